This design comes from an exercise in tuning for small area and a short achievable clock period on the open sky130 flow, not from production work.
RTL that was checked went through simulation tests only; none was proved equivalent to the original.
Runs are listed by start time; runs that overlapped did not see each other's results, and the first one shown may already differ from the original design.
Some runs may be left out. An edit can pass the tests and still lose a function that they never use.
For runs 3 to 11, 13, 19 and 41, only the layout was checked, not whether the RTL still works.

==> design/flow/design.v <==
module pst_brain_core #(
  parameter logic [7:0] THRESHOLD    = 8'd200,
  parameter logic [7:0] PHASE_TOL    = 8'd20,
  parameter logic [7:0] ETA_LTP      = 8'd4,
  parameter logic [7:0] ETA_LTD      = 8'd2,
  parameter logic [2:0] W_SHIFT      = 3'd3,
  parameter logic [7:0] DECAY_PERIOD = 8'd2,
  parameter logic [7:0] ERR_WIN      = 8'd3,
  parameter logic [7:0] ERR_THR      = 8'd5,
  parameter logic [7:0] SLOT_A_INIT  = 8'd0,
  parameter logic [7:0] SLOT_B_INIT  = 8'd213
) (
  input  logic       clk,
  input  logic       rst,
  input  logic [7:0] cur0,
  input  logic [7:0] cur1,
  input  logic [7:0] cur2,
  input  logic [7:0] cur3,
  output logic [7:0] phase0,
  output logic [7:0] phase1,
  output logic [7:0] phase2,
  output logic [7:0] phase3,
  output logic [2:0] winner,
  output logic [7:0] winner_score,
  output logic [7:0] winner_rel,
  output logic [7:0] w_ab,
  output logic [7:0] w_ac,
  output logic [7:0] w_ad,
  output logic [7:0] w_bc,
  output logic [7:0] w_bd,
  output logic [7:0] w_cd,
  output logic [7:0] seq_slot_A,
  output logic [7:0] seq_slot_B,
  output logic       seq_force_valid,
  output logic [7:0] seq_force_pred,
  output logic [7:0] pred_out,
  output logic [7:0] pred_err,
  output logic       reward_out,
  output logic [2:0] gamma_cnt,
  output logic [2:0] theta_cnt,
  output logic       theta_tick,
  output logic       episode_last,
  output logic [2:0] ep_winner,
  output logic [3:0] ep_strength,
  output logic       ep_valid,
  output logic       exploit_mode,
  output logic       explore_mode,
  output logic [1:0] confidence_level,
  output logic       err_explore,
  output logic       delta_tick,
  output logic [2:0] topic_winner,
  output logic [2:0] topic_strength,
  output logic       topic_valid
);
  localparam logic [7:0] PERIOD = (DECAY_PERIOD == 8'd0) ? 8'd1 : DECAY_PERIOD;
  logic [7:0]  r_cnt;
  logic [15:0] r_acc    [4];
  logic [3:0]  r_spiked;
  logic [7:0]  r_ph_cur [4];
  logic [7:0]  r_phase  [4];
  logic [7:0]  r_w      [6];
  logic [2:0]  r_winner;
  logic [7:0]  r_win_score, r_win_rel, r_slot_a, r_slot_b, r_pred, r_pred_err;
  logic        r_reward, r_err_explore;
  logic [1:0]  r_rew_run, r_force_left, r_conf;
  logic [7:0]  r_err_run, r_dcnt;
  logic [2:0]  r_gamma_cnt, r_theta_cnt;
  logic [3:0]  r_win_cnt [6];
  logic [2:0]  r_ep_cnt  [6];
  logic        r_theta_tick, r_delta_tick, r_ep_valid, r_topic_valid;
  logic [2:0]  r_ep_winner, r_topic_winner, r_topic_strength;
  logic [3:0]  r_ep_strength;
  logic [7:0]  w_cur [4];
  logic [15:0] w_acc_sum [4];
  logic [3:0]  w_spiked_eff, w_fire;
  logic [7:0]  w_ph_fin [4];
  logic        w_gamma_end, w_explore;
  assign w_cur[0]    = cur0;
  assign w_cur[1]    = cur1;
  assign w_cur[2]    = cur2;
  assign w_cur[3]    = cur3;
  assign w_gamma_end = (r_cnt == 8'd255);
  assign w_explore   = (r_conf <= 2'd1) | r_err_explore;
  always_comb begin
    for (int c = 0; c < 4; c++) begin
      w_spiked_eff[c] = (r_cnt != 8'd0) && r_spiked[c];
      w_acc_sum[c]    = ((r_cnt == 8'd0) ? 16'd0 : r_acc[c]) + {8'd0, w_cur[c]};
      w_fire[c]       = !w_spiked_eff[c] && (w_acc_sum[c] >= {8'd0, THRESHOLD});
      if (w_spiked_eff[c])  w_ph_fin[c] = r_ph_cur[c];
      else if (w_fire[c])   w_ph_fin[c] = r_cnt;
      else                  w_ph_fin[c] = 8'd255;
    end
  end
  function automatic logic [1:0] pair_a(input int p);
    case (p)
      0, 1, 2: pair_a = 2'd0;
      3, 4:    pair_a = 2'd1;
      default: pair_a = 2'd2;
    endcase
  endfunction
  function automatic logic [1:0] pair_b(input int p);
    case (p)
      0:       pair_b = 2'd1;
      1, 3:    pair_b = 2'd2;
      default: pair_b = 2'd3;
    endcase
  endfunction
  logic [7:0] w_rel [6];
  logic [7:0] w_score [6];
  logic [5:0] w_coh;
  logic [7:0] v_a, v_b, v_diff;
  logic [2:0] v_bias;
  logic [9:0] v_sum;
  logic       v_valid;
  always_comb begin
    v_a = '0; v_b = '0; v_diff = '0; v_bias = '0; v_sum = '0; v_valid = 1'b0;
    w_coh = '0;
    for (int p = 0; p < 6; p++) begin
      v_a      = w_ph_fin[pair_a(p)];
      v_b      = w_ph_fin[pair_b(p)];
      v_diff   = (v_a > v_b) ? (v_a - v_b) : (v_b - v_a);
      v_valid  = (v_a != 8'd255) && (v_b != 8'd255);
      w_rel[p] = v_valid ? (8'd255 - v_diff) : 8'd0;
      w_coh[p] = v_valid && (v_diff <= PHASE_TOL);
      v_bias   = ((!w_explore && r_ep_valid && r_ep_winner == 3'(p)) ? 3'd4 : 3'd0) +
                 ((!w_explore && r_topic_valid && r_topic_winner == 3'(p)) ? 3'd2 : 3'd0);
      v_sum    = 10'(w_rel[p] >> 1) + 10'(r_w[p] >> W_SHIFT) + 10'(v_bias);
      w_score[p] = (v_sum > 10'd255) ? 8'd255 : v_sum[7:0];
    end
  end
  logic [2:0] w_winner;
  logic [7:0] w_best, w_best_rel;
  always_comb begin
    w_winner   = 3'd0;
    w_best     = w_score[0];
    w_best_rel = w_rel[0];
    for (int p = 1; p < 6; p++) begin
      if (w_score[p] > w_best) begin
        w_winner   = 3'(p);
        w_best     = w_score[p];
        w_best_rel = w_rel[p];
      end
    end
  end
  logic [7:0] w_pred, w_err, w_err_run;
  logic       w_reward, w_hi_err, w_decay_now;
  logic [1:0] w_rew_run;
  always_comb begin
    if (r_winner == 3'd0)      w_pred = r_slot_a;
    else if (r_winner == 3'd5) w_pred = r_slot_b;
    else                       w_pred = r_win_score;
    w_err       = (w_best > w_pred) ? (w_best - w_pred) : (w_pred - w_best);
    w_reward    = (w_err < ERR_THR);
    w_hi_err    = (w_err > ERR_THR);
    w_rew_run   = !w_reward ? 2'd0 : ((r_rew_run == 2'd2) ? 2'd2 : r_rew_run + 2'd1);
    w_err_run   = !w_hi_err ? 8'd0 : ((r_err_run == 8'd255) ? 8'd255 : r_err_run + 8'd1);
    w_decay_now = (r_dcnt >= PERIOD - 8'd1);
  end
  logic [7:0] w_w_next [6];
  logic [8:0] v_inc;
  always_comb begin
    v_inc = '0;
    for (int p = 0; p < 6; p++) begin
      w_w_next[p] = r_w[p];
      v_inc       = {1'b0, r_w[p]} + {1'b0, ETA_LTP};
      if (w_winner == 3'(p)) begin
        if (w_coh[p]) w_w_next[p] = (v_inc > 9'd240) ? 8'd240 : v_inc[7:0];
      end else if (w_decay_now) begin
        w_w_next[p] = (r_w[p] > ETA_LTD) ? (r_w[p] - ETA_LTD) : 8'd0;
      end
    end
  end
  logic [3:0] w_win_cnt_new [6];
  logic [2:0] w_ep_cnt_new  [6];
  logic [2:0] w_ep_win, w_topic_win, w_topic_str;
  logic [3:0] w_ep_str;
  logic [1:0] w_conf_new;
  always_comb begin
    for (int p = 0; p < 6; p++)
      w_win_cnt_new[p] = r_win_cnt[p] + ((w_winner == 3'(p)) ? 4'd1 : 4'd0);
    w_ep_win = 3'd0;
    w_ep_str = w_win_cnt_new[0];
    for (int p = 1; p < 6; p++)
      if (w_win_cnt_new[p] > w_ep_str) begin
        w_ep_win = 3'(p);
        w_ep_str = w_win_cnt_new[p];
      end
    for (int p = 0; p < 6; p++)
      w_ep_cnt_new[p] = r_ep_cnt[p] + ((w_ep_win == 3'(p)) ? 3'd1 : 3'd0);
    w_topic_win = 3'd0;
    w_topic_str = w_ep_cnt_new[0];
    for (int p = 1; p < 6; p++)
      if (w_ep_cnt_new[p] > w_topic_str) begin
        w_topic_win = 3'(p);
        w_topic_str = w_ep_cnt_new[p];
      end
    w_conf_new = r_conf;
    if (w_ep_str >= 4'd7)      w_conf_new = (r_conf == 2'd3) ? 2'd3 : r_conf + 2'd1;
    else if (w_ep_str <= 4'd5) w_conf_new = (r_conf == 2'd0) ? 2'd0 : r_conf - 2'd1;
  end
  always_ff @(posedge clk or posedge rst) begin
    if (rst) begin
      r_cnt <= '0; r_spiked <= '0;
      for (int c = 0; c < 4; c++) begin
        r_acc[c] <= '0; r_ph_cur[c] <= '0; r_phase[c] <= 8'd255;
      end
      for (int p = 0; p < 6; p++) begin
        r_w[p] <= 8'd128; r_win_cnt[p] <= '0; r_ep_cnt[p] <= '0;
      end
      r_winner <= '0; r_win_score <= '0; r_win_rel <= '0;
      r_slot_a <= SLOT_A_INIT; r_slot_b <= SLOT_B_INIT;
      r_pred <= '0; r_pred_err <= '0; r_reward <= 1'b0;
      r_rew_run <= '0; r_force_left <= '0; r_err_run <= '0; r_err_explore <= 1'b0;
      r_dcnt <= '0; r_gamma_cnt <= '0; r_theta_cnt <= '0; r_conf <= 2'd2;
      r_theta_tick <= 1'b0; r_delta_tick <= 1'b0; r_ep_valid <= 1'b0; r_topic_valid <= 1'b0;
      r_ep_winner <= '0; r_ep_strength <= '0; r_topic_winner <= '0; r_topic_strength <= '0;
    end else begin
      r_cnt        <= r_cnt + 8'd1;
      r_theta_tick <= 1'b0;
      r_delta_tick <= 1'b0;
      for (int c = 0; c < 4; c++) begin
        r_acc[c]    <= w_acc_sum[c];
        r_spiked[c] <= w_spiked_eff[c] | w_fire[c];
        if (w_fire[c]) r_ph_cur[c] <= r_cnt;
      end
      if (w_gamma_end) begin
        for (int c = 0; c < 4; c++) r_phase[c] <= w_ph_fin[c];
        for (int p = 0; p < 6; p++) r_w[p] <= w_w_next[p];
        r_winner    <= w_winner;
        r_win_score <= w_best;
        r_win_rel   <= w_best_rel;
        r_slot_a    <= w_score[0];
        r_slot_b    <= w_score[5];
        r_pred      <= w_pred;
        r_pred_err  <= w_err;
        r_reward    <= w_reward;
        r_rew_run   <= w_rew_run;
        if (w_rew_run == 2'd2)         r_force_left <= 2'd2;
        else if (r_force_left != 2'd0) r_force_left <= r_force_left - 2'd1;
        r_err_run <= w_err_run;
        if (w_reward)                    r_err_explore <= 1'b0;
        else if (w_err_run >= ERR_WIN)   r_err_explore <= 1'b1;
        r_dcnt      <= w_decay_now ? 8'd0 : r_dcnt + 8'd1;
        r_gamma_cnt <= r_gamma_cnt + 3'd1;
        if (r_gamma_cnt == 3'd7) begin
          for (int p = 0; p < 6; p++) r_win_cnt[p] <= '0;
          r_ep_winner   <= w_ep_win;
          r_ep_strength <= w_ep_str;
          r_ep_valid    <= 1'b1;
          r_conf        <= w_conf_new;
          r_theta_tick  <= 1'b1;
          if (r_theta_cnt == 3'd4) begin
            r_theta_cnt <= '0;
            for (int p = 0; p < 6; p++) r_ep_cnt[p] <= '0;
            r_topic_winner   <= w_topic_win;
            r_topic_strength <= w_topic_str;
            r_topic_valid    <= 1'b1;
            r_delta_tick     <= 1'b1;
          end else begin
            r_theta_cnt <= r_theta_cnt + 3'd1;
            for (int p = 0; p < 6; p++) r_ep_cnt[p] <= w_ep_cnt_new[p];
          end
        end else begin
          for (int p = 0; p < 6; p++) r_win_cnt[p] <= w_win_cnt_new[p];
        end
      end
    end
  end
  assign phase0 = r_phase[0];
  assign phase1 = r_phase[1];
  assign phase2 = r_phase[2];
  assign phase3 = r_phase[3];
  assign winner = r_winner;
  assign winner_score = r_win_score;
  assign winner_rel   = r_win_rel;
  assign w_ab = r_w[0];
  assign w_ac = r_w[1];
  assign w_ad = r_w[2];
  assign w_bc = r_w[3];
  assign w_bd = r_w[4];
  assign w_cd = r_w[5];
  assign seq_slot_A      = r_slot_a;
  assign seq_slot_B      = r_slot_b;
  assign seq_force_valid = (r_force_left != 2'd0);
  assign seq_force_pred  = seq_force_valid ? r_pred : 8'd0;
  assign pred_out        = r_pred;
  assign pred_err        = r_pred_err;
  assign reward_out      = r_reward;
  assign gamma_cnt       = r_gamma_cnt;
  assign theta_cnt       = r_theta_cnt;
  assign theta_tick      = r_theta_tick;
  assign episode_last    = (r_gamma_cnt == 3'd7);
  assign ep_winner       = r_ep_winner;
  assign ep_strength     = r_ep_strength;
  assign ep_valid        = r_ep_valid;
  assign exploit_mode    = (r_conf == 2'd3);
  assign explore_mode    = w_explore;
  assign confidence_level = r_conf;
  assign err_explore     = r_err_explore;
  assign delta_tick      = r_delta_tick;
  assign topic_winner    = r_topic_winner;
  assign topic_strength  = r_topic_strength;
  assign topic_valid     = r_topic_valid;
endmodule
==> design/flow/run.sh <==
#!/bin/bash
# synth_recipe.tcl (not shown) runs the flow's synth.tcl, then flattens the netlist and writes it again
# the make line also repeats each setting of config.mk as NAME=value (left out here)
make -C /OpenROAD-flow-scripts/flow DESIGN_CONFIG=/design/flow/config.mk WORK_HOME=/design/flow/orfs CLKGATE_MAP_FILE= SYNTH_SCRIPT=/design/flow/synth_recipe.tcl finish
==> design/flow/config.mk <==
export PLATFORM = sky130hd
export DESIGN_NAME = pst_brain_core
export DESIGN_NICKNAME = pst_brain_core
export VERILOG_FILES = /design/flow/design.v
export SDC_FILE = /design/flow/constraint.sdc
export NUM_CORES = 4
export LEC_CHECK = 0
export CAP_MARGIN = 20
export CORE_MARGIN = 2
export CORE_UTILIZATION = 40
export SLEW_MARGIN = 20
==> design/flow/constraint.sdc <==
create_clock -name core_clock -period 40.0 [get_ports {clk}]
set_input_delay 8.0000 -clock core_clock [delete_from_list [all_inputs] [get_ports {clk}]]
set_output_delay 8.0000 -clock core_clock [all_outputs]
set_load 0.01 [all_outputs]
==> results of run 1 <==
[flip-flops by register name, indices dropped and copies added (netlist names), 8 cells and up]
| register | flops |
|---|---|
| r_acc | 64 |
| r_w | 42 |
| r_ph_cur | 32 |
| r_phase | 32 |
| r_win_cnt | 24 |
| r_ep_cnt | 18 |
| r_cnt | 8 |
| r_dcnt | 8 |
| r_err_run | 8 |
| r_pred | 8 |
| r_pred_err | 8 |
| r_slot_a | 8 |
| r_slot_b | 8 |
| r_win_rel | 8 |
| r_win_score | 8 |
[cell type report]
| cell class | count | area [µm²] |
|---|---|---|
| flip-flops and latches | 322 | 8110 |
| multi-input cells | 2725 | 19100 |
| clock inverters | 19 | 277 |
| well taps | 950 | 1190 |
| clock buffers | 61 | 1230 |
| fillers | 7009 | 37800 |
| inverters | 240 | 916 |
| repair buffers | 258 | 2450 |
[synth_stat cells (9+ instances only)]
cell type	n
a211oi_1	21
a21o_1	53
a21boi_0	10
nand3_1	102
or2_2	20
nor3_1	50
and3_1	35
or3_1	19
nand2b_1	37
o21bai_1	17
a211o_1	9
mux2i_1	55
dfrtp_1	278
nand4_1	31
o2bb2ai_1	9
and2_1	63
nor4_1	22
xnor2_1	96
nor2_1	264
inv_1	235
o31ai_1	54
clkbuf_1	124
dfstp_2	44
a21oi_1	222
o21ai_0	283
nor2b_1	53
o211ai_1	23
a22oi_1	11
buf_1	11
o22ai_1	39
fa_1	30
xor2_1	59
ha_1	312
nor3b_1	9
nand2_1	351
a221oi_1	19
o221ai_1	19
o22a_1	10
mux2_2	57
a31oi_1	36
a22o_1	9
o21a_1	25
o21ai_1	14
[worst min-delay path, delay by kind of cell (launching register included)]
kind,cells,cell delay [ps]
DFF,1,370
and+or+nand+nor,2,90
[metal layers]
layer / vias to the layer above / GRT usage [%] / wire [µm]
met2: 733 / 36.8 / 38900
met5: - / 0 / 0
met1: 12422 / 35.3 / 43300
met4: 0 / 6.41 / 2400
met3: 126 / 3.17 / 4930
li1: 12647 / - / -
[kinds of logic (layout without fill, tap and decap cells)]
| group | Yosys count | in the layout | share of synthesized area [%] |
|---|---|---|---|
| simple gates | 1098 | 1098 | 18.4 |
| compound gates | 1004 | 1004 | 22.9 |
| buf+inv | 389 | 578 | 5.25 |
| fa+ha+maj | 348 | 348 | 16.0 |
| flops | 322 | 322 | 28.4 |
| xor+xnor | 155 | 155 | 4.75 |
| mux | 114 | 114 | 4.28 |
| other cells | 1 | 6 | 0.0131 |
[final timing paths]
kind                                    startpoint                             to  slack (ps)  cells after the start
min in group asynchronous                      rst          r_acc[2][8]$_DFF_PP0_        7990                      2
setup reg to reg                r_cnt[1]$_DFF_PP0_  r_topic_winner[1]$_DFFE_PP0P_        7640                    154
setup / recovery                           cur1[0]  r_topic_winner[1]$_DFFE_PP0P_        2370                    149
hold / removal             r_slot_b[2]$_DFFE_PP1P_        r_slot_b[2]$_DFFE_PP1P_         470                      2
max in group asynchronous                      rst     r_ep_cnt[2][2]$_DFFE_PP0P_       30520                      3
hold reg to reg            r_slot_b[2]$_DFFE_PP1P_        r_slot_b[2]$_DFFE_PP1P_         470                      2
[cells in the final DEF, fill, tap and decap left out, types with 62 or more instances in the layout]
cell,n
o21ai_0,278
ha_1,312
nor2_1,264
xnor2_1,95
nand3_1,101
a21oi_1,218
clkdlybuf4s50_1,197
inv_1,234
and2_1,62
nand2_1,348
dfrtp_1,278
[timing repair]
item / CTS / global route
endpoints found under the hold margin: 0 / 0
gates resized for setup: 0 / 35
setup endpoints to repair: 0 / 6
setup buffers: 0 / 12
[stage by stage]
stage	setup TNS (ps)	worst slack [ps]	cells	hold slack [ps]
6_report	0	2370	4575	467
5_1_grt	-38.1	-38.1	4575	484
4_1_cts	0	518	4563	470
3_5_place_dp	-44.2	-44.2	4483	461
3_3_place_gp	0	619	4483	456
2_1_floorplan	0	2000	3436	445
==> run notes, run 1 <==
Core region area: 71100 µm²
Fin crit period: 37630 ps
Fraction of synthesized cell area taken by the top area cell type: 24.3%
Crit path capture type: register
Startpoint Class: primary input
CTS Root Cell: clkbuf_16
Cell types with the largest area share after synthesis: dfrtp_1 24%, ha_1 14%, o21ai_0 5.0%, nand2_1 4.6%, dfstp_2 4.0%
Starting density of the core: 40.2%
Port-buffer cells: 197
Synthesis-to-finish area growth: 16.6%
Total of hold buffers inserted after clock tree synthesis: 0
Startpoint-to-endpoint class of the critical path: primary input to register
Fin crit share: 94.1%
Count of inserted antenna diode cells: 0
CTS tree: built
Std cell rows: 98
Most prevalent standard cell on the critical path: ha_1
Crit path arrival time: 38130 ps
DR vias/cell: 5.67
DRC errors left: 0
Initial antenna violation count: 0
Required time reported for the critical path endpoint: 40490 ps
Worst-path maximum fanout: 19
Kind of path behind the tightest hold check: register to register
Avg WL per Cell: 19.6 µm
First-pass GRT wire length: 142000 µm
Number of enable-type register cells in the synthesized netlist: 0
Antenna viol nets, final: 0
Worst-case headroom to the max-slew limit: 33.2%
Mean area per synthesized cell: 8.33 µm²
Unique masters post-synth: 105
DRC violation total after the first TritonRoute iteration: 1991
Final standard cell utilization of the core: 46.8%
Count of final hold-check violations: 0
Share of synthesized area occupied by flip-flops and latches: 28.4%
CP max stage delay: 490 ps
Slowest cell on the critical path: a221o_2
Final instance area: 33300 µm²
Number of primary I/O pins: 204
Largest area contributor in the netlist: dfrtp_1
Die width: 271 µm
Setup-violating endpoint count in the final report: 0
All-Layer GR Usage: 24.0%
Initial DRT Pass Iterations: 6
Largest buffer count on any clock path: 3
Run status: finished clean
Number of clock sinks: 322
CTS clock-pin slew for the worst setup and hold paths: 60 ps
Worst Skew: 34.6 ps
TritonCTS Buffers: 43
Skew-Pair Late Insertion Delay: 600 ps
Largest net degree at the start of global routing: 150
Number of H-tree levels: 2
Synth async-reset ratio: 100%
Post-Synthesis Cell Area: 28600 µm²
Primary flip-flop cell chosen by synthesis mapping: dfrtp_1
HPWL after detailed placement: 67900 µm
Via count: 25928
Count of state elements after synthesis: 322
Family of cells with the greatest summed delay on the critical path: compound AO/OA/AOI/OAI gates
Total overflow reported by the global router: 0
Total Routed Length: 89500 µm
Layout cell share with drive strength beyond 1: 9.02%
Highest attainable clock frequency: 0.0266 GHz
Die Area: 73600 µm²
Bufs and invs on worst path: 12
Post-detailed-placement cell area: 31600 µm²
Transition time at the pin with the least slew margin: 993 ps
Vias in the first global route: 24790
Max cap viols: 0
Routability-driven placement congestion ratio: 0.965
Die Span Y: 271 µm
Final layout net count: 3966
Fin. max-slew vios: 0
Instance count of the mapped netlist: 3431
Number of warnings printed during yosys synthesis: 15
Power of run 1 is not shown: default switching activity piles up to over one toggle a cycle in this logic, so the estimate is an artifact.
==> run 2: changes to the inputs <==
==> design/flow/design.v (replaced) <==
module pst_brain_core (
  input  logic       clk,
  input  logic       rst,
  input  logic [7:0] cur0,
  input  logic [7:0] cur1,
  input  logic [7:0] cur2,
  input  logic [7:0] cur3,
  output logic [7:0] phase0,
  output logic [7:0] phase1,
  output logic [7:0] phase2,
  output logic [7:0] phase3,
  output logic [2:0] winner,
  output logic [7:0] winner_score,
  output logic [7:0] winner_rel,
  output logic [7:0] w_ab,
  output logic [7:0] w_ac,
  output logic [7:0] w_ad,
  output logic [7:0] w_bc,
  output logic [7:0] w_bd,
  output logic [7:0] w_cd,
  output logic [7:0] seq_slot_A,
  output logic [7:0] seq_slot_B,
  output logic       seq_force_valid,
  output logic [7:0] seq_force_pred,
  output logic [7:0] pred_out,
  output logic [7:0] pred_err,
  output logic       reward_out,
  output logic [2:0] gamma_cnt,
  output logic [2:0] theta_cnt,
  output logic       theta_tick,
  output logic       episode_last,
  output logic [2:0] ep_winner,
  output logic [3:0] ep_strength,
  output logic       ep_valid,
  output logic       exploit_mode,
  output logic       explore_mode,
  output logic [1:0] confidence_level,
  output logic       err_explore,
  output logic       delta_tick,
  output logic [2:0] topic_winner,
  output logic [2:0] topic_strength,
  output logic       topic_valid
);
  logic [7:0] r_cnt;
  logic [3:0] r_sp;
  logic [7:0] r_v     [4];
  logic [7:0] r_phase [4];
  logic [6:0] r_w     [6];
  logic [2:0] r_winner;
  logic [7:0] r_win_score, r_win_rel, r_slot_a, r_slot_b, r_pred, r_pred_err;
  logic       r_reward, r_err_explore, r_dcnt;
  logic [1:0] r_rew_run, r_force_left, r_conf, r_err_run;
  logic [2:0] r_gamma_cnt, r_theta_cnt;
  logic [2:0] r_win_cnt [6];
  logic [2:0] r_ep_cnt  [6];
  logic       r_theta_tick, r_delta_tick, r_ep_valid, r_topic_valid;
  logic [2:0] r_ep_winner, r_topic_winner, r_topic_strength;
  logic [3:0] r_ep_strength;
  logic [7:0] w_cur [4];
  assign w_cur[0] = cur0;
  assign w_cur[1] = cur1;
  assign w_cur[2] = cur2;
  assign w_cur[3] = cur3;
  logic w_gamma_end, w_explore;
  assign w_gamma_end = &r_cnt;
  assign w_explore   = ~r_conf[1] | r_err_explore;
  logic [3:0] w_fire;
  logic [8:0] w_rem [4];
  always_comb begin
    for (int c = 0; c < 4; c++) begin
      w_rem[c]  = {1'b0, r_v[c]} - {1'b0, w_cur[c]};
      w_fire[c] = ~r_sp[c] & (w_rem[c][8] | (w_rem[c][7:0] == 8'd0));
    end
  end
  logic [7:0] w_ph [4];
  always_comb
    for (int c = 0; c < 4; c++) w_ph[c] = r_sp[c] ? r_v[c] : 8'd255;
  function automatic logic [1:0] pair_a(input int p);
    case (p)
      0, 1, 2: pair_a = 2'd0;
      3, 4:    pair_a = 2'd1;
      default: pair_a = 2'd2;
    endcase
  endfunction
  function automatic logic [1:0] pair_b(input int p);
    case (p)
      0:       pair_b = 2'd1;
      1, 3:    pair_b = 2'd2;
      default: pair_b = 2'd3;
    endcase
  endfunction
  logic [7:0] w_rel [6];
  logic [7:0] w_score [6];
  logic [5:0] w_coh;
  logic [2:0] w_bias [6];
  logic [7:0] q_a, q_b, q_diff;
  logic       q_valid;
  always_comb begin
    q_a = '0; q_b = '0; q_diff = '0; q_valid = 1'b0;
    for (int p = 0; p < 6; p++) begin
      q_a     = r_v[pair_a(p)];
      q_b     = r_v[pair_b(p)];
      q_diff  = (q_a > q_b) ? (q_a - q_b) : (q_b - q_a);
      q_valid = r_sp[pair_a(p)] & r_sp[pair_b(p)];
      w_rel[p]  = q_valid ? ~q_diff : 8'd0;
      w_coh[p]  = q_valid & (q_diff <= 8'd20);
      w_bias[p] = {~w_explore & r_ep_valid & (r_ep_winner == 3'(p)),
                   ~w_explore & r_topic_valid & (r_topic_winner == 3'(p)), 1'b0};
      w_score[p] = {1'b0, w_rel[p][7:1]} + {3'b0, r_w[p][6:2]} + {5'b0, w_bias[p]};
    end
  end
  logic       t01, t23, t45, tA, tB;
  logic [7:0] s01, s23, s45, sA;
  logic [2:0] i01, i23, i45, iA;
  logic [2:0] w_winner;
  logic [7:0] w_best;
  always_comb begin
    t01 = w_score[1] > w_score[0];
    t23 = w_score[3] > w_score[2];
    t45 = w_score[5] > w_score[4];
    s01 = t01 ? w_score[1] : w_score[0];
    s23 = t23 ? w_score[3] : w_score[2];
    s45 = t45 ? w_score[5] : w_score[4];
    i01 = t01 ? 3'd1 : 3'd0;
    i23 = t23 ? 3'd3 : 3'd2;
    i45 = t45 ? 3'd5 : 3'd4;
    tA  = s23 > s01;
    sA  = tA ? s23 : s01;
    iA  = tA ? i23 : i01;
    tB  = s45 > sA;
    w_best   = tB ? s45 : sA;
    w_winner = tB ? i45 : iA;
  end
  logic [5:0] w_win1h;
  always_comb
    for (int p = 0; p < 6; p++) w_win1h[p] = (w_winner == 3'(p));
  logic [7:0] w_best_rel;
  always_comb begin
    w_best_rel = 8'd0;
    for (int p = 0; p < 6; p++) w_best_rel = w_best_rel | (w_win1h[p] ? w_rel[p] : 8'd0);
  end
  logic [7:0] w_pred, w_err;
  logic       w_reward, w_hi_err;
  logic [1:0] w_rew_run, w_err_run;
  always_comb begin
    if (r_winner == 3'd0)      w_pred = r_slot_a;
    else if (r_winner == 3'd5) w_pred = r_slot_b;
    else                       w_pred = r_win_score;
    w_err     = (w_best > w_pred) ? (w_best - w_pred) : (w_pred - w_best);
    w_reward  = (w_err < 8'd5);
    w_hi_err  = (w_err > 8'd5);
    w_rew_run = !w_reward ? 2'd0 : ((r_rew_run == 2'd2) ? 2'd2 : r_rew_run + 2'd1);
    w_err_run = !w_hi_err ? 2'd0 : ((r_err_run == 2'd3) ? 2'd3 : r_err_run + 2'd1);
  end
  logic [6:0] w_w_next [6];
  always_comb begin
    for (int p = 0; p < 6; p++) begin
      w_w_next[p] = r_w[p];
      if (w_win1h[p]) begin
        if (w_coh[p]) w_w_next[p] = (r_w[p] >= 7'd118) ? 7'd120 : r_w[p] + 7'd2;
      end else if (r_dcnt) begin
        w_w_next[p] = (r_w[p] != 7'd0) ? r_w[p] - 7'd1 : 7'd0;
      end
    end
  end
  logic [2:0] v_b, v_m, v_cw;
  logic       v_hit;
  logic [2:0] w_ep_win;
  logic [3:0] w_ep_str;
  always_comb begin
    v_b = 3'd0;
    v_m = r_win_cnt[0];
    for (int p = 1; p < 6; p++)
      if (r_win_cnt[p] > v_m) begin
        v_b = 3'(p);
        v_m = r_win_cnt[p];
      end
    v_cw = 3'd0;
    for (int p = 0; p < 6; p++) v_cw = v_cw | (w_win1h[p] ? r_win_cnt[p] : 3'd0);
    v_hit    = (v_cw == v_m);
    w_ep_win = (v_hit | ((v_cw + 3'd1 == v_m) & (w_winner < v_b))) ? w_winner : v_b;
    w_ep_str = {1'b0, v_m} + {3'd0, v_hit};
  end
  logic [2:0] u_b, u_m, u_cw;
  logic       u_hit;
  logic [2:0] w_topic_win, w_topic_str;
  always_comb begin
    u_b = 3'd0;
    u_m = r_ep_cnt[0];
    for (int p = 1; p < 6; p++)
      if (r_ep_cnt[p] > u_m) begin
        u_b = 3'(p);
        u_m = r_ep_cnt[p];
      end
    u_cw = 3'd0;
    for (int p = 0; p < 6; p++) u_cw = u_cw | ((w_ep_win == 3'(p)) ? r_ep_cnt[p] : 3'd0);
    u_hit       = (u_cw == u_m);
    w_topic_win = (u_hit | ((u_cw + 3'd1 == u_m) & (w_ep_win < u_b))) ? w_ep_win : u_b;
    w_topic_str = u_m + {2'd0, u_hit};
  end
  logic [1:0] w_conf_new;
  always_comb begin
    w_conf_new = r_conf;
    if (w_ep_str >= 4'd7)      w_conf_new = (r_conf == 2'd3) ? 2'd3 : r_conf + 2'd1;
    else if (w_ep_str <= 4'd5) w_conf_new = (r_conf == 2'd0) ? 2'd0 : r_conf - 2'd1;
  end
  always_ff @(posedge clk or posedge rst) begin
    if (rst) begin
      r_cnt <= '0;
      r_sp  <= '0;
      for (int c = 0; c < 4; c++) begin
        r_v[c] <= 8'd200; r_phase[c] <= 8'd255;
      end
      for (int p = 0; p < 6; p++) begin
        r_w[p] <= 7'd64; r_win_cnt[p] <= '0; r_ep_cnt[p] <= '0;
      end
      r_winner <= '0; r_win_score <= '0; r_win_rel <= '0;
      r_slot_a <= 8'd0; r_slot_b <= 8'd213;
      r_pred <= '0; r_pred_err <= '0; r_reward <= 1'b0;
      r_rew_run <= '0; r_force_left <= '0; r_err_run <= '0; r_err_explore <= 1'b0;
      r_dcnt <= 1'b0; r_gamma_cnt <= '0; r_theta_cnt <= '0; r_conf <= 2'd2;
      r_theta_tick <= 1'b0; r_delta_tick <= 1'b0; r_ep_valid <= 1'b0; r_topic_valid <= 1'b0;
      r_ep_winner <= '0; r_ep_strength <= '0; r_topic_winner <= '0; r_topic_strength <= '0;
    end else begin
      r_cnt        <= r_cnt + 8'd1;
      r_theta_tick <= 1'b0;
      r_delta_tick <= 1'b0;
      for (int c = 0; c < 4; c++) begin
        if (w_gamma_end) begin
          r_sp[c] <= 1'b0;
          r_v[c]  <= 8'd200;
        end else if (w_fire[c]) begin
          r_sp[c] <= 1'b1;
          r_v[c]  <= r_cnt;
        end else if (!r_sp[c]) begin
          r_v[c]  <= w_rem[c][7:0];
        end
      end
      if (w_gamma_end) begin
        for (int c = 0; c < 4; c++) r_phase[c] <= w_ph[c];
        for (int p = 0; p < 6; p++) r_w[p] <= w_w_next[p];
        r_winner    <= w_winner;
        r_win_score <= w_best;
        r_win_rel   <= w_best_rel;
        r_slot_a    <= w_score[0];
        r_slot_b    <= w_score[5];
        r_pred      <= w_pred;
        r_pred_err  <= w_err;
        r_reward    <= w_reward;
        r_rew_run   <= w_rew_run;
        if (w_rew_run == 2'd2)         r_force_left <= 2'd2;
        else if (r_force_left != 2'd0) r_force_left <= r_force_left - 2'd1;
        r_err_run <= w_err_run;
        if (w_reward)                  r_err_explore <= 1'b0;
        else if (w_err_run == 2'd3)    r_err_explore <= 1'b1;
        r_dcnt      <= ~r_dcnt;
        r_gamma_cnt <= r_gamma_cnt + 3'd1;
        if (r_gamma_cnt == 3'd7) begin
          for (int p = 0; p < 6; p++) r_win_cnt[p] <= '0;
          r_ep_winner   <= w_ep_win;
          r_ep_strength <= w_ep_str;
          r_ep_valid    <= 1'b1;
          r_conf        <= w_conf_new;
          r_theta_tick  <= 1'b1;
          if (r_theta_cnt == 3'd4) begin
            r_theta_cnt <= '0;
            for (int p = 0; p < 6; p++) r_ep_cnt[p] <= '0;
            r_topic_winner   <= w_topic_win;
            r_topic_strength <= w_topic_str;
            r_topic_valid    <= 1'b1;
            r_delta_tick     <= 1'b1;
          end else begin
            r_theta_cnt <= r_theta_cnt + 3'd1;
            for (int p = 0; p < 6; p++)
              r_ep_cnt[p] <= r_ep_cnt[p] + ((w_ep_win == 3'(p)) ? 3'd1 : 3'd0);
          end
        end else begin
          for (int p = 0; p < 6; p++) r_win_cnt[p] <= r_win_cnt[p] + {2'd0, w_win1h[p]};
        end
      end
    end
  end
  assign phase0 = r_phase[0];
  assign phase1 = r_phase[1];
  assign phase2 = r_phase[2];
  assign phase3 = r_phase[3];
  assign winner = r_winner;
  assign winner_score = r_win_score;
  assign winner_rel   = r_win_rel;
  assign w_ab = {r_w[0], 1'b0};
  assign w_ac = {r_w[1], 1'b0};
  assign w_ad = {r_w[2], 1'b0};
  assign w_bc = {r_w[3], 1'b0};
  assign w_bd = {r_w[4], 1'b0};
  assign w_cd = {r_w[5], 1'b0};
  assign seq_slot_A      = r_slot_a;
  assign seq_slot_B      = r_slot_b;
  assign seq_force_valid = (r_force_left != 2'd0);
  assign seq_force_pred  = seq_force_valid ? r_pred : 8'd0;
  assign pred_out        = r_pred;
  assign pred_err        = r_pred_err;
  assign reward_out      = r_reward;
  assign gamma_cnt       = r_gamma_cnt;
  assign theta_cnt       = r_theta_cnt;
  assign theta_tick      = r_theta_tick;
  assign episode_last    = (r_gamma_cnt == 3'd7);
  assign ep_winner       = r_ep_winner;
  assign ep_strength     = r_ep_strength;
  assign ep_valid        = r_ep_valid;
  assign exploit_mode    = (r_conf == 2'd3);
  assign explore_mode    = w_explore;
  assign confidence_level = r_conf;
  assign err_explore     = r_err_explore;
  assign delta_tick      = r_delta_tick;
  assign topic_winner    = r_topic_winner;
  assign topic_strength  = r_topic_strength;
  assign topic_valid     = r_topic_valid;
endmodule
==> run notes, run 2 <==
Largest buffer count on any clock path: 3 (unchanged)
CTS Root Cell: clkbuf_16
Biggest register: r_w
Setup-violating endpoint count in the final report: 0 (unchanged)
TritonCTS Buffers: 31 (-28%)
Kind of path behind the tightest hold check: register to register
Fin crit period: 16440 ps (-21190 ps)
Highest attainable clock frequency: 0.0608 GHz (+130%)
Routability-driven placement congestion ratio: 1.00 (+3.7%)
Starting density of the core: 40.4% (+0.22 points)
All-Layer GR Usage: 27.5% (+3.5 points)
Library cell with the highest instance count after synthesis: ha_1
Core region area: 57600 µm² (-19%)
Synth async-reset ratio: 100% (unchanged)
Most used cells in the layout excluding fill and tap cells: 324 x ha_1, 311 x nand2_1, 263 x o21ai_0
Number of cells in the design after placement: 3731 (-17%)
Die Span Y: 245 µm (-9.6%)
Avg WL per Cell: 22.1 µm (+13%)
Synthesis-to-finish area growth: 16.9%
Largest area contributor in the netlist: dfrtp_1
GR peak layer: met2
Worst-path maximum fanout: 14 (-5)
Worst Skew: 27.5 ps (-7.08 ps)
Die width: 245 µm (-9.6%)
Slowest cell on the critical path: dfrtp_1
Initial antenna violation count: 0 (unchanged)
Number of warnings printed during yosys synthesis: 13 (-2)
Max cap viols: 0 (unchanged)
Port-buffer cells: 197 (unchanged)
Number of flip-flops under the largest register name: 42 (-34%)
Post-Synthesis Cell Area: 23300 µm² (-19%)
Via count: 21935 (-15%)
Worst-case headroom to the max-slew limit: 27.9% (-5.3 points)
Skew-Pair Late Insertion Delay: 610 ps (about the same)
Met1 Track Usage GR: 38.7% (+3.4 points)
Global Route met2 Usage: 43.7% (+6.9 points)
Layout cell share with drive strength beyond 1: 6.12% (-2.9 points)
Share of synthesized area occupied by flip-flops and latches: 26.0% (-2.4 points)
Count of final hold-check violations: 0 (unchanged)
Instance count of the mapped netlist: 2852 (-17%)
Total overflow reported by the global router: 0 (unchanged)
Number of enable-type register cells in the synthesized netlist: 0 (unchanged)
Antenna viol nets, final: 0 (unchanged)
DRC violation total after the first TritonRoute iteration: 1885 (-5.3%)
Count of state elements after synthesis: 239 (-26%)
Unrepaired setup endpoints after global routing: false
DR vias/cell: 5.79 (+2.1%)
CTS clock-pin slew for the worst setup and hold paths: 70 ps (about the same)
Initial DRT Pass Iterations: 5 (-1)
Count of inserted antenna diode cells: 0 (unchanged)
Run status: finished clean
Final layout net count: 3394 (-14%)
Fin crit share: 41.1% (-53 points)
Primary flip-flop cell chosen by synthesis mapping: dfrtp_1
Total of hold buffers inserted after clock tree synthesis: 0 (unchanged)
Cell types with the largest area share after synthesis: dfrtp_1 20%, ha_1 17%, dfstp_2 6.3%, o21ai_0 5.7%, nand2_1 5.0%
Largest regs: r_w x42, r_phase x32, r_v x32
Vias in the first global route: 21526 (-13%)
Startpoint Class: register
Transition time at the pin with the least slew margin: 1080 ps (+88.1 ps)
Mean area per synthesized cell: 8.16 µm² (-2.1%)
Fin. max-slew vios: 0 (unchanged)
CP max stage delay: 760 ps (+270 ps)
Setup_tns: 0 ps (unchanged)
Crit path capture type: register
Sequential Area: 6050 µm² (-25%)
CTS tree: built
Largest net degree at the start of global routing: 124 (-17%)
Count of placed standard cells in the final layout, fillers left out: 3790 (-17%)
Startpoint-to-endpoint class of the critical path: register to register
Number of buffers inserted by post-CTS setup repair: 0 (unchanged)
Required time reported for the critical path endpoint: 40520 ps (+30 ps)
HPWL after detailed placement: 66700 µm (-1.8%)
Fraction of synthesized cell area taken by the top area cell type: 19.7% (-4.7 points)
Number of clock sinks: 239 (-26%)
Std cell rows: 88 (-10%)
Unique masters post-synth: 83 (-21%)
Final critical-path setup slack: 23560 ps (+21190 ps)
Most common cell after layout, fill and taps aside: ha_1
Number of primary I/O pins: 204 (unchanged)
Most prevalent standard cell on the critical path: ha_1
First-pass GRT wire length: 129000 µm (-9.4%)
Multi-input gate area in the final layout: 15900 µm² (-17%)
Total Routed Length: 83800 µm (-6.4%)
Filler cell count: 5579 (-20%)
Crit path arrival time: 16960 ps (-21170 ps)
DRC errors left: 0 (unchanged)
Pre-CTS setup slack: 23880 ps (+23920 ps)
Die Area: 60100 µm² (-18%)
Number of H-tree levels: 1 (-1)
Synth cell count leaders: 324 x ha_1, 311 x nand2_1, 263 x o21ai_0
Met3 Usage GRT: 3.65% (+0.49 points)
Quantity of gates resized following cts: 0 (unchanged)
==> run 2: changes by cell type after synthesis, moves of 34 or more <==
cell / previous run / this run
mux2_2: 57 / 21
clkbuf_1: 124 / 85
and2_1: 63 / 8
a21oi_1: 222 / 188
nand2_1: 351 / 311
o31ai_1: 54 / 8
dfrtp_1: 278 / 183
==> run 2: logic make-up (layout without fill, tap and decap cells) <==
logic type	after synthesis	in the layout	share of synthesized area, %
flip-flops	239	239	26.0
buffers and inverters	359	527	5.99
adder cells (fa/ha/maj)	361	361	20.6
XOR/XNOR	118	118	4.52
other	1	6	0.0161
multiplexers	94	94	4.16
AO/OA/AOI/OAI	786	786	21.1
AND/OR/NAND/NOR	894	894	17.7
==> run 2: area by class of cell <==
type / count / area share [%]
Clock buffer: 41 / 3.28
Clock inverter: 17 / 1.27
Inverter: 252 / 3.50
Multi-Input combinational cell: 2259 / 58.3
Sequential cell: 239 / 22.2
Tap cell: 765 / 3.52
Timing Repair Buffer: 217 / 7.86
==> run 2: critical path: cells and delay by family, from the launching register on <==
kind / cells / cell delay, ps
mux: 1 / 340
fa+ha+maj: 10 / 3440
compound gates: 29 / 5640
xor+xnor: 4 / 830
simple gates: 20 / 3670
buf+inv: 6 / 1630
flops: 1 / 760
==> run 2: path summary, 6_finish.rpt <==
path                                    startpoint                       endpoint  slack [ps]  depth (start not counted)
min in group asynchronous                      rst    r_force_left[1]$_DFFE_PP0P_        8010                          2
max reg2reg                  r_v[1][1]$_DFFE_PP0P_  r_topic_winner[1]$_DFFE_PP0P_       23560                         70
max in group asynchronous                      rst            r_sp[2]$_DFFE_PP0P_       30790                          3
min                        r_slot_b[2]$_DFFE_PP1P_        r_slot_b[2]$_DFFE_PP1P_         470                          2
min reg2reg                r_slot_b[2]$_DFFE_PP1P_        r_slot_b[2]$_DFFE_PP1P_         470                          2
max                          r_v[1][1]$_DFFE_PP0P_  r_topic_winner[1]$_DFFE_PP0P_       23560                         70
==> run 2: routing by layer <==
metal | up-vias | routed length (µm)
li1 | 10300 | -
met1 | 10700 | 38500
met2 | 800 | 37100
met3 | 135 | 5380
met4 | 0 | 2810
met5 | - | 0
==> run 2: per-stage QoR <==
stage / instance area, µm² / hold slack, ps / util (%)
after floorplan: 23300 / 449 / -
after global routing: 27200 / 489 / 47.2
after detailed placement: 26000 / 460 / 45.1
after CTS: 27200 / 469 / 47.2
after global placement: 26000 / 454 / 45.1
final: 27200 / 470 / 47.2
Power of run 2 is not shown: the default activity estimate is doubtful for this run.
==> run 3: changes to the inputs <==
--- a/design/flow/design.v
+++ b/design/flow/design.v
@@ -56,6 +56,22 @@
   logic       r_theta_tick, r_delta_tick, r_ep_valid, r_topic_valid;
   logic [2:0] r_ep_winner, r_topic_winner, r_topic_strength;
   logic [3:0] r_ep_strength;
+  function automatic logic [8:0] addc8(input logic [7:0] a, input logic [7:0] b,
+                                       input logic ci);
+    logic       c;
+    logic [7:0] s;
+    c = ci;
+    for (int i = 0; i < 8; i++) begin
+      s[i] = a[i] ^ b[i] ^ c;
+      c    = (a[i] & b[i]) | (c & (a[i] ^ b[i]));
+    end
+    addc8 = {c, s};
+  endfunction
+  function automatic logic gt8(input logic [7:0] a, input logic [7:0] b);
+    logic [8:0] r;
+    r = addc8(a, ~b, 1'b0);
+    gt8 = r[8];
+  endfunction
   logic [7:0] w_cur [4];
   assign w_cur[0] = cur0;
   assign w_cur[1] = cur1;
@@ -68,8 +84,8 @@
   logic [8:0] w_rem [4];
   always_comb begin
     for (int c = 0; c < 4; c++) begin
-      w_rem[c]  = {1'b0, r_v[c]} - {1'b0, w_cur[c]};
-      w_fire[c] = ~r_sp[c] & (w_rem[c][8] | (w_rem[c][7:0] == 8'd0));
+      w_rem[c]  = addc8(r_v[c], ~w_cur[c], 1'b1);
+      w_fire[c] = ~r_sp[c] & ~w_rem[c][8];
     end
   end
   logic [7:0] w_ph [4];
@@ -92,21 +108,23 @@
   logic [7:0] w_rel [6];
   logic [7:0] w_score [6];
   logic [5:0] w_coh;
-  logic [2:0] w_bias [6];
-  logic [7:0] q_a, q_b, q_diff;
+  logic [5:0] w_wb [6];
+  logic [8:0] q_t1, q_t2, q_wb, q_sc;
   logic       q_valid;
   always_comb begin
-    q_a = '0; q_b = '0; q_diff = '0; q_valid = 1'b0;
+    q_t1 = '0; q_t2 = '0; q_wb = '0; q_sc = '0; q_valid = 1'b0;
     for (int p = 0; p < 6; p++) begin
-      q_a     = r_v[pair_a(p)];
-      q_b     = r_v[pair_b(p)];
-      q_diff  = (q_a > q_b) ? (q_a - q_b) : (q_b - q_a);
+      q_t1    = addc8(r_v[pair_a(p)], ~r_v[pair_b(p)], 1'b0);
+      q_t2    = addc8(r_v[pair_b(p)], ~r_v[pair_a(p)], 1'b0);
       q_valid = r_sp[pair_a(p)] & r_sp[pair_b(p)];
-      w_rel[p]  = q_valid ? ~q_diff : 8'd0;
-      w_coh[p]  = q_valid & (q_diff <= 8'd20);
-      w_bias[p] = {~w_explore & r_ep_valid & (r_ep_winner == 3'(p)),
-                   ~w_explore & r_topic_valid & (r_topic_winner == 3'(p)), 1'b0};
-      w_score[p] = {1'b0, w_rel[p][7:1]} + {3'b0, r_w[p][6:2]} + {5'b0, w_bias[p]};
+      w_rel[p] = ~q_valid ? 8'd0 : (q_t1[8] ? q_t2[7:0] : q_t1[7:0]);
+      w_coh[p] = q_valid & gt8(w_rel[p], 8'd234);
+      q_wb     = addc8({3'b0, r_w[p][6:2]},
+                       {5'b0, ~w_explore & r_ep_valid & (r_ep_winner == 3'(p)),
+                        ~w_explore & r_topic_valid & (r_topic_winner == 3'(p)), 1'b0}, 1'b0);
+      w_wb[p]  = q_wb[5:0];
+      q_sc     = addc8({1'b0, w_rel[p][7:1]}, {2'b0, w_wb[p]}, 1'b0);
+      w_score[p] = q_sc[7:0];
     end
   end
   logic       t01, t23, t45, tA, tB;
@@ -115,19 +133,19 @@
   logic [2:0] w_winner;
   logic [7:0] w_best;
   always_comb begin
-    t01 = w_score[1] > w_score[0];
-    t23 = w_score[3] > w_score[2];
-    t45 = w_score[5] > w_score[4];
+    t01 = gt8(w_score[1], w_score[0]);
+    t23 = gt8(w_score[3], w_score[2]);
+    t45 = gt8(w_score[5], w_score[4]);
     s01 = t01 ? w_score[1] : w_score[0];
     s23 = t23 ? w_score[3] : w_score[2];
     s45 = t45 ? w_score[5] : w_score[4];
     i01 = t01 ? 3'd1 : 3'd0;
     i23 = t23 ? 3'd3 : 3'd2;
     i45 = t45 ? 3'd5 : 3'd4;
-    tA  = s23 > s01;
+    tA  = gt8(s23, s01);
     sA  = tA ? s23 : s01;
     iA  = tA ? i23 : i01;
-    tB  = s45 > sA;
+    tB  = gt8(s45, sA);
     w_best   = tB ? s45 : sA;
     w_winner = tB ? i45 : iA;
   end
@@ -135,32 +153,48 @@
   always_comb
     for (int p = 0; p < 6; p++) w_win1h[p] = (w_winner == 3'(p));
   logic [7:0] w_best_rel;
+  logic [6:0] w_win_w;
+  logic       w_win_coh;
   always_comb begin
     w_best_rel = 8'd0;
-    for (int p = 0; p < 6; p++) w_best_rel = w_best_rel | (w_win1h[p] ? w_rel[p] : 8'd0);
+    w_win_w    = 7'd0;
+    w_win_coh  = 1'b0;
+    for (int p = 0; p < 6; p++) begin
+      w_best_rel = w_best_rel | (w_win1h[p] ? w_rel[p] : 8'd0);
+      w_win_w    = w_win_w | (w_win1h[p] ? r_w[p] : 7'd0);
+      w_win_coh  = w_win_coh | (w_win1h[p] & w_coh[p]);
+    end
   end
   logic [7:0] w_pred, w_err;
+  logic [8:0] q_e1, q_e2;
   logic       w_reward, w_hi_err;
   logic [1:0] w_rew_run, w_err_run;
   always_comb begin
     if (r_winner == 3'd0)      w_pred = r_slot_a;
     else if (r_winner == 3'd5) w_pred = r_slot_b;
     else                       w_pred = r_win_score;
-    w_err     = (w_best > w_pred) ? (w_best - w_pred) : (w_pred - w_best);
-    w_reward  = (w_err < 8'd5);
-    w_hi_err  = (w_err > 8'd5);
+    q_e1      = addc8(w_best, ~w_pred, 1'b1);
+    q_e2      = addc8(w_pred, ~w_best, 1'b1);
+    w_err     = q_e1[8] ? q_e1[7:0] : q_e2[7:0];
+    w_reward  = ~gt8(w_err, 8'd4);
+    w_hi_err  = gt8(w_err, 8'd5);
     w_rew_run = !w_reward ? 2'd0 : ((r_rew_run == 2'd2) ? 2'd2 : r_rew_run + 2'd1);
     w_err_run = !w_hi_err ? 2'd0 : ((r_err_run == 2'd3) ? 2'd3 : r_err_run + 2'd1);
   end
+  logic [6:0] w_inc;
+  logic [8:0] q_inc, q_dec;
   logic [6:0] w_w_next [6];
   always_comb begin
+    q_dec = '0;
+    q_inc = addc8({1'b0, w_win_w}, 8'd2, 1'b0);
+    w_inc = gt8({1'b0, w_win_w}, 8'd117) ? 7'd120 : q_inc[6:0];
     for (int p = 0; p < 6; p++) begin
-      w_w_next[p] = r_w[p];
-      if (w_win1h[p]) begin
-        if (w_coh[p]) w_w_next[p] = (r_w[p] >= 7'd118) ? 7'd120 : r_w[p] + 7'd2;
-      end else if (r_dcnt) begin
-        w_w_next[p] = (r_w[p] != 7'd0) ? r_w[p] - 7'd1 : 7'd0;
+      if (w_win1h[p])  w_w_next[p] = w_win_coh ? w_inc : r_w[p];
+      else if (r_dcnt) begin
+        q_dec = addc8({1'b0, r_w[p]}, 8'hFF, 1'b0);
+        w_w_next[p] = (r_w[p] != 7'd0) ? q_dec[6:0] : 7'd0;
       end
+      else             w_w_next[p] = r_w[p];
     end
   end
   logic [2:0] v_b, v_m, v_cw;
@@ -171,14 +205,14 @@
     v_b = 3'd0;
     v_m = r_win_cnt[0];
     for (int p = 1; p < 6; p++)
-      if (r_win_cnt[p] > v_m) begin
+      if (gt8({5'd0, r_win_cnt[p]}, {5'd0, v_m})) begin
         v_b = 3'(p);
         v_m = r_win_cnt[p];
       end
     v_cw = 3'd0;
     for (int p = 0; p < 6; p++) v_cw = v_cw | (w_win1h[p] ? r_win_cnt[p] : 3'd0);
     v_hit    = (v_cw == v_m);
-    w_ep_win = (v_hit | ((v_cw + 3'd1 == v_m) & (w_winner < v_b))) ? w_winner : v_b;
+    w_ep_win = (v_hit | ((v_cw + 3'd1 == v_m) & gt8({5'd0, v_b}, {5'd0, w_winner}))) ? w_winner : v_b;
     w_ep_str = {1'b0, v_m} + {3'd0, v_hit};
   end
   logic [2:0] u_b, u_m, u_cw;
@@ -188,14 +222,14 @@
     u_b = 3'd0;
     u_m = r_ep_cnt[0];
     for (int p = 1; p < 6; p++)
-      if (r_ep_cnt[p] > u_m) begin
+      if (gt8({5'd0, r_ep_cnt[p]}, {5'd0, u_m})) begin
         u_b = 3'(p);
         u_m = r_ep_cnt[p];
       end
     u_cw = 3'd0;
     for (int p = 0; p < 6; p++) u_cw = u_cw | ((w_ep_win == 3'(p)) ? r_ep_cnt[p] : 3'd0);
     u_hit       = (u_cw == u_m);
-    w_topic_win = (u_hit | ((u_cw + 3'd1 == u_m) & (w_ep_win < u_b))) ? w_ep_win : u_b;
+    w_topic_win = (u_hit | ((u_cw + 3'd1 == u_m) & gt8({5'd0, u_b}, {5'd0, w_ep_win}))) ? w_ep_win : u_b;
     w_topic_str = u_m + {2'd0, u_hit};
   end
   logic [1:0] w_conf_new;
@@ -209,7 +243,7 @@
       r_cnt <= '0;
       r_sp  <= '0;
       for (int c = 0; c < 4; c++) begin
-        r_v[c] <= 8'd200; r_phase[c] <= 8'd255;
+        r_v[c] <= 8'd199; r_phase[c] <= 8'd255;
       end
       for (int p = 0; p < 6; p++) begin
         r_w[p] <= 7'd64; r_win_cnt[p] <= '0; r_ep_cnt[p] <= '0;
@@ -228,7 +262,7 @@
       for (int c = 0; c < 4; c++) begin
         if (w_gamma_end) begin
           r_sp[c] <= 1'b0;
-          r_v[c]  <= 8'd200;
+          r_v[c]  <= 8'd199;
         end else if (w_fire[c]) begin
           r_sp[c] <= 1'b1;
           r_v[c]  <= r_cnt;
==> run notes, run 3 <==
Run status: finished clean
Number of clock sinks: 239 (unchanged)
First-pass GRT wire length: 111000 µm (-14%)
End point of the critical path: r_topic_winner[1]$_DFFE_PP0P_
Fin. max-slew vios: 0 (unchanged)
Synthesis-to-finish area growth: 17.2%
Kind of path behind the tightest hold check: register to register
DRC errors left: 0 (unchanged)
Fraction of synthesized cell area taken by the top area cell type: 20.7% (+0.98 points)
Largest buffer count on any clock path: 3 (unchanged)
Cell types with the largest area share after synthesis: dfrtp_1 21%, fa_1 15%, ha_1 12%, dfstp_2 7.9%, inv_1 5.1%
Bufs and invs on worst path: 9 (+3)
All-Layer GR Usage: 26.5% (-1.0 points)
Initial DRT Pass Iterations: 6 (+1)
Mean area per synthesized cell: 8.79 µm² (+7.8%)
Count of state elements after synthesis: 239 (unchanged)
FF-to-FF setup slack: 22140 ps (-1420 ps)
Synth cell count leaders: 289 x inv_1, 271 x nand2_1, 241 x nor2_1
DRC violation total after the first TritonRoute iteration: 1413 (-25%)
Unique masters post-synth: 92 (+11%)
CP max stage delay: 680 ps (-80 ps)
Instance count of the mapped netlist: 2411 (-15%)
Unrepaired setup endpoints after global routing: false
Starting density of the core: 40.4% (about the same)
Global Route met2 Usage: 47.0% (+3.3 points)
Via count: 18234 (-17%)
Most used cells in the layout excluding fill and tap cells: 288 x inv_1, 271 x nand2_1, 240 x nor2_1
Port-buffer cells: 197 (unchanged)
Family of cells with the greatest summed delay on the critical path: adder cells
Routability-driven placement congestion ratio: 1.01 (+0.48%)
Std cell rows: 84 (-4.5%)
Die Area: 54800 µm² (-8.8%)
Crit path arrival time: 18300 ps (+1340 ps)
Slowest cell on the critical path: clkinv_1
Pre-CTS setup slack: 22450 ps (-1420 ps)
Layout cell share with drive strength beyond 1: 7.73% (+1.6 points)
CTS Root Cell: clkbuf_16
Startpoint-to-endpoint class of the critical path: register to register
Number of enable-type register cells in the synthesized netlist: 0 (unchanged)
Required time reported for the critical path endpoint: 40440 ps (-80 ps)
Most prevalent standard cell on the critical path: fa_1
Largest area contributor in the netlist: dfrtp_1
Count of inserted antenna diode cells: 0 (unchanged)
Biggest register: r_w
Number of primary I/O pins: 204 (unchanged)
Primary flip-flop cell chosen by synthesis mapping: dfrtp_1
Startpoint Class: register
Setup_tns: 0 ps (unchanged)
Met3 Usage GRT: 2.63% (-1.0 points)
Worst-path maximum fanout: 20 (+6)
Final layout net count: 2947 (-13%)
CTS tree: built
Worst-case headroom to the max-slew limit: 26.5% (-1.4 points)
TritonCTS Buffers: 30 (-3.2%)
Total Routed Length: 72100 µm (-14%)
Transition time at the pin with the least slew margin: 1070 ps (-6.71 ps)
Quantity of gates resized following cts: 0 (unchanged)
Setup-violating endpoint count in the final report: 0 (unchanged)
Worst Skew: 53.9 ps (+26.4 ps)
Worst setup path startpoint: r_v[1][0]$_DFFE_PP1P_
Largest net degree at the start of global routing: 105 (-15%)
Die Span Y: 234 µm (-4.5%)
CTS clock-pin slew for the worst setup and hold paths: 60 ps (about the same)
Highest attainable clock frequency: 0.0560 GHz (-7.9%)
GR peak layer: met2
Synth async-reset ratio: 100% (unchanged)
Crit path capture type: register
HPWL after detailed placement: 57600 µm (-14%)
Total overflow reported by the global router: 0 (unchanged)
Reg2Reg Launch Point: r_v[1][0]$_DFFE_PP1P_
Max cap viols: 0 (unchanged)
Vias in the first global route: 18315 (-15%)
Fin crit share: 44.7% (+3.5 points)
Core region area: 52400 µm² (-8.9%)
Antenna viol nets, final: 0 (unchanged)
Initial antenna violation count: 1 (+1)
Final critical-path setup slack: 22140 ps (-1420 ps)
Number of flip-flops under the largest register name: 42 (unchanged)
Library cell with the highest instance count after synthesis: inv_1
Number of warnings printed during yosys synthesis: 13 (unchanged)
Number of gates on the worst path with buffers counted: 64 (-8.6%)
Skew-Pair Late Insertion Delay: 610 ps (about the same)
Number of buffers inserted by post-CTS setup repair: 0 (unchanged)
Total of hold buffers inserted after clock tree synthesis: 0 (unchanged)
Register-to-Register Path Depth: 64 (-8.6%)
DR vias/cell: 5.59 (-3.4%)
Most common cell after layout, fill and taps aside: inv_1
Post-Synthesis Cell Area: 21200 µm² (-8.9%)
Die width: 234 µm (-4.5%)
Capturing point of the worst reg2reg path: r_topic_winner[1]$_DFFE_PP0P_
Filler cell count: 5016 (-10%)
Share of synthesized area occupied by flip-flops and latches: 28.6% (+2.6 points)
Fin crit period: 17860 ps (+1420 ps)
Count of final hold-check violations: 0 (unchanged)
Avg WL per Cell: 22.1 µm (about the same)
Largest regs: r_w x42, r_phase x32, r_v x32
Number of H-tree levels: 1 (unchanged)
Met1 Track Usage GR: 33.1% (-5.7 points)
==> run 3: metal layers <==
layer  wire length, µm  part of all wire (%)
met2             36500                    51
met5                13                 0.018
met4              2960                   4.1
met1             29500                    41
met3              3130                   4.3
==> run 3: worst min-delay path by stage <==
stage                                      start                           end  slack [ps]  cells past startpoint
finish              r_ep_strength[1]$_DFFE_PP0P_  r_ep_strength[1]$_DFFE_PP0P_         470                      2
global route             r_slot_b[6]$_DFFE_PP1P_       r_slot_b[6]$_DFFE_PP1P_         500                      2
CTS                 r_ep_strength[1]$_DFFE_PP0P_  r_ep_strength[1]$_DFFE_PP0P_         480                      2
global placement    r_ep_strength[2]$_DFFE_PP0P_  r_ep_strength[2]$_DFFE_PP0P_         460                      2
floorplan               r_rew_run[1]$_DFFE_PP0P_      r_rew_run[1]$_DFFE_PP0P_         450                      2
detailed placement       r_slot_b[6]$_DFFE_PP1P_       r_slot_b[6]$_DFFE_PP1P_         470                      2
==> run 3: area by class of cell <==
type | count | area [µm²] | area share (%)
inverter | 294 | 1110 | 4.47
clock buffer | 43 | 892 | 3.59
multi-input combinational | 1769 | 13600 | 54.7
clock inverter | 13 | 178 | 0.715
timing repair buffer | 217 | 2140 | 8.62
tap | 688 | 861 | 3.46
sequential | 239 | 6060 | 24.4
==> run 3: cell families (layout without fill, tap and decap cells) <==
family	Yosys count	count (layout)	synth area share, %
multiplexers	92	92	4.62
AO/OA/AOI/OAI	560	560	16.5
other	1	6	0.0177
flip-flops	239	239	28.6
XOR/XNOR	23	23	0.950
AND/OR/NAND/NOR	726	726	15.0
buffers and inverters	408	567	7.39
adder cells (fa/ha/maj)	362	362	26.9
==> run 3: tightest hold or removal path, cell delays in order (launching register included) <==
cell and delay [ps]:
dfrtp_1 340, nand2_1 50, nand2_1 50
==> run 3: through the flow <==
step                      std cells  instance area [µm²]  hold slack [ps]  utilization, %
after floorplan                2416                21200              450               -
after global placement         3206                23800              457            45.3
after detailed placement       3206                23800              466            45.3
after CTS                      3262                24800              480            47.3
after global routing           3263                24800              501            47.4
final                          3263                24800              474            47.4
Power of run 3 is not shown: the default activity estimate is doubtful for this run.
==> run 4: changes to the inputs <==
--- a/design/flow/design.v
+++ b/design/flow/design.v
@@ -56,6 +56,8 @@
   logic       r_theta_tick, r_delta_tick, r_ep_valid, r_topic_valid;
   logic [2:0] r_ep_winner, r_topic_winner, r_topic_strength;
   logic [3:0] r_ep_strength;
+  logic [7:0] r_es  [6];
+  logic [5:0] r_erl, r_ecoh;
   function automatic logic [8:0] addc8(input logic [7:0] a, input logic [7:0] b,
                                        input logic ci);
     logic       c;
@@ -67,10 +69,19 @@
     end
     addc8 = {c, s};
   endfunction
-  function automatic logic gt8(input logic [7:0] a, input logic [7:0] b);
-    logic [8:0] r;
-    r = addc8(a, ~b, 1'b0);
-    gt8 = r[8];
+  function automatic logic [1:0] pair_a(input int p);
+    case (p)
+      0, 1, 2: pair_a = 2'd0;
+      3, 4:    pair_a = 2'd1;
+      default: pair_a = 2'd2;
+    endcase
+  endfunction
+  function automatic logic [1:0] pair_b(input int p);
+    case (p)
+      0:       pair_b = 2'd1;
+      1, 3:    pair_b = 2'd2;
+      default: pair_b = 2'd3;
+    endcase
   endfunction
   logic [7:0] w_cur [4];
   assign w_cur[0] = cur0;
@@ -84,86 +95,88 @@
   logic [8:0] w_rem [4];
   always_comb begin
     for (int c = 0; c < 4; c++) begin
-      w_rem[c]  = addc8(r_v[c], ~w_cur[c], 1'b1);
-      w_fire[c] = ~r_sp[c] & ~w_rem[c][8];
+      w_rem[c]  = {1'b0, r_v[c]} - {1'b0, w_cur[c]};
+      w_fire[c] = ~r_sp[c] & w_rem[c][8];
     end
   end
   logic [7:0] w_ph [4];
   always_comb
     for (int c = 0; c < 4; c++) w_ph[c] = r_sp[c] ? r_v[c] : 8'd255;
-  function automatic logic [1:0] pair_a(input int p);
-    case (p)
-      0, 1, 2: pair_a = 2'd0;
-      3, 4:    pair_a = 2'd1;
-      default: pair_a = 2'd2;
-    endcase
-  endfunction
-  function automatic logic [1:0] pair_b(input int p);
-    case (p)
-      0:       pair_b = 2'd1;
-      1, 3:    pair_b = 2'd2;
-      default: pair_b = 2'd3;
-    endcase
-  endfunction
-  logic [7:0] w_rel [6];
-  logic [7:0] w_score [6];
-  logic [5:0] w_coh;
   logic [5:0] w_wb [6];
-  logic [8:0] q_t1, q_t2, q_wb, q_sc;
-  logic       q_valid;
+  logic [8:0] q_wb;
   always_comb begin
-    q_t1 = '0; q_t2 = '0; q_wb = '0; q_sc = '0; q_valid = 1'b0;
+    q_wb = '0;
     for (int p = 0; p < 6; p++) begin
-      q_t1    = addc8(r_v[pair_a(p)], ~r_v[pair_b(p)], 1'b0);
-      q_t2    = addc8(r_v[pair_b(p)], ~r_v[pair_a(p)], 1'b0);
-      q_valid = r_sp[pair_a(p)] & r_sp[pair_b(p)];
-      w_rel[p] = ~q_valid ? 8'd0 : (q_t1[8] ? q_t2[7:0] : q_t1[7:0]);
-      w_coh[p] = q_valid & gt8(w_rel[p], 8'd234);
-      q_wb     = addc8({3'b0, r_w[p][6:2]},
-                       {5'b0, ~w_explore & r_ep_valid & (r_ep_winner == 3'(p)),
-                        ~w_explore & r_topic_valid & (r_topic_winner == 3'(p)), 1'b0}, 1'b0);
-      w_wb[p]  = q_wb[5:0];
-      q_sc     = addc8({1'b0, w_rel[p][7:1]}, {2'b0, w_wb[p]}, 1'b0);
-      w_score[p] = q_sc[7:0];
+      q_wb = addc8({3'b0, r_w[p][6:2]},
+                   {5'b0, ~w_explore & r_ep_valid & (r_ep_winner == 3'(p)),
+                    ~w_explore & r_topic_valid & (r_topic_winner == 3'(p)), 1'b0}, 1'b0);
+      w_wb[p] = q_wb[5:0];
     end
   end
-  logic       t01, t23, t45, tA, tB;
-  logic [7:0] s01, s23, s45, sA;
-  logic [2:0] i01, i23, i45, iA;
+  logic [7:0] e_ph [4];
+  logic [7:0] e_rel [6];
+  logic [7:0] e_score [6];
+  logic [5:0] e_coh;
+  logic [8:0] q_t1, q_t2, q_sc;
+  always_comb begin
+    q_t1 = '0; q_t2 = '0; q_sc = '0;
+    for (int c = 0; c < 4; c++) e_ph[c] = r_sp[c] ? r_v[c] : 8'd254;
+    for (int p = 0; p < 6; p++) begin
+      q_t1 = addc8(e_ph[pair_a(p)], ~e_ph[pair_b(p)], 1'b0);
+      q_t2 = addc8(e_ph[pair_b(p)], ~e_ph[pair_a(p)], 1'b0);
+      e_rel[p] = q_t1[8] ? q_t2[7:0] : q_t1[7:0];
+      e_coh[p] = (e_rel[p] >= 8'd235);
+      q_sc = addc8({1'b0, e_rel[p][7:1]}, {2'b0, w_wb[p]}, 1'b0);
+      e_score[p] = q_sc[7:0];
+    end
+  end
+  logic [5:0] w_valid;
+  logic [7:0] w_score [6];
+  always_comb
+    for (int p = 0; p < 6; p++) begin
+      w_valid[p] = r_sp[pair_a(p)] & r_sp[pair_b(p)];
+      w_score[p] = w_valid[p] ? r_es[p] : {2'b0, w_wb[p]};
+    end
+  logic [5:0] gt [6];
+  logic [5:0] w_win1h;
   logic [2:0] w_winner;
   logic [7:0] w_best;
   always_comb begin
-    t01 = gt8(w_score[1], w_score[0]);
-    t23 = gt8(w_score[3], w_score[2]);
-    t45 = gt8(w_score[5], w_score[4]);
-    s01 = t01 ? w_score[1] : w_score[0];
-    s23 = t23 ? w_score[3] : w_score[2];
-    s45 = t45 ? w_score[5] : w_score[4];
-    i01 = t01 ? 3'd1 : 3'd0;
-    i23 = t23 ? 3'd3 : 3'd2;
-    i45 = t45 ? 3'd5 : 3'd4;
-    tA  = gt8(s23, s01);
-    sA  = tA ? s23 : s01;
-    iA  = tA ? i23 : i01;
-    tB  = gt8(s45, sA);
-    w_best   = tB ? s45 : sA;
-    w_winner = tB ? i45 : iA;
+    for (int p = 0; p < 6; p++) begin
+      gt[p] = 6'd0;
+      for (int q = 0; q < p; q++) gt[p][q] = (w_score[p] > w_score[q]);
+    end
+    for (int p = 0; p < 6; p++) begin
+      w_win1h[p] = 1'b1;
+      for (int q = 0; q < 6; q++) begin
+        if (q < p) w_win1h[p] = w_win1h[p] & gt[p][q];
+        if (q > p) w_win1h[p] = w_win1h[p] & ~gt[q][p];
+      end
+    end
+    w_winner = {w_win1h[4] | w_win1h[5], w_win1h[2] | w_win1h[3], w_win1h[1] | w_win1h[3] | w_win1h[5]};
+    w_best = 8'd0;
+    for (int p = 0; p < 6; p++) w_best = w_best | (w_win1h[p] ? w_score[p] : 8'd0);
   end
-  logic [5:0] w_win1h;
-  always_comb
-    for (int p = 0; p < 6; p++) w_win1h[p] = (w_winner == 3'(p));
+  logic [5:0] w_win_wb;
+  logic [6:0] w_win_rel7;
   logic [7:0] w_best_rel;
   logic [6:0] w_win_w;
-  logic       w_win_coh;
+  logic       w_win_coh, w_win_valid, w_win_rl;
   always_comb begin
-    w_best_rel = 8'd0;
-    w_win_w    = 7'd0;
-    w_win_coh  = 1'b0;
+    w_win_wb    = 6'd0;
+    w_win_w     = 7'd0;
+    w_win_coh   = 1'b0;
+    w_win_valid = 1'b0;
+    w_win_rl    = 1'b0;
     for (int p = 0; p < 6; p++) begin
-      w_best_rel = w_best_rel | (w_win1h[p] ? w_rel[p] : 8'd0);
-      w_win_w    = w_win_w | (w_win1h[p] ? r_w[p] : 7'd0);
-      w_win_coh  = w_win_coh | (w_win1h[p] & w_coh[p]);
+      w_win_wb    = w_win_wb | (w_win1h[p] ? w_wb[p] : 6'd0);
+      w_win_w     = w_win_w | (w_win1h[p] ? r_w[p] : 7'd0);
+      w_win_coh   = w_win_coh | (w_win1h[p] & w_valid[p] & r_ecoh[p]);
+      w_win_valid = w_win_valid | (w_win1h[p] & w_valid[p]);
+      w_win_rl    = w_win_rl | (w_win1h[p] & r_erl[p]);
     end
+    w_win_rel7 = w_best[6:0] - {1'b0, w_win_wb};
+    w_best_rel = w_win_valid ? {w_win_rel7, w_win_rl} : 8'd0;
   end
   logic [7:0] w_pred, w_err;
   logic [8:0] q_e1, q_e2;
@@ -173,63 +186,67 @@
     if (r_winner == 3'd0)      w_pred = r_slot_a;
     else if (r_winner == 3'd5) w_pred = r_slot_b;
     else                       w_pred = r_win_score;
-    q_e1      = addc8(w_best, ~w_pred, 1'b1);
-    q_e2      = addc8(w_pred, ~w_best, 1'b1);
-    w_err     = q_e1[8] ? q_e1[7:0] : q_e2[7:0];
-    w_reward  = ~gt8(w_err, 8'd4);
-    w_hi_err  = gt8(w_err, 8'd5);
+    q_e1      = {1'b0, w_best} - {1'b0, w_pred};
+    q_e2      = {1'b0, w_pred} - {1'b0, w_best};
+    w_err     = q_e1[8] ? q_e2[7:0] : q_e1[7:0];
+    w_reward  = (w_err < 8'd5);
+    w_hi_err  = (w_err > 8'd5);
     w_rew_run = !w_reward ? 2'd0 : ((r_rew_run == 2'd2) ? 2'd2 : r_rew_run + 2'd1);
     w_err_run = !w_hi_err ? 2'd0 : ((r_err_run == 2'd3) ? 2'd3 : r_err_run + 2'd1);
   end
   logic [6:0] w_inc;
-  logic [8:0] q_inc, q_dec;
   logic [6:0] w_w_next [6];
   always_comb begin
-    q_dec = '0;
-    q_inc = addc8({1'b0, w_win_w}, 8'd2, 1'b0);
-    w_inc = gt8({1'b0, w_win_w}, 8'd117) ? 7'd120 : q_inc[6:0];
+    w_inc = (w_win_w >= 7'd118) ? 7'd120 : w_win_w + 7'd2;
     for (int p = 0; p < 6; p++) begin
       if (w_win1h[p])  w_w_next[p] = w_win_coh ? w_inc : r_w[p];
-      else if (r_dcnt) begin
-        q_dec = addc8({1'b0, r_w[p]}, 8'hFF, 1'b0);
-        w_w_next[p] = (r_w[p] != 7'd0) ? q_dec[6:0] : 7'd0;
-      end
+      else if (r_dcnt) w_w_next[p] = (r_w[p] != 7'd0) ? r_w[p] - 7'd1 : 7'd0;
       else             w_w_next[p] = r_w[p];
     end
   end
-  logic [2:0] v_b, v_m, v_cw;
-  logic       v_hit;
+  logic [2:0] v_b, v_m;
+  logic [5:0] v_eq, v_take, w_ep1h;
+  logic       v_hit, v_sel;
   logic [2:0] w_ep_win;
   logic [3:0] w_ep_str;
   always_comb begin
     v_b = 3'd0;
     v_m = r_win_cnt[0];
     for (int p = 1; p < 6; p++)
-      if (gt8({5'd0, r_win_cnt[p]}, {5'd0, v_m})) begin
+      if (r_win_cnt[p] > v_m) begin
         v_b = 3'(p);
         v_m = r_win_cnt[p];
       end
-    v_cw = 3'd0;
-    for (int p = 0; p < 6; p++) v_cw = v_cw | (w_win1h[p] ? r_win_cnt[p] : 3'd0);
-    v_hit    = (v_cw == v_m);
-    w_ep_win = (v_hit | ((v_cw + 3'd1 == v_m) & gt8({5'd0, v_b}, {5'd0, w_winner}))) ? w_winner : v_b;
+    for (int p = 0; p < 6; p++) begin
+      v_eq[p]   = (r_win_cnt[p] == v_m);
+      v_take[p] = v_eq[p] | ((r_win_cnt[p] + 3'd1 == v_m) & (3'(p) < v_b));
+    end
+    v_hit = |(w_win1h & v_eq);
+    v_sel = |(w_win1h & v_take);
+    for (int p = 0; p < 6; p++)
+      w_ep1h[p] = v_sel ? w_win1h[p] : (v_b == 3'(p));
+    w_ep_win = {w_ep1h[4] | w_ep1h[5], w_ep1h[2] | w_ep1h[3], w_ep1h[1] | w_ep1h[3] | w_ep1h[5]};
     w_ep_str = {1'b0, v_m} + {3'd0, v_hit};
   end
-  logic [2:0] u_b, u_m, u_cw;
-  logic       u_hit;
+  logic [2:0] u_b, u_m;
+  logic [5:0] u_eq, u_take;
+  logic       u_hit, u_sel;
   logic [2:0] w_topic_win, w_topic_str;
   always_comb begin
     u_b = 3'd0;
     u_m = r_ep_cnt[0];
     for (int p = 1; p < 6; p++)
-      if (gt8({5'd0, r_ep_cnt[p]}, {5'd0, u_m})) begin
+      if (r_ep_cnt[p] > u_m) begin
         u_b = 3'(p);
         u_m = r_ep_cnt[p];
       end
-    u_cw = 3'd0;
-    for (int p = 0; p < 6; p++) u_cw = u_cw | ((w_ep_win == 3'(p)) ? r_ep_cnt[p] : 3'd0);
-    u_hit       = (u_cw == u_m);
-    w_topic_win = (u_hit | ((u_cw + 3'd1 == u_m) & gt8({5'd0, u_b}, {5'd0, w_ep_win}))) ? w_ep_win : u_b;
+    for (int p = 0; p < 6; p++) begin
+      u_eq[p]   = (r_ep_cnt[p] == u_m);
+      u_take[p] = u_eq[p] | ((r_ep_cnt[p] + 3'd1 == u_m) & (3'(p) < u_b));
+    end
+    u_hit = |(w_ep1h & u_eq);
+    u_sel = |(w_ep1h & u_take);
+    w_topic_win = u_sel ? w_ep_win : u_b;
     w_topic_str = u_m + {2'd0, u_hit};
   end
   logic [1:0] w_conf_new;
@@ -238,6 +255,12 @@
     if (w_ep_str >= 4'd7)      w_conf_new = (r_conf == 2'd3) ? 2'd3 : r_conf + 2'd1;
     else if (w_ep_str <= 4'd5) w_conf_new = (r_conf == 2'd0) ? 2'd0 : r_conf - 2'd1;
   end
+  always_ff @(posedge clk)
+    for (int p = 0; p < 6; p++) begin
+      r_es[p]   <= e_score[p];
+      r_erl[p]  <= e_rel[p][0];
+      r_ecoh[p] <= e_coh[p];
+    end
   always_ff @(posedge clk or posedge rst) begin
     if (rst) begin
       r_cnt <= '0;
@@ -306,7 +329,7 @@
           end else begin
             r_theta_cnt <= r_theta_cnt + 3'd1;
             for (int p = 0; p < 6; p++)
-              r_ep_cnt[p] <= r_ep_cnt[p] + ((w_ep_win == 3'(p)) ? 3'd1 : 3'd0);
+              r_ep_cnt[p] <= r_ep_cnt[p] + {2'd0, w_ep1h[p]};
           end
         end else begin
           for (int p = 0; p < 6; p++) r_win_cnt[p] <= r_win_cnt[p] + {2'd0, w_win1h[p]};
==> run notes, run 4 <==
Run status: finished clean
HPWL after detailed placement: 69300 µm (+20%)
All-Layer GR Usage: 26.9% (+0.43 points)
CTS clock-pin slew for the worst setup and hold paths: 60 ps (about the same)
Register-to-Register Path Depth: 38 (-41%)
Family of cells with the greatest summed delay on the critical path: compound AO/OA/AOI/OAI gates
Fin crit share: 27.1% (-18 points)
Fin crit period: 10830 ps (-7030 ps)
Total of hold buffers inserted after clock tree synthesis: 0 (unchanged)
Largest regs: r_es x48, r_w x42
Unique masters post-synth: 90 (-2.2%)
Required time reported for the critical path endpoint: 40470 ps (+30 ps)
Most used cells in the layout excluding fill and tap cells: 303 x ha_1, 300 x inv_1, 290 x nand2_1
Slowest cell on the critical path: o21ai_1
Reg2Reg Launch Point: r_win_cnt[0][2]$_DFFE_PP0P_
Avg WL per Cell: 22.4 µm (+1.4%)
Mean area per synthesized cell: 8.72 µm² (-0.87%)
Initial DRT Pass Iterations: 6 (unchanged)
Biggest register: r_es
Fraction of synthesized cell area taken by the top area cell type: 17.1% (-3.6 points)
Std cell rows: 92 (+9.5%)
Worst Hold Slack: 462 ps (-11.4 ps)
Number of gates on the worst path with buffers counted: 38 (-41%)
Number of enable-type register cells in the synthesized netlist: 0 (unchanged)
DRC violation total after the first TritonRoute iteration: 1733 (+23%)
CTS tree: built
Core region area: 63300 µm² (+21%)
TritonCTS Buffers: 39 (+30%)
Antenna viol nets, final: 0 (unchanged)
Routability-driven placement congestion ratio: 0.966 (-4.0%)
DRC errors left: 0 (unchanged)
Worst-case headroom to the max-slew limit: 23.0% (-3.6 points)
Transition time at the pin with the least slew margin: 1120 ps (+49.3 ps)
Number of flip-flops under the largest register name: 48 (+14%)
Share of synthesized area occupied by flip-flops and latches: 28.3% (-0.31 points)
Synth cell count leaders: 303 x ha_1, 301 x inv_1, 290 x nand2_1
Max cap viols: 0 (unchanged)
Number of warnings printed during yosys synthesis: 17 (+4)
Filler cell count: 6132 (+22%)
End point of the critical path: r_topic_strength[2]$_DFFE_PP0P_
Count of inserted antenna diode cells: 0 (unchanged)
Layout cell share with drive strength beyond 1: 7.38% (-0.35 points)
FF-to-FF setup slack: 29170 ps (+7030 ps)
Bufs and invs on worst path: 2 (-7)
Count of state elements after synthesis: 299 (+25%)
Total overflow reported by the global router: 0 (unchanged)
Largest area contributor in the netlist: dfrtp_1
Count of final hold-check violations: 0 (unchanged)
Die Area: 66200 µm² (+21%)
Capturing point of the worst reg2reg path: r_topic_strength[2]$_DFFE_PP0P_
Cell types with the largest area share after synthesis: dfrtp_1 17%, ha_1 15%, fa_1 9.4%, dfstp_2 6.5%, o21ai_0 5.0%
Synthesis-to-finish area growth: 16.8%
Crit path arrival time: 11300 ps (-7000 ps)
Worst Skew: 37.2 ps (-16.7 ps)
Starting density of the core: 40.6% (+0.14 points)
Fin. max-slew vios: 0 (unchanged)
Skew-Pair Late Insertion Delay: 580 ps (-30 ps)
Number of clock sinks: 299 (+25%)
Total Routed Length: 89400 µm (+24%)
Largest net degree at the start of global routing: 118 (+12%)
Setup_tns: 0 ps (unchanged)
Die Span Y: 257 µm (+9.9%)
Quantity of gates resized following cts: 0 (unchanged)
Via count: 22983 (+26%)
Initial antenna violation count: 0 (-1)
Highest attainable clock frequency: 0.0923 GHz (+65%)
Die width: 257 µm (+9.9%)
Startpoint Class: register
Crit path capture type: register
Unrepaired setup endpoints after global routing: false
Kind of path behind the tightest hold check: register to register
Post-Synthesis Cell Area: 25700 µm² (+21%)
Most common cell after layout, fill and taps aside: ha_1
CTS Root Cell: clkbuf_16
Number of H-tree levels: 2 (+1)
Primary flip-flop cell chosen by synthesis mapping: dfrtp_1
Largest buffer count on any clock path: 3 (unchanged)
Startpoint-to-endpoint class of the critical path: register to register
Instance count of the mapped netlist: 2946 (+22%)
Worst-path maximum fanout: 12 (-40%)
First-pass GRT wire length: 138000 µm (+25%)
Most prevalent standard cell on the critical path: ha_1
Worst setup path startpoint: r_win_cnt[0][2]$_DFFE_PP0P_
Number of buffers inserted by post-CTS setup repair: 0 (unchanged)
DR vias/cell: 5.76 (+3.1%)
Vias in the first global route: 23006 (+26%)
CP max stage delay: 680 ps (about the same)
Library cell with the highest instance count after synthesis: ha_1
Synth async-reset ratio: 79.9% (-20 points)
Port-buffer cells: 197 (unchanged)
Number of primary I/O pins: 204 (unchanged)
Setup-violating endpoint count in the final report: 0 (unchanged)
Final layout net count: 3573 (+21%)
-- run 4: how the worst min path moves through the flow --
stage,from,to,slack (ps),cells after the start
after floorplan,r_ep_cnt[0][2]$_DFFE_PP0P_,r_ep_cnt[0][2]$_DFFE_PP0P_,450,1
after global placement,r_phase[3][2]$_DFFE_PP1P_,r_phase[3][2]$_DFFE_PP1P_,450,2
after detailed placement,r_phase[3][2]$_DFFE_PP1P_,r_phase[3][2]$_DFFE_PP1P_,460,2
after global routing,r_phase[3][2]$_DFFE_PP1P_,r_phase[3][2]$_DFFE_PP1P_,470,2
after CTS,r_phase[3][2]$_DFFE_PP1P_,r_phase[3][2]$_DFFE_PP1P_,460,2
final,r_phase[3][2]$_DFFE_PP1P_,r_phase[3][2]$_DFFE_PP1P_,460,2
-- run 4: through the flow --
step	cell area, µm²	instances	worst slack [ps]	utilization [%]
after floorplan	25700	2951	25550	-
after global placement	28600	3918	28710	45.2
after detailed placement	28600	3919	28680	45.2
after CTS	30000	3990	29270	47.3
after global routing	30000	3991	28340	47.4
final	30000	3991	29170	47.4
-- run 4: area by class of cell --
cell class / instances / area (µm²) / share of cell area, %
Multi-Input combinational cell: 2227 / 16800 / 56.1
Tap cell: 846 / 1060 / 3.53
Sequential cell: 299 / 7260 / 24.2
Clock buffer: 58 / 1160 / 3.87
Inverter: 306 / 1160 / 3.86
Timing Repair Buffer: 242 / 2310 / 7.69
Clock inverter: 13 / 209 / 0.697
-- run 4: routing by layer --
metal / vias to the layer above / GRT usage [%] / share of wire, %
met2: 822 / 46.3 / 48
met5: - / 0 / 0
met1: 11193 / 33.3 / 41
met4: 0 / 13.5 / 5.6
li1: 10724 / - / -
met3: 244 / 3.20 / 5.3
-- run 4: kinds of logic after synthesis --
kind of cell | count (synthesis) | share of synthesized area, %
compound gates | 768 | 18.9
other cells | 1 | 0.0146
fa+ha+maj | 424 | 24.2
flops | 299 | 28.3
simple gates | 858 | 16.0
mux | 83 | 3.33
buf+inv | 425 | 6.31
xor+xnor | 88 | 3.00
-- run 4: worst register-to-register path, delay by kind of cell (launching register included) --
family                     cells  cell delay (ps)
AOI/OAI and AO/OA             14             5220
xor gates and xnor gates       1              120
adders and majority gates      7             1890
buffers and inverters          2              230
DFF                            1              510
and+or+nand+nor               14             2790
Power of run 4 is not shown: the default activity estimate is doubtful for this run.
==> run 5: changes to the inputs <==
--- a/design/flow/config.mk
+++ b/design/flow/config.mk
@@ -7,5 +7,6 @@
 export LEC_CHECK = 0
 export CAP_MARGIN = 20
 export CORE_MARGIN = 2
-export CORE_UTILIZATION = 40
+export CORE_UTILIZATION = 85
+export CTS_BUF_LIST = sky130_fd_sc_hd__clkbuf_2 sky130_fd_sc_hd__clkbuf_4
 export SLEW_MARGIN = 20
==> run notes, run 5 <==
Synth cell count leaders: 303 x ha_1, 301 x inv_1, 290 x nand2_1
Largest area contributor in the netlist: dfrtp_1
Synth async-reset ratio: 79.9% (unchanged)
Starting density of the core: 86.4% (+46 points)
Port-buffer cells: 197 (unchanged)
Number of enable-type register cells in the synthesized netlist: 0 (unchanged)
Unique masters post-synth: 90 (unchanged)
Die Span Y: 178 µm (-31%)
Fraction of synthesized cell area taken by the top area cell type: 17.1% (unchanged)
Library cell with the highest instance count after synthesis: ha_1
Mean area per synthesized cell: 8.72 µm² (unchanged)
Share of synthesized area occupied by flip-flops and latches: 28.3% (unchanged)
Number of primary I/O pins: 204 (unchanged)
Cell types with the largest area share after synthesis: dfrtp_1 17%, ha_1 15%, fa_1 9.4%, dfstp_2 6.5%, o21ai_0 5.0%
Last stage: 3_3_place_gp
Count of state elements after synthesis: 299 (unchanged)
Run status: did not finish
Std cell rows: 63 (-32%)
Post-Synthesis Cell Area: 25700 µm² (unchanged)
Die width: 178 µm (-31%)
Number of warnings printed during yosys synthesis: 17 (unchanged)
Primary flip-flop cell chosen by synthesis mapping: dfrtp_1
Error that halted the flow: [ERROR GPL-0301] Utilization 100.370 % exceeds 100%.
Instance count of the mapped netlist: 2946 (unchanged)
run 5: cell counts after synthesis:
No cell type changed its count.
run 5: cells by family after synthesis:
logic type | count (synthesis) | share of synthesized area [%]
xor gates and xnor gates | 88 | 3.00
other | 1 | 0.0146
muxes | 83 | 3.33
and+or+nand+nor | 858 | 16.0
buffers and inverters | 425 | 6.31
adders and majority gates | 424 | 24.2
AOI/OAI and AO/OA | 768 | 18.9
DFF | 299 | 28.3
==> run 6: changes to the inputs <==
--- a/design/flow/config.mk
+++ b/design/flow/config.mk
@@ -7,6 +7,6 @@
 export LEC_CHECK = 0
 export CAP_MARGIN = 20
 export CORE_MARGIN = 2
-export CORE_UTILIZATION = 85
-export CTS_BUF_LIST = sky130_fd_sc_hd__clkbuf_2 sky130_fd_sc_hd__clkbuf_4
+export CORE_UTILIZATION = 70
+export CTS_BUF_LIST = sky130_fd_sc_hd__clkbuf_4 sky130_fd_sc_hd__clkbuf_8
 export SLEW_MARGIN = 20
==> run notes, run 6 <==
Final layout net count: 3577
Largest area contributor in the netlist: dfrtp_1
Slowest cell on the critical path: mux2i_1
Unrepaired setup endpoints after global routing: false
Share of synthesized area occupied by flip-flops and latches: 28.3% (unchanged)
HPWL after detailed placement: 64600 µm
Quantity of gates resized following cts: 0
Unique masters post-synth: 90 (unchanged)
Most used cells in the layout excluding fill and tap cells: 303 x ha_1, 300 x inv_1, 290 x nand2_1
Reg2Reg Launch Point: r_conf[1]$_DFFE_PP1P_
Number of H-tree levels: 2
Most common cell after layout, fill and taps aside: ha_1
Largest regs: r_es x48, r_w x42
Largest net degree at the start of global routing: 124
Starting density of the core: 70.6% (-16 points)
Met3 Usage GRT: 10.1%
Antenna viol nets, final: 0
Total Routed Length: 86300 µm
Highest attainable clock frequency: 0.0906 GHz
CTS tree: built
Bufs and invs on worst path: 6
Number of enable-type register cells in the synthesized netlist: 0 (unchanged)
Synth async-reset ratio: 79.9% (unchanged)
Count of final hold-check violations: 0
TritonCTS Buffers: 51
Initial antenna violation count: 1
Number of clock sinks: 299
Number of buffers inserted by post-CTS setup repair: 0
Crit path capture type: register
Fin crit share: 27.6%
Final standard cell utilization of the core: 80.3%
Instance count of the mapped netlist: 2946 (unchanged)
Number of warnings printed during yosys synthesis: 17 (unchanged)
Die width: 196 µm (+10%)
Met1 Track Usage GR: 58.0%
Via count: 24568
Std cell rows: 70 (+11%)
Port-buffer cells: 197 (unchanged)
Biggest register: r_es
Max cap viols: 0
GR peak layer: met2
Worst-case headroom to the max-slew limit: 23.4%
Core region area: 36300 µm²
Cell types with the largest area share after synthesis: dfrtp_1 17%, ha_1 15%, fa_1 9.4%, dfstp_2 6.5%, o21ai_0 5.0%
Primary flip-flop cell chosen by synthesis mapping: dfrtp_1
Startpoint Class: register
DR vias/cell: 6.77
Library cell with the highest instance count after synthesis: ha_1
Filler cell count: 2214
Number of primary I/O pins: 204 (unchanged)
Global Route met2 Usage: 71.8%
Transition time at the pin with the least slew margin: 1140 ps
Run status: finished clean
Avg WL per Cell: 23.8 µm
Mean area per synthesized cell: 8.72 µm² (unchanged)
Required time reported for the critical path endpoint: 40540 ps
Fin. max-slew vios: 0
All-Layer GR Usage: 45.3%
Setup-violating endpoint count in the final report: 0
Post-Synthesis Cell Area: 25700 µm² (unchanged)
First-pass GRT wire length: 134000 µm
Count of state elements after synthesis: 299 (unchanged)
DRC violation total after the first TritonRoute iteration: 2833
Total of hold buffers inserted after clock tree synthesis: 0
Crit path arrival time: 11580 ps
Fin crit period: 11040 ps
Largest buffer count on any clock path: 3
Synthesis-to-finish area growth: 13.7%
CP max stage delay: 750 ps
Kind of path behind the tightest hold check: register to register
Skew-Pair Late Insertion Delay: 670 ps
Number of flip-flops under the largest register name: 48
CTS clock-pin slew for the worst setup and hold paths: 60 ps
Synth cell count leaders: 303 x ha_1, 301 x inv_1, 290 x nand2_1
Setup_tns: 0 ps
Routability-driven placement congestion ratio: 1.04
Family of cells with the greatest summed delay on the critical path: compound AO/OA/AOI/OAI gates
Startpoint of the most critical hold path: r_phase[3][2]$_DFFE_PP1P_
CTS Root Cell: clkbuf_8
Worst Skew: 50.9 ps
Startpoint-to-endpoint class of the critical path: register to register
DRC errors left: 0
Vias in the first global route: 24406
Worst setup path startpoint: r_conf[1]$_DFFE_PP1P_
Die Area: 38200 µm²
Fraction of synthesized cell area taken by the top area cell type: 17.1% (unchanged)
Layout cell share with drive strength beyond 1: 8.04%
Die Span Y: 196 µm (+10%)
Worst-path maximum fanout: 19
Initial DRT Pass Iterations: 8
Total overflow reported by the global router: 0
-- run 6: cell counts after synthesis --
No cell type changed its count.
-- run 6: worst paths after layout --
path	to	slack, ps	cells after the start
min	r_phase[3][2]$_DFFE_PP1P_	470	2
max	r_rew_run[1]$_DFFE_PP0P_	28960	37
max in group asynchronous	r_w[3][3]$_DFFE_PP0P_	30650	3
min in group asynchronous	r_pred_err[1]$_DFFE_PP0P_	7880	2
max reg2reg	r_rew_run[1]$_DFFE_PP0P_	28960	37
min reg2reg	r_phase[3][2]$_DFFE_PP1P_	470	2
-- run 6: worst min-delay path, cell delays in order, from the launching register on --
cell     delay, ps
dfstp_2        370
nand2_1         50
nand2_1         40
-- run 6: metal layers --
layer  part of all wire [%]  vias to the layer above  wire, µm
li1                       -                    10724         -
met1                     37                    11715     31700
met2                     45                     1730     39000
met3                     12                      399     10400
met4                    6.1                        0      5230
met5                      0                        -         0
-- run 6: layout make-up --
type                            count  area, µm²  share of cell area, %
Antenna cell                        1       2.50                0.00858
Clock inverter                      6       38.8                  0.133
Sequential cell                   299       7260                   24.9
Multi-Input combinational cell   2227      16800                   57.7
Tap cell                          468        586                   2.01
Inverter                          306       1160                   3.96
Timing Repair Buffer              234       2250                   7.70
Clock buffer                       86       1060                   3.63
-- run 6: per-stage QoR --
step                cell area [µm²]  hold slack (ps)  worst slack, ps  std cells
finish                        29200              469            28960       3627
global route                  29200              487            28390       3626
CTS                           29200              466            29250       3625
detailed placement            28100              456            28590       3533
global placement              28100              450            28790       3533
floorplan                     25700              450            25550       2951
-- run 6: cell families after synthesis --
group	synth area share, %
xor gates and xnor gates	3.00
buffers and inverters	6.31
muxes	3.33
adders and majority gates	24.2
other	0.0146
DFF	28.3
and+or+nand+nor	16.0
AOI/OAI and AO/OA	18.9
Power of run 6 is not shown: the default activity estimate is doubtful for this run.
==> run 7: changes to the inputs <==
--- a/design/flow/design.v
+++ b/design/flow/design.v
@@ -42,7 +42,7 @@
   output logic       topic_valid
 );
   logic [7:0] r_cnt;
-  logic [3:0] r_sp;
+  logic [3:0] r_sp, r_jf;
   logic [7:0] r_v     [4];
   logic [7:0] r_phase [4];
   logic [6:0] r_w     [6];
@@ -56,6 +56,8 @@
   logic       r_theta_tick, r_delta_tick, r_ep_valid, r_topic_valid;
   logic [2:0] r_ep_winner, r_topic_winner, r_topic_strength;
   logic [3:0] r_ep_strength;
+  logic [2:0] r_vb, r_vm, r_ub, r_um;
+  logic       r_explore;
   logic [7:0] r_es  [6];
   logic [5:0] r_erl, r_ecoh;
   function automatic logic [8:0] addc8(input logic [7:0] a, input logic [7:0] b,
@@ -90,10 +92,12 @@
   assign w_cur[3] = cur3;
   logic w_gamma_end, w_explore;
   assign w_gamma_end = &r_cnt;
-  assign w_explore   = ~r_conf[1] | r_err_explore;
+  assign w_explore   = r_explore;
   logic [3:0] w_fire;
   logic [8:0] w_rem [4];
+  logic [7:0] w_cnt_m1;
   always_comb begin
+    w_cnt_m1 = r_cnt - 8'd1;
     for (int c = 0; c < 4; c++) begin
       w_rem[c]  = {1'b0, r_v[c]} - {1'b0, w_cur[c]};
       w_fire[c] = ~r_sp[c] & w_rem[c][8];
@@ -101,7 +105,7 @@
   end
   logic [7:0] w_ph [4];
   always_comb
-    for (int c = 0; c < 4; c++) w_ph[c] = r_sp[c] ? r_v[c] : 8'd255;
+    for (int c = 0; c < 4; c++) w_ph[c] = !r_sp[c] ? 8'd255 : (r_jf[c] ? 8'd254 : r_v[c]);
   logic [5:0] w_wb [6];
   logic [8:0] q_wb;
   always_comb begin
@@ -120,7 +124,7 @@
   logic [8:0] q_t1, q_t2, q_sc;
   always_comb begin
     q_t1 = '0; q_t2 = '0; q_sc = '0;
-    for (int c = 0; c < 4; c++) e_ph[c] = r_sp[c] ? r_v[c] : 8'd254;
+    for (int c = 0; c < 4; c++) e_ph[c] = !r_sp[c] ? 8'd254 : (r_jf[c] ? 8'd253 : r_v[c]);
     for (int p = 0; p < 6; p++) begin
       q_t1 = addc8(e_ph[pair_a(p)], ~e_ph[pair_b(p)], 1'b0);
       q_t2 = addc8(e_ph[pair_b(p)], ~e_ph[pair_a(p)], 1'b0);
@@ -210,13 +214,8 @@
   logic [2:0] w_ep_win;
   logic [3:0] w_ep_str;
   always_comb begin
-    v_b = 3'd0;
-    v_m = r_win_cnt[0];
-    for (int p = 1; p < 6; p++)
-      if (r_win_cnt[p] > v_m) begin
-        v_b = 3'(p);
-        v_m = r_win_cnt[p];
-      end
+    v_b = r_vb;
+    v_m = r_vm;
     for (int p = 0; p < 6; p++) begin
       v_eq[p]   = (r_win_cnt[p] == v_m);
       v_take[p] = v_eq[p] | ((r_win_cnt[p] + 3'd1 == v_m) & (3'(p) < v_b));
@@ -233,13 +232,8 @@
   logic       u_hit, u_sel;
   logic [2:0] w_topic_win, w_topic_str;
   always_comb begin
-    u_b = 3'd0;
-    u_m = r_ep_cnt[0];
-    for (int p = 1; p < 6; p++)
-      if (r_ep_cnt[p] > u_m) begin
-        u_b = 3'(p);
-        u_m = r_ep_cnt[p];
-      end
+    u_b = r_ub;
+    u_m = r_um;
     for (int p = 0; p < 6; p++) begin
       u_eq[p]   = (r_ep_cnt[p] == u_m);
       u_take[p] = u_eq[p] | ((r_ep_cnt[p] + 3'd1 == u_m) & (3'(p) < u_b));
@@ -249,11 +243,16 @@
     w_topic_win = u_sel ? w_ep_win : u_b;
     w_topic_str = u_m + {2'd0, u_hit};
   end
-  logic [1:0] w_conf_new;
+  logic [1:0] w_conf_new, w_conf_next;
+  logic       w_errx_next;
   always_comb begin
     w_conf_new = r_conf;
     if (w_ep_str >= 4'd7)      w_conf_new = (r_conf == 2'd3) ? 2'd3 : r_conf + 2'd1;
     else if (w_ep_str <= 4'd5) w_conf_new = (r_conf == 2'd0) ? 2'd0 : r_conf - 2'd1;
+    w_conf_next = (r_gamma_cnt == 3'd7) ? w_conf_new : r_conf;
+    if (w_reward)                  w_errx_next = 1'b0;
+    else if (w_err_run == 2'd3)    w_errx_next = 1'b1;
+    else                           w_errx_next = r_err_explore;
   end
   always_ff @(posedge clk)
     for (int p = 0; p < 6; p++) begin
@@ -265,6 +264,9 @@
     if (rst) begin
       r_cnt <= '0;
       r_sp  <= '0;
+      r_jf  <= '0;
+      r_vb <= '0; r_vm <= '0; r_ub <= '0; r_um <= '0;
+      r_explore <= 1'b0;
       for (int c = 0; c < 4; c++) begin
         r_v[c] <= 8'd199; r_phase[c] <= 8'd255;
       end
@@ -285,12 +287,13 @@
       for (int c = 0; c < 4; c++) begin
         if (w_gamma_end) begin
           r_sp[c] <= 1'b0;
+          r_jf[c] <= 1'b0;
           r_v[c]  <= 8'd199;
-        end else if (w_fire[c]) begin
-          r_sp[c] <= 1'b1;
-          r_v[c]  <= r_cnt;
-        end else if (!r_sp[c]) begin
-          r_v[c]  <= w_rem[c][7:0];
+        end else begin
+          r_sp[c] <= r_sp[c] | w_fire[c];
+          r_jf[c] <= w_fire[c];
+          if (r_jf[c])       r_v[c] <= w_cnt_m1;
+          else if (!r_sp[c]) r_v[c] <= w_rem[c][7:0];
         end
       end
       if (w_gamma_end) begin
@@ -308,12 +311,14 @@
         if (w_rew_run == 2'd2)         r_force_left <= 2'd2;
         else if (r_force_left != 2'd0) r_force_left <= r_force_left - 2'd1;
         r_err_run <= w_err_run;
-        if (w_reward)                  r_err_explore <= 1'b0;
-        else if (w_err_run == 2'd3)    r_err_explore <= 1'b1;
+        r_err_explore <= w_errx_next;
+        r_explore     <= ~w_conf_next[1] | w_errx_next;
         r_dcnt      <= ~r_dcnt;
         r_gamma_cnt <= r_gamma_cnt + 3'd1;
         if (r_gamma_cnt == 3'd7) begin
           for (int p = 0; p < 6; p++) r_win_cnt[p] <= '0;
+          r_vb <= '0;
+          r_vm <= '0;
           r_ep_winner   <= w_ep_win;
           r_ep_strength <= w_ep_str;
           r_ep_valid    <= 1'b1;
@@ -322,6 +327,8 @@
           if (r_theta_cnt == 3'd4) begin
             r_theta_cnt <= '0;
             for (int p = 0; p < 6; p++) r_ep_cnt[p] <= '0;
+            r_ub <= '0;
+            r_um <= '0;
             r_topic_winner   <= w_topic_win;
             r_topic_strength <= w_topic_str;
             r_topic_valid    <= 1'b1;
@@ -330,9 +337,13 @@
             r_theta_cnt <= r_theta_cnt + 3'd1;
             for (int p = 0; p < 6; p++)
               r_ep_cnt[p] <= r_ep_cnt[p] + {2'd0, w_ep1h[p]};
+            r_ub <= w_topic_win;
+            r_um <= w_topic_str;
           end
         end else begin
           for (int p = 0; p < 6; p++) r_win_cnt[p] <= r_win_cnt[p] + {2'd0, w_win1h[p]};
+          r_vb <= w_ep_win;
+          r_vm <= w_ep_str[2:0];
         end
       end
     end
--- a/design/flow/config.mk
+++ b/design/flow/config.mk
@@ -7,6 +7,5 @@
 export LEC_CHECK = 0
 export CAP_MARGIN = 20
 export CORE_MARGIN = 2
-export CORE_UTILIZATION = 70
-export CTS_BUF_LIST = sky130_fd_sc_hd__clkbuf_4 sky130_fd_sc_hd__clkbuf_8
+export CORE_UTILIZATION = 40
 export SLEW_MARGIN = 20
==> run notes, run 7 <==
DRC violation total after the first TritonRoute iteration: 1565 (-45%)
Unique masters post-synth: 105 (+17%)
Startpoint-to-endpoint class of the critical path: register to output pin
Largest buffer count on any clock path: 3 (unchanged)
DRC errors left: 0 (unchanged)
Required time reported for the critical path endpoint: 32000 ps (-8540 ps)
Library cell with the highest instance count after synthesis: nand2_1
Crit path arrival time: 2300 ps (-9280 ps)
Routability-driven placement congestion ratio: 0.943 (-9.1%)
Unrepaired setup endpoints after global routing: false
Sequential Area: 7690 µm² (+5.9%)
Port-buffer cells: 197 (unchanged)
First-pass GRT wire length: 132000 µm (-1.8%)
Synth async-reset ratio: 81.0% (+1.1 points)
Initial antenna violation count: 0 (-1)
Count of final hold-check violations: 0 (unchanged)
Transition time at the pin with the least slew margin: 1050 ps (-83.1 ps)
Number of cells in the design after placement: 3789 (+7.2%)
CTS Root Cell: clkbuf_16
All-Layer GR Usage: 25.9% (-19 points)
Worst Hold Slack: 457 ps (-12.1 ps)
Skew-Pair Late Insertion Delay: 610 ps (-60 ps)
Filler cell count: 6014 (+170%)
Number of buffers inserted by post-CTS setup repair: 0 (unchanged)
Starting density of the core: 40.4% (-30 points)
Fin crit share: 25.8% (-1.8 points)
Total of hold buffers inserted after clock tree synthesis: 0 (unchanged)
Startpoint Class: register
Total overflow reported by the global router: 0 (unchanged)
Multi-input gate area in the final layout: 16100 µm² (-4.4%)
Number of primary I/O pins: 204 (unchanged)
Primary flip-flop cell chosen by synthesis mapping: dfrtp_1
Synth cell count leaders: 362 x nand2_1, 282 x inv_1, 267 x ha_1
Post-Synthesis Cell Area: 25400 µm² (-1.2%)
Core region area: 62900 µm² (+73%)
Crit path capture type: output pin
Final standard cell utilization of the core: 47.2% (-33 points)
Number of H-tree levels: 2 (unchanged)
Avg WL per Cell: 22.2 µm (-6.6%)
Fraction of synthesized cell area taken by the top area cell type: 18.9% (+1.9 points)
Run status: finished clean
Cell types with the largest area share after synthesis: dfrtp_1 19%, ha_1 13%, fa_1 9.5%, dfstp_2 6.6%, nand2_1 5.4%
Fin. max-slew vios: 0 (unchanged)
HPWL after detailed placement: 66200 µm (+2.5%)
Setup-violating endpoint count in the final report: 0 (unchanged)
Setup_tns: 0 ps (unchanged)
Count of state elements after synthesis: 316 (+5.7%)
Number of flip-flops under the largest register name: 48 (unchanged)
Instance count of the mapped netlist: 2825 (-4.1%)
Fin crit period: 10300 ps (-734 ps)
Share of synthesized area occupied by flip-flops and latches: 30.3% (+2.0 points)
Final layout net count: 3408 (-4.7%)
Number of warnings printed during yosys synthesis: 17 (unchanged)
TritonCTS Buffers: 41 (-20%)
Most used cells in the layout excluding fill and tap cells: 362 x nand2_1, 281 x inv_1, 267 x ha_1
Synthesis-to-finish area growth: 17.0%
Worst Skew: 25.6 ps (-25.3 ps)
Kind of path behind the tightest hold check: register to register
Total Routed Length: 85900 µm (-0.44%)
DR vias/cell: 5.69 (-16%)
Highest attainable clock frequency: 0.0970 GHz (+7.1%)
Die width: 256 µm (+31%)
Number of enable-type register cells in the synthesized netlist: 0 (unchanged)
Layout cell share with drive strength beyond 1: 7.98% (-0.060 points)
Largest net degree at the start of global routing: 148 (+19%)
Vias in the first global route: 22095 (-9.5%)
Count of placed standard cells in the final layout, fillers left out: 3865 (+6.6%)
CTS clock-pin slew for the worst setup and hold paths: 60 ps (about the same)
Biggest register: r_es
Die Area: 65500 µm² (+71%)
Via count: 21991 (-10%)
Worst-path maximum fanout: 11 (-8)
Antenna viol nets, final: 0 (unchanged)
Quantity of gates resized following cts: 0 (unchanged)
Largest area contributor in the netlist: dfrtp_1
Most common cell after layout, fill and taps aside: nand2_1
Count of inserted antenna diode cells: 0 (-1)
Number of clock sinks: 316 (+5.7%)
Std cell rows: 92 (+31%)
Max cap viols: 0 (unchanged)
Initial DRT Pass Iterations: 7 (-1)
Mean area per synthesized cell: 8.98 µm² (+3.1%)
Largest regs: r_es x48, r_w x42
Worst-case headroom to the max-slew limit: 28.9% (+5.5 points)
Die Span Y: 256 µm (+31%)
CTS tree: built
-- run 7: changes by cell type after synthesis, moves of 15 or more --
cell	before	now
a211oi_1	12	28
a21oi_1	186	130
a22o_1	27	10
a22oi_1	27	9
dfrtp_1	175	192
ha_1	303	267
inv_1	301	282
nand2_1	290	362
nor2_1	201	141
o21ai_0	255	240
xor2_1	28	47
-- run 7: critical path, cell delays in order, from the launching register on --
cell	delay (ps)
dfrtp_1	390
inv_1	90
ha_1	500
inv_1	180
clkdlybuf4s50_1	530
-- run 7: layer usage --
layer / track usage (%) / vias to the layer above / share of wire [%]
met5: 0 / - / 0
met1: 32.6 / 10826 / 41
li1: - / 10213 / -
met2: 44.1 / 745 / 49
met4: 12.5 / 0 / 4.8
met3: 3.15 / 207 / 5.2
-- run 7: cell type report --
| type | instances | area share, % |
|---|---|---|
| Tap cell | 846 | 3.57 |
| Multi-Input combinational cell | 2106 | 54.2 |
| Sequential cell | 316 | 25.9 |
| Inverter | 286 | 3.65 |
| Clock inverter | 20 | 1.08 |
| Timing Repair Buffer | 235 | 7.66 |
| Clock buffer | 56 | 3.92 |
-- run 7: kinds of logic after synthesis --
| logic type | share of synthesized area [%] |
|---|---|
| and+or+nand+nor | 15.1 |
| AOI/OAI and AO/OA | 17.6 |
| buffers and inverters | 6.42 |
| adders and majority gates | 22.9 |
| DFF | 30.3 |
| xor gates and xnor gates | 4.21 |
| muxes | 3.42 |
| other | 0.0148 |
-- run 7: final timing paths --
kind	startpoint	endpoint	slack [ps]	cells past startpoint
worst min-delay path	r_phase[0][1]$_DFFE_PP1P_	r_phase[0][1]$_DFFE_PP1P_	460	2
worst min register to register	r_phase[0][1]$_DFFE_PP1P_	r_phase[0][1]$_DFFE_PP1P_	460	2
worst max register to register	r_explore$_DFFE_PP0P_	r_explore$_DFFE_PP0P_	30410	33
worst max-delay path	r_force_left[0]$_DFFE_PP0P_	seq_force_valid	29700	4
max in group asynchronous	rst	r_sp[1]$_DFF_PP0_	30720	3
min in group asynchronous	rst	r_win_cnt[3][1]$_DFFE_PP0P_	7940	2
-- run 7: per-stage QoR --
stage | setup WS [ps] | cell area (µm²)
3_3_place_gp | 29550 | 28200
4_1_cts | 29630 | 29700
2_1_floorplan | 25060 | 25400
3_5_place_dp | 29510 | 28200
5_1_grt | 29540 | 29700
6_report | 29700 | 29700
Power of run 7 is not shown: the default activity estimate is doubtful for this run.
==> run 8: changes to the inputs <==
==> design/flow/flow/run.sh (new file) <==
#!/bin/bash
set -euo pipefail
bash standard.sh BUFFER_PORTS_ARGS="-buffer_cell sky130_fd_sc_hd__buf_1" finish > standard.log 2>&1
==> design/flow/standard.sh (new file) <==
#!/bin/bash
# synth_recipe.tcl (not shown) runs the flow's synth.tcl, then flattens the netlist and writes it again
# the make line also repeats each setting of config.mk as NAME=value (left out here)
make -C /OpenROAD-flow-scripts/flow DESIGN_CONFIG=/design/flow/config.mk WORK_HOME=/design/flow/orfs CLKGATE_MAP_FILE= SYNTH_SCRIPT=/design/flow/synth_recipe.tcl "${@:-finish}"
removed: design/flow/run.sh
==> run notes, run 8 <==
Run status: finished clean
DRC errors left: 0 (unchanged)
Quantity of gates resized following cts: 0 (unchanged)
Critical Path, Cell by Cell: ha_1 > ha_1 > buf_1
Library cell with the highest instance count after synthesis: nand2_1
Multi-input gate area in the final layout: 16100 µm² (about the same)
Worst Hold Slack: 452 ps (-4.14 ps)
Final instance area: 28400 µm² (-4.3%)
Number of cells in the design after placement: 3789 (unchanged)
CTS clock-pin slew for the worst setup and hold paths: 60 ps (about the same)
Number of flip-flops under the largest register name: 48 (unchanged)
Crit path arrival time: 2160 ps (-140 ps)
Biggest register: r_es
Via count: 21999 (+0.036%)
Count of final hold-check violations: 0 (unchanged)
Largest buffer count on any clock path: 3 (unchanged)
Number of warnings printed during yosys synthesis: 17 (unchanged)
Number of gates on the worst path with buffers counted: 3 (-1)
Die Span Y: 256 µm (unchanged)
Number of buffers inserted by post-CTS setup repair: 0 (unchanged)
Setup-violating endpoint count in the final report: 0 (unchanged)
Register-to-Register Path Depth: 28 (-15%)
Primary flip-flop cell chosen by synthesis mapping: dfrtp_1
Number of enable-type register cells in the synthesized netlist: 0 (unchanged)
Setup_tns: 0 ps (unchanged)
Largest net degree at the start of global routing: 123 (-17%)
Required time reported for the critical path endpoint: 32000 ps (about the same)
Unique masters post-synth: 105 (unchanged)
TritonCTS Buffers: 41 (unchanged)
Core region area: 62900 µm² (unchanged)
Avg WL per Cell: 21.9 µm (-1.2%)
Kind of path behind the tightest hold check: register to register
Slowest cell on the critical path: ha_1
Initial antenna violation count: 0 (unchanged)
Most prevalent standard cell on the critical path: ha_1
Fin crit share: 25.4% (-0.36 points)
Total Routed Length: 84800 µm (-1.2%)
Synthesis-to-finish area growth: 11.9%
Antenna viol nets, final: 0 (unchanged)
Cell types with the largest area share after synthesis: dfrtp_1 19%, ha_1 13%, fa_1 9.5%, dfstp_2 6.6%, nand2_1 5.4%
CP max stage delay: 790 ps (+260 ps)
DRC violation total after the first TritonRoute iteration: 1627 (+4.0%)
Most common cell after layout, fill and taps aside: nand2_1
Fin. max-slew vios: 0 (unchanged)
Count of inserted antenna diode cells: 0 (unchanged)
Max cap viols: 0 (unchanged)
Transition time at the pin with the least slew margin: 1090 ps (+38.6 ps)
CTS tree: built
CTS Root Cell: clkbuf_16
Vias in the first global route: 22043 (-0.24%)
Unrepaired setup endpoints after global routing: false
Post-Synthesis Cell Area: 25400 µm² (unchanged)
Synth async-reset ratio: 81.0% (unchanged)
Die Area: 65500 µm² (unchanged)
Die width: 256 µm (unchanged)
Final layout net count: 3409 (+0.029%)
Count of placed standard cells in the final layout, fillers left out: 3866 (+0.026%)
Largest regs: r_es x48, r_w x42
Number of primary I/O pins: 204 (unchanged)
Worst Skew: 34.2 ps (+8.57 ps)
Routability-driven placement congestion ratio: 0.949 (+0.61%)
Total of hold buffers inserted after clock tree synthesis: 0 (unchanged)
Fraction of synthesized cell area taken by the top area cell type: 18.9% (unchanged)
Number of H-tree levels: 2 (unchanged)
Synth cell count leaders: 362 x nand2_1, 282 x inv_1, 267 x ha_1
FF-to-FF setup slack: 30120 ps (-290 ps)
Startpoint Class: register
Share of synthesized area occupied by flip-flops and latches: 30.3% (unchanged)
Fin crit period: 10160 ps (-145 ps)
Crit path capture type: output pin
Largest area contributor in the netlist: dfrtp_1
Bufs and invs on worst path: 1 (-2)
Family of cells with the greatest summed delay on the critical path: adder cells
Starting density of the core: 40.4% (unchanged)
Highest attainable clock frequency: 0.0984 GHz (+1.4%)
Sequential Area: 7690 µm² (unchanged)
First-pass GRT wire length: 131000 µm (-0.74%)
Number of clock sinks: 316 (unchanged)
DR vias/cell: 5.69 (about the same)
Most used cells in the layout excluding fill and tap cells: 362 x nand2_1, 281 x inv_1, 267 x ha_1
WHS Path Cells: 2 (unchanged)
Std cell rows: 92 (unchanged)
All-Layer GR Usage: 25.6% (-0.28 points)
Skew-Pair Late Insertion Delay: 610 ps (about the same)
Startpoint-to-endpoint class of the critical path: register to output pin
Mean area per synthesized cell: 8.98 µm² (unchanged)
Layout cell share with drive strength beyond 1: 7.98% (about the same)
Instance count of the mapped netlist: 2825 (unchanged)
Worst-path maximum fanout: 30 (+19)
Filler cell count: 6128 (+1.9%)
Initial DRT Pass Iterations: 8 (+1)
Total overflow reported by the global router: 0 (unchanged)
HPWL after detailed placement: 65600 µm (-0.92%)
Post-detailed-placement cell area: 26900 µm² (-4.4%)
Count of state elements after synthesis: 316 (unchanged)
Port-buffer cells: 197 (unchanged)
Worst-case headroom to the max-slew limit: 26.3% (-2.6 points)
## run 8: cell counts after synthesis
No cell type changed its count.
## run 8: worst register-to-register path, delay by kind of cell (launching register included)
family / cells / cell delay [ps]
adders and majority gates: 4 / 1490
buffers and inverters: 2 / 430
AOI/OAI and AO/OA: 12 / 3200
DFF: 1 / 520
and+or+nand+nor: 8 / 2890
muxes: 2 / 1230
## run 8: metrics by stage
step / util [%] / setup WS, ps
after global placement: 42.9 / 29950
final: 45.2 / 29840
after CTS: 45.1 / 29800
after global routing: 45.2 / 29670
after detailed placement: 42.9 / 29850
after floorplan: - / 25060
## run 8: final cells by class
cell class	count	area share, %
multi-input combinational	2106	56.7
sequential	316	27.1
clock buffer	61	4.27
inverter	286	3.81
tap	846	3.73
timing repair buffer	236	3.63
clock inverter	15	0.789
## run 8: routing by layer
metal	vias to the layer above	GRT usage, %	wire length [µm]
li1	10191	-	-
met1	10810	31.9	34500
met2	801	44.2	41600
met3	197	3.50	4680
met4	0	11.3	4020
met5	-	0	0
## run 8: cell families after synthesis
family	after synthesis	synth area share, %
xor gates and xnor gates	121	4.21
AOI/OAI and AO/OA	691	17.6
DFF	316	30.3
and+or+nand+nor	814	15.1
adders and majority gates	392	22.9
buffers and inverters	408	6.42
muxes	82	3.42
other	1	0.0148
## run 8: path summary, 6_finish.rpt
path                                             from                            to
max reg2reg                     r_explore$_DFFE_PP0P_         r_explore$_DFFE_PP0P_
min in group asynchronous                         rst  r_ep_strength[0]$_DFFE_PP0P_
max in group asynchronous                         rst         r_w[4][4]$_DFFE_PP0P_
min reg2reg                 r_phase[0][1]$_DFFE_PP1P_     r_phase[0][1]$_DFFE_PP1P_
min                         r_phase[0][1]$_DFFE_PP1P_     r_phase[0][1]$_DFFE_PP1P_
max                        r_gamma_cnt[0]$_DFFE_PP0P_                  episode_last
Power of run 8 is not shown: the default activity estimate is doubtful for this run.
==> run 9: changes to the inputs <==
--- a/design/flow/design.v
+++ b/design/flow/design.v
@@ -57,9 +57,9 @@
   logic [2:0] r_ep_winner, r_topic_winner, r_topic_strength;
   logic [3:0] r_ep_strength;
   logic [2:0] r_vb, r_vm, r_ub, r_um;
-  logic       r_explore;
+  logic       r_explore, r_fv;
+  logic [7:0] r_fpred;
   logic [7:0] r_es  [6];
-  logic [5:0] r_erl, r_ecoh;
   function automatic logic [8:0] addc8(input logic [7:0] a, input logic [7:0] b,
                                        input logic ci);
     logic       c;
@@ -120,7 +120,6 @@
   logic [7:0] e_ph [4];
   logic [7:0] e_rel [6];
   logic [7:0] e_score [6];
-  logic [5:0] e_coh;
   logic [8:0] q_t1, q_t2, q_sc;
   always_comb begin
     q_t1 = '0; q_t2 = '0; q_sc = '0;
@@ -129,7 +128,6 @@
       q_t1 = addc8(e_ph[pair_a(p)], ~e_ph[pair_b(p)], 1'b0);
       q_t2 = addc8(e_ph[pair_b(p)], ~e_ph[pair_a(p)], 1'b0);
       e_rel[p] = q_t1[8] ? q_t2[7:0] : q_t1[7:0];
-      e_coh[p] = (e_rel[p] >= 8'd235);
       q_sc = addc8({1'b0, e_rel[p][7:1]}, {2'b0, w_wb[p]}, 1'b0);
       e_score[p] = q_sc[7:0];
     end
@@ -175,12 +173,12 @@
     for (int p = 0; p < 6; p++) begin
       w_win_wb    = w_win_wb | (w_win1h[p] ? w_wb[p] : 6'd0);
       w_win_w     = w_win_w | (w_win1h[p] ? r_w[p] : 7'd0);
-      w_win_coh   = w_win_coh | (w_win1h[p] & w_valid[p] & r_ecoh[p]);
       w_win_valid = w_win_valid | (w_win1h[p] & w_valid[p]);
-      w_win_rl    = w_win_rl | (w_win1h[p] & r_erl[p]);
+      w_win_rl    = w_win_rl | (w_win1h[p] & ~(w_ph[pair_a(p)][0] ^ w_ph[pair_b(p)][0]));
     end
     w_win_rel7 = w_best[6:0] - {1'b0, w_win_wb};
     w_best_rel = w_win_valid ? {w_win_rel7, w_win_rl} : 8'd0;
+    w_win_coh  = w_win_valid & ({w_win_rel7, w_win_rl} >= 8'd235);
   end
   logic [7:0] w_pred, w_err;
   logic [8:0] q_e1, q_e2;
@@ -243,6 +241,12 @@
     w_topic_win = u_sel ? w_ep_win : u_b;
     w_topic_str = u_m + {2'd0, u_hit};
   end
+  logic [1:0] w_force_next;
+  always_comb begin
+    if (w_rew_run == 2'd2)         w_force_next = 2'd2;
+    else if (r_force_left != 2'd0) w_force_next = r_force_left - 2'd1;
+    else                           w_force_next = 2'd0;
+  end
   logic [1:0] w_conf_new, w_conf_next;
   logic       w_errx_next;
   always_comb begin
@@ -257,8 +261,6 @@
   always_ff @(posedge clk)
     for (int p = 0; p < 6; p++) begin
       r_es[p]   <= e_score[p];
-      r_erl[p]  <= e_rel[p][0];
-      r_ecoh[p] <= e_coh[p];
     end
   always_ff @(posedge clk or posedge rst) begin
     if (rst) begin
@@ -267,6 +269,7 @@
       r_jf  <= '0;
       r_vb <= '0; r_vm <= '0; r_ub <= '0; r_um <= '0;
       r_explore <= 1'b0;
+      r_fv <= 1'b0; r_fpred <= '0;
       for (int c = 0; c < 4; c++) begin
         r_v[c] <= 8'd199; r_phase[c] <= 8'd255;
       end
@@ -308,8 +311,9 @@
         r_pred_err  <= w_err;
         r_reward    <= w_reward;
         r_rew_run   <= w_rew_run;
-        if (w_rew_run == 2'd2)         r_force_left <= 2'd2;
-        else if (r_force_left != 2'd0) r_force_left <= r_force_left - 2'd1;
+        r_force_left <= w_force_next;
+        r_fv         <= (w_force_next != 2'd0);
+        r_fpred      <= (w_force_next != 2'd0) ? w_pred : 8'd0;
         r_err_run <= w_err_run;
         r_err_explore <= w_errx_next;
         r_explore     <= ~w_conf_next[1] | w_errx_next;
@@ -363,8 +367,8 @@
   assign w_cd = {r_w[5], 1'b0};
   assign seq_slot_A      = r_slot_a;
   assign seq_slot_B      = r_slot_b;
-  assign seq_force_valid = (r_force_left != 2'd0);
-  assign seq_force_pred  = seq_force_valid ? r_pred : 8'd0;
+  assign seq_force_valid = r_fv;
+  assign seq_force_pred  = r_fpred;
   assign pred_out        = r_pred;
   assign pred_err        = r_pred_err;
   assign reward_out      = r_reward;
==> design/flow/run.sh (new file) <==
#!/bin/bash
# synth_recipe.tcl (not shown) runs the flow's synth.tcl, then flattens the netlist and writes it again
# the make line also repeats each setting of config.mk as NAME=value (left out here)
make -C /OpenROAD-flow-scripts/flow DESIGN_CONFIG=/design/flow/config.mk WORK_HOME=/design/flow/orfs CLKGATE_MAP_FILE= SYNTH_SCRIPT=/design/flow/synth_recipe.tcl finish
--- a/design/flow/config.mk
+++ b/design/flow/config.mk
@@ -5,6 +5,7 @@
 export SDC_FILE = /design/flow/constraint.sdc
 export NUM_CORES = 4
 export LEC_CHECK = 0
+export ABC_AREA = 1
 export CAP_MARGIN = 20
 export CORE_MARGIN = 2
 export CORE_UTILIZATION = 40
removed: design/flow/flow/run.sh
removed: design/flow/standard.sh
==> run notes, run 9 <==
Kind of path behind the tightest hold check: register to register
Setup-violating endpoint count in the final report: 0 (unchanged)
Number of primary I/O pins: 204 (unchanged)
Largest buffer count on any clock path: 3 (unchanged)
Setup_tns: 0 ps (unchanged)
Total overflow reported by the global router: 0 (unchanged)
Die width: 255 µm (-0.39%)
First-pass GRT wire length: 124000 µm (-5.0%)
All-Layer GR Usage: 25.0% (-0.61 points)
Initial antenna violation count: 0 (unchanged)
Biggest register: r_es
Crit path arrival time: 1890 ps (-270 ps)
Worst Hold Slack: 449 ps (-3.17 ps)
Count of final hold-check violations: 0 (unchanged)
Avg WL per Cell: 19.0 µm (-13%)
Fraction of synthesized cell area taken by the top area cell type: 20.0% (+1.0 points)
Max cap viols: 0 (unchanged)
Die Area: 64900 µm² (-0.78%)
CTS clock-pin slew for the worst setup and hold paths: 60 ps (about the same)
Fin crit period: 9890 ps (-267 ps)
Unrepaired setup endpoints after global routing: false
Total Routed Length: 80600 µm (-5.0%)
Critical Path, Cell by Cell: ha_1 > ha_1 > clkdlybuf4s50_1
Quantity of gates resized following cts: 0 (unchanged)
Antenna viol nets, final: 0 (unchanged)
Required time reported for the critical path endpoint: 32000 ps (about the same)
Instance count of the mapped netlist: 3176 (+12%)
DRC violation total after the first TritonRoute iteration: 1670 (+2.6%)
Fin crit share: 24.7% (-0.67 points)
Count of inserted antenna diode cells: 0 (unchanged)
Number of H-tree levels: 2 (unchanged)
Largest regs: r_es x48, r_w x42
Cell types with the largest area share after synthesis: dfrtp_1 20%, ha_1 13%, nand2_1 11%, fa_1 9.6%, dfstp_2 6.7%
Sequential Area: 7670 µm² (-0.20%)
Vias in the first global route: 20966 (-4.9%)
Number of enable-type register cells in the synthesized netlist: 0 (unchanged)
Highest attainable clock frequency: 0.101 GHz (+2.7%)
Via count: 22006 (+0.032%)
Primary flip-flop cell chosen by synthesis mapping: dfrtp_1
Number of clock sinks: 313 (-0.95%)
Worst Skew: 24.3 ps (-9.90 ps)
Share of synthesized area occupied by flip-flops and latches: 30.5% (+0.18 points)
TritonCTS Buffers: 39 (-4.9%)
Fin. max-slew vios: 0 (unchanged)
Worst-case headroom to the max-slew limit: 17.4% (-8.9 points)
Starting density of the core: 40.6% (+0.27 points)
Number of flip-flops under the largest register name: 48 (unchanged)
Largest net degree at the start of global routing: 168 (+37%)
Skew-Pair Late Insertion Delay: 570 ps (-40 ps)
Initial DRT Pass Iterations: 6 (-2)
Run status: finished clean
Crit path capture type: output pin
CTS tree: built
Bufs and invs on worst path: 1 (unchanged)
Most common cell after layout, fill and taps aside: nand2_1
Final layout net count: 3777 (+11%)
DR vias/cell: 5.19 (-8.7%)
DRC errors left: 0 (unchanged)
Most prevalent standard cell on the critical path: ha_1
Worst-path maximum fanout: 3 (-90%)
Startpoint-to-endpoint class of the critical path: register to output pin
Library cell with the highest instance count after synthesis: nand2_1
Filler cell count: 6209 (+1.3%)
Mean area per synthesized cell: 7.93 µm² (-12%)
Routability-driven placement congestion ratio: 0.966 (+1.7%)
Layout cell share with drive strength beyond 1: 7.71% (-0.27 points)
Startpoint Class: register
Post-Synthesis Cell Area: 25200 µm² (-0.79%)
HPWL after detailed placement: 62000 µm (-5.4%)
Slowest cell on the critical path: clkdlybuf4s50_1
CTS Root Cell: clkbuf_16
Synth cell count leaders: 768 x nand2_1, 426 x inv_1, 252 x ha_1
Std cell rows: 91 (-1.1%)
Family of cells with the greatest summed delay on the critical path: buffers and inverters
Unique masters post-synth: 60 (-43%)
Transition time at the pin with the least slew margin: 1230 ps (+132 ps)
Count of state elements after synthesis: 313 (-0.95%)
Synthesis-to-finish area growth: 17.1%
Core region area: 61900 µm² (-1.4%)
Die Span Y: 255 µm (-0.39%)
Number of warnings printed during yosys synthesis: 17 (unchanged)
CP max stage delay: 500 ps (-290 ps)
Total of hold buffers inserted after clock tree synthesis: 0 (unchanged)
Number of buffers inserted by post-CTS setup repair: 0 (unchanged)
Largest area contributor in the netlist: dfrtp_1
Multi-input gate area in the final layout: 15400 µm² (-4.1%)
Port-buffer cells: 197 (unchanged)
Most used cells in the layout excluding fill and tap cells: 768 x nand2_1, 424 x inv_1, 252 x ha_1
Synth async-reset ratio: 84.7% (+3.7 points)
## run 9: cell count changes after synthesis, moves of 41 or more
| cell | change |
|---|---|
| nand2_1 | +406 |
| inv_1 | +144 |
| nand3_1 | +85 |
| nor2_1 | +65 |
| xor2_1 | +45 |
| o21ai_0 | -44 |
| xnor2_1 | -41 |
## run 9: final timing paths
path                       slack (ps)  cells after the start                        to                  startpoint
setup / recovery                30110                      3              episode_last  r_gamma_cnt[0]$_DFFE_PP0P_
hold / removal                    450                      2   r_slot_b[2]$_DFFE_PP1P_          r_es[5][2]$_DFF_P_
setup reg to reg                31180                     39    r_fpred[7]$_DFFE_PP0P_       r_explore$_DFFE_PP0P_
hold reg to reg                   450                      2   r_slot_b[2]$_DFFE_PP1P_          r_es[5][2]$_DFF_P_
max in group asynchronous       30590                      3  r_err_run[0]$_DFFE_PP0P_                         rst
min in group asynchronous        8000                      2     r_v[2][5]$_DFFE_PP0P_                         rst
## run 9: area by class of cell
class	instances	share of cell area [%]
Multi-Input combinational cell	2324	52.3
Sequential cell	313	26.0
Timing Repair Buffer	241	7.85
Inverter	451	5.78
Clock buffer	61	4.01
Tap cell	837	3.55
Clock inverter	9	0.446
## run 9: cells by family (layout without fill, tap and decap cells)
family          after synthesis  in the layout  synth area share, %
simple gates               1281           1281                 21.7
buf+inv                     544            762                 8.32
compound gates              513            513                 11.9
fa+ha+maj                   373            373                 22.2
flops                       313            313                 30.5
xor+xnor                    124            124                 4.31
mux                          27             27                 1.11
other cells                   1              6               0.0149
## run 9: stage by stage
stage,util [%],std cells,setup WS (ps),instance area (µm²)
3_3_place_gp,45.5,4165,29660,28200
2_1_floorplan,-,3181,24810,25200
4_1_cts,47.6,4235,30060,29500
6_report,47.6,4236,30110,29500
5_1_grt,47.6,4236,29970,29500
3_5_place_dp,45.5,4165,29620,28200
## run 9: worst min-delay path, stage by stage, from the launching register on
cell,delay [ps]
dfxtp_1,300
nand2_1,70
a31oi_1,80
## run 9: routing by layer
layer | GRT usage, % | vias to the layer above | part of all wire [%]
li1 | - | 10736 | -
met3 | 4.37 | 138 | 7.5
met4 | 7.39 | 0 | 3.0
met5 | 0 | - | 0
met1 | 35.4 | 10389 | 46
met2 | 39.1 | 743 | 44
Power of run 9 is not shown: the default activity estimate is doubtful for this run.
==> run 10: changes to the inputs <==
--- a/design/flow/design.v
+++ b/design/flow/design.v
@@ -60,6 +60,8 @@
   logic       r_explore, r_fv;
   logic [7:0] r_fpred;
   logic [7:0] r_es  [6];
+  logic [5:0] r_wb  [6];
+  logic       r_elast, r_exploit;
   function automatic logic [8:0] addc8(input logic [7:0] a, input logic [7:0] b,
                                        input logic ci);
     logic       c;
@@ -137,27 +139,29 @@
   always_comb
     for (int p = 0; p < 6; p++) begin
       w_valid[p] = r_sp[pair_a(p)] & r_sp[pair_b(p)];
-      w_score[p] = w_valid[p] ? r_es[p] : {2'b0, w_wb[p]};
+      w_score[p] = w_valid[p] ? r_es[p] : {2'b0, r_wb[p]};
     end
-  logic [5:0] gt [6];
+  logic       t01, t23, t45, gBA, gCA, gCB, wA, wB, wC;
+  logic [7:0] s01, s23, s45;
   logic [5:0] w_win1h;
   logic [2:0] w_winner;
   logic [7:0] w_best;
   always_comb begin
-    for (int p = 0; p < 6; p++) begin
-      gt[p] = 6'd0;
-      for (int q = 0; q < p; q++) gt[p][q] = (w_score[p] > w_score[q]);
-    end
-    for (int p = 0; p < 6; p++) begin
-      w_win1h[p] = 1'b1;
-      for (int q = 0; q < 6; q++) begin
-        if (q < p) w_win1h[p] = w_win1h[p] & gt[p][q];
-        if (q > p) w_win1h[p] = w_win1h[p] & ~gt[q][p];
-      end
-    end
-    w_winner = {w_win1h[4] | w_win1h[5], w_win1h[2] | w_win1h[3], w_win1h[1] | w_win1h[3] | w_win1h[5]};
-    w_best = 8'd0;
-    for (int p = 0; p < 6; p++) w_best = w_best | (w_win1h[p] ? w_score[p] : 8'd0);
+    t01 = w_score[1] > w_score[0];
+    t23 = w_score[3] > w_score[2];
+    t45 = w_score[5] > w_score[4];
+    s01 = t01 ? w_score[1] : w_score[0];
+    s23 = t23 ? w_score[3] : w_score[2];
+    s45 = t45 ? w_score[5] : w_score[4];
+    gBA = s23 > s01;
+    gCA = s45 > s01;
+    gCB = s45 > s23;
+    wA  = ~gBA & ~gCA;
+    wB  = gBA & ~gCB;
+    wC  = gCA & gCB;
+    w_win1h  = {wC & t45, wC & ~t45, wB & t23, wB & ~t23, wA & t01, wA & ~t01};
+    w_winner = {wC, wB, w_win1h[1] | w_win1h[3] | w_win1h[5]};
+    w_best   = (wA ? s01 : 8'd0) | (wB ? s23 : 8'd0) | (wC ? s45 : 8'd0);
   end
   logic [5:0] w_win_wb;
   logic [6:0] w_win_rel7;
@@ -171,7 +175,7 @@
     w_win_valid = 1'b0;
     w_win_rl    = 1'b0;
     for (int p = 0; p < 6; p++) begin
-      w_win_wb    = w_win_wb | (w_win1h[p] ? w_wb[p] : 6'd0);
+      w_win_wb    = w_win_wb | (w_win1h[p] ? r_wb[p] : 6'd0);
       w_win_w     = w_win_w | (w_win1h[p] ? r_w[p] : 7'd0);
       w_win_valid = w_win_valid | (w_win1h[p] & w_valid[p]);
       w_win_rl    = w_win_rl | (w_win1h[p] & ~(w_ph[pair_a(p)][0] ^ w_ph[pair_b(p)][0]));
@@ -261,6 +265,7 @@
   always_ff @(posedge clk)
     for (int p = 0; p < 6; p++) begin
       r_es[p]   <= e_score[p];
+      r_wb[p]   <= w_wb[p];
     end
   always_ff @(posedge clk or posedge rst) begin
     if (rst) begin
@@ -270,6 +275,7 @@
       r_vb <= '0; r_vm <= '0; r_ub <= '0; r_um <= '0;
       r_explore <= 1'b0;
       r_fv <= 1'b0; r_fpred <= '0;
+      r_elast <= 1'b0; r_exploit <= 1'b0;
       for (int c = 0; c < 4; c++) begin
         r_v[c] <= 8'd199; r_phase[c] <= 8'd255;
       end
@@ -317,6 +323,8 @@
         r_err_run <= w_err_run;
         r_err_explore <= w_errx_next;
         r_explore     <= ~w_conf_next[1] | w_errx_next;
+        r_exploit     <= (w_conf_next == 2'd3);
+        r_elast       <= (r_gamma_cnt == 3'd6);
         r_dcnt      <= ~r_dcnt;
         r_gamma_cnt <= r_gamma_cnt + 3'd1;
         if (r_gamma_cnt == 3'd7) begin
@@ -375,11 +383,11 @@
   assign gamma_cnt       = r_gamma_cnt;
   assign theta_cnt       = r_theta_cnt;
   assign theta_tick      = r_theta_tick;
-  assign episode_last    = (r_gamma_cnt == 3'd7);
+  assign episode_last    = r_elast;
   assign ep_winner       = r_ep_winner;
   assign ep_strength     = r_ep_strength;
   assign ep_valid        = r_ep_valid;
-  assign exploit_mode    = (r_conf == 2'd3);
+  assign exploit_mode    = r_exploit;
   assign explore_mode    = w_explore;
   assign confidence_level = r_conf;
   assign err_explore     = r_err_explore;
==> design/flow/flow/run.sh (new file) <==
#!/bin/bash
set -euo pipefail
bash standard.sh BUFFER_PORTS_ARGS="-buffer_cell sky130_fd_sc_hd__buf_1" finish > standard.log 2>&1
==> design/flow/standard.sh (new file) <==
#!/bin/bash
# synth_recipe.tcl (not shown) runs the flow's synth.tcl, then flattens the netlist and writes it again
# the make line also repeats each setting of config.mk as NAME=value (left out here)
make -C /OpenROAD-flow-scripts/flow DESIGN_CONFIG=/design/flow/config.mk WORK_HOME=/design/flow/orfs CLKGATE_MAP_FILE= SYNTH_SCRIPT=/design/flow/synth_recipe.tcl "${@:-finish}"
removed: design/flow/run.sh
==> run notes, run 10 <==
Final layout net count: 3486 (-7.7%)
Die Area: 63100 µm² (-2.9%)
Library cell with the highest instance count after synthesis: nand2_1
Transition time at the pin with the least slew margin: 1100 ps (-130 ps)
End point of the critical path: w_cd[3]
Number of flip-flops under the largest register name: 48 (unchanged)
Fin crit share: 23.6% (-1.1 points)
Bufs and invs on worst path: 1 (unchanged)
FF-to-FF setup slack: 31180 ps (about the same)
Synth cell count leaders: 711 x nand2_1, 363 x inv_1, 213 x nor2_1
Max cap viols: 0 (unchanged)
Startpoint Class: register
Largest buffer count on any clock path: 3 (unchanged)
Reg2Reg Launch Point: r_sp[3]$_DFF_PP0_
Post-Synthesis Cell Area: 24400 µm² (-3.0%)
Primary flip-flop cell chosen by synthesis mapping: dfrtp_1
Final standard cell utilization of the core: 45.6% (-2.0 points)
CTS Root Cell: clkbuf_16
Worst-case headroom to the max-slew limit: 26.7% (+9.3 points)
DRC violation total after the first TritonRoute iteration: 1462 (-12%)
Largest area contributor in the netlist: dfrtp_1
Worst Skew: 27.3 ps (+3.03 ps)
Worst setup path startpoint: r_w[5][2]$_DFFE_PP0P_
Total Routed Length: 73700 µm (-8.5%)
Number of enable-type register cells in the synthesized netlist: 0 (unchanged)
Port-buffer cells: 197 (unchanged)
Count of state elements after synthesis: 351 (+12%)
Run status: finished clean
Number of warnings printed during yosys synthesis: 17 (unchanged)
Setup_tns: 0 ps (unchanged)
Family of cells with the greatest summed delay on the critical path: flip-flops
Required time reported for the critical path endpoint: 32000 ps (about the same)
Std cell rows: 90 (-1.1%)
Number of clock sinks: 351 (+12%)
Via count: 20358 (-7.5%)
Number of primary I/O pins: 204 (unchanged)
Highest attainable clock frequency: 0.106 GHz (+4.8%)
All-Layer GR Usage: 23.5% (-1.5 points)
Fin crit period: 9440 ps (-455 ps)
HPWL after detailed placement: 57000 µm (-8.1%)
Initial antenna violation count: 0 (unchanged)
Largest net degree at the start of global routing: 139 (-17%)
Critical Path, Cell by Cell: buf_1
Synth async-reset ratio: 76.1% (-8.6 points)
Total of hold buffers inserted after clock tree synthesis: 0 (unchanged)
Die Span Y: 251 µm (-1.5%)
Slowest cell on the critical path: dfrtp_1
Routability-driven placement congestion ratio: 0.906 (-6.2%)
Synthesis-to-finish area growth: 12.7%
Largest regs: r_es x48, r_w x42, r_wb x36
Setup-violating endpoint count in the final report: 0 (unchanged)
Quantity of gates resized following cts: 0 (unchanged)
Unique masters post-synth: 62 (+3.3%)
Core region area: 60400 µm² (-2.6%)
Fraction of synthesized cell area taken by the top area cell type: 20.8% (+0.81 points)
Most used cells in the layout excluding fill and tap cells: 710 x nand2_1, 361 x inv_1, 213 x nor2_1
Initial DRT Pass Iterations: 5 (-1)
Capturing point of the worst reg2reg path: r_fpred[6]$_DFFE_PP0P_
Skew-Pair Late Insertion Delay: 590 ps (+20 ps)
Fin. max-slew vios: 0 (unchanged)
Die width: 251 µm (-1.5%)
Share of synthesized area occupied by flip-flops and latches: 34.6% (+4.1 points)
First-pass GRT wire length: 115000 µm (-7.2%)
Count of final hold-check violations: 0 (unchanged)
Most common cell after layout, fill and taps aside: nand2_1
CTS clock-pin slew for the worst setup and hold paths: 60 ps (about the same)
DRC errors left: 0 (unchanged)
DR vias/cell: 5.14 (-1.1%)
Instance count of the mapped netlist: 2956 (-6.9%)
Cell types with the largest area share after synthesis: dfrtp_1 21%, nand2_1 11%, fa_1 9.9%, ha_1 9.6%, dfstp_2 6.9%
Biggest register: r_es
Number of buffers inserted by post-CTS setup repair: 0 (unchanged)
Total overflow reported by the global router: 0 (unchanged)
Antenna viol nets, final: 0 (unchanged)
Layout cell share with drive strength beyond 1: 8.68% (+0.97 points)
Startpoint-to-endpoint class of the critical path: register to output pin
Count of inserted antenna diode cells: 0 (unchanged)
Starting density of the core: 40.5% (-0.17 points)
CP max stage delay: 640 ps (+140 ps)
Avg WL per Cell: 18.6 µm (-2.2%)
Crit path capture type: output pin
TritonCTS Buffers: 43 (+10%)
Vias in the first global route: 19792 (-5.6%)
Mean area per synthesized cell: 8.26 µm² (+4.3%)
Worst-path maximum fanout: 8 (+5)
Register-to-Register Path Depth: 42 (+7.7%)
Crit path arrival time: 1440 ps (-450 ps)
Filler cell count: 6064 (-2.3%)
Number of gates on the worst path with buffers counted: 1 (-2)
CTS tree: built
Number of H-tree levels: 2 (unchanged)
Kind of path behind the tightest hold check: register to register
Unrepaired setup endpoints after global routing: false
==> run 10: per-stage QoR <==
stage / setup WS, ps / std cells / hold slack (ps) / instance area, µm²
floorplan: 24750 / 2961 / 428 / 24400
finish: 30560 / 3961 / 482 / 27500
global route: 30260 / 3961 / 504 / 27500
global placement: 30030 / 3881 / 463 / 26000
CTS: 30530 / 3961 / 486 / 27500
detailed placement: 30010 / 3881 / 469 / 26000
==> run 10: area by class of cell <==
type	count	area, µm²	share of cell area [%]
Multi-Input combinational cell	2131	14100	51.2
Clock buffer	58	1220	4.45
Inverter	391	1480	5.38
Tap cell	782	978	3.55
Clock inverter	22	340	1.24
Timing Repair Buffer	226	970	3.52
Sequential cell	351	8440	30.7
==> run 10: cells by family after synthesis <==
kind of cell | after synthesis | synth area share [%]
AOI/OAI and AO/OA | 466 | 11.3
xor gates and xnor gates | 126 | 4.52
adders and majority gates | 308 | 19.5
buffers and inverters | 479 | 7.88
DFF | 351 | 34.6
muxes | 31 | 1.30
other | 1 | 0.0154
and+or+nand+nor | 1194 | 21.0
==> run 10: worst min-delay path by stage <==
stage	startpoint	endpoint	cells after the start
2_1_floorplan	r_es[5][6]$_DFF_P_	r_slot_b[6]$_DFFE_PP1P_	2
3_3_place_gp	r_pred[0]$_DFFE_PP0P_	r_pred[0]$_DFFE_PP0P_	2
3_5_place_dp	r_pred[2]$_DFFE_PP0P_	r_pred[2]$_DFFE_PP0P_	2
4_1_cts	r_pred[0]$_DFFE_PP0P_	r_pred[0]$_DFFE_PP0P_	2
5_1_grt	r_ep_strength[3]$_DFFE_PP0P_	r_ep_strength[3]$_DFFE_PP0P_	2
6_report	r_force_left[0]$_DFFE_PP0P_	r_force_left[0]$_DFFE_PP0P_	2
==> run 10: metal layers <==
metal  GRT usage, %  up-vias  share of wire [%]  routed length, µm
met4           7.21        0                3.1               2270
li1               -     9933                  -                  -
met1           30.7     9770                 43              32100
met2           40.5      529                 49              35900
met5              0        -                  0                  0
met3           3.33      126                4.8               3520
Power of run 10 is not shown: the default activity estimate is doubtful for this run.
==> run 11: changes to the inputs <==
--- a/design/flow/design.v
+++ b/design/flow/design.v
@@ -60,8 +60,6 @@
   logic       r_explore, r_fv;
   logic [7:0] r_fpred;
   logic [7:0] r_es  [6];
-  logic [5:0] r_wb  [6];
-  logic       r_elast, r_exploit;
   function automatic logic [8:0] addc8(input logic [7:0] a, input logic [7:0] b,
                                        input logic ci);
     logic       c;
@@ -139,7 +137,7 @@
   always_comb
     for (int p = 0; p < 6; p++) begin
       w_valid[p] = r_sp[pair_a(p)] & r_sp[pair_b(p)];
-      w_score[p] = w_valid[p] ? r_es[p] : {2'b0, r_wb[p]};
+      w_score[p] = w_valid[p] ? r_es[p] : {2'b0, w_wb[p]};
     end
   logic       t01, t23, t45, gBA, gCA, gCB, wA, wB, wC;
   logic [7:0] s01, s23, s45;
@@ -175,7 +173,7 @@
     w_win_valid = 1'b0;
     w_win_rl    = 1'b0;
     for (int p = 0; p < 6; p++) begin
-      w_win_wb    = w_win_wb | (w_win1h[p] ? r_wb[p] : 6'd0);
+      w_win_wb    = w_win_wb | (w_win1h[p] ? w_wb[p] : 6'd0);
       w_win_w     = w_win_w | (w_win1h[p] ? r_w[p] : 7'd0);
       w_win_valid = w_win_valid | (w_win1h[p] & w_valid[p]);
       w_win_rl    = w_win_rl | (w_win1h[p] & ~(w_ph[pair_a(p)][0] ^ w_ph[pair_b(p)][0]));
@@ -265,7 +263,6 @@
   always_ff @(posedge clk)
     for (int p = 0; p < 6; p++) begin
       r_es[p]   <= e_score[p];
-      r_wb[p]   <= w_wb[p];
     end
   always_ff @(posedge clk or posedge rst) begin
     if (rst) begin
@@ -275,7 +272,6 @@
       r_vb <= '0; r_vm <= '0; r_ub <= '0; r_um <= '0;
       r_explore <= 1'b0;
       r_fv <= 1'b0; r_fpred <= '0;
-      r_elast <= 1'b0; r_exploit <= 1'b0;
       for (int c = 0; c < 4; c++) begin
         r_v[c] <= 8'd199; r_phase[c] <= 8'd255;
       end
@@ -323,8 +319,6 @@
         r_err_run <= w_err_run;
         r_err_explore <= w_errx_next;
         r_explore     <= ~w_conf_next[1] | w_errx_next;
-        r_exploit     <= (w_conf_next == 2'd3);
-        r_elast       <= (r_gamma_cnt == 3'd6);
         r_dcnt      <= ~r_dcnt;
         r_gamma_cnt <= r_gamma_cnt + 3'd1;
         if (r_gamma_cnt == 3'd7) begin
@@ -383,11 +377,11 @@
   assign gamma_cnt       = r_gamma_cnt;
   assign theta_cnt       = r_theta_cnt;
   assign theta_tick      = r_theta_tick;
-  assign episode_last    = r_elast;
+  assign episode_last    = (r_gamma_cnt == 3'd7);
   assign ep_winner       = r_ep_winner;
   assign ep_strength     = r_ep_strength;
   assign ep_valid        = r_ep_valid;
-  assign exploit_mode    = r_exploit;
+  assign exploit_mode    = (r_conf == 2'd3);
   assign explore_mode    = w_explore;
   assign confidence_level = r_conf;
   assign err_explore     = r_err_explore;
==> run notes, run 11 <==
Antenna viol nets, final: 0 (unchanged)
Number of clock sinks: 313 (-11%)
Startpoint Class: register
Post-Synthesis Cell Area: 23600 µm² (-3.3%)
Total overflow reported by the global router: 0 (unchanged)
Count of final hold-check violations: 0 (unchanged)
Startpoint of the most critical hold path: r_dcnt$_DFFE_PP0P_
Mean area per synthesized cell: 8.07 µm² (-2.4%)
Kind of path behind the tightest hold check: register to register
First-pass GRT wire length: 112000 µm (-3.0%)
Synth cell count leaders: 755 x nand2_1, 370 x inv_1, 248 x o21ai_0
Run status: finished clean
Initial DRT Pass Iterations: 6 (+1)
Largest net degree at the start of global routing: 153 (+10%)
Instance count of the mapped netlist: 2928 (-0.95%)
Count of state elements after synthesis: 313 (-11%)
Initial antenna violation count: 0 (unchanged)
Synth async-reset ratio: 84.7% (+8.6 points)
Transition time at the pin with the least slew margin: 1110 ps (+18.8 ps)
Starting density of the core: 40.2% (-0.23 points)
Fin crit share: 24.0% (+0.42 points)
Core region area: 58700 µm² (-2.8%)
Setup-violating endpoint count in the final report: 0 (unchanged)
Layout cell share with drive strength beyond 1: 7.87% (-0.81 points)
DRC errors left: 0 (unchanged)
Highest attainable clock frequency: 0.104 GHz (-1.7%)
Crit path capture type: output pin
Biggest register: r_es
Synthesis-to-finish area growth: 12.5%
Total Routed Length: 71800 µm (-2.6%)
Share of synthesized area occupied by flip-flops and latches: 32.5% (-2.1 points)
Quantity of gates resized following cts: 0 (unchanged)
Worst Skew: 20.8 ps (-6.50 ps)
Routability-driven placement congestion ratio: 0.915 (+0.99%)
DRC violation total after the first TritonRoute iteration: 1409 (-3.6%)
FF-to-FF setup slack: 30470 ps (-710 ps)
Port-buffer cells: 197 (unchanged)
Worst-case headroom to the max-slew limit: 25.0% (-1.7 points)
Max cap viols: 0 (unchanged)
Largest regs: r_es x48, r_w x42
Primary flip-flop cell chosen by synthesis mapping: dfrtp_1
Required time reported for the critical path endpoint: 32000 ps (about the same)
CTS clock-pin slew for the worst setup and hold paths: 60 ps (about the same)
Register-to-Register Path Depth: 44 (+4.8%)
DR vias/cell: 5.17 (+0.64%)
Die width: 247 µm (-1.6%)
Number of warnings printed during yosys synthesis: 16 (-1)
Number of primary I/O pins: 204 (unchanged)
Std cell rows: 89 (-1.1%)
Largest buffer count on any clock path: 3 (unchanged)
All-Layer GR Usage: 23.7% (+0.13 points)
Final layout net count: 3451 (-1.0%)
CTS Root Cell: clkbuf_16
Die Area: 61000 µm² (-3.3%)
Setup_tns: 0 ps (unchanged)
Library cell with the highest instance count after synthesis: nand2_1
Vias in the first global route: 19305 (-2.5%)
Most used cells in the layout excluding fill and tap cells: 755 x nand2_1, 368 x inv_1, 248 x o21ai_0
Most common cell after layout, fill and taps aside: nand2_1
Crit path arrival time: 1600 ps (+160 ps)
Unique masters post-synth: 69 (+11%)
Startpoint-to-endpoint class of the critical path: register to output pin
Largest area contributor in the netlist: dfrtp_1
Via count: 20234 (-0.61%)
Total of hold buffers inserted after clock tree synthesis: 0 (unchanged)
Die Span Y: 247 µm (-1.6%)
Fin crit period: 9600 ps (+167 ps)
Avg WL per Cell: 18.3 µm (-1.4%)
TritonCTS Buffers: 39 (-9.3%)
CTS tree: built
Number of enable-type register cells in the synthesized netlist: 0 (unchanged)
Unrepaired setup endpoints after global routing: false
Number of flip-flops under the largest register name: 48 (unchanged)
Skew-Pair Late Insertion Delay: 570 ps (-20 ps)
HPWL after detailed placement: 56200 µm (-1.4%)
Number of buffers inserted by post-CTS setup repair: 0 (unchanged)
Fin. max-slew vios: 0 (unchanged)
Hold-critical path endpoint: r_dcnt$_DFFE_PP0P_
Number of H-tree levels: 2 (unchanged)
Worst-path maximum fanout: 4 (-4)
Cell types with the largest area share after synthesis: dfrtp_1 21%, nand2_1 12%, fa_1 10%, ha_1 9.9%, dfstp_2 7.1%
Capturing point of the worst reg2reg path: r_fpred[5]$_DFFE_PP0P_
Fraction of synthesized cell area taken by the top area cell type: 21.3% (+0.50 points)
Count of inserted antenna diode cells: 0 (unchanged)
WHS Path Cells: 1 (-1)
Reg2Reg Launch Point: r_explore$_DFFE_PP0P_
run 11: final cells by class:
class / count / area [µm²]
Clock inverter: 22 / 317
Sequential cell: 313 / 7670
Inverter: 388 / 1470
Fill cell: 5901 / 32100
Timing Repair Buffer: 221 / 932
Tap cell: 773 / 967
Clock buffer: 49 / 1070
Multi-Input combinational cell: 2146 / 14100
run 11: layer usage:
layer | wire length, µm | up-vias | GRT usage [%] | share of wire, %
met5 | 0 | - | 0 | 0
met4 | 2350 | 0 | 7.81 | 3.3
met3 | 3720 | 119 | 3.13 | 5.2
met2 | 33700 | 534 | 38.8 | 47
met1 | 32000 | 9702 | 32.2 | 45
li1 | - | 9879 | - | -
run 11: cell families after synthesis:
group	share of synthesized area, %
fa+ha+maj	20.2
compound gates	13.0
flops	32.5
xor+xnor	4.04
simple gates	21.3
other cells	0.0159
mux	1.17
buf+inv	7.82
run 11: worst max-delay path, stage by stage (launching register included):
cell and delay, ps:
dfrtp_1 420, ha_1 220, ha_1 250, buf_1 160
run 11: metrics by stage:
step	cell area, µm²	hold slack [ps]	setup WS (ps)	instances	util (%)
floorplan	23600	428	24810	2933	-
global placement	25200	464	30080	3841	42.9
detailed placement	25200	467	30030	3841	42.9
CTS	26600	481	30360	3912	45.3
global route	26600	503	29560	3912	45.3
finish	26600	483	30400	3912	45.3
run 11: how the worst max path moves through the flow:
stage                                          start                      to  cells after the start
final                     r_gamma_cnt[0]$_DFFE_PP0P_            episode_last                      3
after global placement                       cur2[0]       r_sp[2]$_DFF_PP0_                     12
after detailed placement                     cur0[0]       r_sp[0]$_DFF_PP0_                     12
after global routing           r_explore$_DFFE_PP0P_  r_fpred[0]$_DFFE_PP0P_                     45
after floorplan                                  rst      r_cnt[0]$_DFF_PP0_                      1
after CTS                 r_gamma_cnt[0]$_DFFE_PP0P_            episode_last                      3
Power of run 11 is not shown: the default activity estimate is doubtful for this run.
==> run 12: changes to the inputs <==
--- a/design/flow/design.v
+++ b/design/flow/design.v
@@ -60,6 +60,8 @@
   logic       r_explore, r_fv;
   logic [7:0] r_fpred;
   logic [7:0] r_es  [6];
+  logic [5:0] r_el;
+  logic       r_elast, r_exploit;
   function automatic logic [8:0] addc8(input logic [7:0] a, input logic [7:0] b,
                                        input logic ci);
     logic       c;
@@ -117,21 +119,13 @@
       w_wb[p] = q_wb[5:0];
     end
   end
-  logic [7:0] e_ph [4];
-  logic [7:0] e_rel [6];
-  logic [7:0] e_score [6];
-  logic [8:0] q_t1, q_t2, q_sc;
-  always_comb begin
-    q_t1 = '0; q_t2 = '0; q_sc = '0;
-    for (int c = 0; c < 4; c++) e_ph[c] = !r_sp[c] ? 8'd254 : (r_jf[c] ? 8'd253 : r_v[c]);
+  logic [7:0] e_init [6];
+  logic [5:0] e_dec;
+  always_comb
     for (int p = 0; p < 6; p++) begin
-      q_t1 = addc8(e_ph[pair_a(p)], ~e_ph[pair_b(p)], 1'b0);
-      q_t2 = addc8(e_ph[pair_b(p)], ~e_ph[pair_a(p)], 1'b0);
-      e_rel[p] = q_t1[8] ? q_t2[7:0] : q_t1[7:0];
-      q_sc = addc8({1'b0, e_rel[p][7:1]}, {2'b0, w_wb[p]}, 1'b0);
-      e_score[p] = q_sc[7:0];
+      e_init[p] = 8'd127 + {2'b0, w_wb[p]};
+      e_dec[p]  = r_sp[pair_a(p)] ^ r_sp[pair_b(p)];
     end
-  end
   logic [5:0] w_valid;
   logic [7:0] w_score [6];
   always_comb
@@ -176,7 +170,7 @@
       w_win_wb    = w_win_wb | (w_win1h[p] ? w_wb[p] : 6'd0);
       w_win_w     = w_win_w | (w_win1h[p] ? r_w[p] : 7'd0);
       w_win_valid = w_win_valid | (w_win1h[p] & w_valid[p]);
-      w_win_rl    = w_win_rl | (w_win1h[p] & ~(w_ph[pair_a(p)][0] ^ w_ph[pair_b(p)][0]));
+      w_win_rl    = w_win_rl | (w_win1h[p] & r_el[p]);
     end
     w_win_rel7 = w_best[6:0] - {1'b0, w_win_wb};
     w_best_rel = w_win_valid ? {w_win_rel7, w_win_rl} : 8'd0;
@@ -262,7 +256,13 @@
   end
   always_ff @(posedge clk)
     for (int p = 0; p < 6; p++) begin
-      r_es[p]   <= e_score[p];
+      if (r_cnt == 8'd0) begin
+        r_es[p] <= e_init[p];
+        r_el[p] <= 1'b1;
+      end else if (e_dec[p]) begin
+        if (!r_el[p]) r_es[p] <= r_es[p] - 8'd1;
+        r_el[p] <= ~r_el[p];
+      end
     end
   always_ff @(posedge clk or posedge rst) begin
     if (rst) begin
@@ -272,6 +272,7 @@
       r_vb <= '0; r_vm <= '0; r_ub <= '0; r_um <= '0;
       r_explore <= 1'b0;
       r_fv <= 1'b0; r_fpred <= '0;
+      r_elast <= 1'b0; r_exploit <= 1'b0;
       for (int c = 0; c < 4; c++) begin
         r_v[c] <= 8'd199; r_phase[c] <= 8'd255;
       end
@@ -319,6 +320,8 @@
         r_err_run <= w_err_run;
         r_err_explore <= w_errx_next;
         r_explore     <= ~w_conf_next[1] | w_errx_next;
+        r_exploit     <= (w_conf_next == 2'd3);
+        r_elast       <= (r_gamma_cnt == 3'd6);
         r_dcnt      <= ~r_dcnt;
         r_gamma_cnt <= r_gamma_cnt + 3'd1;
         if (r_gamma_cnt == 3'd7) begin
@@ -377,11 +380,11 @@
   assign gamma_cnt       = r_gamma_cnt;
   assign theta_cnt       = r_theta_cnt;
   assign theta_tick      = r_theta_tick;
-  assign episode_last    = (r_gamma_cnt == 3'd7);
+  assign episode_last    = r_elast;
   assign ep_winner       = r_ep_winner;
   assign ep_strength     = r_ep_strength;
   assign ep_valid        = r_ep_valid;
-  assign exploit_mode    = (r_conf == 2'd3);
+  assign exploit_mode    = r_exploit;
   assign explore_mode    = w_explore;
   assign confidence_level = r_conf;
   assign err_explore     = r_err_explore;
==> run notes, run 12 <==
Cell types with the largest area share after synthesis: dfrtp_1 22%, nand2_1 12%, ha_1 11%, dfstp_2 7.4%, inv_1 6.4%
Required time reported for the critical path endpoint: 40480 ps (+8480 ps)
Met1 Track Usage GR: 33.4% (+1.2 points)
GR peak layer: met2
Biggest register: r_es
Number of clock sinks: 321 (+2.6%)
Run status: finished clean
Adder-cell share of the synthesized area: 11.8% (-8.3 points)
Reg2Reg Launch Point: r_explore$_DFFE_PP0P_
Core region area: 56400 µm² (-3.9%)
Total Routed Length: 69000 µm (-3.9%)
Total overflow reported by the global router: 0 (unchanged)
Largest area contributor in the netlist: dfrtp_1
Largest regs: r_es x48, r_w x42
Crit path capture type: register
Total of hold buffers inserted after clock tree synthesis: 0 (unchanged)
CP max stage delay: 740 ps (+320 ps)
Die Area: 59000 µm² (-3.3%)
Unrepaired setup endpoints after global routing: false
CTS tree: built
End point of the critical path: r_fpred[6]$_DFFE_PP0P_
HPWL after detailed placement: 51900 µm (-7.6%)
Number of H-tree levels: 2 (unchanged)
DRC violation total after the first TritonRoute iteration: 1752 (+24%)
Dominant combinational cell family by area after synthesis: simple AND/OR/NAND/NOR gates
Routability-driven placement congestion ratio: 0.937 (+2.4%)
Fin crit share: 23.8% (-0.17 points)
Crit path arrival time: 10010 ps (+8410 ps)
Synth cell count leaders: 724 x nand2_1, 389 x inv_1, 291 x nor2_1
DRC errors left: 0 (unchanged)
Highest attainable clock frequency: 0.105 GHz (+0.71%)
CTS clock-pin slew for the worst setup and hold paths: 60 ps (about the same)
Number of primary I/O pins: 204 (unchanged)
Slowest cell on the critical path: o21ai_0
Kind of path behind the tightest hold check: register to register
Antenna viol nets, final: 0 (unchanged)
Die Span Y: 243 µm (-1.6%)
Die width: 243 µm (-1.6%)
Xor-xnor portion of the synthesized cell area: 5.06% (+1.0 points)
Met3 Usage GRT: 3.24% (+0.11 points)
Synthesized-area fraction occupied by and/or/nand/nor cells: 24.1% (+2.8 points)
Worst-path maximum fanout: 17 (+13)
Count of state elements after synthesis: 321 (+2.6%)
Family of cells with the greatest summed delay on the critical path: compound AO/OA/AOI/OAI gates
Worst setup path startpoint: r_explore$_DFFE_PP0P_
Register-to-Register Path Depth: 45 (+2.3%)
DR vias/cell: 5.20 (+0.57%)
Synth async-reset ratio: 83.2% (-1.5 points)
Vias in the first global route: 19271 (-0.18%)
Count of final hold-check violations: 0 (unchanged)
Synthesis-to-finish area growth: 12.2%
Max cap viols: 0 (unchanged)
TritonCTS Buffers: 41 (+5.1%)
Multiplexer fraction of the synthesized cell area: 0.351% (-0.82 points)
Bufs and invs on worst path: 4 (+3)
Via count: 20615 (+1.9%)
Most used cells in the layout excluding fill and tap cells: 724 x nand2_1, 387 x inv_1, 290 x nor2_1
Most common cell after layout, fill and taps aside: nand2_1
Number of flip-flops under the largest register name: 48 (unchanged)
Startpoint Class: register
Fin crit period: 9540 ps (-68.2 ps)
Initial antenna violation count: 0 (unchanged)
Global Route met2 Usage: 36.2% (-2.6 points)
Share of synthesized area occupied by flip-flops and latches: 36.4% (+4.0 points)
All-Layer GR Usage: 23.1% (-0.56 points)
Skew-Pair Late Insertion Delay: 570 ps (about the same)
Quantity of gates resized following cts: 0 (unchanged)
Initial DRT Pass Iterations: 5 (-1)
Instance count of the mapped netlist: 3012 (+2.9%)
Setup-violating endpoint count in the final report: 0 (unchanged)
Std cell rows: 87 (-2.2%)
Number of warnings printed during yosys synthesis: 14 (-2)
Port-buffer cells: 197 (unchanged)
Layout cell share with drive strength beyond 1: 7.55% (-0.32 points)
Starting density of the core: 40.5% (+0.25 points)
Primary flip-flop cell chosen by synthesis mapping: dfrtp_1
Worst Skew: 22.0 ps (+1.21 ps)
Number of buffers inserted by post-CTS setup repair: 0 (unchanged)
Most prevalent standard cell on the critical path: nand2_1
Unique masters post-synth: 61 (-12%)
Fraction of synthesized cell area taken by the top area cell type: 22.2% (+0.95 points)
Number of enable-type register cells in the synthesized netlist: 48 (+48)
Transition time at the pin with the least slew margin: 972 ps (-142 ps)
CTS Root Cell: clkbuf_16
Final layout net count: 3416 (-1.0%)
Mean area per synthesized cell: 7.58 µm² (-6.0%)
Fin. max-slew vios: 0 (unchanged)
Startpoint-to-endpoint class of the critical path: register to register
Library cell with the highest instance count after synthesis: nand2_1
Avg WL per Cell: 17.4 µm (-5.1%)
Worst-case headroom to the max-slew limit: 34.5% (+9.5 points)
Number of gates on the worst path with buffers counted: 45 (+42)
Setup_tns: 0 ps (unchanged)
First-pass GRT wire length: 109000 µm (-2.7%)
Largest buffer count on any clock path: 3 (unchanged)
Largest net degree at the start of global routing: 156 (+2.0%)
FF-to-FF setup slack: 30460 ps (about the same)
Count of inserted antenna diode cells: 0 (unchanged)
Post-Synthesis Cell Area: 22800 µm² (-3.3%)
Synthesized-area fraction occupied by ao, oa, aoi and oai cells: 13.7% (+0.64 points)
Capturing point of the worst reg2reg path: r_fpred[6]$_DFFE_PP0P_
run 12: cell types whose count changed in the layout (fill, tap and decap cells not counted), moves of 14 or more:
cell	delta
xor2_1	+21
dfxtp_1	-42
o21ai_0	+17
fa_1	-108
nand2_1	-31
inv_1	+19
nand3_1	+16
mux2i_1	-14
edfxtp_1	+48
a31oi_1	+21
nor2_1	+129
run 12: cell families after synthesis:
kind of cell               after synthesis
DFF                                    321
AOI/OAI and AO/OA                      538
other                                    1
buffers and inverters                  502
adders and majority gates              208
xor gates and xnor gates               132
and+or+nand+nor                       1302
muxes                                    8
run 12: final cells by class:
class                   count  area, µm²
clock buffers              62       1210
clock inverters            14        175
fillers                  5848      30800
inverters                 405       1530
multi-input cells        2194      12600
flip-flops and latches    321       8320
well taps                 756        946
repair buffers            211        857
run 12: per-stage QoR:
step           instance area, µm²  instances  util, %  setup slack (ps)  hold slack (ps)
2_1_floorplan               22900       3017        -             24750              450
3_3_place_gp                24200       3887     43.0             29970              459
3_5_place_dp                24200       3887     43.0             29960              464
4_1_cts                     25600       3963     45.4             30520              477
5_1_grt                     25600       3963     45.4             29500              493
6_report                    25600       3963     45.4             30460              477
run 12: how the worst min path moves through the flow:
stage / from / endpoint / slack (ps) / cells after the start
floorplan: r_force_left[0]$_DFFE_PP0P_ / r_force_left[0]$_DFFE_PP0P_ / 450 / 2
global placement: r_phase[1][2]$_DFFE_PP1P_ / r_phase[1][2]$_DFFE_PP1P_ / 460 / 2
detailed placement: r_pred_err[2]$_DFFE_PP0P_ / r_pred_err[2]$_DFFE_PP0P_ / 460 / 2
CTS: r_phase[0][2]$_DFFE_PP1P_ / r_phase[0][2]$_DFFE_PP1P_ / 480 / 2
global route: r_phase[3][2]$_DFFE_PP1P_ / r_phase[3][2]$_DFFE_PP1P_ / 490 / 2
finish: r_phase[0][2]$_DFFE_PP1P_ / r_phase[0][2]$_DFFE_PP1P_ / 480 / 2
run 12: routing by layer:
metal / vias up / wire length (µm) / share of wire (%)
met5: - / 0 / 0
met4: 0 / 1730 / 2.5
met3: 100 / 4170 / 6.0
met2: 616 / 30500 / 44
met1: 9720 / 32700 / 47
li1: 10179 / - / -
run 12: worst register-to-register path, delay by kind of cell, from the launching register on:
| family | cells | cell delay (ps) |
|---|---|---|
| AO/OA/AOI/OAI | 11 | 3120 |
| XOR/XNOR | 1 | 160 |
| adder cells (fa/ha/maj) | 8 | 2340 |
| buffers and inverters | 4 | 360 |
| flip-flops | 1 | 490 |
| AND/OR/NAND/NOR | 21 | 3000 |
Power of run 12 is not shown: the default activity estimate is doubtful for this run.
==> run 13: changes to the inputs <==
--- a/design/flow/design.v
+++ b/design/flow/design.v
@@ -61,6 +61,7 @@
   logic [7:0] r_fpred;
   logic [7:0] r_es  [6];
   logic [5:0] r_el;
+  logic [5:0] r_wb  [6];
   logic       r_elast, r_exploit;
   function automatic logic [8:0] addc8(input logic [7:0] a, input logic [7:0] b,
                                        input logic ci);
@@ -131,7 +132,7 @@
   always_comb
     for (int p = 0; p < 6; p++) begin
       w_valid[p] = r_sp[pair_a(p)] & r_sp[pair_b(p)];
-      w_score[p] = w_valid[p] ? r_es[p] : {2'b0, w_wb[p]};
+      w_score[p] = w_valid[p] ? r_es[p] : {2'b0, r_wb[p]};
     end
   logic       t01, t23, t45, gBA, gCA, gCB, wA, wB, wC;
   logic [7:0] s01, s23, s45;
@@ -167,7 +168,7 @@
     w_win_valid = 1'b0;
     w_win_rl    = 1'b0;
     for (int p = 0; p < 6; p++) begin
-      w_win_wb    = w_win_wb | (w_win1h[p] ? w_wb[p] : 6'd0);
+      w_win_wb    = w_win_wb | (w_win1h[p] ? r_wb[p] : 6'd0);
       w_win_w     = w_win_w | (w_win1h[p] ? r_w[p] : 7'd0);
       w_win_valid = w_win_valid | (w_win1h[p] & w_valid[p]);
       w_win_rl    = w_win_rl | (w_win1h[p] & r_el[p]);
@@ -263,6 +264,7 @@
         if (!r_el[p]) r_es[p] <= r_es[p] - 8'd1;
         r_el[p] <= ~r_el[p];
       end
+      r_wb[p] <= w_wb[p];
     end
   always_ff @(posedge clk or posedge rst) begin
     if (rst) begin
==> run notes, run 13 <==
Run status: finished clean
Skew-Pair Late Insertion Delay: 590 ps (+20 ps)
Startpoint Class: register
Largest buffer count on any clock path: 3 (unchanged)
Quantity of gates resized following cts: 0 (unchanged)
Total overflow reported by the global router: 0 (unchanged)
Die Span Y: 247 µm (+1.5%)
Starting density of the core: 40.6% (+0.15 points)
Core region area: 57900 µm² (+2.7%)
CP max stage delay: 660 ps (-80 ps)
Family of cells with the greatest summed delay on the critical path: flip-flops
Count of state elements after synthesis: 357 (+11%)
Most used cells in the layout excluding fill and tap cells: 749 x nand2_1, 350 x inv_1, 249 x o21ai_0
Count of final hold-check violations: 0 (unchanged)
Primary flip-flop cell chosen by synthesis mapping: dfrtp_1
Transition time at the pin with the least slew margin: 1030 ps (+58.6 ps)
Filler cell count: 5968 (+2.1%)
Via count: 20594 (-0.10%)
Number of enable-type register cells in the synthesized netlist: 48 (unchanged)
Avg WL per Cell: 17.8 µm (+2.3%)
Layout cell share with drive strength beyond 1: 7.07% (-0.48 points)
Xor-xnor portion of the synthesized cell area: 5.25% (+0.18 points)
Worst-case headroom to the max-slew limit: 31.3% (-3.2 points)
Most common cell after layout, fill and taps aside: nand2_1
Number of warnings printed during yosys synthesis: 15 (+1)
Unrepaired setup endpoints after global routing: false
Share of synthesized area occupied by flip-flops and latches: 38.4% (+2.0 points)
Mean area per synthesized cell: 7.86 µm² (+3.7%)
Max cap viols: 0 (unchanged)
Number of H-tree levels: 2 (unchanged)
Largest net degree at the start of global routing: 118 (-24%)
Unique masters post-synth: 67 (+9.8%)
Routability-driven placement congestion ratio: 0.908 (-3.1%)
Cell types with the largest area share after synthesis: dfrtp_1 22%, nand2_1 12%, ha_1 11%, dfstp_2 7.1%, edfxtp_1 6.1%
Total of hold buffers inserted after clock tree synthesis: 0 (unchanged)
Number of primary I/O pins: 204 (unchanged)
Number of flip-flops under the largest register name: 48 (unchanged)
Setup-violating endpoint count in the final report: 0 (unchanged)
Startpoint-to-endpoint class of the critical path: register to output pin
Final layout net count: 3407 (-0.26%)
Worst Skew: 35.0 ps (+13.0 ps)
Worst Hold Slack: 460 ps (-17.5 ps)
Fin crit period: 9500 ps (-40.5 ps)
Synth cell count leaders: 749 x nand2_1, 351 x inv_1, 249 x o21ai_0
Dominant combinational cell family by area after synthesis: simple AND/OR/NAND/NOR gates
Initial DRT Pass Iterations: 6 (+1)
Synthesized-area fraction occupied by and/or/nand/nor cells: 23.1% (-1.0 points)
Synthesis-to-finish area growth: 12.1% (about the same)
DRC errors left: 0 (unchanged)
Bufs and invs on worst path: 1 (-3)
Die width: 247 µm (+1.5%)
Library cell with the highest instance count after synthesis: nand2_1
Adder-cell share of the synthesized area: 11.7% (-0.14 points)
Fin. max-slew vios: 0 (unchanged)
Number of cells in the design after placement: 3880 (-0.18%)
Final standard cell utilization of the core: 45.6% (+0.14 points)
HPWL after detailed placement: 53000 µm (+2.0%)
Std cell rows: 88 (+1.1%)
DRC violation total after the first TritonRoute iteration: 1419 (-19%)
TritonCTS Buffers: 44 (+7.3%)
Post-Synthesis Cell Area: 23500 µm² (+3.1%)
Die Area: 60800 µm² (+3.0%)
Count of placed standard cells in the final layout, fillers left out: 3962 (-0.025%)
Crit path arrival time: 1500 ps (-8510 ps)
Required time reported for the critical path endpoint: 32000 ps (-8480 ps)
Number of buffers inserted by post-CTS setup repair: 0 (unchanged)
First-pass GRT wire length: 110000 µm (+0.72%)
Initial antenna violation count: 0 (unchanged)
Instance count of the mapped netlist: 2995 (-0.56%)
Biggest register: r_es
All-Layer GR Usage: 23.1% (-0.044 points)
Synth async-reset ratio: 74.8% (-8.4 points)
Fin crit share: 23.7% (-0.10 points)
Count of inserted antenna diode cells: 0 (unchanged)
CTS Root Cell: clkbuf_16
Multiplexer fraction of the synthesized cell area: 0.478% (+0.13 points)
Antenna viol nets, final: 0 (unchanged)
Largest regs: r_es x48, r_w x42, r_wb x36
Largest area contributor in the netlist: dfrtp_1
Slowest cell on the critical path: dfstp_2
Crit path capture type: output pin
Fraction of synthesized cell area taken by the top area cell type: 21.6% (-0.67 points)
Critical Path, Cell by Cell: buf_1
Worst-path maximum fanout: 7 (-10)
Setup_tns: 0 ps (unchanged)
DR vias/cell: 5.20 (about the same)
CTS clock-pin slew for the worst setup and hold paths: 60 ps (about the same)
CTS tree: built
Total Routed Length: 70600 µm (+2.2%)
Kind of path behind the tightest hold check: register to register
Port-buffer cells: 197 (unchanged)
Highest attainable clock frequency: 0.105 GHz (+0.43%)
Number of clock sinks: 357 (+11%)
Vias in the first global route: 19326 (+0.29%)
Synthesized-area fraction occupied by ao, oa, aoi and oai cells: 13.3% (-0.35 points)
run 13: metrics by stage:
step / setup slack, ps / instance area (µm²)
after floorplan: 24750 / 23600
after global placement: 30010 / 24900
after detailed placement: 29960 / 24900
after CTS: 30440 / 26400
after global routing: 29710 / 26400
final: 30500 / 26400
run 13: tightest hold or removal path, stage by stage (launching register included):
cell and delay (ps):
dfstp_2 370, nand2_1 50, nand2_1 40
run 13: kinds of logic (layout without fill, tap and decap cells):
logic type / after synthesis / after routing
xor+xnor: 141 / 141
mux: 11 / 11
simple gates: 1283 / 1283
compound gates: 533 / 533
other cells: 1 / 6
fa+ha+maj: 212 / 212
buf+inv: 457 / 654
flops: 357 / 357
run 13: final timing paths:
kind,start,end,slack (ps),cells after the start
worst max-delay path,r_w[5][6]$_DFFE_PP1P_,w_cd[7],30500,1
worst min-delay path,r_phase[0][2]$_DFFE_PP1P_,r_phase[0][2]$_DFFE_PP1P_,460,2
worst max register to register,r_sp[2]$_DFF_PP0_,r_fpred[4]$_DFFE_PP0P_,30560,43
worst min register to register,r_phase[0][2]$_DFFE_PP1P_,r_phase[0][2]$_DFFE_PP1P_,460,2
max in group asynchronous,rst,r_slot_b[1]$_DFFE_PP0P_,30800,3
min in group asynchronous,rst,r_theta_cnt[1]$_DFFE_PP0P_,7550,2
run 13: area by class of cell:
cell class | count | area, µm² | share of cell area, %
clock buffers | 61 | 1240 | 4.69
clock inverters | 21 | 251 | 0.953
inverters | 362 | 1370 | 5.19
multi-input cells | 2186 | 12700 | 48.1
flip-flops and latches | 357 | 9040 | 34.3
well taps | 765 | 957 | 3.63
repair buffers | 210 | 837 | 3.17
run 13: routing by layer:
layer	vias to the layer above	track usage, %	wire, µm
met1	9743	33.1	33200
li1	10203	-	-
met4	0	5.76	1570
met3	100	3.71	4570
met5	-	0	0
met2	548	36.1	31200
Power of run 13 is not shown: the default activity estimate is doubtful for this run.
==> run 14: changes to the inputs <==
--- a/design/flow/design.v
+++ b/design/flow/design.v
@@ -61,7 +61,6 @@
   logic [7:0] r_fpred;
   logic [7:0] r_es  [6];
   logic [5:0] r_el;
-  logic [5:0] r_wb  [6];
   logic       r_elast, r_exploit;
   function automatic logic [8:0] addc8(input logic [7:0] a, input logic [7:0] b,
                                        input logic ci);
@@ -132,7 +131,7 @@
   always_comb
     for (int p = 0; p < 6; p++) begin
       w_valid[p] = r_sp[pair_a(p)] & r_sp[pair_b(p)];
-      w_score[p] = w_valid[p] ? r_es[p] : {2'b0, r_wb[p]};
+      w_score[p] = w_valid[p] ? r_es[p] : {2'b0, w_wb[p]};
     end
   logic       t01, t23, t45, gBA, gCA, gCB, wA, wB, wC;
   logic [7:0] s01, s23, s45;
@@ -168,7 +167,7 @@
     w_win_valid = 1'b0;
     w_win_rl    = 1'b0;
     for (int p = 0; p < 6; p++) begin
-      w_win_wb    = w_win_wb | (w_win1h[p] ? r_wb[p] : 6'd0);
+      w_win_wb    = w_win_wb | (w_win1h[p] ? w_wb[p] : 6'd0);
       w_win_w     = w_win_w | (w_win1h[p] ? r_w[p] : 7'd0);
       w_win_valid = w_win_valid | (w_win1h[p] & w_valid[p]);
       w_win_rl    = w_win_rl | (w_win1h[p] & r_el[p]);
@@ -264,7 +263,6 @@
         if (!r_el[p]) r_es[p] <= r_es[p] - 8'd1;
         r_el[p] <= ~r_el[p];
       end
-      r_wb[p] <= w_wb[p];
     end
   always_ff @(posedge clk or posedge rst) begin
     if (rst) begin
==> design/flow/flow/run.sh (replaced) <==
#!/bin/bash
set -euo pipefail
bash standard.sh BUFFER_PORTS_ARGS="-buffer_cell sky130_fd_sc_hd__buf_1" SETUP_SLACK_MARGIN=31 finish > standard.log 2>&1
==> run notes, run 14 <==
Run status: finished clean
GR peak layer: met2
First-pass GRT wire length: 115000 µm (+4.4%)
Number of enable-type register cells in the synthesized netlist: 48 (unchanged)
Routability-driven placement congestion ratio: 0.921 (+1.4%)
Kind of path behind the tightest hold check: register to register
Die Span Y: 243 µm (-1.5%)
Bufs and invs on worst path: 5 (+4)
Count of placed standard cells in the final layout, fillers left out: 4143 (+4.6%)
Total Routed Length: 74000 µm (+4.9%)
Die width: 243 µm (-1.5%)
CTS Root Cell: clkbuf_16
Primary flip-flop cell chosen by synthesis mapping: dfrtp_1
Via count: 21546 (+4.6%)
Biggest register: r_es
Fin crit share: 23.5% (-0.27 points)
Fin. max-slew vios: 0 (unchanged)
Unrepaired setup endpoints after global routing: true
Slowest cell on the critical path: or2_4
Worst-case headroom to the max-slew limit: 39.2% (+7.9 points)
TritonCTS Buffers: 40 (-9.1%)
Std cell rows: 87 (-1.1%)
Antenna viol nets, final: 0 (unchanged)
Total overflow reported by the global router: 0 (unchanged)
Most used cells in the layout excluding fill and tap cells: 712 x nand2_1, 374 x inv_1, 281 x nor2_1
Initial antenna violation count: 1 (+1)
Port-buffer cells: 197 (unchanged)
All-Layer GR Usage: 24.4% (+1.4 points)
Max cap viols: 0 (unchanged)
Library cell with the highest instance count after synthesis: nand2_1
Crit path capture type: register
Share of synthesized area occupied by flip-flops and latches: 36.4% (-2.0 points)
Number of primary I/O pins: 204 (unchanged)
Synth async-reset ratio: 83.2% (+8.4 points)
Skew-Pair Late Insertion Delay: 580 ps (about the same)
DRC violation total after the first TritonRoute iteration: 1933 (+36%)
Count of state elements after synthesis: 321 (-10%)
Avg WL per Cell: 17.9 µm (+0.27%)
Cell types with the largest area share after synthesis: dfrtp_1 22%, nand2_1 12%, ha_1 11%, dfstp_2 7.4%, inv_1 6.4%
Mean area per synthesized cell: 7.58 µm² (-3.5%)
Number of warnings printed during yosys synthesis: 14 (-1)
CP max stage delay: 230 ps (-430 ps)
Synthesis-to-finish area growth: 25.5%
Layout cell share with drive strength beyond 1: 21.7% (+15 points)
Critical Path, Cell by Cell: buf_8 > inv_4 > ha_4 > nand2_4 > nor2_4 > a211oi_2 > inv_1 > nand2_1 > inv_1 > o21ai_2 > nand2_1 > nand2_1 > inv_1 > o21ai_1 > nand2_1 > or2_4 > nand3_2 > a32oi_1
Core region area: 56400 µm² (-2.6%)
Final layout net count: 3596 (+5.5%)
Startpoint Class: primary input
Number of H-tree levels: 2 (unchanged)
FF-to-FF setup slack: 31560 ps (+1000 ps)
CTS clock-pin slew for the worst setup and hold paths: 60 ps (about the same)
Worst Skew: 20.9 ps (-14.0 ps)
Number of clock sinks: 321 (-10%)
CTS tree: built
Starting density of the core: 40.5% (-0.15 points)
Number of flip-flops under the largest register name: 48 (unchanged)
Synth cell count leaders: 724 x nand2_1, 389 x inv_1, 291 x nor2_1
Setup-violating endpoint count in the final report: 0 (unchanged)
Instance count of the mapped netlist: 3012 (+0.57%)
DRC errors left: 0 (unchanged)
Met1 Track Usage GR: 35.2% (+2.1 points)
Multi-input gate area in the final layout: 13200 µm² (+3.7%)
HPWL after detailed placement: 51800 µm (-2.2%)
Startpoint-to-endpoint class of the critical path: primary input to register
Global Route met2 Usage: 37.8% (+1.7 points)
Family of cells with the greatest summed delay on the critical path: simple AND/OR/NAND/NOR gates
Fin crit period: 9390 ps (-109 ps)
Post-Synthesis Cell Area: 22800 µm² (-3.0%)
Transition time at the pin with the least slew margin: 906 ps (-125 ps)
Worst-path maximum fanout: 2 (-5)
Worst Hold Slack: 478 ps (+18.6 ps)
Met3 Usage GRT: 3.26% (-0.45 points)
Vias in the first global route: 20219 (+4.6%)
Initial DRT Pass Iterations: 5 (-1)
Filler cell count: 5472 (-8.3%)
Required time reported for the critical path endpoint: 40480 ps (+8480 ps)
Unique masters post-synth: 61 (-9.0%)
Number of cells in the design after placement: 3892 (+0.31%)
Largest net degree at the start of global routing: 115 (-2.5%)
Highest attainable clock frequency: 0.107 GHz (+1.2%)
Largest buffer count on any clock path: 3 (unchanged)
Count of final hold-check violations: 0 (unchanged)
DR vias/cell: 5.20 (about the same)
Sequential Area: 8360 µm² (-7.5%)
Die Area: 59000 µm² (-2.9%)
Fraction of synthesized cell area taken by the top area cell type: 22.2% (+0.67 points)
Crit path arrival time: 9860 ps (+8360 ps)
Largest regs: r_es x48, r_w x42
Setup_tns: 0 ps (unchanged)
Largest area contributor in the netlist: dfrtp_1
Most prevalent standard cell on the critical path: nand2_1
Most common cell after layout, fill and taps aside: nand2_1
[run 14: cell count changes in the layout (fill, tap and decap cells not counted), sizes merged, moves of 12 or more]
cell / change
nor2: +51
inv: +45
clkbuf: +51
dfxtp: -36
buf: +127
xnor2: -27
nand2: -18
xor2: +18
nand3: -17
a22o: +12
o21ai: +13
[run 14: cell families (layout without fill, tap and decap cells)]
logic type,Yosys count,in the layout,synth area share [%]
AND/OR/NAND/NOR,1302,1303,24.1
XOR/XNOR,132,132,5.06
flip-flops,321,321,36.4
adder cells (fa/ha/maj),208,208,11.8
AO/OA/AOI/OAI,538,539,13.7
buffers and inverters,502,869,8.53
multiplexers,8,8,0.351
other,1,7,0.0164
[run 14: final timing paths]
path | from | end | cells after the start
max in group asynchronous | rst | r_w[5][6]$_DFFE_PP1P_ | 5
setup reg to reg | r_topic_winner[1]$_DFFE_PP0P_ | r_fpred[2]$_DFFE_PP0P_ | 51
hold reg to reg | r_phase[2][2]$_DFFE_PP1P_ | r_phase[2][2]$_DFFE_PP1P_ | 2
setup / recovery | cur1[1] | r_v[1][7]$_DFFE_PP1P_ | 18
hold / removal | r_phase[2][2]$_DFFE_PP1P_ | r_phase[2][2]$_DFFE_PP1P_ | 2
min in group asynchronous | rst | r_gamma_cnt[0]$_DFFE_PP0P_ | 2
[run 14: per-layer routing]
metal	share of wire (%)	vias up
met5	0	-
met2	44	703
met4	3.1	0
met1	47	10154
li1	-	10564
met3	5.9	125
[run 14: layout make-up]
| cell class | instances | area share [%] |
|---|---|---|
| Tap cell | 756 | 3.30 |
| Clock buffer | 63 | 4.29 |
| Inverter | 405 | 5.49 |
| Timing Repair Buffer | 387 | 11.2 |
| Timing Repair inverter | 3 | 0.0611 |
| Sequential cell | 321 | 29.2 |
| Multi-Input combinational cell | 2196 | 46.0 |
| Antenna cell | 1 | 0.00873 |
| Clock inverter | 11 | 0.511 |
[run 14: stage by stage]
step	area, µm²	util (%)	worst slack [ps]
after floorplan	23100	-	28530
after global placement	24500	43.5	28830
after detailed placement	24500	43.5	28800
after CTS	27700	49.2	30690
after global routing	28700	50.8	30580
final	28700	50.8	30610
[run 14: tightest hold or removal path, delay by kind of cell, from the launching register on]
family | cells | cell delay [ps]
DFF | 1 | 370
and+or+nand+nor | 2 | 110
[run 14: what timing repair did]
action                     CTS  global route
setup endpoints to repair  372           275
setup buffers              125            43
pin swaps                   53            46
hold buffers                 0             0
resized for setup          307           200
gates cloned                 3             3
Power of run 14 is not shown: the default activity estimate is doubtful for this run.
==> run 15: changes to the inputs <==
==> design/flow/flow/run.sh (replaced) <==
#!/bin/bash
set -euo pipefail
bash standard.sh BUFFER_PORTS_ARGS="-buffer_cell sky130_fd_sc_hd__buf_1" finish > standard.log 2>&1
--- a/design/flow/config.mk
+++ b/design/flow/config.mk
@@ -8,5 +8,5 @@
 export ABC_AREA = 1
 export CAP_MARGIN = 20
 export CORE_MARGIN = 2
-export CORE_UTILIZATION = 40
+export CORE_UTILIZATION = 60
 export SLEW_MARGIN = 20
==> run notes, run 15 <==
Final layout net count: 3413 (-5.1%)
Crit path capture type: register
Fraction of synthesized cell area taken by the top area cell type: 22.2% (unchanged)
Synth async-reset ratio: 83.2% (unchanged)
Primary flip-flop cell chosen by synthesis mapping: dfrtp_1
Reg2Reg Launch Point: r_topic_winner[1]$_DFFE_PP0P_
Count of state elements after synthesis: 321 (unchanged)
Core region area: 37600 µm² (-33%)
Count of placed standard cells in the final layout, fillers left out: 3711 (-10%)
Total of hold buffers inserted after clock tree synthesis: 0 (unchanged)
Synth cell count leaders: 724 x nand2_1, 389 x inv_1, 291 x nor2_1
Capturing point of the worst reg2reg path: r_fv$_DFFE_PP0P_
HPWL after detailed placement: 50000 µm (-3.4%)
Total overflow reported by the global router: 0 (unchanged)
CTS Root Cell: clkbuf_16
Synthesized-area fraction occupied by ao, oa, aoi and oai cells: 13.7% (unchanged)
Setup-violating endpoint count in the final report: 0 (unchanged)
Vias in the first global route: 19883 (-1.7%)
Crit path arrival time: 10050 ps (+190 ps)
Std cell rows: 71 (-18%)
Biggest register: r_es
Number of warnings printed during yosys synthesis: 14 (unchanged)
Antenna viol nets, final: 0 (unchanged)
Starting density of the core: 60.8% (+20 points)
Avg WL per Cell: 18.0 µm (+0.78%)
Largest regs: r_es x48, r_w x42
Total Routed Length: 66800 µm (-9.7%)
Most used cells in the layout excluding fill and tap cells: 724 x nand2_1, 387 x inv_1, 291 x nor2_1
Skew-Pair Late Insertion Delay: 580 ps (about the same)
Post-Synthesis Cell Area: 22800 µm² (unchanged)
Die Span Y: 199 µm (-18%)
Kind of path behind the tightest hold check: register to register
Count of final hold-check violations: 0 (unchanged)
Quantity of gates resized following cts: 0 (-100%)
Fin crit share: 23.9% (+0.44 points)
Initial antenna violation count: 1 (unchanged)
Most common cell after layout, fill and taps aside: nand2_1
Startpoint-to-endpoint class of the critical path: primary input to register
CTS tree: built
Dominant combinational cell family by area after synthesis: simple AND/OR/NAND/NOR gates
Number of cells in the design after placement: 3640 (-6.5%)
Setup_tns: 0 ps (unchanged)
Library cell with the highest instance count after synthesis: nand2_1
Run status: finished clean
Startpoint of the most critical hold path: r_phase[3][2]$_DFFE_PP1P_
Number of enable-type register cells in the synthesized netlist: 48 (unchanged)
Routability-driven placement congestion ratio: 0.992 (+7.7%)
Mean area per synthesized cell: 7.58 µm² (unchanged)
TritonCTS Buffers: 39 (-2.5%)
Max cap viols: 0 (unchanged)
Adder-cell share of the synthesized area: 11.8% (unchanged)
Fin. max-slew vios: 0 (unchanged)
Synthesized-area fraction occupied by and/or/nand/nor cells: 24.1% (unchanged)
Number of clock sinks: 321 (unchanged)
Unrepaired setup endpoints after global routing: false
Hold-critical path endpoint: r_phase[3][2]$_DFFE_PP1P_
DRC errors left: 0 (unchanged)
Worst Skew: 21.2 ps (+0.292 ps)
Largest net degree at the start of global routing: 109 (-5.2%)
FF-to-FF setup slack: 30620 ps (-940 ps)
Cell types with the largest area share after synthesis: dfrtp_1 22%, nand2_1 12%, ha_1 11%, dfstp_2 7.4%, inv_1 6.4%
Largest buffer count on any clock path: 3 (unchanged)
Die Area: 39600 µm² (-33%)
Highest attainable clock frequency: 0.105 GHz (-1.8%)
Initial DRT Pass Iterations: 6 (+1)
Count of inserted antenna diode cells: 0 (-1)
Number of primary I/O pins: 204 (unchanged)
Multiplexer fraction of the synthesized cell area: 0.351% (unchanged)
Share of synthesized area occupied by flip-flops and latches: 36.4% (unchanged)
DR vias/cell: 5.72 (+10%)
Via count: 21245 (-1.4%)
Port-buffer cells: 197 (unchanged)
All-Layer GR Usage: 33.6% (+9.1 points)
Number of buffers inserted by post-CTS setup repair: 0 (-100%)
First-pass GRT wire length: 105000 µm (-8.6%)
Xor-xnor portion of the synthesized cell area: 5.06% (unchanged)
Synthesis-to-finish area growth: 10.7%
Number of flip-flops under the largest register name: 48 (unchanged)
Largest area contributor in the netlist: dfrtp_1
Number of H-tree levels: 2 (unchanged)
Instance count of the mapped netlist: 3012 (unchanged)
Required time reported for the critical path endpoint: 40490 ps (about the same)
DRC violation total after the first TritonRoute iteration: 1625 (-16%)
Transition time at the pin with the least slew margin: 1090 ps (+184 ps)
Register-to-Register Path Depth: 48 (-5.9%)
Die width: 199 µm (-18%)
CTS clock-pin slew for the worst setup and hold paths: 60 ps (about the same)
Startpoint Class: primary input
Worst-path maximum fanout: 2 (unchanged)
Unique masters post-synth: 61 (unchanged)
WHS Path Cells: 2 (unchanged)
Layout cell share with drive strength beyond 1: 7.53% (-14 points)
Fin crit period: 9560 ps (+176 ps)
Worst-case headroom to the max-slew limit: 27.1% (-12 points)
## run 15: cell types whose count changed in the layout (fill, tap and decap cells not counted), moves of 18 or more
| cell | delta |
|---|---|
| buf_4 | -154 |
| o21ai_0 | +68 |
| dfrtp_1 | +31 |
| buf_6 | -114 |
| clkbuf_2 | -49 |
| o21ai_1 | -48 |
| buf_2 | -21 |
| o21ai_2 | -18 |
| dfrtp_2 | -31 |
| buf_1 | +172 |
## run 15: cell families (layout without fill, tap and decap cells)
kind of cell	after synthesis	after routing
compound gates	538	538
simple gates	1302	1302
fa+ha+maj	208	208
flops	321	321
buf+inv	502	685
other cells	1	6
mux	8	8
xor+xnor	132	132
## run 15: cell type report
class	instances	area [µm²]
multi-input cells	2194	12600
clock inverters	17	189
flip-flops and latches	321	8320
repair buffers	210	861
fillers	3257	12300
clock buffers	53	1150
well taps	511	639
inverters	405	1530
## run 15: worst max-delay path by stage
stage                                        startpoint                      to  slack (ps)  cells after the start
after global routing         r_ep_winner[1]$_DFFE_PP0P_  r_fpred[0]$_DFFE_PP0P_       29750                     48
after floorplan                                     rst      r_cnt[0]$_DFF_PP0_       24750                      1
final                                           cur1[1]   r_v[1][7]$_DFFE_PP1P_       30440                     18
after global placement                          cur2[1]   r_v[2][7]$_DFFE_PP1P_       30010                     18
after CTS                 r_topic_winner[1]$_DFFE_PP0P_        r_fv$_DFFE_PP0P_       30430                     48
after detailed placement                        cur2[1]   r_v[2][7]$_DFFE_PP1P_       29960                     18
## run 15: critical path, cell delays in order
cell	delay [ps]
buf_1	130
inv_1	60
ha_1	280
nand2_1	60
nor2_1	40
a211oi_1	170
inv_1	90
nand2_1	70
inv_1	50
o21ai_0	130
nand2_1	80
nand2_1	70
inv_1	50
o21ai_0	190
nand2_1	110
or2_2	290
nand3_1	80
a32oi_1	90
## run 15: layer usage
metal  vias to the layer above  global-route usage (%)  routed length [µm]
li1                      10191                       -                   -
met1                     10056                    45.2               28900
met2                       850                    54.6               30600
met3                       146                    4.96                4760
met4                         2                    13.5                2480
met5                         -                       0                  13
## run 15: per-stage QoR
step | hold WS (ps) | cell area [µm²] | utilization, % | setup slack, ps
3_3_place_gp | 460 | 23900 | 63.6 | 30010
5_1_grt | 488 | 25300 | 67.3 | 29750
3_5_place_dp | 456 | 23900 | 63.6 | 29960
6_report | 464 | 25300 | 67.3 | 30440
4_1_cts | 466 | 25200 | 67.2 | 30430
2_1_floorplan | 450 | 22900 | - | 24750
Power of run 15 is not shown: the default activity estimate is doubtful for this run.
==> run 16: changes to the inputs <==
--- a/design/flow/design.v
+++ b/design/flow/design.v
@@ -58,7 +58,6 @@
   logic [3:0] r_ep_strength;
   logic [2:0] r_vb, r_vm, r_ub, r_um;
   logic       r_explore, r_fv;
-  logic [7:0] r_fpred;
   logic [7:0] r_es  [6];
   logic [5:0] r_el;
   logic       r_elast, r_exploit;
@@ -271,7 +270,7 @@
       r_jf  <= '0;
       r_vb <= '0; r_vm <= '0; r_ub <= '0; r_um <= '0;
       r_explore <= 1'b0;
-      r_fv <= 1'b0; r_fpred <= '0;
+      r_fv <= 1'b0;
       r_elast <= 1'b0; r_exploit <= 1'b0;
       for (int c = 0; c < 4; c++) begin
         r_v[c] <= 8'd199; r_phase[c] <= 8'd255;
@@ -316,7 +315,6 @@
         r_rew_run   <= w_rew_run;
         r_force_left <= w_force_next;
         r_fv         <= (w_force_next != 2'd0);
-        r_fpred      <= (w_force_next != 2'd0) ? w_pred : 8'd0;
         r_err_run <= w_err_run;
         r_err_explore <= w_errx_next;
         r_explore     <= ~w_conf_next[1] | w_errx_next;
@@ -373,7 +371,7 @@
   assign seq_slot_A      = r_slot_a;
   assign seq_slot_B      = r_slot_b;
   assign seq_force_valid = r_fv;
-  assign seq_force_pred  = r_fpred;
+  assign seq_force_pred  = r_fv ? r_pred : 8'd0;
   assign pred_out        = r_pred;
   assign pred_err        = r_pred_err;
   assign reward_out      = r_reward;
--- a/design/flow/config.mk
+++ b/design/flow/config.mk
@@ -8,5 +8,8 @@
 export ABC_AREA = 1
 export CAP_MARGIN = 20
 export CORE_MARGIN = 2
-export CORE_UTILIZATION = 60
+export CORE_UTILIZATION = 70
+export CTS_BUF_LIST = sky130_fd_sc_hd__clkbuf_8
+export CTS_CLUSTER_DIAMETER = 60
+export CTS_CLUSTER_SIZE = 16
 export SLEW_MARGIN = 20
==> run notes, run 16 <==
Run status: finished clean
Adder-cell share of the synthesized area: 12.0% (+0.17 points)
First-pass GRT wire length: 107000 µm (+2.6%)
Startpoint Class: register
Bufs and invs on worst path: 11 (+6)
Required time reported for the critical path endpoint: 40480 ps (about the same)
Die width: 184 µm (-7.7%)
Total of hold buffers inserted after clock tree synthesis: 0 (unchanged)
Fraction of synthesized cell area taken by the top area cell type: 21.6% (-0.66 points)
Multiplexer fraction of the synthesized cell area: 0.398% (+0.048 points)
Unrepaired setup endpoints after global routing: false
Most common cell after layout, fill and taps aside: nand2_1
Dominant combinational cell family by area after synthesis: simple AND/OR/NAND/NOR gates
Number of enable-type register cells in the synthesized netlist: 48 (unchanged)
Max cap viols: 0 (unchanged)
Setup-violating endpoint count in the final report: 0 (unchanged)
Post-Synthesis Cell Area: 22600 µm² (-0.99%)
Number of clock sinks: 313 (-2.5%)
Setup_tns: 0 ps (unchanged)
All-Layer GR Usage: 40.5% (+6.9 points)
Worst-path maximum fanout: 21 (+19)
Number of primary I/O pins: 204 (unchanged)
Synthesized-area fraction occupied by ao, oa, aoi and oai cells: 13.1% (-0.53 points)
Skew-Pair Late Insertion Delay: 600 ps (+20 ps)
Worst Skew: 32.3 ps (+11.0 ps)
Initial DRT Pass Iterations: 8 (+2)
Crit path arrival time: 10700 ps (+650 ps)
Largest area contributor in the netlist: dfrtp_1
DR vias/cell: 6.10 (+6.6%)
Number of warnings printed during yosys synthesis: 14 (unchanged)
Cell types with the largest area share after synthesis: dfrtp_1 22%, nand2_1 12%, ha_1 11%, dfstp_2 7.4%, edfxtp_1 6.4%
Synth cell count leaders: 729 x nand2_1, 356 x inv_1, 245 x o21ai_0
Pre-CTS setup slack: 29980 ps (+18.0 ps)
Fin. max-slew vios: 0 (unchanged)
Library cell with the highest instance count after synthesis: nand2_1
CP max stage delay: 1040 ps (+750 ps)
Number of flip-flops under the largest register name: 48 (unchanged)
Fin crit share: 25.5% (+1.6 points)
Crit path capture type: register
Die Span Y: 184 µm (-7.7%)
Largest net degree at the start of global routing: 111 (+1.8%)
Layout cell share with drive strength beyond 1: 7.25% (-0.28 points)
Via count: 21546 (+1.4%)
DRC errors left: 0 (unchanged)
Unique masters post-synth: 65 (+6.6%)
Number of cells in the design after placement: 3470 (-4.7%)
Count of state elements after synthesis: 313 (-2.5%)
Antenna viol nets, final: 0 (unchanged)
Std cell rows: 65 (-8.5%)
Largest buffer count on any clock path: 3 (unchanged)
Count of final hold-check violations: 0 (unchanged)
Synthesized-area fraction occupied by and/or/nand/nor cells: 24.4% (+0.31 points)
Total overflow reported by the global router: 0 (unchanged)
Most used cells in the layout excluding fill and tap cells: 729 x nand2_1, 359 x inv_1, 245 x o21ai_0
Startpoint-to-endpoint class of the critical path: register to register
Quantity of gates resized following cts: 0 (unchanged)
Largest regs: r_es x48, r_w x42
Mean area per synthesized cell: 7.67 µm² (+1.2%)
Worst-case headroom to the max-slew limit: 18.8% (-8.2 points)
Family of cells with the greatest summed delay on the critical path: compound AO/OA/AOI/OAI gates
Starting density of the core: 71.3% (+11 points)
CTS Root Cell: clkbuf_8
Initial antenna violation count: 0 (-1)
Fin crit period: 10220 ps (+653 ps)
Count of placed standard cells in the final layout, fillers left out: 3531 (-4.9%)
Port-buffer cells: 197 (unchanged)
Synth async-reset ratio: 82.7% (-0.43 points)
Kind of path behind the tightest hold check: register to register
Worst Hold Slack: 466 ps (+1.66 ps)
Number of buffers inserted by post-CTS setup repair: 0 (unchanged)
TritonCTS Buffers: 34 (-13%)
Routability-driven placement congestion ratio: 1.02 (+2.6%)
Slowest cell on the critical path: a2111oi_0
Share of synthesized area occupied by flip-flops and latches: 35.9% (-0.52 points)
DRC violation total after the first TritonRoute iteration: 2192 (+35%)
Transition time at the pin with the least slew margin: 1190 ps (+96.8 ps)
CTS tree: built
Number of H-tree levels: 2 (unchanged)
Highest attainable clock frequency: 0.0979 GHz (-6.4%)
Instance count of the mapped netlist: 2948 (-2.1%)
Final critical-path setup slack: 29780 ps (-653 ps)
HPWL after detailed placement: 50900 µm (+1.7%)
Avg WL per Cell: 19.4 µm (+7.6%)
CTS clock-pin slew for the worst setup and hold paths: 100 ps (+40 ps)
Most prevalent standard cell on the critical path: inv_1
Biggest register: r_es
Die Area: 33800 µm² (-15%)
Synthesis-to-finish area growth: 7.34%
Vias in the first global route: 20413 (+2.7%)
Total Routed Length: 68400 µm (+2.4%)
Final layout net count: 3347 (-1.9%)
Xor-xnor portion of the synthesized cell area: 5.97% (+0.90 points)
Primary flip-flop cell chosen by synthesis mapping: dfrtp_1
Core region area: 31700 µm² (-16%)
Count of inserted antenna diode cells: 0 (unchanged)
## run 16: stage by stage
stage	area [µm²]	util [%]
2_1_floorplan	22600	-
3_3_place_gp	23600	74.3
3_5_place_dp	23600	74.3
4_1_cts	24300	76.5
5_1_grt	24300	76.5
6_report	24300	76.5
## run 16: kinds of logic after synthesis
logic type	count (synthesis)
compound gates	508
xor+xnor	154
fa+ha+maj	209
buf+inv	472
flops	313
mux	9
other cells	1
simple gates	1282
## run 16: worst paths after layout
kind	depth (start not counted)	start	to	slack [ps]
max in group asynchronous	3	rst	r_v[0][3]$_DFFE_PP0P_	31040
worst min-delay path	2	r_phase[0][3]$_DFFE_PP1P_	r_phase[0][3]$_DFFE_PP1P_	470
worst max-delay path	47	r_topic_valid$_DFFE_PP0P_	r_w[3][2]$_DFFE_PP0P_	29780
worst max register to register	47	r_topic_valid$_DFFE_PP0P_	r_w[3][2]$_DFFE_PP0P_	29780
min in group asynchronous	2	rst	r_gamma_cnt[0]$_DFFE_PP0P_	7570
worst min register to register	2	r_phase[0][3]$_DFFE_PP1P_	r_phase[0][3]$_DFFE_PP1P_	470
## run 16: layout make-up
| cell class | count | area [µm²] |
|---|---|---|
| tap | 402 | 503 |
| multi-input combinational | 2168 | 12700 |
| sequential | 313 | 8120 |
| clock inverter | 25 | 209 |
| fill | 2400 | 7450 |
| inverter | 379 | 1430 |
| clock buffer | 36 | 495 |
| timing repair buffer | 208 | 826 |
## run 16: worst reg2reg max path: cells and delay by family, from the launching register on
kind | cells | cell delay [ps]
compound gates | 7 | 3590
simple gates | 22 | 2850
fa+ha+maj | 7 | 2100
buf+inv | 11 | 1170
flops | 1 | 390
## run 16: layer usage
metal | GRT usage, % | part of all wire, % | vias to the layer above
met3 | 9.15 | 11 | 223
met4 | 17.9 | 4.5 | 0
met1 | 53.3 | 39 | 10071
met5 | 0 | 0 | -
li1 | - | - | 10011
met2 | 64.2 | 45 | 1241
Power of run 16 is not shown: the default activity estimate is doubtful for this run.
==> run 17: changes to the inputs <==
--- a/design/flow/config.mk
+++ b/design/flow/config.mk
@@ -5,10 +5,9 @@
 export SDC_FILE = /design/flow/constraint.sdc
 export NUM_CORES = 4
 export LEC_CHECK = 0
-export ABC_AREA = 1
 export CAP_MARGIN = 20
 export CORE_MARGIN = 2
-export CORE_UTILIZATION = 70
+export CORE_UTILIZATION = 60
 export CTS_BUF_LIST = sky130_fd_sc_hd__clkbuf_8
 export CTS_CLUSTER_DIAMETER = 60
 export CTS_CLUSTER_SIZE = 16
==> run notes, run 17 <==
Total of hold buffers inserted after clock tree synthesis: 0 (unchanged)
Number of enable-type register cells in the synthesized netlist: 48 (unchanged)
Fin crit share: 27.6% (+2.0 points)
Antenna viol nets, final: 0 (unchanged)
Layout cell share with drive strength beyond 1: 7.06% (-0.20 points)
DRC violation total after the first TritonRoute iteration: 1740 (-21%)
Die Span Y: 198 µm (+7.8%)
CTS clock-pin slew for the worst setup and hold paths: 90 ps (about the same)
Number of warnings printed during yosys synthesis: 14 (unchanged)
Final layout net count: 3009 (-10%)
Run status: finished clean
Initial antenna violation count: 0 (unchanged)
Largest buffer count on any clock path: 3 (unchanged)
Register-to-Register Path Depth: 38 (-19%)
Vias in the first global route: 19414 (-4.9%)
Mean area per synthesized cell: 8.59 µm² (+12%)
Avg WL per Cell: 21.0 µm (+8.3%)
Multiplexer fraction of the synthesized cell area: 4.93% (+4.5 points)
Startpoint Class: register
Most common cell after layout, fill and taps aside: nand2_1
Library cell with the highest instance count after synthesis: nand2_1
TritonCTS Buffers: 34 (unchanged)
Crit path arrival time: 11530 ps (+830 ps)
DR vias/cell: 6.16 (+0.88%)
HPWL after detailed placement: 52300 µm (+2.8%)
CTS tree: built
Cell types with the largest area share after synthesis: dfrtp_1 22%, ha_1 11%, dfstp_2 7.4%, nand2_1 7.1%, edfxtp_1 6.4%
Die Area: 39200 µm² (+16%)
Family of cells with the greatest summed delay on the critical path: compound AO/OA/AOI/OAI gates
First-pass GRT wire length: 107000 µm (-0.19%)
Slowest cell on the critical path: nor2_1
Fin crit period: 11030 ps (+812 ps)
Setup-violating endpoint count in the final report: 0 (unchanged)
Core region area: 37400 µm² (+18%)
DRC errors left: 0 (unchanged)
Synthesized-area fraction occupied by and/or/nand/nor cells: 17.6% (-6.8 points)
Most prevalent standard cell on the critical path: ha_1
Routability-driven placement congestion ratio: 1.03 (+1.7%)
Worst-case headroom to the max-slew limit: 28.4% (+9.6 points)
Std cell rows: 71 (+9.2%)
Largest net degree at the start of global routing: 121 (+9.0%)
Number of H-tree levels: 2 (unchanged)
Count of state elements after synthesis: 313 (unchanged)
Post-Synthesis Cell Area: 22600 µm² (about the same)
Worst-path maximum fanout: 41 (+95%)
Fin. max-slew vios: 0 (unchanged)
Crit path capture type: register
Number of flip-flops under the largest register name: 48 (unchanged)
Synthesized-area fraction occupied by ao, oa, aoi and oai cells: 17.7% (+4.6 points)
Synth async-reset ratio: 82.7% (unchanged)
Port-buffer cells: 197 (unchanged)
Transition time at the pin with the least slew margin: 1040 ps (-143 ps)
Xor-xnor portion of the synthesized cell area: 6.71% (+0.74 points)
Unrepaired setup endpoints after global routing: false
CTS Root Cell: clkbuf_8
Reg2Reg Launch Point: r_explore$_DFFE_PP0P_
Biggest register: r_es
Count of final hold-check violations: 0 (unchanged)
Skew-Pair Late Insertion Delay: 640 ps (+40 ps)
Number of clock sinks: 313 (unchanged)
Bufs and invs on worst path: 5 (-6)
All-Layer GR Usage: 35.2% (-5.3 points)
Required time reported for the critical path endpoint: 40500 ps (+20 ps)
Total overflow reported by the global router: 0 (unchanged)
Via count: 20325 (-5.7%)
Initial DRT Pass Iterations: 5 (-3)
Total Routed Length: 69200 µm (+1.3%)
Adder-cell share of the synthesized area: 12.0% (about the same)
Dominant combinational cell family by area after synthesis: compound AO/OA/AOI/OAI gates
Starting density of the core: 60.4% (-11 points)
Synthesis-to-finish area growth: 8.47%
Most used cells in the layout excluding fill and tap cells: 428 x nand2_1, 272 x o21ai_0, 197 x buf_1
Synth cell count leaders: 428 x nand2_1, 276 x o21ai_0, 196 x ha_1
Worst Skew: 54.3 ps (+22.0 ps)
Highest attainable clock frequency: 0.0907 GHz (-7.4%)
Unique masters post-synth: 88 (+35%)
Share of synthesized area occupied by flip-flops and latches: 35.9% (about the same)
FF-to-FF setup slack: 28970 ps (-810 ps)
Die width: 198 µm (+7.8%)
WHS Path Cells: 2 (unchanged)
Largest area contributor in the netlist: dfrtp_1
Hold-critical path endpoint: r_phase[2][5]$_DFFE_PP1P_
Startpoint of the most critical hold path: r_phase[2][5]$_DFFE_PP1P_
Capturing point of the worst reg2reg path: r_force_left[0]$_DFFE_PP0P_
Instance count of the mapped netlist: 2630 (-11%)
Count of inserted antenna diode cells: 0 (unchanged)
Fraction of synthesized cell area taken by the top area cell type: 21.6% (about the same)
Largest regs: r_es x48, r_w x42
Startpoint-to-endpoint class of the critical path: register to register
Number of primary I/O pins: 204 (unchanged)
Quantity of gates resized following cts: 0 (unchanged)
Kind of path behind the tightest hold check: register to register
CP max stage delay: 740 ps (-300 ps)
Primary flip-flop cell chosen by synthesis mapping: dfrtp_1
Setup_tns: 0 ps (unchanged)
Max cap viols: 0 (unchanged)
Number of buffers inserted by post-CTS setup repair: 0 (unchanged)
-- run 17: changes by cell type after synthesis, moves of 27 or more --
cell	delta
inv_1	-185
nand2_1	-301
clkbuf_1	+29
nor2_1	-84
nand3_1	-75
o21ai_0	+31
a211oi_1	+27
mux2i_1	+75
-- run 17: metal layers --
layer	GRT usage [%]	wire length (µm)	share of wire (%)
met5	0	0	0
met4	15.1	3090	4.5
met3	6.68	5320	7.7
met2	56.5	32100	46
met1	46.7	28700	42
-- run 17: cell families after synthesis --
logic type      count (synthesis)
other cells                     1
flops                         313
compound gates                651
buf+inv                       300
xor+xnor                      173
simple gates                  875
fa+ha+maj                     209
mux                           108
-- run 17: cell type report --
cell class              instances  area [µm²]
multi-input cells            2022       13400
well taps                     511         639
flip-flops and latches        313        8120
inverters                     174         661
clock inverters                24         262
fillers                      3187       12900
repair buffers                221         932
clock buffers                  37         509
-- run 17: worst min-delay path: stages (launching register included) --
cell	delay, ps
dfstp_2	380
nand2_1	40
nand2_1	40
-- run 17: worst max path at each step --
| stage | from | end | slack, ps | cells past startpoint |
|---|---|---|---|---|
| floorplan | rst | r_cnt[0]$_DFF_PP0_ | 24980 | 1 |
| global placement | r_explore$_DFFE_PP0P_ | r_force_left[0]$_DFFE_PP0P_ | 29440 | 41 |
| detailed placement | r_explore$_DFFE_PP0P_ | r_force_left[0]$_DFFE_PP0P_ | 29240 | 41 |
| CTS | r_ep_winner[2]$_DFFE_PP0P_ | r_force_left[0]$_DFFE_PP0P_ | 29160 | 38 |
| global route | r_sp[1]$_DFF_PP0_ | r_force_left[0]$_DFFE_PP0P_ | 28370 | 36 |
| finish | r_explore$_DFFE_PP0P_ | r_force_left[0]$_DFFE_PP0P_ | 28970 | 38 |
-- run 17: stage by stage --
step / utilization [%] / instance area (µm²) / hold WS [ps] / setup slack [ps] / instances
floorplan: - / 22600 / 449 / 24980 / 2635
global placement: 63.4 / 23700 / 441 / 29440 / 3240
detailed placement: 63.4 / 23700 / 443 / 29240 / 3240
CTS: 65.4 / 24500 / 457 / 29160 / 3301
global route: 65.5 / 24500 / 473 / 28370 / 3302
finish: 65.5 / 24500 / 454 / 28970 / 3302
Power of run 17 is not shown: the default activity estimate is doubtful for this run.
==> run 18: changes to the inputs <==
--- a/design/flow/config.mk
+++ b/design/flow/config.mk
@@ -5,6 +5,7 @@
 export SDC_FILE = /design/flow/constraint.sdc
 export NUM_CORES = 4
 export LEC_CHECK = 0
+export ABC_AREA = 1
 export CAP_MARGIN = 20
 export CORE_MARGIN = 2
 export CORE_UTILIZATION = 60
==> run notes, run 18 <==
Port-buffer cells: 197 (unchanged)
Fin crit share: 24.0% (-3.6 points)
Startpoint-to-endpoint class of the critical path: register to register
Worst Hold Slack: 465 ps (+10.6 ps)
Total of hold buffers inserted after clock tree synthesis: 0 (unchanged)
Run status: finished clean
Synth cell count leaders: 729 x nand2_1, 356 x inv_1, 245 x o21ai_0
TritonCTS Buffers: 31 (-8.8%)
Synth async-reset ratio: 82.7% (unchanged)
Number of clock sinks: 313 (unchanged)
Met3 Usage GRT: 6.08% (-0.60 points)
Count of state elements after synthesis: 313 (unchanged)
Largest net degree at the start of global routing: 125 (+3.3%)
Count of inserted antenna diode cells: 0 (unchanged)
Setup_tns: 0 ps (unchanged)
Primary flip-flop cell chosen by synthesis mapping: dfrtp_1
Worst-case headroom to the max-slew limit: 33.3% (+4.9 points)
Total Routed Length: 68500 µm (-1.1%)
Global Route met2 Usage: 55.5% (-0.93 points)
Core region area: 37400 µm² (unchanged)
Highest attainable clock frequency: 0.104 GHz (+15%)
Starting density of the core: 60.5% (about the same)
Post-Synthesis Cell Area: 22600 µm² (about the same)
Fraction of synthesized cell area taken by the top area cell type: 21.6% (about the same)
Startpoint of the most critical hold path: r_phase[3][3]$_DFFE_PP1P_
Largest buffer count on any clock path: 3 (unchanged)
FF-to-FF setup slack: 30420 ps (+1450 ps)
CTS tree: built
Max cap viols: 0 (unchanged)
Layout cell share with drive strength beyond 1: 7.38% (+0.32 points)
DR vias/cell: 5.76 (-6.5%)
First-pass GRT wire length: 107000 µm (-0.55%)
Die width: 198 µm (about the same)
CTS Root Cell: clkbuf_8
Final layout net count: 3348 (+11%)
Die Area: 39300 µm² (about the same)
All-Layer GR Usage: 34.8% (-0.45 points)
Register-to-Register Path Depth: 47 (+24%)
Biggest register: r_es
Number of warnings printed during yosys synthesis: 14 (unchanged)
Reg2Reg Launch Point: r_explore$_DFFE_PP0P_
Largest area contributor in the netlist: dfrtp_1
Most used cells in the layout excluding fill and tap cells: 729 x nand2_1, 359 x inv_1, 245 x o21ai_0
Kind of path behind the tightest hold check: register to register
Transition time at the pin with the least slew margin: 1000 ps (-44.0 ps)
Initial antenna violation count: 0 (unchanged)
Share of synthesized area occupied by flip-flops and latches: 35.9% (about the same)
Required time reported for the critical path endpoint: 40580 ps (+80 ps)
Worst Skew: 28.4 ps (-25.8 ps)
Library cell with the highest instance count after synthesis: nand2_1
Instance count of the mapped netlist: 2948 (+12%)
Number of flip-flops under the largest register name: 48 (unchanged)
Via count: 20954 (+3.1%)
Cell types with the largest area share after synthesis: dfrtp_1 22%, nand2_1 12%, ha_1 11%, dfstp_2 7.4%, edfxtp_1 6.4%
Worst setup path startpoint: r_explore$_DFFE_PP0P_
DRC violation total after the first TritonRoute iteration: 1885 (+8.3%)
CP max stage delay: 720 ps (-20 ps)
Startpoint Class: register
Unrepaired setup endpoints after global routing: false
Routability-driven placement congestion ratio: 0.970 (-6.3%)
Std cell rows: 71 (unchanged)
CTS clock-pin slew for the worst setup and hold paths: 110 ps (+20 ps)
Fin crit period: 9580 ps (-1450 ps)
Die Span Y: 198 µm (about the same)
Fin. max-slew vios: 0 (unchanged)
Number of enable-type register cells in the synthesized netlist: 48 (unchanged)
DRC errors left: 0 (unchanged)
WHS Path Cells: 2 (unchanged)
Number of H-tree levels: 1 (-1)
Initial DRT Pass Iterations: 6 (+1)
Total overflow reported by the global router: 0 (unchanged)
Avg WL per Cell: 18.8 µm (-10%)
Skew-Pair Late Insertion Delay: 690 ps (+50 ps)
Synthesis-to-finish area growth: 7.89%
GR peak layer: met2
Antenna viol nets, final: 0 (unchanged)
Slowest cell on the critical path: a2111oi_0
Filler cell count: 3324 (+4.3%)
Vias in the first global route: 19382 (-0.16%)
Unique masters post-synth: 65 (-26%)
Number of primary I/O pins: 204 (unchanged)
Mean area per synthesized cell: 7.67 µm² (-11%)
Setup-violating endpoint count in the final report: 0 (unchanged)
Count of final hold-check violations: 0 (unchanged)
Worst-path maximum fanout: 21 (-49%)
Quantity of gates resized following cts: 0 (unchanged)
Largest regs: r_es x48, r_w x42
Most common cell after layout, fill and taps aside: nand2_1
HPWL after detailed placement: 52200 µm (-0.25%)
Number of buffers inserted by post-CTS setup repair: 0 (unchanged)
Crit path capture type: register
Met1 Track Usage GR: 48.5% (+1.8 points)
Crit path arrival time: 10160 ps (-1370 ps)
[run 18: changes by cell type after synthesis, moves of 24 or more]
cell      before  now
a211oi_1      36    9
a21o_1        24    0
clkbuf_1      98   69
inv_1        171  356
mux2i_1       84    9
nand2_1      428  729
nand3_1       73  148
nand4_1       15   39
nor2_1       149  233
o21ai_0      276  245
xnor2_1       85   61
[run 18: worst max-delay path, delay by kind of cell, from the launching register on]
family / cells / cell delay, ps
fa+ha+maj: 7 / 2040
simple gates: 22 / 2350
flops: 1 / 440
compound gates: 7 / 3190
buf+inv: 11 / 1400
[run 18: metrics by stage]
stage / setup slack (ps) / util, % / instances / instance area, µm²
floorplan: 24980 / - / 2953 / 22600
global placement: 30030 / 63.4 / 3583 / 23700
detailed placement: 29960 / 63.4 / 3583 / 23700
CTS: 30430 / 65.2 / 3641 / 24400
global route: 29600 / 65.2 / 3641 / 24400
finish: 30420 / 65.2 / 3641 / 24400
[run 18: area by class of cell]
| type | count | area [µm²] | share of cell area [%] |
|---|---|---|---|
| repair buffers | 212 | 852 | 3.49 |
| multi-input cells | 2168 | 12700 | 52.0 |
| clock inverters | 25 | 213 | 0.872 |
| flip-flops and latches | 313 | 8120 | 33.3 |
| inverters | 379 | 1430 | 5.87 |
| well taps | 511 | 639 | 2.62 |
| clock buffers | 33 | 454 | 1.86 |
[run 18: final timing paths]
kind                                               to
max in group asynchronous     r_winner[1]$_DFFE_PP0P_
max                             r_w[3][4]$_DFFE_PP0P_
min in group asynchronous  r_gamma_cnt[2]$_DFFE_PP0P_
min                         r_phase[3][3]$_DFFE_PP1P_
min reg2reg                 r_phase[3][3]$_DFFE_PP1P_
max reg2reg                     r_w[3][4]$_DFFE_PP0P_
[run 18: routing by layer]
metal,up-vias,wire length (µm)
li1,9993,-
met1,9973,29700
met2,859,30700
met3,129,6210
met4,0,1820
met5,-,0
[run 18: kinds of logic (layout without fill, tap and decap cells)]
kind of cell	Yosys count	after routing	share of synthesized area (%)
DFF	313	313	35.9
xor gates and xnor gates	154	154	5.97
muxes	9	9	0.398
other	1	6	0.0166
adders and majority gates	209	209	12.0
and+or+nand+nor	1282	1282	24.4
buffers and inverters	472	649	8.15
AOI/OAI and AO/OA	508	508	13.1
Power of run 18 is not shown: the default activity estimate is doubtful for this run.
==> run 19: changes to the inputs <==
--- a/design/flow/design.v
+++ b/design/flow/design.v
@@ -58,6 +58,7 @@
   logic [3:0] r_ep_strength;
   logic [2:0] r_vb, r_vm, r_ub, r_um;
   logic       r_explore, r_fv;
+  logic [5:0] r_e1h, r_t1h;
   logic [7:0] r_es  [6];
   logic [5:0] r_el;
   logic       r_elast, r_exploit;
@@ -113,8 +114,7 @@
     q_wb = '0;
     for (int p = 0; p < 6; p++) begin
       q_wb = addc8({3'b0, r_w[p][6:2]},
-                   {5'b0, ~w_explore & r_ep_valid & (r_ep_winner == 3'(p)),
-                    ~w_explore & r_topic_valid & (r_topic_winner == 3'(p)), 1'b0}, 1'b0);
+                   {5'b0, ~w_explore & r_e1h[p], ~w_explore & r_t1h[p], 1'b0}, 1'b0);
       w_wb[p] = q_wb[5:0];
     end
   end
@@ -224,6 +224,7 @@
   logic [5:0] u_eq, u_take;
   logic       u_hit, u_sel;
   logic [2:0] w_topic_win, w_topic_str;
+  logic [5:0] u_b1h;
   always_comb begin
     u_b = r_ub;
     u_m = r_um;
@@ -234,6 +235,7 @@
     u_hit = |(w_ep1h & u_eq);
     u_sel = |(w_ep1h & u_take);
     w_topic_win = u_sel ? w_ep_win : u_b;
+    for (int p = 0; p < 6; p++) u_b1h[p] = (u_b == 3'(p));
     w_topic_str = u_m + {2'd0, u_hit};
   end
   logic [1:0] w_force_next;
@@ -271,6 +273,7 @@
       r_vb <= '0; r_vm <= '0; r_ub <= '0; r_um <= '0;
       r_explore <= 1'b0;
       r_fv <= 1'b0;
+      r_e1h <= '0; r_t1h <= '0;
       r_elast <= 1'b0; r_exploit <= 1'b0;
       for (int c = 0; c < 4; c++) begin
         r_v[c] <= 8'd199; r_phase[c] <= 8'd255;
@@ -327,6 +330,7 @@
           r_vb <= '0;
           r_vm <= '0;
           r_ep_winner   <= w_ep_win;
+          r_e1h         <= w_ep1h;
           r_ep_strength <= w_ep_str;
           r_ep_valid    <= 1'b1;
           r_conf        <= w_conf_new;
@@ -337,6 +341,7 @@
             r_ub <= '0;
             r_um <= '0;
             r_topic_winner   <= w_topic_win;
+            r_t1h            <= u_sel ? w_ep1h : u_b1h;
             r_topic_strength <= w_topic_str;
             r_topic_valid    <= 1'b1;
             r_delta_tick     <= 1'b1;
==> run notes, run 19 <==
Run status: finished clean
CTS tree: built
Number of buffers inserted by post-CTS setup repair: 0 (unchanged)
Synth async-reset ratio: 83.4% (+0.64 points)
Initial DRT Pass Iterations: 5 (-1)
CTS Root Cell: clkbuf_8
Primary flip-flop cell chosen by synthesis mapping: dfrtp_1
DR vias/cell: 5.73 (-0.51%)
Largest buffer count on any clock path: 3 (unchanged)
Unrepaired setup endpoints after global routing: false
First-pass GRT wire length: 109000 µm (+2.2%)
Std cell rows: 72 (+1.4%)
Vias in the first global route: 20457 (+5.5%)
Register-to-Register Path Depth: 43 (-8.5%)
Quantity of gates resized following cts: 0 (unchanged)
Cell types with the largest area share after synthesis: dfrtp_1 22%, nand2_1 12%, ha_1 10%, dfstp_2 7.2%, inv_1 6.2%
CTS clock-pin slew for the worst setup and hold paths: 100 ps (about the same)
Initial antenna violation count: 1 (+1)
Instance count of the mapped netlist: 3057 (+3.7%)
Most common cell after layout, fill and taps aside: nand2_1
Required time reported for the critical path endpoint: 32000 ps (-8580 ps)
Die Span Y: 201 µm (+1.4%)
Crit path arrival time: 1620 ps (-8540 ps)
Slowest cell on the critical path: dfrtp_1
Synthesis-to-finish area growth: 8.10%
Total of hold buffers inserted after clock tree synthesis: 0 (unchanged)
Layout cell share with drive strength beyond 1: 7.53% (+0.15 points)
Largest net degree at the start of global routing: 140 (+12%)
Fraction of synthesized cell area taken by the top area cell type: 22.3% (+0.69 points)
Startpoint Class: register
Bufs and invs on worst path: 1 (-10)
Starting density of the core: 60.5% (about the same)
Die Area: 40300 µm² (+2.8%)
Family of cells with the greatest summed delay on the critical path: flip-flops
Via count: 21529 (+2.7%)
Avg WL per Cell: 18.1 µm (-3.5%)
Die width: 201 µm (+1.4%)
Most used cells in the layout excluding fill and tap cells: 725 x nand2_1, 388 x inv_1, 297 x nor2_1
Number of primary I/O pins: 204 (unchanged)
Capturing point of the worst reg2reg path: r_err_explore$_DFFE_PP0P_
Mean area per synthesized cell: 7.61 µm² (-0.82%)
Fin crit share: 24.0% (+0.096 points)
TritonCTS Buffers: 35 (+13%)
Port-buffer cells: 197 (unchanged)
Critical Path, Cell by Cell: buf_1
Total Routed Length: 68200 µm (-0.33%)
Count of state elements after synthesis: 325 (+3.8%)
Largest regs: r_es x48, r_w x42
Share of synthesized area occupied by flip-flops and latches: 36.2% (+0.30 points)
Number of clock sinks: 325 (+3.8%)
Final instance area: 25100 µm² (+3.0%)
Routability-driven placement congestion ratio: 0.962 (-0.85%)
Number of H-tree levels: 2 (+1)
Antenna viol nets, final: 0 (unchanged)
Core region area: 38500 µm² (+2.9%)
DRC violation total after the first TritonRoute iteration: 1787 (-5.2%)
Reg2Reg Launch Point: r_explore$_DFFE_PP0P_
Fin. max-slew vios: 0 (unchanged)
Skew-Pair Late Insertion Delay: 610 ps (-80 ps)
Worst-path maximum fanout: 14 (-33%)
Startpoint-to-endpoint class of the critical path: register to output pin
Transition time at the pin with the least slew margin: 1140 ps (+140 ps)
Worst Hold Slack: 467 ps (+1.67 ps)
DRC errors left: 0 (unchanged)
Biggest register: r_es
Unique masters post-synth: 67 (+3.1%)
Highest attainable clock frequency: 0.104 GHz (-0.40%)
Crit path capture type: output pin
Total overflow reported by the global router: 0 (unchanged)
Hold-critical path endpoint: r_phase[3][2]$_DFFE_PP1P_
Number of flip-flops under the largest register name: 48 (unchanged)
CP max stage delay: 730 ps (about the same)
Setup_tns: 0 ps (unchanged)
Synth cell count leaders: 725 x nand2_1, 385 x inv_1, 299 x nor2_1
Kind of path behind the tightest hold check: register to register
All-Layer GR Usage: 33.6% (-1.2 points)
Startpoint of the most critical hold path: r_phase[3][2]$_DFFE_PP1P_
FF-to-FF setup slack: 30450 ps (+30 ps)
Count of inserted antenna diode cells: 0 (unchanged)
Setup-violating endpoint count in the final report: 0 (unchanged)
Number of enable-type register cells in the synthesized netlist: 48 (unchanged)
Post-detailed-placement cell area: 24400 µm² (+2.7%)
Final layout net count: 3458 (+3.3%)
Worst-case headroom to the max-slew limit: 22.1% (-11 points)
Count of final hold-check violations: 0 (unchanged)
Fin crit period: 9620 ps (+38.2 ps)
Max cap viols: 0 (unchanged)
Library cell with the highest instance count after synthesis: nand2_1
Largest area contributor in the netlist: dfrtp_1
Post-Synthesis Cell Area: 23300 µm² (+2.8%)
Worst Skew: 25.4 ps (-3.04 ps)
Number of warnings printed during yosys synthesis: 14 (unchanged)
WHS Path Cells: 2 (unchanged)
HPWL after detailed placement: 51300 µm (-1.8%)
-- run 19: worst reg2reg max path, delay by kind of cell, from the launching register on --
kind / cells / cell delay, ps
AO/OA/AOI/OAI: 13 / 3230
buffers and inverters: 6 / 680
adder cells (fa/ha/maj): 7 / 2210
AND/OR/NAND/NOR: 16 / 2390
XOR/XNOR: 1 / 150
flip-flops: 1 / 730
-- run 19: logic make-up (layout without fill, tap and decap cells) --
family	count (synthesis)	in the layout	synth area share [%]
AOI/OAI and AO/OA	537	537	13.3
adders and majority gates	207	207	11.6
DFF	325	325	36.2
muxes	9	9	0.387
other	1	6	0.0161
xor gates and xnor gates	140	140	5.27
buffers and inverters	492	672	8.27
and+or+nand+nor	1346	1346	25.0
-- run 19: worst max-delay path by stage --
stage	slack [ps]	cells past startpoint	end	from
CTS	30340	1	explore_mode	r_explore$_DFFE_PP0P_
finish	30380	1	explore_mode	r_explore$_DFFE_PP0P_
global route	29810	41	r_err_explore$_DFFE_PP0P_	r_explore$_DFFE_PP0P_
global placement	30010	18	r_v[2][7]$_DFFE_PP1P_	cur2[1]
floorplan	24640	1	r_cnt[0]$_DFF_PP0_	rst
detailed placement	29960	18	r_v[2][7]$_DFFE_PP1P_	cur2[1]
-- run 19: routing by layer --
| layer | vias up | track usage, % | routed length, µm |
|---|---|---|---|
| met5 | - | 0 | 9 |
| li1 | 10305 | - | - |
| met1 | 10187 | 47.4 | 30000 |
| met4 | 2 | 11.2 | 2210 |
| met3 | 159 | 4.90 | 4950 |
| met2 | 876 | 53.3 | 31100 |
-- run 19: layout make-up --
cell class | instances | area [µm²]
clock buffer | 39 | 537
clock inverter | 23 | 235
fill | 3503 | 13300
inverter | 400 | 1510
multi-input combinational | 2245 | 12900
sequential | 325 | 8420
tap | 518 | 648
timing repair buffer | 210 | 837
-- run 19: stage by stage --
stage               cells  setup slack (ps)  utilization [%]
floorplan            3062             24640                -
global placement     3698             30010             63.3
detailed placement   3698             29960             63.3
CTS                  3760             30340             65.3
global route         3760             29810             65.3
finish               3760             30380             65.3
Power of run 19 is not shown: the default activity estimate is doubtful for this run.
==> run 20: changes to the inputs <==
--- a/design/flow/design.v
+++ b/design/flow/design.v
@@ -58,7 +58,6 @@
   logic [3:0] r_ep_strength;
   logic [2:0] r_vb, r_vm, r_ub, r_um;
   logic       r_explore, r_fv;
-  logic [5:0] r_e1h, r_t1h;
   logic [7:0] r_es  [6];
   logic [5:0] r_el;
   logic       r_elast, r_exploit;
@@ -114,7 +113,8 @@
     q_wb = '0;
     for (int p = 0; p < 6; p++) begin
       q_wb = addc8({3'b0, r_w[p][6:2]},
-                   {5'b0, ~w_explore & r_e1h[p], ~w_explore & r_t1h[p], 1'b0}, 1'b0);
+                   {5'b0, ~w_explore & r_ep_valid & (r_ep_winner == 3'(p)),
+                    ~w_explore & r_topic_valid & (r_topic_winner == 3'(p)), 1'b0}, 1'b0);
       w_wb[p] = q_wb[5:0];
     end
   end
@@ -224,7 +224,6 @@
   logic [5:0] u_eq, u_take;
   logic       u_hit, u_sel;
   logic [2:0] w_topic_win, w_topic_str;
-  logic [5:0] u_b1h;
   always_comb begin
     u_b = r_ub;
     u_m = r_um;
@@ -235,7 +234,6 @@
     u_hit = |(w_ep1h & u_eq);
     u_sel = |(w_ep1h & u_take);
     w_topic_win = u_sel ? w_ep_win : u_b;
-    for (int p = 0; p < 6; p++) u_b1h[p] = (u_b == 3'(p));
     w_topic_str = u_m + {2'd0, u_hit};
   end
   logic [1:0] w_force_next;
@@ -273,7 +271,6 @@
       r_vb <= '0; r_vm <= '0; r_ub <= '0; r_um <= '0;
       r_explore <= 1'b0;
       r_fv <= 1'b0;
-      r_e1h <= '0; r_t1h <= '0;
       r_elast <= 1'b0; r_exploit <= 1'b0;
       for (int c = 0; c < 4; c++) begin
         r_v[c] <= 8'd199; r_phase[c] <= 8'd255;
@@ -330,7 +327,6 @@
           r_vb <= '0;
           r_vm <= '0;
           r_ep_winner   <= w_ep_win;
-          r_e1h         <= w_ep1h;
           r_ep_strength <= w_ep_str;
           r_ep_valid    <= 1'b1;
           r_conf        <= w_conf_new;
@@ -341,7 +337,6 @@
             r_ub <= '0;
             r_um <= '0;
             r_topic_winner   <= w_topic_win;
-            r_t1h            <= u_sel ? w_ep1h : u_b1h;
             r_topic_strength <= w_topic_str;
             r_topic_valid    <= 1'b1;
             r_delta_tick     <= 1'b1;
==> design/flow/flow/run.sh (replaced) <==
#!/bin/bash
set -euo pipefail
bash standard.sh BUFFER_PORTS_ARGS="-buffer_cell sky130_fd_sc_hd__buf_1" SETUP_SLACK_MARGIN=30.7 finish > standard.log 2>&1
==> run notes, run 20 <==
Total overflow reported by the global router: 0 (unchanged)
Most prevalent standard cell on the critical path: buf_6
Count of final hold-check violations: 0 (unchanged)
Via count: 20996 (-2.5%)
Fin. max-slew vios: 0 (unchanged)
Total Routed Length: 70300 µm (+3.1%)
Hold-critical path endpoint: r_phase[2][2]$_DFFE_PP1P_
Core region area: 37400 µm² (-2.8%)
Die Area: 39300 µm² (-2.7%)
Register-to-Register Path Depth: 53 (+23%)
Max cap viols: 0 (unchanged)
DRC errors left: 0 (unchanged)
Setup_tns: 0 ps (unchanged)
DRC violation total after the first TritonRoute iteration: 1685 (-5.7%)
Share of synthesized area occupied by flip-flops and latches: 35.9% (-0.30 points)
Crit path arrival time: 1400 ps (-220 ps)
Final standard cell utilization of the core: 68.9% (+3.5 points)
Post-detailed-placement cell area: 24000 µm² (-1.6%)
Startpoint of the most critical hold path: r_phase[2][2]$_DFFE_PP1P_
Capturing point of the worst reg2reg path: r_force_left[0]$_DFFE_PP0P_
Crit path capture type: output pin
CTS tree: built
FF-to-FF setup slack: 31190 ps (+740 ps)
Synth async-reset ratio: 82.7% (-0.64 points)
Count of state elements after synthesis: 313 (-3.7%)
Post-Synthesis Cell Area: 22600 µm² (-2.8%)
Largest buffer count on any clock path: 3 (unchanged)
Final instance area: 25800 µm² (+2.4%)
Skew-Pair Late Insertion Delay: 650 ps (+40 ps)
Required time reported for the critical path endpoint: 32000 ps (about the same)
Largest net degree at the start of global routing: 162 (+16%)
Routability-driven placement congestion ratio: 0.981 (+2.0%)
Initial DRT Pass Iterations: 6 (+1)
Number of primary I/O pins: 204 (unchanged)
Final critical-path setup slack: 30600 ps (+218 ps)
Starting density of the core: 60.5% (about the same)
Number of warnings printed during yosys synthesis: 14 (unchanged)
Std cell rows: 71 (-1.4%)
Die Span Y: 198 µm (-1.4%)
Startpoint Class: register
Startpoint-to-endpoint class of the critical path: register to output pin
Unique masters post-synth: 65 (-3.0%)
WHS Path Cells: 2 (unchanged)
Final layout net count: 3399 (-1.7%)
Cell types with the largest area share after synthesis: dfrtp_1 22%, nand2_1 12%, ha_1 11%, dfstp_2 7.4%, edfxtp_1 6.4%
Fraction of synthesized cell area taken by the top area cell type: 21.6% (-0.69 points)
Transition time at the pin with the least slew margin: 978 ps (-162 ps)
All-Layer GR Usage: 35.9% (+2.4 points)
Highest attainable clock frequency: 0.106 GHz (+2.3%)
Antenna viol nets, final: 0 (unchanged)
Worst-path maximum fanout: 5 (-9)
Run status: finished clean
Layout cell share with drive strength beyond 1: 14.2% (+6.6 points)
Family of cells with the greatest summed delay on the critical path: flip-flops
Die width: 198 µm (-1.4%)
Unrepaired setup endpoints after global routing: true
Biggest register: r_es
Library cell with the highest instance count after synthesis: nand2_1
Slowest cell on the critical path: dfrtp_2
CTS Root Cell: clkbuf_8
DR vias/cell: 5.68 (-0.76%)
Avg WL per Cell: 19.0 µm (+4.9%)
Initial antenna violation count: 1 (unchanged)
Reg2Reg Launch Point: r_topic_winner[0]$_DFFE_PP0P_
Setup-violating endpoint count in the final report: 0 (unchanged)
CTS clock-pin slew for the worst setup and hold paths: 90 ps (about the same)
Fin crit period: 9400 ps (-218 ps)
Synth cell count leaders: 729 x nand2_1, 356 x inv_1, 245 x o21ai_0
Number of enable-type register cells in the synthesized netlist: 48 (unchanged)
Number of flip-flops under the largest register name: 48 (unchanged)
Most common cell after layout, fill and taps aside: nand2_1
Kind of path behind the tightest hold check: register to register
Vias in the first global route: 20364 (-0.45%)
First-pass GRT wire length: 110000 µm (+0.53%)
Most used cells in the layout excluding fill and tap cells: 723 x nand2_1, 347 x inv_1, 230 x nor2_1
Bufs and invs on worst path: 3 (+2)
Critical Path, Cell by Cell: buf_6 > nand2_2 > inv_2 > buf_6
HPWL after detailed placement: 52200 µm (+1.8%)
Worst-case headroom to the max-slew limit: 34.3% (+12 points)
Largest regs: r_es x48, r_w x42
Primary flip-flop cell chosen by synthesis mapping: dfrtp_1
Mean area per synthesized cell: 7.67 µm² (+0.82%)
Largest area contributor in the netlist: dfrtp_1
Number of H-tree levels: 2 (unchanged)
Instance count of the mapped netlist: 2948 (-3.6%)
Synthesis-to-finish area growth: 13.9%
CP max stage delay: 430 ps (-300 ps)
TritonCTS Buffers: 35 (unchanged)
Port-buffer cells: 197 (unchanged)
Fin crit share: 23.5% (-0.54 points)
Worst Skew: 46.5 ps (+21.1 ps)
Number of clock sinks: 313 (-3.7%)
Pre-CTS setup slack: 29610 ps (-351 ps)
run 20: worst max-delay path by stage:
stage	endpoint	slack (ps)	cells past startpoint	start
after global placement	r_v[2][4]$_DFFE_PP0P_	29680	4	rst
after CTS	seq_force_pred[1]	30620	3	r_fv$_DFFE_PP0P_
after detailed placement	r_v[2][4]$_DFFE_PP0P_	29610	4	rst
after global routing	seq_force_pred[0]	30550	4	r_fv$_DFFE_PP0P_
final	seq_force_pred[3]	30600	4	r_fv$_DFFE_PP0P_
after floorplan	r_cnt[0]$_DFF_PP0_	28640	1	rst
run 20: timing repair:
| action | CTS | global route |
|---|---|---|
| resized for setup | 137 | 84 |
| pin swaps | 0 | 11 |
| setup buffers | 28 | 17 |
| endpoints found under the setup margin | 192 | 181 |
| gates cloned | 1 | 2 |
| hold buffers | 0 | 0 |
| hold endpoints to repair | 0 | 0 |
run 20: per-layer routing:
metal | routed length, µm | track usage [%]
met1 | 29700 | 47.6
met2 | 31600 | 57.0
met3 | 6590 | 8.21
met4 | 2520 | 14.3
met5 | 0 | 0
run 20: logic make-up after synthesis:
| kind of cell | synth area share, % |
|---|---|
| AO/OA/AOI/OAI | 13.1 |
| XOR/XNOR | 5.97 |
| adder cells (fa/ha/maj) | 12.0 |
| buffers and inverters | 8.15 |
| flip-flops | 35.9 |
| multiplexers | 0.398 |
| other | 0.0166 |
| AND/OR/NAND/NOR | 24.4 |
run 20: worst min-delay path: cells and delay by family (launching register included):
family           cells  cell delay [ps]
DFF                  1              380
and+or+nand+nor      2              110
run 20: metrics by stage:
stage          cells  hold slack (ps)
2_1_floorplan   2953              442
3_3_place_gp    3582              450
3_5_place_dp    3582              456
4_1_cts         3675              478
5_1_grt         3694              504
6_report        3695              478
run 20: final cells by class:
| cell class | instances | area [µm²] |
|---|---|---|
| flip-flops and latches | 313 | 8160 |
| fillers | 3205 | 11600 |
| multi-input cells | 2168 | 13000 |
| well taps | 511 | 639 |
| repair inverters | 2 | 12.5 |
| inverters | 379 | 1440 |
| repair buffers | 257 | 1660 |
| clock inverters | 25 | 268 |
| diodes | 1 | 2.50 |
| clock buffers | 39 | 537 |
Power of run 20 is not shown: the default activity estimate is doubtful for this run.
==> run 21: changes to the inputs <==
--- a/design/flow/design.v
+++ b/design/flow/design.v
@@ -176,18 +176,20 @@
     w_win_coh  = w_win_valid & ({w_win_rel7, w_win_rl} >= 8'd235);
   end
   logic [7:0] w_pred, w_err;
-  logic [8:0] q_e1, q_e2;
+  logic [8:0] q_e1, q_e2, q_e4, q_k4;
   logic       w_reward, w_hi_err;
   logic [1:0] w_rew_run, w_err_run;
   always_comb begin
     if (r_winner == 3'd0)      w_pred = r_slot_a;
     else if (r_winner == 3'd5) w_pred = r_slot_b;
     else                       w_pred = r_win_score;
+    q_k4      = 9'd4 - {1'b0, w_pred};
     q_e1      = {1'b0, w_best} - {1'b0, w_pred};
     q_e2      = {1'b0, w_pred} - {1'b0, w_best};
     w_err     = q_e1[8] ? q_e2[7:0] : q_e1[7:0];
-    w_reward  = (w_err < 8'd5);
-    w_hi_err  = (w_err > 8'd5);
+    q_e4      = {1'b0, w_best} + q_k4;
+    w_reward  = (q_e4 <= 9'd8);
+    w_hi_err  = (q_e4 > 9'd9) & (q_e4 != 9'h1FF);
     w_rew_run = !w_reward ? 2'd0 : ((r_rew_run == 2'd2) ? 2'd2 : r_rew_run + 2'd1);
     w_err_run = !w_hi_err ? 2'd0 : ((r_err_run == 2'd3) ? 2'd3 : r_err_run + 2'd1);
   end
==> design/flow/flow/run.sh (replaced) <==
#!/bin/bash
set -euo pipefail
bash standard.sh BUFFER_PORTS_ARGS="-buffer_cell sky130_fd_sc_hd__buf_1" SETUP_SLACK_MARGIN=30.4 finish > standard.log 2>&1
==> run notes, run 21 <==
Port-buffer cells: 197 (unchanged)
Slowest cell on the critical path: dfstp_2
Family of cells with the greatest summed delay on the critical path: flip-flops
Number of gates on the worst path with buffers counted: 1 (-3)
Total Routed Length: 66400 µm (-5.6%)
Synth async-reset ratio: 82.7% (unchanged)
Library cell with the highest instance count after synthesis: nand2_1
Critical Path, Cell by Cell: buf_1
Biggest register: r_es
Largest net degree at the start of global routing: 184 (+14%)
Xor-xnor portion of the synthesized cell area: 6.00% (+0.031 points)
Setup_tns: 0 ps (unchanged)
Instance count of the mapped netlist: 2962 (+0.47%)
Largest area contributor in the netlist: dfrtp_1
CTS Root Cell: clkbuf_8
Unrepaired setup endpoints after global routing: false
Initial antenna violation count: 0 (-1)
Worst-path maximum fanout: 7 (+2)
Final standard cell utilization of the core: 65.8% (-3.1 points)
Unique masters post-synth: 65 (unchanged)
Antenna viol nets, final: 0 (unchanged)
Final layout net count: 3381 (-0.53%)
Number of enable-type register cells in the synthesized netlist: 48 (unchanged)
TritonCTS Buffers: 31 (-11%)
Skew-Pair Late Insertion Delay: 670 ps (+20 ps)
Worst-case headroom to the max-slew limit: 31.7% (-2.5 points)
Layout cell share with drive strength beyond 1: 7.59% (-6.6 points)
Mean area per synthesized cell: 7.69 µm² (+0.30%)
CTS tree: built
Number of primary I/O pins: 204 (unchanged)
Largest regs: r_es x48, r_w x42
Cell types with the largest area share after synthesis: dfrtp_1 21%, nand2_1 12%, ha_1 11%, dfstp_2 7.4%, edfxtp_1 6.3%
Startpoint Class: register
Post-detailed-placement cell area: 23900 µm² (-0.13%)
Avg WL per Cell: 18.1 µm (-4.7%)
Worst Skew: 31.2 ps (-15.3 ps)
Die Area: 39600 µm² (+0.76%)
CTS clock-pin slew for the worst setup and hold paths: 90 ps (about the same)
Number of warnings printed during yosys synthesis: 14 (unchanged)
FF-to-FF setup slack: 30900 ps (-290 ps)
Total overflow reported by the global router: 0 (unchanged)
DR vias/cell: 5.72 (+0.72%)
Reg2Reg Launch Point: r_explore$_DFFE_PP0P_
Count of state elements after synthesis: 313 (unchanged)
Setup-violating endpoint count in the final report: 0 (unchanged)
Crit path arrival time: 1520 ps (+120 ps)
Die width: 199 µm (+0.38%)
Count of inserted antenna diode cells: 0 (-1)
Routability-driven placement congestion ratio: 1.00 (+2.1%)
Share of synthesized area occupied by flip-flops and latches: 35.6% (-0.28 points)
DRC errors left: 0 (unchanged)
Fraction of synthesized cell area taken by the top area cell type: 21.4% (-0.17 points)
End point of the critical path: w_cd[7]
Transition time at the pin with the least slew margin: 1020 ps (+37.9 ps)
Fin. max-slew vios: 0 (unchanged)
Initial DRT Pass Iterations: 5 (-1)
Vias in the first global route: 19344 (-5.0%)
Run status: finished clean
Highest attainable clock frequency: 0.105 GHz (-1.2%)
Post-Synthesis Cell Area: 22800 µm² (+0.78%)
Kind of path behind the tightest hold check: register to register
Total of hold buffers inserted after clock tree synthesis: 0 (unchanged)
Synthesized-area fraction occupied by and/or/nand/nor cells: 24.1% (-0.36 points)
Crit path capture type: output pin
Synthesized-area fraction occupied by ao, oa, aoi and oai cells: 13.5% (+0.34 points)
Most used cells in the layout excluding fill and tap cells: 737 x nand2_1, 357 x inv_1, 252 x o21ai_0
Synthesis-to-finish area growth: 8.51%
Most common cell after layout, fill and taps aside: nand2_1
Required time reported for the critical path endpoint: 32000 ps (about the same)
Final instance area: 24700 µm² (-4.0%)
Multiplexer fraction of the synthesized cell area: 0.307% (-0.091 points)
Largest buffer count on any clock path: 3 (unchanged)
All-Layer GR Usage: 33.6% (-2.4 points)
Fin crit share: 23.8% (+0.28 points)
Startpoint-to-endpoint class of the critical path: register to output pin
Fin crit period: 9520 ps (+114 ps)
Dominant combinational cell family by area after synthesis: simple AND/OR/NAND/NOR gates
Via count: 20953 (-0.20%)
Max cap viols: 0 (unchanged)
Number of H-tree levels: 1 (-1)
Number of clock sinks: 313 (unchanged)
Worst setup path startpoint: r_w[5][6]$_DFFE_PP1P_
Synth cell count leaders: 737 x nand2_1, 354 x inv_1, 258 x o21ai_0
Number of flip-flops under the largest register name: 48 (unchanged)
HPWL after detailed placement: 51100 µm (-2.2%)
Capturing point of the worst reg2reg path: r_w[4][5]$_DFFE_PP0P_
Register-to-Register Path Depth: 48 (-9.4%)
Count of final hold-check violations: 0 (unchanged)
DRC violation total after the first TritonRoute iteration: 1870 (+11%)
Std cell rows: 71 (unchanged)
Adder-cell share of the synthesized area: 12.7% (+0.73 points)
Bufs and invs on worst path: 1 (-2)
Core region area: 37600 µm² (+0.48%)
Primary flip-flop cell chosen by synthesis mapping: dfrtp_1
Die Span Y: 199 µm (+0.38%)
Starting density of the core: 60.6% (+0.18 points)
CP max stage delay: 670 ps (+240 ps)
First-pass GRT wire length: 104000 µm (-4.8%)
run 21: cell count changes after synthesis, moves of 5 or more:
cell | before | now
buf_4 | 12 | 7
clkbuf_1 | 69 | 63
fa_1 | 13 | 18
ha_1 | 196 | 203
nand2_1 | 729 | 737
nand3_1 | 148 | 142
nand4_1 | 39 | 29
nor2_1 | 233 | 246
nor3_1 | 47 | 38
o21ai_0 | 245 | 258
o21ai_1 | 29 | 15
xnor2_1 | 61 | 74
xor2_1 | 93 | 82
run 21: cell families after synthesis:
logic type,after synthesis
AO/OA/AOI/OAI,522
XOR/XNOR,156
adder cells (fa/ha/maj),221
buffers and inverters,462
flip-flops,313
multiplexers,7
other,1
AND/OR/NAND/NOR,1280
run 21: cell type report:
cell class / count / area, µm²
timing repair buffer: 210 / 850
sequential: 313 / 8120
clock buffer: 32 / 440
multi-input combinational: 2192 / 13000
tap: 511 / 639
inverter: 378 / 1430
clock inverter: 25 / 246
fill: 3398 / 12900
run 21: timing repair:
action	4_1_cts	5_1_grt
setup buffers	0	3
resized for setup	0	15
setup endpoints to repair	0	52
run 21: through the flow:
step | hold slack, ps | std cells | worst slack, ps
finish | 465 | 3661 | 30480
global route | 483 | 3661 | 30400
CTS | 468 | 3658 | 30470
detailed placement | 453 | 3601 | 29990
global placement | 452 | 3601 | 30030
floorplan | 449 | 2967 | 28640
run 21: routing by layer:
metal / GRT usage [%] / up-vias / wire length [µm]
met5: 0 / - / 0
met4: 9.65 / 0 / 1910
met3: 5.58 / 128 / 5520
met2: 51.5 / 806 / 29000
met1: 48.8 / 9953 / 30000
li1: - / 10066 / -
run 21: worst min path at each step:
stage,startpoint,to,slack [ps],cells after the start
6_report,r_phase[2][2]$_DFFE_PP1P_,r_phase[2][2]$_DFFE_PP1P_,470,2
5_1_grt,r_phase[1][4]$_DFFE_PP1P_,r_phase[1][4]$_DFFE_PP1P_,480,2
4_1_cts,r_phase[2][2]$_DFFE_PP1P_,r_phase[2][2]$_DFFE_PP1P_,470,2
3_5_place_dp,r_phase[2][2]$_DFFE_PP1P_,r_phase[2][2]$_DFFE_PP1P_,450,2
3_3_place_gp,r_phase[3][4]$_DFFE_PP1P_,r_phase[3][4]$_DFFE_PP1P_,450,2
2_1_floorplan,r_force_left[0]$_DFFE_PP0P_,r_force_left[0]$_DFFE_PP0P_,450,1
Power of run 21 is not shown: the default activity estimate is doubtful for this run.
==> run 22: changes to the inputs <==
--- a/design/flow/design.v
+++ b/design/flow/design.v
@@ -176,20 +176,18 @@
     w_win_coh  = w_win_valid & ({w_win_rel7, w_win_rl} >= 8'd235);
   end
   logic [7:0] w_pred, w_err;
-  logic [8:0] q_e1, q_e2, q_e4, q_k4;
+  logic [8:0] q_e1, q_e2;
   logic       w_reward, w_hi_err;
   logic [1:0] w_rew_run, w_err_run;
   always_comb begin
     if (r_winner == 3'd0)      w_pred = r_slot_a;
     else if (r_winner == 3'd5) w_pred = r_slot_b;
     else                       w_pred = r_win_score;
-    q_k4      = 9'd4 - {1'b0, w_pred};
     q_e1      = {1'b0, w_best} - {1'b0, w_pred};
     q_e2      = {1'b0, w_pred} - {1'b0, w_best};
     w_err     = q_e1[8] ? q_e2[7:0] : q_e1[7:0];
-    q_e4      = {1'b0, w_best} + q_k4;
-    w_reward  = (q_e4 <= 9'd8);
-    w_hi_err  = (q_e4 > 9'd9) & (q_e4 != 9'h1FF);
+    w_reward  = (w_err < 8'd5);
+    w_hi_err  = (w_err > 8'd5);
     w_rew_run = !w_reward ? 2'd0 : ((r_rew_run == 2'd2) ? 2'd2 : r_rew_run + 2'd1);
     w_err_run = !w_hi_err ? 2'd0 : ((r_err_run == 2'd3) ? 2'd3 : r_err_run + 2'd1);
   end
==> run notes, run 22 <==
Synth cell count leaders: 729 x nand2_1, 356 x inv_1, 245 x o21ai_0
Crit path capture type: output pin
Pre-CTS setup slack: 29530 ps (-460 ps)
Largest area contributor in the netlist: dfrtp_1
Layout cell share with drive strength beyond 1: 8.31% (+0.72 points)
CTS tree: built
Biggest register: r_es
Avg WL per Cell: 18.9 µm (+4.2%)
Instance count of the mapped netlist: 2948 (-0.47%)
CP max stage delay: 650 ps (-20 ps)
Worst Skew: 27.8 ps (-3.38 ps)
Number of clock sinks: 313 (unchanged)
Family of cells with the greatest summed delay on the critical path: flip-flops
Worst-path maximum fanout: 5 (-2)
Worst-case headroom to the max-slew limit: 48.1% (+16 points)
Core region area: 37400 µm² (-0.47%)
Fin crit share: 24.0% (+0.20 points)
Number of warnings printed during yosys synthesis: 14 (unchanged)
Transition time at the pin with the least slew margin: 771 ps (-245 ps)
Count of final hold-check violations: 0 (unchanged)
Number of primary I/O pins: 204 (unchanged)
Post-Synthesis Cell Area: 22600 µm² (-0.77%)
Crit path arrival time: 1590 ps (+70 ps)
Initial antenna violation count: 1 (+1)
Setup_tns: 0 ps (unchanged)
Starting density of the core: 60.5% (-0.18 points)
Share of synthesized area occupied by flip-flops and latches: 35.9% (+0.28 points)
Register-to-Register Path Depth: 51 (+6.3%)
Kind of path behind the tightest hold check: register to register
Count of placed standard cells in the final layout, fillers left out: 3651 (-0.27%)
Synth async-reset ratio: 82.7% (unchanged)
DRC violation total after the first TritonRoute iteration: 2001 (+7.0%)
Die width: 198 µm (-0.38%)
Met3 Usage GRT: 4.68% (-0.89 points)
Die Span Y: 198 µm (-0.38%)
Fin crit period: 9590 ps (+78.9 ps)
Die Area: 39300 µm² (-0.76%)
Total Routed Length: 69000 µm (+4.0%)
DR vias/cell: 5.76 (+0.57%)
Total overflow reported by the global router: 0 (unchanged)
Worst setup path startpoint: r_w[5][6]$_DFFE_PP1P_
Initial DRT Pass Iterations: 7 (+2)
Slowest cell on the critical path: dfstp_2
Most used cells in the layout excluding fill and tap cells: 729 x nand2_1, 354 x inv_1, 232 x nor2_1
Number of flip-flops under the largest register name: 48 (unchanged)
Fin. max-slew vios: 0 (unchanged)
Number of cells in the design after placement: 3584 (-0.47%)
Antenna viol nets, final: 0 (unchanged)
Vias in the first global route: 19820 (+2.5%)
Startpoint-to-endpoint class of the critical path: register to output pin
Capturing point of the worst reg2reg path: r_err_explore$_DFFE_PP0P_
Count of state elements after synthesis: 313 (unchanged)
Via count: 21015 (+0.30%)
First-pass GRT wire length: 108000 µm (+3.5%)
Worst Hold Slack: 469 ps (+3.49 ps)
Setup-violating endpoint count in the final report: 0 (unchanged)
Critical Path, Cell by Cell: buf_1
Count of inserted antenna diode cells: 0 (unchanged)
CTS clock-pin slew for the worst setup and hold paths: 110 ps (+20 ps)
TritonCTS Buffers: 31 (unchanged)
Skew-Pair Late Insertion Delay: 700 ps (+30 ps)
Run status: finished clean
Synthesis-to-finish area growth: 8.85%
End point of the critical path: w_cd[7]
Final layout net count: 3358 (-0.68%)
Mean area per synthesized cell: 7.67 µm² (-0.30%)
Primary flip-flop cell chosen by synthesis mapping: dfrtp_1
Unrepaired setup endpoints after global routing: false
Number of gates on the worst path with buffers counted: 1 (unchanged)
Largest buffer count on any clock path: 3 (unchanged)
Largest regs: r_es x48, r_w x42
Port-buffer cells: 197 (unchanged)
Unique masters post-synth: 65 (unchanged)
Library cell with the highest instance count after synthesis: nand2_1
Met1 Track Usage GR: 49.4% (+0.51 points)
GR peak layer: met2
DRC errors left: 0 (unchanged)
All-Layer GR Usage: 35.2% (+1.6 points)
Routability-driven placement congestion ratio: 0.978 (-2.4%)
CTS Root Cell: clkbuf_8
Most common cell after layout, fill and taps aside: nand2_1
Total of hold buffers inserted after clock tree synthesis: 0 (unchanged)
Fraction of synthesized cell area taken by the top area cell type: 21.6% (+0.17 points)
Highest attainable clock frequency: 0.104 GHz (-0.82%)
Global Route met2 Usage: 56.0% (+4.5 points)
FF-to-FF setup slack: 31040 ps (+140 ps)
Largest net degree at the start of global routing: 82 (-55%)
Number of H-tree levels: 1 (unchanged)
Std cell rows: 71 (unchanged)
Cell types with the largest area share after synthesis: dfrtp_1 22%, nand2_1 12%, ha_1 11%, dfstp_2 7.4%, edfxtp_1 6.4%
Startpoint Class: register
Reg2Reg Launch Point: r_topic_valid$_DFFE_PP0P_
Max cap viols: 0 (unchanged)
Final critical-path setup slack: 30410 ps (-78.9 ps)
Number of enable-type register cells in the synthesized netlist: 48 (unchanged)
Bufs and invs on worst path: 1 (unchanged)
Required time reported for the critical path endpoint: 32000 ps (about the same)
HPWL after detailed placement: 52400 µm (+2.6%)
## run 22: changes by cell type after synthesis, sizes merged, moves of 8 or more
cell	change
nand3	+8
nand4	+10
xnor2	-13
nor2	-15
xor2	+11
nand2	-9
nor3	+8
## run 22: per-stage QoR
stage,utilization (%),area [µm²]
after floorplan,-,22700
after global placement,63.6,23800
after detailed placement,63.6,23800
after CTS,65.5,24500
after global routing,65.8,24600
final,65.8,24600
## run 22: how the worst min path moves through the flow
stage,from,endpoint,slack (ps),cells after the start
finish,r_phase[2][5]$_DFFE_PP1P_,r_phase[2][5]$_DFFE_PP1P_,470,2
global route,r_phase[3][2]$_DFFE_PP1P_,r_phase[3][2]$_DFFE_PP1P_,490,2
CTS,r_phase[2][3]$_DFFE_PP1P_,r_phase[2][3]$_DFFE_PP1P_,470,2
detailed placement,r_phase[2][5]$_DFFE_PP1P_,r_phase[2][5]$_DFFE_PP1P_,450,2
global placement,r_phase[3][5]$_DFFE_PP1P_,r_phase[3][5]$_DFFE_PP1P_,450,2
floorplan,r_cnt[7]$_DFF_PP0_,r_cnt[7]$_DFF_PP0_,440,1
## run 22: logic make-up after synthesis
group                      count (synthesis)  share of synthesized area [%]
and+or+nand+nor                         1282                           24.4
xor gates and xnor gates                 154                           5.97
DFF                                      313                           35.9
buffers and inverters                    472                           8.15
other                                      1                         0.0166
muxes                                      9                          0.398
adders and majority gates                209                           12.0
AOI/OAI and AO/OA                        508                           13.1
## run 22: metal layers
metal | part of all wire, % | wire [µm]
met5 | 0.019 | 13
met4 | 3.3 | 2300
met3 | 8.2 | 5630
met2 | 45 | 31100
met1 | 43 | 30000
## run 22: repair_timing
action	4_1_cts	5_1_grt
setup buffers	0	9
pin swaps	0	4
gates resized for setup	2	28
setup endpoints to repair	77	130
## run 22: cell type report
class                   instances  area, µm²
clock buffers                  32        440
clock inverters                26        259
fillers                      3331      12800
inverters                     379       1430
multi-input cells            2168      12800
flip-flops and latches        313       8120
well taps                     511        639
repair buffers                222        942
## run 22: tightest hold or removal path, stage by stage, from the launching register on
cell     delay (ps)
dfstp_2         380
nand2_1          50
nand2_1          40
Power of run 22 is not shown: the default activity estimate is doubtful for this run.
==> run 23: changes to the inputs <==
--- a/design/flow/config.mk
+++ b/design/flow/config.mk
@@ -12,4 +12,5 @@
 export CTS_BUF_LIST = sky130_fd_sc_hd__clkbuf_8
 export CTS_CLUSTER_DIAMETER = 60
 export CTS_CLUSTER_SIZE = 16
+export GPL_TIMING_DRIVEN = 1
 export SLEW_MARGIN = 20
==> run notes, run 23 <==
Instance count of the mapped netlist: 2948 (unchanged)
Transition time at the pin with the least slew margin: 771 ps (unchanged)
Run status: finished clean
Cell types with the largest area share after synthesis: dfrtp_1 22%, nand2_1 12%, ha_1 11%, dfstp_2 7.4%, edfxtp_1 6.4%
Fraction of synthesized cell area taken by the top area cell type: 21.6% (unchanged)
WHS Path Cells: 2 (unchanged)
Std cell rows: 71 (unchanged)
Antenna viol nets, final: 0 (unchanged)
Kind of path behind the tightest hold check: register to register
Largest regs: r_es x48, r_w x42
Count of state elements after synthesis: 313 (unchanged)
Startpoint-to-endpoint class of the critical path: register to output pin
DR vias/cell: 5.76 (unchanged)
Worst Skew: 27.8 ps (unchanged)
Number of gates on the worst path with buffers counted: 1 (unchanged)
Initial DRT Pass Iterations: 7 (unchanged)
Unrepaired setup endpoints after global routing: false
DRC violation total after the first TritonRoute iteration: 2001 (unchanged)
Post-Synthesis Cell Area: 22600 µm² (unchanged)
Number of clock sinks: 313 (unchanged)
CP max stage delay: 650 ps (about the same)
Final instance area: 24600 µm² (unchanged)
Crit path arrival time: 1590 ps (about the same)
Count of final hold-check violations: 0 (unchanged)
Die Area: 39300 µm² (unchanged)
CTS Root Cell: clkbuf_8
Total overflow reported by the global router: 0 (unchanged)
Critical Path, Cell by Cell: buf_1
Worst-path maximum fanout: 5 (unchanged)
Number of cells in the design after placement: 3584 (unchanged)
Bufs and invs on worst path: 1 (unchanged)
CTS tree: built
Count of inserted antenna diode cells: 0 (unchanged)
Initial antenna violation count: 1 (unchanged)
Startpoint Class: register
Routability-driven placement congestion ratio: 0.978 (unchanged)
Worst Hold Slack: 469 ps (unchanged)
Number of warnings printed during yosys synthesis: 14 (unchanged)
Highest attainable clock frequency: 0.104 GHz (unchanged)
Most common cell after layout, fill and taps aside: nand2_1
Mean area per synthesized cell: 7.67 µm² (unchanged)
Layout cell share with drive strength beyond 1: 8.31% (unchanged)
Max cap viols: 0 (unchanged)
Crit path capture type: output pin
Count of placed standard cells in the final layout, fillers left out: 3651 (unchanged)
TritonCTS Buffers: 31 (unchanged)
Synth cell count leaders: 729 x nand2_1, 356 x inv_1, 245 x o21ai_0
Fin crit period: 9590 ps (unchanged)
Synthesis-to-finish area growth: 8.85% (unchanged)
Largest area contributor in the netlist: dfrtp_1
Synth async-reset ratio: 82.7% (unchanged)
Slowest cell on the critical path: dfstp_2
Vias in the first global route: 19820 (unchanged)
Starting density of the core: 60.5% (unchanged)
Primary flip-flop cell chosen by synthesis mapping: dfrtp_1
HPWL after detailed placement: 52400 µm (unchanged)
Number of primary I/O pins: 204 (unchanged)
Core region area: 37400 µm² (unchanged)
Fin. max-slew vios: 0 (unchanged)
All-Layer GR Usage: 35.2% (unchanged)
Share of synthesized area occupied by flip-flops and latches: 35.9% (unchanged)
Final layout net count: 3358 (unchanged)
Most used cells in the layout excluding fill and tap cells: 729 x nand2_1, 354 x inv_1, 232 x nor2_1
Skew-Pair Late Insertion Delay: 700 ps (about the same)
Setup-violating endpoint count in the final report: 0 (unchanged)
Setup_tns: 0 ps (unchanged)
Number of flip-flops under the largest register name: 48 (unchanged)
Post-detailed-placement cell area: 23800 µm² (unchanged)
Unique masters post-synth: 65 (unchanged)
Family of cells with the greatest summed delay on the critical path: flip-flops
Library cell with the highest instance count after synthesis: nand2_1
Number of H-tree levels: 1 (unchanged)
Total of hold buffers inserted after clock tree synthesis: 0 (unchanged)
Number of enable-type register cells in the synthesized netlist: 48 (unchanged)
Die Span Y: 198 µm (unchanged)
Worst-case headroom to the max-slew limit: 48.1% (unchanged)
Via count: 21015 (unchanged)
Fin crit share: 24.0% (unchanged)
First-pass GRT wire length: 108000 µm (unchanged)
Avg WL per Cell: 18.9 µm (unchanged)
Total Routed Length: 69000 µm (unchanged)
Port-buffer cells: 197 (unchanged)
Die width: 198 µm (unchanged)
DRC errors left: 0 (unchanged)
Largest net degree at the start of global routing: 82 (unchanged)
Required time reported for the critical path endpoint: 32000 ps (about the same)
Largest buffer count on any clock path: 3 (unchanged)
Register-to-Register Path Depth: 51 (unchanged)
Biggest register: r_es
CTS clock-pin slew for the worst setup and hold paths: 110 ps (about the same)
run 23: cell counts in the layout (fill, tap and decap cells not counted):
No cell type changed its count.
run 23: layout make-up:
class                           count  area (µm²)
Sequential cell                   313        8120
Clock inverter                     26         259
Multi-Input combinational cell   2168       12800
Clock buffer                       32         440
Inverter                          379        1430
Fill cell                        3331       12800
Tap cell                          511         639
Timing Repair Buffer              222         942
run 23: routing by layer:
metal | GRT usage [%] | share of wire, %
met2 | 56.0 | 45
met5 | 0 | 0.019
met1 | 49.4 | 43
met3 | 4.68 | 8.2
met4 | 12.4 | 3.3
run 23: kinds of logic after synthesis:
family,after synthesis,synth area share (%)
and+or+nand+nor,1282,24.4
adders and majority gates,209,12.0
xor gates and xnor gates,154,5.97
DFF,313,35.9
AOI/OAI and AO/OA,508,13.1
other,1,0.0166
muxes,9,0.398
buffers and inverters,472,8.15
run 23: stage by stage:
stage	worst slack, ps	util (%)
3_3_place_gp	29590	63.6
6_report	30410	65.8
5_1_grt	30370	65.8
3_5_place_dp	29530	63.6
2_1_floorplan	28640	-
4_1_cts	30420	65.5
run 23: worst paths after layout:
path                                            from                         end  slack, ps
max                            r_w[5][6]$_DFFE_PP1P_                     w_cd[7]      30410
min                        r_phase[2][5]$_DFFE_PP1P_   r_phase[2][5]$_DFFE_PP1P_        470
max reg2reg                r_topic_valid$_DFFE_PP0P_   r_err_explore$_DFFE_PP0P_      31040
min reg2reg                r_phase[2][5]$_DFFE_PP1P_   r_phase[2][5]$_DFFE_PP1P_        470
max in group asynchronous                        rst  r_ep_cnt[2][2]$_DFFE_PP0P_      30890
min in group asynchronous                        rst   r_pred_err[0]$_DFFE_PP0P_       7360
run 23: what timing repair did:
item / 4_1_cts / 5_1_grt
pin swaps: 0 / 4
resized for setup: 2 / 28
setup buffers: 0 / 9
endpoints found under the setup margin: 77 / 130
Power of run 23 is not shown: the default activity estimate is doubtful for this run.
==> run 24: changes to the inputs <==
--- a/design/flow/design.v
+++ b/design/flow/design.v
@@ -176,18 +176,20 @@
     w_win_coh  = w_win_valid & ({w_win_rel7, w_win_rl} >= 8'd235);
   end
   logic [7:0] w_pred, w_err;
-  logic [8:0] q_e1, q_e2;
+  logic [8:0] q_e1, q_e2, q_e4, q_k4;
   logic       w_reward, w_hi_err;
   logic [1:0] w_rew_run, w_err_run;
   always_comb begin
     if (r_winner == 3'd0)      w_pred = r_slot_a;
     else if (r_winner == 3'd5) w_pred = r_slot_b;
     else                       w_pred = r_win_score;
+    q_k4      = 9'd4 - {1'b0, w_pred};
     q_e1      = {1'b0, w_best} - {1'b0, w_pred};
     q_e2      = {1'b0, w_pred} - {1'b0, w_best};
     w_err     = q_e1[8] ? q_e2[7:0] : q_e1[7:0];
-    w_reward  = (w_err < 8'd5);
-    w_hi_err  = (w_err > 8'd5);
+    q_e4      = {1'b0, w_best} + q_k4;
+    w_reward  = (q_e4 <= 9'd8);
+    w_hi_err  = (q_e4 > 9'd9) & (q_e4 != 9'h1FF);
     w_rew_run = !w_reward ? 2'd0 : ((r_rew_run == 2'd2) ? 2'd2 : r_rew_run + 2'd1);
     w_err_run = !w_hi_err ? 2'd0 : ((r_err_run == 2'd3) ? 2'd3 : r_err_run + 2'd1);
   end
--- a/design/flow/config.mk
+++ b/design/flow/config.mk
@@ -9,8 +9,7 @@
 export CAP_MARGIN = 20
 export CORE_MARGIN = 2
 export CORE_UTILIZATION = 60
-export CTS_BUF_LIST = sky130_fd_sc_hd__clkbuf_8
+export CTS_BUF_LIST = sky130_fd_sc_hd__clkbuf_8 sky130_fd_sc_hd__clkbuf_16
 export CTS_CLUSTER_DIAMETER = 60
 export CTS_CLUSTER_SIZE = 16
-export GPL_TIMING_DRIVEN = 1
 export SLEW_MARGIN = 20
==> run notes, run 24 <==
Std cell rows: 71 (unchanged)
CTS Root Cell: clkbuf_16
Setup_tns: 0 ps (unchanged)
CTS tree: built
Fraction of synthesized cell area taken by the top area cell type: 21.4% (-0.17 points)
Worst Skew: 17.0 ps (-10.8 ps)
Worst setup path startpoint: r_w[5][6]$_DFFE_PP1P_
Unique masters post-synth: 65 (unchanged)
Biggest register: r_es
Initial DRT Pass Iterations: 6 (-1)
First-pass GRT wire length: 105000 µm (-2.9%)
WHS Path Cells: 2 (unchanged)
Fin crit share: 23.6% (-0.36 points)
Fin. max-slew vios: 0 (unchanged)
FF-to-FF setup slack: 30970 ps (-70 ps)
Initial antenna violation count: 0 (-1)
Startpoint of the most critical hold path: r_phase[2][2]$_DFFE_PP1P_
Number of flip-flops under the largest register name: 48 (unchanged)
Final layout net count: 3382 (+0.71%)
Post-Synthesis Cell Area: 22800 µm² (+0.78%)
Largest area contributor in the netlist: dfrtp_1
Number of warnings printed during yosys synthesis: 14 (unchanged)
Number of clock sinks: 313 (unchanged)
Fin crit period: 9450 ps (-146 ps)
Post-detailed-placement cell area: 23900 µm² (+0.70%)
Synth async-reset ratio: 82.7% (unchanged)
Bufs and invs on worst path: 1 (unchanged)
Routability-driven placement congestion ratio: 1.00 (+2.5%)
Crit path capture type: output pin
Vias in the first global route: 19384 (-2.2%)
Avg WL per Cell: 18.2 µm (-3.6%)
Max cap viols: 0 (unchanged)
Most common cell after layout, fill and taps aside: nand2_1
CP max stage delay: 670 ps (+20 ps)
Starting density of the core: 60.6% (+0.18 points)
Instance count of the mapped netlist: 2962 (+0.47%)
Most used cells in the layout excluding fill and tap cells: 737 x nand2_1, 357 x inv_1, 252 x o21ai_0
Total Routed Length: 66700 µm (-3.3%)
TritonCTS Buffers: 31 (unchanged)
Worst-case headroom to the max-slew limit: 31.8% (-16 points)
Multi-input gate area in the final layout: 13000 µm² (+1.7%)
Die Area: 39600 µm² (+0.76%)
Total overflow reported by the global router: 0 (unchanged)
Capturing point of the worst reg2reg path: r_w[4][4]$_DFFE_PP0P_
Hold-critical path endpoint: r_phase[2][2]$_DFFE_PP1P_
Highest attainable clock frequency: 0.106 GHz (+1.5%)
Core region area: 37600 µm² (+0.48%)
DRC violation total after the first TritonRoute iteration: 1815 (-9.3%)
Number of enable-type register cells in the synthesized netlist: 48 (unchanged)
Library cell with the highest instance count after synthesis: nand2_1
Largest regs: r_es x48, r_w x42
Sequential Area: 8120 µm² (about the same)
Skew-Pair Late Insertion Delay: 600 ps (-100 ps)
DR vias/cell: 5.75 (about the same)
Final instance area: 25100 µm² (+1.9%)
Unrepaired setup endpoints after global routing: false
Synth cell count leaders: 737 x nand2_1, 354 x inv_1, 258 x o21ai_0
Reg2Reg Launch Point: r_explore$_DFFE_PP0P_
Count of final hold-check violations: 0 (unchanged)
Share of synthesized area occupied by flip-flops and latches: 35.6% (-0.28 points)
Count of inserted antenna diode cells: 0 (unchanged)
Kind of path behind the tightest hold check: register to register
Number of primary I/O pins: 204 (unchanged)
CTS clock-pin slew for the worst setup and hold paths: 70 ps (-40 ps)
All-Layer GR Usage: 33.7% (-1.5 points)
Run status: finished clean
Mean area per synthesized cell: 7.69 µm² (+0.30%)
Worst-path maximum fanout: 7 (+2)
Cell types with the largest area share after synthesis: dfrtp_1 21%, nand2_1 12%, ha_1 11%, dfstp_2 7.4%, edfxtp_1 6.3%
Primary flip-flop cell chosen by synthesis mapping: dfrtp_1
Crit path arrival time: 1450 ps (-140 ps)
Count of state elements after synthesis: 313 (unchanged)
Antenna viol nets, final: 0 (unchanged)
Startpoint-to-endpoint class of the critical path: register to output pin
DRC errors left: 0 (unchanged)
Number of H-tree levels: 1 (unchanged)
Transition time at the pin with the least slew margin: 1010 ps (+244 ps)
Total of hold buffers inserted after clock tree synthesis: 0 (unchanged)
Register-to-Register Path Depth: 48 (-5.9%)
Port-buffer cells: 197 (unchanged)
Largest buffer count on any clock path: 3 (unchanged)
Setup-violating endpoint count in the final report: 0 (unchanged)
Final critical-path setup slack: 30550 ps (+146 ps)
Required time reported for the critical path endpoint: 32000 ps (about the same)
Slowest cell on the critical path: dfstp_2
Filler cell count: 3338 (+0.21%)
HPWL after detailed placement: 51100 µm (-2.6%)
Family of cells with the greatest summed delay on the critical path: flip-flops
Startpoint Class: register
Critical Path, Cell by Cell: buf_1
Via count: 21068 (+0.25%)
Largest net degree at the start of global routing: 184 (+120%)
Pre-CTS setup slack: 29990 ps (+460 ps)
Layout cell share with drive strength beyond 1: 7.62% (-0.70 points)
Die width: 199 µm (+0.38%)
Synthesis-to-finish area growth: 10.1%
Die Span Y: 199 µm (+0.38%)
run 24: cell count changes in the layout (fill, tap and decap cells not counted), sizes merged, moves of 5 or more:
cell,delta
nand2,+9
xor2,-11
xnor2,+13
nor2,+15
nand3,-8
nor3,-8
nand4,-10
fa,+5
ha,+7
buf,-11
clkinv,-5
run 24: layer usage:
| layer | global-route usage, % | up-vias | share of wire [%] |
|---|---|---|---|
| li1 | - | 10086 | - |
| met1 | 49.1 | 9989 | 44 |
| met2 | 52.1 | 866 | 44 |
| met3 | 5.17 | 127 | 9.0 |
| met4 | 9.65 | 0 | 2.9 |
| met5 | 0 | - | 0 |
run 24: repair_timing:
| item | CTS | global route |
|---|---|---|
| resized for setup | 0 | 16 |
| setup buffers | 0 | 4 |
| setup endpoints to repair | 0 | 65 |
run 24: worst min-delay path: cells and delay by family (launching register included):
kind          cells  cell delay, ps
flops             1             370
simple gates      2              90
run 24: area by class of cell:
| class | count | share of cell area [%] |
|---|---|---|
| Inverter | 378 | 5.72 |
| Timing Repair Buffer | 211 | 3.43 |
| Sequential cell | 313 | 32.4 |
| Tap cell | 511 | 2.55 |
| Clock inverter | 24 | 0.863 |
| Multi-Input combinational cell | 2192 | 51.8 |
| Clock buffer | 33 | 3.25 |
run 24: worst max path at each step:
stage                       endpoint  slack [ps]  cells after the start
3_5_place_dp   r_v[0][4]$_DFFE_PP0P_       29990                      4
2_1_floorplan     r_cnt[0]$_DFF_PP0_       28640                      1
3_3_place_gp       r_jf[0]$_DFF_PP0_       30030                      4
6_report                     w_cd[7]       30550                      1
5_1_grt        r_w[4][1]$_DFFE_PP0P_       30390                     48
4_1_cts                      w_cd[7]       30550                      1
run 24: kinds of logic after synthesis:
logic type / count (synthesis) / synth area share [%]
flip-flops: 313 / 35.6
XOR/XNOR: 156 / 6.00
multiplexers: 7 / 0.308
adder cells (fa/ha/maj): 221 / 12.7
AND/OR/NAND/NOR: 1280 / 24.1
buffers and inverters: 462 / 7.79
other: 1 / 0.0165
AO/OA/AOI/OAI: 522 / 13.5
run 24: metrics by stage:
step                      utilization, %  cells  hold WS [ps]
after global routing                66.7   3662           479
after global placement              63.7   3601           452
final                               66.7   3662           462
after floorplan                        -   2967           449
after CTS                           66.5   3658           464
after detailed placement            63.7   3601           453
Power of run 24 is not shown: the default activity estimate is doubtful for this run.
==> run 25: changes to the inputs <==
==> design/flow/flow/run.sh (replaced) <==
#!/bin/bash
set -euo pipefail
bash standard.sh BUFFER_PORTS_ARGS="-buffer_cell sky130_fd_sc_hd__buf_1" SETUP_SLACK_MARGIN=30.5 finish > standard.log 2>&1
--- a/design/flow/config.mk
+++ b/design/flow/config.mk
@@ -9,7 +9,7 @@
 export CAP_MARGIN = 20
 export CORE_MARGIN = 2
 export CORE_UTILIZATION = 60
-export CTS_BUF_LIST = sky130_fd_sc_hd__clkbuf_8 sky130_fd_sc_hd__clkbuf_16
+export CTS_BUF_LIST = sky130_fd_sc_hd__clkbuf_8
 export CTS_CLUSTER_DIAMETER = 60
 export CTS_CLUSTER_SIZE = 16
 export SLEW_MARGIN = 20
==> run notes, run 25 <==
Primary flip-flop cell chosen by synthesis mapping: dfrtp_1
Slowest cell on the critical path: dfstp_2
Bufs and invs on worst path: 1 (unchanged)
Synthesis-to-finish area growth: 9.07%
Startpoint-to-endpoint class of the critical path: register to output pin
Run status: finished clean
Final critical-path setup slack: 30550 ps (-5.00 ps)
Most common cell after layout, fill and taps aside: nand2_1
Worst-path maximum fanout: 5 (-2)
Critical Path, Cell by Cell: buf_1
Sum of met2 wire segment lengths after detailed routing: 29200 µm (+0.15%)
Avg WL per Cell: 18.1 µm (-0.82%)
Fraction of synthesized cell area taken by the top area cell type: 21.4% (unchanged)
M1 wire length: 29100 µm (-1.7%)
Count of state elements after synthesis: 313 (unchanged)
Synth async-reset ratio: 82.7% (unchanged)
Vias in the first global route: 19563 (+0.92%)
Total of hold buffers inserted after clock tree synthesis: 0 (unchanged)
Required time reported for the critical path endpoint: 32000 ps (about the same)
Count of final hold-check violations: 0 (unchanged)
Multi-input gate area in the final layout: 13100 µm² (+0.51%)
Startpoint Class: register
Total overflow reported by the global router: 0 (unchanged)
Kind of path behind the tightest hold check: register to register
Mean area per synthesized cell: 7.69 µm² (unchanged)
Largest buffer count on any clock path: 3 (unchanged)
HPWL after detailed placement: 50900 µm (-0.27%)
CP max stage delay: 630 ps (-40 ps)
Initial antenna violation count: 1 (+1)
Largest area contributor in the netlist: dfrtp_1
Total Routed Length: 66300 µm (-0.69%)
Post-Synthesis Cell Area: 22800 µm² (unchanged)
Cell types with the largest area share after synthesis: dfrtp_1 21%, nand2_1 12%, ha_1 11%, dfstp_2 7.4%, edfxtp_1 6.3%
Synth cell count leaders: 737 x nand2_1, 354 x inv_1, 258 x o21ai_0
Family of cells with the greatest summed delay on the critical path: flip-flops
Met3 wirelength from detailed routing: 5820 µm (-3.3%)
Unique masters post-synth: 65 (unchanged)
Starting density of the core: 60.6% (unchanged)
Worst setup path startpoint: r_w[2][6]$_DFFE_PP1P_
Std cell rows: 71 (unchanged)
Die Span Y: 199 µm (unchanged)
Port-buffer cells: 197 (unchanged)
Count of inserted antenna diode cells: 0 (unchanged)
Instance count of the mapped netlist: 2962 (unchanged)
Number of primary I/O pins: 204 (unchanged)
CTS tree: built
Antenna viol nets, final: 0 (unchanged)
Most used cells in the layout excluding fill and tap cells: 736 x nand2_1, 355 x inv_1, 244 x nor2_1
Pre-CTS setup slack: 30180 ps (+191 ps)
Crit path arrival time: 1450 ps (about the same)
Final layout net count: 3387 (+0.15%)
Die Area: 39600 µm² (unchanged)
Biggest register: r_es
Max cap viols: 0 (unchanged)
Die width: 199 µm (unchanged)
Filler cell count: 3351 (+0.39%)
Transition time at the pin with the least slew margin: 1010 ps (-0.140 ps)
Post-detailed-placement cell area: 24000 µm² (+0.40%)
CTS Root Cell: clkbuf_8
Largest net degree at the start of global routing: 160 (-13%)
TritonCTS Buffers: 31 (unchanged)
Startpoint of the most critical hold path: r_phase[2][2]$_DFFE_PP1P_
Unrepaired setup endpoints after global routing: false
Number of enable-type register cells in the synthesized netlist: 48 (unchanged)
DR vias/cell: 5.71 (-0.69%)
Routability-driven placement congestion ratio: 0.964 (-3.8%)
Library cell with the highest instance count after synthesis: nand2_1
Setup_tns: 0 ps (unchanged)
Number of clock sinks: 313 (unchanged)
Worst Skew: 25.4 ps (+8.43 ps)
All-Layer GR Usage: 33.6% (-0.096 points)
Number of warnings printed during yosys synthesis: 14 (unchanged)
Number of flip-flops under the largest register name: 48 (unchanged)
DRC errors left: 0 (unchanged)
Layout cell share with drive strength beyond 1: 8.43% (+0.81 points)
DRC violation total after the first TritonRoute iteration: 1782 (-1.8%)
Top Layer Used: met5
Core region area: 37600 µm² (unchanged)
Number of H-tree levels: 1 (unchanged)
First-pass GRT wire length: 105000 µm (about the same)
Setup-violating endpoint count in the final report: 0 (unchanged)
Crit path capture type: output pin
Reg2Reg Launch Point: r_explore$_DFFE_PP0P_
CTS clock-pin slew for the worst setup and hold paths: 100 ps (+30 ps)
Initial DRT Pass Iterations: 6 (unchanged)
Highest attainable clock frequency: 0.106 GHz (about the same)
Largest regs: r_es x48, r_w x42
Skew-Pair Late Insertion Delay: 660 ps (+60 ps)
Worst Hold Slack: 466 ps (+4.30 ps)
Worst-case headroom to the max-slew limit: 32.3% (+0.53 points)
Via count: 20952 (-0.55%)
Final instance area: 24900 µm² (-0.91%)
Fin crit share: 23.6% (about the same)
Share of synthesized area occupied by flip-flops and latches: 35.6% (unchanged)
Fin crit period: 9450 ps (+5.00 ps)
Fin. max-slew vios: 0 (unchanged)
Sequential Area: 8130 µm² (about the same)
==> run 25: changes by cell type in the layout (fill, tap and decap cells not counted), moves of 3 or more <==
cell       previous run  this run
clkbuf_16            32         0
clkbuf_8              1        31
o21ai_0             252       234
o21ai_1              20        33
buf_4                12        18
o21ai_2               3         8
ha_1                202       198
dfrtp_1             195       192
dfrtp_2               0         3
fa_1                 18        15
fa_2                  0         3
ha_4                  0         3
or2_2                20        17
or2_4                 0         3
==> run 25: cell families (layout without fill, tap and decap cells) <==
logic type,count (synthesis),after routing,share of synthesized area (%)
flip-flops,313,313,35.6
other,1,6,0.0165
XOR/XNOR,156,156,6.00
buffers and inverters,462,651,7.79
multiplexers,7,7,0.308
AND/OR/NAND/NOR,1280,1280,24.1
AO/OA/AOI/OAI,522,522,13.5
adder cells (fa/ha/maj),221,221,12.7
==> run 25: final timing paths <==
| path | to | slack, ps | cells after the start |
|---|---|---|---|
| min in group asynchronous | r_ep_cnt[5][1]$_DFFE_PP0P_ | 7420 | 2 |
| hold / removal | r_phase[2][2]$_DFFE_PP1P_ | 470 | 2 |
| hold reg to reg | r_phase[2][2]$_DFFE_PP1P_ | 470 | 2 |
| setup / recovery | w_ad[7] | 30550 | 1 |
| max in group asynchronous | r_w[0][4]$_DFFE_PP0P_ | 31170 | 3 |
| setup reg to reg | r_w[3][2]$_DFFE_PP0P_ | 31160 | 46 |
==> run 25: final cells by class <==
class                           count  area share (%)
Clock inverter                     26            1.08
Clock buffer                       31            1.72
Multi-Input combinational cell   2192            52.5
Inverter                          378            5.78
Timing Repair Buffer              216            3.60
Tap cell                          511            2.57
Sequential cell                   313            32.7
==> run 25: worst min-delay path: stages, from the launching register on <==
cell	delay [ps]
dfstp_2	380
nand2_1	50
nand2_1	40
==> run 25: timing repair <==
item	in CTS	in global routing
gates resized for setup	3	32
setup buffers	1	5
pin swaps	0	2
setup endpoints to repair	4	55
==> run 25: layer usage <==
| layer | track usage, % | vias up |
|---|---|---|
| met1 | 48.2 | 9918 |
| met2 | 51.9 | 812 |
| met5 | 0 | - |
| li1 | - | 10083 |
| met3 | 5.44 | 137 |
| met4 | 11.2 | 2 |
==> run 25: through the flow <==
step | utilization (%) | instances
after floorplan | - | 2967
after global placement | 64.0 | 3604
after detailed placement | 64.0 | 3604
after CTS | 65.9 | 3662
after global routing | 66.1 | 3667
final | 66.1 | 3667
Power of run 25 is not shown: the default activity estimate is doubtful for this run.
==> run 26: changes to the inputs <==
==> design/flow/flow/run.sh (replaced) <==
#!/bin/bash
# The standard layout with these changes:
# - synthesis maps the logic with the ABC script flow/abc_area.script (an area-recovering
#   mapping) in place of ORFS's abc_area.script; the scripts folder is otherwise ORFS's own,
#   copied unchanged, and synthesis still runs through synth_recipe.tcl;
# - the ports are buffered with buf_1 instead of the delay buffer buffer_ports picks;
# - the timing repair steps aim for a setup slack margin of 30.4 ns, so that they size up the
#   slowest paths.
# The clock constraint (constraint.sdc) is unchanged. Each tool's output is in orfs/logs; make's
# own output goes to standard.log.
set -euo pipefail
here=$(pwd)
rm -rf "$here/scripts_abc"
cp -r "$FLOW_HOME/scripts" "$here/scripts_abc"
cp "$here/flow/abc_area.script" "$here/scripts_abc/abc_area.script"
bash standard.sh SCRIPTS_DIR="$here/scripts_abc" BUFFER_PORTS_ARGS="-buffer_cell sky130_fd_sc_hd__buf_1" SETUP_SLACK_MARGIN=30.4 finish > standard.log 2>&1
==> design/flow/flow/abc_area.script (new file) <==
strash
dch
map -a
topo
stime -c
buffer -c
upsize -c
dnsize -c
==> run notes, run 26 <==
Required time reported for the critical path endpoint: 32000 ps (about the same)
Unrepaired setup endpoints after global routing: false
Fin crit period: 9480 ps (+30.7 ps)
Count of state elements after synthesis: 313 (unchanged)
Skew-Pair Late Insertion Delay: 610 ps (-50 ps)
Register-to-Register Path Depth: 38 (-17%)
Count of final hold-check violations: 0 (unchanged)
Worst-case headroom to the max-slew limit: 28.4% (-4.0 points)
DR vias/cell: 5.74 (+0.41%)
CTS tree: built
Kind of path behind the tightest hold check: register to register
Fin. max-slew vios: 0 (unchanged)
Final layout net count: 3176 (-6.2%)
Primary flip-flop cell chosen by synthesis mapping: dfrtp_1
Startpoint Class: register
Port-buffer cells: 197 (unchanged)
Fraction of synthesized cell area taken by the top area cell type: 22.1% (+0.72 points)
CP max stage delay: 640 ps (about the same)
Number of enable-type register cells in the synthesized netlist: 48 (unchanged)
Number of clock sinks: 313 (unchanged)
Setup_tns: 0 ps (unchanged)
Synth cell count leaders: 411 x nand2_1, 357 x inv_1, 298 x nor2_1
First-pass GRT wire length: 98600 µm (-6.0%)
Core region area: 36400 µm² (-3.0%)
Synthesis-to-finish area growth: 8.94%
Unique masters post-synth: 63 (-3.1%)
Initial antenna violation count: 0 (-1)
HPWL after detailed placement: 46400 µm (-8.9%)
Number of warnings printed during yosys synthesis: 14 (unchanged)
Crit path arrival time: 1480 ps (+30 ps)
Antenna viol nets, final: 0 (unchanged)
Total Routed Length: 61800 µm (-6.7%)
DRC violation total after the first TritonRoute iteration: 1367 (-23%)
CTS clock-pin slew for the worst setup and hold paths: 100 ps (about the same)
Largest net degree at the start of global routing: 119 (-26%)
DRC errors left: 0 (unchanged)
Hold-critical path endpoint: r_phase[2][1]$_DFFE_PP1P_
Largest regs: r_es x48, r_w x42
Number of gates on the worst path with buffers counted: 1 (unchanged)
Critical Path, Cell by Cell: buf_1
Post-Synthesis Cell Area: 22000 µm² (-3.3%)
Worst-path maximum fanout: 7 (+2)
Slowest cell on the critical path: dfstp_2
Worst Skew: 31.4 ps (+5.97 ps)
Avg WL per Cell: 18.1 µm (+0.20%)
Layout cell share with drive strength beyond 1: 7.30% (-1.1 points)
Transition time at the pin with the least slew margin: 1050 ps (+32.7 ps)
Largest buffer count on any clock path: 3 (unchanged)
Mean area per synthesized cell: 7.99 µm² (+3.9%)
Setup-violating endpoint count in the final report: 0 (unchanged)
Crit path capture type: output pin
Std cell rows: 70 (-1.4%)
Highest attainable clock frequency: 0.105 GHz (-0.32%)
Largest area contributor in the netlist: dfrtp_1
Run status: finished clean
Die Area: 38300 µm² (-3.2%)
Via count: 19587 (-6.5%)
Routability-driven placement congestion ratio: 0.976 (+1.3%)
Instance count of the mapped netlist: 2758 (-6.9%)
Total overflow reported by the global router: 0 (unchanged)
Most common cell after layout, fill and taps aside: nand2_1
Most used cells in the layout excluding fill and tap cells: 410 x nand2_1, 356 x inv_1, 296 x nor2_1
TritonCTS Buffers: 34 (+9.7%)
All-Layer GR Usage: 32.3% (-1.4 points)
Reg2Reg Launch Point: r_explore$_DFFE_PP0P_
Die width: 196 µm (-1.6%)
Number of flip-flops under the largest register name: 48 (unchanged)
Bufs and invs on worst path: 1 (unchanged)
Biggest register: r_es
CTS Root Cell: clkbuf_8
Capturing point of the worst reg2reg path: r_w[5][4]$_DFFE_PP0P_
Startpoint of the most critical hold path: r_phase[2][1]$_DFFE_PP1P_
Total of hold buffers inserted after clock tree synthesis: 0 (unchanged)
WHS Path Cells: 2 (unchanged)
Fin crit share: 23.7% (+0.077 points)
Library cell with the highest instance count after synthesis: nand2_1
Cell types with the largest area share after synthesis: dfrtp_1 22%, ha_1 12%, dfstp_2 7.6%, nand2_1 7.0%, edfxtp_1 6.5%
Family of cells with the greatest summed delay on the critical path: flip-flops
Die Span Y: 196 µm (-1.6%)
FF-to-FF setup slack: 30770 ps (-390 ps)
Max cap viols: 0 (unchanged)
Vias in the first global route: 18667 (-4.6%)
Initial DRT Pass Iterations: 6 (unchanged)
Synth async-reset ratio: 82.7% (unchanged)
Count of inserted antenna diode cells: 0 (unchanged)
Number of primary I/O pins: 204 (unchanged)
Startpoint-to-endpoint class of the critical path: register to output pin
Number of H-tree levels: 2 (+1)
Share of synthesized area occupied by flip-flops and latches: 36.8% (+1.2 points)
Starting density of the core: 60.5% (-0.13 points)
==> run 26: stage by stage <==
step | std cells | setup slack, ps | cell area [µm²] | hold slack (ps) | utilization (%)
3_3_place_gp | 3348 | 28420 | 23100 | 464 | 63.5
6_report | 3414 | 30520 | 24000 | 491 | 65.9
3_5_place_dp | 3348 | 28360 | 23100 | 473 | 63.5
4_1_cts | 3410 | 30410 | 23900 | 496 | 65.6
2_1_floorplan | 2763 | 28640 | 22100 | 449 | -
5_1_grt | 3414 | 30380 | 24000 | 506 | 65.9
==> run 26: area by class of cell <==
cell class	count	area, µm²
clock inverter	25	219
tap	468	586
sequential	313	8120
inverter	377	1420
multi-input combinational	1980	12300
timing repair inverter	1	5.00
timing repair buffer	214	912
clock buffer	36	495
fill	3277	12400
==> run 26: worst max path at each step <==
stage / from / endpoint / slack, ps
floorplan: rst / r_cnt[0]$_DFF_PP0_ / 28640
global placement: rst / r_w[1][3]$_DFFE_PP0P_ / 28420
detailed placement: rst / r_w[1][3]$_DFFE_PP0P_ / 28360
CTS: r_explore$_DFFE_PP0P_ / r_w[5][6]$_DFFE_PP1P_ / 30410
global route: r_explore$_DFFE_PP0P_ / r_w[5][5]$_DFFE_PP0P_ / 30380
finish: r_w[5][6]$_DFFE_PP1P_ / w_cd[7] / 30520
==> run 26: layer usage <==
layer / vias to the layer above / track usage (%) / part of all wire (%)
met3: 119 / 3.83 / 5.5
met2: 605 / 54.2 / 48
li1: 9537 / - / -
met4: 0 / 11.1 / 3.3
met1: 9326 / 43.6 / 43
met5: - / 0 / 0
==> run 26: kinds of logic (layout without fill, tap and decap cells) <==
logic type / after synthesis / in the layout / share of synthesized area [%]
fa+ha+maj: 221 / 221 / 13.2
flops: 313 / 313 / 36.8
simple gates: 903 / 903 / 17.1
xor+xnor: 160 / 160 / 6.36
mux: 16 / 16 / 0.726
buf+inv: 470 / 653 / 8.18
other cells: 1 / 6 / 0.0170
compound gates: 674 / 674 / 17.6
==> run 26: what timing repair did <==
item | CTS | global route
setup buffers | 0 | 4
endpoints found under the setup margin | 202 | 124
resized for setup | 9 | 25
hold endpoints to repair | 0 | 0
pin swaps | 0 | 2
cloned | 1 | 0
Power of run 26 is not shown: the default activity estimate is doubtful for this run.
==> run 27: changes to the inputs <==
==> design/flow/flow/abc_area.script (replaced) <==
&get -n
&st
&dch -f
&nf -R 1000
&put
topo
stime -c
buffer -c
upsize -c
dnsize -c
==> run notes, run 27 <==
Vias in the first global route: 17559 (-5.9%)
Filler cell count: 3035 (-7.4%)
Die Span Y: 194 µm (-0.94%)
Required time reported for the critical path endpoint: 32000 ps (about the same)
Largest net degree at the start of global routing: 76 (-36%)
CP max stage delay: 700 ps (+60 ps)
Biggest register: r_es
Final layout net count: 2793 (-12%)
Die width: 194 µm (-0.94%)
Die Area: 37600 µm² (-1.9%)
All-Layer GR Usage: 31.8% (-0.48 points)
Via count: 18181 (-7.2%)
Cell types with the largest area share after synthesis: dfrtp_1 23%, ha_1 12%, dfstp_2 7.8%, edfxtp_1 6.7%, a21oi_1 4.8%
Count of state elements after synthesis: 313 (unchanged)
Std cell rows: 69 (-1.4%)
Worst Hold Slack: 459 ps (-32.5 ps)
Post-Synthesis Cell Area: 21600 µm² (-1.9%)
Family of cells with the greatest summed delay on the critical path: flip-flops
Avg WL per Cell: 19.8 µm (+9.6%)
Number of flip-flops under the largest register name: 48 (unchanged)
Setup_tns: 0 ps (unchanged)
Share of synthesized area occupied by flip-flops and latches: 37.6% (+0.72 points)
CTS Root Cell: clkbuf_8
Number of clock sinks: 313 (unchanged)
Kind of path behind the tightest hold check: register to register
Number of gates on the worst path with buffers counted: 1 (unchanged)
Setup-violating endpoint count in the final report: 0 (unchanged)
DR vias/cell: 6.01 (+4.8%)
Slowest cell on the critical path: dfrtp_1
CTS clock-pin slew for the worst setup and hold paths: 90 ps (about the same)
Core region area: 35600 µm² (-2.4%)
TritonCTS Buffers: 35 (+2.9%)
Crit path capture type: output pin
CTS tree: built
Mean area per synthesized cell: 9.01 µm² (+13%)
Bufs and invs on worst path: 1 (unchanged)
Starting density of the core: 60.8% (+0.29 points)
Startpoint-to-endpoint class of the critical path: register to output pin
Final critical-path setup slack: 30500 ps (-19.8 ps)
Synth cell count leaders: 253 x nor2_1, 245 x nand2_1, 207 x a21oi_1
Port-buffer cells: 197 (unchanged)
Total overflow reported by the global router: 0 (unchanged)
Number of H-tree levels: 2 (unchanged)
Routability-driven placement congestion ratio: 0.952 (-2.4%)
Largest buffer count on any clock path: 3 (unchanged)
Worst-case headroom to the max-slew limit: 25.3% (-3.0 points)
HPWL after detailed placement: 44500 µm (-4.1%)
Library cell with the highest instance count after synthesis: nor2_1
Worst-path maximum fanout: 9 (+2)
Post-detailed-placement cell area: 22700 µm² (-2.1%)
Number of primary I/O pins: 204 (unchanged)
Highest attainable clock frequency: 0.105 GHz (-0.21%)
Largest regs: r_es x48, r_w x42
Fin. max-slew vios: 0 (unchanged)
WHS Path Cells: 2 (unchanged)
DRC violation total after the first TritonRoute iteration: 1384 (+1.2%)
Total Routed Length: 60000 µm (-3.0%)
First-pass GRT wire length: 96100 µm (-2.5%)
Startpoint Class: register
Pre-CTS setup slack: 29270 ps (+911 ps)
Number of warnings printed during yosys synthesis: 14 (unchanged)
Count of final hold-check violations: 0 (unchanged)
Max cap viols: 0 (unchanged)
Transition time at the pin with the least slew margin: 1120 ps (+71.1 ps)
Layout cell share with drive strength beyond 1: 8.55% (+1.2 points)
Most common cell after layout, fill and taps aside: nor2_1
Number of enable-type register cells in the synthesized netlist: 48 (unchanged)
Fin crit share: 23.8% (+0.049 points)
Instance count of the mapped netlist: 2399 (-13%)
Skew-Pair Late Insertion Delay: 610 ps (about the same)
Critical Path, Cell by Cell: buf_1
Count of inserted antenna diode cells: 0 (unchanged)
Largest area contributor in the netlist: dfrtp_1
Most used cells in the layout excluding fill and tap cells: 252 x nor2_1, 243 x nand2_1, 202 x a21oi_1
Initial DRT Pass Iterations: 6 (unchanged)
Run status: finished clean
Synth async-reset ratio: 82.7% (unchanged)
Final instance area: 23600 µm² (-1.8%)
Worst Skew: 41.4 ps (+10.0 ps)
Initial antenna violation count: 0 (unchanged)
Synthesis-to-finish area growth: 9.06%
Unique masters post-synth: 84 (+33%)
DRC errors left: 0 (unchanged)
Primary flip-flop cell chosen by synthesis mapping: dfrtp_1
Fin crit period: 9500 ps (+19.8 ps)
Crit path arrival time: 1500 ps (+20 ps)
Total of hold buffers inserted after clock tree synthesis: 0 (unchanged)
Register-to-Register Path Depth: 35 (-7.9%)
Unrepaired setup endpoints after global routing: false
Fraction of synthesized cell area taken by the top area cell type: 22.6% (+0.43 points)
Antenna viol nets, final: 0 (unchanged)
## run 27: cell types whose count changed in the layout (fill, tap and decap cells not counted), moves of 18 or more
cell      change
a21o_1       +23
a222oi_1     +24
a22o_1       +21
a22oi_1      -39
a311oi_1     +18
and2_1       +19
inv_1       -200
mux2i_1      +36
nand2_1     -167
nand3_1      -20
nor2_1       -44
nor3_1       -28
o21ai_0     -127
xnor2_1      +56
## run 27: through the flow
| step | utilization, % | cells |
|---|---|---|
| after floorplan | - | 2404 |
| after global placement | 63.7 | 2960 |
| after detailed placement | 63.7 | 2961 |
| after CTS | 66.0 | 3022 |
| after global routing | 66.3 | 3023 |
| final | 66.3 | 3023 |
## run 27: path summary, 6_finish.rpt
| check | startpoint | to | slack, ps |
|---|---|---|---|
| max in group asynchronous | rst | r_win_cnt[2][2]$_DFFE_PP0P_ | 30800 |
| min in group asynchronous | rst | r_cnt[5]$_DFF_PP0_ | 7350 |
| worst max-delay path | r_w[5][2]$_DFFE_PP0P_ | w_cd[3] | 30500 |
| worst max register to register | r_explore$_DFFE_PP0P_ | r_w[5][4]$_DFFE_PP0P_ | 30770 |
| worst min register to register | r_phase[3][4]$_DFFE_PP1P_ | r_phase[3][4]$_DFFE_PP1P_ | 460 |
| worst min-delay path | r_phase[3][4]$_DFFE_PP1P_ | r_phase[3][4]$_DFFE_PP1P_ | 460 |
## run 27: worst reg2reg max path, delay by kind of cell (launching register included)
family                   cells  cell delay [ps]
XOR/XNOR                     1              270
adder cells (fa/ha/maj)      7             1970
AND/OR/NAND/NOR              7             1820
multiplexers                 2              690
buffers and inverters        3              460
AO/OA/AOI/OAI               15             3440
flip-flops                   1              490
## run 27: metal layers
| layer | wire (µm) | GRT usage (%) | vias to the layer above | part of all wire, % |
|---|---|---|---|---|
| met1 | 25800 | 43.3 | 8756 | 43 |
| li1 | - | - | 8701 | - |
| met4 | 1860 | 11.7 | 0 | 3.1 |
| met3 | 4290 | 4.73 | 101 | 7.2 |
| met2 | 28100 | 51.9 | 623 | 47 |
| met5 | 0 | 0 | - | 0 |
## run 27: cells by family (layout without fill, tap and decap cells)
logic type                 Yosys count  after routing  synth area share [%]
other                                1              6                0.0173
AOI/OAI and AO/OA                  620            620                  18.0
buffers and inverters              282            440                  5.19
and+or+nand+nor                    688            688                  14.1
adders and majority gates          221            221                  13.4
xor gates and xnor gates           201            201                  8.14
muxes                               73             73                  3.59
DFF                                313            313                  37.6
## run 27: repair_timing
action,4_1_cts,5_1_grt
pin swaps,0,0
resized for setup,6,20
setup endpoints to repair,95,48
setup buffers,0,0
## run 27: layout make-up
cell class / instances / area (µm²) / area share [%]
multi-input cells: 1809 / 12600 / 53.3
flip-flops and latches: 313 / 8120 / 34.4
repair buffers: 219 / 922 / 3.91
inverters: 160 / 607 / 2.57
well taps: 461 / 577 / 2.45
clock buffers: 35 / 482 / 2.04
clock inverters: 26 / 304 / 1.29
Power of run 27 is not shown: the default activity estimate is doubtful for this run.
==> run 28: changes to the inputs <==
==> design/flow/flow/abc_area.script (replaced) <==
&get -n
&st
&dch -f
&nf -R 1000 -p -F 8 -A 4 -C 32
&put
topo
stime -c
buffer -c
upsize -c
dnsize -c
==> run notes, run 28 <==
Number of flip-flops under the largest register name: 48 (unchanged)
Unrepaired setup endpoints after global routing: false
Number of gates on the worst path with buffers counted: 1 (unchanged)
Skew-Pair Late Insertion Delay: 610 ps (about the same)
Startpoint Class: register
Instance count of the mapped netlist: 2398 (-0.042%)
Register-to-Register Path Depth: 37 (+5.7%)
Most common cell after layout, fill and taps aside: nand2_1
Total overflow reported by the global router: 0 (unchanged)
Number of clock sinks: 313 (unchanged)
Synth cell count leaders: 259 x nand2_1, 233 x nor2_1, 203 x ha_1
Count of final hold-check violations: 0 (unchanged)
Core region area: 35600 µm² (unchanged)
Most used cells in the layout excluding fill and tap cells: 259 x nand2_1, 228 x nor2_1, 199 x ha_1
Count of state elements after synthesis: 313 (unchanged)
Max cap viols: 0 (unchanged)
Share of synthesized area occupied by flip-flops and latches: 37.5% (-0.098 points)
Setup-violating endpoint count in the final report: 0 (unchanged)
Critical Path, Cell by Cell: buf_1
Fin. max-slew vios: 0 (unchanged)
Library cell with the highest instance count after synthesis: nand2_1
First-pass GRT wire length: 96200 µm (about the same)
Worst Skew: 29.8 ps (-11.6 ps)
DR vias/cell: 6.08 (+1.1%)
Kind of path behind the tightest hold check: register to register
Synthesis-to-finish area growth: 9.01% (about the same)
Largest area contributor in the netlist: dfrtp_1
Number of primary I/O pins: 204 (unchanged)
Mean area per synthesized cell: 9.04 µm² (+0.30%)
CTS Root Cell: clkbuf_8
Startpoint-to-endpoint class of the critical path: register to output pin
Capturing point of the worst reg2reg path: r_w[0][4]$_DFFE_PP0P_
HPWL after detailed placement: 43700 µm (-1.7%)
Largest regs: r_es x48, r_w x42
Final instance area: 23600 µm² (+0.22%)
Primary flip-flop cell chosen by synthesis mapping: dfrtp_1
Worst Hold Slack: 462 ps (+3.09 ps)
Total of hold buffers inserted after clock tree synthesis: 0 (unchanged)
Via count: 18417 (+1.3%)
Final layout net count: 2796 (+0.11%)
Required time reported for the critical path endpoint: 32000 ps (about the same)
Worst-path maximum fanout: 11 (+2)
CTS tree: built
All-Layer GR Usage: 31.6% (-0.23 points)
Number of warnings printed during yosys synthesis: 14 (unchanged)
TritonCTS Buffers: 36 (+2.9%)
Total Routed Length: 60000 µm (about the same)
Slowest cell on the critical path: dfrtp_1
Worst setup path startpoint: r_w[0][2]$_DFFE_PP0P_
FF-to-FF setup slack: 30840 ps (+70 ps)
Std cell rows: 69 (unchanged)
CTS clock-pin slew for the worst setup and hold paths: 90 ps (about the same)
Reg2Reg Launch Point: r_topic_winner[2]$_DFFE_PP0P_
Unique masters post-synth: 86 (+2.4%)
Number of H-tree levels: 2 (unchanged)
Family of cells with the greatest summed delay on the critical path: flip-flops
Starting density of the core: 61.0% (+0.16 points)
Vias in the first global route: 17719 (+0.91%)
Setup_tns: 0 ps (unchanged)
Post-Synthesis Cell Area: 21700 µm² (+0.26%)
Initial DRT Pass Iterations: 10 (+4)
Die width: 194 µm (+0.13%)
Highest attainable clock frequency: 0.105 GHz (+0.12%)
CP max stage delay: 680 ps (-20 ps)
Largest buffer count on any clock path: 3 (unchanged)
Synth async-reset ratio: 82.7% (unchanged)
Fin crit share: 23.7% (-0.030 points)
Die Span Y: 194 µm (+0.13%)
Port-buffer cells: 197 (unchanged)
Fraction of synthesized cell area taken by the top area cell type: 22.5% (-0.059 points)
Biggest register: r_es
Die Area: 37700 µm² (+0.25%)
DRC errors left: 0 (unchanged)
Routability-driven placement congestion ratio: 0.957 (+0.47%)
Transition time at the pin with the least slew margin: 1010 ps (-106 ps)
Bufs and invs on worst path: 1 (unchanged)
DRC violation total after the first TritonRoute iteration: 1533 (+11%)
Crit path capture type: output pin
Cell types with the largest area share after synthesis: dfrtp_1 23%, ha_1 12%, dfstp_2 7.8%, edfxtp_1 6.6%, nand2_1 4.5%
Initial antenna violation count: 0 (unchanged)
Fin crit period: 9490 ps (-11.8 ps)
Worst-case headroom to the max-slew limit: 32.5% (+7.1 points)
Largest net degree at the start of global routing: 186 (+140%)
Run status: finished clean
Post-detailed-placement cell area: 22700 µm² (+0.27%)
Avg WL per Cell: 19.8 µm (-0.20%)
Crit path arrival time: 1490 ps (about the same)
Count of inserted antenna diode cells: 0 (unchanged)
Layout cell share with drive strength beyond 1: 8.80% (+0.26 points)
Number of enable-type register cells in the synthesized netlist: 48 (unchanged)
Antenna viol nets, final: 0 (unchanged)
End point of the critical path: w_ab[3]
run 28: changes by cell type after synthesis, sizes merged, moves of 8 or more:
cell | previous run | this run
nor3 | 36 | 58
o22a | 16 | 3
o221ai | 4 | 23
nor2 | 254 | 234
a21oi | 210 | 179
a311oi | 18 | 0
and3 | 4 | 16
nand2 | 247 | 261
xor2 | 100 | 91
and2 | 23 | 12
xnor2 | 101 | 111
o21a | 10 | 28
o21ai | 172 | 180
run 28: final cells by class:
cell class | instances | area, µm²
clock inverters | 23 | 229
repair buffers | 221 | 945
clock buffers | 41 | 564
inverters | 161 | 608
well taps | 461 | 577
multi-input cells | 1808 | 12600
fillers | 3079 | 11900
flip-flops and latches | 313 | 8130
run 28: cell families after synthesis:
kind of cell / after synthesis / share of synthesized area, %
AOI/OAI and AO/OA: 601 / 17.7
and+or+nand+nor: 705 / 14.6
xor gates and xnor gates: 202 / 8.16
adders and majority gates: 223 / 13.5
other: 1 / 0.0173
muxes: 71 / 3.43
buffers and inverters: 282 / 5.16
DFF: 313 / 37.5
run 28: through the flow:
step	std cells	setup slack [ps]	util (%)
6_report	3028	30510	66.5
2_1_floorplan	2403	28640	-
5_1_grt	3028	30400	66.5
3_5_place_dp	2959	30030	63.9
3_3_place_gp	2959	30030	63.9
4_1_cts	3023	30400	66.2
run 28: routing by layer:
layer / GRT usage [%] / wire length [µm]
met4: 10.1 / 1630
met1: 44.7 / 26700
met2: 50.0 / 27400
met5: 0 / 0
met3: 4.78 / 4290
run 28: repair_timing:
item | CTS | global route
setup endpoints to repair | 43 | 52
setup buffers | 0 | 5
gates cloned | 0 | 0
pin swaps | 0 | 3
gates resized for setup | 4 | 12
run 28: how the worst min path moves through the flow:
stage                               from                        end  slack [ps]  cells after the start
5_1_grt        r_phase[2][0]$_DFFE_PP1P_  r_phase[2][0]$_DFFE_PP1P_         480                      2
3_5_place_dp   r_phase[2][4]$_DFFE_PP1P_  r_phase[2][4]$_DFFE_PP1P_         450                      2
3_3_place_gp   r_phase[0][4]$_DFFE_PP1P_  r_phase[0][4]$_DFFE_PP1P_         450                      2
6_report       r_phase[2][0]$_DFFE_PP1P_  r_phase[2][0]$_DFFE_PP1P_         460                      2
2_1_floorplan       r_el[2]$_SDFFE_PP1P_       r_el[2]$_SDFFE_PP1P_         440                      1
4_1_cts        r_phase[2][4]$_DFFE_PP1P_  r_phase[2][4]$_DFFE_PP1P_         460                      2
Power of run 28 is not shown: the default activity estimate is doubtful for this run.
==> run 29: changes to the inputs <==
==> design/flow/flow/abc_area.script (replaced) <==
&get -n
&st
&dch -f
&nf -R 1000 -p
&put
topo
==> run notes, run 29 <==
Run status: finished clean
Largest area contributor in the netlist: dfrtp_1
Family of cells with the greatest summed delay on the critical path: flip-flops
Via count: 18414 (-0.016%)
CTS tree: built
Most used cells in the layout excluding fill and tap cells: 252 x nor2_1, 241 x nand2_1, 203 x a21oi_1
Die Area: 36600 µm² (-2.9%)
Required time reported for the critical path endpoint: 32000 ps (about the same)
Highest attainable clock frequency: 0.105 GHz (-0.36%)
Slowest cell on the critical path: dfrtp_1
Die width: 191 µm (-1.5%)
Capturing point of the worst reg2reg path: r_fv$_DFFE_PP0P_
Most common cell after layout, fill and taps aside: nor2_1
All-Layer GR Usage: 32.5% (+0.90 points)
Count of final hold-check violations: 0 (unchanged)
Routability-driven placement congestion ratio: 0.979 (+2.3%)
DRC violation total after the first TritonRoute iteration: 1536 (+0.20%)
Worst Hold Slack: 458 ps (-3.42 ps)
Fraction of synthesized cell area taken by the top area cell type: 23.2% (+0.69 points)
Starting density of the core: 60.9% (about the same)
Largest buffer count on any clock path: 3 (unchanged)
Fin crit period: 9530 ps (+34.3 ps)
Unrepaired setup endpoints after global routing: false
End point of the critical path: w_bc[3]
Final layout net count: 2784 (-0.43%)
Setup-violating endpoint count in the final report: 0 (unchanged)
Skew-Pair Late Insertion Delay: 570 ps (-40 ps)
Vias in the first global route: 17510 (-1.2%)
Startpoint Class: register
Reg2Reg Launch Point: r_topic_winner[2]$_DFFE_PP0P_
Initial antenna violation count: 0 (unchanged)
DRC errors left: 0 (unchanged)
Initial DRT Pass Iterations: 8 (-2)
Number of gates on the worst path with buffers counted: 1 (unchanged)
Port-buffer cells: 197 (unchanged)
First-pass GRT wire length: 94400 µm (-1.9%)
Number of clock sinks: 313 (unchanged)
Kind of path behind the tightest hold check: register to register
Fin. max-slew vios: 0 (unchanged)
Synth cell count leaders: 253 x nor2_1, 244 x nand2_1, 208 x a21oi_1
Die Span Y: 191 µm (-1.5%)
Number of flip-flops under the largest register name: 48 (unchanged)
Count of state elements after synthesis: 313 (unchanged)
Critical Path, Cell by Cell: buf_1
CTS Root Cell: clkbuf_8
Worst-path maximum fanout: 11 (unchanged)
CTS clock-pin slew for the worst setup and hold paths: 90 ps (about the same)
Cell types with the largest area share after synthesis: dfrtp_1 23%, ha_1 12%, dfstp_2 8.0%, edfxtp_1 6.9%, a21oi_1 4.9%
Register-to-Register Path Depth: 42 (+14%)
Crit path capture type: output pin
Synth async-reset ratio: 82.7% (unchanged)
Largest net degree at the start of global routing: 131 (-30%)
Number of primary I/O pins: 204 (unchanged)
Bufs and invs on worst path: 1 (unchanged)
Layout cell share with drive strength beyond 1: 7.60% (-1.2 points)
Startpoint-to-endpoint class of the critical path: register to output pin
Filler cell count: 2906 (-5.6%)
Share of synthesized area occupied by flip-flops and latches: 38.6% (+1.1 points)
Number of enable-type register cells in the synthesized netlist: 48 (unchanged)
Post-Synthesis Cell Area: 21000 µm² (-3.0%)
CP max stage delay: 730 ps (+50 ps)
Total overflow reported by the global router: 0 (unchanged)
Instance count of the mapped netlist: 2276 (-5.1%)
Avg WL per Cell: 19.8 µm (-0.24%)
Transition time at the pin with the least slew margin: 1010 ps (+1.95 ps)
Worst setup path startpoint: r_w[3][2]$_DFFE_PP0P_
Number of warnings printed during yosys synthesis: 14 (unchanged)
Largest regs: r_es x48, r_w x42
Fin crit share: 23.8% (+0.086 points)
TritonCTS Buffers: 35 (-2.8%)
Total Routed Length: 59400 µm (-0.87%)
Synthesis-to-finish area growth: 11.7%
Mean area per synthesized cell: 9.24 µm² (+2.2%)
Setup_tns: 0 ps (unchanged)
Max cap viols: 0 (unchanged)
Unique masters post-synth: 59 (-31%)
DR vias/cell: 6.12 (+0.62%)
Count of inserted antenna diode cells: 0 (unchanged)
Worst Skew: 41.0 ps (+11.2 ps)
Crit path arrival time: 1530 ps (+40 ps)
Total of hold buffers inserted after clock tree synthesis: 0 (unchanged)
Std cell rows: 68 (-1.4%)
Worst-case headroom to the max-slew limit: 32.4% (-0.13 points)
Library cell with the highest instance count after synthesis: nor2_1
Number of H-tree levels: 2 (unchanged)
FF-to-FF setup slack: 30850 ps (about the same)
HPWL after detailed placement: 43700 µm (-0.13%)
Core region area: 34500 µm² (-2.9%)
Biggest register: r_es
Primary flip-flop cell chosen by synthesis mapping: dfrtp_1
Antenna viol nets, final: 0 (unchanged)
run 29: cell count changes after synthesis, sizes merged, moves of 13 or more:
cell and change:
clkbuf -86, inv -161, o22a +13, a311oi +18, o221ai -19, nor3 -22, nand2 -17, buf -29
o21a -17, clkinv +159, a21oi +29, nor2 +19
run 29: metrics by stage:
step	worst slack, ps	cell area (µm²)	std cells	utilization, %
2_1_floorplan	30410	21200	2281	-
3_3_place_gp	29390	22600	2945	65.3
3_5_place_dp	29070	22600	2945	65.3
4_1_cts	30400	23400	3007	67.7
5_1_grt	30350	23500	3009	68.0
6_report	30470	23500	3009	68.0
run 29: worst register-to-register path, delay by kind of cell, from the launching register on:
kind / cells / cell delay (ps)
xor gates and xnor gates: 1 / 170
adders and majority gates: 9 / 2510
muxes: 1 / 360
AOI/OAI and AO/OA: 14 / 2690
buffers and inverters: 4 / 560
DFF: 1 / 430
and+or+nand+nor: 13 / 2270
run 29: area by class of cell:
cell class | instances | area [µm²] | area share [%]
well taps | 455 | 569 | 2.42
flip-flops and latches | 313 | 8120 | 34.6
repair buffers | 217 | 890 | 3.79
inverters | 159 | 633 | 2.69
clock buffers | 37 | 509 | 2.17
clock inverters | 25 | 260 | 1.11
multi-input cells | 1803 | 12500 | 53.3
run 29: worst min-delay path by stage:
| stage | to | cells past startpoint | from |
|---|---|---|---|
| after floorplan | r_el[4]$_SDFFE_PP1P_ | 1 | r_el[4]$_SDFFE_PP1P_ |
| after global placement | r_phase[2][4]$_DFFE_PP1P_ | 2 | r_phase[2][4]$_DFFE_PP1P_ |
| after detailed placement | r_phase[0][3]$_DFFE_PP1P_ | 2 | r_phase[0][3]$_DFFE_PP1P_ |
| after CTS | r_phase[0][3]$_DFFE_PP1P_ | 2 | r_phase[0][3]$_DFFE_PP1P_ |
| after global routing | r_phase[0][4]$_DFFE_PP1P_ | 2 | r_phase[0][4]$_DFFE_PP1P_ |
| final | r_phase[0][3]$_DFFE_PP1P_ | 2 | r_phase[0][3]$_DFFE_PP1P_ |
run 29: routing by layer:
layer	share of wire, %	global-route usage [%]	up-vias
met5	0	0	-
met1	44	46.1	8875
li1	-	-	8694
met3	7.8	4.98	115
met4	2.4	8.61	0
met2	46	52.0	730
run 29: logic make-up after synthesis:
logic type / count (synthesis) / synth area share (%)
AND/OR/NAND/NOR: 683 / 14.3
AO/OA/AOI/OAI: 617 / 18.2
flip-flops: 313 / 38.6
adder cells (fa/ha/maj): 221 / 13.8
XOR/XNOR: 201 / 8.37
buffers and inverters: 165 / 3.05
multiplexers: 75 / 3.66
other: 1 / 0.0178
run 29: timing repair:
action,CTS,global route
setup endpoints to repair,61,61
setup buffers,0,2
cloned,0,0
gates resized for setup,21,29
Power of run 29 is not shown: the default activity estimate is doubtful for this run.
==> run 30: changes to the inputs <==
==> design/flow/flow/run.sh (replaced) <==
#!/bin/bash
# The standard layout with these changes:
# - synthesis maps the logic with the ABC script flow/abc_area.script (an area-recovering
#   mapping) in place of ORFS's abc_area.script; the scripts folder is otherwise ORFS's own,
#   copied unchanged, and synthesis still runs through synth_recipe.tcl;
# - the adder step (extract_fa and its map file) is skipped, so ABC maps adders too;
# - the ports are buffered with buf_1 instead of the delay buffer buffer_ports picks;
# - the timing repair steps aim for a setup slack margin of 30.4 ns, so that they size up the
#   slowest paths.
# The clock constraint (constraint.sdc) is unchanged. Each tool's output is in orfs/logs; make's
# own output goes to standard.log.
set -euo pipefail
here=$(pwd)
rm -rf "$here/scripts_abc"
cp -r "$FLOW_HOME/scripts" "$here/scripts_abc"
cp "$here/flow/abc_area.script" "$here/scripts_abc/abc_area.script"
bash standard.sh SCRIPTS_DIR="$here/scripts_abc" BUFFER_PORTS_ARGS="-buffer_cell sky130_fd_sc_hd__buf_1" ADDER_MAP_FILE= SETUP_SLACK_MARGIN=30.4 finish > standard.log 2>&1
==> run notes, run 30 <==
Max cap viols: 0 (unchanged)
CTS clock-pin slew for the worst setup and hold paths: 100 ps (about the same)
All-Layer GR Usage: 34.7% (+2.2 points)
Count of final hold-check violations: 0 (unchanged)
Fin crit share: 23.9% (+0.080 points)
Final critical-path setup slack: 30440 ps (-32.1 ps)
Post-detailed-placement cell area: 21300 µm² (-5.8%)
DRC errors left: 0 (unchanged)
Pre-CTS setup slack: 29390 ps (+320 ps)
Number of enable-type register cells in the synthesized netlist: 48 (unchanged)
Port-buffer cells: 197 (unchanged)
Synthesis-to-finish area growth: 14.4%
Largest buffer count on any clock path: 3 (unchanged)
Most used cells in the layout excluding fill and tap cells: 323 x nor2_1, 314 x nand2_1, 202 x a21oi_1
Largest net degree at the start of global routing: 185 (+41%)
Count of inserted antenna diode cells: 0 (unchanged)
Avg WL per Cell: 19.5 µm (-1.4%)
Die Span Y: 185 µm (-3.3%)
Fraction of synthesized cell area taken by the top area cell type: 24.9% (+1.7 points)
Instance count of the mapped netlist: 2350 (+3.3%)
Final instance area: 22400 µm² (-4.5%)
HPWL after detailed placement: 43000 µm (-1.6%)
Most prevalent standard cell on the critical path: a21oi_2
Layout cell share with drive strength beyond 1: 8.94% (+1.3 points)
Mean area per synthesized cell: 8.35 µm² (-9.7%)
Crit path capture type: register
Largest regs: r_es x48, r_w x42
Die Area: 34200 µm² (-6.6%)
Synth cell count leaders: 330 x nor2_1, 317 x nand2_1, 216 x a21oi_1
Kind of path behind the tightest hold check: register to register
Worst Skew: 31.7 ps (-9.36 ps)
Startpoint Class: primary input
Total of hold buffers inserted after clock tree synthesis: 0 (unchanged)
Number of H-tree levels: 2 (unchanged)
Setup-violating endpoint count in the final report: 0 (unchanged)
Number of clock sinks: 313 (unchanged)
Most common cell after layout, fill and taps aside: nor2_1
Highest attainable clock frequency: 0.105 GHz (-0.34%)
Post-Synthesis Cell Area: 19600 µm² (-6.7%)
Vias in the first global route: 17693 (+1.0%)
Bufs and invs on worst path: 1 (unchanged)
Final layout net count: 2658 (-4.5%)
Crit path arrival time: 10050 ps (+8520 ps)
Number of primary I/O pins: 204 (unchanged)
Family of cells with the greatest summed delay on the critical path: compound AO/OA/AOI/OAI gates
Antenna viol nets, final: 0 (unchanged)
Via count: 19061 (+3.5%)
CP max stage delay: 350 ps (-380 ps)
Total overflow reported by the global router: 0 (unchanged)
Count of state elements after synthesis: 313 (unchanged)
Filler cell count: 2736 (-5.8%)
Fin. max-slew vios: 0 (unchanged)
Total Routed Length: 60200 µm (+1.3%)
Number of warnings printed during yosys synthesis: 14 (unchanged)
Number of flip-flops under the largest register name: 48 (unchanged)
DRC violation total after the first TritonRoute iteration: 1665 (+8.4%)
Library cell with the highest instance count after synthesis: nor2_1
First-pass GRT wire length: 94000 µm (-0.41%)
Starting density of the core: 60.6% (-0.28 points)
Biggest register: r_es
CTS tree: built
DR vias/cell: 6.16 (+0.73%)
Initial antenna violation count: 0 (unchanged)
Run status: finished clean
Fin crit period: 9560 ps (+32.1 ps)
Share of synthesized area occupied by flip-flops and latches: 41.4% (+2.8 points)
TritonCTS Buffers: 36 (+2.9%)
Synth async-reset ratio: 82.7% (unchanged)
Setup_tns: 0 ps (unchanged)
CTS Root Cell: clkbuf_8
Die width: 185 µm (-3.3%)
Critical Path, Cell by Cell: buf_8 > xnor2_4 > nand2_2 > o21ai_2 > nand2_1 > o21ai_2 > a21oi_2 > or2_1 > a21oi_2 > a21oi_2 > maj3_2 > xnor2_2 > nor2_1 > a21oi_1 > a22oi_1
Transition time at the pin with the least slew margin: 1030 ps (+11.5 ps)
Unrepaired setup endpoints after global routing: true
Worst-path maximum fanout: 3 (-8)
Initial DRT Pass Iterations: 8 (unchanged)
Required time reported for the critical path endpoint: 40490 ps (+8490 ps)
Skew-Pair Late Insertion Delay: 580 ps (about the same)
Unique masters post-synth: 67 (+14%)
Core region area: 32400 µm² (-6.3%)
Std cell rows: 66 (-2.9%)
Routability-driven placement congestion ratio: 0.934 (-4.5%)
Worst-case headroom to the max-slew limit: 31.6% (-0.76 points)
Primary flip-flop cell chosen by synthesis mapping: dfrtp_1
Slowest cell on the critical path: maj3_2
Largest area contributor in the netlist: dfrtp_1
Startpoint-to-endpoint class of the critical path: primary input to register
Cell types with the largest area share after synthesis: dfrtp_1 25%, dfstp_2 8.6%, edfxtp_1 7.3%, nor2_1 6.3%, nand2_1 6.1%
## run 30: timing repair
item                       CTS  global route
pin swaps                    2            12
setup buffers                3            17
setup endpoints to repair   72            92
resized for setup           15            40
hold endpoints to repair     0             0
## run 30: final cells by class
type	count	area (µm²)	area share, %
Sequential cell	313	8120	36.2
Clock buffer	42	578	2.57
Tap cell	442	553	2.46
Multi-Input combinational cell	1961	11600	51.6
Clock inverter	22	253	1.13
Inverter	75	294	1.31
Timing Repair Buffer	237	1060	4.74
## run 30: path summary, 6_finish.rpt
check	from	end	slack, ps	cells past startpoint
max in group asynchronous	rst	r_w[3][6]$_DFFE_PP1P_	30930	4
worst min register to register	r_phase[0][2]$_DFFE_PP1P_	r_phase[0][2]$_DFFE_PP1P_	460	2
worst max-delay path	cur1[1]	r_v[1][7]$_DFFE_PP1P_	30440	15
min in group asynchronous	rst	r_gamma_cnt[0]$_DFFE_PP0P_	7650	2
worst max register to register	r_explore$_DFFE_PP0P_	r_w[3][4]$_DFFE_PP0P_	30870	35
worst min-delay path	r_phase[0][2]$_DFFE_PP1P_	r_phase[0][2]$_DFFE_PP1P_	460	2
## run 30: metal layers
| metal | share of wire, % | vias to the layer above | global-route usage [%] |
|---|---|---|---|
| met3 | 8.4 | 167 | 6.17 |
| met2 | 47 | 818 | 56.5 |
| met1 | 41 | 9135 | 46.2 |
| met5 | 0 | - | 0 |
| met4 | 3.9 | 0 | 13.7 |
| li1 | - | 8941 | - |
## run 30: kinds of logic (layout without fill, tap and decap cells)
logic type      count (synthesis)  in the layout  share of synthesized area [%]
mux                            48             48                           2.54
simple gates                  999            999                           23.1
other cells                     1              6                         0.0191
flops                         313            313                           41.4
xor+xnor                      231            231                           10.3
compound gates                668            668                           20.5
buf+inv                        81            376                           1.66
fa+ha+maj                       9              9                          0.459
## run 30: metrics by stage
stage	util [%]	hold WS (ps)	instances
detailed placement	65.7	447	3007
global placement	65.7	448	3007
CTS	68.5	464	3074
floorplan	-	443	2355
global route	69.3	476	3092
finish	69.3	462	3092
## run 30: worst register-to-register path, delay by kind of cell (launching register included)
| family | cells | cell delay [ps] |
|---|---|---|
| flops | 1 | 410 |
| mux | 2 | 770 |
| simple gates | 14 | 2880 |
| compound gates | 13 | 3840 |
| xor+xnor | 2 | 380 |
| buf+inv | 4 | 780 |
Power of run 30 is not shown: the default activity estimate is doubtful for this run.
==> run 31: changes to the inputs <==
--- a/design/flow/design.v
+++ b/design/flow/design.v
@@ -176,20 +176,18 @@
     w_win_coh  = w_win_valid & ({w_win_rel7, w_win_rl} >= 8'd235);
   end
   logic [7:0] w_pred, w_err;
-  logic [8:0] q_e1, q_e2, q_e4, q_k4;
+  logic [8:0] q_e1, q_e2;
   logic       w_reward, w_hi_err;
   logic [1:0] w_rew_run, w_err_run;
   always_comb begin
     if (r_winner == 3'd0)      w_pred = r_slot_a;
     else if (r_winner == 3'd5) w_pred = r_slot_b;
     else                       w_pred = r_win_score;
-    q_k4      = 9'd4 - {1'b0, w_pred};
     q_e1      = {1'b0, w_best} - {1'b0, w_pred};
     q_e2      = {1'b0, w_pred} - {1'b0, w_best};
     w_err     = q_e1[8] ? q_e2[7:0] : q_e1[7:0];
-    q_e4      = {1'b0, w_best} + q_k4;
-    w_reward  = (q_e4 <= 9'd8);
-    w_hi_err  = (q_e4 > 9'd9) & (q_e4 != 9'h1FF);
+    w_reward  = (w_err < 8'd5);
+    w_hi_err  = (w_err > 8'd5);
     w_rew_run = !w_reward ? 2'd0 : ((r_rew_run == 2'd2) ? 2'd2 : r_rew_run + 2'd1);
     w_err_run = !w_hi_err ? 2'd0 : ((r_err_run == 2'd3) ? 2'd3 : r_err_run + 2'd1);
   end
==> run notes, run 31 <==
TritonCTS Buffers: 34 (-5.6%)
CTS tree: built
Starting density of the core: 61.3% (+0.69 points)
Capturing point of the worst reg2reg path: r_explore$_DFFE_PP0P_
End point of the critical path: w_bc[3]
Sequential Area: 8120 µm² (about the same)
Critical Path, Cell by Cell: buf_1
Die width: 184 µm (-0.44%)
Multi-input gate area in the final layout: 11400 µm² (-1.7%)
Number of enable-type register cells in the synthesized netlist: 48 (unchanged)
Synth cell count leaders: 359 x nand2_1, 302 x nor2_1, 254 x o21ai_0
Crit path arrival time: 1540 ps (-8510 ps)
Total overflow reported by the global router: 0 (unchanged)
Number of flip-flops under the largest register name: 48 (unchanged)
Startpoint Class: register
Transition time at the pin with the least slew margin: 1120 ps (+98.2 ps)
Run status: finished clean
Die Area: 33900 µm² (-0.88%)
Register-to-Register Path Depth: 42 (+20%)
DR vias/cell: 6.19 (+0.46%)
Bufs and invs on worst path: 1 (unchanged)
Reg2Reg Launch Point: r_explore$_DFFE_PP0P_
Startpoint-to-endpoint class of the critical path: register to output pin
Total of hold buffers inserted after clock tree synthesis: 0 (unchanged)
Worst-case headroom to the max-slew limit: 24.2% (-7.3 points)
Routability-driven placement congestion ratio: 0.969 (+3.8%)
DRC errors left: 0 (unchanged)
Initial antenna violation count: 0 (unchanged)
First-pass GRT wire length: 93500 µm (-0.52%)
Setup_tns: 0 ps (unchanged)
Most common cell after layout, fill and taps aside: nand2_1
Worst setup path startpoint: r_w[3][2]$_DFFE_PP0P_
Layout cell share with drive strength beyond 1: 8.44% (-0.50 points)
CTS clock-pin slew for the worst setup and hold paths: 100 ps (about the same)
Most used cells in the layout excluding fill and tap cells: 357 x nand2_1, 299 x nor2_1, 232 x o21ai_0
Unrepaired setup endpoints after global routing: false
Setup-violating endpoint count in the final report: 0 (unchanged)
Dominant combinational cell family by area after synthesis: simple AND/OR/NAND/NOR gates
Avg WL per Cell: 19.4 µm (-0.34%)
Worst-path maximum fanout: 12 (+9)
All-Layer GR Usage: 34.7% (about the same)
Synthesized-area fraction occupied by and/or/nand/nor cells: 23.5% (+0.45 points)
Worst Skew: 32.9 ps (+1.26 ps)
Share of synthesized area occupied by flip-flops and latches: 41.8% (+0.38 points)
Instance count of the mapped netlist: 2329 (-0.89%)
Std cell rows: 65 (-1.5%)
FF-to-FF setup slack: 30780 ps (-90 ps)
DRC violation total after the first TritonRoute iteration: 1765 (+6.0%)
Fraction of synthesized cell area taken by the top area cell type: 25.1% (+0.23 points)
Synthesis-to-finish area growth: 13.9%
CP max stage delay: 760 ps (+410 ps)
Max cap viols: 0 (unchanged)
Count of final hold-check violations: 0 (unchanged)
Count of state elements after synthesis: 313 (unchanged)
Family of cells with the greatest summed delay on the critical path: flip-flops
Synth async-reset ratio: 82.7% (unchanged)
Fin crit share: 23.9% (-0.045 points)
Fin. max-slew vios: 0 (unchanged)
Largest net degree at the start of global routing: 152 (-18%)
Adder-cell share of the synthesized area: 0.412% (-0.047 points)
Highest attainable clock frequency: 0.105 GHz (+0.19%)
Synthesized-area fraction occupied by ao, oa, aoi and oai cells: 20.1% (-0.41 points)
Number of warnings printed during yosys synthesis: 14 (unchanged)
Number of clock sinks: 313 (unchanged)
Number of gates on the worst path with buffers counted: 1 (-14)
Largest buffer count on any clock path: 3 (unchanged)
Slowest cell on the critical path: dfrtp_1
Multiplexer fraction of the synthesized cell area: 2.39% (-0.14 points)
Count of inserted antenna diode cells: 0 (unchanged)
Antenna viol nets, final: 0 (unchanged)
Port-buffer cells: 197 (unchanged)
Required time reported for the critical path endpoint: 32000 ps (-8490 ps)
HPWL after detailed placement: 42000 µm (-2.2%)
WHS Path Cells: 2 (unchanged)
Die Span Y: 184 µm (-0.44%)
Via count: 18777 (-1.5%)
Vias in the first global route: 17698 (+0.028%)
Mean area per synthesized cell: 8.35 µm² (about the same)
Largest regs: r_es x48, r_w x42
Number of primary I/O pins: 204 (unchanged)
Biggest register: r_es
Largest area contributor in the netlist: dfrtp_1
Initial DRT Pass Iterations: 7 (-1)
Cell types with the largest area share after synthesis: dfrtp_1 25%, dfstp_2 8.6%, edfxtp_1 7.4%, nand2_1 6.9%, o21ai_0 6.5%
Fin crit period: 9540 ps (-17.8 ps)
Post-Synthesis Cell Area: 19400 µm² (-0.90%)
Library cell with the highest instance count after synthesis: nand2_1
CTS Root Cell: clkbuf_8
Total Routed Length: 58800 µm (-2.3%)
Crit path capture type: output pin
Core region area: 31700 µm² (-2.0%)
Primary flip-flop cell chosen by synthesis mapping: dfrtp_1
Xor-xnor portion of the synthesized cell area: 10.3% (-0.042 points)
Skew-Pair Late Insertion Delay: 570 ps (about the same)
Final layout net count: 2639 (-0.71%)
Kind of path behind the tightest hold check: register to register
Filler cell count: 2673 (-2.3%)
Worst Hold Slack: 471 ps (+9.78 ps)
Unique masters post-synth: 60 (-10%)
Number of H-tree levels: 2 (unchanged)
[run 31: changes by cell type after synthesis, sizes merged, moves of 7 or more]
cell	previous run	this run
nor3	79	57
o21ai	196	254
xor2	112	105
nor2	330	302
a221oi	12	19
nand2	317	359
clkinv	75	65
o22ai	21	14
nor3b	5	15
a21oi	216	175
[run 31: timing repair]
item,4_1_cts,5_1_grt
setup buffers,0,16
endpoints found under the setup margin,52,65
gates resized for setup,7,53
pin swaps,1,4
[run 31: layer usage]
layer | up-vias | routed length, µm | GRT usage, %
met1 | 8830 | 24700 | 46.8
met2 | 899 | 26800 | 56.3
met3 | 193 | 5070 | 6.04
met5 | - | 0 | 0
li1 | 8855 | - | -
met4 | 0 | 2290 | 13.0
[run 31: worst reg2reg max path, delay by kind of cell, from the launching register on]
| kind | cells | cell delay (ps) |
|---|---|---|
| compound gates | 16 | 3150 |
| xor+xnor | 4 | 720 |
| buf+inv | 5 | 900 |
| flops | 1 | 420 |
| mux | 1 | 190 |
| simple gates | 16 | 3690 |
[run 31: layout make-up]
| class | count | area share (%) |
|---|---|---|
| inverters | 65 | 1.21 |
| well taps | 402 | 2.27 |
| clock inverters | 21 | 1.07 |
| flip-flops and latches | 313 | 36.7 |
| repair buffers | 241 | 4.85 |
| multi-input cells | 1950 | 51.4 |
| clock buffers | 40 | 2.49 |
[run 31: cell families (layout without fill, tap and decap cells)]
logic type,count (synthesis),in the layout
xor+xnor,228,228
other cells,1,6
fa+ha+maj,8,8
mux,45,45
flops,313,313
compound gates,657,657
simple gates,1006,1006
buf+inv,71,367
[run 31: metrics by stage]
step	utilization, %	worst slack (ps)	std cells	area, µm²
after floorplan	-	30300	2334	19600
after global placement	66.1	29960	2953	21000
after detailed placement	66.2	29800	2955	21000
after CTS	68.7	30390	3016	21800
after global routing	69.8	30250	3032	22100
final	69.8	30460	3032	22100
[run 31: worst min path at each step]
stage,from,end,slack [ps]
6_report,r_pred_err[0]$_DFFE_PP0P_,r_pred_err[0]$_DFFE_PP0P_,470
5_1_grt,r_phase[2][7]$_DFFE_PP1P_,r_phase[2][7]$_DFFE_PP1P_,500
4_1_cts,r_pred_err[0]$_DFFE_PP0P_,r_pred_err[0]$_DFFE_PP0P_,480
3_5_place_dp,r_pred_err[0]$_DFFE_PP0P_,r_pred_err[0]$_DFFE_PP0P_,450
2_1_floorplan,r_el[1]$_SDFFE_PP1P_,r_el[1]$_SDFFE_PP1P_,440
3_3_place_gp,r_pred_err[0]$_DFFE_PP0P_,r_pred_err[0]$_DFFE_PP0P_,450
Power of run 31 is not shown: the default activity estimate is doubtful for this run.
==> run 32: changes to the inputs <==
==> design/flow/flow/run.sh (replaced) <==
#!/bin/bash
# The standard layout with these changes:
# - synthesis maps the logic with the ABC script flow/abc_area.script (an area-recovering
#   mapping) in place of ORFS's abc_area.script; the scripts folder is otherwise ORFS's own,
#   copied unchanged, and synthesis still runs through synth_recipe.tcl;
# - the adder step (extract_fa and its map file) is skipped, so ABC maps adders too;
# - the ports are buffered with buf_1 instead of the delay buffer buffer_ports picks;
# - the timing repair steps aim for a setup slack margin of 30.6 ns, so that they size up the
#   slowest paths.
# The clock constraint (constraint.sdc) is unchanged. Each tool's output is in orfs/logs; make's
# own output goes to standard.log.
set -euo pipefail
here=$(pwd)
rm -rf "$here/scripts_abc"
cp -r "$FLOW_HOME/scripts" "$here/scripts_abc"
cp "$here/flow/abc_area.script" "$here/scripts_abc/abc_area.script"
bash standard.sh SCRIPTS_DIR="$here/scripts_abc" BUFFER_PORTS_ARGS="-buffer_cell sky130_fd_sc_hd__buf_1" ADDER_MAP_FILE= SETUP_SLACK_MARGIN=30.6 finish > standard.log 2>&1
==> run notes, run 32 <==
Run status: finished clean
Dominant combinational cell family by area after synthesis: simple AND/OR/NAND/NOR gates
Layout cell share with drive strength beyond 1: 9.44% (+1.0 points)
Family of cells with the greatest summed delay on the critical path: flip-flops
Skew-Pair Late Insertion Delay: 580 ps (about the same)
Via count: 18748 (-0.15%)
GR peak layer: met2
Startpoint-to-endpoint class of the critical path: register to output pin
Bufs and invs on worst path: 1 (unchanged)
Xor-xnor portion of the synthesized cell area: 10.3% (unchanged)
Fin crit period: 9400 ps (-138 ps)
CTS Root Cell: clkbuf_8
Avg WL per Cell: 19.4 µm (about the same)
Adder-cell share of the synthesized area: 0.412% (unchanged)
Share of synthesized area occupied by flip-flops and latches: 41.8% (unchanged)
Total Routed Length: 58800 µm (about the same)
Antenna viol nets, final: 0 (unchanged)
Worst-case headroom to the max-slew limit: 27.7% (+3.4 points)
Startpoint Class: register
Transition time at the pin with the least slew margin: 1070 ps (-51.1 ps)
Final critical-path setup slack: 30600 ps (+138 ps)
Instance count of the mapped netlist: 2329 (unchanged)
Die width: 184 µm (unchanged)
Synthesized-area fraction occupied by ao, oa, aoi and oai cells: 20.1% (unchanged)
CTS clock-pin slew for the worst setup and hold paths: 110 ps (about the same)
Unrepaired setup endpoints after global routing: true
TritonCTS Buffers: 34 (unchanged)
Worst setup path startpoint: r_ep_winner[2]$_DFFE_PP0P_
Met1 Track Usage GR: 47.3% (+0.52 points)
Pre-CTS setup slack: 29940 ps (+139 ps)
Most used cells in the layout excluding fill and tap cells: 355 x nand2_1, 297 x nor2_1, 223 x o21ai_0
Total of hold buffers inserted after clock tree synthesis: 0 (unchanged)
Number of enable-type register cells in the synthesized netlist: 48 (unchanged)
Highest attainable clock frequency: 0.106 GHz (+1.5%)
Max cap viols: 0 (unchanged)
Starting density of the core: 61.3% (unchanged)
Die Area: 33900 µm² (unchanged)
Synthesized-area fraction occupied by and/or/nand/nor cells: 23.5% (unchanged)
Global Route met2 Usage: 56.4% (+0.14 points)
Die Span Y: 184 µm (unchanged)
Met3 Usage GRT: 4.50% (-1.5 points)
Largest regs: r_es x48, r_w x42
Fraction of synthesized cell area taken by the top area cell type: 25.1% (unchanged)
Biggest register: r_es
Primary flip-flop cell chosen by synthesis mapping: dfrtp_1
Port-buffer cells: 197 (unchanged)
Mean area per synthesized cell: 8.35 µm² (unchanged)
Count of final hold-check violations: 0 (unchanged)
Number of primary I/O pins: 204 (unchanged)
Number of H-tree levels: 2 (unchanged)
Worst Skew: 40.5 ps (+7.56 ps)
Fin crit share: 23.5% (-0.35 points)
CP max stage delay: 560 ps (-200 ps)
Largest net degree at the start of global routing: 183 (+20%)
Number of clock sinks: 313 (unchanged)
Library cell with the highest instance count after synthesis: nand2_1
Crit path arrival time: 1400 ps (-140 ps)
DRC errors left: 0 (unchanged)
Number of warnings printed during yosys synthesis: 14 (unchanged)
Cell types with the largest area share after synthesis: dfrtp_1 25%, dfstp_2 8.6%, edfxtp_1 7.4%, nand2_1 6.9%, o21ai_0 6.5%
Setup_tns: 0 ps (unchanged)
Startpoint of the most critical hold path: r_pred_err[7]$_DFFE_PP0P_
Std cell rows: 65 (unchanged)
Vias in the first global route: 17171 (-3.0%)
Final layout net count: 2637 (-0.076%)
Synthesis-to-finish area growth: 14.3%
Required time reported for the critical path endpoint: 32000 ps (about the same)
DR vias/cell: 6.19 (about the same)
Worst Hold Slack: 466 ps (-5.04 ps)
Crit path capture type: output pin
Unique masters post-synth: 60 (unchanged)
Worst-path maximum fanout: 7 (-5)
Most common cell after layout, fill and taps aside: nand2_1
Initial DRT Pass Iterations: 6 (-1)
Number of flip-flops under the largest register name: 48 (unchanged)
Synth cell count leaders: 359 x nand2_1, 302 x nor2_1, 254 x o21ai_0
Total overflow reported by the global router: 0 (unchanged)
Largest buffer count on any clock path: 3 (unchanged)
Critical Path, Cell by Cell: buf_1
Count of state elements after synthesis: 313 (unchanged)
Post-Synthesis Cell Area: 19400 µm² (unchanged)
Reg2Reg Launch Point: r_explore$_DFFE_PP0P_
Count of inserted antenna diode cells: 0 (unchanged)
DRC violation total after the first TritonRoute iteration: 1632 (-7.5%)
Initial antenna violation count: 0 (unchanged)
Multiplexer fraction of the synthesized cell area: 2.39% (unchanged)
All-Layer GR Usage: 34.3% (-0.45 points)
Fin. max-slew vios: 0 (unchanged)
CTS tree: built
First-pass GRT wire length: 92200 µm (-1.4%)
Core region area: 31700 µm² (unchanged)
Setup-violating endpoint count in the final report: 0 (unchanged)
Routability-driven placement congestion ratio: 0.938 (-3.2%)
Kind of path behind the tightest hold check: register to register
Synth async-reset ratio: 82.7% (unchanged)
Slowest cell on the critical path: dfrtp_1
Largest area contributor in the netlist: dfrtp_1
HPWL after detailed placement: 41400 µm (-1.5%)
## run 32: cell counts after synthesis
Identical to the previous run, type by type.
## run 32: metrics by stage
step	cell area [µm²]	util, %	std cells
after floorplan	19600	-	2334
after global placement	21000	66.2	2948
after detailed placement	21000	66.2	2948
after CTS	21800	68.9	3012
after global routing	22200	70.1	3029
final	22200	70.1	3029
## run 32: final timing paths
| check | slack, ps | cells past startpoint | endpoint |
|---|---|---|---|
| setup / recovery | 30600 | 1 | ep_winner[2] |
| hold / removal | 470 | 2 | r_pred_err[7]$_DFFE_PP0P_ |
| setup reg to reg | 31090 | 42 | r_w[2][4]$_DFFE_PP0P_ |
| hold reg to reg | 470 | 2 | r_pred_err[7]$_DFFE_PP0P_ |
| max in group asynchronous | 31000 | 3 | r_fv$_DFFE_PP0P_ |
| min in group asynchronous | 7600 | 2 | r_delta_tick$_DFF_PP0_ |
## run 32: what timing repair did
action / in CTS / in global routing
gates resized for setup: 23 / 68
setup buffers: 4 / 15
gates cloned: 0 / 1
pin swaps: 0 / 18
setup endpoints to repair: 68 / 145
## run 32: kinds of logic after synthesis
group	Yosys count
simple gates	1006
other cells	1
xor+xnor	228
fa+ha+maj	8
compound gates	657
flops	313
mux	45
buf+inv	71
## run 32: routing by layer
layer / vias to the layer above / part of all wire, %
li1: 8827 / -
met1: 8993 / 43
met2: 803 / 47
met3: 125 / 7.9
met4: 0 / 2.8
met5: - / 0
## run 32: cell type report
| type | instances | area (µm²) |
|---|---|---|
| clock inverter | 25 | 251 |
| inverter | 65 | 265 |
| sequential | 313 | 8130 |
| clock buffer | 35 | 482 |
| fill | 2635 | 9490 |
| multi-input combinational | 1951 | 11500 |
| timing repair buffer | 238 | 1080 |
| tap | 402 | 503 |
Power of run 32 is not shown: the default activity estimate is doubtful for this run.
==> run 33: changes to the inputs <==
==> design/flow/flow/run.sh (replaced) <==
#!/bin/bash
# The standard layout with these changes:
# - synthesis maps the logic with the ABC script flow/abc_area.script (an area-recovering
#   mapping) in place of ORFS's abc_area.script; the scripts folder is otherwise ORFS's own,
#   copied unchanged, and synthesis still runs through synth_recipe.tcl;
# - the adder step (extract_fa and its map file) is skipped, so ABC maps adders too;
# - the ports are buffered with buf_1 instead of the delay buffer buffer_ports picks;
# - the timing repair steps aim for a setup slack margin of 30.8 ns, so that they size up the
#   slowest paths.
# The clock constraint (constraint.sdc) is unchanged. Each tool's output is in orfs/logs; make's
# own output goes to standard.log.
set -euo pipefail
here=$(pwd)
rm -rf "$here/scripts_abc"
cp -r "$FLOW_HOME/scripts" "$here/scripts_abc"
cp "$here/flow/abc_area.script" "$here/scripts_abc/abc_area.script"
bash standard.sh SCRIPTS_DIR="$here/scripts_abc" BUFFER_PORTS_ARGS="-buffer_cell sky130_fd_sc_hd__buf_1" ADDER_MAP_FILE= SETUP_SLACK_MARGIN=30.8 finish > standard.log 2>&1
==> run notes, run 33 <==
Run status: finished clean
CTS Root Cell: clkbuf_8
Number of primary I/O pins: 204 (unchanged)
Largest buffer count on any clock path: 3 (unchanged)
Skew-Pair Late Insertion Delay: 590 ps (about the same)
Startpoint Class: primary input
Unrepaired setup endpoints after global routing: true
Worst-path maximum fanout: 3 (-4)
Number of flip-flops under the largest register name: 48 (unchanged)
Kind of path behind the tightest hold check: register to register
Library cell with the highest instance count after synthesis: nand2_1
Share of synthesized area occupied by flip-flops and latches: 41.8% (unchanged)
First-pass GRT wire length: 95800 µm (+4.0%)
DRC violation total after the first TritonRoute iteration: 1894 (+16%)
HPWL after detailed placement: 41800 µm (+1.1%)
TritonCTS Buffers: 36 (+5.9%)
Bufs and invs on worst path: 1 (unchanged)
Die Area: 33900 µm² (unchanged)
Count of inserted antenna diode cells: 0 (unchanged)
Most common cell after layout, fill and taps aside: nand2_1
End point of the critical path: r_v[2][7]$_DFFE_PP1P_
Final instance area: 23600 µm² (+6.4%)
Worst-case headroom to the max-slew limit: 23.9% (-3.8 points)
Total Routed Length: 62000 µm (+5.6%)
Die width: 184 µm (unchanged)
Largest net degree at the start of global routing: 112 (-39%)
Number of warnings printed during yosys synthesis: 14 (unchanged)
Layout cell share with drive strength beyond 1: 17.0% (+7.6 points)
Fin crit period: 9330 ps (-69.8 ps)
Largest area contributor in the netlist: dfrtp_1
Vias in the first global route: 17968 (+4.6%)
Initial DRT Pass Iterations: 9 (+3)
Highest attainable clock frequency: 0.107 GHz (+0.75%)
Filler cell count: 2425 (-8.0%)
Final critical-path setup slack: 30670 ps (+69.8 ps)
Worst Skew: 51.5 ps (+11.0 ps)
Startpoint-to-endpoint class of the critical path: primary input to register
Synth cell count leaders: 359 x nand2_1, 302 x nor2_1, 254 x o21ai_0
Mean area per synthesized cell: 8.35 µm² (unchanged)
Transition time at the pin with the least slew margin: 1130 ps (+57.9 ps)
FF-to-FF setup slack: 31280 ps (+190 ps)
Via count: 19494 (+4.0%)
Most used cells in the layout excluding fill and tap cells: 351 x nand2_1, 297 x nor2_1, 218 x o21ai_0
Die Span Y: 184 µm (unchanged)
DRC errors left: 0 (unchanged)
Number of gates on the worst path with buffers counted: 16 (+15)
Most prevalent standard cell on the critical path: o21ai_2
Starting density of the core: 61.3% (unchanged)
Routability-driven placement congestion ratio: 0.970 (+3.5%)
Register-to-Register Path Depth: 44 (+4.8%)
Antenna viol nets, final: 0 (unchanged)
Unique masters post-synth: 60 (unchanged)
Synth async-reset ratio: 82.7% (unchanged)
Fraction of synthesized cell area taken by the top area cell type: 25.1% (unchanged)
Worst setup path startpoint: cur2[1]
Primary flip-flop cell chosen by synthesis mapping: dfrtp_1
Post-detailed-placement cell area: 21100 µm² (+0.23%)
Setup_tns: 0 ps (unchanged)
Family of cells with the greatest summed delay on the critical path: compound AO/OA/AOI/OAI gates
Count of final hold-check violations: 0 (unchanged)
Avg WL per Cell: 19.8 µm (+2.1%)
Port-buffer cells: 197 (unchanged)
CTS clock-pin slew for the worst setup and hold paths: 90 ps (-20 ps)
Core region area: 31700 µm² (unchanged)
Setup-violating endpoint count in the final report: 0 (unchanged)
Fin. max-slew vios: 0 (unchanged)
Final layout net count: 2738 (+3.8%)
CTS tree: built
Initial antenna violation count: 0 (unchanged)
Reg2Reg Launch Point: r_explore$_DFFE_PP0P_
Max cap viols: 0 (unchanged)
Number of enable-type register cells in the synthesized netlist: 48 (unchanged)
Instance count of the mapped netlist: 2329 (unchanged)
CP max stage delay: 300 ps (-260 ps)
Fin crit share: 23.3% (-0.17 points)
Crit path capture type: register
All-Layer GR Usage: 35.8% (+1.6 points)
Number of H-tree levels: 2 (unchanged)
Pre-CTS setup slack: 29940 ps (+6.00 ps)
Capturing point of the worst reg2reg path: r_w[0][2]$_DFFE_PP0P_
Number of clock sinks: 313 (unchanged)
Required time reported for the critical path endpoint: 40490 ps (+8490 ps)
Largest regs: r_es x48, r_w x42
Cell types with the largest area share after synthesis: dfrtp_1 25%, dfstp_2 8.6%, edfxtp_1 7.4%, nand2_1 6.9%, o21ai_0 6.5%
Final standard cell utilization of the core: 74.6% (+4.5 points)
Total overflow reported by the global router: 0 (unchanged)
Crit path arrival time: 9820 ps (+8420 ps)
Biggest register: r_es
Std cell rows: 65 (unchanged)
DR vias/cell: 6.23 (+0.59%)
Post-Synthesis Cell Area: 19400 µm² (unchanged)
Critical Path, Cell by Cell: buf_8 > xnor2_4 > nand2_2 > o21ai_2 > nand2_2 > o21ai_2 > maj3_2 > nor2b_4 > o21ai_2 > o21ai_2 > o21ai_1 > nand2_1 > xnor2_1 > nor2_1 > a21oi_1 > a21oi_1
Slowest cell on the critical path: maj3_2
Total of hold buffers inserted after clock tree synthesis: 0 (unchanged)
Synthesis-to-finish area growth: 21.6%
Count of state elements after synthesis: 313 (unchanged)
## run 33: metrics by stage
| step | hold WS, ps | std cells |
|---|---|---|
| after detailed placement | 453 | 2955 |
| final | 468 | 3131 |
| after floorplan | 443 | 2334 |
| after global placement | 449 | 2954 |
| after CTS | 473 | 3085 |
| after global routing | 495 | 3131 |
## run 33: kinds of logic after synthesis
kind of cell,share of synthesized area [%]
mux,2.39
compound gates,20.1
fa+ha+maj,0.412
flops,41.8
other cells,0.0193
xor+xnor,10.3
buf+inv,1.49
simple gates,23.5
## run 33: worst register-to-register path: cells and delay by family (launching register included)
family                 cells  cell delay (ps)
flip-flops                 1              460
multiplexers               1              300
AO/OA/AOI/OAI             18             2960
buffers and inverters      6             1230
XOR/XNOR                   3              690
AND/OR/NAND/NOR           16             2910
## run 33: per-layer routing
metal	routed length, µm	share of wire [%]	GRT usage [%]
met5	0	0	0
met4	2530	4.1	15.5
met3	5390	8.7	5.86
met2	28600	46	57.6
met1	25500	41	48.1
## run 33: how the worst min path moves through the flow
stage	start	endpoint	cells past startpoint
4_1_cts	r_pred_err[4]$_DFFE_PP0P_	r_pred_err[4]$_DFFE_PP0P_	2
3_3_place_gp	r_pred_err[4]$_DFFE_PP0P_	r_pred_err[4]$_DFFE_PP0P_	2
2_1_floorplan	r_el[1]$_SDFFE_PP1P_	r_el[1]$_SDFFE_PP1P_	1
5_1_grt	r_pred_err[6]$_DFFE_PP0P_	r_pred_err[6]$_DFFE_PP0P_	2
6_report	r_pred_err[4]$_DFFE_PP0P_	r_pred_err[4]$_DFFE_PP0P_	2
3_5_place_dp	r_pred_err[4]$_DFFE_PP0P_	r_pred_err[4]$_DFFE_PP0P_	2
## run 33: layout make-up
type	count	area, µm²	area share, %
clock buffer	39	537	2.27
clock inverter	24	272	1.15
inverter	65	263	1.11
multi-input combinational	1950	11600	49.2
sequential	313	8180	34.6
tap	402	503	2.13
timing repair buffer	338	2270	9.58
## run 33: what timing repair did
action                                 4_1_cts  5_1_grt
endpoints found under the hold margin        0        0
setup endpoints to repair                  168      153
setup buffers                               67       46
gates resized for setup                    193       83
pin swaps                                   17       36
Power of run 33 is not shown: the default activity estimate is doubtful for this run.
==> run 34: changes to the inputs <==
==> design/flow/flow/run.sh (replaced) <==
#!/bin/bash
# The standard layout with these changes:
# - synthesis maps the logic with the ABC script flow/abc_area.script (an area-recovering
#   mapping) in place of ORFS's abc_area.script; the scripts folder is otherwise ORFS's own,
#   copied unchanged, and synthesis still runs through synth_recipe.tcl;
# - the adder step (extract_fa and its map file) is skipped, so ABC maps adders too;
# - the ports are buffered with buf_1 instead of the delay buffer buffer_ports picks;
# - the timing repair steps aim for a setup slack margin of 30.6 ns, so that they size up the
#   slowest paths.
# The clock constraint (constraint.sdc) is unchanged. Each tool's output is in orfs/logs; make's
# own output goes to standard.log.
set -euo pipefail
here=$(pwd)
rm -rf "$here/scripts_abc"
cp -r "$FLOW_HOME/scripts" "$here/scripts_abc"
cp "$here/flow/abc_area.script" "$here/scripts_abc/abc_area.script"
bash standard.sh SCRIPTS_DIR="$here/scripts_abc" BUFFER_PORTS_ARGS="-buffer_cell sky130_fd_sc_hd__buf_1" ADDER_MAP_FILE= SETUP_SLACK_MARGIN=30.6 finish > standard.log 2>&1
--- a/design/flow/config.mk
+++ b/design/flow/config.mk
@@ -8,7 +8,7 @@
 export ABC_AREA = 1
 export CAP_MARGIN = 20
 export CORE_MARGIN = 2
-export CORE_UTILIZATION = 60
+export CORE_UTILIZATION = 66
 export CTS_BUF_LIST = sky130_fd_sc_hd__clkbuf_8
 export CTS_CLUSTER_DIAMETER = 60
 export CTS_CLUSTER_SIZE = 16
==> run notes, run 34 <==
Total of hold buffers inserted after clock tree synthesis: 0 (unchanged)
Cell types with the largest area share after synthesis: dfrtp_1 25%, dfstp_2 8.6%, edfxtp_1 7.4%, nand2_1 6.9%, o21ai_0 6.5%
Bufs and invs on worst path: 1 (unchanged)
Kind of path behind the tightest hold check: register to register
Largest buffer count on any clock path: 3 (unchanged)
Fin crit period: 9380 ps (+52.0 ps)
Count of inserted antenna diode cells: 0 (unchanged)
Port-buffer cells: 197 (unchanged)
Fin. max-slew vios: 0 (unchanged)
HPWL after detailed placement: 41600 µm (-0.51%)
Critical Path, Cell by Cell: buf_1
Max cap viols: 0 (unchanged)
Starting density of the core: 67.4% (+6.1 points)
Number of H-tree levels: 2 (unchanged)
Setup_tns: 0 ps (unchanged)
Share of synthesized area occupied by flip-flops and latches: 41.8% (unchanged)
Crit path capture type: output pin
Total overflow reported by the global router: 0 (unchanged)
CP max stage delay: 640 ps (+340 ps)
Antenna viol nets, final: 0 (unchanged)
Number of warnings printed during yosys synthesis: 14 (unchanged)
Most used cells in the layout excluding fill and tap cells: 354 x nand2_1, 298 x nor2_1, 221 x o21ai_0
Final instance area: 22300 µm² (-5.6%)
Worst-case headroom to the max-slew limit: 20.1% (-3.8 points)
Core region area: 28900 µm² (-9.0%)
Initial antenna violation count: 0 (unchanged)
First-pass GRT wire length: 92300 µm (-3.6%)
CTS tree: built
Largest net degree at the start of global routing: 180 (+61%)
DR vias/cell: 6.38 (+2.4%)
Routability-driven placement congestion ratio: 0.961 (-0.93%)
Family of cells with the greatest summed delay on the critical path: flip-flops
Post-Synthesis Cell Area: 19400 µm² (unchanged)
Slowest cell on the critical path: dfstp_2
Initial DRT Pass Iterations: 8 (-1)
Die width: 176 µm (-4.6%)
Vias in the first global route: 17788 (-1.0%)
Required time reported for the critical path endpoint: 32000 ps (-8490 ps)
Total Routed Length: 59300 µm (-4.4%)
Highest attainable clock frequency: 0.107 GHz (-0.55%)
Largest regs: r_es x48, r_w x42
DRC errors left: 0 (unchanged)
Instance count of the mapped netlist: 2329 (unchanged)
Unique masters post-synth: 60 (unchanged)
Synth async-reset ratio: 82.7% (unchanged)
Number of flip-flops under the largest register name: 48 (unchanged)
Largest area contributor in the netlist: dfrtp_1
Skew-Pair Late Insertion Delay: 580 ps (about the same)
Std cell rows: 62 (-4.6%)
Fraction of synthesized cell area taken by the top area cell type: 25.1% (unchanged)
Synthesis-to-finish area growth: 14.8%
Biggest register: r_es
Mean area per synthesized cell: 8.35 µm² (unchanged)
Crit path arrival time: 1380 ps (-8440 ps)
CTS clock-pin slew for the worst setup and hold paths: 100 ps (about the same)
Layout cell share with drive strength beyond 1: 9.82% (-7.2 points)
Synth cell count leaders: 359 x nand2_1, 302 x nor2_1, 254 x o21ai_0
Fin crit share: 23.5% (+0.13 points)
Filler cell count: 2117 (-13%)
Transition time at the pin with the least slew margin: 1190 ps (+54.3 ps)
Count of final hold-check violations: 0 (unchanged)
All-Layer GR Usage: 37.4% (+1.5 points)
Die Area: 30900 µm² (-8.9%)
Worst Skew: 40.1 ps (-11.5 ps)
Worst Hold Slack: 469 ps (+1.54 ps)
Via count: 19265 (-1.2%)
Library cell with the highest instance count after synthesis: nand2_1
Worst-path maximum fanout: 8 (+5)
Post-detailed-placement cell area: 21000 µm² (-0.34%)
Die Span Y: 176 µm (-4.6%)
Unrepaired setup endpoints after global routing: true
Setup-violating endpoint count in the final report: 0 (unchanged)
DRC violation total after the first TritonRoute iteration: 2083 (+10%)
Avg WL per Cell: 19.6 µm (-0.87%)
Count of state elements after synthesis: 313 (unchanged)
Final layout net count: 2645 (-3.4%)
TritonCTS Buffers: 34 (-5.6%)
Most common cell after layout, fill and taps aside: nand2_1
Startpoint-to-endpoint class of the critical path: register to output pin
Number of enable-type register cells in the synthesized netlist: 48 (unchanged)
CTS Root Cell: clkbuf_8
Startpoint Class: register
Run status: finished clean
Primary flip-flop cell chosen by synthesis mapping: dfrtp_1
Number of primary I/O pins: 204 (unchanged)
Number of clock sinks: 313 (unchanged)
-- run 34: changes by cell type in the layout (fill, tap and decap cells not counted), sizes merged --
cell      delta
buf         -94
inv          +9
clkinv       -8
clkbuf       +5
clkinvlp     -4
-- run 34: worst min-delay path, stage by stage (launching register included) --
cell and delay (ps):
dfrtp_1 350, nand2_1 50, nand2_1 50
-- run 34: final cells by class --
class	count	area [µm²]	area share, %
inverters	65	267	1.19
well taps	384	480	2.15
repair buffers	247	1150	5.14
flip-flops and latches	313	8130	36.4
multi-input cells	1950	11500	51.5
clock buffers	41	564	2.53
clock inverters	21	224	1.00
-- run 34: final timing paths --
| path | startpoint | endpoint | slack [ps] | depth (start not counted) |
|---|---|---|---|---|
| max in group asynchronous | rst | r_fv$_DFFE_PP0P_ | 30990 | 3 |
| min | r_pred_err[4]$_DFFE_PP0P_ | r_pred_err[4]$_DFFE_PP0P_ | 470 | 2 |
| max | r_w[3][6]$_DFFE_PP1P_ | w_bc[7] | 30620 | 1 |
| min reg2reg | r_pred_err[4]$_DFFE_PP0P_ | r_pred_err[4]$_DFFE_PP0P_ | 470 | 2 |
| max reg2reg | r_explore$_DFFE_PP0P_ | r_w[0][2]$_DFFE_PP0P_ | 31090 | 40 |
| min in group asynchronous | rst | r_ep_cnt[4][1]$_DFFE_PP0P_ | 7580 | 2 |
-- run 34: per-layer routing --
metal	vias up	part of all wire, %	track usage [%]
li1	8845	-	-
met1	9158	40	50.3
met2	1074	46	61.1
met3	188	9.6	5.65
met4	0	4.2	15.1
met5	-	0	0
-- run 34: metrics by stage --
stage / utilization (%) / setup slack (ps) / std cells
after floorplan: - / 30300 / 2334
after global placement: 72.7 / 29980 / 2930
after detailed placement: 72.7 / 29780 / 2930
after CTS: 75.7 / 30580 / 2995
after global routing: 77.3 / 30470 / 3021
final: 77.3 / 30620 / 3021
-- run 34: repair_timing --
action	CTS	global route
setup buffers	3	25
endpoints found under the setup margin	64	87
gates resized for setup	19	77
pin swaps	3	22
-- run 34: cell families (layout without fill, tap and decap cells) --
logic type	Yosys count	in the layout	synth area share, %
xor gates and xnor gates	228	228	10.3
muxes	45	45	2.39
adders and majority gates	8	8	0.412
AOI/OAI and AO/OA	657	657	20.1
other	1	6	0.0193
and+or+nand+nor	1006	1006	23.5
DFF	313	313	41.8
buffers and inverters	71	374	1.49
Power of run 34 is not shown: the default activity estimate is doubtful for this run.
==> run 35: changes to the inputs <==
==> design/flow/flow/abc_area.script (replaced) <==
&get -n
&st
&dc2
&dch -f
&nf -R 1000 -p
&st
&dc2
&dch -f
&nf -R 1000 -p
&put
topo
--- a/design/flow/config.mk
+++ b/design/flow/config.mk
@@ -8,7 +8,7 @@
 export ABC_AREA = 1
 export CAP_MARGIN = 20
 export CORE_MARGIN = 2
-export CORE_UTILIZATION = 66
+export CORE_UTILIZATION = 60
 export CTS_BUF_LIST = sky130_fd_sc_hd__clkbuf_8
 export CTS_CLUSTER_DIAMETER = 60
 export CTS_CLUSTER_SIZE = 16
==> run notes, run 35 <==
Run status: finished clean
Initial antenna violation count: 0 (unchanged)
Startpoint Class: register
CTS tree: built
Instance count of the mapped netlist: 2205 (-5.3%)
Number of primary I/O pins: 204 (unchanged)
Die Area: 33200 µm² (+7.7%)
Family of cells with the greatest summed delay on the critical path: flip-flops
First-pass GRT wire length: 92900 µm (+0.64%)
CP max stage delay: 600 ps (-40 ps)
Count of inserted antenna diode cells: 0 (unchanged)
Largest net degree at the start of global routing: 134 (-26%)
Final layout net count: 2522 (-4.7%)
DRC violation total after the first TritonRoute iteration: 1642 (-21%)
Port-buffer cells: 197 (unchanged)
Die width: 182 µm (+3.8%)
Fraction of synthesized cell area taken by the top area cell type: 25.6% (+0.49 points)
Number of warnings printed during yosys synthesis: 14 (unchanged)
Sequential Area: 8130 µm² (about the same)
Max cap viols: 0 (unchanged)
All-Layer GR Usage: 34.8% (-2.5 points)
WHS Path Cells: 2 (unchanged)
Avg WL per Cell: 20.1 µm (+2.1%)
Worst-case headroom to the max-slew limit: 29.7% (+9.5 points)
Antenna viol nets, final: 0 (unchanged)
Library cell with the highest instance count after synthesis: nand2_1
Bufs and invs on worst path: 1 (unchanged)
Setup_tns: 0 ps (unchanged)
Capturing point of the worst reg2reg path: r_w[3][5]$_DFFE_PP0P_
Slowest cell on the critical path: dfrtp_1
Total overflow reported by the global router: 0 (unchanged)
Unique masters post-synth: 62 (+3.3%)
Most used cells in the layout excluding fill and tap cells: 313 x nand2_1, 224 x nor2_1, 207 x o21ai_0
Largest area contributor in the netlist: dfrtp_1
Share of synthesized area occupied by flip-flops and latches: 42.6% (+0.81 points)
Std cell rows: 65 (+4.8%)
Core region area: 31500 µm² (+9.1%)
DR vias/cell: 6.35 (-0.39%)
Starting density of the core: 60.6% (-6.8 points)
Total of hold buffers inserted after clock tree synthesis: 0 (unchanged)
Skew-Pair Late Insertion Delay: 580 ps (about the same)
Filler cell count: 2653 (+25%)
Number of H-tree levels: 2 (unchanged)
Vias in the first global route: 17546 (-1.4%)
Startpoint-to-endpoint class of the critical path: register to output pin
Total Routed Length: 58500 µm (-1.5%)
Number of flip-flops under the largest register name: 48 (unchanged)
HPWL after detailed placement: 41800 µm (+0.36%)
Number of clock sinks: 313 (unchanged)
CTS clock-pin slew for the worst setup and hold paths: 90 ps (about the same)
Transition time at the pin with the least slew margin: 1050 ps (-134 ps)
Synth cell count leaders: 315 x nand2_1, 232 x o21ai_0, 227 x nor2_1
CTS Root Cell: clkbuf_8
Initial DRT Pass Iterations: 9 (+1)
Die Span Y: 182 µm (+3.8%)
Routability-driven placement congestion ratio: 0.956 (-0.56%)
Synth async-reset ratio: 82.7% (unchanged)
Largest regs: r_es x48, r_w x42
Unrepaired setup endpoints after global routing: true
Fin crit share: 23.6% (+0.12 points)
Number of enable-type register cells in the synthesized netlist: 48 (unchanged)
Multi-input gate area in the final layout: 11100 µm² (-3.6%)
Required time reported for the critical path endpoint: 32000 ps (about the same)
Count of final hold-check violations: 0 (unchanged)
Reg2Reg Launch Point: r_explore$_DFFE_PP0P_
Count of state elements after synthesis: 313 (unchanged)
Crit path arrival time: 1430 ps (+50 ps)
Cell types with the largest area share after synthesis: dfrtp_1 26%, dfstp_2 8.8%, edfxtp_1 7.6%, nand2_1 6.2%, o21ai_0 6.1%
Via count: 18516 (-3.9%)
Layout cell share with drive strength beyond 1: 9.63% (-0.19 points)
Worst-path maximum fanout: 6 (-2)
Critical Path, Cell by Cell: buf_1
Register-to-Register Path Depth: 39 (-2.5%)
DRC errors left: 0 (unchanged)
Fin. max-slew vios: 0 (unchanged)
Hold-critical path endpoint: r_pred_err[4]$_DFFE_PP0P_
Most common cell after layout, fill and taps aside: nand2_1
Crit path capture type: output pin
Worst Skew: 43.5 ps (+3.47 ps)
Largest buffer count on any clock path: 3 (unchanged)
Post-Synthesis Cell Area: 19100 µm² (-1.9%)
Highest attainable clock frequency: 0.106 GHz (-0.50%)
Setup-violating endpoint count in the final report: 0 (unchanged)
Kind of path behind the tightest hold check: register to register
TritonCTS Buffers: 35 (+2.9%)
Biggest register: r_es
Synthesis-to-finish area growth: 15.0%
Startpoint of the most critical hold path: r_pred_err[4]$_DFFE_PP0P_
FF-to-FF setup slack: 31040 ps (-50 ps)
Primary flip-flop cell chosen by synthesis mapping: dfrtp_1
Mean area per synthesized cell: 8.65 µm² (+3.6%)
Fin crit period: 9430 ps (+47.2 ps)
## run 35: changes by cell type in the layout (fill, tap and decap cells not counted), moves of 11 or more
cell / before / now
o22a_1: 1 / 20
o221ai_1: 5 / 24
xor2_1: 105 / 71
nor2_1: 298 / 224
and2_0: 42 / 30
a22oi_1: 30 / 12
a21oi_1: 168 / 148
o21ai_0: 221 / 207
o21a_1: 11 / 35
o22ai_1: 13 / 29
o21ai_2: 16 / 5
nand2_1: 354 / 313
## run 35: cell families after synthesis
logic type | synth area share [%]
fa+ha+maj | 0.262
simple gates | 22.0
other cells | 0.0197
xor+xnor | 8.49
buf+inv | 1.30
mux | 2.98
flops | 42.6
compound gates | 22.4
## run 35: worst max-delay path by stage
stage	from	endpoint	slack, ps	cells after the start
floorplan	cur3[1]	r_v[3][6]$_DFFE_PP1P_	30410	10
global route	r_explore$_DFFE_PP0P_	r_w[3][5]$_DFFE_PP0P_	30490	39
finish	r_explore$_DFFE_PP0P_	explore_mode	30570	1
detailed placement	r_explore$_DFFE_PP0P_	r_w[2][1]$_DFFE_PP0P_	29800	34
global placement	r_topic_winner[2]$_DFFE_PP0P_	r_w[3][4]$_DFFE_PP0P_	29700	36
CTS	r_w[1][6]$_DFFE_PP1P_	w_ac[7]	30610	1
## run 35: cell type report
type	instances	area share (%)
multi-input combinational	1837	50.5
sequential	313	37.0
timing repair buffer	247	5.27
clock buffer	37	2.32
tap	402	2.29
clock inverter	25	1.57
inverter	54	0.980
## run 35: what timing repair did
item | 4_1_cts | 5_1_grt
setup buffers | 6 | 12
gates resized for setup | 21 | 41
pin swaps | 1 | 7
setup endpoints to repair | 78 | 78
## run 35: through the flow
| stage | hold WS, ps | cells | util [%] | worst slack, ps | instance area [µm²] |
|---|---|---|---|---|---|
| floorplan | 443 | 2210 | - | 30410 | 19200 |
| global placement | 449 | 2835 | 65.8 | 29700 | 20700 |
| detailed placement | 455 | 2835 | 65.8 | 29800 | 20700 |
| CTS | 474 | 2903 | 68.9 | 30610 | 21700 |
| global route | 494 | 2915 | 69.7 | 30490 | 21900 |
| finish | 469 | 2915 | 69.7 | 30570 | 21900 |
## run 35: metal layers
| layer | vias to the layer above | GRT usage, % | wire, µm |
|---|---|---|---|
| met5 | - | 0 | 0 |
| met4 | 0 | 15.0 | 2490 |
| met3 | 172 | 5.29 | 5140 |
| met2 | 903 | 55.7 | 26700 |
| met1 | 8820 | 47.5 | 24100 |
| li1 | 8621 | - | - |
Power of run 35 is not shown: the default activity estimate is doubtful for this run.
==> run 36: changes to the inputs <==
==> design/flow/flow/run.sh (replaced) <==
#!/bin/bash
# The standard layout with these changes:
# - synthesis maps the logic with the ABC script flow/abc_area.script (an area-recovering
#   mapping) in place of ORFS's abc_area.script; the scripts folder is otherwise ORFS's own,
#   copied unchanged, and synthesis still runs through synth_recipe.tcl;
# - the adder step (extract_fa and its map file) is skipped, so ABC maps adders too;
# - the ports are buffered with buf_1 instead of the delay buffer buffer_ports picks;
# - the timing repair steps aim for a setup slack margin of 30.75 ns, so that they size up the
#   slowest paths.
# The clock constraint (constraint.sdc) is unchanged. Each tool's output is in orfs/logs; make's
# own output goes to standard.log.
set -euo pipefail
here=$(pwd)
rm -rf "$here/scripts_abc"
cp -r "$FLOW_HOME/scripts" "$here/scripts_abc"
cp "$here/flow/abc_area.script" "$here/scripts_abc/abc_area.script"
bash standard.sh SCRIPTS_DIR="$here/scripts_abc" BUFFER_PORTS_ARGS="-buffer_cell sky130_fd_sc_hd__buf_1" ADDER_MAP_FILE= SETUP_SLACK_MARGIN=30.75 finish > standard.log 2>&1
==> run notes, run 36 <==
Final layout net count: 2556 (+1.3%)
Number of warnings printed during yosys synthesis: 14 (unchanged)
Post-Synthesis Cell Area: 19100 µm² (unchanged)
Largest net degree at the start of global routing: 80 (-40%)
Synthesis-to-finish area growth: 17.1%
Highest attainable clock frequency: 0.107 GHz (+1.3%)
Crit path arrival time: 1310 ps (-120 ps)
Met3 Usage GRT: 5.51% (+0.22 points)
Kind of path behind the tightest hold check: register to register
Number of H-tree levels: 2 (unchanged)
Startpoint Class: register
All-Layer GR Usage: 34.7% (-0.094 points)
HPWL after detailed placement: 41000 µm (-1.8%)
Die Span Y: 182 µm (unchanged)
Capturing point of the worst reg2reg path: r_w[3][5]$_DFFE_PP0P_
First-pass GRT wire length: 92400 µm (-0.59%)
Met1 Track Usage GR: 47.4% (-0.065 points)
Setup-violating endpoint count in the final report: 0 (unchanged)
Die Area: 33200 µm² (unchanged)
Fin crit period: 9310 ps (-120 ps)
Std cell rows: 65 (unchanged)
Required time reported for the critical path endpoint: 32000 ps (about the same)
Skew-Pair Late Insertion Delay: 550 ps (-30 ps)
WHS Path Cells: 2 (unchanged)
Die width: 182 µm (unchanged)
Total Routed Length: 58900 µm (+0.82%)
Cell types with the largest area share after synthesis: dfrtp_1 26%, dfstp_2 8.8%, edfxtp_1 7.6%, nand2_1 6.2%, o21ai_0 6.1%
DR vias/cell: 6.27 (-1.2%)
Fin crit share: 23.3% (-0.30 points)
Initial antenna violation count: 0 (unchanged)
Global Route met2 Usage: 57.1% (+1.5 points)
Transition time at the pin with the least slew margin: 1050 ps (-3.16 ps)
Setup_tns: 0 ps (unchanged)
Mean area per synthesized cell: 8.65 µm² (unchanged)
Number of flip-flops under the largest register name: 48 (unchanged)
Number of cells in the design after placement: 2833 (-0.071%)
Most common cell after layout, fill and taps aside: nand2_1
Count of state elements after synthesis: 313 (unchanged)
CTS clock-pin slew for the worst setup and hold paths: 80 ps (about the same)
Worst Skew: 31.9 ps (-11.6 ps)
DRC errors left: 0 (unchanged)
Unrepaired setup endpoints after global routing: true
Initial DRT Pass Iterations: 8 (-1)
Vias in the first global route: 17292 (-1.4%)
Port-buffer cells: 197 (unchanged)
Number of primary I/O pins: 204 (unchanged)
Worst setup path startpoint: r_fv$_DFFE_PP0P_
GR peak layer: met2
Starting density of the core: 60.6% (unchanged)
Avg WL per Cell: 20.0 µm (-0.38%)
Count of final hold-check violations: 0 (unchanged)
Largest area contributor in the netlist: dfrtp_1
Synth cell count leaders: 315 x nand2_1, 232 x o21ai_0, 227 x nor2_1
End point of the critical path: seq_force_pred[1]
Count of inserted antenna diode cells: 0 (unchanged)
Worst-path maximum fanout: 10 (+4)
Biggest register: r_es
Critical Path, Cell by Cell: and2_0 > buf_1
Via count: 18510 (-0.032%)
Layout cell share with drive strength beyond 1: 14.2% (+4.6 points)
Fin. max-slew vios: 0 (unchanged)
Library cell with the highest instance count after synthesis: nand2_1
Share of synthesized area occupied by flip-flops and latches: 42.6% (unchanged)
Worst-case headroom to the max-slew limit: 29.9% (+0.21 points)
Number of gates on the worst path with buffers counted: 2 (+1)
CTS Root Cell: clkbuf_8
Register-to-Register Path Depth: 38 (-2.6%)
CTS tree: built
Number of enable-type register cells in the synthesized netlist: 48 (unchanged)
Largest buffer count on any clock path: 3 (unchanged)
Total overflow reported by the global router: 0 (unchanged)
Most used cells in the layout excluding fill and tap cells: 310 x nand2_1, 225 x nor2_1, 204 x o21ai_0
Core region area: 31500 µm² (unchanged)
Instance count of the mapped netlist: 2205 (unchanged)
Antenna viol nets, final: 0 (unchanged)
Run status: finished clean
Slowest cell on the critical path: dfrtp_2
Startpoint of the most critical hold path: r_phase[0][6]$_DFFE_PP1P_
Synth async-reset ratio: 82.7% (unchanged)
Max cap viols: 0 (unchanged)
Unique masters post-synth: 62 (unchanged)
Count of placed standard cells in the final layout, fillers left out: 2950 (+1.2%)
Primary flip-flop cell chosen by synthesis mapping: dfrtp_1
Bufs and invs on worst path: 1 (unchanged)
CP max stage delay: 480 ps (-120 ps)
Crit path capture type: output pin
Reg2Reg Launch Point: r_ep_winner[1]$_DFFE_PP0P_
Filler cell count: 2548 (-4.0%)
TritonCTS Buffers: 34 (-2.9%)
DRC violation total after the first TritonRoute iteration: 1700 (+3.5%)
Family of cells with the greatest summed delay on the critical path: flip-flops
Largest regs: r_es x48, r_w x42
FF-to-FF setup slack: 31140 ps (+100 ps)
Number of clock sinks: 313 (unchanged)
Fraction of synthesized cell area taken by the top area cell type: 25.6% (unchanged)
Startpoint-to-endpoint class of the critical path: register to output pin
Routability-driven placement congestion ratio: 0.949 (-0.75%)
[run 36: worst register-to-register path: cells and delay by family (launching register included)]
kind	cells	cell delay, ps
adder cells (fa/ha/maj)	2	760
AND/OR/NAND/NOR	11	2080
multiplexers	1	310
XOR/XNOR	3	760
AO/OA/AOI/OAI	15	3200
buffers and inverters	6	1160
flip-flops	1	440
[run 36: worst min-delay path by stage]
stage | end | slack, ps
2_1_floorplan | r_el[0]$_SDFFE_PP1P_ | 440
3_3_place_gp | r_el[0]$_SDFFE_PP1P_ | 450
3_5_place_dp | r_pred_err[2]$_DFFE_PP0P_ | 460
4_1_cts | r_phase[3][7]$_DFFE_PP1P_ | 480
5_1_grt | r_reward$_DFFE_PP0P_ | 500
6_report | r_phase[0][6]$_DFFE_PP1P_ | 480
[run 36: layout make-up]
cell class / count / area [µm²] / share of cell area, %
well taps: 402 / 503 / 2.25
clock buffers: 39 / 537 / 2.40
clock inverters: 23 / 178 / 0.795
repair buffers: 280 / 1550 / 6.94
multi-input cells: 1838 / 11200 / 50.0
inverters: 54 / 215 / 0.963
repair inverters: 1 / 8.76 / 0.0392
flip-flops and latches: 313 / 8180 / 36.6
[run 36: timing repair]
| item | 4_1_cts | 5_1_grt |
|---|---|---|
| setup endpoints to repair | 190 | 193 |
| hold buffers | 0 | 0 |
| pin swaps | 5 | 29 |
| gates cloned | 1 | 1 |
| gates resized for setup | 80 | 111 |
| setup buffers | 16 | 37 |
[run 36: stage by stage]
stage	worst slack [ps]	util, %	instance area, µm²	hold WS, ps
after floorplan	30410	-	19300	443
after global placement	29570	65.7	20700	450
after detailed placement	29620	65.8	20700	455
after CTS	30650	69.0	21700	480
after global routing	30610	71.0	22300	500
final	30690	71.0	22300	476
[run 36: routing by layer]
layer / up-vias / part of all wire (%) / wire length [µm]
li1: 8687 / - / -
met1: 8864 / 42 / 24700
met2: 812 / 46 / 27300
met3: 147 / 8.3 / 4880
met4: 0 / 3.5 / 2050
met5: - / 0 / 0
[run 36: logic make-up (layout without fill, tap and decap cells)]
family | Yosys count | after routing | synth area share (%)
simple gates | 900 | 901 | 22.0
compound gates | 686 | 686 | 22.4
flops | 313 | 313 | 42.6
xor+xnor | 185 | 185 | 8.49
buf+inv | 60 | 397 | 1.30
mux | 55 | 55 | 2.98
fa+ha+maj | 5 | 5 | 0.262
other cells | 1 | 6 | 0.0197
Power of run 36 is not shown: the default activity estimate is doubtful for this run.
==> run 37: changes to the inputs <==
==> design/flow/flow/run.sh (replaced) <==
#!/bin/bash
# The standard layout with these changes:
# - synthesis maps the logic with the ABC script flow/abc_area.script (an area-recovering
#   mapping) in place of ORFS's abc_area.script; the scripts folder is otherwise ORFS's own,
#   copied unchanged, and synthesis still runs through synth_recipe.tcl;
# - the adder step (extract_fa and its map file) is skipped, so ABC maps adders too;
# - the ports are buffered with buf_1 instead of the delay buffer buffer_ports picks;
# - the timing repair steps aim for a setup slack margin of 30.7 ns, so that they size up the
#   slowest paths.
# The clock constraint (constraint.sdc) is unchanged. Each tool's output is in orfs/logs; make's
# own output goes to standard.log.
set -euo pipefail
here=$(pwd)
rm -rf "$here/scripts_abc"
cp -r "$FLOW_HOME/scripts" "$here/scripts_abc"
cp "$here/flow/abc_area.script" "$here/scripts_abc/abc_area.script"
bash standard.sh SCRIPTS_DIR="$here/scripts_abc" BUFFER_PORTS_ARGS="-buffer_cell sky130_fd_sc_hd__buf_1" ADDER_MAP_FILE= SETUP_SLACK_MARGIN=30.7 finish > standard.log 2>&1
==> run notes, run 37 <==
Number of warnings printed during yosys synthesis: 14 (unchanged)
Bufs and invs on worst path: 1 (unchanged)
Share of synthesized area occupied by flip-flops and latches: 42.6% (unchanged)
Family of cells with the greatest summed delay on the critical path: flip-flops
Sum of met2 wire segment lengths after detailed routing: 27300 µm (about the same)
CTS clock-pin slew for the worst setup and hold paths: 80 ps (about the same)
CTS tree: built
Die width: 182 µm (unchanged)
Library cell with the highest instance count after synthesis: nand2_1
Max cap viols: 0 (unchanged)
All-Layer GR Usage: 34.2% (-0.51 points)
Primary flip-flop cell chosen by synthesis mapping: dfrtp_1
Instance count of the mapped netlist: 2205 (unchanged)
Number of gates on the worst path with buffers counted: 2 (unchanged)
Number of H-tree levels: 2 (unchanged)
Filler cell count: 2576 (+1.1%)
Sequential Area: 8150 µm² (-0.29%)
Multi-input gate area in the final layout: 11200 µm² (about the same)
Antenna viol nets, final: 0 (unchanged)
Largest net degree at the start of global routing: 140 (+75%)
Core region area: 31500 µm² (unchanged)
Crit path capture type: output pin
Mean area per synthesized cell: 8.65 µm² (unchanged)
Fin crit share: 23.3% (about the same)
Layout cell share with drive strength beyond 1: 11.6% (-2.6 points)
Capturing point of the worst reg2reg path: r_w[3][5]$_DFFE_PP0P_
Die Area: 33200 µm² (unchanged)
Cell types with the largest area share after synthesis: dfrtp_1 26%, dfstp_2 8.8%, edfxtp_1 7.6%, nand2_1 6.2%, o21ai_0 6.1%
Die Span Y: 182 µm (unchanged)
Worst-case headroom to the max-slew limit: 29.0% (-0.86 points)
Setup-violating endpoint count in the final report: 0 (unchanged)
Unique masters post-synth: 62 (unchanged)
Fin crit period: 9310 ps (+0.700 ps)
Worst Hold Slack: 476 ps (-0.380 ps)
End point of the critical path: seq_force_pred[1]
First-pass GRT wire length: 91300 µm (-1.2%)
Post-Synthesis Cell Area: 19100 µm² (unchanged)
Transition time at the pin with the least slew margin: 1060 ps (+12.9 ps)
Avg WL per Cell: 19.9 µm (-0.55%)
Number of clock sinks: 313 (unchanged)
Met3 wirelength from detailed routing: 4620 µm (-5.3%)
Synthesis-to-finish area growth: 15.6%
Top Layer Used: met4
Routability-driven placement congestion ratio: 0.949 (unchanged)
M1 wire length: 24400 µm (-1.2%)
Setup_tns: 0 ps (unchanged)
Initial antenna violation count: 0 (unchanged)
Worst setup path startpoint: r_fv$_DFFE_PP0P_
Fraction of synthesized cell area taken by the top area cell type: 25.6% (unchanged)
Unrepaired setup endpoints after global routing: true
Most used cells in the layout excluding fill and tap cells: 312 x nand2_1, 225 x nor2_1, 205 x o21ai_0
Total overflow reported by the global router: 0 (unchanged)
Std cell rows: 65 (unchanged)
Largest regs: r_es x48, r_w x42
Port-buffer cells: 197 (unchanged)
DRC violation total after the first TritonRoute iteration: 1627 (-4.3%)
Crit path arrival time: 1310 ps (about the same)
HPWL after detailed placement: 41000 µm (unchanged)
Total of hold buffers inserted after clock tree synthesis: 0 (unchanged)
Number of flip-flops under the largest register name: 48 (unchanged)
Kind of path behind the tightest hold check: register to register
Starting density of the core: 60.6% (unchanged)
Biggest register: r_es
Count of final hold-check violations: 0 (unchanged)
Required time reported for the critical path endpoint: 32000 ps (about the same)
CP max stage delay: 480 ps (about the same)
Synth async-reset ratio: 82.7% (unchanged)
Startpoint Class: register
Highest attainable clock frequency: 0.107 GHz (about the same)
DRC errors left: 0 (unchanged)
Most common cell after layout, fill and taps aside: nand2_1
Reg2Reg Launch Point: r_ep_winner[2]$_DFFE_PP0P_
TritonCTS Buffers: 34 (unchanged)
Fin. max-slew vios: 0 (unchanged)
Slowest cell on the critical path: dfrtp_2
Run status: finished clean
Via count: 18426 (-0.45%)
Final standard cell utilization of the core: 70.1% (-0.89 points)
Worst Skew: 30.0 ps (-1.95 ps)
Initial DRT Pass Iterations: 9 (+1)
Largest buffer count on any clock path: 3 (unchanged)
Number of enable-type register cells in the synthesized netlist: 48 (unchanged)
Final layout net count: 2537 (-0.74%)
FF-to-FF setup slack: 31090 ps (-50 ps)
DR vias/cell: 6.29 (+0.19%)
Count of inserted antenna diode cells: 0 (unchanged)
Number of primary I/O pins: 204 (unchanged)
Largest area contributor in the netlist: dfrtp_1
CTS Root Cell: clkbuf_8
Total Routed Length: 58200 µm (-1.2%)
Worst-path maximum fanout: 10 (unchanged)
Register-to-Register Path Depth: 37 (-2.6%)
Skew-Pair Late Insertion Delay: 550 ps (about the same)
Count of state elements after synthesis: 313 (unchanged)
Synth cell count leaders: 315 x nand2_1, 232 x o21ai_0, 227 x nor2_1
Startpoint-to-endpoint class of the critical path: register to output pin
Vias in the first global route: 17160 (-0.76%)
Critical Path, Cell by Cell: and2_0 > buf_1
==> run 37: cell count changes in the layout (fill, tap and decap cells not counted), sizes merged <==
cell,before,now
clkinv,60,58
bufinv,1,2
clkbuf,52,45
inv,15,16
buf,267,255
==> run 37: cell families after synthesis <==
logic type                 share of synthesized area [%]
muxes                                               2.98
other                                             0.0197
DFF                                                 42.6
xor gates and xnor gates                            8.49
and+or+nand+nor                                     22.0
adders and majority gates                          0.262
buffers and inverters                               1.30
AOI/OAI and AO/OA                                   22.4
==> run 37: layer usage <==
layer	global-route usage [%]	up-vias
met5	0	-
met4	11.4	0
met3	5.11	132
met2	56.2	837
met1	46.9	8817
li1	-	8640
==> run 37: worst register-to-register path, delay by kind of cell, from the launching register on <==
family                     cells  cell delay, ps
muxes                          1             310
xor gates and xnor gates       2             390
buffers and inverters          3             610
DFF                            1             510
and+or+nand+nor               15            3100
AOI/OAI and AO/OA             15            3520
adders and majority gates      1             370
==> run 37: final cells by class <==
class / instances / share of cell area [%]
clock inverter: 23 / 0.805
clock buffer: 39 / 2.43
sequential: 313 / 37.0
inverter: 54 / 1.04
tap: 402 / 2.28
timing repair inverter: 1 / 0.0397
timing repair buffer: 261 / 5.82
multi-input combinational: 1838 / 50.6
==> run 37: per-stage QoR <==
stage	instance area (µm²)	std cells	setup WS [ps]
floorplan	19300	2210	30410
global placement	20700	2833	29570
detailed placement	20700	2833	29620
CTS	21600	2904	30650
global route	22100	2931	30610
finish	22100	2931	30690
==> run 37: repair_timing <==
action                                  in CTS  in global routing
pin swaps                                    3                 25
gates resized for setup                     39                 83
setup buffers                                9                 25
gates cloned                                 0                  2
endpoints found under the setup margin     154                162
==> run 37: worst min path at each step <==
stage                              start  slack [ps]  depth (start not counted)                   endpoint
6_report       r_phase[0][6]$_DFFE_PP1P_         480                          2  r_phase[0][6]$_DFFE_PP1P_
4_1_cts        r_phase[3][7]$_DFFE_PP1P_         480                          2  r_phase[3][7]$_DFFE_PP1P_
5_1_grt             r_reward$_DFFE_PP0P_         500                          1       r_reward$_DFFE_PP0P_
3_3_place_gp        r_el[0]$_SDFFE_PP1P_         450                          1       r_el[0]$_SDFFE_PP1P_
2_1_floorplan       r_el[0]$_SDFFE_PP1P_         440                          1       r_el[0]$_SDFFE_PP1P_
3_5_place_dp   r_pred_err[2]$_DFFE_PP0P_         460                          2  r_pred_err[2]$_DFFE_PP0P_
Power of run 37 is not shown: the default activity estimate is doubtful for this run.
==> run 38: changes to the inputs <==
==> design/flow/flow/abc_area.script (replaced) <==
&get -n
&st
&dc2
&dch -f
&nf -R 1000 -p
&st
&dc2
&dch -f
&nf -R 1000 -p
&st
&dc2
&dch -f
&nf -R 1000 -p
&put
topo
==> run notes, run 38 <==
Number of enable-type register cells in the synthesized netlist: 48 (unchanged)
Synth cell count leaders: 294 x nand2_1, 248 x nor2_1, 209 x o21ai_0
Number of clock sinks: 313 (unchanged)
Die Span Y: 182 µm (-0.20%)
Total overflow reported by the global router: 0 (unchanged)
Crit path capture type: output pin
Worst-path maximum fanout: 10 (unchanged)
Transition time at the pin with the least slew margin: 1060 ps (+1.24 ps)
Count of final hold-check violations: 0 (unchanged)
Startpoint Class: register
Antenna viol nets, final: 0 (unchanged)
Worst Skew: 48.9 ps (+18.9 ps)
Initial DRT Pass Iterations: 7 (-2)
Highest attainable clock frequency: 0.106 GHz (-0.89%)
Die Area: 33100 µm² (-0.39%)
Unrepaired setup endpoints after global routing: true
Avg WL per Cell: 20.4 µm (+2.7%)
CTS clock-pin slew for the worst setup and hold paths: 90 ps (about the same)
DRC violation total after the first TritonRoute iteration: 1661 (+2.1%)
Vias in the first global route: 17518 (+2.1%)
Total of hold buffers inserted after clock tree synthesis: 0 (unchanged)
Slowest cell on the critical path: dfrtp_2
GR peak layer: met2
Startpoint-to-endpoint class of the critical path: register to output pin
Count of state elements after synthesis: 313 (unchanged)
Via count: 18894 (+2.5%)
Met3 Usage GRT: 5.07% (-0.035 points)
Setup-violating endpoint count in the final report: 0 (unchanged)
Std cell rows: 65 (unchanged)
Share of synthesized area occupied by flip-flops and latches: 42.7% (+0.17 points)
Core region area: 31400 µm² (-0.26%)
Mean area per synthesized cell: 8.66 µm² (about the same)
Largest net degree at the start of global routing: 121 (-14%)
Primary flip-flop cell chosen by synthesis mapping: dfrtp_1
Die width: 182 µm (-0.20%)
DRC errors left: 0 (unchanged)
CP max stage delay: 480 ps (about the same)
Fraction of synthesized cell area taken by the top area cell type: 25.7% (+0.10 points)
Required time reported for the critical path endpoint: 32000 ps (about the same)
Setup_tns: 0 ps (unchanged)
Largest buffer count on any clock path: 3 (unchanged)
Count of inserted antenna diode cells: 0 (unchanged)
Port-buffer cells: 197 (unchanged)
All-Layer GR Usage: 35.2% (+0.98 points)
Most common cell after layout, fill and taps aside: nand2_1
Instance count of the mapped netlist: 2195 (-0.45%)
CTS tree: built
Final layout net count: 2570 (+1.3%)
Library cell with the highest instance count after synthesis: nand2_1
Number of warnings printed during yosys synthesis: 14 (unchanged)
Starting density of the core: 60.5% (-0.086 points)
CTS Root Cell: clkbuf_8
Unique masters post-synth: 68 (+9.7%)
Number of H-tree levels: 1 (-1)
Global Route met2 Usage: 57.7% (+1.5 points)
Largest area contributor in the netlist: dfrtp_1
Post-Synthesis Cell Area: 19000 µm² (-0.40%)
Kind of path behind the tightest hold check: register to register
Initial antenna violation count: 0 (unchanged)
Number of flip-flops under the largest register name: 48 (unchanged)
Met1 Track Usage GR: 47.5% (+0.66 points)
Routability-driven placement congestion ratio: 0.957 (+0.81%)
Layout cell share with drive strength beyond 1: 16.7% (+5.1 points)
Skew-Pair Late Insertion Delay: 650 ps (+100 ps)
Run status: finished clean
Fin crit period: 9400 ps (+83.9 ps)
First-pass GRT wire length: 93700 µm (+2.7%)
Worst-case headroom to the max-slew limit: 28.7% (-0.30 points)
Fin crit share: 23.5% (+0.21 points)
Max cap viols: 0 (unchanged)
Fin. max-slew vios: 0 (unchanged)
HPWL after detailed placement: 40800 µm (-0.55%)
DR vias/cell: 6.38 (+1.5%)
Critical Path, Cell by Cell: and2_0 > buf_1
Most used cells in the layout excluding fill and tap cells: 292 x nand2_1, 246 x nor2_1, 178 x o21ai_0
Synthesis-to-finish area growth: 20.3%
Synth async-reset ratio: 82.7% (unchanged)
Largest regs: r_es x48, r_w x42
Biggest register: r_es
Total Routed Length: 60500 µm (+3.8%)
Cell types with the largest area share after synthesis: dfrtp_1 26%, dfstp_2 8.8%, edfxtp_1 7.6%, nand2_1 5.8%, o21ai_0 5.5%
Number of primary I/O pins: 204 (unchanged)
Crit path arrival time: 1400 ps (+90 ps)
TritonCTS Buffers: 30 (-12%)
run 38: final cells by class:
type	count	area, µm²
multi-input cells	1836	11400
well taps	402	503
inverters	47	189
fillers	2469	8530
clock buffers	32	440
repair buffers	308	1970
flip-flops and latches	313	8190
clock inverters	24	224
run 38: repair_timing:
action,4_1_cts,5_1_grt
pin swaps,0,26
endpoints found under the setup margin,169,133
cloned,1,2
gates resized for setup,177,97
setup buffers,49,38
run 38: layer usage:
layer	vias up	routed length [µm]
met5	-	0
met3	195	4890
li1	8734	-
met2	940	28200
met4	0	2340
met1	9025	25100
run 38: cells by family (layout without fill, tap and decap cells):
group,count (synthesis),count (layout),share of synthesized area (%)
and+or+nand+nor,894,895,21.8
AOI/OAI and AO/OA,704,705,23.2
DFF,313,313,42.7
xor gates and xnor gates,173,173,7.97
buffers and inverters,53,411,1.17
muxes,47,47,2.53
adders and majority gates,10,10,0.527
other,1,6,0.0197
run 38: final timing paths:
check / cells past startpoint / endpoint / slack, ps / startpoint
min reg2reg: 2 / r_pred_err[3]$_DFFE_PP0P_ / 470 / r_pred_err[3]$_DFFE_PP0P_
max in group asynchronous: 3 / r_fv$_DFFE_PP0P_ / 31070 / rst
min in group asynchronous: 2 / r_theta_cnt[2]$_DFFE_PP0P_ / 7430 / rst
max reg2reg: 39 / r_w[2][4]$_DFFE_PP0P_ / 31000 / r_explore$_DFFE_PP0P_
max: 2 / seq_force_pred[6] / 30600 / r_fv$_DFFE_PP0P_
min: 2 / r_pred_err[3]$_DFFE_PP0P_ / 470 / r_pred_err[3]$_DFFE_PP0P_
run 38: worst max-delay path: cells and delay by family (launching register included):
family	cells	cell delay, ps
simple gates	1	170
buf+inv	1	130
flops	1	480
run 38: through the flow:
step                utilization (%)  setup WS, ps  std cells  cell area, µm²  hold slack [ps]
floorplan                         -         30370       2200           19200              443
global placement               65.6         29380       2816           20600              448
detailed placement             65.6         28970       2816           20600              454
CTS                            70.7         30560       2922           22200              475
global route                   72.8         30520       2962           22900              506
finish                         72.8         30600       2962           22900              468
Power of run 38 is not shown: the default activity estimate is doubtful for this run.
==> run 39: changes to the inputs <==
==> design/flow/flow/abc_area.script (replaced) <==
&get -n
&st
&dc2
&dch -f
&nf -R 1000 -p
&st
&dc2
&dch -f
&nf -R 1000 -p
&put
topo
--- a/design/flow/config.mk
+++ b/design/flow/config.mk
@@ -11,5 +11,5 @@
 export CORE_UTILIZATION = 60
 export CTS_BUF_LIST = sky130_fd_sc_hd__clkbuf_8
 export CTS_CLUSTER_DIAMETER = 60
-export CTS_CLUSTER_SIZE = 16
+export CTS_CLUSTER_SIZE = 20
 export SLEW_MARGIN = 20
==> run notes, run 39 <==
Run status: finished clean
Cell types with the largest area share after synthesis: dfrtp_1 26%, dfstp_2 8.8%, edfxtp_1 7.6%, nand2_1 6.2%, o21ai_0 6.1%
Std cell rows: 65 (unchanged)
DRC violation total after the first TritonRoute iteration: 1700 (+2.3%)
TritonCTS Buffers: 34 (+13%)
Port-buffer cells: 197 (unchanged)
Number of clock sinks: 313 (unchanged)
Required time reported for the critical path endpoint: 32000 ps (about the same)
Total overflow reported by the global router: 0 (unchanged)
Crit path arrival time: 1310 ps (-90 ps)
Fin crit share: 23.3% (-0.22 points)
HPWL after detailed placement: 41000 µm (+0.56%)
Share of synthesized area occupied by flip-flops and latches: 42.6% (-0.17 points)
Final layout net count: 2533 (-1.4%)
Worst Skew: 49.8 ps (+0.912 ps)
Core region area: 31500 µm² (+0.26%)
Synth async-reset ratio: 82.7% (unchanged)
CTS tree: built
Fin crit period: 9310 ps (-87.3 ps)
Skew-Pair Late Insertion Delay: 570 ps (-80 ps)
Worst Hold Slack: 476 ps (+8.08 ps)
Max cap viols: 0 (unchanged)
Final critical-path setup slack: 30690 ps (+87.3 ps)
Count of placed standard cells in the final layout, fillers left out: 2927 (-1.2%)
Fin. max-slew vios: 0 (unchanged)
Worst-path maximum fanout: 10 (unchanged)
Via count: 18402 (-2.6%)
Number of warnings printed during yosys synthesis: 14 (unchanged)
Total of hold buffers inserted after clock tree synthesis: 0 (unchanged)
Most used cells in the layout excluding fill and tap cells: 312 x nand2_1, 225 x nor2_1, 206 x o21ai_0
Startpoint-to-endpoint class of the critical path: register to output pin
Unrepaired setup endpoints after global routing: true
Largest net degree at the start of global routing: 140 (+16%)
Startpoint Class: register
Highest attainable clock frequency: 0.107 GHz (+0.94%)
Largest area contributor in the netlist: dfrtp_1
Biggest register: r_es
Die Span Y: 182 µm (+0.20%)
Largest buffer count on any clock path: 3 (unchanged)
DR vias/cell: 6.29 (-1.4%)
Number of enable-type register cells in the synthesized netlist: 48 (unchanged)
Synth cell count leaders: 315 x nand2_1, 232 x o21ai_0, 227 x nor2_1
Largest regs: r_es x48, r_w x42
Primary flip-flop cell chosen by synthesis mapping: dfrtp_1
Most common cell after layout, fill and taps aside: nand2_1
Crit path capture type: output pin
Setup-violating endpoint count in the final report: 0 (unchanged)
All-Layer GR Usage: 34.3% (-0.91 points)
Vias in the first global route: 17153 (-2.1%)
First-pass GRT wire length: 91300 µm (-2.5%)
Initial DRT Pass Iterations: 6 (-1)
Number of H-tree levels: 2 (+1)
Post-Synthesis Cell Area: 19100 µm² (+0.40%)
Instance count of the mapped netlist: 2205 (+0.46%)
Die width: 182 µm (+0.20%)
Initial antenna violation count: 0 (unchanged)
Transition time at the pin with the least slew margin: 1080 ps (+18.1 ps)
Avg WL per Cell: 19.9 µm (-2.6%)
Mean area per synthesized cell: 8.65 µm² (about the same)
Kind of path behind the tightest hold check: register to register
Number of cells in the design after placement: 2833 (+0.60%)
Number of flip-flops under the largest register name: 48 (unchanged)
Routability-driven placement congestion ratio: 0.949 (-0.81%)
Starting density of the core: 60.6% (+0.086 points)
Synthesis-to-finish area growth: 15.9%
Setup_tns: 0 ps (unchanged)
Count of final hold-check violations: 0 (unchanged)
Number of primary I/O pins: 204 (unchanged)
DRC errors left: 0 (unchanged)
CTS clock-pin slew for the worst setup and hold paths: 80 ps (about the same)
Total Routed Length: 58200 µm (-3.7%)
Worst-case headroom to the max-slew limit: 27.7% (-0.99 points)
Count of state elements after synthesis: 313 (unchanged)
Fraction of synthesized cell area taken by the top area cell type: 25.6% (-0.10 points)
Count of inserted antenna diode cells: 0 (unchanged)
Antenna viol nets, final: 0 (unchanged)
CTS Root Cell: clkbuf_8
Unique masters post-synth: 62 (-8.8%)
Die Area: 33200 µm² (+0.40%)
Pre-CTS setup slack: 29620 ps (+650 ps)
Layout cell share with drive strength beyond 1: 11.9% (-4.8 points)
Library cell with the highest instance count after synthesis: nand2_1
==> run 39: layout make-up <==
class / count / area, µm²
Inverter: 54 / 229
Clock buffer: 39 / 537
Timing Repair inverter: 1 / 8.76
Timing Repair Buffer: 258 / 1270
Tap cell: 402 / 503
Multi-Input combinational cell: 1837 / 11200
Clock inverter: 23 / 234
Sequential cell: 313 / 8150
Fill cell: 2556 / 9360
==> run 39: kinds of logic (layout without fill, tap and decap cells) <==
logic type / Yosys count / in the layout / share of synthesized area [%]
XOR/XNOR: 185 / 185 / 8.49
adder cells (fa/ha/maj): 5 / 5 / 0.262
multiplexers: 55 / 55 / 2.98
buffers and inverters: 60 / 375 / 1.30
other: 1 / 6 / 0.0197
flip-flops: 313 / 313 / 42.6
AND/OR/NAND/NOR: 900 / 900 / 22.0
AO/OA/AOI/OAI: 686 / 686 / 22.4
==> run 39: path summary, 6_finish.rpt <==
kind | from | endpoint | slack [ps] | cells after the start
max in group asynchronous | rst | r_phase[0][6]$_DFFE_PP1P_ | 30940 | 4
min reg2reg | r_phase[3][7]$_DFFE_PP1P_ | r_phase[3][7]$_DFFE_PP1P_ | 480 | 2
max reg2reg | r_explore$_DFFE_PP0P_ | r_w[3][5]$_DFFE_PP0P_ | 31210 | 38
max | r_fv$_DFFE_PP0P_ | seq_force_pred[1] | 30690 | 2
min in group asynchronous | rst | r_win_cnt[3][0]$_DFFE_PP0P_ | 7700 | 2
min | r_phase[3][7]$_DFFE_PP1P_ | r_phase[3][7]$_DFFE_PP1P_ | 480 | 2
==> run 39: repair_timing <==
item,4_1_cts,5_1_grt
resized for setup,40,89
endpoints found under the setup margin,154,167
gates cloned,0,1
setup buffers,9,22
pin swaps,3,26
==> run 39: critical path: stages (launching register included) <==
cell and delay, ps:
dfrtp_2 480, and2_0 170, buf_1 120
==> run 39: per-layer routing <==
metal / up-vias / global-route usage, % / share of wire [%]
li1: 8644 / - / -
met1: 8772 / 46.9 / 42
met2: 847 / 56.2 / 46
met3: 139 / 5.09 / 8.0
met4: 0 / 11.8 / 3.6
met5: - / 0 / 0
==> run 39: through the flow <==
| stage | area (µm²) | util [%] |
|---|---|---|
| CTS | 21600 | 68.8 |
| global placement | 20700 | 65.7 |
| finish | 22100 | 70.2 |
| detailed placement | 20700 | 65.8 |
| floorplan | 19300 | - |
| global route | 22100 | 70.2 |
Power of run 39 is not shown: the default activity estimate is doubtful for this run.
==> run 40: changes to the inputs <==
--- a/design/flow/flow/run.sh
+++ b/design/flow/flow/run.sh
@@ -6,7 +6,8 @@
 # - the adder step (extract_fa and its map file) is skipped, so ABC maps adders too;
 # - the ports are buffered with buf_1 instead of the delay buffer buffer_ports picks;
 # - the timing repair steps aim for a setup slack margin of 30.7 ns, so that they size up the
-#   slowest paths.
+#   slowest paths;
+# - clock tree synthesis runs with config.mk's CTS settings and without dummy loads.
 # The clock constraint (constraint.sdc) is unchanged. Each tool's output is in orfs/logs; make's
 # own output goes to standard.log.
 set -euo pipefail
@@ -14,4 +15,4 @@
 rm -rf "$here/scripts_abc"
 cp -r "$FLOW_HOME/scripts" "$here/scripts_abc"
 cp "$here/flow/abc_area.script" "$here/scripts_abc/abc_area.script"
-bash standard.sh SCRIPTS_DIR="$here/scripts_abc" BUFFER_PORTS_ARGS="-buffer_cell sky130_fd_sc_hd__buf_1" ADDER_MAP_FILE= SETUP_SLACK_MARGIN=30.7 finish > standard.log 2>&1
+bash standard.sh SCRIPTS_DIR="$here/scripts_abc" BUFFER_PORTS_ARGS="-buffer_cell sky130_fd_sc_hd__buf_1" ADDER_MAP_FILE= SETUP_SLACK_MARGIN=30.7 CTS_ARGS="-sink_clustering_enable -repair_clock_nets -sink_clustering_size 16 -sink_clustering_max_diameter 60 -buf_list sky130_fd_sc_hd__clkbuf_8 -dont_use_dummy_load" finish > standard.log 2>&1
--- a/design/flow/config.mk
+++ b/design/flow/config.mk
@@ -11,5 +11,5 @@
 export CORE_UTILIZATION = 60
 export CTS_BUF_LIST = sky130_fd_sc_hd__clkbuf_8
 export CTS_CLUSTER_DIAMETER = 60
-export CTS_CLUSTER_SIZE = 20
+export CTS_CLUSTER_SIZE = 16
 export SLEW_MARGIN = 20
==> run notes, run 40 <==
Run status: finished clean
Startpoint-to-endpoint class of the critical path: register to output pin
CP max stage delay: 480 ps (about the same)
Vias in the first global route: 17103 (-0.29%)
Most common cell after layout, fill and taps aside: nand2_1
Setup_tns: 0 ps (unchanged)
Via count: 18333 (-0.37%)
Required time reported for the critical path endpoint: 32000 ps (about the same)
Number of flip-flops under the largest register name: 48 (unchanged)
Slowest cell on the critical path: dfrtp_2
Final layout net count: 2534 (+0.039%)
Core region area: 31500 µm² (unchanged)
Number of clock sinks: 313 (unchanged)
Avg WL per Cell: 19.9 µm (about the same)
Die Span Y: 182 µm (unchanged)
Crit path capture type: output pin
Worst Skew: 62.9 ps (+13.2 ps)
Number of gates on the worst path with buffers counted: 2 (unchanged)
Total Routed Length: 57700 µm (-0.83%)
Synth async-reset ratio: 82.7% (unchanged)
DRC violation total after the first TritonRoute iteration: 1607 (-5.5%)
Fin. max-slew vios: 0 (unchanged)
Cell types with the largest area share after synthesis: dfrtp_1 26%, dfstp_2 8.8%, edfxtp_1 7.6%, nand2_1 6.2%, o21ai_0 6.1%
Worst-case headroom to the max-slew limit: 29.3% (+1.6 points)
Fin crit period: 9310 ps (-4.20 ps)
Largest area contributor in the netlist: dfrtp_1
Die width: 182 µm (unchanged)
Critical Path, Cell by Cell: and2_0 > buf_1
TritonCTS Buffers: 34 (unchanged)
Fraction of synthesized cell area taken by the top area cell type: 25.6% (unchanged)
Biggest register: r_es
Mean area per synthesized cell: 8.65 µm² (unchanged)
DR vias/cell: 6.32 (+0.55%)
Starting density of the core: 60.6% (unchanged)
Number of H-tree levels: 2 (unchanged)
Synthesis-to-finish area growth: 14.1%
Initial antenna violation count: 0 (unchanged)
Count of state elements after synthesis: 313 (unchanged)
Met1 Track Usage GR: 46.9% (about the same)
Primary flip-flop cell chosen by synthesis mapping: dfrtp_1
Die Area: 33200 µm² (unchanged)
Largest regs: r_es x48, r_w x42
First-pass GRT wire length: 91500 µm (+0.22%)
Instance count of the mapped netlist: 2205 (unchanged)
DRC errors left: 0 (unchanged)
Met3 Usage GRT: 5.59% (+0.50 points)
Count of placed standard cells in the final layout, fillers left out: 2900 (-0.92%)
WHS Path Cells: 2 (unchanged)
Global Route met2 Usage: 56.4% (+0.17 points)
Crit path arrival time: 1310 ps (about the same)
Total overflow reported by the global router: 0 (unchanged)
Largest buffer count on any clock path: 3 (unchanged)
Number of enable-type register cells in the synthesized netlist: 48 (unchanged)
Register-to-Register Path Depth: 38 (unchanged)
Max cap viols: 0 (unchanged)
Count of inserted antenna diode cells: 0 (unchanged)
Count of final hold-check violations: 0 (unchanged)
Setup-violating endpoint count in the final report: 0 (unchanged)
Worst-path maximum fanout: 10 (unchanged)
Unrepaired setup endpoints after global routing: true
Startpoint Class: register
CTS clock-pin slew for the worst setup and hold paths: 80 ps (about the same)
HPWL after detailed placement: 41000 µm (unchanged)
Number of cells in the design after placement: 2833 (unchanged)
Unique masters post-synth: 62 (unchanged)
Worst Hold Slack: 475 ps (-0.950 ps)
Port-buffer cells: 197 (unchanged)
CTS Root Cell: clkbuf_8
GR peak layer: met2
Most used cells in the layout excluding fill and tap cells: 312 x nand2_1, 225 x nor2_1, 205 x o21ai_0
Library cell with the highest instance count after synthesis: nand2_1
Synth cell count leaders: 315 x nand2_1, 232 x o21ai_0, 227 x nor2_1
Share of synthesized area occupied by flip-flops and latches: 42.6% (unchanged)
Number of warnings printed during yosys synthesis: 14 (unchanged)
Post-Synthesis Cell Area: 19100 µm² (unchanged)
Initial DRT Pass Iterations: 8 (+2)
All-Layer GR Usage: 34.5% (+0.18 points)
Fin crit share: 23.3% (about the same)
Number of primary I/O pins: 204 (unchanged)
CTS tree: built
Layout cell share with drive strength beyond 1: 10.8% (-1.0 points)
Bufs and invs on worst path: 1 (unchanged)
Largest net degree at the start of global routing: 80 (-43%)
Highest attainable clock frequency: 0.107 GHz (about the same)
Skew-Pair Late Insertion Delay: 560 ps (about the same)
Routability-driven placement congestion ratio: 0.949 (unchanged)
Std cell rows: 65 (unchanged)
Antenna viol nets, final: 0 (unchanged)
Transition time at the pin with the least slew margin: 1060 ps (-23.2 ps)
Family of cells with the greatest summed delay on the critical path: flip-flops
Kind of path behind the tightest hold check: register to register
[run 40: cell counts after synthesis]
No cell type changed its count.
[run 40: what timing repair did]
action,in CTS,in global routing
gates resized for setup,40,78
gates cloned,1,0
endpoints found under the hold margin,0,0
hold buffers,0,0
setup buffers,9,23
pin swaps,3,26
endpoints found under the setup margin,154,146
[run 40: worst register-to-register path, delay by kind of cell, from the launching register on]
kind            cells  cell delay (ps)
simple gates       13             2420
mux                 1              310
flops               1              530
compound gates     16             3480
fa+ha+maj           1              370
xor+xnor            3              690
buf+inv             4              830
[run 40: cell type report]
type                            instances  area (µm²)
Inverter                               54         215
Tap cell                              402         503
Multi-Input combinational cell       1837       11200
Sequential cell                       313        8150
Timing Repair inverter                  1        8.76
Timing Repair Buffer                  259        1260
Clock buffer                           34         468
Fill cell                            2614        9700
[run 40: stage by stage]
step | setup slack (ps) | instance area, µm² | util [%]
after floorplan | 30410 | 19300 | -
after CTS | 30660 | 21300 | 67.8
after detailed placement | 29620 | 20700 | 65.8
after global placement | 29570 | 20700 | 65.7
after global routing | 30590 | 21800 | 69.2
final | 30690 | 21800 | 69.2
[run 40: cells by family after synthesis]
family	synth area share, %
mux	2.98
xor+xnor	8.49
other cells	0.0197
compound gates	22.4
buf+inv	1.30
simple gates	22.0
fa+ha+maj	0.262
flops	42.6
[run 40: worst paths after layout]
path / end / start / slack (ps)
setup reg to reg: r_w[3][5]$_DFFE_PP0P_ / r_ep_winner[2]$_DFFE_PP0P_ / 31210
hold / removal: r_phase[0][6]$_DFFE_PP1P_ / r_phase[0][6]$_DFFE_PP1P_ / 470
max in group asynchronous: r_sp[0]$_DFF_PP0_ / rst / 30870
setup / recovery: seq_force_pred[1] / r_fv$_DFFE_PP0P_ / 30690
hold reg to reg: r_phase[0][6]$_DFFE_PP1P_ / r_phase[0][6]$_DFFE_PP1P_ / 470
min in group asynchronous: r_w[1][2]$_DFFE_PP0P_ / rst / 7670
[run 40: metal layers]
| metal | routed length, µm | vias to the layer above |
|---|---|---|
| li1 | - | 8617 |
| met1 | 24400 | 8800 |
| met2 | 26700 | 790 |
| met3 | 4640 | 126 |
| met4 | 1970 | 0 |
| met5 | 0 | - |
Power of run 40 is not shown: the default activity estimate is doubtful for this run.
==> run 41: changes to the inputs <==
--- a/design/flow/design.v
+++ b/design/flow/design.v
@@ -60,7 +60,6 @@
   logic       r_explore, r_fv;
   logic [7:0] r_es  [6];
   logic [5:0] r_el;
-  logic       r_elast, r_exploit;
   function automatic logic [8:0] addc8(input logic [7:0] a, input logic [7:0] b,
                                        input logic ci);
     logic       c;
@@ -271,7 +270,6 @@
       r_vb <= '0; r_vm <= '0; r_ub <= '0; r_um <= '0;
       r_explore <= 1'b0;
       r_fv <= 1'b0;
-      r_elast <= 1'b0; r_exploit <= 1'b0;
       for (int c = 0; c < 4; c++) begin
         r_v[c] <= 8'd199; r_phase[c] <= 8'd255;
       end
@@ -318,8 +316,6 @@
         r_err_run <= w_err_run;
         r_err_explore <= w_errx_next;
         r_explore     <= ~w_conf_next[1] | w_errx_next;
-        r_exploit     <= (w_conf_next == 2'd3);
-        r_elast       <= (r_gamma_cnt == 3'd6);
         r_dcnt      <= ~r_dcnt;
         r_gamma_cnt <= r_gamma_cnt + 3'd1;
         if (r_gamma_cnt == 3'd7) begin
@@ -378,11 +374,11 @@
   assign gamma_cnt       = r_gamma_cnt;
   assign theta_cnt       = r_theta_cnt;
   assign theta_tick      = r_theta_tick;
-  assign episode_last    = r_elast;
+  assign episode_last    = (r_gamma_cnt == 3'd7);
   assign ep_winner       = r_ep_winner;
   assign ep_strength     = r_ep_strength;
   assign ep_valid        = r_ep_valid;
-  assign exploit_mode    = r_exploit;
+  assign exploit_mode    = (r_conf == 2'd3);
   assign explore_mode    = w_explore;
   assign confidence_level = r_conf;
   assign err_explore     = r_err_explore;
==> run notes, run 41 <==
Most used cells in the layout excluding fill and tap cells: 323 x nand2_1, 237 x nor2_1, 221 x o21ai_0
Synth cell count leaders: 326 x nand2_1, 254 x o21ai_0, 240 x nor2_1
Starting density of the core: 60.5% (-0.077 points)
Share of synthesized area occupied by flip-flops and latches: 42.6% (about the same)
Setup_tns: 0 ps (unchanged)
Number of flip-flops under the largest register name: 48 (unchanged)
Kind of path behind the tightest hold check: register to register
Fin crit share: 23.7% (+0.45 points)
Worst-path maximum fanout: 5 (-5)
Startpoint Class: register
Synthesis-to-finish area growth: 18.6%
CTS Root Cell: clkbuf_8
Layout cell share with drive strength beyond 1: 15.9% (+5.1 points)
Startpoint-to-endpoint class of the critical path: register to output pin
Highest attainable clock frequency: 0.105 GHz (-1.9%)
TritonCTS Buffers: 31 (-8.8%)
Pre-CTS setup slack: 29200 ps (-415 ps)
Library cell with the highest instance count after synthesis: nand2_1
Bufs and invs on worst path: 2 (+1)
Number of clock sinks: 311 (-0.64%)
Port-buffer cells: 197 (unchanged)
Slowest cell on the critical path: dfrtp_2
Fraction of synthesized cell area taken by the top area cell type: 25.5% (-0.099 points)
Primary flip-flop cell chosen by synthesis mapping: dfrtp_1
Transition time at the pin with the least slew margin: 1000 ps (-54.6 ps)
Fin. max-slew vios: 0 (unchanged)
Post-detailed-placement cell area: 20600 µm² (-0.67%)
HPWL after detailed placement: 42300 µm (+3.1%)
Die Area: 33000 µm² (-0.63%)
DRC violation total after the first TritonRoute iteration: 1647 (+2.5%)
Total overflow reported by the global router: 0 (unchanged)
Unique masters post-synth: 63 (+1.6%)
Crit path capture type: output pin
Crit path arrival time: 1490 ps (+180 ps)
Mean area per synthesized cell: 8.54 µm² (-1.4%)
All-Layer GR Usage: 35.5% (+1.1 points)
Unrepaired setup endpoints after global routing: true
DR vias/cell: 6.25 (-1.2%)
Vias in the first global route: 17408 (+1.8%)
Final standard cell utilization of the core: 71.8% (+2.6 points)
Run status: finished clean
First-pass GRT wire length: 93800 µm (+2.5%)
Setup-violating endpoint count in the final report: 0 (unchanged)
Largest buffer count on any clock path: 3 (unchanged)
Family of cells with the greatest summed delay on the critical path: flip-flops
Final instance area: 22500 µm² (+3.2%)
Routability-driven placement congestion ratio: 0.974 (+2.6%)
Final critical-path setup slack: 30510 ps (-181 ps)
Count of inserted antenna diode cells: 0 (unchanged)
Antenna viol nets, final: 0 (unchanged)
CP max stage delay: 430 ps (-50 ps)
Cell types with the largest area share after synthesis: dfrtp_1 25%, dfstp_2 8.9%, edfxtp_1 7.6%, o21ai_0 6.7%, nand2_1 6.5%
Fin crit period: 9490 ps (+181 ps)
Total Routed Length: 60400 µm (+4.6%)
Count of state elements after synthesis: 311 (-0.64%)
Number of H-tree levels: 1 (-1)
Initial DRT Pass Iterations: 8 (unchanged)
Largest area contributor in the netlist: dfrtp_1
Most common cell after layout, fill and taps aside: nand2_1
Std cell rows: 65 (unchanged)
Number of warnings printed during yosys synthesis: 14 (unchanged)
Number of enable-type register cells in the synthesized netlist: 48 (unchanged)
Initial antenna violation count: 0 (unchanged)
CTS clock-pin slew for the worst setup and hold paths: 100 ps (+20 ps)
Skew-Pair Late Insertion Delay: 650 ps (+90 ps)
Post-Synthesis Cell Area: 19000 µm² (-0.64%)
Core region area: 31300 µm² (-0.52%)
Instance count of the mapped netlist: 2221 (+0.73%)
Max cap viols: 0 (unchanged)
Count of final hold-check violations: 0 (unchanged)
Via count: 18508 (+0.95%)
Die Span Y: 182 µm (-0.32%)
Critical Path, Cell by Cell: buf_6 > and2_0 > buf_2
CTS tree: built
Worst Skew: 93.1 ps (+30.2 ps)
Synth async-reset ratio: 82.6% (-0.11 points)
Number of primary I/O pins: 204 (unchanged)
Largest net degree at the start of global routing: 117 (+46%)
Required time reported for the critical path endpoint: 32000 ps (about the same)
DRC errors left: 0 (unchanged)
Biggest register: r_es
Die width: 182 µm (-0.32%)
Avg WL per Cell: 20.4 µm (+2.4%)
Largest regs: r_es x48, r_w x42
Final layout net count: 2596 (+2.4%)
Worst-case headroom to the max-slew limit: 32.7% (+3.4 points)
==> run 41: timing repair <==
action                     4_1_cts  5_1_grt
pin swaps                        8       33
setup buffers                   39       40
gates resized for setup        146      136
setup endpoints to repair      228      217
hold buffers                     0        0
==> run 41: per-layer routing <==
layer  up-vias  wire (µm)  GRT usage, %
met2       778      28900          59.8
met5         -          0             0
met3       165       4770          4.61
met4         0       2480          14.3
met1      8860      24300          46.8
li1       8705          -             -
==> run 41: worst paths after layout <==
check / startpoint / endpoint / slack, ps / cells after the start
max: r_fv$_DFFE_PP0P_ / seq_force_pred[3] / 30510 / 3
min: r_topic_strength[0]$_DFFE_PP0P_ / r_topic_strength[0]$_DFFE_PP0P_ / 470 / 2
max reg2reg: r_explore$_DFFE_PP0P_ / r_w[1][3]$_DFFE_PP0P_ / 31160 / 38
min reg2reg: r_topic_strength[0]$_DFFE_PP0P_ / r_topic_strength[0]$_DFFE_PP0P_ / 470 / 2
max in group asynchronous: rst / r_phase[0][4]$_DFFE_PP1P_ / 31020 / 4
min in group asynchronous: rst / r_w[1][5]$_DFFE_PP0P_ / 7450 / 2
==> run 41: cells by family after synthesis <==
| group | share of synthesized area (%) |
|---|---|
| simple gates | 22.4 |
| compound gates | 22.6 |
| flops | 42.6 |
| xor+xnor | 8.20 |
| buf+inv | 1.21 |
| mux | 2.49 |
| fa+ha+maj | 0.422 |
| other cells | 0.0198 |
==> run 41: area by class of cell <==
type	count	area, µm²
timing repair buffer	309	2040
sequential	311	8130
tap	402	503
fill	2549	8830
clock buffer	31	427
multi-input combinational	1860	11200
inverter	49	199
==> run 41: worst reg2reg max path: cells and delay by family, from the launching register on <==
family / cells / cell delay (ps)
AOI/OAI and AO/OA: 13 / 2660
and+or+nand+nor: 12 / 1990
adders and majority gates: 5 / 1900
buffers and inverters: 5 / 870
xor gates and xnor gates: 2 / 450
DFF: 1 / 430
muxes: 1 / 360
==> run 41: through the flow <==
| step | instances | hold slack, ps |
|---|---|---|
| after floorplan | 2226 | 443 |
| after global placement | 2852 | 450 |
| after detailed placement | 2852 | 458 |
| after CTS | 2922 | 479 |
| after global routing | 2962 | 497 |
| final | 2962 | 474 |
Power of run 41 is not shown: the default activity estimate is doubtful for this run.
==> run 42: changes to the inputs <==
--- a/design/flow/design.v
+++ b/design/flow/design.v
@@ -60,6 +60,7 @@
   logic       r_explore, r_fv;
   logic [7:0] r_es  [6];
   logic [5:0] r_el;
+  logic       r_elast, r_exploit;
   function automatic logic [8:0] addc8(input logic [7:0] a, input logic [7:0] b,
                                        input logic ci);
     logic       c;
@@ -270,6 +271,7 @@
       r_vb <= '0; r_vm <= '0; r_ub <= '0; r_um <= '0;
       r_explore <= 1'b0;
       r_fv <= 1'b0;
+      r_elast <= 1'b0; r_exploit <= 1'b0;
       for (int c = 0; c < 4; c++) begin
         r_v[c] <= 8'd199; r_phase[c] <= 8'd255;
       end
@@ -316,6 +318,8 @@
         r_err_run <= w_err_run;
         r_err_explore <= w_errx_next;
         r_explore     <= ~w_conf_next[1] | w_errx_next;
+        r_exploit     <= (w_conf_next == 2'd3);
+        r_elast       <= (r_gamma_cnt == 3'd6);
         r_dcnt      <= ~r_dcnt;
         r_gamma_cnt <= r_gamma_cnt + 3'd1;
         if (r_gamma_cnt == 3'd7) begin
@@ -374,11 +378,11 @@
   assign gamma_cnt       = r_gamma_cnt;
   assign theta_cnt       = r_theta_cnt;
   assign theta_tick      = r_theta_tick;
-  assign episode_last    = (r_gamma_cnt == 3'd7);
+  assign episode_last    = r_elast;
   assign ep_winner       = r_ep_winner;
   assign ep_strength     = r_ep_strength;
   assign ep_valid        = r_ep_valid;
-  assign exploit_mode    = (r_conf == 2'd3);
+  assign exploit_mode    = r_exploit;
   assign explore_mode    = w_explore;
   assign confidence_level = r_conf;
   assign err_explore     = r_err_explore;
==> design/flow/flow/run.sh (replaced) <==
#!/bin/bash
# The standard layout with these changes:
# - synthesis maps the logic with the ABC script flow/abc_area.script (an area-recovering
#   mapping) in place of ORFS's abc_area.script; the scripts folder is otherwise ORFS's own,
#   copied unchanged, and synthesis still runs through synth_recipe.tcl;
# - the adder step (extract_fa and its map file) is skipped, so ABC maps adders too;
# - the ports are buffered with buf_1 instead of the delay buffer buffer_ports picks;
# - the timing repair steps aim for a setup slack margin of 30.7 ns, so that they size up the
#   slowest paths;
# - clock tree synthesis runs with config.mk's CTS settings without dummy loads and with a clkbuf_16 at the root.
# The clock constraint (constraint.sdc) is unchanged. Each tool's output is in orfs/logs; make's
# own output goes to standard.log.
set -euo pipefail
here=$(pwd)
rm -rf "$here/scripts_abc"
cp -r "$FLOW_HOME/scripts" "$here/scripts_abc"
cp "$here/flow/abc_area.script" "$here/scripts_abc/abc_area.script"
bash standard.sh SCRIPTS_DIR="$here/scripts_abc" BUFFER_PORTS_ARGS="-buffer_cell sky130_fd_sc_hd__buf_1" ADDER_MAP_FILE= SETUP_SLACK_MARGIN=30.7 CTS_ARGS="-sink_clustering_enable -repair_clock_nets -sink_clustering_size 16 -sink_clustering_max_diameter 60 -buf_list sky130_fd_sc_hd__clkbuf_8 -dont_use_dummy_load -root_buf sky130_fd_sc_hd__clkbuf_16" finish > standard.log 2>&1
==> run notes, run 42 <==
GR peak layer: met2
Most used cells in the layout excluding fill and tap cells: 310 x nand2_1, 225 x nor2_1, 205 x o21ai_0
Startpoint Class: primary input
DRC violation total after the first TritonRoute iteration: 1775 (+7.8%)
Total Routed Length: 58000 µm (-3.9%)
Total overflow reported by the global router: 0 (unchanged)
Library cell with the highest instance count after synthesis: nand2_1
TritonCTS Buffers: 34 (+9.7%)
Count of state elements after synthesis: 313 (+0.64%)
Setup-violating endpoint count in the final report: 0 (unchanged)
Setup_tns: 0 ps (unchanged)
Avg WL per Cell: 20.0 µm (-2.0%)
Required time reported for the critical path endpoint: 40400 ps (+8400 ps)
Fin. max-slew vios: 0 (unchanged)
FF-to-FF setup slack: 31230 ps (+70 ps)
Synthesized-area fraction occupied by ao, oa, aoi and oai cells: 22.4% (-0.21 points)
Global Route met2 Usage: 56.8% (-3.0 points)
Largest net degree at the start of global routing: 80 (-32%)
Run status: finished clean
Synthesis-to-finish area growth: 14.7%
Port-buffer cells: 197 (unchanged)
Count of inserted antenna diode cells: 0 (unchanged)
Fraction of synthesized cell area taken by the top area cell type: 25.6% (+0.099 points)
Crit path capture type: register
Dominant combinational cell family by area after synthesis: compound AO/OA/AOI/OAI gates
Antenna viol nets, final: 0 (unchanged)
Mean area per synthesized cell: 8.65 µm² (+1.4%)
Starting density of the core: 60.6% (+0.077 points)
Slowest cell on the critical path: or3_4
Most common cell after layout, fill and taps aside: nand2_1
CP max stage delay: 370 ps (-60 ps)
Die Span Y: 182 µm (+0.32%)
Unrepaired setup endpoints after global routing: true
Post-Synthesis Cell Area: 19100 µm² (+0.65%)
Xor-xnor portion of the synthesized cell area: 8.49% (+0.29 points)
Layout cell share with drive strength beyond 1: 10.5% (-5.4 points)
Fin crit period: 9340 ps (-149 ps)
Met3 Usage GRT: 5.33% (+0.72 points)
Skew-Pair Late Insertion Delay: 500 ps (-150 ps)
All-Layer GR Usage: 34.5% (-1.0 points)
Transition time at the pin with the least slew margin: 1070 ps (+64.0 ps)
Worst-path maximum fanout: 3 (-2)
Die Area: 33200 µm² (+0.63%)
Most prevalent standard cell on the critical path: a21oi_2
CTS tree: built
Startpoint-to-endpoint class of the critical path: primary input to register
Number of flip-flops under the largest register name: 48 (unchanged)
Primary flip-flop cell chosen by synthesis mapping: dfrtp_1
Number of H-tree levels: 2 (+1)
Critical Path, Cell by Cell: buf_8 > xnor2_4 > and2_4 > o21a_1 > o21ai_2 > a21o_1 > a21oi_2 > or3_4 > a21oi_2 > a21oi_1 > o22a_1
Initial antenna violation count: 0 (unchanged)
Number of warnings printed during yosys synthesis: 14 (unchanged)
Synth cell count leaders: 315 x nand2_1, 232 x o21ai_0, 227 x nor2_1
Cell types with the largest area share after synthesis: dfrtp_1 26%, dfstp_2 8.8%, edfxtp_1 7.6%, nand2_1 6.2%, o21ai_0 6.1%
Count of final hold-check violations: 0 (unchanged)
Met1 Track Usage GR: 47.2% (+0.39 points)
Largest regs: r_es x48, r_w x42
Number of primary I/O pins: 204 (unchanged)
Worst Skew: 51.6 ps (-41.5 ps)
Largest buffer count on any clock path: 3 (unchanged)
DRC errors left: 0 (unchanged)
Synth async-reset ratio: 82.7% (+0.11 points)
Final instance area: 21900 µm² (-2.7%)
Adder-cell share of the synthesized area: 0.262% (-0.16 points)
Worst-case headroom to the max-slew limit: 28.6% (-4.0 points)
Kind of path behind the tightest hold check: register to register
Vias in the first global route: 17088 (-1.8%)
Number of enable-type register cells in the synthesized netlist: 48 (unchanged)
Share of synthesized area occupied by flip-flops and latches: 42.6% (about the same)
Multiplexer fraction of the synthesized cell area: 2.98% (+0.50 points)
Instance count of the mapped netlist: 2205 (-0.72%)
Via count: 18237 (-1.5%)
First-pass GRT wire length: 91600 µm (-2.4%)
Number of clock sinks: 313 (+0.64%)
Fin crit share: 23.3% (-0.37 points)
Synthesized-area fraction occupied by and/or/nand/nor cells: 22.0% (-0.49 points)
Max cap viols: 0 (unchanged)
Crit path arrival time: 9730 ps (+8240 ps)
Filler cell count: 2600 (+2.0%)
DR vias/cell: 6.28 (+0.54%)
Final layout net count: 2537 (-2.3%)
Std cell rows: 65 (unchanged)
Die width: 182 µm (+0.32%)
Biggest register: r_es
CTS clock-pin slew for the worst setup and hold paths: 60 ps (-40 ps)
Highest attainable clock frequency: 0.107 GHz (+1.6%)
Largest area contributor in the netlist: dfrtp_1
Unique masters post-synth: 62 (-1.6%)
HPWL after detailed placement: 41000 µm (-3.0%)
Routability-driven placement congestion ratio: 0.949 (-2.6%)
CTS Root Cell: clkbuf_16
Initial DRT Pass Iterations: 8 (unchanged)
Post-detailed-placement cell area: 20700 µm² (+0.67%)
Core region area: 31500 µm² (+0.52%)
run 42: path summary, 6_finish.rpt:
path,start,end,depth (start not counted)
min in group asynchronous,rst,r_w[1][2]$_DFFE_PP0P_,2
worst min-delay path,r_phase[0][1]$_DFFE_PP1P_,r_phase[0][1]$_DFFE_PP1P_,2
worst max-delay path,cur3[1],r_v[3][6]$_DFFE_PP1P_,11
worst min register to register,r_phase[0][1]$_DFFE_PP1P_,r_phase[0][1]$_DFFE_PP1P_,2
max in group asynchronous,rst,r_sp[0]$_DFF_PP0_,4
worst max register to register,r_ep_winner[2]$_DFFE_PP0P_,r_w[3][5]$_DFFE_PP0P_,37
run 42: layout make-up:
cell class / count / area, µm² / area share, %
Clock buffer: 34 / 524 / 2.40
Multi-Input combinational cell: 1837 / 11200 / 51.2
Sequential cell: 313 / 8140 / 37.2
Inverter: 54 / 215 / 0.984
Tap cell: 402 / 503 / 2.30
Timing Repair inverter: 1 / 8.76 / 0.0400
Timing Repair Buffer: 262 / 1290 / 5.90
run 42: cells by family (layout without fill, tap and decap cells):
family,Yosys count,in the layout
AOI/OAI and AO/OA,686,686
buffers and inverters,60,351
other,1,6
xor gates and xnor gates,185,185
DFF,313,313
adders and majority gates,5,5
muxes,55,55
and+or+nand+nor,900,900
run 42: critical path: cells and delay by family:
kind	cells	cell delay, ps
compound gates	7	970
simple gates	2	530
xor+xnor	1	110
buf+inv	1	100
run 42: through the flow:
stage	hold slack [ps]	setup slack [ps]	instances	utilization [%]
finish	475	30660	2903	69.5
global placement	450	29570	2833	65.7
CTS	479	30700	2876	68.0
global route	494	30610	2903	69.5
floorplan	443	30410	2210	-
detailed placement	455	29620	2833	65.8
run 42: layer usage:
metal  part of all wire (%)  routed length, µm
met5                      0                  0
met2                     47              27000
met1                     43              24700
met4                    3.0               1760
met3                    7.8               4510
run 42: repair_timing:
item,in CTS,in global routing
gates resized for setup,33,80
hold buffers,0,0
pin swaps,6,29
setup buffers,8,27
gates cloned,1,0
endpoints found under the setup margin,147,154
Power of run 42 is not shown: the default activity estimate is doubtful for this run.
==> run 43: changes to the inputs <==
==> design/flow/flow/run.sh (replaced) <==
#!/bin/bash
# The standard layout with these changes:
# - synthesis maps the logic with the ABC script flow/abc_area.script (an area-recovering
#   mapping) in place of ORFS's abc_area.script; the scripts folder is otherwise ORFS's own,
#   copied unchanged, and synthesis still runs through synth_recipe.tcl;
# - the adder step (extract_fa and its map file) is skipped, so ABC maps adders too;
# - the ports are buffered with buf_1 instead of the delay buffer buffer_ports picks;
# - the timing repair steps aim for a setup slack margin of 30.7 ns, so that they size up the
#   slowest paths;
# - clock tree synthesis runs with config.mk's CTS settings and without dummy loads.
# The clock constraint (constraint.sdc) is unchanged. Each tool's output is in orfs/logs; make's
# own output goes to standard.log.
set -euo pipefail
here=$(pwd)
rm -rf "$here/scripts_abc"
cp -r "$FLOW_HOME/scripts" "$here/scripts_abc"
cp "$here/flow/abc_area.script" "$here/scripts_abc/abc_area.script"
bash standard.sh SCRIPTS_DIR="$here/scripts_abc" BUFFER_PORTS_ARGS="-buffer_cell sky130_fd_sc_hd__buf_1" ADDER_MAP_FILE= SETUP_SLACK_MARGIN=30.7 CTS_ARGS="-sink_clustering_enable -repair_clock_nets -sink_clustering_size 16 -sink_clustering_max_diameter 60 -buf_list sky130_fd_sc_hd__clkbuf_8 -dont_use_dummy_load" finish > standard.log 2>&1
--- a/design/flow/config.mk
+++ b/design/flow/config.mk
@@ -8,7 +8,7 @@
 export ABC_AREA = 1
 export CAP_MARGIN = 20
 export CORE_MARGIN = 2
-export CORE_UTILIZATION = 60
+export CORE_UTILIZATION = 57
 export CTS_BUF_LIST = sky130_fd_sc_hd__clkbuf_8
 export CTS_CLUSTER_DIAMETER = 60
 export CTS_CLUSTER_SIZE = 16
==> run notes, run 43 <==
First-pass GRT wire length: 95500 µm (+4.3%)
Count of final hold-check violations: 0 (unchanged)
Number of flip-flops under the largest register name: 48 (unchanged)
Mean area per synthesized cell: 8.65 µm² (unchanged)
Largest buffer count on any clock path: 3 (unchanged)
Register-to-Register Path Depth: 37 (unchanged)
Number of warnings printed during yosys synthesis: 14 (unchanged)
CP max stage delay: 480 ps (+110 ps)
Startpoint-to-endpoint class of the critical path: register to output pin
Xor-xnor portion of the synthesized cell area: 8.49% (unchanged)
Required time reported for the critical path endpoint: 32000 ps (-8400 ps)
Die width: 187 µm (+2.5%)
Reg2Reg Launch Point: r_explore$_DFFE_PP0P_
Dominant combinational cell family by area after synthesis: compound AO/OA/AOI/OAI gates
Fin crit share: 23.5% (+0.13 points)
HPWL after detailed placement: 42300 µm (+3.1%)
DRC errors left: 0 (unchanged)
Most common cell after layout, fill and taps aside: nand2_1
Avg WL per Cell: 20.3 µm (+1.5%)
Setup-violating endpoint count in the final report: 0 (unchanged)
Worst-path maximum fanout: 10 (+7)
Capturing point of the worst reg2reg path: r_w[3][5]$_DFFE_PP0P_
Transition time at the pin with the least slew margin: 1140 ps (+76.0 ps)
Final layout net count: 2554 (+0.67%)
Unrepaired setup endpoints after global routing: true
Final critical-path setup slack: 30610 ps (-50.7 ps)
Final standard cell utilization of the core: 67.4% (-2.1 points)
CTS Root Cell: clkbuf_8
Critical Path, Cell by Cell: and2_0 > buf_1
Biggest register: r_es
Largest regs: r_es x48, r_w x42
Unique masters post-synth: 62 (unchanged)
Antenna viol nets, final: 0 (unchanged)
Pre-CTS setup slack: 29720 ps (+104 ps)
Post-Synthesis Cell Area: 19100 µm² (unchanged)
Setup_tns: 0 ps (unchanged)
Number of H-tree levels: 2 (unchanged)
FF-to-FF setup slack: 31290 ps (+60 ps)
Synthesized-area fraction occupied by and/or/nand/nor cells: 22.0% (unchanged)
Synthesis-to-finish area growth: 15.9%
Largest net degree at the start of global routing: 124 (+55%)
Adder-cell share of the synthesized area: 0.262% (unchanged)
Total overflow reported by the global router: 0 (unchanged)
Layout cell share with drive strength beyond 1: 13.0% (+2.5 points)
Most used cells in the layout excluding fill and tap cells: 312 x nand2_1, 225 x nor2_1, 204 x o21ai_0
Skew-Pair Late Insertion Delay: 600 ps (+100 ps)
End point of the critical path: seq_force_pred[0]
Synth async-reset ratio: 82.7% (unchanged)
Die Span Y: 187 µm (+2.5%)
Number of enable-type register cells in the synthesized netlist: 48 (unchanged)
Initial antenna violation count: 0 (unchanged)
Largest area contributor in the netlist: dfrtp_1
DRC violation total after the first TritonRoute iteration: 1563 (-12%)
Primary flip-flop cell chosen by synthesis mapping: dfrtp_1
Count of state elements after synthesis: 313 (unchanged)
Max cap viols: 0 (unchanged)
Fraction of synthesized cell area taken by the top area cell type: 25.6% (unchanged)
Multi-input gate area in the final layout: 11200 µm² (+0.21%)
Crit path arrival time: 1390 ps (-8340 ps)
Worst Skew: 62.3 ps (+10.7 ps)
Fin. max-slew vios: 0 (unchanged)
Filler cell count: 2838 (+9.2%)
Std cell rows: 66 (+1.5%)
Routability-driven placement congestion ratio: 0.947 (-0.20%)
Worst setup path startpoint: r_fv$_DFFE_PP0P_
Multiplexer fraction of the synthesized cell area: 2.98% (unchanged)
Die Area: 35000 µm² (+5.1%)
Fin crit period: 9390 ps (+50.7 ps)
Instance count of the mapped netlist: 2205 (unchanged)
All-Layer GR Usage: 33.9% (-0.58 points)
Starting density of the core: 58.2% (-2.4 points)
Synth cell count leaders: 315 x nand2_1, 232 x o21ai_0, 227 x nor2_1
CTS clock-pin slew for the worst setup and hold paths: 90 ps (+30 ps)
Run status: finished clean
Kind of path behind the tightest hold check: register to register
WHS Path Cells: 2 (unchanged)
Library cell with the highest instance count after synthesis: nand2_1
Highest attainable clock frequency: 0.107 GHz (-0.54%)
Count of inserted antenna diode cells: 0 (unchanged)
Port-buffer cells: 197 (unchanged)
Synthesized-area fraction occupied by ao, oa, aoi and oai cells: 22.4% (unchanged)
Total of hold buffers inserted after clock tree synthesis: 0 (unchanged)
Number of clock sinks: 313 (unchanged)
Core region area: 32800 µm² (+4.2%)
Total Routed Length: 60000 µm (+3.5%)
Number of primary I/O pins: 204 (unchanged)
Crit path capture type: output pin
CTS tree: built
DR vias/cell: 6.23 (-0.88%)
Share of synthesized area occupied by flip-flops and latches: 42.6% (unchanged)
Sequential Area: 8170 µm² (+0.35%)
Vias in the first global route: 17474 (+2.3%)
Worst-case headroom to the max-slew limit: 23.2% (-5.5 points)
Startpoint Class: register
Initial DRT Pass Iterations: 8 (unchanged)
TritonCTS Buffers: 36 (+5.9%)
Slowest cell on the critical path: dfrtp_2
Via count: 18432 (+1.1%)
Cell types with the largest area share after synthesis: dfrtp_1 26%, dfstp_2 8.8%, edfxtp_1 7.6%, nand2_1 6.2%, o21ai_0 6.1%
==> run 43: cell counts after synthesis <==
No cell type changed its count.
==> run 43: worst min-delay path by stage <==
stage	from	end	slack, ps
2_1_floorplan	r_el[0]$_SDFFE_PP1P_	r_el[0]$_SDFFE_PP1P_	440
3_3_place_gp	r_topic_strength[0]$_DFFE_PP0P_	r_topic_strength[0]$_DFFE_PP0P_	450
3_5_place_dp	r_pred_err[4]$_DFFE_PP0P_	r_pred_err[4]$_DFFE_PP0P_	450
4_1_cts	r_pred_err[4]$_DFFE_PP0P_	r_pred_err[4]$_DFFE_PP0P_	470
5_1_grt	r_phase[3][7]$_DFFE_PP1P_	r_phase[3][7]$_DFFE_PP1P_	500
6_report	r_pred_err[4]$_DFFE_PP0P_	r_pred_err[4]$_DFFE_PP0P_	470
==> run 43: critical path: cells and delay by family (launching register included) <==
kind | cells | cell delay, ps
AND/OR/NAND/NOR | 1 | 180
buffers and inverters | 1 | 130
flip-flops | 1 | 480
==> run 43: through the flow <==
stage	std cells	hold slack (ps)	area, µm²
6_report	2960	467	22100
5_1_grt	2960	497	22100
4_1_cts	2936	474	21600
3_5_place_dp	2878	454	20800
3_3_place_gp	2877	447	20800
2_1_floorplan	2210	443	19300
==> run 43: final cells by class <==
| type | count | share of cell area [%] |
|---|---|---|
| Clock buffer | 36 | 2.24 |
| Inverter | 54 | 0.974 |
| Multi-Input combinational cell | 1841 | 50.8 |
| Sequential cell | 313 | 37.0 |
| Tap cell | 442 | 2.50 |
| Timing Repair Buffer | 274 | 6.55 |
==> run 43: logic make-up after synthesis <==
kind of cell,Yosys count
AOI/OAI and AO/OA,686
xor gates and xnor gates,185
adders and majority gates,5
buffers and inverters,60
DFF,313
muxes,55
other,1
and+or+nand+nor,900
==> run 43: metal layers <==
metal	up-vias	share of wire (%)	wire, µm	track usage [%]
li1	8655	-	-	-
met5	-	0	0	0
met4	0	4.2	2530	13.9
met3	170	8.5	5080	6.51
met2	835	45	27300	54.0
met1	8772	42	25200	45.7
==> run 43: repair_timing <==
item,4_1_cts,5_1_grt
pin swaps,1,22
endpoints found under the setup margin,120,152
cloned,0,4
resized for setup,69,102
hold endpoints to repair,0,0
setup buffers,22,20
Power of run 43 is not shown: the default activity estimate is doubtful for this run.

separate check: timing with driven ports:
How much do the figures lean on ideal ports? The routed layouts below were timed once more, with nothing changed but the port constraints.
Step 1 (the two cells are an assumption about what drives the block):
set clk [get_ports {clk}]
set_driving_cell -lib_cell sky130_fd_sc_hd__clkbuf_16 $clk
set_driving_cell -lib_cell sky130_fd_sc_hd__buf_2 [delete_from_list [all_inputs] $clk]
Step 2 also shifts input and output timing later by t, the mid clock arrival at the registers, as if the neighbouring blocks saw the same clock.
a / b / c = ideal ports / drivers / drivers and shift; a / b = the first two.
run | shift t [ns] | setup slack, ns | worst data-port slew with drivers (ns)
run 1 | 0.645 | 2.366 / 2.408 / 1.764 | 0.03
run 2 | 0.660 | 23.558 / 23.558 / 23.558 | 0.04
run 3 | 0.645 | 22.140 / 22.140 / 22.140 | 0.04
run 4 | 0.623 | 29.167 / 29.167 / 29.053 | 0.06
run 6 | 0.698 | 28.961 / 28.961 / 28.876 | 0.04
run 7 | 0.660 | 29.695 / 29.632 / 29.456 | 0.04
run 8 | 0.650 | 29.840 / 29.780 / 29.756 | 0.03
run 9 | 0.615 | 30.107 / 30.045 / 29.599 | 0.04
run 10 | 0.641 | 30.562 / 30.500 / 29.991 | 0.04
run 11 | 0.617 | 30.395 / 30.338 / 30.014 | 0.03
run 12 | 0.618 | 30.464 / 30.464 / 29.928 | 0.04
run 13 | 0.629 | 30.504 / 30.444 / 29.916 | 0.05
run 14 | 0.630 | 30.613 / 30.621 / 29.991 | 0.07
run 15 | 0.623 | 30.437 / 30.459 / 29.836 | 0.05
run 16 | 0.635 | 29.784 / 29.784 / 29.784 | 0.03
run 17 | 0.662 | 28.972 / 28.972 / 28.972 | 0.05
run 18 | 0.728 | 30.419 / 30.369 / 29.920 | 0.04
run 19 | 0.653 | 30.381 / 30.327 / 29.966 | 0.05
run 20 | 0.677 | 30.598 / 30.544 / 30.176 | 0.06
run 21 | 0.702 | 30.485 / 30.434 / 30.046 | 0.06
run 22 | 0.738 | 30.406 / 30.350 / 30.050 | 0.06
run 23 | 0.738 | 30.406 / 30.350 / 30.050 | 0.06
run 24 | 0.647 | 30.551 / 30.494 / 30.035 | 0.05
run 25 | 0.702 | 30.546 / 30.494 / 30.161 | 0.04
run 26 | 0.651 | 30.516 / 30.463 / 30.064 | 0.04
run 27 | 0.641 | 30.496 / 30.445 / 30.083 | 0.04
run 28 | 0.647 | 30.508 / 30.458 / 30.074 | 0.04
run 29 | 0.603 | 30.473 / 30.421 / 30.098 | 0.06
run 30 | 0.613 | 30.441 / 30.453 / 29.840 | 0.07
run 31 | 0.605 | 30.459 / 30.408 / 30.003 | 0.07
run 32 | 0.611 | 30.597 / 30.546 / 30.044 | 0.07
run 33 | 0.620 | 30.667 / 30.626 / 30.061 | 0.06
run 34 | 0.605 | 30.615 / 30.566 / 30.002 | 0.08
run 35 | 0.603 | 30.568 / 30.520 / 30.120 | 0.04
run 36 | 0.590 | 30.688 / 30.635 / 30.144 | 0.06
run 37 | 0.587 | 30.687 / 30.634 / 30.143 | 0.06
run 38 | 0.682 | 30.603 / 30.550 / 30.042 | 0.05
run 39 | 0.592 | 30.690 / 30.641 / 30.133 | 0.06
run 40 | 0.578 | 30.695 / 30.646 / 30.143 | 0.06
run 41 | 0.654 | 30.513 / 30.461 / 30.060 | 0.05
run 42 | 0.533 | 30.663 / 30.665 / 30.146 | 0.06
run 43 | 0.616 | 30.612 / 30.563 / 30.154 | 0.05
After both steps every run listed still meets setup and hold. For run 14, which loses most, drivers alone change the setup slack by +0.008 ns; drivers and shift together by -0.622 ns. Setup slack includes reset recovery checks.
